From an optimization exercise on the open Yosys and OpenROAD flow, aimed at small area; shortcuts taken in it are not production practice.
Where RTL was checked, it was by simulation tests only, not by an equivalence proof against the original.
The runs stand in the order in which they began. Some may have run side by side, so a run need not build on the results above it, and the first need not be the original design.
Some runs may be left out. An edit can pass the tests and still lose a function that they never use.
For runs 1 to 3, only the layout was checked, not whether the RTL still works.

==> design.v <==
`timescale 1ns/1ps
`default_nettype none
package signal_gen_pkg;
  localparam int PHASE_W    = 32;
  localparam int SAMPLE_W   = 16;
  localparam int LUT_ADDR_W = 6;
  localparam int FSC_MAX    = 1023;
endpackage
module sg_fa
(
  input  wire a,
  input  wire b,
  input  wire c,
  output wire s,
  output wire co
);
  assign s  = a ^ b ^ c;
  assign co = (a & b) | (a & c) | (b & c);
endmodule
module sg_ha
(
  input  wire a,
  input  wire b,
  output wire s,
  output wire co
);
  assign s  = a ^ b;
  assign co = a & b;
endmodule
module sg_hai
(
  input  wire a,
  input  wire b,
  output wire s,
  output wire co
);
  assign s  = ~(a ^ b);
  assign co = a | b;
endmodule
module sg_maj
(
  input  wire a,
  input  wire b,
  input  wire c,
  output wire y
);
  assign y = (a & b) | (a & c) | (b & c);
endmodule
`default_nettype wire
`timescale 1ns/1ps
`default_nettype none
module dac_ctrl_sync
(
  input  wire [9:0] req,
  output wire [9:0] code
);
  assign code = (req == 10'd0) ? 10'd1023 : req;
endmodule
`default_nettype wire
`timescale 1ns/1ps
`default_nettype none
module pulse_timer
(
  input  wire        clr,
  input  wire [31:0] r,
  input  wire [31:0] prt_width,
  input  wire [31:0] prt_cycle,
  output wire [31:0] r_nxt,
  output wire        gate_nxt
);
  wire q_a1;
  wire q_g2;
  wire q_g3;
  wire q_g4;
  wire q_g5;
  wire q_g6;
  wire q_g7;
  wire q_g8;
  wire q_g9;
  wire q_g10;
  wire q_g11;
  wire q_g12;
  wire q_g13;
  wire q_g14;
  wire q_g15;
  wire q_g16;
  wire q_a17;
  wire q_o18;
  wire q_g19;
  wire q_g20;
  wire q_g21;
  wire q_g22;
  wire q_g23;
  wire q_g24;
  wire q_g25;
  wire q_g26;
  wire q_g27;
  wire q_g28;
  wire q_g29;
  wire q_g30;
  wire q_g31;
  wire q_g32;
  wire q_g33;
  wire q_g34;
  wire q_g35;
  wire q_g36;
  wire q_g37;
  wire q_g38;
  wire q_g39;
  wire q_g40;
  wire q_g41;
  wire q_g42;
  wire q_g43;
  wire q_g44;
  wire q_g45;
  wire q_g46;
  wire q_g47;
  wire q_g48;
  wire q_m49;
  wire q_a50;
  wire q_g51;
  wire q_g52;
  wire q_g53;
  wire q_g54;
  wire q_g55;
  wire q_g56;
  wire q_g57;
  wire q_g58;
  wire q_g59;
  wire q_g60;
  wire q_g61;
  wire q_g62;
  wire q_g63;
  wire q_g64;
  wire q_g65;
  wire q_a66;
  wire q_o67;
  wire q_g68;
  wire q_g69;
  wire q_g70;
  wire q_g71;
  wire q_g72;
  wire q_g73;
  wire q_g74;
  wire q_g75;
  wire q_g76;
  wire q_g77;
  wire q_g78;
  wire q_g79;
  wire q_g80;
  wire q_g81;
  wire q_g82;
  wire q_g83;
  wire q_g84;
  wire q_g85;
  wire q_g86;
  wire q_g87;
  wire q_g88;
  wire q_g89;
  wire q_g90;
  wire q_g91;
  wire q_g92;
  wire q_g93;
  wire q_g94;
  wire q_g95;
  wire q_g96;
  wire q_g97;
  wire q_m98;
  wire q_n99;
  wire q_n100;
  wire q_x101;
  wire q_n102;
  wire q_a103;
  wire q_x104;
  wire q_n105;
  wire q_a106;
  wire q_x107;
  wire q_n108;
  wire q_a109;
  wire q_x110;
  wire q_n111;
  wire q_a112;
  wire q_x113;
  wire q_n114;
  wire q_a115;
  wire q_x116;
  wire q_n117;
  wire q_a118;
  wire q_x119;
  wire q_n120;
  wire q_a121;
  wire q_x122;
  wire q_n123;
  wire q_a124;
  wire q_x125;
  wire q_n126;
  wire q_a127;
  wire q_x128;
  wire q_n129;
  wire q_a130;
  wire q_x131;
  wire q_n132;
  wire q_a133;
  wire q_x134;
  wire q_n135;
  wire q_a136;
  wire q_x137;
  wire q_n138;
  wire q_a139;
  wire q_x140;
  wire q_n141;
  wire q_a142;
  wire q_x143;
  wire q_n144;
  wire q_a145;
  wire q_x146;
  wire q_n147;
  wire q_a148;
  wire q_x149;
  wire q_n150;
  wire q_a151;
  wire q_x152;
  wire q_n153;
  wire q_a154;
  wire q_x155;
  wire q_n156;
  wire q_a157;
  wire q_x158;
  wire q_n159;
  wire q_a160;
  wire q_x161;
  wire q_n162;
  wire q_a163;
  wire q_x164;
  wire q_n165;
  wire q_a166;
  wire q_x167;
  wire q_n168;
  wire q_a169;
  wire q_x170;
  wire q_n171;
  wire q_a172;
  wire q_x173;
  wire q_n174;
  wire q_a175;
  wire q_x176;
  wire q_n177;
  wire q_a178;
  wire q_x179;
  wire q_n180;
  wire q_a181;
  wire q_x182;
  wire q_n183;
  wire q_a184;
  wire q_x185;
  wire q_n186;
  wire q_a187;
  wire q_x188;
  wire q_n189;
  wire q_a190;
  wire q_x191;
  wire q_n192;
  wire q_a193;
  assign q_a1 = r[0] & prt_cycle[0];
  sg_maj u_q_g2 (.a(r[1]), .b(prt_cycle[1]), .c(q_a1), .y(q_g2));
  sg_maj u_q_g3 (.a(r[2]), .b(prt_cycle[2]), .c(q_g2), .y(q_g3));
  sg_maj u_q_g4 (.a(r[3]), .b(prt_cycle[3]), .c(q_g3), .y(q_g4));
  sg_maj u_q_g5 (.a(r[4]), .b(prt_cycle[4]), .c(q_g4), .y(q_g5));
  sg_maj u_q_g6 (.a(r[5]), .b(prt_cycle[5]), .c(q_g5), .y(q_g6));
  sg_maj u_q_g7 (.a(r[6]), .b(prt_cycle[6]), .c(q_g6), .y(q_g7));
  sg_maj u_q_g8 (.a(r[7]), .b(prt_cycle[7]), .c(q_g7), .y(q_g8));
  sg_maj u_q_g9 (.a(r[8]), .b(prt_cycle[8]), .c(q_g8), .y(q_g9));
  sg_maj u_q_g10 (.a(r[9]), .b(prt_cycle[9]), .c(q_g9), .y(q_g10));
  sg_maj u_q_g11 (.a(r[10]), .b(prt_cycle[10]), .c(q_g10), .y(q_g11));
  sg_maj u_q_g12 (.a(r[11]), .b(prt_cycle[11]), .c(q_g11), .y(q_g12));
  sg_maj u_q_g13 (.a(r[12]), .b(prt_cycle[12]), .c(q_g12), .y(q_g13));
  sg_maj u_q_g14 (.a(r[13]), .b(prt_cycle[13]), .c(q_g13), .y(q_g14));
  sg_maj u_q_g15 (.a(r[14]), .b(prt_cycle[14]), .c(q_g14), .y(q_g15));
  sg_maj u_q_g16 (.a(r[15]), .b(prt_cycle[15]), .c(q_g15), .y(q_g16));
  assign q_a17 = r[16] & prt_cycle[16];
  assign q_o18 = r[16] | prt_cycle[16];
  sg_maj u_q_g19 (.a(r[17]), .b(prt_cycle[17]), .c(q_a17), .y(q_g19));
  sg_maj u_q_g20 (.a(r[17]), .b(prt_cycle[17]), .c(q_o18), .y(q_g20));
  sg_maj u_q_g21 (.a(r[18]), .b(prt_cycle[18]), .c(q_g19), .y(q_g21));
  sg_maj u_q_g22 (.a(r[18]), .b(prt_cycle[18]), .c(q_g20), .y(q_g22));
  sg_maj u_q_g23 (.a(r[19]), .b(prt_cycle[19]), .c(q_g21), .y(q_g23));
  sg_maj u_q_g24 (.a(r[19]), .b(prt_cycle[19]), .c(q_g22), .y(q_g24));
  sg_maj u_q_g25 (.a(r[20]), .b(prt_cycle[20]), .c(q_g23), .y(q_g25));
  sg_maj u_q_g26 (.a(r[20]), .b(prt_cycle[20]), .c(q_g24), .y(q_g26));
  sg_maj u_q_g27 (.a(r[21]), .b(prt_cycle[21]), .c(q_g25), .y(q_g27));
  sg_maj u_q_g28 (.a(r[21]), .b(prt_cycle[21]), .c(q_g26), .y(q_g28));
  sg_maj u_q_g29 (.a(r[22]), .b(prt_cycle[22]), .c(q_g27), .y(q_g29));
  sg_maj u_q_g30 (.a(r[22]), .b(prt_cycle[22]), .c(q_g28), .y(q_g30));
  sg_maj u_q_g31 (.a(r[23]), .b(prt_cycle[23]), .c(q_g29), .y(q_g31));
  sg_maj u_q_g32 (.a(r[23]), .b(prt_cycle[23]), .c(q_g30), .y(q_g32));
  sg_maj u_q_g33 (.a(r[24]), .b(prt_cycle[24]), .c(q_g31), .y(q_g33));
  sg_maj u_q_g34 (.a(r[24]), .b(prt_cycle[24]), .c(q_g32), .y(q_g34));
  sg_maj u_q_g35 (.a(r[25]), .b(prt_cycle[25]), .c(q_g33), .y(q_g35));
  sg_maj u_q_g36 (.a(r[25]), .b(prt_cycle[25]), .c(q_g34), .y(q_g36));
  sg_maj u_q_g37 (.a(r[26]), .b(prt_cycle[26]), .c(q_g35), .y(q_g37));
  sg_maj u_q_g38 (.a(r[26]), .b(prt_cycle[26]), .c(q_g36), .y(q_g38));
  sg_maj u_q_g39 (.a(r[27]), .b(prt_cycle[27]), .c(q_g37), .y(q_g39));
  sg_maj u_q_g40 (.a(r[27]), .b(prt_cycle[27]), .c(q_g38), .y(q_g40));
  sg_maj u_q_g41 (.a(r[28]), .b(prt_cycle[28]), .c(q_g39), .y(q_g41));
  sg_maj u_q_g42 (.a(r[28]), .b(prt_cycle[28]), .c(q_g40), .y(q_g42));
  sg_maj u_q_g43 (.a(r[29]), .b(prt_cycle[29]), .c(q_g41), .y(q_g43));
  sg_maj u_q_g44 (.a(r[29]), .b(prt_cycle[29]), .c(q_g42), .y(q_g44));
  sg_maj u_q_g45 (.a(r[30]), .b(prt_cycle[30]), .c(q_g43), .y(q_g45));
  sg_maj u_q_g46 (.a(r[30]), .b(prt_cycle[30]), .c(q_g44), .y(q_g46));
  sg_maj u_q_g47 (.a(r[31]), .b(prt_cycle[31]), .c(q_g45), .y(q_g47));
  sg_maj u_q_g48 (.a(r[31]), .b(prt_cycle[31]), .c(q_g46), .y(q_g48));
  assign q_m49 = q_g16 ? q_g48 : q_g47;
  assign q_a50 = r[0] & prt_width[0];
  sg_maj u_q_g51 (.a(r[1]), .b(prt_width[1]), .c(q_a50), .y(q_g51));
  sg_maj u_q_g52 (.a(r[2]), .b(prt_width[2]), .c(q_g51), .y(q_g52));
  sg_maj u_q_g53 (.a(r[3]), .b(prt_width[3]), .c(q_g52), .y(q_g53));
  sg_maj u_q_g54 (.a(r[4]), .b(prt_width[4]), .c(q_g53), .y(q_g54));
  sg_maj u_q_g55 (.a(r[5]), .b(prt_width[5]), .c(q_g54), .y(q_g55));
  sg_maj u_q_g56 (.a(r[6]), .b(prt_width[6]), .c(q_g55), .y(q_g56));
  sg_maj u_q_g57 (.a(r[7]), .b(prt_width[7]), .c(q_g56), .y(q_g57));
  sg_maj u_q_g58 (.a(r[8]), .b(prt_width[8]), .c(q_g57), .y(q_g58));
  sg_maj u_q_g59 (.a(r[9]), .b(prt_width[9]), .c(q_g58), .y(q_g59));
  sg_maj u_q_g60 (.a(r[10]), .b(prt_width[10]), .c(q_g59), .y(q_g60));
  sg_maj u_q_g61 (.a(r[11]), .b(prt_width[11]), .c(q_g60), .y(q_g61));
  sg_maj u_q_g62 (.a(r[12]), .b(prt_width[12]), .c(q_g61), .y(q_g62));
  sg_maj u_q_g63 (.a(r[13]), .b(prt_width[13]), .c(q_g62), .y(q_g63));
  sg_maj u_q_g64 (.a(r[14]), .b(prt_width[14]), .c(q_g63), .y(q_g64));
  sg_maj u_q_g65 (.a(r[15]), .b(prt_width[15]), .c(q_g64), .y(q_g65));
  assign q_a66 = r[16] & prt_width[16];
  assign q_o67 = r[16] | prt_width[16];
  sg_maj u_q_g68 (.a(r[17]), .b(prt_width[17]), .c(q_a66), .y(q_g68));
  sg_maj u_q_g69 (.a(r[17]), .b(prt_width[17]), .c(q_o67), .y(q_g69));
  sg_maj u_q_g70 (.a(r[18]), .b(prt_width[18]), .c(q_g68), .y(q_g70));
  sg_maj u_q_g71 (.a(r[18]), .b(prt_width[18]), .c(q_g69), .y(q_g71));
  sg_maj u_q_g72 (.a(r[19]), .b(prt_width[19]), .c(q_g70), .y(q_g72));
  sg_maj u_q_g73 (.a(r[19]), .b(prt_width[19]), .c(q_g71), .y(q_g73));
  sg_maj u_q_g74 (.a(r[20]), .b(prt_width[20]), .c(q_g72), .y(q_g74));
  sg_maj u_q_g75 (.a(r[20]), .b(prt_width[20]), .c(q_g73), .y(q_g75));
  sg_maj u_q_g76 (.a(r[21]), .b(prt_width[21]), .c(q_g74), .y(q_g76));
  sg_maj u_q_g77 (.a(r[21]), .b(prt_width[21]), .c(q_g75), .y(q_g77));
  sg_maj u_q_g78 (.a(r[22]), .b(prt_width[22]), .c(q_g76), .y(q_g78));
  sg_maj u_q_g79 (.a(r[22]), .b(prt_width[22]), .c(q_g77), .y(q_g79));
  sg_maj u_q_g80 (.a(r[23]), .b(prt_width[23]), .c(q_g78), .y(q_g80));
  sg_maj u_q_g81 (.a(r[23]), .b(prt_width[23]), .c(q_g79), .y(q_g81));
  sg_maj u_q_g82 (.a(r[24]), .b(prt_width[24]), .c(q_g80), .y(q_g82));
  sg_maj u_q_g83 (.a(r[24]), .b(prt_width[24]), .c(q_g81), .y(q_g83));
  sg_maj u_q_g84 (.a(r[25]), .b(prt_width[25]), .c(q_g82), .y(q_g84));
  sg_maj u_q_g85 (.a(r[25]), .b(prt_width[25]), .c(q_g83), .y(q_g85));
  sg_maj u_q_g86 (.a(r[26]), .b(prt_width[26]), .c(q_g84), .y(q_g86));
  sg_maj u_q_g87 (.a(r[26]), .b(prt_width[26]), .c(q_g85), .y(q_g87));
  sg_maj u_q_g88 (.a(r[27]), .b(prt_width[27]), .c(q_g86), .y(q_g88));
  sg_maj u_q_g89 (.a(r[27]), .b(prt_width[27]), .c(q_g87), .y(q_g89));
  sg_maj u_q_g90 (.a(r[28]), .b(prt_width[28]), .c(q_g88), .y(q_g90));
  sg_maj u_q_g91 (.a(r[28]), .b(prt_width[28]), .c(q_g89), .y(q_g91));
  sg_maj u_q_g92 (.a(r[29]), .b(prt_width[29]), .c(q_g90), .y(q_g92));
  sg_maj u_q_g93 (.a(r[29]), .b(prt_width[29]), .c(q_g91), .y(q_g93));
  sg_maj u_q_g94 (.a(r[30]), .b(prt_width[30]), .c(q_g92), .y(q_g94));
  sg_maj u_q_g95 (.a(r[30]), .b(prt_width[30]), .c(q_g93), .y(q_g95));
  sg_maj u_q_g96 (.a(r[31]), .b(prt_width[31]), .c(q_g94), .y(q_g96));
  sg_maj u_q_g97 (.a(r[31]), .b(prt_width[31]), .c(q_g95), .y(q_g97));
  assign q_m98 = q_g65 ? q_g97 : q_g96;
  assign q_n99 = ~r[0];
  assign q_n100 = ~r[0];
  assign q_x101 = r[1] ^ q_n100;
  assign q_n102 = ~r[1];
  assign q_a103 = q_n100 & q_n102;
  assign q_x104 = r[2] ^ q_a103;
  assign q_n105 = ~r[2];
  assign q_a106 = q_a103 & q_n105;
  assign q_x107 = r[3] ^ q_a106;
  assign q_n108 = ~r[3];
  assign q_a109 = q_a106 & q_n108;
  assign q_x110 = r[4] ^ q_a109;
  assign q_n111 = ~r[4];
  assign q_a112 = q_a109 & q_n111;
  assign q_x113 = r[5] ^ q_a112;
  assign q_n114 = ~r[5];
  assign q_a115 = q_a112 & q_n114;
  assign q_x116 = r[6] ^ q_a115;
  assign q_n117 = ~r[6];
  assign q_a118 = q_a115 & q_n117;
  assign q_x119 = r[7] ^ q_a118;
  assign q_n120 = ~r[7];
  assign q_a121 = q_a118 & q_n120;
  assign q_x122 = r[8] ^ q_a121;
  assign q_n123 = ~r[8];
  assign q_a124 = q_a121 & q_n123;
  assign q_x125 = r[9] ^ q_a124;
  assign q_n126 = ~r[9];
  assign q_a127 = q_a124 & q_n126;
  assign q_x128 = r[10] ^ q_a127;
  assign q_n129 = ~r[10];
  assign q_a130 = q_a127 & q_n129;
  assign q_x131 = r[11] ^ q_a130;
  assign q_n132 = ~r[11];
  assign q_a133 = q_a130 & q_n132;
  assign q_x134 = r[12] ^ q_a133;
  assign q_n135 = ~r[12];
  assign q_a136 = q_a133 & q_n135;
  assign q_x137 = r[13] ^ q_a136;
  assign q_n138 = ~r[13];
  assign q_a139 = q_a136 & q_n138;
  assign q_x140 = r[14] ^ q_a139;
  assign q_n141 = ~r[14];
  assign q_a142 = q_a139 & q_n141;
  assign q_x143 = r[15] ^ q_a142;
  assign q_n144 = ~r[15];
  assign q_a145 = q_a142 & q_n144;
  assign q_x146 = r[16] ^ q_a145;
  assign q_n147 = ~r[16];
  assign q_a148 = q_a145 & q_n147;
  assign q_x149 = r[17] ^ q_a148;
  assign q_n150 = ~r[17];
  assign q_a151 = q_a148 & q_n150;
  assign q_x152 = r[18] ^ q_a151;
  assign q_n153 = ~r[18];
  assign q_a154 = q_a151 & q_n153;
  assign q_x155 = r[19] ^ q_a154;
  assign q_n156 = ~r[19];
  assign q_a157 = q_a154 & q_n156;
  assign q_x158 = r[20] ^ q_a157;
  assign q_n159 = ~r[20];
  assign q_a160 = q_a157 & q_n159;
  assign q_x161 = r[21] ^ q_a160;
  assign q_n162 = ~r[21];
  assign q_a163 = q_a160 & q_n162;
  assign q_x164 = r[22] ^ q_a163;
  assign q_n165 = ~r[22];
  assign q_a166 = q_a163 & q_n165;
  assign q_x167 = r[23] ^ q_a166;
  assign q_n168 = ~r[23];
  assign q_a169 = q_a166 & q_n168;
  assign q_x170 = r[24] ^ q_a169;
  assign q_n171 = ~r[24];
  assign q_a172 = q_a169 & q_n171;
  assign q_x173 = r[25] ^ q_a172;
  assign q_n174 = ~r[25];
  assign q_a175 = q_a172 & q_n174;
  assign q_x176 = r[26] ^ q_a175;
  assign q_n177 = ~r[26];
  assign q_a178 = q_a175 & q_n177;
  assign q_x179 = r[27] ^ q_a178;
  assign q_n180 = ~r[27];
  assign q_a181 = q_a178 & q_n180;
  assign q_x182 = r[28] ^ q_a181;
  assign q_n183 = ~r[28];
  assign q_a184 = q_a181 & q_n183;
  assign q_x185 = r[29] ^ q_a184;
  assign q_n186 = ~r[29];
  assign q_a187 = q_a184 & q_n186;
  assign q_x188 = r[30] ^ q_a187;
  assign q_n189 = ~r[30];
  assign q_a190 = q_a187 & q_n189;
  assign q_x191 = r[31] ^ q_a190;
  assign q_n192 = ~r[31];
  assign q_a193 = q_a190 & q_n192;
  wire wrap = ~q_m49;
  wire load = clr | wrap;
  wire [31:0] dec = {q_x191, q_x188, q_x185, q_x182, q_x179, q_x176, q_x173, q_x170, q_x167, q_x164, q_x161, q_x158, q_x155, q_x152, q_x149, q_x146, q_x143, q_x140, q_x137, q_x134, q_x131, q_x128, q_x125, q_x122, q_x119, q_x116, q_x113, q_x110, q_x107, q_x104, q_x101, q_n99};
  assign r_nxt    = load ? 32'hffff_fffe : dec;
  assign gate_nxt = ~clr & (wrap ? (prt_width != 32'd0) : q_m98);
endmodule
`default_nettype wire
`timescale 1ns/1ps
`default_nettype none
module sg_sine_rom
(
  input  wire [5:0]  idx,
  input  wire        nsin,
  input  wire        ncos,
  output wire [14:0] mm_sin,
  output wire [14:0] mm_cos
);
  logic [14:0] m_sin, m_cos;
  logic [4:0]  lo_sin, lo_cos;
  always_comb
  begin
    case (idx)
      6'd0: begin m_sin = 15'd402; m_cos = 15'd32765; lo_sin = 5'b11100; lo_cos = 5'b11110; end
      6'd1: begin m_sin = 15'd1206; m_cos = 15'd32745; lo_sin = 5'b11100; lo_cos = 5'b11110; end
      6'd2: begin m_sin = 15'd2009; m_cos = 15'd32705; lo_sin = 5'b11110; lo_cos = 5'b11110; end
      6'd3: begin m_sin = 15'd2811; m_cos = 15'd32646; lo_sin = 5'b11110; lo_cos = 5'b11100; end
      6'd4: begin m_sin = 15'd3612; m_cos = 15'd32567; lo_sin = 5'b11000; lo_cos = 5'b11110; end
      6'd5: begin m_sin = 15'd4410; m_cos = 15'd32469; lo_sin = 5'b11100; lo_cos = 5'b11110; end
      6'd6: begin m_sin = 15'd5205; m_cos = 15'd32351; lo_sin = 5'b11110; lo_cos = 5'b11110; end
      6'd7: begin m_sin = 15'd5998; m_cos = 15'd32213; lo_sin = 5'b11100; lo_cos = 5'b11110; end
      6'd8: begin m_sin = 15'd6786; m_cos = 15'd32057; lo_sin = 5'b11100; lo_cos = 5'b11110; end
      6'd9: begin m_sin = 15'd7571; m_cos = 15'd31880; lo_sin = 5'b11110; lo_cos = 5'b10000; end
      6'd10: begin m_sin = 15'd8351; m_cos = 15'd31685; lo_sin = 5'b11110; lo_cos = 5'b11110; end
      6'd11: begin m_sin = 15'd9126; m_cos = 15'd31470; lo_sin = 5'b11100; lo_cos = 5'b11100; end
      6'd12: begin m_sin = 15'd9896; m_cos = 15'd31237; lo_sin = 5'b10000; lo_cos = 5'b11110; end
      6'd13: begin m_sin = 15'd10659; m_cos = 15'd30985; lo_sin = 5'b11110; lo_cos = 5'b11110; end
      6'd14: begin m_sin = 15'd11417; m_cos = 15'd30714; lo_sin = 5'b11110; lo_cos = 5'b11100; end
      6'd15: begin m_sin = 15'd12167; m_cos = 15'd30424; lo_sin = 5'b11110; lo_cos = 5'b10000; end
      6'd16: begin m_sin = 15'd12910; m_cos = 15'd30117; lo_sin = 5'b11100; lo_cos = 5'b11110; end
      6'd17: begin m_sin = 15'd13645; m_cos = 15'd29791; lo_sin = 5'b11110; lo_cos = 5'b11110; end
      6'd18: begin m_sin = 15'd14372; m_cos = 15'd29447; lo_sin = 5'b11000; lo_cos = 5'b11110; end
      6'd19: begin m_sin = 15'd15090; m_cos = 15'd29085; lo_sin = 5'b11100; lo_cos = 5'b11110; end
      6'd20: begin m_sin = 15'd15800; m_cos = 15'd28706; lo_sin = 5'b10000; lo_cos = 5'b11100; end
      6'd21: begin m_sin = 15'd16499; m_cos = 15'd28310; lo_sin = 5'b11110; lo_cos = 5'b11100; end
      6'd22: begin m_sin = 15'd17189; m_cos = 15'd27896; lo_sin = 5'b11110; lo_cos = 5'b10000; end
      6'd23: begin m_sin = 15'd17869; m_cos = 15'd27466; lo_sin = 5'b11110; lo_cos = 5'b11100; end
      6'd24: begin m_sin = 15'd18537; m_cos = 15'd27019; lo_sin = 5'b11110; lo_cos = 5'b11110; end
      6'd25: begin m_sin = 15'd19195; m_cos = 15'd26556; lo_sin = 5'b11110; lo_cos = 5'b11000; end
      6'd26: begin m_sin = 15'd19841; m_cos = 15'd26077; lo_sin = 5'b11110; lo_cos = 5'b11110; end
      6'd27: begin m_sin = 15'd20475; m_cos = 15'd25582; lo_sin = 5'b11110; lo_cos = 5'b11100; end
      6'd28: begin m_sin = 15'd21096; m_cos = 15'd25072; lo_sin = 5'b10000; lo_cos = 5'b00000; end
      6'd29: begin m_sin = 15'd21705; m_cos = 15'd24547; lo_sin = 5'b11110; lo_cos = 5'b11110; end
      6'd30: begin m_sin = 15'd22301; m_cos = 15'd24007; lo_sin = 5'b11110; lo_cos = 5'b11110; end
      6'd31: begin m_sin = 15'd22884; m_cos = 15'd23452; lo_sin = 5'b11000; lo_cos = 5'b11000; end
      6'd32: begin m_sin = 15'd23452; m_cos = 15'd22884; lo_sin = 5'b11000; lo_cos = 5'b11000; end
      6'd33: begin m_sin = 15'd24007; m_cos = 15'd22301; lo_sin = 5'b11110; lo_cos = 5'b11110; end
      6'd34: begin m_sin = 15'd24547; m_cos = 15'd21705; lo_sin = 5'b11110; lo_cos = 5'b11110; end
      6'd35: begin m_sin = 15'd25072; m_cos = 15'd21096; lo_sin = 5'b00000; lo_cos = 5'b10000; end
      6'd36: begin m_sin = 15'd25582; m_cos = 15'd20475; lo_sin = 5'b11100; lo_cos = 5'b11110; end
      6'd37: begin m_sin = 15'd26077; m_cos = 15'd19841; lo_sin = 5'b11110; lo_cos = 5'b11110; end
      6'd38: begin m_sin = 15'd26556; m_cos = 15'd19195; lo_sin = 5'b11000; lo_cos = 5'b11110; end
      6'd39: begin m_sin = 15'd27019; m_cos = 15'd18537; lo_sin = 5'b11110; lo_cos = 5'b11110; end
      6'd40: begin m_sin = 15'd27466; m_cos = 15'd17869; lo_sin = 5'b11100; lo_cos = 5'b11110; end
      6'd41: begin m_sin = 15'd27896; m_cos = 15'd17189; lo_sin = 5'b10000; lo_cos = 5'b11110; end
      6'd42: begin m_sin = 15'd28310; m_cos = 15'd16499; lo_sin = 5'b11100; lo_cos = 5'b11110; end
      6'd43: begin m_sin = 15'd28706; m_cos = 15'd15800; lo_sin = 5'b11100; lo_cos = 5'b10000; end
      6'd44: begin m_sin = 15'd29085; m_cos = 15'd15090; lo_sin = 5'b11110; lo_cos = 5'b11100; end
      6'd45: begin m_sin = 15'd29447; m_cos = 15'd14372; lo_sin = 5'b11110; lo_cos = 5'b11000; end
      6'd46: begin m_sin = 15'd29791; m_cos = 15'd13645; lo_sin = 5'b11110; lo_cos = 5'b11110; end
      6'd47: begin m_sin = 15'd30117; m_cos = 15'd12910; lo_sin = 5'b11110; lo_cos = 5'b11100; end
      6'd48: begin m_sin = 15'd30424; m_cos = 15'd12167; lo_sin = 5'b10000; lo_cos = 5'b11110; end
      6'd49: begin m_sin = 15'd30714; m_cos = 15'd11417; lo_sin = 5'b11100; lo_cos = 5'b11110; end
      6'd50: begin m_sin = 15'd30985; m_cos = 15'd10659; lo_sin = 5'b11110; lo_cos = 5'b11110; end
      6'd51: begin m_sin = 15'd31237; m_cos = 15'd9896; lo_sin = 5'b11110; lo_cos = 5'b10000; end
      6'd52: begin m_sin = 15'd31470; m_cos = 15'd9126; lo_sin = 5'b11100; lo_cos = 5'b11100; end
      6'd53: begin m_sin = 15'd31685; m_cos = 15'd8351; lo_sin = 5'b11110; lo_cos = 5'b11110; end
      6'd54: begin m_sin = 15'd31880; m_cos = 15'd7571; lo_sin = 5'b10000; lo_cos = 5'b11110; end
      6'd55: begin m_sin = 15'd32057; m_cos = 15'd6786; lo_sin = 5'b11110; lo_cos = 5'b11100; end
      6'd56: begin m_sin = 15'd32213; m_cos = 15'd5998; lo_sin = 5'b11110; lo_cos = 5'b11100; end
      6'd57: begin m_sin = 15'd32351; m_cos = 15'd5205; lo_sin = 5'b11110; lo_cos = 5'b11110; end
      6'd58: begin m_sin = 15'd32469; m_cos = 15'd4410; lo_sin = 5'b11110; lo_cos = 5'b11100; end
      6'd59: begin m_sin = 15'd32567; m_cos = 15'd3612; lo_sin = 5'b11110; lo_cos = 5'b11000; end
      6'd60: begin m_sin = 15'd32646; m_cos = 15'd2811; lo_sin = 5'b11100; lo_cos = 5'b11110; end
      6'd61: begin m_sin = 15'd32705; m_cos = 15'd2009; lo_sin = 5'b11110; lo_cos = 5'b11110; end
      6'd62: begin m_sin = 15'd32745; m_cos = 15'd1206; lo_sin = 5'b11110; lo_cos = 5'b11100; end
      6'd63: begin m_sin = 15'd32765; m_cos = 15'd402; lo_sin = 5'b11110; lo_cos = 5'b11100; end
      default: begin m_sin = 15'd0; m_cos = 15'd0; lo_sin = 5'b00000; lo_cos = 5'b00000; end
    endcase
  end
  assign mm_sin = m_sin ^ ({15{nsin}} & {10'h3ff, lo_sin});
  assign mm_cos = m_cos ^ ({15{ncos}} & {10'h3ff, lo_cos});
endmodule
module sg_dds_mul
(
  input  wire [14:0] mm,
  input  wire [14:0] amp,
  input  wire        neg,
  output wire [15:0] y
);
  wire d_p1;
  wire d_p2;
  wire d_p3;
  wire d_p4;
  wire d_p5;
  wire d_p6;
  wire d_p7;
  wire d_p8;
  wire d_p9;
  wire d_p10;
  wire d_p11;
  wire d_p12;
  wire d_p13;
  wire d_p14;
  wire d_p15;
  wire d_p16;
  wire d_p17;
  wire d_p18;
  wire d_p19;
  wire d_p20;
  wire d_p21;
  wire d_p22;
  wire d_p23;
  wire d_p24;
  wire d_p25;
  wire d_p26;
  wire d_p27;
  wire d_p28;
  wire d_p29;
  wire d_p30;
  wire d_p31;
  wire d_p32;
  wire d_p33;
  wire d_p34;
  wire d_p35;
  wire d_p36;
  wire d_p37;
  wire d_p38;
  wire d_p39;
  wire d_p40;
  wire d_p41;
  wire d_p42;
  wire d_p43;
  wire d_p44;
  wire d_p45;
  wire d_p46;
  wire d_p47;
  wire d_p48;
  wire d_p49;
  wire d_p50;
  wire d_p51;
  wire d_p52;
  wire d_p53;
  wire d_p54;
  wire d_p55;
  wire d_p56;
  wire d_p57;
  wire d_p58;
  wire d_p59;
  wire d_p60;
  wire d_p61;
  wire d_p62;
  wire d_p63;
  wire d_p64;
  wire d_p65;
  wire d_p66;
  wire d_p67;
  wire d_p68;
  wire d_p69;
  wire d_p70;
  wire d_p71;
  wire d_p72;
  wire d_p73;
  wire d_p74;
  wire d_p75;
  wire d_p76;
  wire d_p77;
  wire d_p78;
  wire d_p79;
  wire d_p80;
  wire d_p81;
  wire d_p82;
  wire d_p83;
  wire d_p84;
  wire d_p85;
  wire d_p86;
  wire d_p87;
  wire d_p88;
  wire d_p89;
  wire d_p90;
  wire d_p91;
  wire d_p92;
  wire d_p93;
  wire d_p94;
  wire d_p95;
  wire d_p96;
  wire d_p97;
  wire d_p98;
  wire d_p99;
  wire d_p100;
  wire d_p101;
  wire d_p102;
  wire d_p103;
  wire d_p104;
  wire d_p105;
  wire d_p106;
  wire d_p107;
  wire d_p108;
  wire d_p109;
  wire d_p110;
  wire d_p111;
  wire d_p112;
  wire d_p113;
  wire d_p114;
  wire d_p115;
  wire d_p116;
  wire d_p117;
  wire d_p118;
  wire d_p119;
  wire d_p120;
  wire d_p121;
  wire d_p122;
  wire d_p123;
  wire d_p124;
  wire d_p125;
  wire d_p126;
  wire d_p127;
  wire d_p128;
  wire d_p129;
  wire d_p130;
  wire d_p131;
  wire d_p132;
  wire d_p133;
  wire d_p134;
  wire d_p135;
  wire d_p136;
  wire d_p137;
  wire d_p138;
  wire d_p139;
  wire d_p140;
  wire d_p141;
  wire d_p142;
  wire d_p143;
  wire d_p144;
  wire d_p145;
  wire d_p146;
  wire d_p147;
  wire d_p148;
  wire d_p149;
  wire d_p150;
  wire d_p151;
  wire d_p152;
  wire d_p153;
  wire d_p154;
  wire d_p155;
  wire d_p156;
  wire d_p157;
  wire d_p158;
  wire d_p159;
  wire d_p160;
  wire d_p161;
  wire d_p162;
  wire d_p163;
  wire d_p164;
  wire d_p165;
  wire d_p166;
  wire d_p167;
  wire d_p168;
  wire d_p169;
  wire d_p170;
  wire d_p171;
  wire d_p172;
  wire d_p173;
  wire d_p174;
  wire d_p175;
  wire d_p176;
  wire d_p177;
  wire d_p178;
  wire d_p179;
  wire d_p180;
  wire d_p181;
  wire d_p182;
  wire d_p183;
  wire d_p184;
  wire d_p185;
  wire d_p186;
  wire d_p187;
  wire d_p188;
  wire d_p189;
  wire d_p190;
  wire d_p191;
  wire d_p192;
  wire d_p193;
  wire d_p194;
  wire d_p195;
  wire d_p196;
  wire d_p197;
  wire d_p198;
  wire d_p199;
  wire d_p200;
  wire d_p201;
  wire d_p202;
  wire d_p203;
  wire d_p204;
  wire d_p205;
  wire d_p206;
  wire d_p207;
  wire d_p208;
  wire d_p209;
  wire d_p210;
  wire d_p211;
  wire d_p212;
  wire d_p213;
  wire d_p214;
  wire d_p215;
  wire d_p216;
  wire d_p217;
  wire d_p218;
  wire d_p219;
  wire d_p220;
  wire d_p221;
  wire d_p222;
  wire d_p223;
  wire d_p224;
  wire d_p225;
  wire d_p226;
  wire d_p227;
  wire d_p228;
  wire d_p229;
  wire d_p230;
  wire d_p231;
  wire d_p232;
  wire d_p233;
  wire d_p234;
  wire d_p235;
  wire d_p236;
  wire d_p237;
  wire d_p238;
  wire d_p239;
  wire d_p240;
  wire d_p241;
  wire d_p242;
  wire d_s243;
  wire d_c244;
  wire d_s245;
  wire d_c246;
  wire d_s247;
  wire d_c248;
  wire d_s249;
  wire d_c250;
  wire d_s251;
  wire d_c252;
  wire d_s253;
  wire d_c254;
  wire d_s255;
  wire d_c256;
  wire d_s257;
  wire d_c258;
  wire d_s259;
  wire d_c260;
  wire d_s261;
  wire d_c262;
  wire d_s263;
  wire d_c264;
  wire d_s265;
  wire d_c266;
  wire d_s267;
  wire d_c268;
  wire d_s269;
  wire d_c270;
  wire d_s271;
  wire d_c272;
  wire d_s273;
  wire d_c274;
  wire d_s275;
  wire d_c276;
  wire d_s277;
  wire d_c278;
  wire d_s279;
  wire d_c280;
  wire d_s281;
  wire d_c282;
  wire d_s283;
  wire d_c284;
  wire d_s285;
  wire d_c286;
  wire d_s287;
  wire d_c288;
  wire d_s289;
  wire d_c290;
  wire d_s291;
  wire d_c292;
  wire d_s293;
  wire d_c294;
  wire d_s295;
  wire d_c296;
  wire d_s297;
  wire d_c298;
  wire d_s299;
  wire d_c300;
  wire d_s301;
  wire d_c302;
  wire d_s303;
  wire d_c304;
  wire d_s305;
  wire d_c306;
  wire d_s307;
  wire d_c308;
  wire d_s309;
  wire d_c310;
  wire d_s311;
  wire d_c312;
  wire d_s313;
  wire d_c314;
  wire d_s315;
  wire d_c316;
  wire d_s317;
  wire d_c318;
  wire d_s319;
  wire d_c320;
  wire d_s321;
  wire d_c322;
  wire d_s323;
  wire d_c324;
  wire d_s325;
  wire d_c326;
  wire d_s327;
  wire d_c328;
  wire d_s329;
  wire d_c330;
  wire d_s331;
  wire d_c332;
  wire d_s333;
  wire d_c334;
  wire d_s335;
  wire d_c336;
  wire d_s337;
  wire d_c338;
  wire d_s339;
  wire d_c340;
  wire d_s341;
  wire d_c342;
  wire d_s343;
  wire d_c344;
  wire d_s345;
  wire d_c346;
  wire d_s347;
  wire d_c348;
  wire d_s349;
  wire d_c350;
  wire d_s351;
  wire d_c352;
  wire d_s353;
  wire d_c354;
  wire d_s355;
  wire d_c356;
  wire d_s357;
  wire d_c358;
  wire d_s359;
  wire d_c360;
  wire d_s361;
  wire d_c362;
  wire d_s363;
  wire d_c364;
  wire d_s365;
  wire d_c366;
  wire d_s367;
  wire d_c368;
  wire d_s369;
  wire d_c370;
  wire d_s371;
  wire d_c372;
  wire d_s373;
  wire d_c374;
  wire d_s375;
  wire d_c376;
  wire d_s377;
  wire d_c378;
  wire d_s379;
  wire d_c380;
  wire d_s381;
  wire d_c382;
  wire d_s383;
  wire d_c384;
  wire d_s385;
  wire d_c386;
  wire d_s387;
  wire d_c388;
  wire d_s389;
  wire d_c390;
  wire d_s391;
  wire d_c392;
  wire d_s393;
  wire d_c394;
  wire d_s395;
  wire d_c396;
  wire d_s397;
  wire d_c398;
  wire d_s399;
  wire d_c400;
  wire d_s401;
  wire d_c402;
  wire d_s403;
  wire d_c404;
  wire d_s405;
  wire d_c406;
  wire d_s407;
  wire d_c408;
  wire d_s409;
  wire d_c410;
  wire d_s411;
  wire d_c412;
  wire d_s413;
  wire d_c414;
  wire d_s415;
  wire d_c416;
  wire d_s417;
  wire d_c418;
  wire d_s419;
  wire d_c420;
  wire d_s421;
  wire d_c422;
  wire d_s423;
  wire d_c424;
  wire d_s425;
  wire d_c426;
  wire d_s427;
  wire d_c428;
  wire d_s429;
  wire d_c430;
  wire d_s431;
  wire d_c432;
  wire d_s433;
  wire d_c434;
  wire d_s435;
  wire d_c436;
  wire d_s437;
  wire d_c438;
  wire d_s439;
  wire d_c440;
  wire d_s441;
  wire d_c442;
  wire d_s443;
  wire d_c444;
  wire d_s445;
  wire d_c446;
  wire d_s447;
  wire d_c448;
  wire d_s449;
  wire d_c450;
  wire d_s451;
  wire d_c452;
  wire d_s453;
  wire d_c454;
  wire d_s455;
  wire d_c456;
  wire d_s457;
  wire d_c458;
  wire d_s459;
  wire d_c460;
  wire d_s461;
  wire d_c462;
  wire d_s463;
  wire d_c464;
  wire d_s465;
  wire d_c466;
  wire d_s467;
  wire d_c468;
  wire d_s469;
  wire d_c470;
  wire d_s471;
  wire d_c472;
  wire d_s473;
  wire d_c474;
  wire d_s475;
  wire d_c476;
  wire d_s477;
  wire d_c478;
  wire d_s479;
  wire d_c480;
  wire d_s481;
  wire d_c482;
  wire d_s483;
  wire d_c484;
  wire d_s485;
  wire d_c486;
  wire d_s487;
  wire d_c488;
  wire d_s489;
  wire d_c490;
  wire d_s491;
  wire d_c492;
  wire d_s493;
  wire d_c494;
  wire d_s495;
  wire d_c496;
  wire d_s497;
  wire d_c498;
  wire d_s499;
  wire d_c500;
  wire d_s501;
  wire d_c502;
  wire d_s503;
  wire d_c504;
  wire d_s505;
  wire d_c506;
  wire d_s507;
  wire d_c508;
  wire d_s509;
  wire d_c510;
  wire d_s511;
  wire d_c512;
  wire d_s513;
  wire d_c514;
  wire d_s515;
  wire d_c516;
  wire d_s517;
  wire d_c518;
  wire d_s519;
  wire d_c520;
  wire d_s521;
  wire d_c522;
  wire d_s523;
  wire d_c524;
  wire d_s525;
  wire d_c526;
  wire d_s527;
  wire d_c528;
  wire d_s529;
  wire d_c530;
  wire d_s531;
  wire d_c532;
  wire d_s533;
  wire d_c534;
  wire d_s535;
  wire d_c536;
  wire d_s537;
  wire d_c538;
  wire d_s539;
  wire d_c540;
  wire d_s541;
  wire d_c542;
  wire d_s543;
  wire d_c544;
  wire d_s545;
  wire d_c546;
  wire d_s547;
  wire d_c548;
  wire d_s549;
  wire d_c550;
  wire d_s551;
  wire d_c552;
  wire d_s553;
  wire d_c554;
  wire d_s555;
  wire d_c556;
  wire d_s557;
  wire d_c558;
  wire d_s559;
  wire d_c560;
  wire d_s561;
  wire d_c562;
  wire d_s563;
  wire d_c564;
  wire d_s565;
  wire d_c566;
  wire d_s567;
  wire d_c568;
  wire d_s569;
  wire d_c570;
  wire d_s571;
  wire d_c572;
  wire d_s573;
  wire d_c574;
  wire d_s575;
  wire d_c576;
  wire d_s577;
  wire d_c578;
  wire d_s579;
  wire d_c580;
  wire d_s581;
  wire d_c582;
  wire d_s583;
  wire d_c584;
  wire d_s585;
  wire d_c586;
  wire d_s587;
  wire d_c588;
  wire d_s589;
  wire d_c590;
  wire d_s591;
  wire d_c592;
  wire d_s593;
  wire d_c594;
  wire d_s595;
  wire d_c596;
  wire d_s597;
  wire d_c598;
  wire d_s599;
  wire d_c600;
  wire d_s601;
  wire d_c602;
  wire d_s603;
  wire d_c604;
  wire d_s605;
  wire d_c606;
  wire d_s607;
  wire d_c608;
  wire d_s609;
  wire d_c610;
  wire d_s611;
  wire d_c612;
  wire d_s613;
  wire d_c614;
  wire d_s615;
  wire d_c616;
  wire d_s617;
  wire d_c618;
  wire d_s619;
  wire d_c620;
  wire d_s621;
  wire d_c622;
  wire d_s623;
  wire d_c624;
  wire d_s625;
  wire d_c626;
  wire d_s627;
  wire d_c628;
  wire d_s629;
  wire d_c630;
  wire d_s631;
  wire d_c632;
  wire d_o633;
  wire d_g634;
  wire d_g635;
  wire d_g636;
  wire d_g637;
  wire d_g638;
  wire d_g639;
  wire d_g640;
  wire d_g641;
  wire d_g642;
  wire d_g643;
  wire d_g644;
  wire d_g645;
  wire d_g646;
  wire d_n647;
  wire d_s648;
  wire d_c649;
  wire d_s650;
  wire d_c651;
  wire d_s652;
  wire d_c653;
  wire d_s654;
  wire d_c655;
  wire d_s656;
  wire d_c657;
  wire d_s658;
  wire d_c659;
  wire d_s660;
  wire d_c661;
  wire d_s662;
  wire d_c663;
  wire d_n664;
  wire d_n665;
  wire d_n666;
  wire d_n667;
  wire d_n668;
  wire d_n669;
  wire d_n670;
  wire d_n671;
  wire d_n672;
  wire d_x673;
  wire d_a674;
  wire d_x675;
  wire d_a676;
  wire d_a677;
  wire d_x678;
  wire d_a679;
  wire d_a680;
  wire d_x681;
  wire d_a682;
  wire d_a683;
  wire d_x684;
  wire d_a685;
  wire d_a686;
  wire d_x687;
  wire d_a688;
  wire d_a689;
  wire d_x690;
  wire d_a691;
  wire d_a692;
  wire d_x693;
  wire d_a694;
  wire d_a695;
  wire d_o696;
  wire d_s697;
  wire d_c698;
  wire d_s699;
  wire d_c700;
  wire d_s701;
  wire d_c702;
  wire d_s703;
  wire d_c704;
  wire d_s705;
  wire d_c706;
  wire d_s707;
  wire d_c708;
  wire d_s709;
  wire d_c710;
  wire d_s711;
  wire d_c712;
  wire d_n713;
  wire d_n714;
  wire d_n715;
  wire d_n716;
  wire d_n717;
  wire d_n718;
  wire d_n719;
  wire d_n720;
  wire d_n721;
  wire d_x722;
  wire d_a723;
  wire d_x724;
  wire d_a725;
  wire d_a726;
  wire d_x727;
  wire d_a728;
  wire d_a729;
  wire d_x730;
  wire d_a731;
  wire d_a732;
  wire d_x733;
  wire d_a734;
  wire d_a735;
  wire d_x736;
  wire d_a737;
  wire d_a738;
  wire d_x739;
  wire d_a740;
  wire d_a741;
  wire d_x742;
  wire d_a743;
  wire d_a744;
  wire d_o745;
  assign d_p1 = ~(mm[0] & amp[0]);
  assign d_p2 = ~(mm[1] & amp[0]);
  assign d_p3 = ~(mm[2] & amp[0]);
  assign d_p4 = ~(mm[3] & amp[0]);
  assign d_p5 = ~(mm[4] & amp[0]);
  assign d_p6 = ~(mm[5] & amp[0]);
  assign d_p7 = ~(mm[6] & amp[0]);
  assign d_p8 = ~(mm[7] & amp[0]);
  assign d_p9 = ~(mm[8] & amp[0]);
  assign d_p10 = ~(mm[9] & amp[0]);
  assign d_p11 = ~(mm[10] & amp[0]);
  assign d_p12 = ~(mm[11] & amp[0]);
  assign d_p13 = ~(mm[12] & amp[0]);
  assign d_p14 = ~(mm[13] & amp[0]);
  assign d_p15 = ~(mm[14] & amp[0]);
  assign d_p16 = ~(mm[0] & amp[1]);
  assign d_p17 = ~(mm[1] & amp[1]);
  assign d_p18 = ~(mm[2] & amp[1]);
  assign d_p19 = ~(mm[3] & amp[1]);
  assign d_p20 = ~(mm[4] & amp[1]);
  assign d_p21 = ~(mm[5] & amp[1]);
  assign d_p22 = ~(mm[6] & amp[1]);
  assign d_p23 = ~(mm[7] & amp[1]);
  assign d_p24 = ~(mm[8] & amp[1]);
  assign d_p25 = ~(mm[9] & amp[1]);
  assign d_p26 = ~(mm[10] & amp[1]);
  assign d_p27 = ~(mm[11] & amp[1]);
  assign d_p28 = ~(mm[12] & amp[1]);
  assign d_p29 = ~(mm[13] & amp[1]);
  assign d_p30 = ~(mm[14] & amp[1]);
  assign d_p31 = ~(mm[0] & amp[2]);
  assign d_p32 = ~(mm[1] & amp[2]);
  assign d_p33 = ~(mm[2] & amp[2]);
  assign d_p34 = ~(mm[3] & amp[2]);
  assign d_p35 = ~(mm[4] & amp[2]);
  assign d_p36 = ~(mm[5] & amp[2]);
  assign d_p37 = ~(mm[6] & amp[2]);
  assign d_p38 = ~(mm[7] & amp[2]);
  assign d_p39 = ~(mm[8] & amp[2]);
  assign d_p40 = ~(mm[9] & amp[2]);
  assign d_p41 = ~(mm[10] & amp[2]);
  assign d_p42 = ~(mm[11] & amp[2]);
  assign d_p43 = ~(mm[12] & amp[2]);
  assign d_p44 = ~(mm[13] & amp[2]);
  assign d_p45 = ~(mm[14] & amp[2]);
  assign d_p46 = ~(mm[0] & amp[3]);
  assign d_p47 = ~(mm[1] & amp[3]);
  assign d_p48 = ~(mm[2] & amp[3]);
  assign d_p49 = ~(mm[3] & amp[3]);
  assign d_p50 = ~(mm[4] & amp[3]);
  assign d_p51 = ~(mm[5] & amp[3]);
  assign d_p52 = ~(mm[6] & amp[3]);
  assign d_p53 = ~(mm[7] & amp[3]);
  assign d_p54 = ~(mm[8] & amp[3]);
  assign d_p55 = ~(mm[9] & amp[3]);
  assign d_p56 = ~(mm[10] & amp[3]);
  assign d_p57 = ~(mm[11] & amp[3]);
  assign d_p58 = ~(mm[12] & amp[3]);
  assign d_p59 = ~(mm[13] & amp[3]);
  assign d_p60 = ~(mm[14] & amp[3]);
  assign d_p61 = ~(mm[0] & amp[4]);
  assign d_p62 = ~(mm[1] & amp[4]);
  assign d_p63 = ~(mm[2] & amp[4]);
  assign d_p64 = ~(mm[3] & amp[4]);
  assign d_p65 = ~(mm[4] & amp[4]);
  assign d_p66 = ~(mm[5] & amp[4]);
  assign d_p67 = ~(mm[6] & amp[4]);
  assign d_p68 = ~(mm[7] & amp[4]);
  assign d_p69 = ~(mm[8] & amp[4]);
  assign d_p70 = ~(mm[9] & amp[4]);
  assign d_p71 = ~(mm[10] & amp[4]);
  assign d_p72 = ~(mm[11] & amp[4]);
  assign d_p73 = ~(mm[12] & amp[4]);
  assign d_p74 = ~(mm[13] & amp[4]);
  assign d_p75 = ~(mm[14] & amp[4]);
  assign d_p76 = ~(mm[0] & amp[5]);
  assign d_p77 = ~(mm[1] & amp[5]);
  assign d_p78 = ~(mm[2] & amp[5]);
  assign d_p79 = ~(mm[3] & amp[5]);
  assign d_p80 = ~(mm[4] & amp[5]);
  assign d_p81 = ~(mm[5] & amp[5]);
  assign d_p82 = ~(mm[6] & amp[5]);
  assign d_p83 = ~(mm[7] & amp[5]);
  assign d_p84 = ~(mm[8] & amp[5]);
  assign d_p85 = ~(mm[9] & amp[5]);
  assign d_p86 = ~(mm[10] & amp[5]);
  assign d_p87 = ~(mm[11] & amp[5]);
  assign d_p88 = ~(mm[12] & amp[5]);
  assign d_p89 = ~(mm[13] & amp[5]);
  assign d_p90 = ~(mm[14] & amp[5]);
  assign d_p91 = ~(mm[0] & amp[6]);
  assign d_p92 = ~(mm[1] & amp[6]);
  assign d_p93 = ~(mm[2] & amp[6]);
  assign d_p94 = ~(mm[3] & amp[6]);
  assign d_p95 = ~(mm[4] & amp[6]);
  assign d_p96 = ~(mm[5] & amp[6]);
  assign d_p97 = ~(mm[6] & amp[6]);
  assign d_p98 = ~(mm[7] & amp[6]);
  assign d_p99 = ~(mm[8] & amp[6]);
  assign d_p100 = ~(mm[9] & amp[6]);
  assign d_p101 = ~(mm[10] & amp[6]);
  assign d_p102 = ~(mm[11] & amp[6]);
  assign d_p103 = ~(mm[12] & amp[6]);
  assign d_p104 = ~(mm[13] & amp[6]);
  assign d_p105 = ~(mm[14] & amp[6]);
  assign d_p106 = ~(mm[0] & amp[7]);
  assign d_p107 = ~(mm[1] & amp[7]);
  assign d_p108 = ~(mm[2] & amp[7]);
  assign d_p109 = ~(mm[3] & amp[7]);
  assign d_p110 = ~(mm[4] & amp[7]);
  assign d_p111 = ~(mm[5] & amp[7]);
  assign d_p112 = ~(mm[6] & amp[7]);
  assign d_p113 = ~(mm[7] & amp[7]);
  assign d_p114 = ~(mm[8] & amp[7]);
  assign d_p115 = ~(mm[9] & amp[7]);
  assign d_p116 = ~(mm[10] & amp[7]);
  assign d_p117 = ~(mm[11] & amp[7]);
  assign d_p118 = ~(mm[12] & amp[7]);
  assign d_p119 = ~(mm[13] & amp[7]);
  assign d_p120 = ~(mm[14] & amp[7]);
  assign d_p121 = ~(mm[0] & amp[8]);
  assign d_p122 = ~(mm[1] & amp[8]);
  assign d_p123 = ~(mm[2] & amp[8]);
  assign d_p124 = ~(mm[3] & amp[8]);
  assign d_p125 = ~(mm[4] & amp[8]);
  assign d_p126 = ~(mm[5] & amp[8]);
  assign d_p127 = ~(mm[6] & amp[8]);
  assign d_p128 = ~(mm[7] & amp[8]);
  assign d_p129 = ~(mm[8] & amp[8]);
  assign d_p130 = ~(mm[9] & amp[8]);
  assign d_p131 = ~(mm[10] & amp[8]);
  assign d_p132 = ~(mm[11] & amp[8]);
  assign d_p133 = ~(mm[12] & amp[8]);
  assign d_p134 = ~(mm[13] & amp[8]);
  assign d_p135 = ~(mm[14] & amp[8]);
  assign d_p136 = ~(mm[0] & amp[9]);
  assign d_p137 = ~(mm[1] & amp[9]);
  assign d_p138 = ~(mm[2] & amp[9]);
  assign d_p139 = ~(mm[3] & amp[9]);
  assign d_p140 = ~(mm[4] & amp[9]);
  assign d_p141 = ~(mm[5] & amp[9]);
  assign d_p142 = ~(mm[6] & amp[9]);
  assign d_p143 = ~(mm[7] & amp[9]);
  assign d_p144 = ~(mm[8] & amp[9]);
  assign d_p145 = ~(mm[9] & amp[9]);
  assign d_p146 = ~(mm[10] & amp[9]);
  assign d_p147 = ~(mm[11] & amp[9]);
  assign d_p148 = ~(mm[12] & amp[9]);
  assign d_p149 = ~(mm[13] & amp[9]);
  assign d_p150 = ~(mm[14] & amp[9]);
  assign d_p151 = ~(mm[0] & amp[10]);
  assign d_p152 = ~(mm[1] & amp[10]);
  assign d_p153 = ~(mm[2] & amp[10]);
  assign d_p154 = ~(mm[3] & amp[10]);
  assign d_p155 = ~(mm[4] & amp[10]);
  assign d_p156 = ~(mm[5] & amp[10]);
  assign d_p157 = ~(mm[6] & amp[10]);
  assign d_p158 = ~(mm[7] & amp[10]);
  assign d_p159 = ~(mm[8] & amp[10]);
  assign d_p160 = ~(mm[9] & amp[10]);
  assign d_p161 = ~(mm[10] & amp[10]);
  assign d_p162 = ~(mm[11] & amp[10]);
  assign d_p163 = ~(mm[12] & amp[10]);
  assign d_p164 = ~(mm[13] & amp[10]);
  assign d_p165 = ~(mm[14] & amp[10]);
  assign d_p166 = ~(mm[0] & amp[11]);
  assign d_p167 = ~(mm[1] & amp[11]);
  assign d_p168 = ~(mm[2] & amp[11]);
  assign d_p169 = ~(mm[3] & amp[11]);
  assign d_p170 = ~(mm[4] & amp[11]);
  assign d_p171 = ~(mm[5] & amp[11]);
  assign d_p172 = ~(mm[6] & amp[11]);
  assign d_p173 = ~(mm[7] & amp[11]);
  assign d_p174 = ~(mm[8] & amp[11]);
  assign d_p175 = ~(mm[9] & amp[11]);
  assign d_p176 = ~(mm[10] & amp[11]);
  assign d_p177 = ~(mm[11] & amp[11]);
  assign d_p178 = ~(mm[12] & amp[11]);
  assign d_p179 = ~(mm[13] & amp[11]);
  assign d_p180 = ~(mm[14] & amp[11]);
  assign d_p181 = ~(mm[0] & amp[12]);
  assign d_p182 = ~(mm[1] & amp[12]);
  assign d_p183 = ~(mm[2] & amp[12]);
  assign d_p184 = ~(mm[3] & amp[12]);
  assign d_p185 = ~(mm[4] & amp[12]);
  assign d_p186 = ~(mm[5] & amp[12]);
  assign d_p187 = ~(mm[6] & amp[12]);
  assign d_p188 = ~(mm[7] & amp[12]);
  assign d_p189 = ~(mm[8] & amp[12]);
  assign d_p190 = ~(mm[9] & amp[12]);
  assign d_p191 = ~(mm[10] & amp[12]);
  assign d_p192 = ~(mm[11] & amp[12]);
  assign d_p193 = ~(mm[12] & amp[12]);
  assign d_p194 = ~(mm[13] & amp[12]);
  assign d_p195 = ~(mm[14] & amp[12]);
  assign d_p196 = ~(mm[0] & amp[13]);
  assign d_p197 = ~(mm[1] & amp[13]);
  assign d_p198 = ~(mm[2] & amp[13]);
  assign d_p199 = ~(mm[3] & amp[13]);
  assign d_p200 = ~(mm[4] & amp[13]);
  assign d_p201 = ~(mm[5] & amp[13]);
  assign d_p202 = ~(mm[6] & amp[13]);
  assign d_p203 = ~(mm[7] & amp[13]);
  assign d_p204 = ~(mm[8] & amp[13]);
  assign d_p205 = ~(mm[9] & amp[13]);
  assign d_p206 = ~(mm[10] & amp[13]);
  assign d_p207 = ~(mm[11] & amp[13]);
  assign d_p208 = ~(mm[12] & amp[13]);
  assign d_p209 = ~(mm[13] & amp[13]);
  assign d_p210 = ~(mm[14] & amp[13]);
  assign d_p211 = ~(mm[0] & amp[14]);
  assign d_p212 = ~(mm[1] & amp[14]);
  assign d_p213 = ~(mm[2] & amp[14]);
  assign d_p214 = ~(mm[3] & amp[14]);
  assign d_p215 = ~(mm[4] & amp[14]);
  assign d_p216 = ~(mm[5] & amp[14]);
  assign d_p217 = ~(mm[6] & amp[14]);
  assign d_p218 = ~(mm[7] & amp[14]);
  assign d_p219 = ~(mm[8] & amp[14]);
  assign d_p220 = ~(mm[9] & amp[14]);
  assign d_p221 = ~(mm[10] & amp[14]);
  assign d_p222 = ~(mm[11] & amp[14]);
  assign d_p223 = ~(mm[12] & amp[14]);
  assign d_p224 = ~(mm[13] & amp[14]);
  assign d_p225 = ~(mm[14] & amp[14]);
  assign d_p226 = ~(neg & amp[0]);
  assign d_p227 = ~(neg & ~amp[0]);
  assign d_p228 = ~(neg & ~amp[1]);
  assign d_p229 = ~(neg & ~amp[2]);
  assign d_p230 = ~(neg & ~amp[3]);
  assign d_p231 = ~(neg & ~amp[4]);
  assign d_p232 = ~(neg & ~amp[5]);
  assign d_p233 = ~(neg & ~amp[6]);
  assign d_p234 = ~(neg & ~amp[7]);
  assign d_p235 = ~(neg & ~amp[8]);
  assign d_p236 = ~(neg & ~amp[9]);
  assign d_p237 = ~(neg & ~amp[10]);
  assign d_p238 = ~(neg & ~amp[11]);
  assign d_p239 = ~(neg & ~amp[12]);
  assign d_p240 = ~(neg & ~amp[13]);
  assign d_p241 = ~(neg & ~amp[14]);
  assign d_p242 = ~neg;
  sg_hai u_d_s243 (.a(d_p14), .b(d_p28), .s(d_s243), .co(d_c244));
  sg_fa u_d_s245 (.a(d_p15), .b(d_p29), .c(d_p43), .s(d_s245), .co(d_c246));
  sg_hai u_d_s247 (.a(d_p57), .b(d_p71), .s(d_s247), .co(d_c248));
  sg_fa u_d_s249 (.a(d_p30), .b(d_p44), .c(d_p58), .s(d_s249), .co(d_c250));
  sg_fa u_d_s251 (.a(d_p72), .b(d_p86), .c(d_p100), .s(d_s251), .co(d_c252));
  sg_fa u_d_s253 (.a(d_p45), .b(d_p59), .c(d_p73), .s(d_s253), .co(d_c254));
  sg_fa u_d_s255 (.a(d_p87), .b(d_p101), .c(d_p115), .s(d_s255), .co(d_c256));
  sg_fa u_d_s257 (.a(d_p60), .b(d_p74), .c(d_p88), .s(d_s257), .co(d_c258));
  sg_hai u_d_s259 (.a(d_p10), .b(d_p24), .s(d_s259), .co(d_c260));
  sg_fa u_d_s261 (.a(d_p11), .b(d_p25), .c(d_p39), .s(d_s261), .co(d_c262));
  sg_hai u_d_s263 (.a(d_p53), .b(d_p67), .s(d_s263), .co(d_c264));
  sg_fa u_d_s265 (.a(d_p12), .b(d_p26), .c(d_p40), .s(d_s265), .co(d_c266));
  sg_fa u_d_s267 (.a(d_p54), .b(d_p68), .c(d_p82), .s(d_s267), .co(d_c268));
  sg_hai u_d_s269 (.a(d_p96), .b(d_p110), .s(d_s269), .co(d_c270));
  sg_fa u_d_s271 (.a(d_p13), .b(d_p27), .c(d_p41), .s(d_s271), .co(d_c272));
  sg_fa u_d_s273 (.a(d_p55), .b(d_p69), .c(d_p83), .s(d_s273), .co(d_c274));
  sg_fa u_d_s275 (.a(d_p97), .b(d_p111), .c(d_p125), .s(d_s275), .co(d_c276));
  sg_hai u_d_s277 (.a(d_p139), .b(d_p153), .s(d_s277), .co(d_c278));
  sg_fa u_d_s279 (.a(d_s243), .b(d_p42), .c(d_p56), .s(d_s279), .co(d_c280));
  sg_fa u_d_s281 (.a(d_p70), .b(d_p84), .c(d_p98), .s(d_s281), .co(d_c282));
  sg_fa u_d_s283 (.a(d_p112), .b(d_p126), .c(d_p140), .s(d_s283), .co(d_c284));
  sg_fa u_d_s285 (.a(d_p154), .b(d_p168), .c(d_p182), .s(d_s285), .co(d_c286));
  sg_fa u_d_s287 (.a(d_c244), .b(d_s245), .c(d_s247), .s(d_s287), .co(d_c288));
  sg_fa u_d_s289 (.a(d_p85), .b(d_p99), .c(d_p113), .s(d_s289), .co(d_c290));
  sg_fa u_d_s291 (.a(d_p127), .b(d_p141), .c(d_p155), .s(d_s291), .co(d_c292));
  sg_fa u_d_s293 (.a(d_p169), .b(d_p183), .c(d_p197), .s(d_s293), .co(d_c294));
  sg_fa u_d_s295 (.a(d_c246), .b(d_c248), .c(d_s249), .s(d_s295), .co(d_c296));
  sg_fa u_d_s297 (.a(d_s251), .b(d_p114), .c(d_p128), .s(d_s297), .co(d_c298));
  sg_fa u_d_s299 (.a(d_p142), .b(d_p156), .c(d_p170), .s(d_s299), .co(d_c300));
  sg_fa u_d_s301 (.a(d_p184), .b(d_p198), .c(d_p212), .s(d_s301), .co(d_c302));
  sg_fa u_d_s303 (.a(d_c250), .b(d_c252), .c(d_s253), .s(d_s303), .co(d_c304));
  sg_fa u_d_s305 (.a(d_s255), .b(d_p129), .c(d_p143), .s(d_s305), .co(d_c306));
  sg_fa u_d_s307 (.a(d_p157), .b(d_p171), .c(d_p185), .s(d_s307), .co(d_c308));
  sg_fa u_d_s309 (.a(d_p199), .b(d_p213), .c(d_p227), .s(d_s309), .co(d_c310));
  sg_fa u_d_s311 (.a(d_c254), .b(d_c256), .c(d_s257), .s(d_s311), .co(d_c312));
  sg_fa u_d_s313 (.a(d_p102), .b(d_p116), .c(d_p130), .s(d_s313), .co(d_c314));
  sg_fa u_d_s315 (.a(d_p144), .b(d_p158), .c(d_p172), .s(d_s315), .co(d_c316));
  sg_fa u_d_s317 (.a(d_p186), .b(d_p200), .c(d_p214), .s(d_s317), .co(d_c318));
  sg_fa u_d_s319 (.a(d_c258), .b(d_p75), .c(d_p89), .s(d_s319), .co(d_c320));
  sg_fa u_d_s321 (.a(d_p103), .b(d_p117), .c(d_p131), .s(d_s321), .co(d_c322));
  sg_fa u_d_s323 (.a(d_p145), .b(d_p159), .c(d_p173), .s(d_s323), .co(d_c324));
  sg_fa u_d_s325 (.a(d_p187), .b(d_p201), .c(d_p215), .s(d_s325), .co(d_c326));
  sg_fa u_d_s327 (.a(d_p90), .b(d_p104), .c(d_p118), .s(d_s327), .co(d_c328));
  sg_fa u_d_s329 (.a(d_p132), .b(d_p146), .c(d_p160), .s(d_s329), .co(d_c330));
  sg_fa u_d_s331 (.a(d_p174), .b(d_p188), .c(d_p202), .s(d_s331), .co(d_c332));
  sg_fa u_d_s333 (.a(d_p105), .b(d_p119), .c(d_p133), .s(d_s333), .co(d_c334));
  sg_fa u_d_s335 (.a(d_p147), .b(d_p161), .c(d_p175), .s(d_s335), .co(d_c336));
  sg_fa u_d_s337 (.a(d_p120), .b(d_p134), .c(d_p148), .s(d_s337), .co(d_c338));
  sg_hai u_d_s339 (.a(d_p7), .b(d_p21), .s(d_s339), .co(d_c340));
  sg_fa u_d_s341 (.a(d_p8), .b(d_p22), .c(d_p36), .s(d_s341), .co(d_c342));
  sg_hai u_d_s343 (.a(d_p50), .b(d_p64), .s(d_s343), .co(d_c344));
  sg_fa u_d_s345 (.a(d_p9), .b(d_p23), .c(d_p37), .s(d_s345), .co(d_c346));
  sg_fa u_d_s347 (.a(d_p51), .b(d_p65), .c(d_p79), .s(d_s347), .co(d_c348));
  sg_hai u_d_s349 (.a(d_p93), .b(d_p107), .s(d_s349), .co(d_c350));
  sg_fa u_d_s351 (.a(d_s259), .b(d_p38), .c(d_p52), .s(d_s351), .co(d_c352));
  sg_fa u_d_s353 (.a(d_p66), .b(d_p80), .c(d_p94), .s(d_s353), .co(d_c354));
  sg_fa u_d_s355 (.a(d_p108), .b(d_p122), .c(d_p136), .s(d_s355), .co(d_c356));
  sg_fa u_d_s357 (.a(d_c260), .b(d_s261), .c(d_s263), .s(d_s357), .co(d_c358));
  sg_fa u_d_s359 (.a(d_p81), .b(d_p95), .c(d_p109), .s(d_s359), .co(d_c360));
  sg_fa u_d_s361 (.a(d_p123), .b(d_p137), .c(d_p151), .s(d_s361), .co(d_c362));
  sg_fa u_d_s363 (.a(d_c262), .b(d_c264), .c(d_s265), .s(d_s363), .co(d_c364));
  sg_fa u_d_s365 (.a(d_s267), .b(d_s269), .c(d_p124), .s(d_s365), .co(d_c366));
  sg_fa u_d_s367 (.a(d_p138), .b(d_p152), .c(d_p166), .s(d_s367), .co(d_c368));
  sg_fa u_d_s369 (.a(d_c266), .b(d_c268), .c(d_c270), .s(d_s369), .co(d_c370));
  sg_fa u_d_s371 (.a(d_s271), .b(d_s273), .c(d_s275), .s(d_s371), .co(d_c372));
  sg_fa u_d_s373 (.a(d_s277), .b(d_p167), .c(d_p181), .s(d_s373), .co(d_c374));
  sg_fa u_d_s375 (.a(d_c272), .b(d_c274), .c(d_c276), .s(d_s375), .co(d_c376));
  sg_fa u_d_s377 (.a(d_c278), .b(d_s279), .c(d_s281), .s(d_s377), .co(d_c378));
  sg_fa u_d_s379 (.a(d_s283), .b(d_s285), .c(d_p196), .s(d_s379), .co(d_c380));
  sg_fa u_d_s381 (.a(d_c280), .b(d_c282), .c(d_c284), .s(d_s381), .co(d_c382));
  sg_fa u_d_s383 (.a(d_c286), .b(d_s287), .c(d_s289), .s(d_s383), .co(d_c384));
  sg_fa u_d_s385 (.a(d_s291), .b(d_s293), .c(d_p211), .s(d_s385), .co(d_c386));
  sg_fa u_d_s387 (.a(d_c288), .b(d_c290), .c(d_c292), .s(d_s387), .co(d_c388));
  sg_fa u_d_s389 (.a(d_c294), .b(d_s295), .c(d_s297), .s(d_s389), .co(d_c390));
  sg_fa u_d_s391 (.a(d_s299), .b(d_s301), .c(d_p226), .s(d_s391), .co(d_c392));
  sg_fa u_d_s393 (.a(d_c296), .b(d_c298), .c(d_c300), .s(d_s393), .co(d_c394));
  sg_fa u_d_s395 (.a(d_c302), .b(d_s303), .c(d_s305), .s(d_s395), .co(d_c396));
  sg_fa u_d_s397 (.a(d_s307), .b(d_s309), .c(d_p228), .s(d_s397), .co(d_c398));
  sg_fa u_d_s399 (.a(d_c304), .b(d_c306), .c(d_c308), .s(d_s399), .co(d_c400));
  sg_fa u_d_s401 (.a(d_c310), .b(d_s311), .c(d_s313), .s(d_s401), .co(d_c402));
  sg_fa u_d_s403 (.a(d_s315), .b(d_s317), .c(d_p229), .s(d_s403), .co(d_c404));
  sg_fa u_d_s405 (.a(d_c312), .b(d_c314), .c(d_c316), .s(d_s405), .co(d_c406));
  sg_fa u_d_s407 (.a(d_c318), .b(d_s319), .c(d_s321), .s(d_s407), .co(d_c408));
  sg_fa u_d_s409 (.a(d_s323), .b(d_s325), .c(d_p230), .s(d_s409), .co(d_c410));
  sg_fa u_d_s411 (.a(d_c320), .b(d_c322), .c(d_c324), .s(d_s411), .co(d_c412));
  sg_fa u_d_s413 (.a(d_c326), .b(d_s327), .c(d_s329), .s(d_s413), .co(d_c414));
  sg_fa u_d_s415 (.a(d_s331), .b(d_p216), .c(d_p231), .s(d_s415), .co(d_c416));
  sg_fa u_d_s417 (.a(d_c328), .b(d_c330), .c(d_c332), .s(d_s417), .co(d_c418));
  sg_fa u_d_s419 (.a(d_s333), .b(d_s335), .c(d_p189), .s(d_s419), .co(d_c420));
  sg_fa u_d_s421 (.a(d_p203), .b(d_p217), .c(d_p232), .s(d_s421), .co(d_c422));
  sg_fa u_d_s423 (.a(d_c334), .b(d_c336), .c(d_s337), .s(d_s423), .co(d_c424));
  sg_fa u_d_s425 (.a(d_p162), .b(d_p176), .c(d_p190), .s(d_s425), .co(d_c426));
  sg_fa u_d_s427 (.a(d_p204), .b(d_p218), .c(d_p233), .s(d_s427), .co(d_c428));
  sg_fa u_d_s429 (.a(d_c338), .b(d_p135), .c(d_p149), .s(d_s429), .co(d_c430));
  sg_fa u_d_s431 (.a(d_p163), .b(d_p177), .c(d_p191), .s(d_s431), .co(d_c432));
  sg_fa u_d_s433 (.a(d_p205), .b(d_p219), .c(d_p234), .s(d_s433), .co(d_c434));
  sg_fa u_d_s435 (.a(d_p150), .b(d_p164), .c(d_p178), .s(d_s435), .co(d_c436));
  sg_fa u_d_s437 (.a(d_p192), .b(d_p206), .c(d_p220), .s(d_s437), .co(d_c438));
  sg_fa u_d_s439 (.a(d_p165), .b(d_p179), .c(d_p193), .s(d_s439), .co(d_c440));
  sg_hai u_d_s441 (.a(d_p5), .b(d_p19), .s(d_s441), .co(d_c442));
  sg_fa u_d_s443 (.a(d_p6), .b(d_p20), .c(d_p34), .s(d_s443), .co(d_c444));
  sg_hai u_d_s445 (.a(d_p48), .b(d_p62), .s(d_s445), .co(d_c446));
  sg_fa u_d_s447 (.a(d_s339), .b(d_p35), .c(d_p49), .s(d_s447), .co(d_c448));
  sg_fa u_d_s449 (.a(d_p63), .b(d_p77), .c(d_p91), .s(d_s449), .co(d_c450));
  sg_fa u_d_s451 (.a(d_c340), .b(d_s341), .c(d_s343), .s(d_s451), .co(d_c452));
  sg_fa u_d_s453 (.a(d_p78), .b(d_p92), .c(d_p106), .s(d_s453), .co(d_c454));
  sg_fa u_d_s455 (.a(d_c342), .b(d_c344), .c(d_s345), .s(d_s455), .co(d_c456));
  sg_fa u_d_s457 (.a(d_s347), .b(d_s349), .c(d_p121), .s(d_s457), .co(d_c458));
  sg_fa u_d_s459 (.a(d_c346), .b(d_c348), .c(d_c350), .s(d_s459), .co(d_c460));
  sg_fa u_d_s461 (.a(d_s351), .b(d_s353), .c(d_s355), .s(d_s461), .co(d_c462));
  sg_fa u_d_s463 (.a(d_c352), .b(d_c354), .c(d_c356), .s(d_s463), .co(d_c464));
  sg_fa u_d_s465 (.a(d_s357), .b(d_s359), .c(d_s361), .s(d_s465), .co(d_c466));
  sg_fa u_d_s467 (.a(d_c358), .b(d_c360), .c(d_c362), .s(d_s467), .co(d_c468));
  sg_fa u_d_s469 (.a(d_s363), .b(d_s365), .c(d_s367), .s(d_s469), .co(d_c470));
  sg_fa u_d_s471 (.a(d_c364), .b(d_c366), .c(d_c368), .s(d_s471), .co(d_c472));
  sg_fa u_d_s473 (.a(d_s369), .b(d_s371), .c(d_s373), .s(d_s473), .co(d_c474));
  sg_fa u_d_s475 (.a(d_c370), .b(d_c372), .c(d_c374), .s(d_s475), .co(d_c476));
  sg_fa u_d_s477 (.a(d_s375), .b(d_s377), .c(d_s379), .s(d_s477), .co(d_c478));
  sg_fa u_d_s479 (.a(d_c376), .b(d_c378), .c(d_c380), .s(d_s479), .co(d_c480));
  sg_fa u_d_s481 (.a(d_s381), .b(d_s383), .c(d_s385), .s(d_s481), .co(d_c482));
  sg_fa u_d_s483 (.a(d_c382), .b(d_c384), .c(d_c386), .s(d_s483), .co(d_c484));
  sg_fa u_d_s485 (.a(d_s387), .b(d_s389), .c(d_s391), .s(d_s485), .co(d_c486));
  sg_fa u_d_s487 (.a(d_c388), .b(d_c390), .c(d_c392), .s(d_s487), .co(d_c488));
  sg_fa u_d_s489 (.a(d_s393), .b(d_s395), .c(d_s397), .s(d_s489), .co(d_c490));
  sg_fa u_d_s491 (.a(d_c394), .b(d_c396), .c(d_c398), .s(d_s491), .co(d_c492));
  sg_fa u_d_s493 (.a(d_s399), .b(d_s401), .c(d_s403), .s(d_s493), .co(d_c494));
  sg_fa u_d_s495 (.a(d_c400), .b(d_c402), .c(d_c404), .s(d_s495), .co(d_c496));
  sg_fa u_d_s497 (.a(d_s405), .b(d_s407), .c(d_s409), .s(d_s497), .co(d_c498));
  sg_fa u_d_s499 (.a(d_c406), .b(d_c408), .c(d_c410), .s(d_s499), .co(d_c500));
  sg_fa u_d_s501 (.a(d_s411), .b(d_s413), .c(d_s415), .s(d_s501), .co(d_c502));
  sg_fa u_d_s503 (.a(d_c412), .b(d_c414), .c(d_c416), .s(d_s503), .co(d_c504));
  sg_fa u_d_s505 (.a(d_s417), .b(d_s419), .c(d_s421), .s(d_s505), .co(d_c506));
  sg_fa u_d_s507 (.a(d_c418), .b(d_c420), .c(d_c422), .s(d_s507), .co(d_c508));
  sg_fa u_d_s509 (.a(d_s423), .b(d_s425), .c(d_s427), .s(d_s509), .co(d_c510));
  sg_fa u_d_s511 (.a(d_c424), .b(d_c426), .c(d_c428), .s(d_s511), .co(d_c512));
  sg_fa u_d_s513 (.a(d_s429), .b(d_s431), .c(d_s433), .s(d_s513), .co(d_c514));
  sg_fa u_d_s515 (.a(d_c430), .b(d_c432), .c(d_c434), .s(d_s515), .co(d_c516));
  sg_fa u_d_s517 (.a(d_s435), .b(d_s437), .c(d_p235), .s(d_s517), .co(d_c518));
  sg_fa u_d_s519 (.a(d_c436), .b(d_c438), .c(d_s439), .s(d_s519), .co(d_c520));
  sg_fa u_d_s521 (.a(d_p207), .b(d_p221), .c(d_p236), .s(d_s521), .co(d_c522));
  sg_fa u_d_s523 (.a(d_c440), .b(d_p180), .c(d_p194), .s(d_s523), .co(d_c524));
  sg_fa u_d_s525 (.a(d_p208), .b(d_p222), .c(d_p237), .s(d_s525), .co(d_c526));
  sg_fa u_d_s527 (.a(d_p195), .b(d_p209), .c(d_p223), .s(d_s527), .co(d_c528));
  sg_hai u_d_s529 (.a(d_p4), .b(d_p18), .s(d_s529), .co(d_c530));
  sg_fa u_d_s531 (.a(d_s441), .b(d_p33), .c(d_p47), .s(d_s531), .co(d_c532));
  sg_fa u_d_s533 (.a(d_c442), .b(d_s443), .c(d_s445), .s(d_s533), .co(d_c534));
  sg_fa u_d_s535 (.a(d_c444), .b(d_c446), .c(d_s447), .s(d_s535), .co(d_c536));
  sg_fa u_d_s537 (.a(d_c448), .b(d_c450), .c(d_s451), .s(d_s537), .co(d_c538));
  sg_fa u_d_s539 (.a(d_c452), .b(d_c454), .c(d_s455), .s(d_s539), .co(d_c540));
  sg_fa u_d_s541 (.a(d_c456), .b(d_c458), .c(d_s459), .s(d_s541), .co(d_c542));
  sg_fa u_d_s543 (.a(d_c460), .b(d_c462), .c(d_s463), .s(d_s543), .co(d_c544));
  sg_fa u_d_s545 (.a(d_c464), .b(d_c466), .c(d_s467), .s(d_s545), .co(d_c546));
  sg_fa u_d_s547 (.a(d_c468), .b(d_c470), .c(d_s471), .s(d_s547), .co(d_c548));
  sg_fa u_d_s549 (.a(d_c472), .b(d_c474), .c(d_s475), .s(d_s549), .co(d_c550));
  sg_fa u_d_s551 (.a(d_c476), .b(d_c478), .c(d_s479), .s(d_s551), .co(d_c552));
  sg_fa u_d_s553 (.a(d_c480), .b(d_c482), .c(d_s483), .s(d_s553), .co(d_c554));
  sg_fa u_d_s555 (.a(d_c484), .b(d_c486), .c(d_s487), .s(d_s555), .co(d_c556));
  sg_fa u_d_s557 (.a(d_c488), .b(d_c490), .c(d_s491), .s(d_s557), .co(d_c558));
  sg_fa u_d_s559 (.a(d_c492), .b(d_c494), .c(d_s495), .s(d_s559), .co(d_c560));
  sg_fa u_d_s561 (.a(d_c496), .b(d_c498), .c(d_s499), .s(d_s561), .co(d_c562));
  sg_fa u_d_s563 (.a(d_c500), .b(d_c502), .c(d_s503), .s(d_s563), .co(d_c564));
  sg_fa u_d_s565 (.a(d_c504), .b(d_c506), .c(d_s507), .s(d_s565), .co(d_c566));
  sg_fa u_d_s567 (.a(d_c508), .b(d_c510), .c(d_s511), .s(d_s567), .co(d_c568));
  sg_fa u_d_s569 (.a(d_c512), .b(d_c514), .c(d_s515), .s(d_s569), .co(d_c570));
  sg_fa u_d_s571 (.a(d_c516), .b(d_c518), .c(d_s519), .s(d_s571), .co(d_c572));
  sg_fa u_d_s573 (.a(d_c520), .b(d_c522), .c(d_s523), .s(d_s573), .co(d_c574));
  sg_fa u_d_s575 (.a(d_c524), .b(d_c526), .c(d_s527), .s(d_s575), .co(d_c576));
  sg_fa u_d_s577 (.a(d_c528), .b(d_p210), .c(d_p224), .s(d_s577), .co(d_c578));
  sg_hai u_d_s579 (.a(d_p3), .b(d_p17), .s(d_s579), .co(d_c580));
  sg_fa u_d_s581 (.a(d_s529), .b(d_p32), .c(d_p46), .s(d_s581), .co(d_c582));
  sg_fa u_d_s583 (.a(d_c530), .b(d_s531), .c(d_p61), .s(d_s583), .co(d_c584));
  sg_fa u_d_s585 (.a(d_c532), .b(d_s533), .c(d_p76), .s(d_s585), .co(d_c586));
  sg_fa u_d_s587 (.a(d_c534), .b(d_s535), .c(d_s449), .s(d_s587), .co(d_c588));
  sg_fa u_d_s589 (.a(d_c536), .b(d_s537), .c(d_s453), .s(d_s589), .co(d_c590));
  sg_fa u_d_s591 (.a(d_c538), .b(d_s539), .c(d_s457), .s(d_s591), .co(d_c592));
  sg_fa u_d_s593 (.a(d_c540), .b(d_s541), .c(d_s461), .s(d_s593), .co(d_c594));
  sg_fa u_d_s595 (.a(d_c542), .b(d_s543), .c(d_s465), .s(d_s595), .co(d_c596));
  sg_fa u_d_s597 (.a(d_c544), .b(d_s545), .c(d_s469), .s(d_s597), .co(d_c598));
  sg_fa u_d_s599 (.a(d_c546), .b(d_s547), .c(d_s473), .s(d_s599), .co(d_c600));
  sg_fa u_d_s601 (.a(d_c548), .b(d_s549), .c(d_s477), .s(d_s601), .co(d_c602));
  sg_fa u_d_s603 (.a(d_c550), .b(d_s551), .c(d_s481), .s(d_s603), .co(d_c604));
  sg_fa u_d_s605 (.a(d_c552), .b(d_s553), .c(d_s485), .s(d_s605), .co(d_c606));
  sg_fa u_d_s607 (.a(d_c554), .b(d_s555), .c(d_s489), .s(d_s607), .co(d_c608));
  sg_fa u_d_s609 (.a(d_c556), .b(d_s557), .c(d_s493), .s(d_s609), .co(d_c610));
  sg_fa u_d_s611 (.a(d_c558), .b(d_s559), .c(d_s497), .s(d_s611), .co(d_c612));
  sg_fa u_d_s613 (.a(d_c560), .b(d_s561), .c(d_s501), .s(d_s613), .co(d_c614));
  sg_fa u_d_s615 (.a(d_c562), .b(d_s563), .c(d_s505), .s(d_s615), .co(d_c616));
  sg_fa u_d_s617 (.a(d_c564), .b(d_s565), .c(d_s509), .s(d_s617), .co(d_c618));
  sg_fa u_d_s619 (.a(d_c566), .b(d_s567), .c(d_s513), .s(d_s619), .co(d_c620));
  sg_fa u_d_s621 (.a(d_c568), .b(d_s569), .c(d_s517), .s(d_s621), .co(d_c622));
  sg_fa u_d_s623 (.a(d_c570), .b(d_s571), .c(d_s521), .s(d_s623), .co(d_c624));
  sg_fa u_d_s625 (.a(d_c572), .b(d_s573), .c(d_s525), .s(d_s625), .co(d_c626));
  sg_fa u_d_s627 (.a(d_c574), .b(d_s575), .c(d_p238), .s(d_s627), .co(d_c628));
  sg_fa u_d_s629 (.a(d_c576), .b(d_s577), .c(d_p239), .s(d_s629), .co(d_c630));
  sg_fa u_d_s631 (.a(d_c578), .b(d_p225), .c(d_p240), .s(d_s631), .co(d_c632));
  assign d_o633 = d_p2 | d_p16;
  sg_maj u_d_g634 (.a(d_s579), .b(d_p31), .c(d_o633), .y(d_g634));
  sg_maj u_d_g635 (.a(d_c580), .b(d_s581), .c(d_g634), .y(d_g635));
  sg_maj u_d_g636 (.a(d_c582), .b(d_s583), .c(d_g635), .y(d_g636));
  sg_maj u_d_g637 (.a(d_c584), .b(d_s585), .c(d_g636), .y(d_g637));
  sg_maj u_d_g638 (.a(d_c586), .b(d_s587), .c(d_g637), .y(d_g638));
  sg_maj u_d_g639 (.a(d_c588), .b(d_s589), .c(d_g638), .y(d_g639));
  sg_maj u_d_g640 (.a(d_c590), .b(d_s591), .c(d_g639), .y(d_g640));
  sg_maj u_d_g641 (.a(d_c592), .b(d_s593), .c(d_g640), .y(d_g641));
  sg_maj u_d_g642 (.a(d_c594), .b(d_s595), .c(d_g641), .y(d_g642));
  sg_maj u_d_g643 (.a(d_c596), .b(d_s597), .c(d_g642), .y(d_g643));
  sg_maj u_d_g644 (.a(d_c598), .b(d_s599), .c(d_g643), .y(d_g644));
  sg_maj u_d_g645 (.a(d_c600), .b(d_s601), .c(d_g644), .y(d_g645));
  sg_maj u_d_g646 (.a(d_c602), .b(d_s603), .c(d_g645), .y(d_g646));
  assign d_n647 = ~d_g646;
  sg_hai u_d_s648 (.a(d_c604), .b(d_s605), .s(d_s648), .co(d_c649));
  sg_fa u_d_s650 (.a(d_c606), .b(d_s607), .c(d_c649), .s(d_s650), .co(d_c651));
  sg_fa u_d_s652 (.a(d_c608), .b(d_s609), .c(d_c651), .s(d_s652), .co(d_c653));
  sg_fa u_d_s654 (.a(d_c610), .b(d_s611), .c(d_c653), .s(d_s654), .co(d_c655));
  sg_fa u_d_s656 (.a(d_c612), .b(d_s613), .c(d_c655), .s(d_s656), .co(d_c657));
  sg_fa u_d_s658 (.a(d_c614), .b(d_s615), .c(d_c657), .s(d_s658), .co(d_c659));
  sg_fa u_d_s660 (.a(d_c616), .b(d_s617), .c(d_c659), .s(d_s660), .co(d_c661));
  sg_fa u_d_s662 (.a(d_c618), .b(d_s619), .c(d_c661), .s(d_s662), .co(d_c663));
  assign d_n664 = ~d_s648;
  assign d_n665 = ~d_s650;
  assign d_n666 = ~d_s652;
  assign d_n667 = ~d_s654;
  assign d_n668 = ~d_s656;
  assign d_n669 = ~d_s658;
  assign d_n670 = ~d_s660;
  assign d_n671 = ~d_s662;
  assign d_n672 = ~d_c663;
  assign d_x673 = d_n664 ^ d_n647;
  assign d_a674 = d_n647 & d_n664;
  assign d_x675 = d_n665 ^ d_a674;
  assign d_a676 = d_n664 & d_n665;
  assign d_a677 = d_n647 & d_a676;
  assign d_x678 = d_n666 ^ d_a677;
  assign d_a679 = d_a676 & d_n666;
  assign d_a680 = d_n647 & d_a679;
  assign d_x681 = d_n667 ^ d_a680;
  assign d_a682 = d_a679 & d_n667;
  assign d_a683 = d_n647 & d_a682;
  assign d_x684 = d_n668 ^ d_a683;
  assign d_a685 = d_a682 & d_n668;
  assign d_a686 = d_n647 & d_a685;
  assign d_x687 = d_n669 ^ d_a686;
  assign d_a688 = d_a685 & d_n669;
  assign d_a689 = d_n647 & d_a688;
  assign d_x690 = d_n670 ^ d_a689;
  assign d_a691 = d_a688 & d_n670;
  assign d_a692 = d_n647 & d_a691;
  assign d_x693 = d_n671 ^ d_a692;
  assign d_a694 = d_a691 & d_n671;
  assign d_a695 = d_n647 & d_a694;
  assign d_o696 = d_n672 | d_a695;
  sg_hai u_d_s697 (.a(d_c620), .b(d_s621), .s(d_s697), .co(d_c698));
  sg_fa u_d_s699 (.a(d_c622), .b(d_s623), .c(d_c698), .s(d_s699), .co(d_c700));
  sg_fa u_d_s701 (.a(d_c624), .b(d_s625), .c(d_c700), .s(d_s701), .co(d_c702));
  sg_fa u_d_s703 (.a(d_c626), .b(d_s627), .c(d_c702), .s(d_s703), .co(d_c704));
  sg_fa u_d_s705 (.a(d_c628), .b(d_s629), .c(d_c704), .s(d_s705), .co(d_c706));
  sg_fa u_d_s707 (.a(d_c630), .b(d_s631), .c(d_c706), .s(d_s707), .co(d_c708));
  sg_fa u_d_s709 (.a(d_c632), .b(d_p241), .c(d_c708), .s(d_s709), .co(d_c710));
  sg_hai u_d_s711 (.a(d_p242), .b(d_c710), .s(d_s711), .co(d_c712));
  assign d_n713 = ~d_s697;
  assign d_n714 = ~d_s699;
  assign d_n715 = ~d_s701;
  assign d_n716 = ~d_s703;
  assign d_n717 = ~d_s705;
  assign d_n718 = ~d_s707;
  assign d_n719 = ~d_s709;
  assign d_n720 = ~d_s711;
  assign d_n721 = ~d_c712;
  assign d_x722 = d_n713 ^ d_o696;
  assign d_a723 = d_o696 & d_n713;
  assign d_x724 = d_n714 ^ d_a723;
  assign d_a725 = d_n713 & d_n714;
  assign d_a726 = d_o696 & d_a725;
  assign d_x727 = d_n715 ^ d_a726;
  assign d_a728 = d_a725 & d_n715;
  assign d_a729 = d_o696 & d_a728;
  assign d_x730 = d_n716 ^ d_a729;
  assign d_a731 = d_a728 & d_n716;
  assign d_a732 = d_o696 & d_a731;
  assign d_x733 = d_n717 ^ d_a732;
  assign d_a734 = d_a731 & d_n717;
  assign d_a735 = d_o696 & d_a734;
  assign d_x736 = d_n718 ^ d_a735;
  assign d_a737 = d_a734 & d_n718;
  assign d_a738 = d_o696 & d_a737;
  assign d_x739 = d_n719 ^ d_a738;
  assign d_a740 = d_a737 & d_n719;
  assign d_a741 = d_o696 & d_a740;
  assign d_x742 = d_n720 ^ d_a741;
  assign d_a743 = d_a740 & d_n720;
  assign d_a744 = d_o696 & d_a743;
  assign d_o745 = d_n721 | d_a744;
  assign y = {d_x742, d_x739, d_x736, d_x733, d_x730, d_x727, d_x724, d_x722, d_x693, d_x690, d_x687, d_x684, d_x681, d_x678, d_x675, d_x673};
endmodule
`default_nettype wire
`timescale 1ns/1ps
`default_nettype none
module sg_tri_mul
(
  input  wire [15:0] fold,
  input  wire [15:0] amp,
  input  wire [15:0] off,
  output wire [15:0] tv,
  output wire [15:0] dac
);
  wire t_p1;
  wire t_p2;
  wire t_p3;
  wire t_p4;
  wire t_p5;
  wire t_p6;
  wire t_p7;
  wire t_p8;
  wire t_p9;
  wire t_p10;
  wire t_p11;
  wire t_p12;
  wire t_p13;
  wire t_p14;
  wire t_p15;
  wire t_p16;
  wire t_p17;
  wire t_p18;
  wire t_p19;
  wire t_p20;
  wire t_p21;
  wire t_p22;
  wire t_p23;
  wire t_p24;
  wire t_p25;
  wire t_p26;
  wire t_p27;
  wire t_p28;
  wire t_p29;
  wire t_p30;
  wire t_p31;
  wire t_p32;
  wire t_p33;
  wire t_p34;
  wire t_p35;
  wire t_p36;
  wire t_p37;
  wire t_p38;
  wire t_p39;
  wire t_p40;
  wire t_p41;
  wire t_p42;
  wire t_p43;
  wire t_p44;
  wire t_p45;
  wire t_p46;
  wire t_p47;
  wire t_p48;
  wire t_p49;
  wire t_p50;
  wire t_p51;
  wire t_p52;
  wire t_p53;
  wire t_p54;
  wire t_p55;
  wire t_p56;
  wire t_p57;
  wire t_p58;
  wire t_p59;
  wire t_p60;
  wire t_p61;
  wire t_p62;
  wire t_p63;
  wire t_p64;
  wire t_p65;
  wire t_p66;
  wire t_p67;
  wire t_p68;
  wire t_p69;
  wire t_p70;
  wire t_p71;
  wire t_p72;
  wire t_p73;
  wire t_p74;
  wire t_p75;
  wire t_p76;
  wire t_p77;
  wire t_p78;
  wire t_p79;
  wire t_p80;
  wire t_p81;
  wire t_p82;
  wire t_p83;
  wire t_p84;
  wire t_p85;
  wire t_p86;
  wire t_p87;
  wire t_p88;
  wire t_p89;
  wire t_p90;
  wire t_p91;
  wire t_p92;
  wire t_p93;
  wire t_p94;
  wire t_p95;
  wire t_p96;
  wire t_p97;
  wire t_p98;
  wire t_p99;
  wire t_p100;
  wire t_p101;
  wire t_p102;
  wire t_p103;
  wire t_p104;
  wire t_p105;
  wire t_p106;
  wire t_p107;
  wire t_p108;
  wire t_p109;
  wire t_p110;
  wire t_p111;
  wire t_p112;
  wire t_p113;
  wire t_p114;
  wire t_p115;
  wire t_p116;
  wire t_p117;
  wire t_p118;
  wire t_p119;
  wire t_p120;
  wire t_p121;
  wire t_p122;
  wire t_p123;
  wire t_p124;
  wire t_p125;
  wire t_p126;
  wire t_p127;
  wire t_p128;
  wire t_p129;
  wire t_p130;
  wire t_p131;
  wire t_p132;
  wire t_p133;
  wire t_p134;
  wire t_p135;
  wire t_p136;
  wire t_p137;
  wire t_p138;
  wire t_p139;
  wire t_p140;
  wire t_p141;
  wire t_p142;
  wire t_p143;
  wire t_p144;
  wire t_p145;
  wire t_p146;
  wire t_p147;
  wire t_p148;
  wire t_p149;
  wire t_p150;
  wire t_p151;
  wire t_p152;
  wire t_p153;
  wire t_p154;
  wire t_p155;
  wire t_p156;
  wire t_p157;
  wire t_p158;
  wire t_p159;
  wire t_p160;
  wire t_p161;
  wire t_p162;
  wire t_p163;
  wire t_p164;
  wire t_p165;
  wire t_p166;
  wire t_p167;
  wire t_p168;
  wire t_p169;
  wire t_p170;
  wire t_p171;
  wire t_p172;
  wire t_p173;
  wire t_p174;
  wire t_p175;
  wire t_p176;
  wire t_p177;
  wire t_p178;
  wire t_p179;
  wire t_p180;
  wire t_p181;
  wire t_p182;
  wire t_p183;
  wire t_p184;
  wire t_p185;
  wire t_p186;
  wire t_p187;
  wire t_p188;
  wire t_p189;
  wire t_p190;
  wire t_p191;
  wire t_p192;
  wire t_p193;
  wire t_p194;
  wire t_p195;
  wire t_p196;
  wire t_p197;
  wire t_p198;
  wire t_p199;
  wire t_p200;
  wire t_p201;
  wire t_p202;
  wire t_p203;
  wire t_p204;
  wire t_p205;
  wire t_p206;
  wire t_p207;
  wire t_p208;
  wire t_p209;
  wire t_p210;
  wire t_p211;
  wire t_p212;
  wire t_p213;
  wire t_p214;
  wire t_p215;
  wire t_p216;
  wire t_p217;
  wire t_p218;
  wire t_p219;
  wire t_p220;
  wire t_p221;
  wire t_p222;
  wire t_p223;
  wire t_p224;
  wire t_p225;
  wire t_p226;
  wire t_p227;
  wire t_p228;
  wire t_p229;
  wire t_p230;
  wire t_p231;
  wire t_p232;
  wire t_p233;
  wire t_p234;
  wire t_p235;
  wire t_p236;
  wire t_p237;
  wire t_p238;
  wire t_p239;
  wire t_p240;
  wire t_p241;
  wire t_p242;
  wire t_p243;
  wire t_p244;
  wire t_p245;
  wire t_p246;
  wire t_p247;
  wire t_p248;
  wire t_p249;
  wire t_p250;
  wire t_p251;
  wire t_p252;
  wire t_p253;
  wire t_p254;
  wire t_p255;
  wire t_p256;
  wire t_s257;
  wire t_c258;
  wire t_s259;
  wire t_c260;
  wire t_s261;
  wire t_c262;
  wire t_s263;
  wire t_c264;
  wire t_s265;
  wire t_c266;
  wire t_s267;
  wire t_c268;
  wire t_s269;
  wire t_c270;
  wire t_s271;
  wire t_c272;
  wire t_s273;
  wire t_c274;
  wire t_s275;
  wire t_c276;
  wire t_s277;
  wire t_c278;
  wire t_s279;
  wire t_c280;
  wire t_s281;
  wire t_c282;
  wire t_s283;
  wire t_c284;
  wire t_s285;
  wire t_c286;
  wire t_s287;
  wire t_c288;
  wire t_s289;
  wire t_c290;
  wire t_s291;
  wire t_c292;
  wire t_s293;
  wire t_c294;
  wire t_s295;
  wire t_c296;
  wire t_s297;
  wire t_c298;
  wire t_s299;
  wire t_c300;
  wire t_s301;
  wire t_c302;
  wire t_s303;
  wire t_c304;
  wire t_s305;
  wire t_c306;
  wire t_s307;
  wire t_c308;
  wire t_s309;
  wire t_c310;
  wire t_s311;
  wire t_c312;
  wire t_s313;
  wire t_c314;
  wire t_s315;
  wire t_c316;
  wire t_s317;
  wire t_c318;
  wire t_s319;
  wire t_c320;
  wire t_s321;
  wire t_c322;
  wire t_s323;
  wire t_c324;
  wire t_s325;
  wire t_c326;
  wire t_s327;
  wire t_c328;
  wire t_s329;
  wire t_c330;
  wire t_s331;
  wire t_c332;
  wire t_s333;
  wire t_c334;
  wire t_s335;
  wire t_c336;
  wire t_s337;
  wire t_c338;
  wire t_s339;
  wire t_c340;
  wire t_s341;
  wire t_c342;
  wire t_s343;
  wire t_c344;
  wire t_s345;
  wire t_c346;
  wire t_s347;
  wire t_c348;
  wire t_s349;
  wire t_c350;
  wire t_s351;
  wire t_c352;
  wire t_s353;
  wire t_c354;
  wire t_s355;
  wire t_c356;
  wire t_s357;
  wire t_c358;
  wire t_s359;
  wire t_c360;
  wire t_s361;
  wire t_c362;
  wire t_s363;
  wire t_c364;
  wire t_s365;
  wire t_c366;
  wire t_s367;
  wire t_c368;
  wire t_s369;
  wire t_c370;
  wire t_s371;
  wire t_c372;
  wire t_s373;
  wire t_c374;
  wire t_s375;
  wire t_c376;
  wire t_s377;
  wire t_c378;
  wire t_s379;
  wire t_c380;
  wire t_s381;
  wire t_c382;
  wire t_s383;
  wire t_c384;
  wire t_s385;
  wire t_c386;
  wire t_s387;
  wire t_c388;
  wire t_s389;
  wire t_c390;
  wire t_s391;
  wire t_c392;
  wire t_s393;
  wire t_c394;
  wire t_s395;
  wire t_c396;
  wire t_s397;
  wire t_c398;
  wire t_s399;
  wire t_c400;
  wire t_s401;
  wire t_c402;
  wire t_s403;
  wire t_c404;
  wire t_s405;
  wire t_c406;
  wire t_s407;
  wire t_c408;
  wire t_s409;
  wire t_c410;
  wire t_s411;
  wire t_c412;
  wire t_s413;
  wire t_c414;
  wire t_s415;
  wire t_c416;
  wire t_s417;
  wire t_c418;
  wire t_s419;
  wire t_c420;
  wire t_s421;
  wire t_c422;
  wire t_s423;
  wire t_c424;
  wire t_s425;
  wire t_c426;
  wire t_s427;
  wire t_c428;
  wire t_s429;
  wire t_c430;
  wire t_s431;
  wire t_c432;
  wire t_s433;
  wire t_c434;
  wire t_s435;
  wire t_c436;
  wire t_s437;
  wire t_c438;
  wire t_s439;
  wire t_c440;
  wire t_s441;
  wire t_c442;
  wire t_s443;
  wire t_c444;
  wire t_s445;
  wire t_c446;
  wire t_s447;
  wire t_c448;
  wire t_s449;
  wire t_c450;
  wire t_s451;
  wire t_c452;
  wire t_s453;
  wire t_c454;
  wire t_s455;
  wire t_c456;
  wire t_s457;
  wire t_c458;
  wire t_s459;
  wire t_c460;
  wire t_s461;
  wire t_c462;
  wire t_s463;
  wire t_c464;
  wire t_s465;
  wire t_c466;
  wire t_s467;
  wire t_c468;
  wire t_s469;
  wire t_c470;
  wire t_s471;
  wire t_c472;
  wire t_s473;
  wire t_c474;
  wire t_s475;
  wire t_c476;
  wire t_s477;
  wire t_c478;
  wire t_s479;
  wire t_c480;
  wire t_s481;
  wire t_c482;
  wire t_s483;
  wire t_c484;
  wire t_s485;
  wire t_c486;
  wire t_s487;
  wire t_c488;
  wire t_s489;
  wire t_c490;
  wire t_s491;
  wire t_c492;
  wire t_s493;
  wire t_c494;
  wire t_s495;
  wire t_c496;
  wire t_s497;
  wire t_c498;
  wire t_s499;
  wire t_c500;
  wire t_s501;
  wire t_c502;
  wire t_s503;
  wire t_c504;
  wire t_s505;
  wire t_c506;
  wire t_s507;
  wire t_c508;
  wire t_s509;
  wire t_c510;
  wire t_s511;
  wire t_c512;
  wire t_s513;
  wire t_c514;
  wire t_s515;
  wire t_c516;
  wire t_s517;
  wire t_c518;
  wire t_s519;
  wire t_c520;
  wire t_s521;
  wire t_c522;
  wire t_s523;
  wire t_c524;
  wire t_s525;
  wire t_c526;
  wire t_s527;
  wire t_c528;
  wire t_s529;
  wire t_c530;
  wire t_s531;
  wire t_c532;
  wire t_s533;
  wire t_c534;
  wire t_s535;
  wire t_c536;
  wire t_s537;
  wire t_c538;
  wire t_s539;
  wire t_c540;
  wire t_s541;
  wire t_c542;
  wire t_s543;
  wire t_c544;
  wire t_s545;
  wire t_c546;
  wire t_s547;
  wire t_c548;
  wire t_s549;
  wire t_c550;
  wire t_s551;
  wire t_c552;
  wire t_s553;
  wire t_c554;
  wire t_s555;
  wire t_c556;
  wire t_s557;
  wire t_c558;
  wire t_s559;
  wire t_c560;
  wire t_s561;
  wire t_c562;
  wire t_s563;
  wire t_c564;
  wire t_s565;
  wire t_c566;
  wire t_s567;
  wire t_c568;
  wire t_s569;
  wire t_c570;
  wire t_s571;
  wire t_c572;
  wire t_s573;
  wire t_c574;
  wire t_s575;
  wire t_c576;
  wire t_s577;
  wire t_c578;
  wire t_s579;
  wire t_c580;
  wire t_s581;
  wire t_c582;
  wire t_s583;
  wire t_c584;
  wire t_s585;
  wire t_c586;
  wire t_s587;
  wire t_c588;
  wire t_s589;
  wire t_c590;
  wire t_s591;
  wire t_c592;
  wire t_s593;
  wire t_c594;
  wire t_s595;
  wire t_c596;
  wire t_s597;
  wire t_c598;
  wire t_s599;
  wire t_c600;
  wire t_s601;
  wire t_c602;
  wire t_s603;
  wire t_c604;
  wire t_s605;
  wire t_c606;
  wire t_s607;
  wire t_c608;
  wire t_s609;
  wire t_c610;
  wire t_s611;
  wire t_c612;
  wire t_s613;
  wire t_c614;
  wire t_s615;
  wire t_c616;
  wire t_s617;
  wire t_c618;
  wire t_s619;
  wire t_c620;
  wire t_s621;
  wire t_c622;
  wire t_s623;
  wire t_c624;
  wire t_s625;
  wire t_c626;
  wire t_s627;
  wire t_c628;
  wire t_s629;
  wire t_c630;
  wire t_s631;
  wire t_c632;
  wire t_s633;
  wire t_c634;
  wire t_s635;
  wire t_c636;
  wire t_s637;
  wire t_c638;
  wire t_s639;
  wire t_c640;
  wire t_s641;
  wire t_c642;
  wire t_s643;
  wire t_c644;
  wire t_s645;
  wire t_c646;
  wire t_s647;
  wire t_c648;
  wire t_s649;
  wire t_c650;
  wire t_s651;
  wire t_c652;
  wire t_s653;
  wire t_c654;
  wire t_s655;
  wire t_c656;
  wire t_s657;
  wire t_c658;
  wire t_s659;
  wire t_c660;
  wire t_s661;
  wire t_c662;
  wire t_s663;
  wire t_c664;
  wire t_s665;
  wire t_c666;
  wire t_s667;
  wire t_c668;
  wire t_s669;
  wire t_c670;
  wire t_s671;
  wire t_c672;
  wire t_s673;
  wire t_c674;
  wire t_s675;
  wire t_c676;
  wire t_o677;
  wire t_g678;
  wire t_g679;
  wire t_g680;
  wire t_g681;
  wire t_g682;
  wire t_g683;
  wire t_g684;
  wire t_g685;
  wire t_g686;
  wire t_g687;
  wire t_g688;
  wire t_g689;
  wire t_g690;
  wire t_g691;
  wire t_n692;
  wire t_s693;
  wire t_c694;
  wire t_s695;
  wire t_c696;
  wire t_s697;
  wire t_c698;
  wire t_s699;
  wire t_c700;
  wire t_s701;
  wire t_c702;
  wire t_s703;
  wire t_c704;
  wire t_s705;
  wire t_c706;
  wire t_s707;
  wire t_c708;
  wire t_n709;
  wire t_n710;
  wire t_n711;
  wire t_n712;
  wire t_n713;
  wire t_n714;
  wire t_n715;
  wire t_n716;
  wire t_n717;
  wire t_x718;
  wire t_a719;
  wire t_x720;
  wire t_a721;
  wire t_a722;
  wire t_x723;
  wire t_a724;
  wire t_a725;
  wire t_x726;
  wire t_a727;
  wire t_a728;
  wire t_x729;
  wire t_a730;
  wire t_a731;
  wire t_x732;
  wire t_a733;
  wire t_a734;
  wire t_x735;
  wire t_a736;
  wire t_a737;
  wire t_x738;
  wire t_a739;
  wire t_a740;
  wire t_o741;
  wire t_s742;
  wire t_c743;
  wire t_s744;
  wire t_c745;
  wire t_s746;
  wire t_c747;
  wire t_s748;
  wire t_c749;
  wire t_s750;
  wire t_c751;
  wire t_s752;
  wire t_c753;
  wire t_s754;
  wire t_c755;
  wire t_n756;
  wire t_n757;
  wire t_n758;
  wire t_n759;
  wire t_n760;
  wire t_n761;
  wire t_n762;
  wire t_n763;
  wire t_x764;
  wire t_a765;
  wire t_x766;
  wire t_a767;
  wire t_a768;
  wire t_x769;
  wire t_a770;
  wire t_a771;
  wire t_x772;
  wire t_a773;
  wire t_a774;
  wire t_x775;
  wire t_a776;
  wire t_a777;
  wire t_x778;
  wire t_a779;
  wire t_a780;
  wire t_x781;
  wire t_a782;
  wire t_a783;
  wire t_x784;
  wire t_a785;
  wire t_a786;
  wire t_n787;
  wire t_s788;
  wire t_c789;
  wire t_n790;
  wire t_s791;
  wire t_c792;
  wire t_n793;
  wire t_s794;
  wire t_c795;
  wire t_n796;
  wire t_s797;
  wire t_c798;
  wire t_n799;
  wire t_s800;
  wire t_c801;
  wire t_n802;
  wire t_s803;
  wire t_c804;
  wire t_n805;
  wire t_s806;
  wire t_c807;
  wire t_n808;
  wire t_s809;
  wire t_c810;
  wire t_n811;
  wire t_s812;
  wire t_c813;
  wire t_n814;
  wire t_s815;
  wire t_c816;
  wire t_n817;
  wire t_s818;
  wire t_c819;
  wire t_n820;
  wire t_s821;
  wire t_c822;
  wire t_n823;
  wire t_s824;
  wire t_c825;
  wire t_n826;
  wire t_s827;
  wire t_c828;
  wire t_n829;
  wire t_s830;
  wire t_c831;
  wire t_n832;
  wire t_n833;
  wire t_s834;
  wire t_c835;
  wire t_s836;
  wire t_c837;
  wire t_s838;
  wire t_c839;
  wire t_s840;
  wire t_c841;
  wire t_s842;
  wire t_c843;
  wire t_s844;
  wire t_c845;
  wire t_s846;
  wire t_c847;
  wire t_n848;
  wire t_n849;
  wire t_n850;
  wire t_n851;
  wire t_n852;
  wire t_n853;
  wire t_n854;
  wire t_n855;
  wire t_n856;
  wire t_x857;
  wire t_a858;
  wire t_x859;
  wire t_a860;
  wire t_a861;
  wire t_x862;
  wire t_a863;
  wire t_a864;
  wire t_x865;
  wire t_a866;
  wire t_a867;
  wire t_x868;
  wire t_a869;
  wire t_a870;
  wire t_x871;
  wire t_a872;
  wire t_a873;
  wire t_x874;
  wire t_a875;
  wire t_a876;
  wire t_x877;
  wire t_a878;
  wire t_a879;
  wire t_o880;
  wire t_s881;
  wire t_c882;
  wire t_s883;
  wire t_c884;
  wire t_s885;
  wire t_c886;
  wire t_s887;
  wire t_c888;
  wire t_s889;
  wire t_c890;
  wire t_s891;
  wire t_c892;
  wire t_s893;
  wire t_c894;
  wire t_s895;
  wire t_c896;
  wire t_n897;
  wire t_n898;
  wire t_n899;
  wire t_n900;
  wire t_n901;
  wire t_n902;
  wire t_n903;
  wire t_n904;
  wire t_n905;
  wire t_x906;
  wire t_a907;
  wire t_x908;
  wire t_a909;
  wire t_a910;
  wire t_x911;
  wire t_a912;
  wire t_a913;
  wire t_x914;
  wire t_a915;
  wire t_a916;
  wire t_x917;
  wire t_a918;
  wire t_a919;
  wire t_x920;
  wire t_a921;
  wire t_a922;
  wire t_x923;
  wire t_a924;
  wire t_a925;
  wire t_x926;
  wire t_a927;
  wire t_a928;
  wire t_x929;
  wire t_a930;
  wire t_a931;
  assign t_p1 = ~(fold[0] & amp[0]);
  assign t_p2 = ~(fold[1] & amp[0]);
  assign t_p3 = ~(fold[2] & amp[0]);
  assign t_p4 = ~(fold[3] & amp[0]);
  assign t_p5 = ~(fold[4] & amp[0]);
  assign t_p6 = ~(fold[5] & amp[0]);
  assign t_p7 = ~(fold[6] & amp[0]);
  assign t_p8 = ~(fold[7] & amp[0]);
  assign t_p9 = ~(fold[8] & amp[0]);
  assign t_p10 = ~(fold[9] & amp[0]);
  assign t_p11 = ~(fold[10] & amp[0]);
  assign t_p12 = ~(fold[11] & amp[0]);
  assign t_p13 = ~(fold[12] & amp[0]);
  assign t_p14 = ~(fold[13] & amp[0]);
  assign t_p15 = ~(fold[14] & amp[0]);
  assign t_p16 = ~(fold[15] & amp[0]);
  assign t_p17 = ~(fold[0] & amp[1]);
  assign t_p18 = ~(fold[1] & amp[1]);
  assign t_p19 = ~(fold[2] & amp[1]);
  assign t_p20 = ~(fold[3] & amp[1]);
  assign t_p21 = ~(fold[4] & amp[1]);
  assign t_p22 = ~(fold[5] & amp[1]);
  assign t_p23 = ~(fold[6] & amp[1]);
  assign t_p24 = ~(fold[7] & amp[1]);
  assign t_p25 = ~(fold[8] & amp[1]);
  assign t_p26 = ~(fold[9] & amp[1]);
  assign t_p27 = ~(fold[10] & amp[1]);
  assign t_p28 = ~(fold[11] & amp[1]);
  assign t_p29 = ~(fold[12] & amp[1]);
  assign t_p30 = ~(fold[13] & amp[1]);
  assign t_p31 = ~(fold[14] & amp[1]);
  assign t_p32 = ~(fold[15] & amp[1]);
  assign t_p33 = ~(fold[0] & amp[2]);
  assign t_p34 = ~(fold[1] & amp[2]);
  assign t_p35 = ~(fold[2] & amp[2]);
  assign t_p36 = ~(fold[3] & amp[2]);
  assign t_p37 = ~(fold[4] & amp[2]);
  assign t_p38 = ~(fold[5] & amp[2]);
  assign t_p39 = ~(fold[6] & amp[2]);
  assign t_p40 = ~(fold[7] & amp[2]);
  assign t_p41 = ~(fold[8] & amp[2]);
  assign t_p42 = ~(fold[9] & amp[2]);
  assign t_p43 = ~(fold[10] & amp[2]);
  assign t_p44 = ~(fold[11] & amp[2]);
  assign t_p45 = ~(fold[12] & amp[2]);
  assign t_p46 = ~(fold[13] & amp[2]);
  assign t_p47 = ~(fold[14] & amp[2]);
  assign t_p48 = ~(fold[15] & amp[2]);
  assign t_p49 = ~(fold[0] & amp[3]);
  assign t_p50 = ~(fold[1] & amp[3]);
  assign t_p51 = ~(fold[2] & amp[3]);
  assign t_p52 = ~(fold[3] & amp[3]);
  assign t_p53 = ~(fold[4] & amp[3]);
  assign t_p54 = ~(fold[5] & amp[3]);
  assign t_p55 = ~(fold[6] & amp[3]);
  assign t_p56 = ~(fold[7] & amp[3]);
  assign t_p57 = ~(fold[8] & amp[3]);
  assign t_p58 = ~(fold[9] & amp[3]);
  assign t_p59 = ~(fold[10] & amp[3]);
  assign t_p60 = ~(fold[11] & amp[3]);
  assign t_p61 = ~(fold[12] & amp[3]);
  assign t_p62 = ~(fold[13] & amp[3]);
  assign t_p63 = ~(fold[14] & amp[3]);
  assign t_p64 = ~(fold[15] & amp[3]);
  assign t_p65 = ~(fold[0] & amp[4]);
  assign t_p66 = ~(fold[1] & amp[4]);
  assign t_p67 = ~(fold[2] & amp[4]);
  assign t_p68 = ~(fold[3] & amp[4]);
  assign t_p69 = ~(fold[4] & amp[4]);
  assign t_p70 = ~(fold[5] & amp[4]);
  assign t_p71 = ~(fold[6] & amp[4]);
  assign t_p72 = ~(fold[7] & amp[4]);
  assign t_p73 = ~(fold[8] & amp[4]);
  assign t_p74 = ~(fold[9] & amp[4]);
  assign t_p75 = ~(fold[10] & amp[4]);
  assign t_p76 = ~(fold[11] & amp[4]);
  assign t_p77 = ~(fold[12] & amp[4]);
  assign t_p78 = ~(fold[13] & amp[4]);
  assign t_p79 = ~(fold[14] & amp[4]);
  assign t_p80 = ~(fold[15] & amp[4]);
  assign t_p81 = ~(fold[0] & amp[5]);
  assign t_p82 = ~(fold[1] & amp[5]);
  assign t_p83 = ~(fold[2] & amp[5]);
  assign t_p84 = ~(fold[3] & amp[5]);
  assign t_p85 = ~(fold[4] & amp[5]);
  assign t_p86 = ~(fold[5] & amp[5]);
  assign t_p87 = ~(fold[6] & amp[5]);
  assign t_p88 = ~(fold[7] & amp[5]);
  assign t_p89 = ~(fold[8] & amp[5]);
  assign t_p90 = ~(fold[9] & amp[5]);
  assign t_p91 = ~(fold[10] & amp[5]);
  assign t_p92 = ~(fold[11] & amp[5]);
  assign t_p93 = ~(fold[12] & amp[5]);
  assign t_p94 = ~(fold[13] & amp[5]);
  assign t_p95 = ~(fold[14] & amp[5]);
  assign t_p96 = ~(fold[15] & amp[5]);
  assign t_p97 = ~(fold[0] & amp[6]);
  assign t_p98 = ~(fold[1] & amp[6]);
  assign t_p99 = ~(fold[2] & amp[6]);
  assign t_p100 = ~(fold[3] & amp[6]);
  assign t_p101 = ~(fold[4] & amp[6]);
  assign t_p102 = ~(fold[5] & amp[6]);
  assign t_p103 = ~(fold[6] & amp[6]);
  assign t_p104 = ~(fold[7] & amp[6]);
  assign t_p105 = ~(fold[8] & amp[6]);
  assign t_p106 = ~(fold[9] & amp[6]);
  assign t_p107 = ~(fold[10] & amp[6]);
  assign t_p108 = ~(fold[11] & amp[6]);
  assign t_p109 = ~(fold[12] & amp[6]);
  assign t_p110 = ~(fold[13] & amp[6]);
  assign t_p111 = ~(fold[14] & amp[6]);
  assign t_p112 = ~(fold[15] & amp[6]);
  assign t_p113 = ~(fold[0] & amp[7]);
  assign t_p114 = ~(fold[1] & amp[7]);
  assign t_p115 = ~(fold[2] & amp[7]);
  assign t_p116 = ~(fold[3] & amp[7]);
  assign t_p117 = ~(fold[4] & amp[7]);
  assign t_p118 = ~(fold[5] & amp[7]);
  assign t_p119 = ~(fold[6] & amp[7]);
  assign t_p120 = ~(fold[7] & amp[7]);
  assign t_p121 = ~(fold[8] & amp[7]);
  assign t_p122 = ~(fold[9] & amp[7]);
  assign t_p123 = ~(fold[10] & amp[7]);
  assign t_p124 = ~(fold[11] & amp[7]);
  assign t_p125 = ~(fold[12] & amp[7]);
  assign t_p126 = ~(fold[13] & amp[7]);
  assign t_p127 = ~(fold[14] & amp[7]);
  assign t_p128 = ~(fold[15] & amp[7]);
  assign t_p129 = ~(fold[0] & amp[8]);
  assign t_p130 = ~(fold[1] & amp[8]);
  assign t_p131 = ~(fold[2] & amp[8]);
  assign t_p132 = ~(fold[3] & amp[8]);
  assign t_p133 = ~(fold[4] & amp[8]);
  assign t_p134 = ~(fold[5] & amp[8]);
  assign t_p135 = ~(fold[6] & amp[8]);
  assign t_p136 = ~(fold[7] & amp[8]);
  assign t_p137 = ~(fold[8] & amp[8]);
  assign t_p138 = ~(fold[9] & amp[8]);
  assign t_p139 = ~(fold[10] & amp[8]);
  assign t_p140 = ~(fold[11] & amp[8]);
  assign t_p141 = ~(fold[12] & amp[8]);
  assign t_p142 = ~(fold[13] & amp[8]);
  assign t_p143 = ~(fold[14] & amp[8]);
  assign t_p144 = ~(fold[15] & amp[8]);
  assign t_p145 = ~(fold[0] & amp[9]);
  assign t_p146 = ~(fold[1] & amp[9]);
  assign t_p147 = ~(fold[2] & amp[9]);
  assign t_p148 = ~(fold[3] & amp[9]);
  assign t_p149 = ~(fold[4] & amp[9]);
  assign t_p150 = ~(fold[5] & amp[9]);
  assign t_p151 = ~(fold[6] & amp[9]);
  assign t_p152 = ~(fold[7] & amp[9]);
  assign t_p153 = ~(fold[8] & amp[9]);
  assign t_p154 = ~(fold[9] & amp[9]);
  assign t_p155 = ~(fold[10] & amp[9]);
  assign t_p156 = ~(fold[11] & amp[9]);
  assign t_p157 = ~(fold[12] & amp[9]);
  assign t_p158 = ~(fold[13] & amp[9]);
  assign t_p159 = ~(fold[14] & amp[9]);
  assign t_p160 = ~(fold[15] & amp[9]);
  assign t_p161 = ~(fold[0] & amp[10]);
  assign t_p162 = ~(fold[1] & amp[10]);
  assign t_p163 = ~(fold[2] & amp[10]);
  assign t_p164 = ~(fold[3] & amp[10]);
  assign t_p165 = ~(fold[4] & amp[10]);
  assign t_p166 = ~(fold[5] & amp[10]);
  assign t_p167 = ~(fold[6] & amp[10]);
  assign t_p168 = ~(fold[7] & amp[10]);
  assign t_p169 = ~(fold[8] & amp[10]);
  assign t_p170 = ~(fold[9] & amp[10]);
  assign t_p171 = ~(fold[10] & amp[10]);
  assign t_p172 = ~(fold[11] & amp[10]);
  assign t_p173 = ~(fold[12] & amp[10]);
  assign t_p174 = ~(fold[13] & amp[10]);
  assign t_p175 = ~(fold[14] & amp[10]);
  assign t_p176 = ~(fold[15] & amp[10]);
  assign t_p177 = ~(fold[0] & amp[11]);
  assign t_p178 = ~(fold[1] & amp[11]);
  assign t_p179 = ~(fold[2] & amp[11]);
  assign t_p180 = ~(fold[3] & amp[11]);
  assign t_p181 = ~(fold[4] & amp[11]);
  assign t_p182 = ~(fold[5] & amp[11]);
  assign t_p183 = ~(fold[6] & amp[11]);
  assign t_p184 = ~(fold[7] & amp[11]);
  assign t_p185 = ~(fold[8] & amp[11]);
  assign t_p186 = ~(fold[9] & amp[11]);
  assign t_p187 = ~(fold[10] & amp[11]);
  assign t_p188 = ~(fold[11] & amp[11]);
  assign t_p189 = ~(fold[12] & amp[11]);
  assign t_p190 = ~(fold[13] & amp[11]);
  assign t_p191 = ~(fold[14] & amp[11]);
  assign t_p192 = ~(fold[15] & amp[11]);
  assign t_p193 = ~(fold[0] & amp[12]);
  assign t_p194 = ~(fold[1] & amp[12]);
  assign t_p195 = ~(fold[2] & amp[12]);
  assign t_p196 = ~(fold[3] & amp[12]);
  assign t_p197 = ~(fold[4] & amp[12]);
  assign t_p198 = ~(fold[5] & amp[12]);
  assign t_p199 = ~(fold[6] & amp[12]);
  assign t_p200 = ~(fold[7] & amp[12]);
  assign t_p201 = ~(fold[8] & amp[12]);
  assign t_p202 = ~(fold[9] & amp[12]);
  assign t_p203 = ~(fold[10] & amp[12]);
  assign t_p204 = ~(fold[11] & amp[12]);
  assign t_p205 = ~(fold[12] & amp[12]);
  assign t_p206 = ~(fold[13] & amp[12]);
  assign t_p207 = ~(fold[14] & amp[12]);
  assign t_p208 = ~(fold[15] & amp[12]);
  assign t_p209 = ~(fold[0] & amp[13]);
  assign t_p210 = ~(fold[1] & amp[13]);
  assign t_p211 = ~(fold[2] & amp[13]);
  assign t_p212 = ~(fold[3] & amp[13]);
  assign t_p213 = ~(fold[4] & amp[13]);
  assign t_p214 = ~(fold[5] & amp[13]);
  assign t_p215 = ~(fold[6] & amp[13]);
  assign t_p216 = ~(fold[7] & amp[13]);
  assign t_p217 = ~(fold[8] & amp[13]);
  assign t_p218 = ~(fold[9] & amp[13]);
  assign t_p219 = ~(fold[10] & amp[13]);
  assign t_p220 = ~(fold[11] & amp[13]);
  assign t_p221 = ~(fold[12] & amp[13]);
  assign t_p222 = ~(fold[13] & amp[13]);
  assign t_p223 = ~(fold[14] & amp[13]);
  assign t_p224 = ~(fold[15] & amp[13]);
  assign t_p225 = ~(fold[0] & amp[14]);
  assign t_p226 = ~(fold[1] & amp[14]);
  assign t_p227 = ~(fold[2] & amp[14]);
  assign t_p228 = ~(fold[3] & amp[14]);
  assign t_p229 = ~(fold[4] & amp[14]);
  assign t_p230 = ~(fold[5] & amp[14]);
  assign t_p231 = ~(fold[6] & amp[14]);
  assign t_p232 = ~(fold[7] & amp[14]);
  assign t_p233 = ~(fold[8] & amp[14]);
  assign t_p234 = ~(fold[9] & amp[14]);
  assign t_p235 = ~(fold[10] & amp[14]);
  assign t_p236 = ~(fold[11] & amp[14]);
  assign t_p237 = ~(fold[12] & amp[14]);
  assign t_p238 = ~(fold[13] & amp[14]);
  assign t_p239 = ~(fold[14] & amp[14]);
  assign t_p240 = ~(fold[15] & amp[14]);
  assign t_p241 = ~(fold[0] & amp[15]);
  assign t_p242 = ~(fold[1] & amp[15]);
  assign t_p243 = ~(fold[2] & amp[15]);
  assign t_p244 = ~(fold[3] & amp[15]);
  assign t_p245 = ~(fold[4] & amp[15]);
  assign t_p246 = ~(fold[5] & amp[15]);
  assign t_p247 = ~(fold[6] & amp[15]);
  assign t_p248 = ~(fold[7] & amp[15]);
  assign t_p249 = ~(fold[8] & amp[15]);
  assign t_p250 = ~(fold[9] & amp[15]);
  assign t_p251 = ~(fold[10] & amp[15]);
  assign t_p252 = ~(fold[11] & amp[15]);
  assign t_p253 = ~(fold[12] & amp[15]);
  assign t_p254 = ~(fold[13] & amp[15]);
  assign t_p255 = ~(fold[14] & amp[15]);
  assign t_p256 = ~(fold[15] & amp[15]);
  sg_hai u_t_s257 (.a(t_p14), .b(t_p29), .s(t_s257), .co(t_c258));
  sg_fa u_t_s259 (.a(t_p15), .b(t_p30), .c(t_p45), .s(t_s259), .co(t_c260));
  sg_hai u_t_s261 (.a(t_p60), .b(t_p75), .s(t_s261), .co(t_c262));
  sg_fa u_t_s263 (.a(t_p16), .b(t_p31), .c(t_p46), .s(t_s263), .co(t_c264));
  sg_fa u_t_s265 (.a(t_p61), .b(t_p76), .c(t_p91), .s(t_s265), .co(t_c266));
  sg_hai u_t_s267 (.a(t_p106), .b(t_p121), .s(t_s267), .co(t_c268));
  sg_fa u_t_s269 (.a(t_p32), .b(t_p47), .c(t_p62), .s(t_s269), .co(t_c270));
  sg_fa u_t_s271 (.a(t_p77), .b(t_p92), .c(t_p107), .s(t_s271), .co(t_c272));
  sg_hai u_t_s273 (.a(t_p122), .b(t_p137), .s(t_s273), .co(t_c274));
  sg_fa u_t_s275 (.a(t_p48), .b(t_p63), .c(t_p78), .s(t_s275), .co(t_c276));
  sg_fa u_t_s277 (.a(t_p93), .b(t_p108), .c(t_p123), .s(t_s277), .co(t_c278));
  sg_fa u_t_s279 (.a(t_p64), .b(t_p79), .c(t_p94), .s(t_s279), .co(t_c280));
  sg_hai u_t_s281 (.a(t_p10), .b(t_p25), .s(t_s281), .co(t_c282));
  sg_fa u_t_s283 (.a(t_p11), .b(t_p26), .c(t_p41), .s(t_s283), .co(t_c284));
  sg_hai u_t_s285 (.a(t_p56), .b(t_p71), .s(t_s285), .co(t_c286));
  sg_fa u_t_s287 (.a(t_p12), .b(t_p27), .c(t_p42), .s(t_s287), .co(t_c288));
  sg_fa u_t_s289 (.a(t_p57), .b(t_p72), .c(t_p87), .s(t_s289), .co(t_c290));
  sg_hai u_t_s291 (.a(t_p102), .b(t_p117), .s(t_s291), .co(t_c292));
  sg_fa u_t_s293 (.a(t_p13), .b(t_p28), .c(t_p43), .s(t_s293), .co(t_c294));
  sg_fa u_t_s295 (.a(t_p58), .b(t_p73), .c(t_p88), .s(t_s295), .co(t_c296));
  sg_fa u_t_s297 (.a(t_p103), .b(t_p118), .c(t_p133), .s(t_s297), .co(t_c298));
  sg_hai u_t_s299 (.a(t_p148), .b(t_p163), .s(t_s299), .co(t_c300));
  sg_fa u_t_s301 (.a(t_s257), .b(t_p44), .c(t_p59), .s(t_s301), .co(t_c302));
  sg_fa u_t_s303 (.a(t_p74), .b(t_p89), .c(t_p104), .s(t_s303), .co(t_c304));
  sg_fa u_t_s305 (.a(t_p119), .b(t_p134), .c(t_p149), .s(t_s305), .co(t_c306));
  sg_fa u_t_s307 (.a(t_p164), .b(t_p179), .c(t_p194), .s(t_s307), .co(t_c308));
  sg_fa u_t_s309 (.a(t_c258), .b(t_s259), .c(t_s261), .s(t_s309), .co(t_c310));
  sg_fa u_t_s311 (.a(t_p90), .b(t_p105), .c(t_p120), .s(t_s311), .co(t_c312));
  sg_fa u_t_s313 (.a(t_p135), .b(t_p150), .c(t_p165), .s(t_s313), .co(t_c314));
  sg_fa u_t_s315 (.a(t_p180), .b(t_p195), .c(t_p210), .s(t_s315), .co(t_c316));
  sg_fa u_t_s317 (.a(t_c260), .b(t_c262), .c(t_s263), .s(t_s317), .co(t_c318));
  sg_fa u_t_s319 (.a(t_s265), .b(t_s267), .c(t_p136), .s(t_s319), .co(t_c320));
  sg_fa u_t_s321 (.a(t_p151), .b(t_p166), .c(t_p181), .s(t_s321), .co(t_c322));
  sg_fa u_t_s323 (.a(t_p196), .b(t_p211), .c(t_p226), .s(t_s323), .co(t_c324));
  sg_fa u_t_s325 (.a(t_c264), .b(t_c266), .c(t_c268), .s(t_s325), .co(t_c326));
  sg_fa u_t_s327 (.a(t_s269), .b(t_s271), .c(t_s273), .s(t_s327), .co(t_c328));
  sg_fa u_t_s329 (.a(t_p152), .b(t_p167), .c(t_p182), .s(t_s329), .co(t_c330));
  sg_fa u_t_s331 (.a(t_p197), .b(t_p212), .c(t_p227), .s(t_s331), .co(t_c332));
  sg_fa u_t_s333 (.a(t_c270), .b(t_c272), .c(t_c274), .s(t_s333), .co(t_c334));
  sg_fa u_t_s335 (.a(t_s275), .b(t_s277), .c(t_p138), .s(t_s335), .co(t_c336));
  sg_fa u_t_s337 (.a(t_p153), .b(t_p168), .c(t_p183), .s(t_s337), .co(t_c338));
  sg_fa u_t_s339 (.a(t_p198), .b(t_p213), .c(t_p228), .s(t_s339), .co(t_c340));
  sg_fa u_t_s341 (.a(t_c276), .b(t_c278), .c(t_s279), .s(t_s341), .co(t_c342));
  sg_fa u_t_s343 (.a(t_p109), .b(t_p124), .c(t_p139), .s(t_s343), .co(t_c344));
  sg_fa u_t_s345 (.a(t_p154), .b(t_p169), .c(t_p184), .s(t_s345), .co(t_c346));
  sg_fa u_t_s347 (.a(t_p199), .b(t_p214), .c(t_p229), .s(t_s347), .co(t_c348));
  sg_fa u_t_s349 (.a(t_c280), .b(t_p80), .c(t_p95), .s(t_s349), .co(t_c350));
  sg_fa u_t_s351 (.a(t_p110), .b(t_p125), .c(t_p140), .s(t_s351), .co(t_c352));
  sg_fa u_t_s353 (.a(t_p155), .b(t_p170), .c(t_p185), .s(t_s353), .co(t_c354));
  sg_fa u_t_s355 (.a(t_p200), .b(t_p215), .c(t_p230), .s(t_s355), .co(t_c356));
  sg_fa u_t_s357 (.a(t_p96), .b(t_p111), .c(t_p126), .s(t_s357), .co(t_c358));
  sg_fa u_t_s359 (.a(t_p141), .b(t_p156), .c(t_p171), .s(t_s359), .co(t_c360));
  sg_fa u_t_s361 (.a(t_p186), .b(t_p201), .c(t_p216), .s(t_s361), .co(t_c362));
  sg_fa u_t_s363 (.a(t_p112), .b(t_p127), .c(t_p142), .s(t_s363), .co(t_c364));
  sg_fa u_t_s365 (.a(t_p157), .b(t_p172), .c(t_p187), .s(t_s365), .co(t_c366));
  sg_fa u_t_s367 (.a(t_p128), .b(t_p143), .c(t_p158), .s(t_s367), .co(t_c368));
  sg_hai u_t_s369 (.a(t_p7), .b(t_p22), .s(t_s369), .co(t_c370));
  sg_fa u_t_s371 (.a(t_p8), .b(t_p23), .c(t_p38), .s(t_s371), .co(t_c372));
  sg_hai u_t_s373 (.a(t_p53), .b(t_p68), .s(t_s373), .co(t_c374));
  sg_fa u_t_s375 (.a(t_p9), .b(t_p24), .c(t_p39), .s(t_s375), .co(t_c376));
  sg_fa u_t_s377 (.a(t_p54), .b(t_p69), .c(t_p84), .s(t_s377), .co(t_c378));
  sg_hai u_t_s379 (.a(t_p99), .b(t_p114), .s(t_s379), .co(t_c380));
  sg_fa u_t_s381 (.a(t_s281), .b(t_p40), .c(t_p55), .s(t_s381), .co(t_c382));
  sg_fa u_t_s383 (.a(t_p70), .b(t_p85), .c(t_p100), .s(t_s383), .co(t_c384));
  sg_fa u_t_s385 (.a(t_p115), .b(t_p130), .c(t_p145), .s(t_s385), .co(t_c386));
  sg_fa u_t_s387 (.a(t_c282), .b(t_s283), .c(t_s285), .s(t_s387), .co(t_c388));
  sg_fa u_t_s389 (.a(t_p86), .b(t_p101), .c(t_p116), .s(t_s389), .co(t_c390));
  sg_fa u_t_s391 (.a(t_p131), .b(t_p146), .c(t_p161), .s(t_s391), .co(t_c392));
  sg_fa u_t_s393 (.a(t_c284), .b(t_c286), .c(t_s287), .s(t_s393), .co(t_c394));
  sg_fa u_t_s395 (.a(t_s289), .b(t_s291), .c(t_p132), .s(t_s395), .co(t_c396));
  sg_fa u_t_s397 (.a(t_p147), .b(t_p162), .c(t_p177), .s(t_s397), .co(t_c398));
  sg_fa u_t_s399 (.a(t_c288), .b(t_c290), .c(t_c292), .s(t_s399), .co(t_c400));
  sg_fa u_t_s401 (.a(t_s293), .b(t_s295), .c(t_s297), .s(t_s401), .co(t_c402));
  sg_fa u_t_s403 (.a(t_s299), .b(t_p178), .c(t_p193), .s(t_s403), .co(t_c404));
  sg_fa u_t_s405 (.a(t_c294), .b(t_c296), .c(t_c298), .s(t_s405), .co(t_c406));
  sg_fa u_t_s407 (.a(t_c300), .b(t_s301), .c(t_s303), .s(t_s407), .co(t_c408));
  sg_fa u_t_s409 (.a(t_s305), .b(t_s307), .c(t_p209), .s(t_s409), .co(t_c410));
  sg_fa u_t_s411 (.a(t_c302), .b(t_c304), .c(t_c306), .s(t_s411), .co(t_c412));
  sg_fa u_t_s413 (.a(t_c308), .b(t_s309), .c(t_s311), .s(t_s413), .co(t_c414));
  sg_fa u_t_s415 (.a(t_s313), .b(t_s315), .c(t_p225), .s(t_s415), .co(t_c416));
  sg_fa u_t_s417 (.a(t_c310), .b(t_c312), .c(t_c314), .s(t_s417), .co(t_c418));
  sg_fa u_t_s419 (.a(t_c316), .b(t_s317), .c(t_s319), .s(t_s419), .co(t_c420));
  sg_fa u_t_s421 (.a(t_s321), .b(t_s323), .c(t_p241), .s(t_s421), .co(t_c422));
  sg_fa u_t_s423 (.a(t_c318), .b(t_c320), .c(t_c322), .s(t_s423), .co(t_c424));
  sg_fa u_t_s425 (.a(t_c324), .b(t_s325), .c(t_s327), .s(t_s425), .co(t_c426));
  sg_fa u_t_s427 (.a(t_s329), .b(t_s331), .c(t_p242), .s(t_s427), .co(t_c428));
  sg_fa u_t_s429 (.a(t_c326), .b(t_c328), .c(t_c330), .s(t_s429), .co(t_c430));
  sg_fa u_t_s431 (.a(t_c332), .b(t_s333), .c(t_s335), .s(t_s431), .co(t_c432));
  sg_fa u_t_s433 (.a(t_s337), .b(t_s339), .c(t_p243), .s(t_s433), .co(t_c434));
  sg_fa u_t_s435 (.a(t_c334), .b(t_c336), .c(t_c338), .s(t_s435), .co(t_c436));
  sg_fa u_t_s437 (.a(t_c340), .b(t_s341), .c(t_s343), .s(t_s437), .co(t_c438));
  sg_fa u_t_s439 (.a(t_s345), .b(t_s347), .c(t_p244), .s(t_s439), .co(t_c440));
  sg_fa u_t_s441 (.a(t_c342), .b(t_c344), .c(t_c346), .s(t_s441), .co(t_c442));
  sg_fa u_t_s443 (.a(t_c348), .b(t_s349), .c(t_s351), .s(t_s443), .co(t_c444));
  sg_fa u_t_s445 (.a(t_s353), .b(t_s355), .c(t_p245), .s(t_s445), .co(t_c446));
  sg_fa u_t_s447 (.a(t_c350), .b(t_c352), .c(t_c354), .s(t_s447), .co(t_c448));
  sg_fa u_t_s449 (.a(t_c356), .b(t_s357), .c(t_s359), .s(t_s449), .co(t_c450));
  sg_fa u_t_s451 (.a(t_s361), .b(t_p231), .c(t_p246), .s(t_s451), .co(t_c452));
  sg_fa u_t_s453 (.a(t_c358), .b(t_c360), .c(t_c362), .s(t_s453), .co(t_c454));
  sg_fa u_t_s455 (.a(t_s363), .b(t_s365), .c(t_p202), .s(t_s455), .co(t_c456));
  sg_fa u_t_s457 (.a(t_p217), .b(t_p232), .c(t_p247), .s(t_s457), .co(t_c458));
  sg_fa u_t_s459 (.a(t_c364), .b(t_c366), .c(t_s367), .s(t_s459), .co(t_c460));
  sg_fa u_t_s461 (.a(t_p173), .b(t_p188), .c(t_p203), .s(t_s461), .co(t_c462));
  sg_fa u_t_s463 (.a(t_p218), .b(t_p233), .c(t_p248), .s(t_s463), .co(t_c464));
  sg_fa u_t_s465 (.a(t_c368), .b(t_p144), .c(t_p159), .s(t_s465), .co(t_c466));
  sg_fa u_t_s467 (.a(t_p174), .b(t_p189), .c(t_p204), .s(t_s467), .co(t_c468));
  sg_fa u_t_s469 (.a(t_p219), .b(t_p234), .c(t_p249), .s(t_s469), .co(t_c470));
  sg_fa u_t_s471 (.a(t_p160), .b(t_p175), .c(t_p190), .s(t_s471), .co(t_c472));
  sg_fa u_t_s473 (.a(t_p205), .b(t_p220), .c(t_p235), .s(t_s473), .co(t_c474));
  sg_fa u_t_s475 (.a(t_p176), .b(t_p191), .c(t_p206), .s(t_s475), .co(t_c476));
  sg_hai u_t_s477 (.a(t_p5), .b(t_p20), .s(t_s477), .co(t_c478));
  sg_fa u_t_s479 (.a(t_p6), .b(t_p21), .c(t_p36), .s(t_s479), .co(t_c480));
  sg_hai u_t_s481 (.a(t_p51), .b(t_p66), .s(t_s481), .co(t_c482));
  sg_fa u_t_s483 (.a(t_s369), .b(t_p37), .c(t_p52), .s(t_s483), .co(t_c484));
  sg_fa u_t_s485 (.a(t_p67), .b(t_p82), .c(t_p97), .s(t_s485), .co(t_c486));
  sg_fa u_t_s487 (.a(t_c370), .b(t_s371), .c(t_s373), .s(t_s487), .co(t_c488));
  sg_fa u_t_s489 (.a(t_p83), .b(t_p98), .c(t_p113), .s(t_s489), .co(t_c490));
  sg_fa u_t_s491 (.a(t_c372), .b(t_c374), .c(t_s375), .s(t_s491), .co(t_c492));
  sg_fa u_t_s493 (.a(t_s377), .b(t_s379), .c(t_p129), .s(t_s493), .co(t_c494));
  sg_fa u_t_s495 (.a(t_c376), .b(t_c378), .c(t_c380), .s(t_s495), .co(t_c496));
  sg_fa u_t_s497 (.a(t_s381), .b(t_s383), .c(t_s385), .s(t_s497), .co(t_c498));
  sg_fa u_t_s499 (.a(t_c382), .b(t_c384), .c(t_c386), .s(t_s499), .co(t_c500));
  sg_fa u_t_s501 (.a(t_s387), .b(t_s389), .c(t_s391), .s(t_s501), .co(t_c502));
  sg_fa u_t_s503 (.a(t_c388), .b(t_c390), .c(t_c392), .s(t_s503), .co(t_c504));
  sg_fa u_t_s505 (.a(t_s393), .b(t_s395), .c(t_s397), .s(t_s505), .co(t_c506));
  sg_fa u_t_s507 (.a(t_c394), .b(t_c396), .c(t_c398), .s(t_s507), .co(t_c508));
  sg_fa u_t_s509 (.a(t_s399), .b(t_s401), .c(t_s403), .s(t_s509), .co(t_c510));
  sg_fa u_t_s511 (.a(t_c400), .b(t_c402), .c(t_c404), .s(t_s511), .co(t_c512));
  sg_fa u_t_s513 (.a(t_s405), .b(t_s407), .c(t_s409), .s(t_s513), .co(t_c514));
  sg_fa u_t_s515 (.a(t_c406), .b(t_c408), .c(t_c410), .s(t_s515), .co(t_c516));
  sg_fa u_t_s517 (.a(t_s411), .b(t_s413), .c(t_s415), .s(t_s517), .co(t_c518));
  sg_fa u_t_s519 (.a(t_c412), .b(t_c414), .c(t_c416), .s(t_s519), .co(t_c520));
  sg_fa u_t_s521 (.a(t_s417), .b(t_s419), .c(t_s421), .s(t_s521), .co(t_c522));
  sg_fa u_t_s523 (.a(t_c418), .b(t_c420), .c(t_c422), .s(t_s523), .co(t_c524));
  sg_fa u_t_s525 (.a(t_s423), .b(t_s425), .c(t_s427), .s(t_s525), .co(t_c526));
  sg_fa u_t_s527 (.a(t_c424), .b(t_c426), .c(t_c428), .s(t_s527), .co(t_c528));
  sg_fa u_t_s529 (.a(t_s429), .b(t_s431), .c(t_s433), .s(t_s529), .co(t_c530));
  sg_fa u_t_s531 (.a(t_c430), .b(t_c432), .c(t_c434), .s(t_s531), .co(t_c532));
  sg_fa u_t_s533 (.a(t_s435), .b(t_s437), .c(t_s439), .s(t_s533), .co(t_c534));
  sg_fa u_t_s535 (.a(t_c436), .b(t_c438), .c(t_c440), .s(t_s535), .co(t_c536));
  sg_fa u_t_s537 (.a(t_s441), .b(t_s443), .c(t_s445), .s(t_s537), .co(t_c538));
  sg_fa u_t_s539 (.a(t_c442), .b(t_c444), .c(t_c446), .s(t_s539), .co(t_c540));
  sg_fa u_t_s541 (.a(t_s447), .b(t_s449), .c(t_s451), .s(t_s541), .co(t_c542));
  sg_fa u_t_s543 (.a(t_c448), .b(t_c450), .c(t_c452), .s(t_s543), .co(t_c544));
  sg_fa u_t_s545 (.a(t_s453), .b(t_s455), .c(t_s457), .s(t_s545), .co(t_c546));
  sg_fa u_t_s547 (.a(t_c454), .b(t_c456), .c(t_c458), .s(t_s547), .co(t_c548));
  sg_fa u_t_s549 (.a(t_s459), .b(t_s461), .c(t_s463), .s(t_s549), .co(t_c550));
  sg_fa u_t_s551 (.a(t_c460), .b(t_c462), .c(t_c464), .s(t_s551), .co(t_c552));
  sg_fa u_t_s553 (.a(t_s465), .b(t_s467), .c(t_s469), .s(t_s553), .co(t_c554));
  sg_fa u_t_s555 (.a(t_c466), .b(t_c468), .c(t_c470), .s(t_s555), .co(t_c556));
  sg_fa u_t_s557 (.a(t_s471), .b(t_s473), .c(t_p250), .s(t_s557), .co(t_c558));
  sg_fa u_t_s559 (.a(t_c472), .b(t_c474), .c(t_s475), .s(t_s559), .co(t_c560));
  sg_fa u_t_s561 (.a(t_p221), .b(t_p236), .c(t_p251), .s(t_s561), .co(t_c562));
  sg_fa u_t_s563 (.a(t_c476), .b(t_p192), .c(t_p207), .s(t_s563), .co(t_c564));
  sg_fa u_t_s565 (.a(t_p222), .b(t_p237), .c(t_p252), .s(t_s565), .co(t_c566));
  sg_fa u_t_s567 (.a(t_p208), .b(t_p223), .c(t_p238), .s(t_s567), .co(t_c568));
  sg_hai u_t_s569 (.a(t_p4), .b(t_p19), .s(t_s569), .co(t_c570));
  sg_fa u_t_s571 (.a(t_s477), .b(t_p35), .c(t_p50), .s(t_s571), .co(t_c572));
  sg_fa u_t_s573 (.a(t_c478), .b(t_s479), .c(t_s481), .s(t_s573), .co(t_c574));
  sg_fa u_t_s575 (.a(t_c480), .b(t_c482), .c(t_s483), .s(t_s575), .co(t_c576));
  sg_fa u_t_s577 (.a(t_c484), .b(t_c486), .c(t_s487), .s(t_s577), .co(t_c578));
  sg_fa u_t_s579 (.a(t_c488), .b(t_c490), .c(t_s491), .s(t_s579), .co(t_c580));
  sg_fa u_t_s581 (.a(t_c492), .b(t_c494), .c(t_s495), .s(t_s581), .co(t_c582));
  sg_fa u_t_s583 (.a(t_c496), .b(t_c498), .c(t_s499), .s(t_s583), .co(t_c584));
  sg_fa u_t_s585 (.a(t_c500), .b(t_c502), .c(t_s503), .s(t_s585), .co(t_c586));
  sg_fa u_t_s587 (.a(t_c504), .b(t_c506), .c(t_s507), .s(t_s587), .co(t_c588));
  sg_fa u_t_s589 (.a(t_c508), .b(t_c510), .c(t_s511), .s(t_s589), .co(t_c590));
  sg_fa u_t_s591 (.a(t_c512), .b(t_c514), .c(t_s515), .s(t_s591), .co(t_c592));
  sg_fa u_t_s593 (.a(t_c516), .b(t_c518), .c(t_s519), .s(t_s593), .co(t_c594));
  sg_fa u_t_s595 (.a(t_c520), .b(t_c522), .c(t_s523), .s(t_s595), .co(t_c596));
  sg_fa u_t_s597 (.a(t_c524), .b(t_c526), .c(t_s527), .s(t_s597), .co(t_c598));
  sg_fa u_t_s599 (.a(t_c528), .b(t_c530), .c(t_s531), .s(t_s599), .co(t_c600));
  sg_fa u_t_s601 (.a(t_c532), .b(t_c534), .c(t_s535), .s(t_s601), .co(t_c602));
  sg_fa u_t_s603 (.a(t_c536), .b(t_c538), .c(t_s539), .s(t_s603), .co(t_c604));
  sg_fa u_t_s605 (.a(t_c540), .b(t_c542), .c(t_s543), .s(t_s605), .co(t_c606));
  sg_fa u_t_s607 (.a(t_c544), .b(t_c546), .c(t_s547), .s(t_s607), .co(t_c608));
  sg_fa u_t_s609 (.a(t_c548), .b(t_c550), .c(t_s551), .s(t_s609), .co(t_c610));
  sg_fa u_t_s611 (.a(t_c552), .b(t_c554), .c(t_s555), .s(t_s611), .co(t_c612));
  sg_fa u_t_s613 (.a(t_c556), .b(t_c558), .c(t_s559), .s(t_s613), .co(t_c614));
  sg_fa u_t_s615 (.a(t_c560), .b(t_c562), .c(t_s563), .s(t_s615), .co(t_c616));
  sg_fa u_t_s617 (.a(t_c564), .b(t_c566), .c(t_s567), .s(t_s617), .co(t_c618));
  sg_fa u_t_s619 (.a(t_c568), .b(t_p224), .c(t_p239), .s(t_s619), .co(t_c620));
  sg_hai u_t_s621 (.a(t_p3), .b(t_p18), .s(t_s621), .co(t_c622));
  sg_fa u_t_s623 (.a(t_s569), .b(t_p34), .c(t_p49), .s(t_s623), .co(t_c624));
  sg_fa u_t_s625 (.a(t_c570), .b(t_s571), .c(t_p65), .s(t_s625), .co(t_c626));
  sg_fa u_t_s627 (.a(t_c572), .b(t_s573), .c(t_p81), .s(t_s627), .co(t_c628));
  sg_fa u_t_s629 (.a(t_c574), .b(t_s575), .c(t_s485), .s(t_s629), .co(t_c630));
  sg_fa u_t_s631 (.a(t_c576), .b(t_s577), .c(t_s489), .s(t_s631), .co(t_c632));
  sg_fa u_t_s633 (.a(t_c578), .b(t_s579), .c(t_s493), .s(t_s633), .co(t_c634));
  sg_fa u_t_s635 (.a(t_c580), .b(t_s581), .c(t_s497), .s(t_s635), .co(t_c636));
  sg_fa u_t_s637 (.a(t_c582), .b(t_s583), .c(t_s501), .s(t_s637), .co(t_c638));
  sg_fa u_t_s639 (.a(t_c584), .b(t_s585), .c(t_s505), .s(t_s639), .co(t_c640));
  sg_fa u_t_s641 (.a(t_c586), .b(t_s587), .c(t_s509), .s(t_s641), .co(t_c642));
  sg_fa u_t_s643 (.a(t_c588), .b(t_s589), .c(t_s513), .s(t_s643), .co(t_c644));
  sg_fa u_t_s645 (.a(t_c590), .b(t_s591), .c(t_s517), .s(t_s645), .co(t_c646));
  sg_fa u_t_s647 (.a(t_c592), .b(t_s593), .c(t_s521), .s(t_s647), .co(t_c648));
  sg_fa u_t_s649 (.a(t_c594), .b(t_s595), .c(t_s525), .s(t_s649), .co(t_c650));
  sg_fa u_t_s651 (.a(t_c596), .b(t_s597), .c(t_s529), .s(t_s651), .co(t_c652));
  sg_fa u_t_s653 (.a(t_c598), .b(t_s599), .c(t_s533), .s(t_s653), .co(t_c654));
  sg_fa u_t_s655 (.a(t_c600), .b(t_s601), .c(t_s537), .s(t_s655), .co(t_c656));
  sg_fa u_t_s657 (.a(t_c602), .b(t_s603), .c(t_s541), .s(t_s657), .co(t_c658));
  sg_fa u_t_s659 (.a(t_c604), .b(t_s605), .c(t_s545), .s(t_s659), .co(t_c660));
  sg_fa u_t_s661 (.a(t_c606), .b(t_s607), .c(t_s549), .s(t_s661), .co(t_c662));
  sg_fa u_t_s663 (.a(t_c608), .b(t_s609), .c(t_s553), .s(t_s663), .co(t_c664));
  sg_fa u_t_s665 (.a(t_c610), .b(t_s611), .c(t_s557), .s(t_s665), .co(t_c666));
  sg_fa u_t_s667 (.a(t_c612), .b(t_s613), .c(t_s561), .s(t_s667), .co(t_c668));
  sg_fa u_t_s669 (.a(t_c614), .b(t_s615), .c(t_s565), .s(t_s669), .co(t_c670));
  sg_fa u_t_s671 (.a(t_c616), .b(t_s617), .c(t_p253), .s(t_s671), .co(t_c672));
  sg_fa u_t_s673 (.a(t_c618), .b(t_s619), .c(t_p254), .s(t_s673), .co(t_c674));
  sg_fa u_t_s675 (.a(t_c620), .b(t_p240), .c(t_p255), .s(t_s675), .co(t_c676));
  assign t_o677 = t_p2 | t_p17;
  sg_maj u_t_g678 (.a(t_s621), .b(t_p33), .c(t_o677), .y(t_g678));
  sg_maj u_t_g679 (.a(t_c622), .b(t_s623), .c(t_g678), .y(t_g679));
  sg_maj u_t_g680 (.a(t_c624), .b(t_s625), .c(t_g679), .y(t_g680));
  sg_maj u_t_g681 (.a(t_c626), .b(t_s627), .c(t_g680), .y(t_g681));
  sg_maj u_t_g682 (.a(t_c628), .b(t_s629), .c(t_g681), .y(t_g682));
  sg_maj u_t_g683 (.a(t_c630), .b(t_s631), .c(t_g682), .y(t_g683));
  sg_maj u_t_g684 (.a(t_c632), .b(t_s633), .c(t_g683), .y(t_g684));
  sg_maj u_t_g685 (.a(t_c634), .b(t_s635), .c(t_g684), .y(t_g685));
  sg_maj u_t_g686 (.a(t_c636), .b(t_s637), .c(t_g685), .y(t_g686));
  sg_maj u_t_g687 (.a(t_c638), .b(t_s639), .c(t_g686), .y(t_g687));
  sg_maj u_t_g688 (.a(t_c640), .b(t_s641), .c(t_g687), .y(t_g688));
  sg_maj u_t_g689 (.a(t_c642), .b(t_s643), .c(t_g688), .y(t_g689));
  sg_maj u_t_g690 (.a(t_c644), .b(t_s645), .c(t_g689), .y(t_g690));
  sg_maj u_t_g691 (.a(t_c646), .b(t_s647), .c(t_g690), .y(t_g691));
  assign t_n692 = ~t_g691;
  sg_hai u_t_s693 (.a(t_c648), .b(t_s649), .s(t_s693), .co(t_c694));
  sg_fa u_t_s695 (.a(t_c650), .b(t_s651), .c(t_c694), .s(t_s695), .co(t_c696));
  sg_fa u_t_s697 (.a(t_c652), .b(t_s653), .c(t_c696), .s(t_s697), .co(t_c698));
  sg_fa u_t_s699 (.a(t_c654), .b(t_s655), .c(t_c698), .s(t_s699), .co(t_c700));
  sg_fa u_t_s701 (.a(t_c656), .b(t_s657), .c(t_c700), .s(t_s701), .co(t_c702));
  sg_fa u_t_s703 (.a(t_c658), .b(t_s659), .c(t_c702), .s(t_s703), .co(t_c704));
  sg_fa u_t_s705 (.a(t_c660), .b(t_s661), .c(t_c704), .s(t_s705), .co(t_c706));
  sg_fa u_t_s707 (.a(t_c662), .b(t_s663), .c(t_c706), .s(t_s707), .co(t_c708));
  assign t_n709 = ~t_s693;
  assign t_n710 = ~t_s695;
  assign t_n711 = ~t_s697;
  assign t_n712 = ~t_s699;
  assign t_n713 = ~t_s701;
  assign t_n714 = ~t_s703;
  assign t_n715 = ~t_s705;
  assign t_n716 = ~t_s707;
  assign t_n717 = ~t_c708;
  assign t_x718 = t_n709 ^ t_n692;
  assign t_a719 = t_n692 & t_n709;
  assign t_x720 = t_n710 ^ t_a719;
  assign t_a721 = t_n709 & t_n710;
  assign t_a722 = t_n692 & t_a721;
  assign t_x723 = t_n711 ^ t_a722;
  assign t_a724 = t_a721 & t_n711;
  assign t_a725 = t_n692 & t_a724;
  assign t_x726 = t_n712 ^ t_a725;
  assign t_a727 = t_a724 & t_n712;
  assign t_a728 = t_n692 & t_a727;
  assign t_x729 = t_n713 ^ t_a728;
  assign t_a730 = t_a727 & t_n713;
  assign t_a731 = t_n692 & t_a730;
  assign t_x732 = t_n714 ^ t_a731;
  assign t_a733 = t_a730 & t_n714;
  assign t_a734 = t_n692 & t_a733;
  assign t_x735 = t_n715 ^ t_a734;
  assign t_a736 = t_a733 & t_n715;
  assign t_a737 = t_n692 & t_a736;
  assign t_x738 = t_n716 ^ t_a737;
  assign t_a739 = t_a736 & t_n716;
  assign t_a740 = t_n692 & t_a739;
  assign t_o741 = t_n717 | t_a740;
  sg_hai u_t_s742 (.a(t_c664), .b(t_s665), .s(t_s742), .co(t_c743));
  sg_fa u_t_s744 (.a(t_c666), .b(t_s667), .c(t_c743), .s(t_s744), .co(t_c745));
  sg_fa u_t_s746 (.a(t_c668), .b(t_s669), .c(t_c745), .s(t_s746), .co(t_c747));
  sg_fa u_t_s748 (.a(t_c670), .b(t_s671), .c(t_c747), .s(t_s748), .co(t_c749));
  sg_fa u_t_s750 (.a(t_c672), .b(t_s673), .c(t_c749), .s(t_s750), .co(t_c751));
  sg_fa u_t_s752 (.a(t_c674), .b(t_s675), .c(t_c751), .s(t_s752), .co(t_c753));
  sg_fa u_t_s754 (.a(t_c676), .b(t_p256), .c(t_c753), .s(t_s754), .co(t_c755));
  assign t_n756 = ~t_s742;
  assign t_n757 = ~t_s744;
  assign t_n758 = ~t_s746;
  assign t_n759 = ~t_s748;
  assign t_n760 = ~t_s750;
  assign t_n761 = ~t_s752;
  assign t_n762 = ~t_s754;
  assign t_n763 = ~t_c755;
  assign t_x764 = t_n756 ^ t_o741;
  assign t_a765 = t_o741 & t_n756;
  assign t_x766 = t_n757 ^ t_a765;
  assign t_a767 = t_n756 & t_n757;
  assign t_a768 = t_o741 & t_a767;
  assign t_x769 = t_n758 ^ t_a768;
  assign t_a770 = t_a767 & t_n758;
  assign t_a771 = t_o741 & t_a770;
  assign t_x772 = t_n759 ^ t_a771;
  assign t_a773 = t_a770 & t_n759;
  assign t_a774 = t_o741 & t_a773;
  assign t_x775 = t_n760 ^ t_a774;
  assign t_a776 = t_a773 & t_n760;
  assign t_a777 = t_o741 & t_a776;
  assign t_x778 = t_n761 ^ t_a777;
  assign t_a779 = t_a776 & t_n761;
  assign t_a780 = t_o741 & t_a779;
  assign t_x781 = t_n762 ^ t_a780;
  assign t_a782 = t_a779 & t_n762;
  assign t_a783 = t_o741 & t_a782;
  assign t_x784 = t_n763 ^ t_a783;
  assign t_a785 = t_a782 & t_n763;
  assign t_a786 = t_o741 & t_a785;
  assign t_n787 = ~off[0];
  sg_fa u_t_s788 (.a(t_c648), .b(t_s649), .c(t_n787), .s(t_s788), .co(t_c789));
  assign t_n790 = ~off[1];
  sg_fa u_t_s791 (.a(t_c650), .b(t_s651), .c(t_n790), .s(t_s791), .co(t_c792));
  assign t_n793 = ~off[2];
  sg_fa u_t_s794 (.a(t_c652), .b(t_s653), .c(t_n793), .s(t_s794), .co(t_c795));
  assign t_n796 = ~off[3];
  sg_fa u_t_s797 (.a(t_c654), .b(t_s655), .c(t_n796), .s(t_s797), .co(t_c798));
  assign t_n799 = ~off[4];
  sg_fa u_t_s800 (.a(t_c656), .b(t_s657), .c(t_n799), .s(t_s800), .co(t_c801));
  assign t_n802 = ~off[5];
  sg_fa u_t_s803 (.a(t_c658), .b(t_s659), .c(t_n802), .s(t_s803), .co(t_c804));
  assign t_n805 = ~off[6];
  sg_fa u_t_s806 (.a(t_c660), .b(t_s661), .c(t_n805), .s(t_s806), .co(t_c807));
  assign t_n808 = ~off[7];
  sg_fa u_t_s809 (.a(t_c662), .b(t_s663), .c(t_n808), .s(t_s809), .co(t_c810));
  assign t_n811 = ~off[8];
  sg_fa u_t_s812 (.a(t_c664), .b(t_s665), .c(t_n811), .s(t_s812), .co(t_c813));
  assign t_n814 = ~off[9];
  sg_fa u_t_s815 (.a(t_c666), .b(t_s667), .c(t_n814), .s(t_s815), .co(t_c816));
  assign t_n817 = ~off[10];
  sg_fa u_t_s818 (.a(t_c668), .b(t_s669), .c(t_n817), .s(t_s818), .co(t_c819));
  assign t_n820 = ~off[11];
  sg_fa u_t_s821 (.a(t_c670), .b(t_s671), .c(t_n820), .s(t_s821), .co(t_c822));
  assign t_n823 = ~off[12];
  sg_fa u_t_s824 (.a(t_c672), .b(t_s673), .c(t_n823), .s(t_s824), .co(t_c825));
  assign t_n826 = ~off[13];
  sg_fa u_t_s827 (.a(t_c674), .b(t_s675), .c(t_n826), .s(t_s827), .co(t_c828));
  assign t_n829 = ~off[14];
  sg_fa u_t_s830 (.a(t_c676), .b(t_p256), .c(t_n829), .s(t_s830), .co(t_c831));
  assign t_n832 = ~off[15];
  assign t_n833 = ~t_g691;
  sg_hai u_t_s834 (.a(t_s791), .b(t_c789), .s(t_s834), .co(t_c835));
  sg_fa u_t_s836 (.a(t_s794), .b(t_c792), .c(t_c835), .s(t_s836), .co(t_c837));
  sg_fa u_t_s838 (.a(t_s797), .b(t_c795), .c(t_c837), .s(t_s838), .co(t_c839));
  sg_fa u_t_s840 (.a(t_s800), .b(t_c798), .c(t_c839), .s(t_s840), .co(t_c841));
  sg_fa u_t_s842 (.a(t_s803), .b(t_c801), .c(t_c841), .s(t_s842), .co(t_c843));
  sg_fa u_t_s844 (.a(t_s806), .b(t_c804), .c(t_c843), .s(t_s844), .co(t_c845));
  sg_fa u_t_s846 (.a(t_s809), .b(t_c807), .c(t_c845), .s(t_s846), .co(t_c847));
  assign t_n848 = ~t_s788;
  assign t_n849 = ~t_s834;
  assign t_n850 = ~t_s836;
  assign t_n851 = ~t_s838;
  assign t_n852 = ~t_s840;
  assign t_n853 = ~t_s842;
  assign t_n854 = ~t_s844;
  assign t_n855 = ~t_s846;
  assign t_n856 = ~t_c847;
  assign t_x857 = t_n848 ^ t_n833;
  assign t_a858 = t_n833 & t_n848;
  assign t_x859 = t_n849 ^ t_a858;
  assign t_a860 = t_n848 & t_n849;
  assign t_a861 = t_n833 & t_a860;
  assign t_x862 = t_n850 ^ t_a861;
  assign t_a863 = t_a860 & t_n850;
  assign t_a864 = t_n833 & t_a863;
  assign t_x865 = t_n851 ^ t_a864;
  assign t_a866 = t_a863 & t_n851;
  assign t_a867 = t_n833 & t_a866;
  assign t_x868 = t_n852 ^ t_a867;
  assign t_a869 = t_a866 & t_n852;
  assign t_a870 = t_n833 & t_a869;
  assign t_x871 = t_n853 ^ t_a870;
  assign t_a872 = t_a869 & t_n853;
  assign t_a873 = t_n833 & t_a872;
  assign t_x874 = t_n854 ^ t_a873;
  assign t_a875 = t_a872 & t_n854;
  assign t_a876 = t_n833 & t_a875;
  assign t_x877 = t_n855 ^ t_a876;
  assign t_a878 = t_a875 & t_n855;
  assign t_a879 = t_n833 & t_a878;
  assign t_o880 = t_n856 | t_a879;
  sg_hai u_t_s881 (.a(t_s812), .b(t_c810), .s(t_s881), .co(t_c882));
  sg_fa u_t_s883 (.a(t_s815), .b(t_c813), .c(t_c882), .s(t_s883), .co(t_c884));
  sg_fa u_t_s885 (.a(t_s818), .b(t_c816), .c(t_c884), .s(t_s885), .co(t_c886));
  sg_fa u_t_s887 (.a(t_s821), .b(t_c819), .c(t_c886), .s(t_s887), .co(t_c888));
  sg_fa u_t_s889 (.a(t_s824), .b(t_c822), .c(t_c888), .s(t_s889), .co(t_c890));
  sg_fa u_t_s891 (.a(t_s827), .b(t_c825), .c(t_c890), .s(t_s891), .co(t_c892));
  sg_fa u_t_s893 (.a(t_s830), .b(t_c828), .c(t_c892), .s(t_s893), .co(t_c894));
  sg_fa u_t_s895 (.a(t_n832), .b(t_c831), .c(t_c894), .s(t_s895), .co(t_c896));
  assign t_n897 = ~t_s881;
  assign t_n898 = ~t_s883;
  assign t_n899 = ~t_s885;
  assign t_n900 = ~t_s887;
  assign t_n901 = ~t_s889;
  assign t_n902 = ~t_s891;
  assign t_n903 = ~t_s893;
  assign t_n904 = ~t_s895;
  assign t_n905 = ~t_c896;
  assign t_x906 = t_n897 ^ t_o880;
  assign t_a907 = t_o880 & t_n897;
  assign t_x908 = t_n898 ^ t_a907;
  assign t_a909 = t_n897 & t_n898;
  assign t_a910 = t_o880 & t_a909;
  assign t_x911 = t_n899 ^ t_a910;
  assign t_a912 = t_a909 & t_n899;
  assign t_a913 = t_o880 & t_a912;
  assign t_x914 = t_n900 ^ t_a913;
  assign t_a915 = t_a912 & t_n900;
  assign t_a916 = t_o880 & t_a915;
  assign t_x917 = t_n901 ^ t_a916;
  assign t_a918 = t_a915 & t_n901;
  assign t_a919 = t_o880 & t_a918;
  assign t_x920 = t_n902 ^ t_a919;
  assign t_a921 = t_a918 & t_n902;
  assign t_a922 = t_o880 & t_a921;
  assign t_x923 = t_n903 ^ t_a922;
  assign t_a924 = t_a921 & t_n903;
  assign t_a925 = t_o880 & t_a924;
  assign t_x926 = t_n904 ^ t_a925;
  assign t_a927 = t_a924 & t_n904;
  assign t_a928 = t_o880 & t_a927;
  assign t_x929 = t_n905 ^ t_a928;
  assign t_a930 = t_a927 & t_n905;
  assign t_a931 = t_o880 & t_a930;
  assign tv = {t_x784, t_x781, t_x778, t_x775, t_x772, t_x769, t_x766, t_x764, t_x738, t_x735, t_x732, t_x729, t_x726, t_x723, t_x720, t_x718};
  assign dac = {t_x926, t_x923, t_x920, t_x917, t_x914, t_x911, t_x908, t_x906, t_x877, t_x874, t_x871, t_x868, t_x865, t_x862, t_x859, t_x857} | {16{t_x929}};
endmodule
module sg_acc32
(
  input  wire [31:0] a,
  input  wire [31:0] b,
  output wire [31:0] s
);
  wire a_s1;
  wire a_c2;
  wire a_s3;
  wire a_c4;
  wire a_s5;
  wire a_c6;
  wire a_s7;
  wire a_c8;
  wire a_s9;
  wire a_c10;
  wire a_s11;
  wire a_c12;
  wire a_s13;
  wire a_c14;
  wire a_s15;
  wire a_c16;
  wire a_s17;
  wire a_c18;
  wire a_s19;
  wire a_c20;
  wire a_s21;
  wire a_c22;
  wire a_s23;
  wire a_c24;
  wire a_s25;
  wire a_c26;
  wire a_s27;
  wire a_c28;
  wire a_s29;
  wire a_c30;
  wire a_s31;
  wire a_c32;
  wire a_s33;
  wire a_c34;
  wire a_s35;
  wire a_c36;
  wire a_s37;
  wire a_c38;
  wire a_s39;
  wire a_c40;
  wire a_s41;
  wire a_c42;
  wire a_s43;
  wire a_c44;
  wire a_s45;
  wire a_c46;
  wire a_s47;
  wire a_c48;
  wire a_s49;
  wire a_c50;
  wire a_s51;
  wire a_c52;
  wire a_s53;
  wire a_c54;
  wire a_s55;
  wire a_c56;
  wire a_s57;
  wire a_c58;
  wire a_s59;
  wire a_c60;
  wire a_s61;
  wire a_c62;
  wire a_s63;
  wire a_c64;
  wire a_x65;
  wire a_a66;
  wire a_x67;
  wire a_a68;
  wire a_a69;
  wire a_x70;
  wire a_a71;
  wire a_a72;
  wire a_x73;
  wire a_a74;
  wire a_a75;
  wire a_x76;
  wire a_a77;
  wire a_a78;
  wire a_x79;
  wire a_a80;
  wire a_a81;
  wire a_x82;
  wire a_a83;
  wire a_a84;
  wire a_x85;
  wire a_a86;
  wire a_a87;
  wire a_x88;
  wire a_a89;
  wire a_a90;
  wire a_x91;
  wire a_a92;
  wire a_a93;
  wire a_x94;
  wire a_a95;
  wire a_a96;
  wire a_x97;
  wire a_a98;
  wire a_a99;
  wire a_x100;
  wire a_a101;
  wire a_a102;
  wire a_x103;
  wire a_a104;
  wire a_a105;
  wire a_x106;
  wire a_a107;
  wire a_a108;
  wire a_x109;
  wire a_a110;
  wire a_a111;
  wire a_o112;
  sg_ha u_a_s1 (.a(a[0]), .b(b[0]), .s(a_s1), .co(a_c2));
  sg_fa u_a_s3 (.a(a[1]), .b(b[1]), .c(a_c2), .s(a_s3), .co(a_c4));
  sg_fa u_a_s5 (.a(a[2]), .b(b[2]), .c(a_c4), .s(a_s5), .co(a_c6));
  sg_fa u_a_s7 (.a(a[3]), .b(b[3]), .c(a_c6), .s(a_s7), .co(a_c8));
  sg_fa u_a_s9 (.a(a[4]), .b(b[4]), .c(a_c8), .s(a_s9), .co(a_c10));
  sg_fa u_a_s11 (.a(a[5]), .b(b[5]), .c(a_c10), .s(a_s11), .co(a_c12));
  sg_fa u_a_s13 (.a(a[6]), .b(b[6]), .c(a_c12), .s(a_s13), .co(a_c14));
  sg_fa u_a_s15 (.a(a[7]), .b(b[7]), .c(a_c14), .s(a_s15), .co(a_c16));
  sg_fa u_a_s17 (.a(a[8]), .b(b[8]), .c(a_c16), .s(a_s17), .co(a_c18));
  sg_fa u_a_s19 (.a(a[9]), .b(b[9]), .c(a_c18), .s(a_s19), .co(a_c20));
  sg_fa u_a_s21 (.a(a[10]), .b(b[10]), .c(a_c20), .s(a_s21), .co(a_c22));
  sg_fa u_a_s23 (.a(a[11]), .b(b[11]), .c(a_c22), .s(a_s23), .co(a_c24));
  sg_fa u_a_s25 (.a(a[12]), .b(b[12]), .c(a_c24), .s(a_s25), .co(a_c26));
  sg_fa u_a_s27 (.a(a[13]), .b(b[13]), .c(a_c26), .s(a_s27), .co(a_c28));
  sg_fa u_a_s29 (.a(a[14]), .b(b[14]), .c(a_c28), .s(a_s29), .co(a_c30));
  sg_fa u_a_s31 (.a(a[15]), .b(b[15]), .c(a_c30), .s(a_s31), .co(a_c32));
  sg_ha u_a_s33 (.a(a[16]), .b(b[16]), .s(a_s33), .co(a_c34));
  sg_fa u_a_s35 (.a(a[17]), .b(b[17]), .c(a_c34), .s(a_s35), .co(a_c36));
  sg_fa u_a_s37 (.a(a[18]), .b(b[18]), .c(a_c36), .s(a_s37), .co(a_c38));
  sg_fa u_a_s39 (.a(a[19]), .b(b[19]), .c(a_c38), .s(a_s39), .co(a_c40));
  sg_fa u_a_s41 (.a(a[20]), .b(b[20]), .c(a_c40), .s(a_s41), .co(a_c42));
  sg_fa u_a_s43 (.a(a[21]), .b(b[21]), .c(a_c42), .s(a_s43), .co(a_c44));
  sg_fa u_a_s45 (.a(a[22]), .b(b[22]), .c(a_c44), .s(a_s45), .co(a_c46));
  sg_fa u_a_s47 (.a(a[23]), .b(b[23]), .c(a_c46), .s(a_s47), .co(a_c48));
  sg_fa u_a_s49 (.a(a[24]), .b(b[24]), .c(a_c48), .s(a_s49), .co(a_c50));
  sg_fa u_a_s51 (.a(a[25]), .b(b[25]), .c(a_c50), .s(a_s51), .co(a_c52));
  sg_fa u_a_s53 (.a(a[26]), .b(b[26]), .c(a_c52), .s(a_s53), .co(a_c54));
  sg_fa u_a_s55 (.a(a[27]), .b(b[27]), .c(a_c54), .s(a_s55), .co(a_c56));
  sg_fa u_a_s57 (.a(a[28]), .b(b[28]), .c(a_c56), .s(a_s57), .co(a_c58));
  sg_fa u_a_s59 (.a(a[29]), .b(b[29]), .c(a_c58), .s(a_s59), .co(a_c60));
  sg_fa u_a_s61 (.a(a[30]), .b(b[30]), .c(a_c60), .s(a_s61), .co(a_c62));
  sg_fa u_a_s63 (.a(a[31]), .b(b[31]), .c(a_c62), .s(a_s63), .co(a_c64));
  assign a_x65 = a_s33 ^ a_c32;
  assign a_a66 = a_c32 & a_s33;
  assign a_x67 = a_s35 ^ a_a66;
  assign a_a68 = a_s33 & a_s35;
  assign a_a69 = a_c32 & a_a68;
  assign a_x70 = a_s37 ^ a_a69;
  assign a_a71 = a_a68 & a_s37;
  assign a_a72 = a_c32 & a_a71;
  assign a_x73 = a_s39 ^ a_a72;
  assign a_a74 = a_a71 & a_s39;
  assign a_a75 = a_c32 & a_a74;
  assign a_x76 = a_s41 ^ a_a75;
  assign a_a77 = a_a74 & a_s41;
  assign a_a78 = a_c32 & a_a77;
  assign a_x79 = a_s43 ^ a_a78;
  assign a_a80 = a_a77 & a_s43;
  assign a_a81 = a_c32 & a_a80;
  assign a_x82 = a_s45 ^ a_a81;
  assign a_a83 = a_a80 & a_s45;
  assign a_a84 = a_c32 & a_a83;
  assign a_x85 = a_s47 ^ a_a84;
  assign a_a86 = a_a83 & a_s47;
  assign a_a87 = a_c32 & a_a86;
  assign a_x88 = a_s49 ^ a_a87;
  assign a_a89 = a_a86 & a_s49;
  assign a_a90 = a_c32 & a_a89;
  assign a_x91 = a_s51 ^ a_a90;
  assign a_a92 = a_a89 & a_s51;
  assign a_a93 = a_c32 & a_a92;
  assign a_x94 = a_s53 ^ a_a93;
  assign a_a95 = a_a92 & a_s53;
  assign a_a96 = a_c32 & a_a95;
  assign a_x97 = a_s55 ^ a_a96;
  assign a_a98 = a_a95 & a_s55;
  assign a_a99 = a_c32 & a_a98;
  assign a_x100 = a_s57 ^ a_a99;
  assign a_a101 = a_a98 & a_s57;
  assign a_a102 = a_c32 & a_a101;
  assign a_x103 = a_s59 ^ a_a102;
  assign a_a104 = a_a101 & a_s59;
  assign a_a105 = a_c32 & a_a104;
  assign a_x106 = a_s61 ^ a_a105;
  assign a_a107 = a_a104 & a_s61;
  assign a_a108 = a_c32 & a_a107;
  assign a_x109 = a_s63 ^ a_a108;
  assign a_a110 = a_a107 & a_s63;
  assign a_a111 = a_c32 & a_a110;
  assign a_o112 = a_c64 | a_a111;
  assign s = {a_x109, a_x106, a_x103, a_x100, a_x97, a_x94, a_x91, a_x88, a_x85, a_x82, a_x79, a_x76, a_x73, a_x70, a_x67, a_x65, a_s31, a_s29, a_s27, a_s25, a_s23, a_s21, a_s19, a_s17, a_s15, a_s13, a_s11, a_s9, a_s7, a_s5, a_s3, a_s1};
endmodule
`default_nettype wire
`timescale 1ns/1ps
`default_nettype none
module signal_gen_top
(
  input  logic          clk_user_bufg,
  input  logic          rst_glb,
  input  logic          dds_reset,
  input  logic [111:0]  dds_cfg,       
  input  logic [63:0]   vc_cfg,        
  input  logic [29:0]   fsc_req,       
  output logic [31:0]   iq,            
  output logic [29:0]   fsc,           
  output logic [15:0]   vc_triangle,
  output logic [15:0]   vc_dac_data
);
  wire        mode      = dds_cfg[111];
  wire [31:0] fcw       = dds_cfg[110:79];
  wire [14:0] amp       = dds_cfg[78:64];
  wire [31:0] prt_width = dds_cfg[63:32];
  wire [31:0] prt_cycle = dds_cfg[31:0];
  wire [31:0] vc_fcw    = vc_cfg[63:32];
  wire [15:0] vc_amp    = vc_cfg[31:16];
  wire [15:0] vc_offset = vc_cfg[15:0];
  logic rst_dds_d1;
  logic rsync;
  always_ff @(posedge clk_user_bufg or posedge rst_glb)
  begin
    if (rst_glb)
    begin
      rst_dds_d1 <= 1'b1;
      rsync      <= 1'b1;
    end
    else
    begin
      rst_dds_d1 <= dds_reset;
      rsync      <= rst_dds_d1;
    end
  end
  wire [29:0] fsc_d;
  dac_ctrl_sync u_fsc2 (.req(fsc_req[29:20]), .code(fsc_d[29:20]));
  dac_ctrl_sync u_fsc1 (.req(fsc_req[19:10]), .code(fsc_d[19:10]));
  dac_ctrl_sync u_fsc0 (.req(fsc_req[9:0]),   .code(fsc_d[9:0]));
  always_ff @(posedge clk_user_bufg or posedge rst_glb)
  begin
    if (rst_glb)
      fsc <= {30{1'b1}};
    else
      fsc <= fsc_d;
  end
  logic [31:0] cnt_r;        
  logic        gate;
  logic [31:0] phase;
  logic [5:0]  s1_idx;       
  logic        s1_nsin;      
  logic        s1_ncos;      
  logic        s1_zero;      
  logic        s1_gate;
  wire [31:0] cnt_r_nxt;
  wire        gate_nxt;
  wire [31:0] phase_sum;
  pulse_timer u_pulse (
    .clr       (rsync),
    .r         (cnt_r),
    .prt_width (prt_width),
    .prt_cycle (prt_cycle),
    .r_nxt     (cnt_r_nxt),
    .gate_nxt  (gate_nxt)
  );
  sg_acc32 u_phase_acc (.a(phase), .b(fcw), .s(phase_sum));
  always_ff @(posedge clk_user_bufg)
  begin
    cnt_r   <= cnt_r_nxt;
    gate    <= gate_nxt;
    phase   <= rsync ? 32'd0 : phase_sum;
    s1_idx  <= phase[29:24] ^ {6{phase[30]}};
    s1_nsin <= phase[31];
    s1_ncos <= phase[31] ^ phase[30];
    s1_zero <= rsync;
    s1_gate <= gate;
  end
  wire [14:0] mm_sin, mm_cos;
  wire        kill;
  wire [14:0] amp_k;
  wire [15:0] i_d, q_d;
  sg_sine_rom u_rom (.idx(s1_idx), .nsin(s1_nsin), .ncos(s1_ncos), .mm_sin(mm_sin), .mm_cos(mm_cos));
  assign kill  = rsync | s1_zero | (mode & ~s1_gate);
  assign amp_k = amp & {15{~kill}};
  sg_dds_mul u_i (.mm(mm_sin), .amp(amp_k), .neg(s1_nsin), .y(i_d));
  sg_dds_mul u_q (.mm(mm_cos), .amp(amp_k), .neg(s1_ncos), .y(q_d));
  always_ff @(posedge clk_user_bufg or posedge rst_glb)
  begin
    if (rst_glb)
      iq <= 32'd0;
    else
      iq <= {i_d, q_d};
  end
  logic [31:0] vphase;
  wire  [31:0] vphase_sum;
  wire  [15:0] fold;
  wire  [15:0] tri_val;
  wire  [15:0] dac_val;
  sg_acc32 u_vphase_acc (.a(vphase), .b(vc_fcw), .s(vphase_sum));
  assign fold = vphase[30:15] ^ {16{vphase[31]}};
  sg_tri_mul u_tri (.fold(fold), .amp(vc_amp), .off(vc_offset), .tv(tri_val), .dac(dac_val));
  always_ff @(posedge clk_user_bufg or posedge rst_glb)
  begin
    if (rst_glb)
    begin
      vphase      <= 32'd0;
      vc_triangle <= 16'd0;
      vc_dac_data <= 16'd0;
    end
    else
    begin
      vphase      <= vphase_sum;
      vc_triangle <= tri_val;
      vc_dac_data <= dac_val;
    end
  end
endmodule
`default_nettype wire
==> run.sh <==
#!/bin/bash
# synth_recipe.tcl (not shown) runs the flow's synth.tcl, then flattens the netlist and writes it again
# the make line also repeats each setting of config.mk as NAME=value (left out here)
make -C /OpenROAD-flow-scripts/flow DESIGN_CONFIG=/design/flow/config.mk WORK_HOME=/design/flow/orfs CLKGATE_MAP_FILE= SYNTH_SCRIPT=/design/flow/synth_recipe.tcl finish
==> config.mk <==
export PLATFORM = sky130hd
export DESIGN_NAME = signal_gen_top
export DESIGN_NICKNAME = signal_gen_top
export VERILOG_FILES = /design/flow/design.v
export SDC_FILE = /design/flow/constraint.sdc
export NUM_CORES = 4
export LEC_CHECK = 0
export CAP_MARGIN = 20
export CORE_MARGIN = 2
export CORE_UTILIZATION = 40
export SLEW_MARGIN = 20
export SYNTH_HIERARCHICAL = 1
export SYNTH_MINIMUM_KEEP_SIZE = 0
==> constraint.sdc <==
create_clock -name core_clock -period 12.0 [get_ports {clk_user_bufg}]
set_input_delay 2.4000 -clock core_clock [delete_from_list [all_inputs] [get_ports {clk_user_bufg}]]
set_output_delay 2.4000 -clock core_clock [all_outputs]
set_load 0.01 [all_outputs]
==> results.yml, run 1 <==
critical_path:
  cp_max_fo: 16
  reg2reg_from: "s1_idx[0]"
  end_kind: "flop"
  cp_common_cell: "fa_1"
  cp-start-kind: "input port"
  worst-setup-path-type: "input port to flop"
  crit_start: "vc_cfg[23]"
  cpPeakStageDelay_ps: 1010
  required_ps: 12440
  arrival_ps: 10860
  cp_cell_sequence: "clkdlybuf4s50_1 > nand2_1 > fa_1 > fa_1 > fa_1 > fa_1 > fa_1 > fa_1 > fa_1 > inv_1 > ha_1 > inv_1 > fa_1 > fa_1 > fa_1 > fa_1 > fa_1 > fa_1 > fa_1 > nor2_1 > nand2_1 > o31a_1 > a2bb2o_1"
  slowest_stage: "clkdlybuf4s50_1"
drt:
  ant_nets: 0
  via_per_inst: 5.30
  vias: 23700
  firstDrtPassIters: 6
  avgRoutedWirePerCell_um: 20.7
  route.detailed.drc: 0
  first_iter_violations: 1658
  wl_um: 92300
die:
  fp-row-count: 105
  core_mm2: 0.0817
  fp.dieH_um: 291
  die-area_mm2: 0.0845
  die_w_um: 291
  initial_core_util: 0.402
  ioPinCount: 303
cells_and_area:
  drive_gt1_frac: 0.126
  fin_nets: 4385
  diodes: 0
  syn_to_final_growth_pct: 13.4
  num-fill-cells: 7778
clock_tree:
  clk_latency_ps: 580
  path_clk_slew_ps: 60
  cts-root-buf: "clkbuf_16"
  hold_buffers: 0
  cts_made_buffers: 26
  cts_num_sinks: 203
  cts_tree: "done"
  clk_path_buf_depth: 3
  cts_resized: 0
  htreeDepth: 1
  post_cts_buffers: 0
place:
  dpl.hpwl_um: 71800
  io_buffers: 302
  gp_congestion: 0.890
global_route:
  grt_max_degree: 82
  grt_overflow: 0
  gr-usage-all-layers: 0.224
  antenna_found_initial: 3
  first_global_vias: 26000
  grt_pass1_wl_um: 148000
yosys:
  syn_area_per_cell_um2: 10.0
  syn_inst: 3275
  synth_area_mm2: 0.0329
  syn_nets: 4281
  synth-warning-count: 8
timing:
  finalSetupViolations: 0
  whs_ps: 336
  rsz0062_at_grt: "false"
  period_needed_ps: 10420
  slew_headroom: 0.289
  hold_viol: 0
  drv_slew: 0
  fin_worst_skew_ps: 33.9
  timing.fmax_ghz: 0.0960
  setup_tns_ps: 0
  fin_crit_sh: 0.868
  worst_pin_slew_ps: 1070
worst_hold_path:
  worst_hold_path_type: "flop to flop"
  hp-start: "gate"
run:
  cap_viol_max_count: 0
status:
  outcome: "timing/DRC/antenna clean"
[registers in the layout (all words and copies together), names as in the netlist, 6 cells and up]
| signal | flops |
|---|---|
| cnt_r | 32 |
| fsc | 30 |
| iq | 32 |
| phase | 32 |
| s1_idx | 6 |
| vc_dac_data | 16 |
| vc_triangle | 16 |
| vphase | 32 |
[layer usage]
layer  wire length, um  up-vias  GRT usage
met1             37100    12100      0.295
li1                  -    10400          -
met2             44500      993      0.369
met3              7970      156     0.0493
met4              2810        6     0.0670
met5                46        -          0
[critical path: cells and delay by family]
family                   cells  cell delay, ps
adder cells (fa/ha/maj)     15            6170
AO/OA/AOI/OAI                2             740
buffers and inverters        3            1130
AND/OR/NAND/NOR              3             410
[worst paths after layout]
path	cells after the start	slack [ps]	endpoint
min in group asynchronous	2	2360	iq[16]
worst min-delay path	0	340	s1_gate
worst max-delay path	23	1580	vc_dac_data[12]
worst max register to register	23	2260	iq[15]
worst min register to register	0	340	s1_gate
max in group asynchronous	3	8390	iq[0]
[through the flow]
stage               worst slack, ps  utilization  cell area, um^2  std cells
floorplan                      1650            -            32900       3275
global placement               1080        0.445            36300       4419
detailed placement             1030        0.445            36400       4420
CTS                            1620        0.456            37300       4468
global route                   1240        0.456            37300       4469
finish                         1580        0.456            37300       4469
[layout by cell type (no fill, tap or decap), types with 8 or more instances in the layout]
cell and n:
a211oi_1 14, a21oi_1 36, a22oi_1 8, a31oi_1 11
and2_1 12, buf_4 98, clkbuf_16 28, clkdlybuf4s50_1 302
dfrtp_1 96, dfstp_2 31, dfxtp_1 71, fa_1 686
ha_1 111, inv_1 303, maj3_2 130, nand2_1 781
nand2b_1 45, nand3_1 28, nand3b_1 9, nand4_1 11
nor2_1 56, nor2b_1 52, nor3_1 18, nor4_1 16
nor4b_4 15, o211ai_1 15, o21ai_0 38, o22ai_1 8
o311ai_0 8, o31ai_1 8, o31ai_2 29, or2_2 13
or4_1 8, xnor2_1 51, xor2_1 68, xor2_2 9
[layout make-up]
type                            instances  area (um^2)  share of cell area
Timing Repair Buffer                  402         3780               0.101
Clock buffer                           37          785              0.0210
Tap cell                             1070         1340              0.0359
Inverter                              306         1160              0.0310
Clock inverter                         11          116             0.00312
Multi-Input combinational cell       2440        25300               0.680
Sequential cell                       203         4750               0.128
Power of run 1 is not shown: default switching activity piles up to over one toggle a cycle in this logic, so the estimate is an artifact.
==> run 2, diff against run 1 <==
--- a/design.v
+++ b/design.v
@@ -29,3 +29,3 @@
 endmodule
-module sg_hai
+module sg_xnor
 (
@@ -33,7 +33,13 @@
   input  wire b,
-  output wire s,
-  output wire co
+  output wire y
+);
+  assign y = ~(a ^ b);
+endmodule
+module sg_or
+(
+  input  wire a,
+  input  wire b,
+  output wire y
 );
-  assign s  = ~(a ^ b);
-  assign co = a | b;
+  assign y = a | b;
 endmodule
@@ -1542,5 +1548,7 @@
   assign d_p242 = ~neg;
-  sg_hai u_d_s243 (.a(d_p14), .b(d_p28), .s(d_s243), .co(d_c244));
+  sg_xnor u_d_s243 (.a(d_p14), .b(d_p28), .y(d_s243));
+  sg_or u_d_c244 (.a(d_p14), .b(d_p28), .y(d_c244));
   sg_fa u_d_s245 (.a(d_p15), .b(d_p29), .c(d_p43), .s(d_s245), .co(d_c246));
-  sg_hai u_d_s247 (.a(d_p57), .b(d_p71), .s(d_s247), .co(d_c248));
+  sg_xnor u_d_s247 (.a(d_p57), .b(d_p71), .y(d_s247));
+  sg_or u_d_c248 (.a(d_p57), .b(d_p71), .y(d_c248));
   sg_fa u_d_s249 (.a(d_p30), .b(d_p44), .c(d_p58), .s(d_s249), .co(d_c250));
@@ -1550,8 +1558,11 @@
   sg_fa u_d_s257 (.a(d_p60), .b(d_p74), .c(d_p88), .s(d_s257), .co(d_c258));
-  sg_hai u_d_s259 (.a(d_p10), .b(d_p24), .s(d_s259), .co(d_c260));
+  sg_xnor u_d_s259 (.a(d_p10), .b(d_p24), .y(d_s259));
+  sg_or u_d_c260 (.a(d_p10), .b(d_p24), .y(d_c260));
   sg_fa u_d_s261 (.a(d_p11), .b(d_p25), .c(d_p39), .s(d_s261), .co(d_c262));
-  sg_hai u_d_s263 (.a(d_p53), .b(d_p67), .s(d_s263), .co(d_c264));
+  sg_xnor u_d_s263 (.a(d_p53), .b(d_p67), .y(d_s263));
+  sg_or u_d_c264 (.a(d_p53), .b(d_p67), .y(d_c264));
   sg_fa u_d_s265 (.a(d_p12), .b(d_p26), .c(d_p40), .s(d_s265), .co(d_c266));
   sg_fa u_d_s267 (.a(d_p54), .b(d_p68), .c(d_p82), .s(d_s267), .co(d_c268));
-  sg_hai u_d_s269 (.a(d_p96), .b(d_p110), .s(d_s269), .co(d_c270));
+  sg_xnor u_d_s269 (.a(d_p96), .b(d_p110), .y(d_s269));
+  sg_or u_d_c270 (.a(d_p96), .b(d_p110), .y(d_c270));
   sg_fa u_d_s271 (.a(d_p13), .b(d_p27), .c(d_p41), .s(d_s271), .co(d_c272));
@@ -1559,3 +1570,4 @@
   sg_fa u_d_s275 (.a(d_p97), .b(d_p111), .c(d_p125), .s(d_s275), .co(d_c276));
-  sg_hai u_d_s277 (.a(d_p139), .b(d_p153), .s(d_s277), .co(d_c278));
+  sg_xnor u_d_s277 (.a(d_p139), .b(d_p153), .y(d_s277));
+  sg_or u_d_c278 (.a(d_p139), .b(d_p153), .y(d_c278));
   sg_fa u_d_s279 (.a(d_s243), .b(d_p42), .c(d_p56), .s(d_s279), .co(d_c280));
@@ -1590,8 +1602,11 @@
   sg_fa u_d_s337 (.a(d_p120), .b(d_p134), .c(d_p148), .s(d_s337), .co(d_c338));
-  sg_hai u_d_s339 (.a(d_p7), .b(d_p21), .s(d_s339), .co(d_c340));
+  sg_xnor u_d_s339 (.a(d_p7), .b(d_p21), .y(d_s339));
+  sg_or u_d_c340 (.a(d_p7), .b(d_p21), .y(d_c340));
   sg_fa u_d_s341 (.a(d_p8), .b(d_p22), .c(d_p36), .s(d_s341), .co(d_c342));
-  sg_hai u_d_s343 (.a(d_p50), .b(d_p64), .s(d_s343), .co(d_c344));
+  sg_xnor u_d_s343 (.a(d_p50), .b(d_p64), .y(d_s343));
+  sg_or u_d_c344 (.a(d_p50), .b(d_p64), .y(d_c344));
   sg_fa u_d_s345 (.a(d_p9), .b(d_p23), .c(d_p37), .s(d_s345), .co(d_c346));
   sg_fa u_d_s347 (.a(d_p51), .b(d_p65), .c(d_p79), .s(d_s347), .co(d_c348));
-  sg_hai u_d_s349 (.a(d_p93), .b(d_p107), .s(d_s349), .co(d_c350));
+  sg_xnor u_d_s349 (.a(d_p93), .b(d_p107), .y(d_s349));
+  sg_or u_d_c350 (.a(d_p93), .b(d_p107), .y(d_c350));
   sg_fa u_d_s351 (.a(d_s259), .b(d_p38), .c(d_p52), .s(d_s351), .co(d_c352));
@@ -1641,5 +1656,7 @@
   sg_fa u_d_s439 (.a(d_p165), .b(d_p179), .c(d_p193), .s(d_s439), .co(d_c440));
-  sg_hai u_d_s441 (.a(d_p5), .b(d_p19), .s(d_s441), .co(d_c442));
+  sg_xnor u_d_s441 (.a(d_p5), .b(d_p19), .y(d_s441));
+  sg_or u_d_c442 (.a(d_p5), .b(d_p19), .y(d_c442));
   sg_fa u_d_s443 (.a(d_p6), .b(d_p20), .c(d_p34), .s(d_s443), .co(d_c444));
-  sg_hai u_d_s445 (.a(d_p48), .b(d_p62), .s(d_s445), .co(d_c446));
+  sg_xnor u_d_s445 (.a(d_p48), .b(d_p62), .y(d_s445));
+  sg_or u_d_c446 (.a(d_p48), .b(d_p62), .y(d_c446));
   sg_fa u_d_s447 (.a(d_s339), .b(d_p35), .c(d_p49), .s(d_s447), .co(d_c448));
@@ -1685,3 +1702,4 @@
   sg_fa u_d_s527 (.a(d_p195), .b(d_p209), .c(d_p223), .s(d_s527), .co(d_c528));
-  sg_hai u_d_s529 (.a(d_p4), .b(d_p18), .s(d_s529), .co(d_c530));
+  sg_xnor u_d_s529 (.a(d_p4), .b(d_p18), .y(d_s529));
+  sg_or u_d_c530 (.a(d_p4), .b(d_p18), .y(d_c530));
   sg_fa u_d_s531 (.a(d_s441), .b(d_p33), .c(d_p47), .s(d_s531), .co(d_c532));
@@ -1710,3 +1728,4 @@
   sg_fa u_d_s577 (.a(d_c528), .b(d_p210), .c(d_p224), .s(d_s577), .co(d_c578));
-  sg_hai u_d_s579 (.a(d_p3), .b(d_p17), .s(d_s579), .co(d_c580));
+  sg_xnor u_d_s579 (.a(d_p3), .b(d_p17), .y(d_s579));
+  sg_or u_d_c580 (.a(d_p3), .b(d_p17), .y(d_c580));
   sg_fa u_d_s581 (.a(d_s529), .b(d_p32), .c(d_p46), .s(d_s581), .co(d_c582));
@@ -1752,3 +1771,4 @@
   assign d_n647 = ~d_g646;
-  sg_hai u_d_s648 (.a(d_c604), .b(d_s605), .s(d_s648), .co(d_c649));
+  sg_xnor u_d_s648 (.a(d_c604), .b(d_s605), .y(d_s648));
+  sg_or u_d_c649 (.a(d_c604), .b(d_s605), .y(d_c649));
   sg_fa u_d_s650 (.a(d_c606), .b(d_s607), .c(d_c649), .s(d_s650), .co(d_c651));
@@ -1793,3 +1813,4 @@
   assign d_o696 = d_n672 | d_a695;
-  sg_hai u_d_s697 (.a(d_c620), .b(d_s621), .s(d_s697), .co(d_c698));
+  sg_xnor u_d_s697 (.a(d_c620), .b(d_s621), .y(d_s697));
+  sg_or u_d_c698 (.a(d_c620), .b(d_s621), .y(d_c698));
   sg_fa u_d_s699 (.a(d_c622), .b(d_s623), .c(d_c698), .s(d_s699), .co(d_c700));
@@ -1800,3 +1821,4 @@
   sg_fa u_d_s709 (.a(d_c632), .b(d_p241), .c(d_c708), .s(d_s709), .co(d_c710));
-  sg_hai u_d_s711 (.a(d_p242), .b(d_c710), .s(d_s711), .co(d_c712));
+  sg_xnor u_d_s711 (.a(d_p242), .b(d_c710), .y(d_s711));
+  sg_or u_d_c712 (.a(d_p242), .b(d_c710), .y(d_c712));
   assign d_n713 = ~d_s697;
@@ -3034,11 +3056,15 @@
   assign t_p256 = ~(fold[15] & amp[15]);
-  sg_hai u_t_s257 (.a(t_p14), .b(t_p29), .s(t_s257), .co(t_c258));
+  sg_xnor u_t_s257 (.a(t_p14), .b(t_p29), .y(t_s257));
+  sg_or u_t_c258 (.a(t_p14), .b(t_p29), .y(t_c258));
   sg_fa u_t_s259 (.a(t_p15), .b(t_p30), .c(t_p45), .s(t_s259), .co(t_c260));
-  sg_hai u_t_s261 (.a(t_p60), .b(t_p75), .s(t_s261), .co(t_c262));
+  sg_xnor u_t_s261 (.a(t_p60), .b(t_p75), .y(t_s261));
+  sg_or u_t_c262 (.a(t_p60), .b(t_p75), .y(t_c262));
   sg_fa u_t_s263 (.a(t_p16), .b(t_p31), .c(t_p46), .s(t_s263), .co(t_c264));
   sg_fa u_t_s265 (.a(t_p61), .b(t_p76), .c(t_p91), .s(t_s265), .co(t_c266));
-  sg_hai u_t_s267 (.a(t_p106), .b(t_p121), .s(t_s267), .co(t_c268));
+  sg_xnor u_t_s267 (.a(t_p106), .b(t_p121), .y(t_s267));
+  sg_or u_t_c268 (.a(t_p106), .b(t_p121), .y(t_c268));
   sg_fa u_t_s269 (.a(t_p32), .b(t_p47), .c(t_p62), .s(t_s269), .co(t_c270));
   sg_fa u_t_s271 (.a(t_p77), .b(t_p92), .c(t_p107), .s(t_s271), .co(t_c272));
-  sg_hai u_t_s273 (.a(t_p122), .b(t_p137), .s(t_s273), .co(t_c274));
+  sg_xnor u_t_s273 (.a(t_p122), .b(t_p137), .y(t_s273));
+  sg_or u_t_c274 (.a(t_p122), .b(t_p137), .y(t_c274));
   sg_fa u_t_s275 (.a(t_p48), .b(t_p63), .c(t_p78), .s(t_s275), .co(t_c276));
@@ -3046,8 +3072,11 @@
   sg_fa u_t_s279 (.a(t_p64), .b(t_p79), .c(t_p94), .s(t_s279), .co(t_c280));
-  sg_hai u_t_s281 (.a(t_p10), .b(t_p25), .s(t_s281), .co(t_c282));
+  sg_xnor u_t_s281 (.a(t_p10), .b(t_p25), .y(t_s281));
+  sg_or u_t_c282 (.a(t_p10), .b(t_p25), .y(t_c282));
   sg_fa u_t_s283 (.a(t_p11), .b(t_p26), .c(t_p41), .s(t_s283), .co(t_c284));
-  sg_hai u_t_s285 (.a(t_p56), .b(t_p71), .s(t_s285), .co(t_c286));
+  sg_xnor u_t_s285 (.a(t_p56), .b(t_p71), .y(t_s285));
+  sg_or u_t_c286 (.a(t_p56), .b(t_p71), .y(t_c286));
   sg_fa u_t_s287 (.a(t_p12), .b(t_p27), .c(t_p42), .s(t_s287), .co(t_c288));
   sg_fa u_t_s289 (.a(t_p57), .b(t_p72), .c(t_p87), .s(t_s289), .co(t_c290));
-  sg_hai u_t_s291 (.a(t_p102), .b(t_p117), .s(t_s291), .co(t_c292));
+  sg_xnor u_t_s291 (.a(t_p102), .b(t_p117), .y(t_s291));
+  sg_or u_t_c292 (.a(t_p102), .b(t_p117), .y(t_c292));
   sg_fa u_t_s293 (.a(t_p13), .b(t_p28), .c(t_p43), .s(t_s293), .co(t_c294));
@@ -3055,3 +3084,4 @@
   sg_fa u_t_s297 (.a(t_p103), .b(t_p118), .c(t_p133), .s(t_s297), .co(t_c298));
-  sg_hai u_t_s299 (.a(t_p148), .b(t_p163), .s(t_s299), .co(t_c300));
+  sg_xnor u_t_s299 (.a(t_p148), .b(t_p163), .y(t_s299));
+  sg_or u_t_c300 (.a(t_p148), .b(t_p163), .y(t_c300));
   sg_fa u_t_s301 (.a(t_s257), .b(t_p44), .c(t_p59), .s(t_s301), .co(t_c302));
@@ -3090,8 +3120,11 @@
   sg_fa u_t_s367 (.a(t_p128), .b(t_p143), .c(t_p158), .s(t_s367), .co(t_c368));
-  sg_hai u_t_s369 (.a(t_p7), .b(t_p22), .s(t_s369), .co(t_c370));
+  sg_xnor u_t_s369 (.a(t_p7), .b(t_p22), .y(t_s369));
+  sg_or u_t_c370 (.a(t_p7), .b(t_p22), .y(t_c370));
   sg_fa u_t_s371 (.a(t_p8), .b(t_p23), .c(t_p38), .s(t_s371), .co(t_c372));
-  sg_hai u_t_s373 (.a(t_p53), .b(t_p68), .s(t_s373), .co(t_c374));
+  sg_xnor u_t_s373 (.a(t_p53), .b(t_p68), .y(t_s373));
+  sg_or u_t_c374 (.a(t_p53), .b(t_p68), .y(t_c374));
   sg_fa u_t_s375 (.a(t_p9), .b(t_p24), .c(t_p39), .s(t_s375), .co(t_c376));
   sg_fa u_t_s377 (.a(t_p54), .b(t_p69), .c(t_p84), .s(t_s377), .co(t_c378));
-  sg_hai u_t_s379 (.a(t_p99), .b(t_p114), .s(t_s379), .co(t_c380));
+  sg_xnor u_t_s379 (.a(t_p99), .b(t_p114), .y(t_s379));
+  sg_or u_t_c380 (.a(t_p99), .b(t_p114), .y(t_c380));
   sg_fa u_t_s381 (.a(t_s281), .b(t_p40), .c(t_p55), .s(t_s381), .co(t_c382));
@@ -3144,5 +3177,7 @@
   sg_fa u_t_s475 (.a(t_p176), .b(t_p191), .c(t_p206), .s(t_s475), .co(t_c476));
-  sg_hai u_t_s477 (.a(t_p5), .b(t_p20), .s(t_s477), .co(t_c478));
+  sg_xnor u_t_s477 (.a(t_p5), .b(t_p20), .y(t_s477));
+  sg_or u_t_c478 (.a(t_p5), .b(t_p20), .y(t_c478));
   sg_fa u_t_s479 (.a(t_p6), .b(t_p21), .c(t_p36), .s(t_s479), .co(t_c480));
-  sg_hai u_t_s481 (.a(t_p51), .b(t_p66), .s(t_s481), .co(t_c482));
+  sg_xnor u_t_s481 (.a(t_p51), .b(t_p66), .y(t_s481));
+  sg_or u_t_c482 (.a(t_p51), .b(t_p66), .y(t_c482));
   sg_fa u_t_s483 (.a(t_s369), .b(t_p37), .c(t_p52), .s(t_s483), .co(t_c484));
@@ -3190,3 +3225,4 @@
   sg_fa u_t_s567 (.a(t_p208), .b(t_p223), .c(t_p238), .s(t_s567), .co(t_c568));
-  sg_hai u_t_s569 (.a(t_p4), .b(t_p19), .s(t_s569), .co(t_c570));
+  sg_xnor u_t_s569 (.a(t_p4), .b(t_p19), .y(t_s569));
+  sg_or u_t_c570 (.a(t_p4), .b(t_p19), .y(t_c570));
   sg_fa u_t_s571 (.a(t_s477), .b(t_p35), .c(t_p50), .s(t_s571), .co(t_c572));
@@ -3216,3 +3252,4 @@
   sg_fa u_t_s619 (.a(t_c568), .b(t_p224), .c(t_p239), .s(t_s619), .co(t_c620));
-  sg_hai u_t_s621 (.a(t_p3), .b(t_p18), .s(t_s621), .co(t_c622));
+  sg_xnor u_t_s621 (.a(t_p3), .b(t_p18), .y(t_s621));
+  sg_or u_t_c622 (.a(t_p3), .b(t_p18), .y(t_c622));
   sg_fa u_t_s623 (.a(t_s569), .b(t_p34), .c(t_p49), .s(t_s623), .co(t_c624));
@@ -3260,3 +3297,4 @@
   assign t_n692 = ~t_g691;
-  sg_hai u_t_s693 (.a(t_c648), .b(t_s649), .s(t_s693), .co(t_c694));
+  sg_xnor u_t_s693 (.a(t_c648), .b(t_s649), .y(t_s693));
+  sg_or u_t_c694 (.a(t_c648), .b(t_s649), .y(t_c694));
   sg_fa u_t_s695 (.a(t_c650), .b(t_s651), .c(t_c694), .s(t_s695), .co(t_c696));
@@ -3301,3 +3339,4 @@
   assign t_o741 = t_n717 | t_a740;
-  sg_hai u_t_s742 (.a(t_c664), .b(t_s665), .s(t_s742), .co(t_c743));
+  sg_xnor u_t_s742 (.a(t_c664), .b(t_s665), .y(t_s742));
+  sg_or u_t_c743 (.a(t_c664), .b(t_s665), .y(t_c743));
   sg_fa u_t_s744 (.a(t_c666), .b(t_s667), .c(t_c743), .s(t_s744), .co(t_c745));
@@ -3371,3 +3410,4 @@
   assign t_n833 = ~t_g691;
-  sg_hai u_t_s834 (.a(t_s791), .b(t_c789), .s(t_s834), .co(t_c835));
+  sg_xnor u_t_s834 (.a(t_s791), .b(t_c789), .y(t_s834));
+  sg_or u_t_c835 (.a(t_s791), .b(t_c789), .y(t_c835));
   sg_fa u_t_s836 (.a(t_s794), .b(t_c792), .c(t_c835), .s(t_s836), .co(t_c837));
@@ -3411,3 +3451,4 @@
   assign t_o880 = t_n856 | t_a879;
-  sg_hai u_t_s881 (.a(t_s812), .b(t_c810), .s(t_s881), .co(t_c882));
+  sg_xnor u_t_s881 (.a(t_s812), .b(t_c810), .y(t_s881));
+  sg_or u_t_c882 (.a(t_s812), .b(t_c810), .y(t_c882));
   sg_fa u_t_s883 (.a(t_s815), .b(t_c813), .c(t_c882), .s(t_s883), .co(t_c884));
--- a/config.mk
+++ b/config.mk
@@ -9,3 +9,4 @@
 export CORE_MARGIN = 2
-export CORE_UTILIZATION = 40
+export CORE_UTILIZATION = 60
+export CTS_BUF_LIST = sky130_fd_sc_hd__clkbuf_2
 export SLEW_MARGIN = 20
==> results.yml, run 2 <==
yosys:
  synth_area_mm2: 0.0322
  ys.flop_type: "dfrtp_1"
  async_flop_share: 0.631
  ys_seq_area_frac: 0.147
  syn_nets: 4077
  ys_top_cells_by_area: "fa_1 43%, nand2_1 9.1%, dfrtp_1 7.5%"
  synth-warning-count: 8
  syn_inst: 3122
  synth_edf_count: 0
  ys_types: 92
  yosysTopAreaCellShare: 0.426
  syn_area_per_cell_um2: 10.3
  synth_commonest_cells: "781 x nand2_1, 686 x fa_1, 141 x clkbuf_1, 135 x buf_4, 130 x maj3_2"
  synth_area_leader_cell: "fa_1"
  ys_seq_elements: 203
  yosysMostFrequentCell: "nand2_1"
place:
  gp_congestion: 0.963
  dpl.hpwl_um: 68100
  post-place-ws_ps: 848
  io_buffers: 302
  placed_area_mm2: 0.0351
critical_path:
  worst-setup-path-type: "input port to flop"
  cp_common_cell: "fa_1"
  critPathBufInv: 1
  required_ps: 13000
  cp-start-kind: "input port"
  cp_cell_sequence: "clkdlybuf4s50_1 > nand2_1 > fa_1 > fa_1 > fa_1 > fa_1 > fa_1 > fa_1 > fa_1 > or2_1 > fa_1 > fa_1 > fa_1 > fa_1 > fa_1 > fa_1 > fa_1 > nor2_1 > nand2_1 > o31a_1 > a2bb2o_1"
  slowest_stage: "clkdlybuf4s50_1"
  crit_family: "adder cells"
  cpPeakStageDelay_ps: 930
  cp_max_fo: 16
  end_kind: "flop"
  arrival_ps: 11070
global_route:
  grt_overflow: 0
  grt_pass1_wl_um: 142000
  gr-usage-all-layers: 0.328
  grt_max_degree: 75
  antenna_found_initial: 6
  first_global_vias: 26300
timing:
  rsz0062_at_grt: "false"
  hold_viol: 0
  worst_pin_slew_ps: 1090
  finalSetupViolations: 0
  drv_slew: 0
  period_needed_ps: 10070
  slew_headroom: 0.270
  fin_crit_sh: 0.839
  fin_worst_skew_ps: 98.6
  setup_tns_ps: 0
  layout_setup_ws_ps: 1930
  timing.fmax_ghz: 0.0993
cells_and_area:
  syn_to_final_growth_pct: 10.6
  mostFrequentLayoutCell: "nand2_1"
  final_cell_mix: "781 x nand2_1, 686 x fa_1, 302 x clkdlybuf4s50_1"
  drive_gt1_frac: 0.138
  final_util: 0.674
  postLayoutCellArea_mm2: 0.0357
  fin_nets: 4205
  num-fill-cells: 4204
clock_tree:
  cts_num_sinks: 203
  htreeDepth: 2
  cts_resized: 0
  cts_made_buffers: 58
  post_cts_buffers: 0
  cts_tree: "done"
  clk_path_buf_depth: 3
  path_clk_slew_ps: 100
  cts-root-buf: "clkbuf_2"
  hold_buffers: 0
  clk_latency_ps: 1080
die:
  initial_core_util: 0.610
  ioPinCount: 303
  die_w_um: 236
  fp-row-count: 84
  fp.dieH_um: 236
  die-area_mm2: 0.0556
  core_mm2: 0.0529
drt:
  avgRoutedWirePerCell_um: 22.3
  wl_um: 88700
  first_iter_violations: 2147
  route.detailed.drc: 0
  firstDrtPassIters: 6
  via_per_inst: 5.98
  vias: 23800
  ant_nets: 0
worst_hold_path:
  worst_hold_path_type: "flop to flop"
status:
  outcome: "timing/DRC/antenna clean"
run:
  cap_viol_max_count: 0
## run 2: cell families after synthesis
group	share of synthesized area
muxes	0.00854
xor gates and xnor gates	0.0497
adders and majority gates	0.495
and+or+nand+nor	0.169
buffers and inverters	0.0702
DFF	0.147
AOI/OAI and AO/OA	0.0608
## run 2: cell type report
cell class,count,area (um^2),share of cell area
repair buffers,394,3710,0.104
flip-flops and latches,203,4750,0.133
diodes,6,15.0,0.000421
inverters,104,398,0.0112
multi-input cells,2489,25400,0.713
clock inverters,26,130,0.00365
well taps,688,861,0.0241
clock buffers,76,380,0.0107
## run 2: worst paths after layout
path	startpoint	endpoint	slack (ps)	depth (start not counted)
min reg2reg	gate	s1_gate	350	0
max reg2reg	s1_idx[1]	iq[15]	1930	25
min in group asynchronous	rst_glb	vc_dac_data[0]	1860	2
min	gate	s1_gate	350	0
max in group asynchronous	rst_glb	vc_dac_data[13]	8930	3
max	vc_cfg[19]	vc_dac_data[12]	1930	21
## run 2: Yosys stat by module, one instance, submodules excluded, a selection
module,flip-flops and latches,times used
dac_ctrl_sync,0,3
pulse_timer,0,1
sg_acc32,0,2
sg_maj,0,130
sg_or,0,49
sg_sine_rom,0,1
sg_tri_mul,0,1
sg_xnor,0,51
## run 2: per-layer routing
layer,GRT usage,routed length [um],up-vias
met2,0.553,44200,1181
met3,0.0731,7570,238
met4,0.124,3300,2
met1,0.416,33700,12200
li1,-,-,10200
met5,0,13,-
## run 2: metrics by stage
stage          instances  hold slack [ps]
4_1_cts             3980              352
5_1_grt             3986              368
2_1_floorplan       3122              310
3_5_place_dp        3878              330
3_3_place_gp        3878              318
6_report            3986              352
Power of run 2 is left out for the same reason.
==> run 3, diff against run 2 <==
--- a/config.mk
+++ b/config.mk
@@ -9,4 +9,4 @@
 export CORE_MARGIN = 2
-export CORE_UTILIZATION = 60
-export CTS_BUF_LIST = sky130_fd_sc_hd__clkbuf_2
+export CORE_UTILIZATION = 40
+export CTS_BUF_LIST = sky130_fd_sc_hd__clkbuf_4
 export SLEW_MARGIN = 20
==> results.yml, run 3 <==
status:
  outcome: "timing/DRC/antenna clean"
drt:
  avgRoutedWirePerCell_um: 20.2
  wl_um: 88500
  route.detailed.drc: 0
  via_per_inst: 5.31
  firstDrtPassIters: 6
  ant_nets: 0
  vias: 23200
  first_iter_violations: 1765
critical_path:
  cp_common_cell: "fa_1"
  cp-start-kind: "input port"
  crit_family: "adder cells"
  ff2ff_path_depth: 27
  crit_start: "dds_cfg[111]"
  end_kind: "flop"
  cpPeakStageDelay_ps: 830
  required_ps: 12630
  arrival_ps: 10980
  worst-setup-path-type: "input port to flop"
  cp_cell_sequence: "clkdlybuf4s50_1 > nor2b_4 > nor4b_4 > buf_4 > nand2_1 > fa_1 > fa_1 > fa_1 > fa_1 > fa_1 > fa_1 > or2_1 > fa_1 > fa_1 > fa_1 > fa_1 > fa_1 > fa_1 > fa_1 > o31ai_4 > nand4b_1 > xor2_1"
  rrSetupSlack_ps: 2140
  slowest_stage: "nor2b_4"
  cp_max_fo: 22
  reg2reg_from: "s1_idx[1]"
  timing.rr.end: "iq[31]"
  critPathBufInv: 2
cells_and_area:
  num-fill-cells: 7622
  multiInputGateArea_mm2: 0.0254
  syn_to_final_growth_pct: 13.1
  final_cell_mix: "781 x nand2_1, 686 x fa_1, 302 x clkdlybuf4s50_1"
  mostFrequentLayoutCell: "nand2_1"
  ff_latch_area_mm2: 0.00475
  drive_gt1_frac: 0.143
  fin_nets: 4217
yosys:
  syn_nets: 4077
  yosysMostFrequentCell: "nand2_1"
  ys_seq_area_frac: 0.147
  synth_area_leader_cell: "fa_1"
  yosysTopAreaCellShare: 0.426
  ys_top_cells_by_area: "fa_1 43%, nand2_1 9.1%, dfrtp_1 7.5%"
  synth-warning-count: 8
  synth_edf_count: 0
  syn_inst: 3122
  synth_commonest_cells: "781 x nand2_1, 686 x fa_1, 141 x clkbuf_1, 135 x buf_4, 130 x maj3_2"
  synth_area_mm2: 0.0322
  async_flop_share: 0.631
  ys_seq_elements: 203
  syn_area_per_cell_um2: 10.3
  ys.flop_type: "dfrtp_1"
  ys_types: 92
timing:
  rsz0062_at_grt: "false"
  hold_viol: 0
  whs_ps: 328
  setup_tns_ps: 0
  slew_headroom: 0.255
  timing.fmax_ghz: 0.0966
  layout_setup_ws_ps: 1650
  finalSetupViolations: 0
  worst_pin_slew_ps: 1120
  fin_crit_sh: 0.862
  fin_worst_skew_ps: 65.9
  drv_slew: 0
  period_needed_ps: 10350
global_route:
  gr-usage-all-layers: 0.220
  first_global_vias: 25200
  grt_pass1_wl_um: 142000
  grt_max_degree: 92
  grt_overflow: 0
  antenna_found_initial: 11
clock_tree:
  cts_made_buffers: 57
  cts_tree: "done"
  cts_num_sinks: 203
  hold_buffers: 0
  cts_resized: 0
  clk_path_buf_depth: 3
  htreeDepth: 2
  clk_latency_ps: 800
  post_cts_buffers: 0
  cts-root-buf: "clkbuf_4"
  path_clk_slew_ps: 60
worst_hold_path:
  hp-start: "gate"
  worst_hold_path_type: "flop to flop"
  whs_path_depth: 0
  min_to: "s1_gate"
die:
  initial_core_util: 0.402
  die_w_um: 288
  fp.dieH_um: 288
  ioPinCount: 303
  fp-row-count: 104
  core_mm2: 0.0802
  die-area_mm2: 0.0829
place:
  post-place-ws_ps: 848
  io_buffers: 302
  dpl.hpwl_um: 69300
  gp_congestion: 0.934
run:
  cap_viol_max_count: 0
==> run 3: how the worst max path moves through the flow <==
stage                     endpoint  cells past startpoint
after global routing        iq[15]                     22
final                       iq[15]                     22
after global placement      iq[15]                     22
after floorplan             iq[15]                     22
after detailed placement    iq[31]                     22
after CTS                   iq[15]                     22
==> run 3: logic make-up (layout without fill, tap and decap cells) <==
| kind of cell | Yosys count | count (layout) | share of synthesized area |
|---|---|---|---|
| mux | 18 | 18 | 0.00854 |
| compound gates | 251 | 251 | 0.0608 |
| other cells | 0 | 7 | 0 |
| buf+inv | 430 | 616 | 0.0702 |
| xor+xnor | 183 | 183 | 0.0497 |
| simple gates | 1161 | 1161 | 0.169 |
| flops | 203 | 203 | 0.147 |
| fa+ha+maj | 876 | 876 | 0.495 |
==> run 3: metrics by stage <==
stage	utilization	area (um^2)	cells
4_1_cts	0.455	36400	4368
5_1_grt	0.455	36500	4373
6_report	0.455	36500	4375
3_3_place_gp	0.446	35700	4263
3_5_place_dp	0.446	35700	4263
2_1_floorplan	-	32200	3122
==> run 3: final cells by class <==
type / instances / share of cell area
repair buffers: 407 / 0.105
inverters: 104 / 0.0109
flip-flops and latches: 203 / 0.130
well taps: 1060 / 0.0364
clock inverters: 26 / 0.00312
clock buffers: 79 / 0.0163
multi-input cells: 2489 / 0.698
diodes: 7 / 0.000480
==> run 3: metal layers <==
metal,vias to the layer above,GRT usage,wire length [um]
met1,12000,0.288,35600
met3,146,0.0584,7800
met2,896,0.356,42500
met4,8,0.0702,2590
li1,10200,-,-
met5,-,0,48
==> run 3: per-module statistics from Yosys, one instance, submodules excluded <==
module	cells	flip-flops and latches	copies in the design	cell area [um^2]
sg_fa	1	0	686	20.0
sg_xnor	1	0	51	8.76
sg_dds_mul	323	0	2	1460
sg_ha	1	0	4	12.5
signal_gen_top	285	203	1	5470
sg_maj	1	0	130	11.3
dac_ctrl_sync	26	0	3	220
pulse_timer	118	0	1	792
sg_acc32	70	0	2	526
sg_sine_rom	485	0	1	3270
sg_tri_mul	450	0	1	2070
sg_or	1	0	49	6.26
Power of run 3 is left out for the same reason.
==> run 4, diff against run 3 <==
--- a/design.v
+++ b/design.v
@@ -471,85 +471,765 @@
 `default_nettype none
-module sg_sine_rom
-(
-  input  wire [5:0]  idx,
-  input  wire        nsin,
-  input  wire        ncos,
-  output wire [14:0] mm_sin,
-  output wire [14:0] mm_cos
-);
-  logic [14:0] m_sin, m_cos;
-  logic [4:0]  lo_sin, lo_cos;
-  always_comb
-  begin
-    case (idx)
-      6'd0: begin m_sin = 15'd402; m_cos = 15'd32765; lo_sin = 5'b11100; lo_cos = 5'b11110; end
-      6'd1: begin m_sin = 15'd1206; m_cos = 15'd32745; lo_sin = 5'b11100; lo_cos = 5'b11110; end
-      6'd2: begin m_sin = 15'd2009; m_cos = 15'd32705; lo_sin = 5'b11110; lo_cos = 5'b11110; end
-      6'd3: begin m_sin = 15'd2811; m_cos = 15'd32646; lo_sin = 5'b11110; lo_cos = 5'b11100; end
-      6'd4: begin m_sin = 15'd3612; m_cos = 15'd32567; lo_sin = 5'b11000; lo_cos = 5'b11110; end
-      6'd5: begin m_sin = 15'd4410; m_cos = 15'd32469; lo_sin = 5'b11100; lo_cos = 5'b11110; end
-      6'd6: begin m_sin = 15'd5205; m_cos = 15'd32351; lo_sin = 5'b11110; lo_cos = 5'b11110; end
-      6'd7: begin m_sin = 15'd5998; m_cos = 15'd32213; lo_sin = 5'b11100; lo_cos = 5'b11110; end
-      6'd8: begin m_sin = 15'd6786; m_cos = 15'd32057; lo_sin = 5'b11100; lo_cos = 5'b11110; end
-      6'd9: begin m_sin = 15'd7571; m_cos = 15'd31880; lo_sin = 5'b11110; lo_cos = 5'b10000; end
-      6'd10: begin m_sin = 15'd8351; m_cos = 15'd31685; lo_sin = 5'b11110; lo_cos = 5'b11110; end
-      6'd11: begin m_sin = 15'd9126; m_cos = 15'd31470; lo_sin = 5'b11100; lo_cos = 5'b11100; end
-      6'd12: begin m_sin = 15'd9896; m_cos = 15'd31237; lo_sin = 5'b10000; lo_cos = 5'b11110; end
-      6'd13: begin m_sin = 15'd10659; m_cos = 15'd30985; lo_sin = 5'b11110; lo_cos = 5'b11110; end
-      6'd14: begin m_sin = 15'd11417; m_cos = 15'd30714; lo_sin = 5'b11110; lo_cos = 5'b11100; end
-      6'd15: begin m_sin = 15'd12167; m_cos = 15'd30424; lo_sin = 5'b11110; lo_cos = 5'b10000; end
-      6'd16: begin m_sin = 15'd12910; m_cos = 15'd30117; lo_sin = 5'b11100; lo_cos = 5'b11110; end
-      6'd17: begin m_sin = 15'd13645; m_cos = 15'd29791; lo_sin = 5'b11110; lo_cos = 5'b11110; end
-      6'd18: begin m_sin = 15'd14372; m_cos = 15'd29447; lo_sin = 5'b11000; lo_cos = 5'b11110; end
-      6'd19: begin m_sin = 15'd15090; m_cos = 15'd29085; lo_sin = 5'b11100; lo_cos = 5'b11110; end
-      6'd20: begin m_sin = 15'd15800; m_cos = 15'd28706; lo_sin = 5'b10000; lo_cos = 5'b11100; end
-      6'd21: begin m_sin = 15'd16499; m_cos = 15'd28310; lo_sin = 5'b11110; lo_cos = 5'b11100; end
-      6'd22: begin m_sin = 15'd17189; m_cos = 15'd27896; lo_sin = 5'b11110; lo_cos = 5'b10000; end
-      6'd23: begin m_sin = 15'd17869; m_cos = 15'd27466; lo_sin = 5'b11110; lo_cos = 5'b11100; end
-      6'd24: begin m_sin = 15'd18537; m_cos = 15'd27019; lo_sin = 5'b11110; lo_cos = 5'b11110; end
-      6'd25: begin m_sin = 15'd19195; m_cos = 15'd26556; lo_sin = 5'b11110; lo_cos = 5'b11000; end
-      6'd26: begin m_sin = 15'd19841; m_cos = 15'd26077; lo_sin = 5'b11110; lo_cos = 5'b11110; end
-      6'd27: begin m_sin = 15'd20475; m_cos = 15'd25582; lo_sin = 5'b11110; lo_cos = 5'b11100; end
-      6'd28: begin m_sin = 15'd21096; m_cos = 15'd25072; lo_sin = 5'b10000; lo_cos = 5'b00000; end
-      6'd29: begin m_sin = 15'd21705; m_cos = 15'd24547; lo_sin = 5'b11110; lo_cos = 5'b11110; end
-      6'd30: begin m_sin = 15'd22301; m_cos = 15'd24007; lo_sin = 5'b11110; lo_cos = 5'b11110; end
-      6'd31: begin m_sin = 15'd22884; m_cos = 15'd23452; lo_sin = 5'b11000; lo_cos = 5'b11000; end
-      6'd32: begin m_sin = 15'd23452; m_cos = 15'd22884; lo_sin = 5'b11000; lo_cos = 5'b11000; end
-      6'd33: begin m_sin = 15'd24007; m_cos = 15'd22301; lo_sin = 5'b11110; lo_cos = 5'b11110; end
-      6'd34: begin m_sin = 15'd24547; m_cos = 15'd21705; lo_sin = 5'b11110; lo_cos = 5'b11110; end
-      6'd35: begin m_sin = 15'd25072; m_cos = 15'd21096; lo_sin = 5'b00000; lo_cos = 5'b10000; end
-      6'd36: begin m_sin = 15'd25582; m_cos = 15'd20475; lo_sin = 5'b11100; lo_cos = 5'b11110; end
-      6'd37: begin m_sin = 15'd26077; m_cos = 15'd19841; lo_sin = 5'b11110; lo_cos = 5'b11110; end
-      6'd38: begin m_sin = 15'd26556; m_cos = 15'd19195; lo_sin = 5'b11000; lo_cos = 5'b11110; end
-      6'd39: begin m_sin = 15'd27019; m_cos = 15'd18537; lo_sin = 5'b11110; lo_cos = 5'b11110; end
-      6'd40: begin m_sin = 15'd27466; m_cos = 15'd17869; lo_sin = 5'b11100; lo_cos = 5'b11110; end
-      6'd41: begin m_sin = 15'd27896; m_cos = 15'd17189; lo_sin = 5'b10000; lo_cos = 5'b11110; end
-      6'd42: begin m_sin = 15'd28310; m_cos = 15'd16499; lo_sin = 5'b11100; lo_cos = 5'b11110; end
-      6'd43: begin m_sin = 15'd28706; m_cos = 15'd15800; lo_sin = 5'b11100; lo_cos = 5'b10000; end
-      6'd44: begin m_sin = 15'd29085; m_cos = 15'd15090; lo_sin = 5'b11110; lo_cos = 5'b11100; end
-      6'd45: begin m_sin = 15'd29447; m_cos = 15'd14372; lo_sin = 5'b11110; lo_cos = 5'b11000; end
-      6'd46: begin m_sin = 15'd29791; m_cos = 15'd13645; lo_sin = 5'b11110; lo_cos = 5'b11110; end
-      6'd47: begin m_sin = 15'd30117; m_cos = 15'd12910; lo_sin = 5'b11110; lo_cos = 5'b11100; end
-      6'd48: begin m_sin = 15'd30424; m_cos = 15'd12167; lo_sin = 5'b10000; lo_cos = 5'b11110; end
-      6'd49: begin m_sin = 15'd30714; m_cos = 15'd11417; lo_sin = 5'b11100; lo_cos = 5'b11110; end
-      6'd50: begin m_sin = 15'd30985; m_cos = 15'd10659; lo_sin = 5'b11110; lo_cos = 5'b11110; end
-      6'd51: begin m_sin = 15'd31237; m_cos = 15'd9896; lo_sin = 5'b11110; lo_cos = 5'b10000; end
-      6'd52: begin m_sin = 15'd31470; m_cos = 15'd9126; lo_sin = 5'b11100; lo_cos = 5'b11100; end
-      6'd53: begin m_sin = 15'd31685; m_cos = 15'd8351; lo_sin = 5'b11110; lo_cos = 5'b11110; end
-      6'd54: begin m_sin = 15'd31880; m_cos = 15'd7571; lo_sin = 5'b10000; lo_cos = 5'b11110; end
-      6'd55: begin m_sin = 15'd32057; m_cos = 15'd6786; lo_sin = 5'b11110; lo_cos = 5'b11100; end
-      6'd56: begin m_sin = 15'd32213; m_cos = 15'd5998; lo_sin = 5'b11110; lo_cos = 5'b11100; end
-      6'd57: begin m_sin = 15'd32351; m_cos = 15'd5205; lo_sin = 5'b11110; lo_cos = 5'b11110; end
-      6'd58: begin m_sin = 15'd32469; m_cos = 15'd4410; lo_sin = 5'b11110; lo_cos = 5'b11100; end
-      6'd59: begin m_sin = 15'd32567; m_cos = 15'd3612; lo_sin = 5'b11110; lo_cos = 5'b11000; end
-      6'd60: begin m_sin = 15'd32646; m_cos = 15'd2811; lo_sin = 5'b11100; lo_cos = 5'b11110; end
-      6'd61: begin m_sin = 15'd32705; m_cos = 15'd2009; lo_sin = 5'b11110; lo_cos = 5'b11110; end
-      6'd62: begin m_sin = 15'd32745; m_cos = 15'd1206; lo_sin = 5'b11110; lo_cos = 5'b11100; end
-      6'd63: begin m_sin = 15'd32765; m_cos = 15'd402; lo_sin = 5'b11110; lo_cos = 5'b11100; end
-      default: begin m_sin = 15'd0; m_cos = 15'd0; lo_sin = 5'b00000; lo_cos = 5'b00000; end
-    endcase
-  end
-  assign mm_sin = m_sin ^ ({15{nsin}} & {10'h3ff, lo_sin});
-  assign mm_cos = m_cos ^ ({15{ncos}} & {10'h3ff, lo_cos});
+module sg_sine_rom (idx, nsin, ncos, mm_sin, mm_cos);
+  input [5:0] idx;
+  wire [5:0] idx;
+  input nsin;
+  wire nsin;
+  input ncos;
+  wire ncos;
+  output [14:0] mm_sin;
+  wire [14:0] mm_sin;
+  output [14:0] mm_cos;
+  wire [14:0] mm_cos;
+  wire _000_;
+  wire _001_;
+  wire _002_;
+  wire _003_;
+  wire _004_;
+  wire _005_;
+  wire _006_;
+  wire _007_;
+  wire _008_;
+  wire _009_;
+  wire _010_;
+  wire _011_;
+  wire _012_;
+  wire _013_;
+  wire _014_;
+  wire _015_;
+  wire _016_;
+  wire _017_;
+  wire _018_;
+  wire _019_;
+  wire _020_;
+  wire _021_;
+  wire _022_;
+  wire _023_;
+  wire _024_;
+  wire _025_;
+  wire _026_;
+  wire _027_;
+  wire _028_;
+  wire _029_;
+  wire _030_;
+  wire _031_;
+  wire _032_;
+  wire _033_;
+  wire _034_;
+  wire _035_;
+  wire _036_;
+  wire _037_;
+  wire _038_;
+  wire _039_;
+  wire _040_;
+  wire _041_;
+  wire _042_;
+  wire _043_;
+  wire _044_;
+  wire _045_;
+  wire _046_;
+  wire _047_;
+  wire _048_;
+  wire _049_;
+  wire _050_;
+  wire _051_;
+  wire _052_;
+  wire _053_;
+  wire _054_;
+  wire _055_;
+  wire _056_;
+  wire _057_;
+  wire _058_;
+  wire _059_;
+  wire _060_;
+  wire _061_;
+  wire _062_;
+  wire _063_;
+  wire _064_;
+  wire _065_;
+  wire _066_;
+  wire _067_;
+  wire _068_;
+  wire _069_;
+  wire _070_;
+  wire _071_;
+  wire _072_;
+  wire _073_;
+  wire _074_;
+  wire _075_;
+  wire _076_;
+  wire _077_;
+  wire _078_;
+  wire _079_;
+  wire _080_;
+  wire _081_;
+  wire _082_;
+  wire _083_;
+  wire _084_;
+  wire _085_;
+  wire _086_;
+  wire _087_;
+  wire _088_;
+  wire _089_;
+  wire _090_;
+  wire _091_;
+  wire _092_;
+  wire _093_;
+  wire _094_;
+  wire _095_;
+  wire _096_;
+  wire _097_;
+  wire _098_;
+  wire _099_;
+  wire _100_;
+  wire _101_;
+  wire _102_;
+  wire _103_;
+  wire _104_;
+  wire _105_;
+  wire _106_;
+  wire _107_;
+  wire _108_;
+  wire _109_;
+  wire _110_;
+  wire _111_;
+  wire _112_;
+  wire _113_;
+  wire _114_;
+  wire _115_;
+  wire _116_;
+  wire _117_;
+  wire _118_;
+  wire _119_;
+  wire _120_;
+  wire _121_;
+  wire _122_;
+  wire _123_;
+  wire _124_;
+  wire _125_;
+  wire _126_;
+  wire _127_;
+  wire _128_;
+  wire _129_;
+  wire _130_;
+  wire _131_;
+  wire _132_;
+  wire _133_;
+  wire _134_;
+  wire _135_;
+  wire _136_;
+  wire _137_;
+  wire _138_;
+  wire _139_;
+  wire _140_;
+  wire _141_;
+  wire _142_;
+  wire _143_;
+  wire _144_;
+  wire _145_;
+  wire _146_;
+  wire _147_;
+  wire _148_;
+  wire _149_;
+  wire _150_;
+  wire _151_;
+  wire _152_;
+  wire _153_;
+  wire _154_;
+  wire _155_;
+  wire _156_;
+  wire _157_;
+  wire _158_;
+  wire _159_;
+  wire _160_;
+  wire _161_;
+  wire _162_;
+  wire _163_;
+  wire _164_;
+  wire _165_;
+  wire _166_;
+  wire _167_;
+  wire _168_;
+  wire _169_;
+  wire _170_;
+  wire _171_;
+  wire _172_;
+  wire _173_;
+  wire _174_;
+  wire _175_;
+  wire _176_;
+  wire _177_;
+  wire _178_;
+  wire _179_;
+  wire _180_;
+  wire _181_;
+  wire _182_;
+  wire _183_;
+  wire _184_;
+  wire _185_;
+  wire _186_;
+  wire _187_;
+  wire _188_;
+  wire _189_;
+  wire _190_;
+  wire _191_;
+  wire _192_;
+  wire _193_;
+  wire _194_;
+  wire _195_;
+  wire _196_;
+  wire _197_;
+  wire _198_;
+  wire _199_;
+  wire _200_;
+  wire _201_;
+  wire _202_;
+  wire _203_;
+  wire _204_;
+  wire _205_;
+  wire _206_;
+  wire _207_;
+  wire _208_;
+  wire _209_;
+  wire _210_;
+  wire _211_;
+  wire _212_;
+  wire _213_;
+  wire _214_;
+  wire _215_;
+  wire _216_;
+  wire _217_;
+  wire _218_;
+  wire _219_;
+  wire _220_;
+  wire _221_;
+  wire _222_;
+  wire _223_;
+  wire _224_;
+  wire _225_;
+  wire _226_;
+  wire _227_;
+  wire _228_;
+  wire _229_;
+  wire _230_;
+  wire _231_;
+  wire _232_;
+  wire _233_;
+  wire _234_;
+  wire _235_;
+  wire _236_;
+  wire _237_;
+  wire _238_;
+  wire _239_;
+  wire _240_;
+  wire _241_;
+  wire _242_;
+  wire _243_;
+  wire _244_;
+  wire _245_;
+  wire _246_;
+  wire _247_;
+  wire _248_;
+  wire _249_;
+  wire _250_;
+  wire _251_;
+  wire _252_;
+  wire _253_;
+  wire _254_;
+  wire _255_;
+  wire _256_;
+  wire _257_;
+  wire _258_;
+  wire _259_;
+  wire _260_;
+  wire _261_;
+  wire _262_;
+  wire _263_;
+  wire _264_;
+  wire _265_;
+  wire _266_;
+  wire _267_;
+  wire _268_;
+  wire _269_;
+  wire _270_;
+  wire _271_;
+  wire _272_;
+  wire _273_;
+  wire _274_;
+  wire _275_;
+  wire _276_;
+  wire _277_;
+  wire _278_;
+  wire _279_;
+  wire _280_;
+  wire _281_;
+  wire _282_;
+  wire _283_;
+  wire _284_;
+  wire _285_;
+  wire _286_;
+  wire _287_;
+  wire _288_;
+  wire _289_;
+  wire _290_;
+  wire _291_;
+  wire _292_;
+  wire _293_;
+  wire _294_;
+  wire _295_;
+  wire _296_;
+  wire _297_;
+  wire _298_;
+  wire _299_;
+  wire _300_;
+  wire _301_;
+  wire _302_;
+  wire _303_;
+  wire _304_;
+  wire _305_;
+  wire _306_;
+  wire _307_;
+  wire _308_;
+  wire _309_;
+  wire _310_;
+  wire _311_;
+  wire _312_;
+  wire _313_;
+  wire _314_;
+  wire _315_;
+  wire _316_;
+  wire _317_;
+  wire _318_;
+  wire _319_;
+  wire _320_;
+  wire _321_;
+  wire _322_;
+  wire _323_;
+  wire _324_;
+  wire _325_;
+  wire _326_;
+  wire _327_;
+  wire _328_;
+  wire _329_;
+  wire _330_;
+  wire _331_;
+  wire _332_;
+  wire _333_;
+  wire _334_;
+  wire _335_;
+  wire _336_;
+  wire _337_;
+  wire _338_;
+  wire _339_;
+  wire _340_;
+  wire _341_;
+  wire _342_;
+  wire _343_;
+  wire _344_;
+  wire _345_;
+  wire _346_;
+  sgc_inv g1 (.A(idx[3]), .Y(_266_));
+  sgc_inv g2 (.A(idx[1]), .Y(_276_));
+  sgc_inv g3 (.A(idx[0]), .Y(_286_));
+  sgc_nor2 g4 (.A(_276_), .B(_286_), .Y(_290_));
+  sgc_nor2 g5 (.A(idx[1]), .B(idx[0]), .Y(_291_));
+  sgc_inv g6 (.A(_291_), .Y(_292_));
+  sgc_nand2 g7 (.A(_292_), .B(idx[2]), .Y(_293_));
+  sgc_nor2 g8 (.A(_290_), .B(_293_), .Y(_294_));
+  sgc_nor2 g9 (.A(_266_), .B(_294_), .Y(_295_));
+  sgc_nor2 g10 (.A(idx[2]), .B(idx[0]), .Y(_296_));
+  sgc_inv g11 (.A(_296_), .Y(_297_));
+  sgc_nand2 g12 (.A(_295_), .B(_297_), .Y(_298_));
+  sgc_inv g13 (.A(idx[2]), .Y(_299_));
+  sgc_nor2 g14 (.A(idx[3]), .B(_299_), .Y(_300_));
+  sgc_inv g15 (.A(_300_), .Y(_301_));
+  sgc_nand3 g16 (.A(_298_), .B(idx[4]), .C(_301_), .Y(_302_));
+  sgc_nor2 g17 (.A(_266_), .B(_276_), .Y(_303_));
+  sgc_nand2 g18 (.A(_303_), .B(idx[2]), .Y(_304_));
+  sgc_inv g19 (.A(idx[4]), .Y(_305_));
+  sgc_nand2 g20 (.A(_304_), .B(_305_), .Y(_306_));
+  sgc_inv g21 (.A(_306_), .Y(_307_));
+  sgc_nor2 g22 (.A(idx[3]), .B(idx[1]), .Y(_308_));
+  sgc_inv g23 (.A(_308_), .Y(_309_));
+  sgc_nor2 g24 (.A(idx[2]), .B(_286_), .Y(_310_));
+  sgc_nand2 g25 (.A(_309_), .B(_310_), .Y(_311_));
+  sgc_a21oi g26 (.A1(_307_), .A2(_311_), .B1(idx[5]), .Y(_312_));
+  sgc_nor2 g27 (.A(idx[3]), .B(_276_), .Y(_313_));
+  sgc_inv g28 (.A(_313_), .Y(_314_));
+  sgc_nor2 g29 (.A(_291_), .B(_290_), .Y(_315_));
+  sgc_a21oi g30 (.A1(_301_), .A2(_314_), .B1(_315_), .Y(_316_));
+  sgc_inv g31 (.A(_316_), .Y(_317_));
+  sgc_inv g32 (.A(_303_), .Y(_318_));
+  sgc_nor2 g33 (.A(idx[2]), .B(_266_), .Y(_319_));
+  sgc_inv g34 (.A(_319_), .Y(_320_));
+  sgc_nor2 g35 (.A(_292_), .B(_320_), .Y(_321_));
+  sgc_nor2 g36 (.A(_305_), .B(_321_), .Y(_322_));
+  sgc_nor2 g37 (.A(idx[2]), .B(idx[1]), .Y(_323_));
+  sgc_inv g38 (.A(_323_), .Y(_324_));
+  sgc_nand2 g39 (.A(_324_), .B(idx[3]), .Y(_325_));
+  sgc_inv g40 (.A(_325_), .Y(_326_));
+  sgc_nor2 g41 (.A(idx[0]), .B(_276_), .Y(_327_));
+  sgc_inv g42 (.A(_327_), .Y(_328_));
+  sgc_nand2 g43 (.A(_326_), .B(_328_), .Y(_329_));
+  sgc_inv g44 (.A(_315_), .Y(_330_));
+  sgc_nor2 g45 (.A(idx[2]), .B(idx[3]), .Y(_331_));
+  sgc_a21oi g46 (.A1(_330_), .A2(_331_), .B1(idx[4]), .Y(_332_));
+  sgc_a32oi g47 (.A1(_317_), .A2(_318_), .A3(_322_), .B1(_329_), .B2(_332_), .Y(_333_));
+  sgc_a22oi g48 (.A1(_302_), .A2(_312_), .B1(_333_), .B2(idx[5]), .Y(mm_cos[0]));
+  sgc_inv g49 (.A(idx[5]), .Y(_334_));
+  sgc_nor2 g50 (.A(idx[0]), .B(_301_), .Y(_335_));
+  sgc_inv g51 (.A(_331_), .Y(_336_));
+  sgc_nor2 g52 (.A(idx[1]), .B(_336_), .Y(_337_));
+  sgc_inv g53 (.A(_337_), .Y(_338_));
+  sgc_nor2 g54 (.A(idx[1]), .B(_266_), .Y(_339_));
+  sgc_nor2 g55 (.A(idx[0]), .B(_299_), .Y(_340_));
+  sgc_nand2 g56 (.A(_339_), .B(_340_), .Y(_341_));
+  sgc_and3 g57 (.A(_338_), .B(idx[4]), .C(_341_), .X(_342_));
+  sgc_a21oi g58 (.A1(_332_), .A2(_320_), .B1(_342_), .Y(_343_));
+  sgc_nor2 g59 (.A(_291_), .B(_301_), .Y(_344_));
+  sgc_inv g60 (.A(_344_), .Y(_345_));
+  sgc_nor2 g61 (.A(_305_), .B(_319_), .Y(_346_));
+  sgc_nand2 g62 (.A(_345_), .B(_346_), .Y(_000_));
+  sgc_nor2 g63 (.A(idx[2]), .B(_276_), .Y(_001_));
+  sgc_nor2 g64 (.A(idx[1]), .B(_299_), .Y(_002_));
+  sgc_nor2 g65 (.A(_001_), .B(_002_), .Y(_003_));
+  sgc_inv g66 (.A(_003_), .Y(_004_));
+  sgc_nor2 g67 (.A(idx[3]), .B(idx[0]), .Y(_005_));
+  sgc_a21oi g68 (.A1(_004_), .A2(_005_), .B1(_330_), .Y(_006_));
+  sgc_nor2 g69 (.A(_299_), .B(_286_), .Y(_007_));
+  sgc_inv g70 (.A(_001_), .Y(_008_));
+  sgc_nor2 g71 (.A(_286_), .B(_008_), .Y(_009_));
+  sgc_inv g72 (.A(_009_), .Y(_010_));
+  sgc_nor2 g73 (.A(_266_), .B(_291_), .Y(_011_));
+  sgc_a21oi g74 (.A1(_010_), .A2(_011_), .B1(idx[4]), .Y(_012_));
+  sgc_o21ai g75 (.A1(_314_), .A2(_007_), .B1(_012_), .Y(_013_));
+  sgc_o211ai g76 (.A1(_000_), .A2(_006_), .B1(_334_), .C1(_013_), .Y(_014_));
+  sgc_o31ai g77 (.A1(_334_), .A2(_335_), .A3(_343_), .B1(_014_), .Y(mm_sin[0]));
+  sgc_inv g78 (.A(nsin), .Y(_015_));
+  sgc_a21oi g79 (.A1(_004_), .A2(_005_), .B1(_305_), .Y(_016_));
+  sgc_a21oi g80 (.A1(_016_), .A2(_336_), .B1(idx[5]), .Y(_017_));
+  sgc_nand2 g81 (.A(_325_), .B(_305_), .Y(_018_));
+  sgc_nor2 g82 (.A(idx[2]), .B(_290_), .Y(_019_));
+  sgc_a31oi g83 (.A1(_019_), .A2(_266_), .A3(_305_), .B1(_334_), .Y(_020_));
+  sgc_a21oi g84 (.A1(_017_), .A2(_018_), .B1(_020_), .Y(_021_));
+  sgc_xor2 g85 (.A(_015_), .B(_021_), .X(mm_sin[13]));
+  sgc_a21oi g86 (.A1(_307_), .A2(_329_), .B1(_334_), .Y(_022_));
+  sgc_nor2 g87 (.A(idx[4]), .B(_303_), .Y(_023_));
+  sgc_o21ai g88 (.A1(_319_), .A2(_344_), .B1(_023_), .Y(_024_));
+  sgc_a31oi g89 (.A1(_024_), .A2(_334_), .A3(_000_), .B1(_020_), .Y(_025_));
+  sgc_nor2 g90 (.A(_022_), .B(_025_), .Y(_026_));
+  sgc_xor2 g91 (.A(_015_), .B(_026_), .X(mm_sin[12]));
+  sgc_nor2 g92 (.A(_344_), .B(_294_), .Y(_027_));
+  sgc_a21oi g93 (.A1(_342_), .A2(_027_), .B1(idx[5]), .Y(_028_));
+  sgc_nor2 g94 (.A(idx[2]), .B(_291_), .Y(_029_));
+  sgc_inv g95 (.A(_029_), .Y(_030_));
+  sgc_nor2 g96 (.A(_313_), .B(_339_), .Y(_031_));
+  sgc_inv g97 (.A(_031_), .Y(_032_));
+  sgc_nor2 g98 (.A(_030_), .B(_032_), .Y(_033_));
+  sgc_inv g99 (.A(_033_), .Y(_034_));
+  sgc_inv g100 (.A(_002_), .Y(_035_));
+  sgc_nor2 g101 (.A(idx[0]), .B(_035_), .Y(_036_));
+  sgc_inv g102 (.A(_036_), .Y(_037_));
+  sgc_nor2 g103 (.A(_308_), .B(_005_), .Y(_038_));
+  sgc_nand3 g104 (.A(_034_), .B(_037_), .C(_038_), .Y(_039_));
+  sgc_nand2 g105 (.A(_039_), .B(_317_), .Y(_040_));
+  sgc_nor2 g106 (.A(idx[4]), .B(_313_), .Y(_041_));
+  sgc_inv g107 (.A(_041_), .Y(_042_));
+  sgc_inv g108 (.A(_007_), .Y(_043_));
+  sgc_nand2 g109 (.A(_043_), .B(_305_), .Y(_044_));
+  sgc_nand2 g110 (.A(_042_), .B(_044_), .Y(_045_));
+  sgc_nand2 g111 (.A(_040_), .B(_045_), .Y(_046_));
+  sgc_nand2 g112 (.A(_019_), .B(_305_), .Y(_047_));
+  sgc_o21ai g113 (.A1(_337_), .A2(_045_), .B1(_047_), .Y(_048_));
+  sgc_o2bb2ai g114 (.A1_N(_028_), .A2_N(_046_), .B1(_334_), .B2(_048_), .Y(_049_));
+  sgc_xor2 g115 (.A(_015_), .B(_049_), .X(mm_sin[11]));
+  sgc_nor2 g116 (.A(idx[3]), .B(_305_), .Y(_050_));
+  sgc_inv g117 (.A(_050_), .Y(_051_));
+  sgc_nor2 g118 (.A(idx[2]), .B(_315_), .Y(_052_));
+  sgc_nor2 g119 (.A(_294_), .B(_052_), .Y(_053_));
+  sgc_inv g120 (.A(_053_), .Y(_054_));
+  sgc_nor2 g121 (.A(_296_), .B(_054_), .Y(_055_));
+  sgc_nor2 g122 (.A(_051_), .B(_055_), .Y(_056_));
+  sgc_nor3 g123 (.A(_305_), .B(_321_), .C(_056_), .Y(_057_));
+  sgc_inv g124 (.A(_340_), .Y(_058_));
+  sgc_nor2 g125 (.A(_314_), .B(_058_), .Y(_059_));
+  sgc_nor2 g126 (.A(_052_), .B(_298_), .Y(_060_));
+  sgc_nor2 g127 (.A(_059_), .B(_060_), .Y(_061_));
+  sgc_nand2 g128 (.A(_327_), .B(_331_), .Y(_062_));
+  sgc_nand2 g129 (.A(_062_), .B(_058_), .Y(_063_));
+  sgc_nor2 g130 (.A(_286_), .B(_004_), .Y(_064_));
+  sgc_o21ai g131 (.A1(_063_), .A2(_064_), .B1(_305_), .Y(_065_));
+  sgc_inv g132 (.A(_065_), .Y(_066_));
+  sgc_a21oi g133 (.A1(_057_), .A2(_061_), .B1(_066_), .Y(_067_));
+  sgc_nor2 g134 (.A(_299_), .B(_266_), .Y(_068_));
+  sgc_inv g135 (.A(_068_), .Y(_069_));
+  sgc_nor2 g136 (.A(_266_), .B(_035_), .Y(_070_));
+  sgc_a21oi g137 (.A1(_330_), .A2(_069_), .B1(_070_), .Y(_071_));
+  sgc_o221ai g138 (.A1(_003_), .A2(_051_), .B1(idx[4]), .B2(_071_), .C1(idx[5]), .Y(_072_));
+  sgc_o21ai g139 (.A1(idx[5]), .A2(_067_), .B1(_072_), .Y(_073_));
+  sgc_xor2 g140 (.A(nsin), .B(_073_), .X(mm_sin[10]));
+  sgc_nor2 g141 (.A(_296_), .B(_007_), .Y(_074_));
+  sgc_inv g142 (.A(_074_), .Y(_075_));
+  sgc_nor2 g143 (.A(_266_), .B(_075_), .Y(_076_));
+  sgc_nor2 g144 (.A(idx[5]), .B(_305_), .Y(_077_));
+  sgc_inv g145 (.A(_077_), .Y(_078_));
+  sgc_nor2 g146 (.A(_331_), .B(_313_), .Y(_079_));
+  sgc_nor2 g147 (.A(_079_), .B(_053_), .Y(_080_));
+  sgc_nor2 g148 (.A(idx[3]), .B(_286_), .Y(_081_));
+  sgc_o21ai g149 (.A1(_314_), .A2(_310_), .B1(_322_), .Y(_082_));
+  sgc_o311ai g150 (.A1(_306_), .A2(_081_), .A3(_076_), .B1(idx[5]), .C1(_082_), .Y(_083_));
+  sgc_or2 g151 (.A(_337_), .B(_006_), .X(_084_));
+  sgc_nor2 g152 (.A(idx[4]), .B(idx[5]), .Y(_085_));
+  sgc_nand2 g153 (.A(_084_), .B(_085_), .Y(_086_));
+  sgc_o311ai g154 (.A1(_076_), .A2(_078_), .A3(_080_), .B1(_083_), .C1(_086_), .Y(_087_));
+  sgc_xor2 g155 (.A(_015_), .B(_087_), .X(mm_sin[9]));
+  sgc_nor2 g156 (.A(_320_), .B(_330_), .Y(_088_));
+  sgc_inv g157 (.A(_088_), .Y(_089_));
+  sgc_nand2 g158 (.A(_008_), .B(_005_), .Y(_090_));
+  sgc_nand2 g159 (.A(_313_), .B(_310_), .Y(_091_));
+  sgc_nand3 g160 (.A(_089_), .B(_090_), .C(_091_), .Y(_092_));
+  sgc_nand2 g161 (.A(_092_), .B(idx[4]), .Y(_093_));
+  sgc_nand3 g162 (.A(_043_), .B(_305_), .C(_011_), .Y(_094_));
+  sgc_inv g163 (.A(_335_), .Y(_095_));
+  sgc_nand2 g164 (.A(_003_), .B(_081_), .Y(_096_));
+  sgc_nand4 g165 (.A(_095_), .B(idx[4]), .C(_318_), .D(_096_), .Y(_097_));
+  sgc_nor2 g166 (.A(idx[4]), .B(_266_), .Y(_098_));
+  sgc_inv g167 (.A(_098_), .Y(_099_));
+  sgc_o21ai g168 (.A1(_296_), .A2(_044_), .B1(_099_), .Y(_100_));
+  sgc_nor2 g169 (.A(_266_), .B(_286_), .Y(_101_));
+  sgc_inv g170 (.A(_101_), .Y(_102_));
+  sgc_a21oi g171 (.A1(_100_), .A2(_102_), .B1(idx[5]), .Y(_103_));
+  sgc_a32oi g172 (.A1(_093_), .A2(idx[5]), .A3(_094_), .B1(_097_), .B2(_103_), .Y(_104_));
+  sgc_xor2 g173 (.A(_015_), .B(_104_), .X(mm_sin[8]));
+  sgc_inv g174 (.A(_085_), .Y(_105_));
+  sgc_nor2 g175 (.A(_299_), .B(_276_), .Y(_106_));
+  sgc_inv g176 (.A(_106_), .Y(_107_));
+  sgc_a21oi g177 (.A1(_107_), .A2(_011_), .B1(_316_), .Y(_108_));
+  sgc_nor2 g178 (.A(_266_), .B(_305_), .Y(_109_));
+  sgc_a21oi g179 (.A1(_109_), .A2(_310_), .B1(_334_), .Y(_110_));
+  sgc_o21ai g180 (.A1(_286_), .A2(_320_), .B1(idx[4]), .Y(_111_));
+  sgc_inv g181 (.A(_111_), .Y(_112_));
+  sgc_nand3 g182 (.A(_112_), .B(_313_), .C(_090_), .Y(_113_));
+  sgc_o211ai g183 (.A1(_099_), .A2(_053_), .B1(_110_), .C1(_113_), .Y(_114_));
+  sgc_o221ai g184 (.A1(_300_), .A2(_105_), .B1(_078_), .B2(_108_), .C1(_114_), .Y(_115_));
+  sgc_xor2 g185 (.A(nsin), .B(_115_), .X(mm_sin[7]));
+  sgc_a21oi g186 (.A1(_095_), .A2(_328_), .B1(_305_), .Y(_116_));
+  sgc_nor2 g187 (.A(_106_), .B(_019_), .Y(_117_));
+  sgc_inv g188 (.A(_117_), .Y(_118_));
+  sgc_nor2 g189 (.A(_266_), .B(_118_), .Y(_119_));
+  sgc_inv g190 (.A(_119_), .Y(_120_));
+  sgc_nor2 g191 (.A(_075_), .B(_120_), .Y(_121_));
+  sgc_o21ai g192 (.A1(_313_), .A2(_121_), .B1(idx[4]), .Y(_122_));
+  sgc_nand2 g193 (.A(_329_), .B(_320_), .Y(_123_));
+  sgc_nand3 g194 (.A(_123_), .B(_305_), .C(_324_), .Y(_124_));
+  sgc_nand4 g195 (.A(_030_), .B(_266_), .C(_305_), .D(_035_), .Y(_125_));
+  sgc_nand4 g196 (.A(_122_), .B(idx[5]), .C(_124_), .D(_125_), .Y(_126_));
+  sgc_o31ai g197 (.A1(idx[5]), .A2(_041_), .A3(_116_), .B1(_126_), .Y(_127_));
+  sgc_xor2 g198 (.A(nsin), .B(_127_), .X(mm_sin[6]));
+  sgc_nor3 g199 (.A(idx[4]), .B(_081_), .C(_119_), .Y(_128_));
+  sgc_a21oi g200 (.A1(_326_), .A2(_315_), .B1(idx[5]), .Y(_129_));
+  sgc_a21oi g201 (.A1(_129_), .A2(_096_), .B1(_085_), .Y(_130_));
+  sgc_nor2 g202 (.A(_007_), .B(_314_), .Y(_131_));
+  sgc_o21ai g203 (.A1(_101_), .A2(_131_), .B1(_035_), .Y(_132_));
+  sgc_nor2 g204 (.A(idx[4]), .B(_335_), .Y(_133_));
+  sgc_nand2 g205 (.A(_132_), .B(_133_), .Y(_134_));
+  sgc_o21ai g206 (.A1(_276_), .A2(_296_), .B1(_109_), .Y(_135_));
+  sgc_nand3 g207 (.A(_134_), .B(idx[5]), .C(_135_), .Y(_136_));
+  sgc_o22ai g208 (.A1(_128_), .A2(_130_), .B1(_136_), .B2(_056_), .Y(_137_));
+  sgc_xor2 g209 (.A(nsin), .B(_137_), .X(mm_sin[5]));
+  sgc_nor2 g210 (.A(idx[4]), .B(_334_), .Y(_138_));
+  sgc_inv g211 (.A(_138_), .Y(_139_));
+  sgc_o21ai g212 (.A1(_139_), .A2(_091_), .B1(nsin), .Y(_140_));
+  sgc_o21ai g213 (.A1(idx[2]), .A2(_286_), .B1(_123_), .Y(_141_));
+  sgc_nor2 g214 (.A(_079_), .B(_009_), .Y(_142_));
+  sgc_inv g215 (.A(_142_), .Y(_143_));
+  sgc_a21oi g216 (.A1(_326_), .A2(_328_), .B1(_321_), .Y(_144_));
+  sgc_a32oi g217 (.A1(_141_), .A2(idx[4]), .A3(_143_), .B1(_045_), .B2(_144_), .Y(_145_));
+  sgc_nor2 g218 (.A(_038_), .B(_293_), .Y(_146_));
+  sgc_inv g219 (.A(_146_), .Y(_147_));
+  sgc_nand2 g220 (.A(_332_), .B(_147_), .Y(_148_));
+  sgc_o21ai g221 (.A1(idx[0]), .A2(_069_), .B1(_089_), .Y(_149_));
+  sgc_o21ai g222 (.A1(_340_), .A2(_004_), .B1(_346_), .Y(_150_));
+  sgc_o211ai g223 (.A1(_148_), .A2(_149_), .B1(idx[5]), .C1(_150_), .Y(_151_));
+  sgc_o21ai g224 (.A1(idx[5]), .A2(_145_), .B1(_151_), .Y(_152_));
+  sgc_xnor2 g225 (.A(_140_), .B(_152_), .Y(mm_sin[4]));
+  sgc_nor2 g226 (.A(idx[4]), .B(_070_), .Y(_153_));
+  sgc_nor2 g227 (.A(_296_), .B(_327_), .Y(_154_));
+  sgc_nor3 g228 (.A(_305_), .B(_001_), .C(_154_), .Y(_155_));
+  sgc_nor2 g229 (.A(_334_), .B(_109_), .Y(_156_));
+  sgc_nor3 g230 (.A(_303_), .B(_139_), .C(_311_), .Y(_157_));
+  sgc_a211oi g231 (.A1(_155_), .A2(_156_), .B1(_015_), .C1(_157_), .Y(_158_));
+  sgc_o31ai g232 (.A1(idx[5]), .A2(_037_), .A3(_153_), .B1(_158_), .Y(_159_));
+  sgc_nor2 g233 (.A(_029_), .B(_044_), .Y(_160_));
+  sgc_a21oi g234 (.A1(_003_), .A2(_297_), .B1(_005_), .Y(_161_));
+  sgc_o21ai g235 (.A1(_305_), .A2(_161_), .B1(_024_), .Y(_162_));
+  sgc_o21ai g236 (.A1(_160_), .A2(_162_), .B1(idx[5]), .Y(_163_));
+  sgc_nor3 g237 (.A(_323_), .B(_101_), .C(_059_), .Y(_164_));
+  sgc_nor2 g238 (.A(_318_), .B(_074_), .Y(_165_));
+  sgc_nor4 g239 (.A(_131_), .B(_078_), .C(_146_), .D(_165_), .Y(_166_));
+  sgc_a21oi g240 (.A1(_085_), .A2(_164_), .B1(_166_), .Y(_167_));
+  sgc_nand2 g241 (.A(_163_), .B(_167_), .Y(_168_));
+  sgc_xnor2 g242 (.A(_159_), .B(_168_), .Y(mm_sin[3]));
+  sgc_nand3 g243 (.A(_095_), .B(_318_), .C(_096_), .Y(_169_));
+  sgc_a21oi g244 (.A1(_069_), .A2(_336_), .B1(idx[0]), .Y(_170_));
+  sgc_nor2 g245 (.A(idx[4]), .B(_170_), .Y(_171_));
+  sgc_a22oi g246 (.A1(_346_), .A2(_118_), .B1(_169_), .B2(_171_), .Y(_172_));
+  sgc_o21ai g247 (.A1(_299_), .A2(_081_), .B1(_138_), .Y(_173_));
+  sgc_nor2 g248 (.A(_101_), .B(_032_), .Y(_174_));
+  sgc_nor2 g249 (.A(_331_), .B(_308_), .Y(_175_));
+  sgc_nor2 g250 (.A(_305_), .B(_334_), .Y(_176_));
+  sgc_o21ai g251 (.A1(_175_), .A2(_019_), .B1(_176_), .Y(_177_));
+  sgc_o22ai g252 (.A1(_173_), .A2(_174_), .B1(_177_), .B2(_295_), .Y(_178_));
+  sgc_a21oi g253 (.A1(_172_), .A2(_334_), .B1(_178_), .Y(_179_));
+  sgc_inv g254 (.A(_080_), .Y(_180_));
+  sgc_nand2 g255 (.A(_330_), .B(_068_), .Y(_181_));
+  sgc_nor2 g256 (.A(idx[4]), .B(_036_), .Y(_182_));
+  sgc_a21oi g257 (.A1(_016_), .A2(_181_), .B1(_182_), .Y(_183_));
+  sgc_nand2 g258 (.A(_183_), .B(_334_), .Y(_184_));
+  sgc_o211ai g259 (.A1(_139_), .A2(_180_), .B1(_158_), .C1(_184_), .Y(_185_));
+  sgc_xnor2 g260 (.A(_179_), .B(_185_), .Y(mm_sin[2]));
+  sgc_nand2 g261 (.A(mm_sin[0]), .B(nsin), .Y(_186_));
+  sgc_inv g262 (.A(_176_), .Y(_187_));
+  sgc_a21oi g263 (.A1(_320_), .A2(idx[1]), .B1(_187_), .Y(_188_));
+  sgc_o21ai g264 (.A1(_175_), .A2(_053_), .B1(_112_), .Y(_189_));
+  sgc_a21oi g265 (.A1(_063_), .A2(_305_), .B1(idx[5]), .Y(_190_));
+  sgc_nor3 g266 (.A(_334_), .B(_148_), .C(_060_), .Y(_191_));
+  sgc_a221oi g267 (.A1(_074_), .A2(_188_), .B1(_189_), .B2(_190_), .C1(_191_), .Y(_192_));
+  sgc_xor2 g268 (.A(_186_), .B(_192_), .X(mm_sin[1]));
+  sgc_inv g269 (.A(ncos), .Y(_193_));
+  sgc_nand2 g270 (.A(_175_), .B(idx[4]), .Y(_194_));
+  sgc_nor2 g271 (.A(_291_), .B(_069_), .Y(_195_));
+  sgc_nor2 g272 (.A(idx[5]), .B(_195_), .Y(_196_));
+  sgc_a211oi g273 (.A1(_022_), .A2(_194_), .B1(_085_), .C1(_196_), .Y(_197_));
+  sgc_xor2 g274 (.A(_193_), .B(_197_), .X(mm_cos[13]));
+  sgc_a21oi g275 (.A1(idx[3]), .A2(_286_), .B1(_032_), .Y(_198_));
+  sgc_nor3 g276 (.A(_068_), .B(_331_), .C(_198_), .Y(_199_));
+  sgc_nand3 g277 (.A(_016_), .B(_336_), .C(_196_), .Y(_200_));
+  sgc_o21ai g278 (.A1(_300_), .A2(_199_), .B1(_138_), .Y(_201_));
+  sgc_o211ai g279 (.A1(_187_), .A2(_199_), .B1(_200_), .C1(_201_), .Y(_202_));
+  sgc_xor2 g280 (.A(_193_), .B(_202_), .X(mm_cos[12]));
+  sgc_a22oi g281 (.A1(_098_), .A2(_106_), .B1(_322_), .B2(_293_), .Y(_203_));
+  sgc_nand2 g282 (.A(_143_), .B(_176_), .Y(_204_));
+  sgc_nand4 g283 (.A(_120_), .B(_301_), .C(_090_), .D(_138_), .Y(_205_));
+  sgc_o221ai g284 (.A1(idx[5]), .A2(_203_), .B1(_204_), .B2(_121_), .C1(_205_), .Y(_206_));
+  sgc_xor2 g285 (.A(_193_), .B(_206_), .X(mm_cos[11]));
+  sgc_nor2 g286 (.A(_099_), .B(_003_), .Y(_207_));
+  sgc_nor2 g287 (.A(_305_), .B(_084_), .Y(_208_));
+  sgc_o21ai g288 (.A1(_207_), .A2(_208_), .B1(_334_), .Y(_209_));
+  sgc_nor2 g289 (.A(idx[4]), .B(_052_), .Y(_210_));
+  sgc_nand2 g290 (.A(_123_), .B(_210_), .Y(_211_));
+  sgc_nand3 g291 (.A(_211_), .B(_332_), .C(_125_), .Y(_212_));
+  sgc_nand4 g292 (.A(_107_), .B(_301_), .C(idx[4]), .D(idx[0]), .Y(_213_));
+  sgc_nor2 g293 (.A(_334_), .B(_155_), .Y(_214_));
+  sgc_nand3 g294 (.A(_212_), .B(_213_), .C(_214_), .Y(_215_));
+  sgc_nand2 g295 (.A(_209_), .B(_215_), .Y(_216_));
+  sgc_xor2 g296 (.A(_193_), .B(_216_), .X(mm_cos[10]));
+  sgc_o21ai g297 (.A1(_266_), .A2(_055_), .B1(_100_), .Y(_217_));
+  sgc_a21oi g298 (.A1(_336_), .A2(idx[0]), .B1(_305_), .Y(_218_));
+  sgc_nand2 g299 (.A(_218_), .B(_062_), .Y(_219_));
+  sgc_nand3 g300 (.A(_023_), .B(_058_), .C(_175_), .Y(_220_));
+  sgc_nand3 g301 (.A(_219_), .B(_334_), .C(_220_), .Y(_221_));
+  sgc_o221ai g302 (.A1(_071_), .A2(_187_), .B1(_334_), .B2(_217_), .C1(_221_), .Y(_222_));
+  sgc_xor2 g303 (.A(ncos), .B(_222_), .X(mm_cos[9]));
+  sgc_or3 g304 (.A(_081_), .B(_187_), .C(_076_), .X(_223_));
+  sgc_o31ai g305 (.A1(_305_), .A2(_296_), .A3(_038_), .B1(_334_), .Y(_224_));
+  sgc_inv g306 (.A(_165_), .Y(_225_));
+  sgc_nand3 g307 (.A(_225_), .B(_153_), .C(_314_), .Y(_226_));
+  sgc_a21oi g308 (.A1(_298_), .A2(_147_), .B1(_105_), .Y(_227_));
+  sgc_a31oi g309 (.A1(_223_), .A2(_224_), .A3(_226_), .B1(_227_), .Y(_228_));
+  sgc_xor2 g310 (.A(ncos), .B(_228_), .X(mm_cos[8]));
+  sgc_o21ai g311 (.A1(_327_), .A2(_079_), .B1(_012_), .Y(_229_));
+  sgc_nor2 g312 (.A(_334_), .B(_346_), .Y(_230_));
+  sgc_a21oi g313 (.A1(_308_), .A2(_075_), .B1(_088_), .Y(_231_));
+  sgc_nand3 g314 (.A(_231_), .B(_318_), .C(_336_), .Y(_232_));
+  sgc_inv g315 (.A(_232_), .Y(_233_));
+  sgc_nand2 g316 (.A(_233_), .B(_100_), .Y(_234_));
+  sgc_o21ai g317 (.A1(_054_), .A2(_051_), .B1(_234_), .Y(_235_));
+  sgc_a22oi g318 (.A1(_229_), .A2(_230_), .B1(_235_), .B2(_334_), .Y(_236_));
+  sgc_xor2 g319 (.A(ncos), .B(_236_), .X(mm_cos[7]));
+  sgc_o32ai g320 (.A1(_286_), .A2(_106_), .A3(_042_), .B1(_305_), .B2(_339_), .Y(_237_));
+  sgc_o211ai g321 (.A1(_299_), .A2(_198_), .B1(idx[4]), .C1(_034_), .Y(_238_));
+  sgc_nor2 g322 (.A(_286_), .B(_309_), .Y(_239_));
+  sgc_nor2 g323 (.A(idx[4]), .B(_239_), .Y(_240_));
+  sgc_nand3 g324 (.A(_143_), .B(_318_), .C(_240_), .Y(_241_));
+  sgc_a21oi g325 (.A1(_238_), .A2(_241_), .B1(idx[5]), .Y(_242_));
+  sgc_a21oi g326 (.A1(idx[5]), .A2(_237_), .B1(_242_), .Y(_243_));
+  sgc_xor2 g327 (.A(ncos), .B(_243_), .X(mm_cos[6]));
+  sgc_o21ai g328 (.A1(_154_), .A2(_092_), .B1(_240_), .Y(_244_));
+  sgc_a31oi g329 (.A1(_345_), .A2(_338_), .A3(_218_), .B1(_334_), .Y(_245_));
+  sgc_nand3 g330 (.A(_120_), .B(_090_), .C(_112_), .Y(_246_));
+  sgc_nand3 g331 (.A(_182_), .B(_266_), .C(_324_), .Y(_247_));
+  sgc_a31oi g332 (.A1(_246_), .A2(_211_), .A3(_247_), .B1(idx[5]), .Y(_248_));
+  sgc_a21oi g333 (.A1(_244_), .A2(_245_), .B1(_248_), .Y(_249_));
+  sgc_xor2 g334 (.A(ncos), .B(_249_), .X(mm_cos[5]));
+  sgc_o21ai g335 (.A1(_078_), .A2(_341_), .B1(ncos), .Y(_250_));
+  sgc_nor2 g336 (.A(_305_), .B(_061_), .Y(_251_));
+  sgc_nand2 g337 (.A(_089_), .B(_091_), .Y(_252_));
+  sgc_o21ai g338 (.A1(_239_), .A2(_252_), .B1(idx[4]), .Y(_253_));
+  sgc_o311ai g339 (.A1(idx[4]), .A2(_029_), .A3(_207_), .B1(_334_), .C1(_253_), .Y(_254_));
+  sgc_nand2 g340 (.A(_039_), .B(_100_), .Y(_255_));
+  sgc_o21ai g341 (.A1(idx[3]), .A2(_006_), .B1(_322_), .Y(_256_));
+  sgc_nand3 g342 (.A(_255_), .B(idx[5]), .C(_256_), .Y(_257_));
+  sgc_o21ai g343 (.A1(_251_), .A2(_254_), .B1(_257_), .Y(_258_));
+  sgc_xor2 g344 (.A(_250_), .B(_258_), .X(mm_cos[4]));
+  sgc_nor3 g345 (.A(_334_), .B(_109_), .C(_010_), .Y(_259_));
+  sgc_nand2 g346 (.A(_064_), .B(_098_), .Y(_260_));
+  sgc_nor2 g347 (.A(idx[5]), .B(_260_), .Y(_261_));
+  sgc_a2111oi g348 (.A1(_059_), .A2(_077_), .B1(_250_), .C1(_259_), .D1(_261_), .Y(_262_));
+  sgc_a21oi g349 (.A1(_164_), .A2(_304_), .B1(_105_), .Y(_263_));
+  sgc_nor3 g350 (.A(_002_), .B(_078_), .C(_170_), .Y(_264_));
+  sgc_nand2 g351 (.A(_231_), .B(_153_), .Y(_265_));
+  sgc_o21ai g352 (.A1(_161_), .A2(_033_), .B1(_016_), .Y(_267_));
+  sgc_a21oi g353 (.A1(_265_), .A2(_267_), .B1(_334_), .Y(_268_));
+  sgc_nor3 g354 (.A(_263_), .B(_264_), .C(_268_), .Y(_269_));
+  sgc_xnor2 g355 (.A(_262_), .B(_269_), .Y(mm_cos[3]));
+  sgc_a21oi g356 (.A1(_232_), .A2(_066_), .B1(idx[5]), .Y(_270_));
+  sgc_nand2 g357 (.A(_233_), .B(_065_), .Y(_271_));
+  sgc_nor3 g358 (.A(idx[4]), .B(_323_), .C(_195_), .Y(_272_));
+  sgc_o21ai g359 (.A1(_101_), .A2(_032_), .B1(idx[2]), .Y(_273_));
+  sgc_a21oi g360 (.A1(_273_), .A2(_030_), .B1(_111_), .Y(_274_));
+  sgc_nor3 g361 (.A(_334_), .B(_272_), .C(_274_), .Y(_275_));
+  sgc_a21oi g362 (.A1(_270_), .A2(_271_), .B1(_275_), .Y(_277_));
+  sgc_inv g363 (.A(_251_), .Y(_278_));
+  sgc_o21ai g364 (.A1(_102_), .A2(_003_), .B1(_332_), .Y(_279_));
+  sgc_o22ai g365 (.A1(_009_), .A2(_187_), .B1(_334_), .B2(_279_), .Y(_280_));
+  sgc_a31oi g366 (.A1(_278_), .A2(_334_), .A3(_260_), .B1(_280_), .Y(_281_));
+  sgc_nor2 g367 (.A(_193_), .B(_281_), .Y(_282_));
+  sgc_xnor2 g368 (.A(_277_), .B(_282_), .Y(mm_cos[2]));
+  sgc_nand2 g369 (.A(mm_cos[0]), .B(ncos), .Y(_283_));
+  sgc_o211ai g370 (.A1(_266_), .A2(_054_), .B1(idx[4]), .C1(_180_), .Y(_284_));
+  sgc_o211ai g371 (.A1(idx[1]), .A2(_005_), .B1(_305_), .C1(_074_), .Y(_285_));
+  sgc_nand3 g372 (.A(_225_), .B(_133_), .C(_181_), .Y(_287_));
+  sgc_a21oi g373 (.A1(_287_), .A2(_213_), .B1(_334_), .Y(_288_));
+  sgc_a31oi g374 (.A1(_284_), .A2(_334_), .A3(_285_), .B1(_288_), .Y(_289_));
+  sgc_xnor2 g375 (.A(_283_), .B(_289_), .Y(mm_cos[1]));
+  sgc_xor2 g376 (.A(_193_), .B(_022_), .X(mm_cos[14]));
+  sgc_xor2 g377 (.A(_015_), .B(_017_), .X(mm_sin[14]));
 endmodule
+module sgc_a2111oi (input wire A1, input wire A2, input wire B1, input wire C1, input wire D1, output wire Y); assign Y = (~A1&~B1&~C1&~D1) | (~A2&~B1&~C1&~D1); endmodule
+module sgc_a211oi (input wire A1, input wire A2, input wire B1, input wire C1, output wire Y); assign Y = (~A1&~B1&~C1) | (~A2&~B1&~C1); endmodule
+module sgc_a21oi (input wire A1, input wire A2, input wire B1, output wire Y); assign Y = (~A1&~B1) | (~A2&~B1); endmodule
+module sgc_a221oi (input wire A1, input wire A2, input wire B1, input wire B2, input wire C1, output wire Y); assign Y = (~A1&~B1&~C1) | (~A1&~B2&~C1) | (~A2&~B1&~C1) | (~A2&~B2&~C1); endmodule
+module sgc_a22oi (input wire A1, input wire A2, input wire B1, input wire B2, output wire Y); assign Y = (~A1&~B1) | (~A1&~B2) | (~A2&~B1) | (~A2&~B2); endmodule
+module sgc_a31oi (input wire A1, input wire A2, input wire A3, input wire B1, output wire Y); assign Y = (~A1&~B1) | (~A2&~B1) | (~A3&~B1); endmodule
+module sgc_a32oi (input wire A1, input wire A2, input wire A3, input wire B1, input wire B2, output wire Y); assign Y = (~A1&~B1) | (~A1&~B2) | (~A2&~B1) | (~A3&~B1) | (~A2&~B2) | (~A3&~B2); endmodule
+module sgc_and3 (input wire A, input wire B, input wire C, output wire X); assign X = (A&B&C); endmodule
+module sgc_inv (input wire A, output wire Y); assign Y = (~A); endmodule
+module sgc_nand2 (input wire A, input wire B, output wire Y); assign Y = (~A) | (~B); endmodule
+module sgc_nand3 (input wire A, input wire B, input wire C, output wire Y); assign Y = (~A) | (~B) | (~C); endmodule
+module sgc_nand4 (input wire A, input wire B, input wire C, input wire D, output wire Y); assign Y = (~A) | (~B) | (~C) | (~D); endmodule
+module sgc_nor2 (input wire A, input wire B, output wire Y); assign Y = (~A&~B); endmodule
+module sgc_nor3 (input wire A, input wire B, input wire C, output wire Y); assign Y = (~A&~B&~C); endmodule
+module sgc_nor4 (input wire A, input wire B, input wire C, input wire D, output wire Y); assign Y = (~A&~B&~C&~D); endmodule
+module sgc_o211ai (input wire A1, input wire A2, input wire B1, input wire C1, output wire Y); assign Y = (~A1&~A2) | (~B1) | (~C1); endmodule
+module sgc_o21ai (input wire A1, input wire A2, input wire B1, output wire Y); assign Y = (~A1&~A2) | (~B1); endmodule
+module sgc_o221ai (input wire A1, input wire A2, input wire B1, input wire B2, input wire C1, output wire Y); assign Y = (~B1&~B2) | (~A1&~A2) | (~C1); endmodule
+module sgc_o22ai (input wire A1, input wire A2, input wire B1, input wire B2, output wire Y); assign Y = (~B1&~B2) | (~A1&~A2); endmodule
+module sgc_o2bb2ai (input wire A1_N, input wire A2_N, input wire B1, input wire B2, output wire Y); assign Y = (~B1&~B2) | (A1_N&A2_N); endmodule
+module sgc_o311ai (input wire A1, input wire A2, input wire A3, input wire B1, input wire C1, output wire Y); assign Y = (~A1&~A2&~A3) | (~B1) | (~C1); endmodule
+module sgc_o31ai (input wire A1, input wire A2, input wire A3, input wire B1, output wire Y); assign Y = (~A1&~A2&~A3) | (~B1); endmodule
+module sgc_o32ai (input wire A1, input wire A2, input wire A3, input wire B1, input wire B2, output wire Y); assign Y = (~A1&~A2&~A3) | (~B1&~B2); endmodule
+module sgc_or2 (input wire A, input wire B, output wire X); assign X = (A) | (B); endmodule
+module sgc_or3 (input wire A, input wire B, input wire C, output wire X); assign X = (A) | (B) | (C); endmodule
+module sgc_xnor2 (input wire A, input wire B, output wire Y); assign Y = (~A&~B) | (A&B); endmodule
+module sgc_xor2 (input wire A, input wire B, output wire X); assign X = (A&~B) | (~A&B); endmodule
 module sg_dds_mul
@@ -3738,5 +4418,5 @@
   wire [29:0] fsc_d;
-  dac_ctrl_sync u_fsc2 (.req(fsc_req[29:20]), .code(fsc_d[29:20]));
-  dac_ctrl_sync u_fsc1 (.req(fsc_req[19:10]), .code(fsc_d[19:10]));
-  dac_ctrl_sync u_fsc0 (.req(fsc_req[9:0]),   .code(fsc_d[9:0]));
+  assign fsc_d[29:20] = (fsc_req[29:20] == 10'd0) ? 10'd1023 : fsc_req[29:20];
+  assign fsc_d[19:10] = (fsc_req[19:10] == 10'd0) ? 10'd1023 : fsc_req[19:10];
+  assign fsc_d[9:0]   = (fsc_req[9:0]   == 10'd0) ? 10'd1023 : fsc_req[9:0];
   always_ff @(posedge clk_user_bufg or posedge rst_glb)
==> flow/run.sh (new file) <==
#!/bin/bash
# Layout: the standard ORFS flow (standard.sh, which runs the standard
# synthesis unchanged), with two settings of its own:
#  - the port buffers that buffer_ports puts on every input and output are
#    the platform's smallest buffer (buf_1) instead of its default pick;
#  - after global routing, repair_timing -recover_power downsizes gates on
#    paths with positive slack (ORFS's RECOVER_POWER step).
# make's full output goes to flow_make.log here; each ORFS step keeps its own
# log under orfs/logs/.
set -euo pipefail
cd "$(dirname "$0")/.."
bash standard.sh \
  "BUFFER_PORTS_ARGS=-buffer_cell sky130_fd_sc_hd__buf_1" \
  "RECOVER_POWER=100" \
  finish > flow_make.log 2>&1
==> standard.sh (new file) <==
#!/bin/bash
# synth_recipe.tcl (not shown) runs the flow's synth.tcl, then flattens the netlist and writes it again
# the make line also repeats each setting of config.mk as NAME=value (left out here)
make -C /OpenROAD-flow-scripts/flow DESIGN_CONFIG=/design/flow/config.mk WORK_HOME=/design/flow/orfs CLKGATE_MAP_FILE= SYNTH_SCRIPT=/design/flow/synth_recipe.tcl "${@:-finish}"
--- a/config.mk
+++ b/config.mk
@@ -9,3 +9,3 @@
 export CORE_MARGIN = 2
-export CORE_UTILIZATION = 40
+export CORE_UTILIZATION = 60
 export CTS_BUF_LIST = sky130_fd_sc_hd__clkbuf_4
removed: run.sh
==> results.yml, run 4 <==
run:
  cap_viol_max_count: 5
critical_path:
  critPathBufInv: 3
  crit_family: "adder cells"
  worst-setup-path-type: "flop to flop"
  cp-start-kind: "flop"
  cpPeakStageDelay_ps: 1010
  arrival_ps: 11770
  end_kind: "flop"
  slowest_stage: "xor2_1"
  required_ps: 12630
  cp_common_cell: "maj3_1"
  cp_max_fo: 14
yosys:
  ys_seq_elements: 203
  synth_edf_count: 0
  synth_commonest_cells: "787 x nand2_1, 686 x fa_1, 153 x inv_1, 138 x clkbuf_1, 130 x maj3_2"
  ys.flop_type: "dfrtp_1"
  synth_area_leader_cell: "fa_1"
  syn_inst: 3014
  yosys.area_share.adder: 0.508
  syn_nets: 3953
  synth_compound_area_frac: 0.0531
  async_flop_share: 0.631
  yosysTopAreaCellShare: 0.443
  synth-simple-area-share: 0.170
  synthMuxAreaShare: 0.000444
  ys_top_cells_by_area: "fa_1 44%, nand2_1 9.5%, dfrtp_1 7.7%"
  ys_types: 70
  synth_area_mm2: 0.0310
  syn_area_per_cell_um2: 10.3
  synthXorXnorAreaFrac: 0.0500
  yosysMostFrequentCell: "nand2_1"
  synth-warning-count: 7
  synth_comb_area_leader: "adder cells"
  ys_seq_area_frac: 0.153
timing:
  timing.fmax_ghz: 0.0898
  drv_slew: 231
  fin_worst_skew_ps: 57.3
  fin_crit_sh: 0.928
  period_needed_ps: 11130
  rsz0062_at_grt: "false"
  worst_pin_slew_ps: 4060
  slew_headroom: -1.72
  hold_viol: 0
  finalSetupViolations: 0
  setup_tns_ps: 0
drt:
  via_per_inst: 5.81
  vias: 22800
  ant_nets: 0
  route.detailed.drc: 0
  avgRoutedWirePerCell_um: 20.9
  firstDrtPassIters: 5
  first_iter_violations: 1651
  wl_um: 82000
die:
  ioPinCount: 303
  die-area_mm2: 0.0535
  core_mm2: 0.0512
  fp-row-count: 83
  initial_core_util: 0.606
  die_w_um: 231
  fp.dieH_um: 231
clock_tree:
  post_cts_buffers: 0
  hold_buffers: 0
  clk_latency_ps: 800
  cts_num_sinks: 203
  cts-root-buf: "clkbuf_4"
  cts_resized: 0
  path_clk_slew_ps: 70
  cts_tree: "done"
  htreeDepth: 2
  clk_path_buf_depth: 3
  cts_made_buffers: 58
global_route:
  grt_pass1_wl_um: 132000
  first_global_vias: 25400
  antenna_found_initial: 9
  grt_overflow: 0
  grt_max_degree: 88
  gr-usage-all-layers: 0.318
place:
  io_buffers: 302
  dpl.cell_count: 3811
  dpl.hpwl_um: 64000
  gp_congestion: 1.00
cells_and_area:
  fin_nets: 4130
  final_cell_mix: "787 x nand2_1, 686 x fa_1, 295 x buf_1"
  mostFrequentLayoutCell: "nand2_1"
  syn_to_final_growth_pct: 5.62
  stdcell_count: 3925
  drive_gt1_frac: 0.126
worst_hold_path:
  worst_hold_path_type: "flop to flop"
status:
  check.faults: "capacitance limit, slew limit"
  outcome: "complete, but fails checks"
## run 4: cell types whose count changed in the layout (fill, tap and decap cells not counted), sizes merged, moves of 9 or more
cell and change:
inv +46, nand3 +9, nand2b -16, nor2 +62, buf +265, nor2b -20
xnor2 -11, a211oi -12, clkinv +9, ha -16, clkbuf +9, clkdlybuf4s50 -302
## run 4: layer usage
| metal | track usage | part of all wire | vias up |
|---|---|---|---|
| li1 | - | - | 9769 |
| met1 | 0.397 | 0.38 | 11700 |
| met2 | 0.547 | 0.51 | 1027 |
| met3 | 0.0594 | 0.073 | 246 |
| met4 | 0.131 | 0.042 | 6 |
| met5 | 0 | 0.00056 | - |
## run 4: layout make-up
cell class,count,area [um^2]
antenna,6,15.0
clock buffer,76,571
clock inverter,32,148
fill,4235,18400
inverter,153,576
multi-input combinational,2393,24100
sequential,203,4740
tap,680,851
timing repair buffer,382,1730
## run 4: cell families after synthesis
logic type,Yosys count
buffers and inverters,418
multiplexers,1
flip-flops,203
XOR/XNOR,177
AO/OA/AOI/OAI,181
AND/OR/NAND/NOR,1174
adder cells (fa/ha/maj),860
## run 4: per-module statistics from Yosys (local to each module, per instance), a selection
module / flops+latches / area (um^2) / times used / cells
pulse_timer: 0 / 792 / 1 / 118
sg_acc32: 0 / 526 / 2 / 70
sg_ha: 0 / 12.5 / 4 / 1
sg_maj: 0 / 11.3 / 130 / 1
sg_tri_mul: 0 / 2070 / 1 / 450
sgc_a211oi: 0 / 12.5 / 2 / 1
sgc_a21oi: 0 / 8.76 / 40 / 1
sgc_nand2: 0 / 3.75 / 41 / 1
sgc_nand3: 0 / 5.00 / 20 / 1
sgc_nor3: 0 / 10.0 / 12 / 1
sgc_nor4: 0 / 12.5 / 1 / 1
sgc_o221ai: 0 / 15.0 / 4 / 1
sgc_xor2: 0 / 8.76 / 22 / 1
signal_gen_top: 203 / 5950 / 1 / 363
## run 4: path summary, 6_finish.rpt
path                                        to       from  slack [ps]  depth (start not counted)
worst max-delay path                    iq[31]  s1_idx[2]         870                         28
worst min-delay path                   s1_gate       gate         360                          0
worst max register to register          iq[31]  s1_idx[2]         870                         28
worst min register to register         s1_gate       gate         360                          0
max in group asynchronous           vphase[18]    rst_glb        5840                          3
min in group asynchronous       vc_dac_data[8]    rst_glb        2810                          2
## run 4: through the flow
step	instance area [um^2]	util	setup WS [ps]	hold WS [ps]
after floorplan	31000	-	1150	310
after global placement	32300	0.631	1260	313
after detailed placement	32300	0.631	1080	315
after CTS	33000	0.645	1680	357
after global routing	32700	0.640	589	355
final	32800	0.640	867	361
Power of run 4 is left out for the same reason.
==> run 5, diff against run 4 <==
==> run.sh (new file) <==
#!/bin/bash
# synth_recipe.tcl (not shown) runs the flow's synth.tcl, then flattens the netlist and writes it again
# the make line also repeats each setting of config.mk as NAME=value (left out here)
make -C /OpenROAD-flow-scripts/flow DESIGN_CONFIG=/design/flow/config.mk WORK_HOME=/design/flow/orfs CLKGATE_MAP_FILE= SYNTH_SCRIPT=/design/flow/synth_recipe.tcl finish
--- a/config.mk
+++ b/config.mk
@@ -7,3 +7,3 @@
 export LEC_CHECK = 0
-export CAP_MARGIN = 20
+export CAP_MARGIN = 0
 export CORE_MARGIN = 2
@@ -11,3 +11,3 @@
 export CTS_BUF_LIST = sky130_fd_sc_hd__clkbuf_4
-export SLEW_MARGIN = 20
+export SLEW_MARGIN = 0
 export SYNTH_HIERARCHICAL = 1
removed: flow/run.sh
removed: standard.sh
==> results.yml, run 5 <==
worst_hold_path:
  min_to: "s1_gate"
  hp-start: "gate"
  whs_path_depth: 0
  worst_hold_path_type: "flop to flop"
critical_path:
  slowest_stage: "nor2_1"
  cp-start-kind: "flop"
  cp_max_fo: 12
  timing.rr.end: "iq[31]"
  end_kind: "flop"
  arrival_ps: 11160
  rrSetupSlack_ps: 1470
  worst-setup-path-type: "flop to flop"
  cpPeakStageDelay_ps: 610
  required_ps: 12620
  reg2reg_from: "s1_idx[0]"
  cp_common_cell: "fa_1"
  ff2ff_path_depth: 28
  crit_start: "s1_idx[0]"
clock_tree:
  hold_buffers: 0
  path_clk_slew_ps: 80
  cts_tree: "done"
  htreeDepth: 2
  cts-root-buf: "clkbuf_4"
  cts_num_sinks: 203
  clk_latency_ps: 790
  cts_resized: 0
  clk_path_buf_depth: 3
  cts_made_buffers: 54
  post_cts_buffers: 0
die:
  fp.dieH_um: 231
  initial_core_util: 0.606
  ioPinCount: 303
  die_w_um: 231
  core_mm2: 0.0512
  die-area_mm2: 0.0535
  fp-row-count: 83
timing:
  drv_slew: 0
  period_needed_ps: 10530
  fin_worst_skew_ps: 54.6
  rsz0062_at_grt: "false"
  finalSetupViolations: 0
  worst_pin_slew_ps: 1200
  timing.fmax_ghz: 0.0949
  fin_crit_sh: 0.878
  setup_tns_ps: 0
  slew_headroom: 0.196
  hold_viol: 0
yosys:
  synth_area_leader_cell: "fa_1"
  syn_nets: 3953
  yosysTopAreaCellShare: 0.443
  synth_commonest_cells: "787 x nand2_1, 686 x fa_1, 153 x inv_1, 138 x clkbuf_1, 130 x maj3_2"
  ys_types: 70
  yosysMostFrequentCell: "nand2_1"
  synth-warning-count: 7
  synth_area_mm2: 0.0310
  synth_edf_count: 0
  async_flop_share: 0.631
  ys.flop_type: "dfrtp_1"
  ys_seq_area_frac: 0.153
  ys_seq_elements: 203
  ys_top_cells_by_area: "fa_1 44%, nand2_1 9.5%, dfrtp_1 7.7%"
  syn_inst: 3014
  syn_area_per_cell_um2: 10.3
cells_and_area:
  drive_gt1_frac: 0.155
  ff_latch_area_mm2: 0.00475
  mostFrequentLayoutCell: "nand2_1"
  fin_nets: 4133
  final_cell_mix: "787 x nand2_1, 686 x fa_1, 302 x clkdlybuf4s50_1"
  num-fill-cells: 3924
  postLayoutCellArea_mm2: 0.0350
  multiInputGateArea_mm2: 0.0244
  syn_to_final_growth_pct: 12.7
status:
  outcome: "timing/DRC/antenna clean"
global_route:
  grt_overflow: 0
  grt_max_degree: 75
  grt_pass1_wl_um: 137000
  gr-usage-all-layers: 0.330
  first_global_vias: 26100
  antenna_found_initial: 10
drt:
  ant_nets: 0
  firstDrtPassIters: 6
  first_iter_violations: 1739
  wl_um: 84800
  via_per_inst: 5.84
  avgRoutedWirePerCell_um: 21.6
  route.detailed.drc: 0
  vias: 22900
run:
  cap_viol_max_count: 0
place:
  io_buffers: 302
  gp_congestion: 0.989
  placed_area_mm2: 0.0342
  dpl.hpwl_um: 66400
## run 5: worst max-delay path: cells and delay by family, from the launching register on
family / cells / cell delay (ps)
buf+inv: 1 / 130
fa+ha+maj: 13 / 5850
flops: 1 / 520
compound gates: 3 / 730
simple gates: 9 / 2440
xor+xnor: 2 / 700
## run 5: how the worst max path moves through the flow
stage,to,slack [ps],cells past startpoint
floorplan,iq[15],1150,22
global placement,iq[31],980,22
detailed placement,iq[13],790,22
CTS,iq[13],1630,27
global route,iq[9],1140,27
finish,iq[31],1470,28
## run 5: area by class of cell
class / count / share of cell area
clock buffers: 75 / 0.0161
clock inverters: 26 / 0.00362
flip-flops and latches: 203 / 0.136
well taps: 680 / 0.0243
repair buffers: 389 / 0.105
diodes: 8 / 0.000573
multi-input cells: 2393 / 0.698
inverters: 153 / 0.0166
## run 5: layer usage
metal	track usage	share of wire	routed length [um]
met5	0	0.00054	46
met4	0.154	0.047	3950
met3	0.0711	0.080	6790
met2	0.563	0.51	42900
met1	0.402	0.37	31100
## run 5: cells by family (layout without fill, tap and decap cells)
group	Yosys count	after routing	share of synthesized area
buffers and inverters	418	643	0.0659
multiplexers	1	1	0.000444
adder cells (fa/ha/maj)	860	860	0.508
XOR/XNOR	177	177	0.0500
other	0	8	0
AO/OA/AOI/OAI	181	181	0.0531
AND/OR/NAND/NOR	1174	1174	0.170
flip-flops	203	203	0.153
## run 5: per-module statistics from Yosys, one instance, submodules excluded, a selection
module | times used | flip-flops and latches
sgc_o32ai | 1 | 0
sgc_nor4 | 1 | 0
sgc_nand3 | 20 | 0
sg_fa | 686 | 0
sgc_a31oi | 7 | 0
sgc_a32oi | 3 | 0
sg_tri_mul | 1 | 0
sgc_nand4 | 5 | 0
sg_dds_mul | 2 | 0
## run 5: through the flow
stage          setup WS (ps)  utilization  hold slack (ps)  instances
3_5_place_dp             788        0.669              345       3818
4_1_cts                 1630        0.682              352       3919
6_report                1470        0.683              355       3927
2_1_floorplan           1150            -              310       3014
3_3_place_gp             983        0.669              346       3818
5_1_grt                 1140        0.683              360       3925
Power of run 5 is left out for the same reason.
==> run 6, diff against run 5 <==
==> flow/run.sh (new file) <==
#!/bin/bash
# Layout: the standard ORFS flow (standard.sh, which also runs the
# standard synthesis unchanged), with one change: buffer_ports, which puts a
# buffer on every input and output port, uses the platform's smallest buffer
# (sky130_fd_sc_hd__buf_1) instead of its default pick. repair_design still
# sizes or buffers those nets where slew or capacitance needs it.
# make's full output goes to flow_make.log in this folder; each ORFS step
# keeps its own log under orfs/logs/.
set -euo pipefail
cd "$(dirname "$0")/.."
bash standard.sh "BUFFER_PORTS_ARGS=-buffer_cell sky130_fd_sc_hd__buf_1" finish > flow_make.log 2>&1
==> standard.sh (new file) <==
#!/bin/bash
# synth_recipe.tcl (not shown) runs the flow's synth.tcl, then flattens the netlist and writes it again
# the make line also repeats each setting of config.mk as NAME=value (left out here)
make -C /OpenROAD-flow-scripts/flow DESIGN_CONFIG=/design/flow/config.mk WORK_HOME=/design/flow/orfs CLKGATE_MAP_FILE= SYNTH_SCRIPT=/design/flow/synth_recipe.tcl "${@:-finish}"
--- a/config.mk
+++ b/config.mk
@@ -7,3 +7,3 @@
 export LEC_CHECK = 0
-export CAP_MARGIN = 0
+export CAP_MARGIN = 20
 export CORE_MARGIN = 2
@@ -11,3 +11,3 @@
 export CTS_BUF_LIST = sky130_fd_sc_hd__clkbuf_4
-export SLEW_MARGIN = 0
+export SLEW_MARGIN = 20
 export SYNTH_HIERARCHICAL = 1
removed: run.sh
==> results.yml, run 6 <==
timing:
  fin_worst_skew_ps: 55.5
  rsz0062_at_grt: "false"
  drv_slew: 0
  period_needed_ps: 10370
  slew_headroom: 0.281
  fin_crit_sh: 0.864
  finalSetupViolations: 0
  hold_viol: 0
  worst_pin_slew_ps: 1080
  timing.fmax_ghz: 0.0964
  setup_tns_ps: 0
drt:
  avgRoutedWirePerCell_um: 20.9
  firstDrtPassIters: 5
  vias: 22800
  via_per_inst: 5.80
  route.detailed.drc: 0
  first_iter_violations: 1664
  wl_um: 82000
  ant_nets: 0
cells_and_area:
  mostFrequentLayoutCell: "nand2_1"
  syn_to_final_growth_pct: 6.54
  fin_nets: 4130
  ff_latch_area_mm2: 0.00474
  num-fill-cells: 4171
  final_cell_mix: "787 x nand2_1, 686 x fa_1, 302 x buf_1"
  final_util: 0.645
  multiInputGateArea_mm2: 0.0244
  drive_gt1_frac: 0.151
clock_tree:
  cts_num_sinks: 203
  post_cts_buffers: 0
  path_clk_slew_ps: 60
  cts_tree: "done"
  cts-root-buf: "clkbuf_4"
  cts_made_buffers: 58
  cts_resized: 0
  clk_path_buf_depth: 3
  htreeDepth: 2
  clk_latency_ps: 800
  hold_buffers: 0
yosys:
  synth_area_mm2: 0.0310
  synth-warning-count: 7
  yosysTopAreaCellShare: 0.443
  ys_seq_elements: 203
  syn_area_per_cell_um2: 10.3
  synth_area_leader_cell: "fa_1"
  yosysMostFrequentCell: "nand2_1"
  ys.flop_type: "dfrtp_1"
  ys_top_cells_by_area: "fa_1 44%, nand2_1 9.5%, dfrtp_1 7.7%"
  syn_inst: 3014
  synth_edf_count: 0
  async_flop_share: 0.631
  syn_nets: 3953
  synth_commonest_cells: "787 x nand2_1, 686 x fa_1, 153 x inv_1, 138 x clkbuf_1, 130 x maj3_2"
  ys_types: 70
  ys_seq_area_frac: 0.153
critical_path:
  worst-setup-path-type: "flop to flop"
  required_ps: 12630
  timing.rr.end: "iq[31]"
  cp-start-kind: "flop"
  ff2ff_path_depth: 30
  cp_common_cell: "fa_1"
  cp_max_fo: 12
  reg2reg_from: "s1_idx[0]"
  end_kind: "flop"
  arrival_ps: 11000
  cpPeakStageDelay_ps: 610
  rrSetupSlack_ps: 1630
  slowest_stage: "xor2_1"
run:
  cap_viol_max_count: 0
status:
  outcome: "timing/DRC/antenna clean"
global_route:
  grt_pass1_wl_um: 132000
  antenna_found_initial: 9
  grt_max_degree: 88
  gr-usage-all-layers: 0.318
  grt_overflow: 0
  first_global_vias: 25400
worst_hold_path:
  min_to: "rsync"
  hp-start: "rst_dds_d1"
  whs_path_depth: 0
  worst_hold_path_type: "flop to flop"
die:
  die-area_mm2: 0.0535
  ioPinCount: 303
  die_w_um: 231
  fp.dieH_um: 231
  fp-row-count: 83
  initial_core_util: 0.606
  core_mm2: 0.0512
place:
  gp_congestion: 1.00
  dpl.hpwl_um: 64000
  io_buffers: 302
## run 6: critical path: cells and delay by family, from the launching register on
kind,cells,cell delay (ps)
compound gates,3,810
fa+ha+maj,12,5270
flops,1,460
xor+xnor,3,1080
buf+inv,2,560
simple gates,10,2040
## run 6: cell families (layout without fill, tap and decap cells)
group | count (synthesis) | after routing | synth area share
AO/OA/AOI/OAI | 181 | 181 | 0.0531
AND/OR/NAND/NOR | 1174 | 1174 | 0.170
XOR/XNOR | 177 | 177 | 0.0500
flip-flops | 203 | 203 | 0.153
adder cells (fa/ha/maj) | 860 | 860 | 0.508
buffers and inverters | 418 | 643 | 0.0659
multiplexers | 1 | 1 | 0.000444
other | 0 | 6 | 0
## run 6: area by class of cell
type / instances / area share
multi-input cells: 2393 / 0.738
flip-flops and latches: 203 / 0.144
repair buffers: 382 / 0.0529
well taps: 680 / 0.0258
inverters: 153 / 0.0175
clock buffers: 76 / 0.0173
clock inverters: 32 / 0.00447
diodes: 6 / 0.000454
## run 6: per-stage QoR
stage,cells,hold slack [ps],area (um^2),setup WS [ps]
after floorplan,3014,310,31000,1150
after global placement,3811,313,32300,1260
after detailed placement,3811,315,32300,1080
after CTS,3919,357,33000,1680
after global routing,3924,355,33000,1110
final,3925,358,33000,1630
## run 6: how the worst max path moves through the flow
stage	from	to	slack, ps	cells past startpoint
2_1_floorplan	dds_cfg[111]	iq[15]	1150	22
3_3_place_gp	vc_cfg[23]	vc_dac_data[12]	1260	21
3_5_place_dp	vc_cfg[23]	vc_dac_data[12]	1080	21
4_1_cts	s1_idx[0]	iq[31]	1680	29
5_1_grt	s1_idx[0]	iq[31]	1110	30
6_report	s1_idx[0]	iq[31]	1630	30
## run 6: routing by layer
layer / up-vias / global-route usage / share of wire / routed length, um
met3: 231 / 0.0594 / 0.072 / 5920
li1: 9770 / - / - / -
met2: 1021 / 0.547 / 0.51 / 41900
met4: 6 / 0.131 / 0.040 / 3300
met5: - / 0 / 0.00044 / 36
met1: 11700 / 0.397 / 0.38 / 30800
## run 6: Yosys stat by module, one instance, submodules excluded, a selection
module	flip-flops and latches	cells inside	cell area (um^2)	times used
sgc_nor2	0	1	3.75	93
sgc_o2bb2ai	0	1	15.0	1
sg_xnor	0	1	8.76	51
sgc_or2	0	1	6.26	1
sg_maj	0	1	11.3	130
sgc_and3	0	1	6.26	1
sgc_nand3	0	1	5.00	20
sgc_o311ai	0	1	8.76	3
sgc_xor2	0	1	8.76	22
sgc_a32oi	0	1	8.76	3
sgc_o31ai	0	1	12.5	4
sg_dds_mul	0	323	1460	2
sgc_nand4	0	1	6.26	5
sgc_a22oi	0	1	12.5	4
sgc_or3	0	1	6.26	1
sgc_o211ai	0	1	12.5	8
Power of run 6 is left out for the same reason.
==> run 7, diff against run 6 <==
==> flow/run.sh (replaced) <==
#!/bin/bash
set -euo pipefail
cd "$(dirname "$0")/.."
bash standard.sh "BUFFER_PORTS_ARGS=-buffer_cell sky130_fd_sc_hd__buf_1" \
  "CTS_ARGS=-sink_clustering_enable -repair_clock_nets -dont_use_dummy_load -buf_list sky130_fd_sc_hd__clkbuf_4 -sink_clustering_size 30" \
  finish > flow_make.log 2>&1
==> results.yml, run 7 <==
global_route:
  grt_max_degree: 88
  first_global_vias: 25300
  busiest_layer: "met2"
  grt_pass1_wl_um: 132000
  gr-usage-met1: 0.396
  met2_usage: 0.544
  gr-usage-met3: 0.0602
  gr-usage-all-layers: 0.317
  grt_overflow: 0
  antenna_found_initial: 9
cells_and_area:
  fin_nets: 4130
  syn_to_final_growth_pct: 5.62
  final_cell_mix: "787 x nand2_1, 686 x fa_1, 302 x buf_1"
  drive_gt1_frac: 0.146
  final_util: 0.640
  postLayoutCellArea_mm2: 0.0328
  mostFrequentLayoutCell: "nand2_1"
die:
  fp-row-count: 83
  die-area_mm2: 0.0535
  core_mm2: 0.0512
  ioPinCount: 303
  fp.dieH_um: 231
  initial_core_util: 0.606
  die_w_um: 231
yosys:
  ys_types: 70
  synth-warning-count: 7
  synth_edf_count: 0
  async_flop_share: 0.631
  yosysTopAreaCellShare: 0.443
  syn_inst: 3014
  ys_seq_area_frac: 0.153
  synth_commonest_cells: "787 x nand2_1, 686 x fa_1, 153 x inv_1, 138 x clkbuf_1, 130 x maj3_2"
  yosysMostFrequentCell: "nand2_1"
  ys.flop_type: "dfrtp_1"
  synth_area_leader_cell: "fa_1"
  ys_seq_elements: 203
  ys_top_cells_by_area: "fa_1 44%, nand2_1 9.5%, dfrtp_1 7.7%"
  syn_area_per_cell_um2: 10.3
  syn_nets: 3953
  synth_area_mm2: 0.0310
timing:
  hold_viol: 0
  drv_slew: 0
  slew_headroom: 0.295
  timing.fmax_ghz: 0.0963
  fin_worst_skew_ps: 69.4
  fin_crit_sh: 0.865
  finalSetupViolations: 0
  period_needed_ps: 10380
  worst_pin_slew_ps: 1060
  layout_setup_ws_ps: 1620
  rsz0062_at_grt: "false"
  setup_tns_ps: 0
critical_path:
  worst-setup-path-type: "flop to flop"
  cp_common_cell: "fa_1"
  end_kind: "flop"
  cp_max_fo: 12
  required_ps: 12580
  crit_start: "s1_idx[0]"
  slowest_stage: "xor2_1"
  arrival_ps: 10960
  reg2reg_from: "s1_idx[0]"
  rrSetupSlack_ps: 1620
  cp-start-kind: "flop"
  cpPeakStageDelay_ps: 640
worst_hold_path:
  worst_hold_path_type: "flop to flop"
  hp-start: "rst_dds_d1"
run:
  cap_viol_max_count: 0
drt:
  ant_nets: 0
  avgRoutedWirePerCell_um: 21.0
  firstDrtPassIters: 6
  vias: 22600
  first_iter_violations: 1686
  via_per_inst: 5.84
  route.detailed.drc: 0
  wl_um: 81600
place:
  gp_congestion: 1.00
  io_buffers: 302
  placed_area_mm2: 0.0323
  post-place-ws_ps: 1080
  dpl.hpwl_um: 64000
clock_tree:
  cts_num_sinks: 203
  clk_path_buf_depth: 3
  cts_resized: 0
  cts_made_buffers: 58
  htreeDepth: 2
  clk_latency_ps: 760
  hold_buffers: 0
  path_clk_slew_ps: 60
  cts-root-buf: "clkbuf_4"
  cts_tree: "done"
  post_cts_buffers: 0
status:
  outcome: "timing/DRC/antenna clean"
[run 7: cell types whose count changed in the layout (fill, tap and decap cells not counted), sizes merged]
cell      change
clkinv       -31
clkbuf       -18
clkinvlp      -1
[run 7: critical path, delay by kind of cell, from the launching register on]
kind / cells / cell delay, ps
AND/OR/NAND/NOR: 10 / 2020
XOR/XNOR: 3 / 1100
AO/OA/AOI/OAI: 3 / 810
buffers and inverters: 2 / 580
adder cells (fa/ha/maj): 12 / 5270
flip-flops: 1 / 460
[run 7: worst paths after layout]
check                                  to  depth (start not counted)
max in group asynchronous      vphase[21]                          3
max                                iq[31]                         30
max reg2reg                        iq[31]                         30
min in group asynchronous  vc_dac_data[8]                          2
min                                 rsync                          0
min reg2reg                         rsync                          0
[run 7: metal layers]
metal  wire length [um]  vias to the layer above
li1                   -                     9723
met4               3260                        6
met2              41700                     1005
met1              30600                    11600
met3               5920                      249
met5                 36                        -
[run 7: Yosys stat by module, one instance, submodules excluded, a selection]
module | times used | cells
sg_acc32 | 2 | 70
sg_dds_mul | 2 | 323
sg_or | 49 | 1
sgc_a2111oi | 1 | 1
sgc_a22oi | 4 | 1
sgc_and3 | 1 | 1
sgc_inv | 58 | 1
sgc_nand2 | 41 | 1
sgc_nor2 | 93 | 1
sgc_nor3 | 12 | 1
sgc_o211ai | 8 | 1
sgc_o2bb2ai | 1 | 1
sgc_o32ai | 1 | 1
sgc_or2 | 1 | 1
sgc_or3 | 1 | 1
[run 7: kinds of logic after synthesis]
logic type	synth area share
AO/OA/AOI/OAI	0.0531
XOR/XNOR	0.0500
adder cells (fa/ha/maj)	0.508
buffers and inverters	0.0659
flip-flops	0.153
multiplexers	0.000444
AND/OR/NAND/NOR	0.170
[run 7: metrics by stage]
stage / hold slack (ps) / cells
floorplan: 310 / 3014
global placement: 313 / 3811
detailed placement: 315 / 3811
CTS: 358 / 3869
global route: 367 / 3874
finish: 360 / 3875
[run 7: cell type report]
type                            instances  area (um^2)
Multi-Input combinational cell       2393        24400
Fill cell                            4172        18400
Sequential cell                       203         4740
Timing Repair Buffer                  382         1750
Tap cell                              680          851
Inverter                              153          579
Clock buffer                           58          435
Antenna cell                            6         15.0
Power of run 7 is left out for the same reason.
==> run 8, diff against run 7 <==
--- a/design.v
+++ b/design.v
@@ -54,2 +54,29 @@
 endmodule
+module sgc_a2111oi (input wire A1, input wire A2, input wire B1, input wire C1, input wire D1, output wire Y); assign Y = (~A1&~B1&~C1&~D1) | (~A2&~B1&~C1&~D1); endmodule
+module sgc_a211oi (input wire A1, input wire A2, input wire B1, input wire C1, output wire Y); assign Y = (~A1&~B1&~C1) | (~A2&~B1&~C1); endmodule
+module sgc_a21oi (input wire A1, input wire A2, input wire B1, output wire Y); assign Y = (~A1&~B1) | (~A2&~B1); endmodule
+module sgc_a221oi (input wire A1, input wire A2, input wire B1, input wire B2, input wire C1, output wire Y); assign Y = (~A1&~B1&~C1) | (~A1&~B2&~C1) | (~A2&~B1&~C1) | (~A2&~B2&~C1); endmodule
+module sgc_a22oi (input wire A1, input wire A2, input wire B1, input wire B2, output wire Y); assign Y = (~A1&~B1) | (~A1&~B2) | (~A2&~B1) | (~A2&~B2); endmodule
+module sgc_a31oi (input wire A1, input wire A2, input wire A3, input wire B1, output wire Y); assign Y = (~A1&~B1) | (~A2&~B1) | (~A3&~B1); endmodule
+module sgc_a32oi (input wire A1, input wire A2, input wire A3, input wire B1, input wire B2, output wire Y); assign Y = (~A1&~B1) | (~A1&~B2) | (~A2&~B1) | (~A3&~B1) | (~A2&~B2) | (~A3&~B2); endmodule
+module sgc_and3 (input wire A, input wire B, input wire C, output wire X); assign X = A & B & C; endmodule
+module sgc_inv (input wire A, output wire Y); assign Y = (~A); endmodule
+module sgc_nand2 (input wire A, input wire B, output wire Y); assign Y = (~A) | (~B); endmodule
+module sgc_nand3 (input wire A, input wire B, input wire C, output wire Y); assign Y = (~A) | (~B) | (~C); endmodule
+module sgc_nand4 (input wire A, input wire B, input wire C, input wire D, output wire Y); assign Y = (~A) | (~B) | (~C) | (~D); endmodule
+module sgc_nor2 (input wire A, input wire B, output wire Y); assign Y = ~(A | B); endmodule
+module sgc_nor3 (input wire A, input wire B, input wire C, output wire Y); assign Y = (~A&~B&~C); endmodule
+module sgc_nor4 (input wire A, input wire B, input wire C, input wire D, output wire Y); assign Y = ~(A | B | C | D); endmodule
+module sgc_o211ai (input wire A1, input wire A2, input wire B1, input wire C1, output wire Y); assign Y = (~A1&~A2) | (~B1) | (~C1); endmodule
+module sgc_o21ai (input wire A1, input wire A2, input wire B1, output wire Y); assign Y = (~A1&~A2) | (~B1); endmodule
+module sgc_o221ai (input wire A1, input wire A2, input wire B1, input wire B2, input wire C1, output wire Y); assign Y = (~B1&~B2) | (~A1&~A2) | (~C1); endmodule
+module sgc_o22ai (input wire A1, input wire A2, input wire B1, input wire B2, output wire Y); assign Y = (~B1&~B2) | (~A1&~A2); endmodule
+module sgc_o2bb2ai (input wire A1_N, input wire A2_N, input wire B1, input wire B2, output wire Y); assign Y = (~B1&~B2) | (A1_N&A2_N); endmodule
+module sgc_o311ai (input wire A1, input wire A2, input wire A3, input wire B1, input wire C1, output wire Y); assign Y = (~A1&~A2&~A3) | (~B1) | (~C1); endmodule
+module sgc_o31ai (input wire A1, input wire A2, input wire A3, input wire B1, output wire Y); assign Y = (~A1&~A2&~A3) | (~B1); endmodule
+module sgc_o32ai (input wire A1, input wire A2, input wire A3, input wire B1, input wire B2, output wire Y); assign Y = (~A1&~A2&~A3) | (~B1&~B2); endmodule
+module sgc_or2 (input wire A, input wire B, output wire X); assign X = A | B; endmodule
+module sgc_or3 (input wire A, input wire B, input wire C, output wire X); assign X = (A) | (B) | (C); endmodule
+module sgc_xnor2 (input wire A, input wire B, output wire Y); assign Y = (~A&~B) | (A&B); endmodule
+module sgc_xor2 (input wire A, input wire B, output wire X); assign X = (A&~B) | (~A&B); endmodule
 `default_nettype wire
@@ -62,3 +89,12 @@
 );
-  assign code = (req == 10'd0) ? 10'd1023 : req;
+  wire z_lo, z_mid, z_hi, zero;
+  sgc_nor4 u_z0 (.A(req[0]), .B(req[1]), .C(req[2]), .D(req[3]), .Y(z_lo));
+  sgc_nor4 u_z1 (.A(req[4]), .B(req[5]), .C(req[6]), .D(req[7]), .Y(z_mid));
+  sgc_nor2 u_z2 (.A(req[8]), .B(req[9]), .Y(z_hi));
+  sgc_and3 u_z  (.A(z_lo), .B(z_mid), .C(z_hi), .X(zero));
+  genvar k;
+  for (k = 0; k < 10; k++)
+  begin : g_bit
+    sgc_or2 u_or (.A(req[k]), .B(zero), .X(code[k]));
+  end
 endmodule
@@ -92,4 +128,4 @@
   wire q_g16;
-  wire q_a17;
-  wire q_o18;
+  wire q_g17;
+  wire q_g18;
   wire q_g19;
@@ -98,4 +134,4 @@
   wire q_g22;
-  wire q_g23;
-  wire q_g24;
+  wire q_a23;
+  wire q_o24;
   wire q_g25;
@@ -118,4 +154,4 @@
   wire q_g42;
-  wire q_g43;
-  wire q_g44;
+  wire q_m43;
+  wire q_a44;
   wire q_g45;
@@ -124,4 +160,4 @@
   wire q_g48;
-  wire q_m49;
-  wire q_a50;
+  wire q_g49;
+  wire q_g50;
   wire q_g51;
@@ -161,17 +197,17 @@
   wire q_g85;
-  wire q_g86;
-  wire q_g87;
-  wire q_g88;
-  wire q_g89;
-  wire q_g90;
-  wire q_g91;
-  wire q_g92;
-  wire q_g93;
-  wire q_g94;
-  wire q_g95;
-  wire q_g96;
-  wire q_g97;
-  wire q_m98;
+  wire q_m86;
+  wire q_n87;
+  wire q_n88;
+  wire q_x89;
+  wire q_n90;
+  wire q_a91;
+  wire q_x92;
+  wire q_n93;
+  wire q_a94;
+  wire q_x95;
+  wire q_n96;
+  wire q_a97;
+  wire q_x98;
   wire q_n99;
-  wire q_n100;
+  wire q_a100;
   wire q_x101;
@@ -257,14 +293,2 @@
   wire q_a181;
-  wire q_x182;
-  wire q_n183;
-  wire q_a184;
-  wire q_x185;
-  wire q_n186;
-  wire q_a187;
-  wire q_x188;
-  wire q_n189;
-  wire q_a190;
-  wire q_x191;
-  wire q_n192;
-  wire q_a193;
   assign q_a1 = r[0] & prt_cycle[0];
@@ -285,184 +309,172 @@
   sg_maj u_q_g16 (.a(r[15]), .b(prt_cycle[15]), .c(q_g15), .y(q_g16));
-  assign q_a17 = r[16] & prt_cycle[16];
-  assign q_o18 = r[16] | prt_cycle[16];
-  sg_maj u_q_g19 (.a(r[17]), .b(prt_cycle[17]), .c(q_a17), .y(q_g19));
-  sg_maj u_q_g20 (.a(r[17]), .b(prt_cycle[17]), .c(q_o18), .y(q_g20));
-  sg_maj u_q_g21 (.a(r[18]), .b(prt_cycle[18]), .c(q_g19), .y(q_g21));
-  sg_maj u_q_g22 (.a(r[18]), .b(prt_cycle[18]), .c(q_g20), .y(q_g22));
-  sg_maj u_q_g23 (.a(r[19]), .b(prt_cycle[19]), .c(q_g21), .y(q_g23));
-  sg_maj u_q_g24 (.a(r[19]), .b(prt_cycle[19]), .c(q_g22), .y(q_g24));
-  sg_maj u_q_g25 (.a(r[20]), .b(prt_cycle[20]), .c(q_g23), .y(q_g25));
-  sg_maj u_q_g26 (.a(r[20]), .b(prt_cycle[20]), .c(q_g24), .y(q_g26));
-  sg_maj u_q_g27 (.a(r[21]), .b(prt_cycle[21]), .c(q_g25), .y(q_g27));
-  sg_maj u_q_g28 (.a(r[21]), .b(prt_cycle[21]), .c(q_g26), .y(q_g28));
-  sg_maj u_q_g29 (.a(r[22]), .b(prt_cycle[22]), .c(q_g27), .y(q_g29));
-  sg_maj u_q_g30 (.a(r[22]), .b(prt_cycle[22]), .c(q_g28), .y(q_g30));
-  sg_maj u_q_g31 (.a(r[23]), .b(prt_cycle[23]), .c(q_g29), .y(q_g31));
-  sg_maj u_q_g32 (.a(r[23]), .b(prt_cycle[23]), .c(q_g30), .y(q_g32));
-  sg_maj u_q_g33 (.a(r[24]), .b(prt_cycle[24]), .c(q_g31), .y(q_g33));
-  sg_maj u_q_g34 (.a(r[24]), .b(prt_cycle[24]), .c(q_g32), .y(q_g34));
-  sg_maj u_q_g35 (.a(r[25]), .b(prt_cycle[25]), .c(q_g33), .y(q_g35));
-  sg_maj u_q_g36 (.a(r[25]), .b(prt_cycle[25]), .c(q_g34), .y(q_g36));
-  sg_maj u_q_g37 (.a(r[26]), .b(prt_cycle[26]), .c(q_g35), .y(q_g37));
-  sg_maj u_q_g38 (.a(r[26]), .b(prt_cycle[26]), .c(q_g36), .y(q_g38));
-  sg_maj u_q_g39 (.a(r[27]), .b(prt_cycle[27]), .c(q_g37), .y(q_g39));
-  sg_maj u_q_g40 (.a(r[27]), .b(prt_cycle[27]), .c(q_g38), .y(q_g40));
-  sg_maj u_q_g41 (.a(r[28]), .b(prt_cycle[28]), .c(q_g39), .y(q_g41));
-  sg_maj u_q_g42 (.a(r[28]), .b(prt_cycle[28]), .c(q_g40), .y(q_g42));
-  sg_maj u_q_g43 (.a(r[29]), .b(prt_cycle[29]), .c(q_g41), .y(q_g43));
-  sg_maj u_q_g44 (.a(r[29]), .b(prt_cycle[29]), .c(q_g42), .y(q_g44));
-  sg_maj u_q_g45 (.a(r[30]), .b(prt_cycle[30]), .c(q_g43), .y(q_g45));
-  sg_maj u_q_g46 (.a(r[30]), .b(prt_cycle[30]), .c(q_g44), .y(q_g46));
-  sg_maj u_q_g47 (.a(r[31]), .b(prt_cycle[31]), .c(q_g45), .y(q_g47));
-  sg_maj u_q_g48 (.a(r[31]), .b(prt_cycle[31]), .c(q_g46), .y(q_g48));
-  assign q_m49 = q_g16 ? q_g48 : q_g47;
-  assign q_a50 = r[0] & prt_width[0];
-  sg_maj u_q_g51 (.a(r[1]), .b(prt_width[1]), .c(q_a50), .y(q_g51));
-  sg_maj u_q_g52 (.a(r[2]), .b(prt_width[2]), .c(q_g51), .y(q_g52));
-  sg_maj u_q_g53 (.a(r[3]), .b(prt_width[3]), .c(q_g52), .y(q_g53));
-  sg_maj u_q_g54 (.a(r[4]), .b(prt_width[4]), .c(q_g53), .y(q_g54));
-  sg_maj u_q_g55 (.a(r[5]), .b(prt_width[5]), .c(q_g54), .y(q_g55));
-  sg_maj u_q_g56 (.a(r[6]), .b(prt_width[6]), .c(q_g55), .y(q_g56));
-  sg_maj u_q_g57 (.a(r[7]), .b(prt_width[7]), .c(q_g56), .y(q_g57));
-  sg_maj u_q_g58 (.a(r[8]), .b(prt_width[8]), .c(q_g57), .y(q_g58));
-  sg_maj u_q_g59 (.a(r[9]), .b(prt_width[9]), .c(q_g58), .y(q_g59));
-  sg_maj u_q_g60 (.a(r[10]), .b(prt_width[10]), .c(q_g59), .y(q_g60));
-  sg_maj u_q_g61 (.a(r[11]), .b(prt_width[11]), .c(q_g60), .y(q_g61));
-  sg_maj u_q_g62 (.a(r[12]), .b(prt_width[12]), .c(q_g61), .y(q_g62));
-  sg_maj u_q_g63 (.a(r[13]), .b(prt_width[13]), .c(q_g62), .y(q_g63));
-  sg_maj u_q_g64 (.a(r[14]), .b(prt_width[14]), .c(q_g63), .y(q_g64));
-  sg_maj u_q_g65 (.a(r[15]), .b(prt_width[15]), .c(q_g64), .y(q_g65));
-  assign q_a66 = r[16] & prt_width[16];
-  assign q_o67 = r[16] | prt_width[16];
-  sg_maj u_q_g68 (.a(r[17]), .b(prt_width[17]), .c(q_a66), .y(q_g68));
-  sg_maj u_q_g69 (.a(r[17]), .b(prt_width[17]), .c(q_o67), .y(q_g69));
-  sg_maj u_q_g70 (.a(r[18]), .b(prt_width[18]), .c(q_g68), .y(q_g70));
-  sg_maj u_q_g71 (.a(r[18]), .b(prt_width[18]), .c(q_g69), .y(q_g71));
-  sg_maj u_q_g72 (.a(r[19]), .b(prt_width[19]), .c(q_g70), .y(q_g72));
-  sg_maj u_q_g73 (.a(r[19]), .b(prt_width[19]), .c(q_g71), .y(q_g73));
-  sg_maj u_q_g74 (.a(r[20]), .b(prt_width[20]), .c(q_g72), .y(q_g74));
-  sg_maj u_q_g75 (.a(r[20]), .b(prt_width[20]), .c(q_g73), .y(q_g75));
-  sg_maj u_q_g76 (.a(r[21]), .b(prt_width[21]), .c(q_g74), .y(q_g76));
-  sg_maj u_q_g77 (.a(r[21]), .b(prt_width[21]), .c(q_g75), .y(q_g77));
-  sg_maj u_q_g78 (.a(r[22]), .b(prt_width[22]), .c(q_g76), .y(q_g78));
-  sg_maj u_q_g79 (.a(r[22]), .b(prt_width[22]), .c(q_g77), .y(q_g79));
-  sg_maj u_q_g80 (.a(r[23]), .b(prt_width[23]), .c(q_g78), .y(q_g80));
-  sg_maj u_q_g81 (.a(r[23]), .b(prt_width[23]), .c(q_g79), .y(q_g81));
-  sg_maj u_q_g82 (.a(r[24]), .b(prt_width[24]), .c(q_g80), .y(q_g82));
-  sg_maj u_q_g83 (.a(r[24]), .b(prt_width[24]), .c(q_g81), .y(q_g83));
-  sg_maj u_q_g84 (.a(r[25]), .b(prt_width[25]), .c(q_g82), .y(q_g84));
-  sg_maj u_q_g85 (.a(r[25]), .b(prt_width[25]), .c(q_g83), .y(q_g85));
-  sg_maj u_q_g86 (.a(r[26]), .b(prt_width[26]), .c(q_g84), .y(q_g86));
-  sg_maj u_q_g87 (.a(r[26]), .b(prt_width[26]), .c(q_g85), .y(q_g87));
-  sg_maj u_q_g88 (.a(r[27]), .b(prt_width[27]), .c(q_g86), .y(q_g88));
-  sg_maj u_q_g89 (.a(r[27]), .b(prt_width[27]), .c(q_g87), .y(q_g89));
-  sg_maj u_q_g90 (.a(r[28]), .b(prt_width[28]), .c(q_g88), .y(q_g90));
-  sg_maj u_q_g91 (.a(r[28]), .b(prt_width[28]), .c(q_g89), .y(q_g91));
-  sg_maj u_q_g92 (.a(r[29]), .b(prt_width[29]), .c(q_g90), .y(q_g92));
-  sg_maj u_q_g93 (.a(r[29]), .b(prt_width[29]), .c(q_g91), .y(q_g93));
-  sg_maj u_q_g94 (.a(r[30]), .b(prt_width[30]), .c(q_g92), .y(q_g94));
-  sg_maj u_q_g95 (.a(r[30]), .b(prt_width[30]), .c(q_g93), .y(q_g95));
-  sg_maj u_q_g96 (.a(r[31]), .b(prt_width[31]), .c(q_g94), .y(q_g96));
-  sg_maj u_q_g97 (.a(r[31]), .b(prt_width[31]), .c(q_g95), .y(q_g97));
-  assign q_m98 = q_g65 ? q_g97 : q_g96;
-  assign q_n99 = ~r[0];
-  assign q_n100 = ~r[0];
-  assign q_x101 = r[1] ^ q_n100;
-  assign q_n102 = ~r[1];
-  assign q_a103 = q_n100 & q_n102;
-  assign q_x104 = r[2] ^ q_a103;
-  assign q_n105 = ~r[2];
+  sg_maj u_q_g17 (.a(r[16]), .b(prt_cycle[16]), .c(q_g16), .y(q_g17));
+  sg_maj u_q_g18 (.a(r[17]), .b(prt_cycle[17]), .c(q_g17), .y(q_g18));
+  sg_maj u_q_g19 (.a(r[18]), .b(prt_cycle[18]), .c(q_g18), .y(q_g19));
+  sg_maj u_q_g20 (.a(r[19]), .b(prt_cycle[19]), .c(q_g19), .y(q_g20));
+  sg_maj u_q_g21 (.a(r[20]), .b(prt_cycle[20]), .c(q_g20), .y(q_g21));
+  sg_maj u_q_g22 (.a(r[21]), .b(prt_cycle[21]), .c(q_g21), .y(q_g22));
+  assign q_a23 = r[22] & prt_cycle[22];
+  assign q_o24 = r[22] | prt_cycle[22];
+  sg_maj u_q_g25 (.a(r[23]), .b(prt_cycle[23]), .c(q_a23), .y(q_g25));
+  sg_maj u_q_g26 (.a(r[23]), .b(prt_cycle[23]), .c(q_o24), .y(q_g26));
+  sg_maj u_q_g27 (.a(r[24]), .b(prt_cycle[24]), .c(q_g25), .y(q_g27));
+  sg_maj u_q_g28 (.a(r[24]), .b(prt_cycle[24]), .c(q_g26), .y(q_g28));
+  sg_maj u_q_g29 (.a(r[25]), .b(prt_cycle[25]), .c(q_g27), .y(q_g29));
+  sg_maj u_q_g30 (.a(r[25]), .b(prt_cycle[25]), .c(q_g28), .y(q_g30));
+  sg_maj u_q_g31 (.a(r[26]), .b(prt_cycle[26]), .c(q_g29), .y(q_g31));
+  sg_maj u_q_g32 (.a(r[26]), .b(prt_cycle[26]), .c(q_g30), .y(q_g32));
+  sg_maj u_q_g33 (.a(r[27]), .b(prt_cycle[27]), .c(q_g31), .y(q_g33));
+  sg_maj u_q_g34 (.a(r[27]), .b(prt_cycle[27]), .c(q_g32), .y(q_g34));
+  sg_maj u_q_g35 (.a(r[28]), .b(prt_cycle[28]), .c(q_g33), .y(q_g35));
+  sg_maj u_q_g36 (.a(r[28]), .b(prt_cycle[28]), .c(q_g34), .y(q_g36));
+  sg_maj u_q_g37 (.a(r[29]), .b(prt_cycle[29]), .c(q_g35), .y(q_g37));
+  sg_maj u_q_g38 (.a(r[29]), .b(prt_cycle[29]), .c(q_g36), .y(q_g38));
+  sg_maj u_q_g39 (.a(r[30]), .b(prt_cycle[30]), .c(q_g37), .y(q_g39));
+  sg_maj u_q_g40 (.a(r[30]), .b(prt_cycle[30]), .c(q_g38), .y(q_g40));
+  sg_maj u_q_g41 (.a(r[31]), .b(prt_cycle[31]), .c(q_g39), .y(q_g41));
+  sg_maj u_q_g42 (.a(r[31]), .b(prt_cycle[31]), .c(q_g40), .y(q_g42));
+  assign q_m43 = q_g22 ? q_g42 : q_g41;
+  assign q_a44 = r[0] & prt_width[0];
+  sg_maj u_q_g45 (.a(r[1]), .b(prt_width[1]), .c(q_a44), .y(q_g45));
+  sg_maj u_q_g46 (.a(r[2]), .b(prt_width[2]), .c(q_g45), .y(q_g46));
+  sg_maj u_q_g47 (.a(r[3]), .b(prt_width[3]), .c(q_g46), .y(q_g47));
+  sg_maj u_q_g48 (.a(r[4]), .b(prt_width[4]), .c(q_g47), .y(q_g48));
+  sg_maj u_q_g49 (.a(r[5]), .b(prt_width[5]), .c(q_g48), .y(q_g49));
+  sg_maj u_q_g50 (.a(r[6]), .b(prt_width[6]), .c(q_g49), .y(q_g50));
+  sg_maj u_q_g51 (.a(r[7]), .b(prt_width[7]), .c(q_g50), .y(q_g51));
+  sg_maj u_q_g52 (.a(r[8]), .b(prt_width[8]), .c(q_g51), .y(q_g52));
+  sg_maj u_q_g53 (.a(r[9]), .b(prt_width[9]), .c(q_g52), .y(q_g53));
+  sg_maj u_q_g54 (.a(r[10]), .b(prt_width[10]), .c(q_g53), .y(q_g54));
+  sg_maj u_q_g55 (.a(r[11]), .b(prt_width[11]), .c(q_g54), .y(q_g55));
+  sg_maj u_q_g56 (.a(r[12]), .b(prt_width[12]), .c(q_g55), .y(q_g56));
+  sg_maj u_q_g57 (.a(r[13]), .b(prt_width[13]), .c(q_g56), .y(q_g57));
+  sg_maj u_q_g58 (.a(r[14]), .b(prt_width[14]), .c(q_g57), .y(q_g58));
+  sg_maj u_q_g59 (.a(r[15]), .b(prt_width[15]), .c(q_g58), .y(q_g59));
+  sg_maj u_q_g60 (.a(r[16]), .b(prt_width[16]), .c(q_g59), .y(q_g60));
+  sg_maj u_q_g61 (.a(r[17]), .b(prt_width[17]), .c(q_g60), .y(q_g61));
+  sg_maj u_q_g62 (.a(r[18]), .b(prt_width[18]), .c(q_g61), .y(q_g62));
+  sg_maj u_q_g63 (.a(r[19]), .b(prt_width[19]), .c(q_g62), .y(q_g63));
+  sg_maj u_q_g64 (.a(r[20]), .b(prt_width[20]), .c(q_g63), .y(q_g64));
+  sg_maj u_q_g65 (.a(r[21]), .b(prt_width[21]), .c(q_g64), .y(q_g65));
+  assign q_a66 = r[22] & prt_width[22];
+  assign q_o67 = r[22] | prt_width[22];
+  sg_maj u_q_g68 (.a(r[23]), .b(prt_width[23]), .c(q_a66), .y(q_g68));
+  sg_maj u_q_g69 (.a(r[23]), .b(prt_width[23]), .c(q_o67), .y(q_g69));
+  sg_maj u_q_g70 (.a(r[24]), .b(prt_width[24]), .c(q_g68), .y(q_g70));
+  sg_maj u_q_g71 (.a(r[24]), .b(prt_width[24]), .c(q_g69), .y(q_g71));
+  sg_maj u_q_g72 (.a(r[25]), .b(prt_width[25]), .c(q_g70), .y(q_g72));
+  sg_maj u_q_g73 (.a(r[25]), .b(prt_width[25]), .c(q_g71), .y(q_g73));
+  sg_maj u_q_g74 (.a(r[26]), .b(prt_width[26]), .c(q_g72), .y(q_g74));
+  sg_maj u_q_g75 (.a(r[26]), .b(prt_width[26]), .c(q_g73), .y(q_g75));
+  sg_maj u_q_g76 (.a(r[27]), .b(prt_width[27]), .c(q_g74), .y(q_g76));
+  sg_maj u_q_g77 (.a(r[27]), .b(prt_width[27]), .c(q_g75), .y(q_g77));
+  sg_maj u_q_g78 (.a(r[28]), .b(prt_width[28]), .c(q_g76), .y(q_g78));
+  sg_maj u_q_g79 (.a(r[28]), .b(prt_width[28]), .c(q_g77), .y(q_g79));
+  sg_maj u_q_g80 (.a(r[29]), .b(prt_width[29]), .c(q_g78), .y(q_g80));
+  sg_maj u_q_g81 (.a(r[29]), .b(prt_width[29]), .c(q_g79), .y(q_g81));
+  sg_maj u_q_g82 (.a(r[30]), .b(prt_width[30]), .c(q_g80), .y(q_g82));
+  sg_maj u_q_g83 (.a(r[30]), .b(prt_width[30]), .c(q_g81), .y(q_g83));
+  sg_maj u_q_g84 (.a(r[31]), .b(prt_width[31]), .c(q_g82), .y(q_g84));
+  sg_maj u_q_g85 (.a(r[31]), .b(prt_width[31]), .c(q_g83), .y(q_g85));
+  assign q_m86 = q_g65 ? q_g85 : q_g84;
+  assign q_n87 = ~r[0];
+  assign q_n88 = ~r[0];
+  assign q_x89 = r[1] ^ q_n88;
+  assign q_n90 = ~r[1];
+  assign q_a91 = q_n88 & q_n90;
+  assign q_x92 = r[2] ^ q_a91;
+  assign q_n93 = ~r[2];
+  assign q_a94 = q_a91 & q_n93;
+  assign q_x95 = r[3] ^ q_a94;
+  assign q_n96 = ~r[3];
+  assign q_a97 = q_a94 & q_n96;
+  assign q_x98 = r[4] ^ q_a97;
+  assign q_n99 = ~r[4];
+  assign q_a100 = q_a97 & q_n99;
+  assign q_x101 = r[5] ^ q_a100;
+  assign q_n102 = ~r[5];
+  assign q_a103 = q_a100 & q_n102;
+  assign q_x104 = r[6] ^ q_a103;
+  assign q_n105 = ~r[6];
   assign q_a106 = q_a103 & q_n105;
-  assign q_x107 = r[3] ^ q_a106;
-  assign q_n108 = ~r[3];
+  assign q_x107 = r[7] ^ q_a106;
+  assign q_n108 = ~r[7];
   assign q_a109 = q_a106 & q_n108;
-  assign q_x110 = r[4] ^ q_a109;
-  assign q_n111 = ~r[4];
+  assign q_x110 = r[8] ^ q_a109;
+  assign q_n111 = ~r[8];
   assign q_a112 = q_a109 & q_n111;
-  assign q_x113 = r[5] ^ q_a112;
-  assign q_n114 = ~r[5];
+  assign q_x113 = r[9] ^ q_a112;
+  assign q_n114 = ~r[9];
   assign q_a115 = q_a112 & q_n114;
-  assign q_x116 = r[6] ^ q_a115;
-  assign q_n117 = ~r[6];
+  assign q_x116 = r[10] ^ q_a115;
+  assign q_n117 = ~r[10];
   assign q_a118 = q_a115 & q_n117;
-  assign q_x119 = r[7] ^ q_a118;
-  assign q_n120 = ~r[7];
+  assign q_x119 = r[11] ^ q_a118;
+  assign q_n120 = ~r[11];
   assign q_a121 = q_a118 & q_n120;
-  assign q_x122 = r[8] ^ q_a121;
-  assign q_n123 = ~r[8];
+  assign q_x122 = r[12] ^ q_a121;
+  assign q_n123 = ~r[12];
   assign q_a124 = q_a121 & q_n123;
-  assign q_x125 = r[9] ^ q_a124;
-  assign q_n126 = ~r[9];
+  assign q_x125 = r[13] ^ q_a124;
+  assign q_n126 = ~r[13];
   assign q_a127 = q_a124 & q_n126;
-  assign q_x128 = r[10] ^ q_a127;
-  assign q_n129 = ~r[10];
+  assign q_x128 = r[14] ^ q_a127;
+  assign q_n129 = ~r[14];
   assign q_a130 = q_a127 & q_n129;
-  assign q_x131 = r[11] ^ q_a130;
-  assign q_n132 = ~r[11];
+  assign q_x131 = r[15] ^ q_a130;
+  assign q_n132 = ~r[15];
   assign q_a133 = q_a130 & q_n132;
-  assign q_x134 = r[12] ^ q_a133;
-  assign q_n135 = ~r[12];
+  assign q_x134 = r[16] ^ q_a133;
+  assign q_n135 = ~r[16];
   assign q_a136 = q_a133 & q_n135;
-  assign q_x137 = r[13] ^ q_a136;
-  assign q_n138 = ~r[13];
+  assign q_x137 = r[17] ^ q_a136;
+  assign q_n138 = ~r[17];
   assign q_a139 = q_a136 & q_n138;
-  assign q_x140 = r[14] ^ q_a139;
-  assign q_n141 = ~r[14];
+  assign q_x140 = r[18] ^ q_a139;
+  assign q_n141 = ~r[18];
   assign q_a142 = q_a139 & q_n141;
-  assign q_x143 = r[15] ^ q_a142;
-  assign q_n144 = ~r[15];
+  assign q_x143 = r[19] ^ q_a142;
+  assign q_n144 = ~r[19];
   assign q_a145 = q_a142 & q_n144;
-  assign q_x146 = r[16] ^ q_a145;
-  assign q_n147 = ~r[16];
+  assign q_x146 = r[20] ^ q_a145;
+  assign q_n147 = ~r[20];
   assign q_a148 = q_a145 & q_n147;
-  assign q_x149 = r[17] ^ q_a148;
-  assign q_n150 = ~r[17];
+  assign q_x149 = r[21] ^ q_a148;
+  assign q_n150 = ~r[21];
   assign q_a151 = q_a148 & q_n150;
-  assign q_x152 = r[18] ^ q_a151;
-  assign q_n153 = ~r[18];
+  assign q_x152 = r[22] ^ q_a151;
+  assign q_n153 = ~r[22];
   assign q_a154 = q_a151 & q_n153;
-  assign q_x155 = r[19] ^ q_a154;
-  assign q_n156 = ~r[19];
+  assign q_x155 = r[23] ^ q_a154;
+  assign q_n156 = ~r[23];
   assign q_a157 = q_a154 & q_n156;
-  assign q_x158 = r[20] ^ q_a157;
-  assign q_n159 = ~r[20];
+  assign q_x158 = r[24] ^ q_a157;
+  assign q_n159 = ~r[24];
   assign q_a160 = q_a157 & q_n159;
-  assign q_x161 = r[21] ^ q_a160;
-  assign q_n162 = ~r[21];
+  assign q_x161 = r[25] ^ q_a160;
+  assign q_n162 = ~r[25];
   assign q_a163 = q_a160 & q_n162;
-  assign q_x164 = r[22] ^ q_a163;
-  assign q_n165 = ~r[22];
+  assign q_x164 = r[26] ^ q_a163;
+  assign q_n165 = ~r[26];
   assign q_a166 = q_a163 & q_n165;
-  assign q_x167 = r[23] ^ q_a166;
-  assign q_n168 = ~r[23];
+  assign q_x167 = r[27] ^ q_a166;
+  assign q_n168 = ~r[27];
   assign q_a169 = q_a166 & q_n168;
-  assign q_x170 = r[24] ^ q_a169;
-  assign q_n171 = ~r[24];
+  assign q_x170 = r[28] ^ q_a169;
+  assign q_n171 = ~r[28];
   assign q_a172 = q_a169 & q_n171;
-  assign q_x173 = r[25] ^ q_a172;
-  assign q_n174 = ~r[25];
+  assign q_x173 = r[29] ^ q_a172;
+  assign q_n174 = ~r[29];
   assign q_a175 = q_a172 & q_n174;
-  assign q_x176 = r[26] ^ q_a175;
-  assign q_n177 = ~r[26];
+  assign q_x176 = r[30] ^ q_a175;
+  assign q_n177 = ~r[30];
   assign q_a178 = q_a175 & q_n177;
-  assign q_x179 = r[27] ^ q_a178;
-  assign q_n180 = ~r[27];
+  assign q_x179 = r[31] ^ q_a178;
+  assign q_n180 = ~r[31];
   assign q_a181 = q_a178 & q_n180;
-  assign q_x182 = r[28] ^ q_a181;
-  assign q_n183 = ~r[28];
-  assign q_a184 = q_a181 & q_n183;
-  assign q_x185 = r[29] ^ q_a184;
-  assign q_n186 = ~r[29];
-  assign q_a187 = q_a184 & q_n186;
-  assign q_x188 = r[30] ^ q_a187;
-  assign q_n189 = ~r[30];
-  assign q_a190 = q_a187 & q_n189;
-  assign q_x191 = r[31] ^ q_a190;
-  assign q_n192 = ~r[31];
-  assign q_a193 = q_a190 & q_n192;
-  wire wrap = ~q_m49;
+  wire wrap = ~q_m43;
   wire load = clr | wrap;
-  wire [31:0] dec = {q_x191, q_x188, q_x185, q_x182, q_x179, q_x176, q_x173, q_x170, q_x167, q_x164, q_x161, q_x158, q_x155, q_x152, q_x149, q_x146, q_x143, q_x140, q_x137, q_x134, q_x131, q_x128, q_x125, q_x122, q_x119, q_x116, q_x113, q_x110, q_x107, q_x104, q_x101, q_n99};
+  wire [31:0] dec = {q_x179, q_x176, q_x173, q_x170, q_x167, q_x164, q_x161, q_x158, q_x155, q_x152, q_x149, q_x146, q_x143, q_x140, q_x137, q_x134, q_x131, q_x128, q_x125, q_x122, q_x119, q_x116, q_x113, q_x110, q_x107, q_x104, q_x101, q_x98, q_x95, q_x92, q_x89, q_n87};
   assign r_nxt    = load ? 32'hffff_fffe : dec;
-  assign gate_nxt = ~clr & (wrap ? (prt_width != 32'd0) : q_m98);
+  assign gate_nxt = ~clr & (wrap ? (prt_width != 32'd0) : q_m86);
 endmodule
@@ -1207,29 +1219,2 @@
 endmodule
-module sgc_a2111oi (input wire A1, input wire A2, input wire B1, input wire C1, input wire D1, output wire Y); assign Y = (~A1&~B1&~C1&~D1) | (~A2&~B1&~C1&~D1); endmodule
-module sgc_a211oi (input wire A1, input wire A2, input wire B1, input wire C1, output wire Y); assign Y = (~A1&~B1&~C1) | (~A2&~B1&~C1); endmodule
-module sgc_a21oi (input wire A1, input wire A2, input wire B1, output wire Y); assign Y = (~A1&~B1) | (~A2&~B1); endmodule
-module sgc_a221oi (input wire A1, input wire A2, input wire B1, input wire B2, input wire C1, output wire Y); assign Y = (~A1&~B1&~C1) | (~A1&~B2&~C1) | (~A2&~B1&~C1) | (~A2&~B2&~C1); endmodule
-module sgc_a22oi (input wire A1, input wire A2, input wire B1, input wire B2, output wire Y); assign Y = (~A1&~B1) | (~A1&~B2) | (~A2&~B1) | (~A2&~B2); endmodule
-module sgc_a31oi (input wire A1, input wire A2, input wire A3, input wire B1, output wire Y); assign Y = (~A1&~B1) | (~A2&~B1) | (~A3&~B1); endmodule
-module sgc_a32oi (input wire A1, input wire A2, input wire A3, input wire B1, input wire B2, output wire Y); assign Y = (~A1&~B1) | (~A1&~B2) | (~A2&~B1) | (~A3&~B1) | (~A2&~B2) | (~A3&~B2); endmodule
-module sgc_and3 (input wire A, input wire B, input wire C, output wire X); assign X = (A&B&C); endmodule
-module sgc_inv (input wire A, output wire Y); assign Y = (~A); endmodule
-module sgc_nand2 (input wire A, input wire B, output wire Y); assign Y = (~A) | (~B); endmodule
-module sgc_nand3 (input wire A, input wire B, input wire C, output wire Y); assign Y = (~A) | (~B) | (~C); endmodule
-module sgc_nand4 (input wire A, input wire B, input wire C, input wire D, output wire Y); assign Y = (~A) | (~B) | (~C) | (~D); endmodule
-module sgc_nor2 (input wire A, input wire B, output wire Y); assign Y = (~A&~B); endmodule
-module sgc_nor3 (input wire A, input wire B, input wire C, output wire Y); assign Y = (~A&~B&~C); endmodule
-module sgc_nor4 (input wire A, input wire B, input wire C, input wire D, output wire Y); assign Y = (~A&~B&~C&~D); endmodule
-module sgc_o211ai (input wire A1, input wire A2, input wire B1, input wire C1, output wire Y); assign Y = (~A1&~A2) | (~B1) | (~C1); endmodule
-module sgc_o21ai (input wire A1, input wire A2, input wire B1, output wire Y); assign Y = (~A1&~A2) | (~B1); endmodule
-module sgc_o221ai (input wire A1, input wire A2, input wire B1, input wire B2, input wire C1, output wire Y); assign Y = (~B1&~B2) | (~A1&~A2) | (~C1); endmodule
-module sgc_o22ai (input wire A1, input wire A2, input wire B1, input wire B2, output wire Y); assign Y = (~B1&~B2) | (~A1&~A2); endmodule
-module sgc_o2bb2ai (input wire A1_N, input wire A2_N, input wire B1, input wire B2, output wire Y); assign Y = (~B1&~B2) | (A1_N&A2_N); endmodule
-module sgc_o311ai (input wire A1, input wire A2, input wire A3, input wire B1, input wire C1, output wire Y); assign Y = (~A1&~A2&~A3) | (~B1) | (~C1); endmodule
-module sgc_o31ai (input wire A1, input wire A2, input wire A3, input wire B1, output wire Y); assign Y = (~A1&~A2&~A3) | (~B1); endmodule
-module sgc_o32ai (input wire A1, input wire A2, input wire A3, input wire B1, input wire B2, output wire Y); assign Y = (~A1&~A2&~A3) | (~B1&~B2); endmodule
-module sgc_or2 (input wire A, input wire B, output wire X); assign X = (A) | (B); endmodule
-module sgc_or3 (input wire A, input wire B, input wire C, output wire X); assign X = (A) | (B) | (C); endmodule
-module sgc_xnor2 (input wire A, input wire B, output wire Y); assign Y = (~A&~B) | (A&B); endmodule
-module sgc_xor2 (input wire A, input wire B, output wire X); assign X = (A&~B) | (~A&B); endmodule
 module sg_dds_mul
@@ -4418,5 +4403,5 @@
   wire [29:0] fsc_d;
-  assign fsc_d[29:20] = (fsc_req[29:20] == 10'd0) ? 10'd1023 : fsc_req[29:20];
-  assign fsc_d[19:10] = (fsc_req[19:10] == 10'd0) ? 10'd1023 : fsc_req[19:10];
-  assign fsc_d[9:0]   = (fsc_req[9:0]   == 10'd0) ? 10'd1023 : fsc_req[9:0];
+  dac_ctrl_sync u_fsc2 (.req(fsc_req[29:20]), .code(fsc_d[29:20]));
+  dac_ctrl_sync u_fsc1 (.req(fsc_req[19:10]), .code(fsc_d[19:10]));
+  dac_ctrl_sync u_fsc0 (.req(fsc_req[9:0]),   .code(fsc_d[9:0]));
   always_ff @(posedge clk_user_bufg or posedge rst_glb)
--- a/flow/run.sh
+++ b/flow/run.sh
@@ -1,2 +1,12 @@
 #!/bin/bash
+# Layout: the standard ORFS flow (standard.sh, which also runs the
+# standard synthesis unchanged), with two changes:
+#  - buffer_ports, which puts a buffer on every input and output port, uses
+#    the platform's smallest buffer (sky130_fd_sc_hd__buf_1) instead of its
+#    default pick; repair_design still sizes or buffers those nets where slew
+#    or capacitance needs it;
+#  - clock tree synthesis runs with its ORFS arguments plus the ones below
+#    (no dummy loads, larger sink clusters).
+# make's full output goes to flow_make.log in this folder; each ORFS step
+# keeps its own log under orfs/logs/.
 set -euo pipefail
==> results.yml, run 8 <==
status:
  outcome: "timing/DRC/antenna clean"
yosys:
  async_flop_share: 0.631
  synth_edf_count: 0
  synth-warning-count: 7
  syn_inst: 2966
  syn_area_per_cell_um2: 10.3
  ys.flop_type: "dfrtp_1"
  ys_types: 71
  ys_top_cells_by_area: "fa_1 45%, nand2_1 9.6%, dfrtp_1 7.8%"
  yosysTopAreaCellShare: 0.447
  syn_nets: 3905
  synth_area_leader_cell: "fa_1"
  synth_commonest_cells: "787 x nand2_1, 686 x fa_1, 128 x clkbuf_1, 123 x inv_1, 121 x nor2_1"
  yosysMostFrequentCell: "nand2_1"
  ys_seq_area_frac: 0.155
  synth_area_mm2: 0.0307
  ys_seq_elements: 203
die:
  die_w_um: 230
  fp-row-count: 82
  initial_core_util: 0.609
  die-area_mm2: 0.0530
  core_mm2: 0.0504
  ioPinCount: 303
  fp.dieH_um: 230
drt:
  wl_um: 84300
  route.detailed.drc: 0
  via_per_inst: 5.85
  firstDrtPassIters: 6
  first_iter_violations: 1702
  vias: 22400
  avgRoutedWirePerCell_um: 22.0
  ant_nets: 0
place:
  dpl.hpwl_um: 66700
  io_buffers: 302
  gp_congestion: 0.991
  post-place-ws_ps: 1110
clock_tree:
  cts_made_buffers: 55
  hold_buffers: 0
  cts-root-buf: "clkbuf_4"
  cts_num_sinks: 203
  htreeDepth: 2
  clk_latency_ps: 770
  clk_path_buf_depth: 3
  path_clk_slew_ps: 60
  post_cts_buffers: 0
  cts_tree: "done"
  cts_resized: 0
cells_and_area:
  ff_latch_area_mm2: 0.00475
  num-fill-cells: 4079
  multiInputGateArea_mm2: 0.0242
  final_cell_mix: "787 x nand2_1, 686 x fa_1, 302 x buf_1"
  drive_gt1_frac: 0.136
  fin_nets: 4096
  mostFrequentLayoutCell: "nand2_1"
  syn_to_final_growth_pct: 5.94
timing:
  rsz0062_at_grt: "false"
  period_needed_ps: 10410
  setup_tns_ps: 0
  hold_viol: 0
  fin_worst_skew_ps: 110
  finalSetupViolations: 0
  slew_headroom: 0.274
  worst_pin_slew_ps: 1080
  timing.fmax_ghz: 0.0961
  drv_slew: 0
  layout_setup_ws_ps: 1590
  fin_crit_sh: 0.867
critical_path:
  arrival_ps: 11010
  cp_max_fo: 14
  required_ps: 12610
  timing.rr.end: "iq[9]"
  reg2reg_from: "s1_idx[2]"
  worst-setup-path-type: "flop to flop"
  rrSetupSlack_ps: 1590
  ff2ff_path_depth: 26
  crit_start: "s1_idx[2]"
  cp-start-kind: "flop"
  end_kind: "flop"
  crit_path_end: "iq[9]"
global_route:
  grt_max_degree: 78
  first_global_vias: 25300
  grt_overflow: 0
  antenna_found_initial: 10
  gr-usage-all-layers: 0.332
  grt_pass1_wl_um: 135000
run:
  cap_viol_max_count: 0
worst_hold_path:
  worst_hold_path_type: "flop to flop"
## run 8: modules after synthesis (local to each module, per instance), excerpt
module	copies in the design	area (um^2)
sgc_nand2	41	3.75
sgc_o211ai	8	12.5
sgc_a211oi	2	12.5
sg_acc32	2	526
sgc_a31oi	7	6.26
sgc_a32oi	3	8.76
sg_xnor	51	8.76
sg_maj	118	11.3
sgc_o22ai	3	6.26
sgc_o21ai	34	5.00
sgc_o31ai	4	12.5
sg_tri_mul	1	2070
sg_ha	4	12.5
sgc_nand4	5	6.26
sgc_or3	1	6.26
## run 8: stage by stage
stage	hold WS [ps]	util	std cells	instance area, um^2
2_1_floorplan	310	-	2966	30700
5_1_grt	327	0.645	3834	32500
3_5_place_dp	326	0.637	3772	32100
4_1_cts	333	0.645	3827	32500
6_report	331	0.645	3834	32500
3_3_place_gp	315	0.637	3772	32100
## run 8: layout make-up
cell class              instances  share of cell area
multi-input cells            2384               0.745
diodes                          7            0.000539
clock buffers                  55              0.0127
flip-flops and latches        203               0.146
inverters                     123              0.0144
repair buffers                390              0.0556
well taps                     672              0.0259
## run 8: critical path: stages, from the launching register on
cell	delay, ps
dfxtp_1	490
inv_1	350
nor2_1	140
nor2_1	740
inv_1	260
a21oi_2	380
nand3_1	140
o211ai_2	130
xor2_1	570
nand2_1	150
fa_1	510
fa_1	590
fa_1	460
fa_1	440
fa_1	490
fa_1	510
or2_1	260
fa_1	380
fa_1	390
fa_1	390
fa_1	390
fa_1	400
fa_1	400
fa_1	520
o31ai_4	420
ha_1	250
xnor2_1	140
## run 8: layer usage
layer,global-route usage,share of wire
met2,0.568,0.51
met1,0.401,0.37
met3,0.0728,0.078
met5,0,0.00065
met4,0.153,0.048
## run 8: cells by family after synthesis
kind of cell	count (synthesis)	synth area share
and+or+nand+nor	1207	0.182
adders and majority gates	848	0.509
buffers and inverters	379	0.0624
DFF	203	0.155
xor gates and xnor gates	177	0.0505
AOI/OAI and AO/OA	151	0.0414
muxes	1	0.000448
## run 8: worst min-delay path by stage
stage / from / slack [ps] / cells past startpoint / to
CTS: gate / 330 / 0 / s1_gate
finish: gate / 330 / 0 / s1_gate
detailed placement: gate / 330 / 0 / s1_gate
floorplan: gate / 310 / 0 / s1_gate
global route: gate / 330 / 0 / s1_gate
global placement: gate / 320 / 0 / s1_gate
Power of run 8 is left out for the same reason.
## Run 9: large edit since run 8, in outline
design.v: 4485 -> 3844 lines; modules unchanged: 36
  sg_pp4: new, 12 lines
  sg_dds_mul: edited, 1304 -> 982 lines, not shown
  sg_tri_mul: edited, 1637 -> 1295 lines, shown in part
  signal_gen_top: edited, 118 -> 129 lines
==> module sg_pp4 as of run 9 <==
module sg_pp4
(
  input  wire s1,
  input  wire a,
  input  wire s2,
  input  wire b,
  input  wire s3,
  input  wire c,
  output wire y
);
  assign y = ~((s1 & a) | (s2 & b) | (s3 & c));
endmodule
==> module sg_tri_mul, changes in run 9, first 120 of 2560 lines <==
@@ -8,111 +8,111 @@
 );
-  wire t_p1;
-  wire t_p2;
-  wire t_p3;
-  wire t_p4;
-  wire t_p5;
-  wire t_p6;
-  wire t_p7;
-  wire t_p8;
-  wire t_p9;
-  wire t_p10;
-  wire t_p11;
-  wire t_p12;
-  wire t_p13;
-  wire t_p14;
-  wire t_p15;
-  wire t_p16;
-  wire t_p17;
-  wire t_p18;
-  wire t_p19;
-  wire t_p20;
-  wire t_p21;
-  wire t_p22;
-  wire t_p23;
-  wire t_p24;
-  wire t_p25;
-  wire t_p26;
-  wire t_p27;
-  wire t_p28;
-  wire t_p29;
-  wire t_p30;
-  wire t_p31;
-  wire t_p32;
-  wire t_p33;
-  wire t_p34;
-  wire t_p35;
-  wire t_p36;
-  wire t_p37;
-  wire t_p38;
-  wire t_p39;
-  wire t_p40;
-  wire t_p41;
-  wire t_p42;
-  wire t_p43;
-  wire t_p44;
-  wire t_p45;
-  wire t_p46;
-  wire t_p47;
-  wire t_p48;
-  wire t_p49;
-  wire t_p50;
-  wire t_p51;
-  wire t_p52;
-  wire t_p53;
-  wire t_p54;
-  wire t_p55;
-  wire t_p56;
-  wire t_p57;
-  wire t_p58;
-  wire t_p59;
-  wire t_p60;
-  wire t_p61;
-  wire t_p62;
-  wire t_p63;
-  wire t_p64;
-  wire t_p65;
-  wire t_p66;
-  wire t_p67;
-  wire t_p68;
-  wire t_p69;
-  wire t_p70;
-  wire t_p71;
-  wire t_p72;
-  wire t_p73;
-  wire t_p74;
-  wire t_p75;
-  wire t_p76;
-  wire t_p77;
-  wire t_p78;
-  wire t_p79;
-  wire t_p80;
-  wire t_p81;
-  wire t_p82;
-  wire t_p83;
-  wire t_p84;
-  wire t_p85;
-  wire t_p86;
-  wire t_p87;
-  wire t_p88;
-  wire t_p89;
-  wire t_p90;
-  wire t_p91;
-  wire t_p92;
-  wire t_p93;
-  wire t_p94;
-  wire t_p95;
-  wire t_p96;
-  wire t_p97;
-  wire t_p98;
-  wire t_p99;
-  wire t_p100;
-  wire t_p101;
-  wire t_p102;
-  wire t_p103;
-  wire t_p104;
-  wire t_p105;
-  wire t_p106;
-  wire t_p107;
-  wire t_p108;
-  wire t_p109;
+  wire t_s1;
+  wire t_c2;
+  wire t_s3;
+  wire t_c4;
+  wire t_s5;
+  wire t_c6;
+  wire t_s7;
+  wire t_c8;
+  wire t_s9;
==> module signal_gen_top, changes in run 9 <==
@@ -50,3 +50,4 @@
   logic [31:0] phase;
-  logic [5:0]  s1_idx;       
+  logic [14:0] s1_mm_sin;    
+  logic [14:0] s1_mm_cos;    
   logic        s1_nsin;      
@@ -67,2 +68,5 @@
   sg_acc32 u_phase_acc (.a(phase), .b(fcw), .s(phase_sum));
+  wire [14:0] mm_sin, mm_cos;
+  sg_sine_rom u_rom (.idx(phase[29:24] ^ {6{phase[30]}}), .nsin(phase[31]), .ncos(phase[31] ^ phase[30]),
+                     .mm_sin(mm_sin), .mm_cos(mm_cos));
   always_ff @(posedge clk_user_bufg)
@@ -72,3 +76,4 @@
     phase   <= rsync ? 32'd0 : phase_sum;
-    s1_idx  <= phase[29:24] ^ {6{phase[30]}};
+    s1_mm_sin <= mm_sin;
+    s1_mm_cos <= mm_cos;
     s1_nsin <= phase[31];
@@ -78,11 +83,17 @@
   end
-  wire [14:0] mm_sin, mm_cos;
   wire        kill;
   wire [14:0] amp_k;
+  wire [6:0]  sel1, sel2, sel3;
   wire [15:0] i_d, q_d;
-  sg_sine_rom u_rom (.idx(s1_idx), .nsin(s1_nsin), .ncos(s1_ncos), .mm_sin(mm_sin), .mm_cos(mm_cos));
   assign kill  = rsync | s1_zero | (mode & ~s1_gate);
-  assign amp_k = amp & {15{~kill}};
-  sg_dds_mul u_i (.mm(mm_sin), .amp(amp_k), .neg(s1_nsin), .y(i_d));
-  sg_dds_mul u_q (.mm(mm_cos), .amp(amp_k), .neg(s1_ncos), .y(q_d));
+  assign amp_k = amp;
+  genvar j;
+  for (j = 0; j < 7; j++)
+  begin : g_dig
+    assign sel1[j] =  amp_k[2*j] & ~amp_k[2*j+1];
+    assign sel2[j] = ~amp_k[2*j] &  amp_k[2*j+1];
+    assign sel3[j] =  amp_k[2*j] &  amp_k[2*j+1];
+  end
+  sg_dds_mul u_i (.mm(s1_mm_sin), .amp(amp_k), .sel1(sel1), .sel2(sel2), .sel3(sel3), .neg(s1_nsin), .y(i_d));
+  sg_dds_mul u_q (.mm(s1_mm_cos), .amp(amp_k), .sel1(sel1), .sel2(sel2), .sel3(sel3), .neg(s1_ncos), .y(q_d));
   always_ff @(posedge clk_user_bufg or posedge rst_glb)
@@ -92,3 +103,3 @@
     else
-      iq <= {i_d, q_d};
+      iq <= {i_d, q_d} & {32{~kill}};
   end
==> results.yml, run 9 <==
status:
  outcome: "timing/DRC/antenna clean"
yosys:
  ys_seq_area_frac: 0.188
  ys_seq_elements: 227
  synth_area_mm2: 0.0277
  syn_inst: 2468
  yosysTopAreaCellShare: 0.309
  synth_edf_count: 0
  yosysMostFrequentCell: "fa_1"
  synth-warning-count: 7
  ys.flop_type: "dfxtp_1"
  synth_commonest_cells: "428 x fa_1, 313 x a222oi_1, 163 x nand2_1, 128 x inv_1, 121 x nor2_1"
  async_flop_share: 0.564
  ys_top_cells_by_area: "fa_1 31%, a222oi_1 11%, dfrtp_1 8.7%"
  syn_area_per_cell_um2: 11.2
  ys_types: 77
  synth_area_leader_cell: "fa_1"
  syn_nets: 3165
timing:
  timing.fmax_ghz: 0.0885
  hold_viol: 0
  finalSetupViolations: 0
  drv_slew: 0
  worst_pin_slew_ps: 1200
  fin_worst_skew_ps: 57.2
  fin_crit_sh: 0.941
  slew_headroom: 0.192
  period_needed_ps: 11300
  rsz0062_at_grt: "false"
  setup_tns_ps: 0
critical_path:
  slowest_stage: "xor2_1"
  worst-setup-path-type: "flop to flop"
  arrival_ps: 11900
  cp_common_cell: "fa_1"
  reg2reg_from: "vphase[31]"
  required_ps: 12600
  cpPeakStageDelay_ps: 690
  crit_family: "adder cells"
  cp-start-kind: "flop"
  critPathBufInv: 3
  cp_max_fo: 18
  crit_start: "vphase[31]"
  end_kind: "flop"
place:
  dpl.hpwl_um: 64800
  gp_congestion: 1.04
  io_buffers: 302
worst_hold_path:
  hp-start: "gate"
  worst_hold_path_type: "flop to flop"
clock_tree:
  path_clk_slew_ps: 70
  cts-root-buf: "clkbuf_4"
  cts_tree: "done"
  post_cts_buffers: 0
  cts_made_buffers: 59
  hold_buffers: 0
  htreeDepth: 2
  cts_resized: 0
  clk_latency_ps: 760
  cts_num_sinks: 227
  clk_path_buf_depth: 3
drt:
  first_iter_violations: 5500
  route.detailed.drc: 0
  avgRoutedWirePerCell_um: 25.5
  via_per_inst: 6.96
  firstDrtPassIters: 22
  wl_um: 85600
  vias: 23400
  ant_nets: 0
cells_and_area:
  final_cell_mix: "428 x fa_1, 313 x a222oi_1, 302 x buf_1"
  num-fill-cells: 3686
  syn_to_final_growth_pct: 7.07
  mostFrequentLayoutCell: "fa_1"
  fin_nets: 3457
  drive_gt1_frac: 0.161
global_route:
  grt_pass1_wl_um: 133000
  grt_overflow: 0
  gr-usage-all-layers: 0.358
  grt_max_degree: 79
  antenna_found_initial: 3
  first_global_vias: 24400
die:
  die-area_mm2: 0.0479
  fp-row-count: 78
  core_mm2: 0.0455
  initial_core_util: 0.610
  ioPinCount: 303
  die_w_um: 219
  fp.dieH_um: 219
run:
  cap_viol_max_count: 0
[run 9: metal layers]
metal,up-vias,part of all wire,global-route usage
met5,-,0,0
met4,0,0.058,0.178
met3,411,0.11,0.0909
met2,1779,0.49,0.599
met1,11500,0.34,0.429
li1,9727,-,-
[run 9: worst paths after layout]
| kind | slack, ps | endpoint | depth (start not counted) |
|---|---|---|---|
| setup reg to reg | 700 | vc_dac_data[2] | 29 |
| min in group asynchronous | 1680 | vc_triangle[9] | 2 |
| hold / removal | 380 | s1_gate | 0 |
| setup / recovery | 700 | vc_dac_data[2] | 29 |
| hold reg to reg | 380 | s1_gate | 0 |
| max in group asynchronous | 9110 | fsc[28] | 4 |
[run 9: layout make-up]
| cell class | instances | area [um^2] | area share |
|---|---|---|---|
| multi-input cells | 1972 | 21100 | 0.710 |
| flip-flops and latches | 227 | 5230 | 0.176 |
| repair buffers | 372 | 1690 | 0.0570 |
| well taps | 600 | 751 | 0.0253 |
| inverters | 128 | 485 | 0.0164 |
| clock buffers | 59 | 443 | 0.0149 |
| diodes | 4 | 10.0 | 0.000337 |
[run 9: stage by stage]
stage | cell area, um^2 | utilization | worst slack [ps] | hold slack (ps) | std cells
2_1_floorplan | 27700 | - | 1650 | 310 | 2468
3_3_place_gp | 29200 | 0.641 | 963 | 325 | 3297
3_5_place_dp | 29200 | 0.641 | 744 | 324 | 3297
4_1_cts | 29600 | 0.651 | 763 | 403 | 3356
5_1_grt | 29700 | 0.653 | 52.5 | 422 | 3360
6_report | 29700 | 0.653 | 704 | 384 | 3362
[run 9: Yosys stat by module (local to each module, per instance), a selection]
module,flip-flops and latches,copies in the design,cell area (um^2),cells
sgc_o21ai,0,34,5.00,1
sgc_a211oi,0,2,12.5,1
sgc_nor3,0,12,10.0,1
sgc_nand3,0,20,5.00,1
sgc_nor2,0,96,3.75,1
sgc_o32ai,0,1,16.3,1
sg_acc32,0,2,526,70
sgc_o2bb2ai,0,1,15.0,1
sgc_nand2,0,41,3.75,1
[run 9: logic make-up after synthesis]
| family | share of synthesized area |
|---|---|
| buffers and inverters | 0.0546 |
| AO/OA/AOI/OAI | 0.166 |
| flip-flops | 0.188 |
| multiplexers | 0.000496 |
| AND/OR/NAND/NOR | 0.141 |
| adder cells (fa/ha/maj) | 0.383 |
| XOR/XNOR | 0.0660 |
Power of run 9 is left out for the same reason.
==> run 10, diff against run 9 <==
--- a/design.v
+++ b/design.v
@@ -3802,3 +3802,3 @@
   assign kill  = rsync | s1_zero | (mode & ~s1_gate);
-  assign amp_k = amp;
+  assign amp_k = {amp[14] & ~kill, amp[13:0]};
   genvar j;
@@ -3806,8 +3806,8 @@
   begin : g_dig
-    assign sel1[j] =  amp_k[2*j] & ~amp_k[2*j+1];
-    assign sel2[j] = ~amp_k[2*j] &  amp_k[2*j+1];
-    assign sel3[j] =  amp_k[2*j] &  amp_k[2*j+1];
+    assign sel1[j] =  amp_k[2*j] & ~amp_k[2*j+1] & ~kill;
+    assign sel2[j] = ~amp_k[2*j] &  amp_k[2*j+1] & ~kill;
+    assign sel3[j] =  amp_k[2*j] &  amp_k[2*j+1] & ~kill;
   end
-  sg_dds_mul u_i (.mm(s1_mm_sin), .amp(amp_k), .sel1(sel1), .sel2(sel2), .sel3(sel3), .neg(s1_nsin), .y(i_d));
-  sg_dds_mul u_q (.mm(s1_mm_cos), .amp(amp_k), .sel1(sel1), .sel2(sel2), .sel3(sel3), .neg(s1_ncos), .y(q_d));
+  sg_dds_mul u_i (.mm(s1_mm_sin), .amp(amp_k), .sel1(sel1), .sel2(sel2), .sel3(sel3), .neg(s1_nsin & ~kill), .y(i_d));
+  sg_dds_mul u_q (.mm(s1_mm_cos), .amp(amp_k), .sel1(sel1), .sel2(sel2), .sel3(sel3), .neg(s1_ncos & ~kill), .y(q_d));
   always_ff @(posedge clk_user_bufg or posedge rst_glb)
@@ -3817,3 +3817,3 @@
     else
-      iq <= {i_d, q_d} & {32{~kill}};
+      iq <= {i_d, q_d};
   end
--- a/config.mk
+++ b/config.mk
@@ -8,4 +8,6 @@
 export CAP_MARGIN = 20
+export CELL_PAD_IN_SITES_DETAIL_PLACEMENT = 1
+export CELL_PAD_IN_SITES_GLOBAL_PLACEMENT = 2
 export CORE_MARGIN = 2
-export CORE_UTILIZATION = 60
+export CORE_UTILIZATION = 50
 export CTS_BUF_LIST = sky130_fd_sc_hd__clkbuf_4
==> results.yml, run 10 <==
global_route:
  grt_max_degree: 69
  first_global_vias: 24900
  gr-usage-all-layers: 0.329
  grt_pass1_wl_um: 145000
  antenna_found_initial: 6
  grt_overflow: 0
timing:
  period_needed_ps: 11200
  timing.fmax_ghz: 0.0893
  setup_tns_ps: 0
  hold_viol: 0
  finalSetupViolations: 0
  fin_crit_sh: 0.933
  rsz0062_at_grt: "false"
  worst_pin_slew_ps: 1230
  drv_slew: 0
  fin_worst_skew_ps: 93.6
  slew_headroom: 0.180
yosys:
  ys_seq_area_frac: 0.191
  syn_area_per_cell_um2: 11.2
  ys_top_cells_by_area: "fa_1 31%, a222oi_1 11%, dfrtp_1 8.8%"
  synth_commonest_cells: "428 x fa_1, 313 x a222oi_1, 170 x nand2_1, 128 x inv_1, 121 x nor2_1"
  ys_types: 79
  ys_seq_elements: 227
  syn_nets: 3139
  synth_area_leader_cell: "fa_1"
  syn_inst: 2442
  yosysMostFrequentCell: "fa_1"
  yosysTopAreaCellShare: 0.313
  synth_area_mm2: 0.0274
  synth_edf_count: 0
  synth-warning-count: 7
  async_flop_share: 0.564
  ys.flop_type: "dfxtp_1"
die:
  initial_core_util: 0.508
  fp.dieH_um: 238
  die_w_um: 238
  core_mm2: 0.0539
  ioPinCount: 303
  fp-row-count: 85
  die-area_mm2: 0.0566
run:
  cap_viol_max_count: 0
cells_and_area:
  ff_latch_area_mm2: 0.00523
  fin_nets: 3453
  final_util: 0.550
  drive_gt1_frac: 0.159
  syn_to_final_growth_pct: 8.40
  num-fill-cells: 5901
  stdcell_count: 3455
  multiInputGateArea_mm2: 0.0208
  mostFrequentLayoutCell: "fa_1"
  final_cell_mix: "428 x fa_1, 313 x a222oi_1, 302 x buf_1"
critical_path:
  crit_family: "adder cells"
  cpPeakStageDelay_ps: 640
  cp_max_fo: 18
  cp_common_cell: "fa_1"
  arrival_ps: 11810
  required_ps: 12610
  slowest_stage: "xor2_1"
  critPathBufInv: 1
  worst-setup-path-type: "flop to flop"
  end_kind: "flop"
  cp-start-kind: "flop"
place:
  io_buffers: 302
  gp_congestion: 0.985
  dpl.cell_count: 3384
  dpl.hpwl_um: 71400
drt:
  firstDrtPassIters: 15
  vias: 23300
  first_iter_violations: 4363
  avgRoutedWirePerCell_um: 27.0
  ant_nets: 0
  wl_um: 93400
  via_per_inst: 6.75
  route.detailed.drc: 0
clock_tree:
  path_clk_slew_ps: 60
  hold_buffers: 0
  cts_tree: "done"
  cts_num_sinks: 227
  clk_latency_ps: 760
  htreeDepth: 3
  clk_path_buf_depth: 3
  cts-root-buf: "clkbuf_4"
  cts_resized: 0
  post_cts_buffers: 0
  cts_made_buffers: 66
status:
  outcome: "timing/DRC/antenna clean"
worst_hold_path:
  worst_hold_path_type: "flop to flop"
==> run 10: cell count changes after synthesis, moves of 2 or more <==
cell	before	now
nor3b_1	0	3
nor2b_1	63	48
nor4b_2	27	5
and2_1	22	15
nor4b_1	3	5
nand2_1	163	170
buf_4	120	115
clkbuf_1	8	11
buf_6	6	3
and2b_1	0	2
nor3_1	12	19
nor4b_4	3	5
==> run 10: cells by family after synthesis <==
family	synth area share
adders and majority gates	0.388
xor gates and xnor gates	0.0669
buffers and inverters	0.0537
DFF	0.191
muxes	0.000503
and+or+nand+nor	0.131
AOI/OAI and AO/OA	0.169
==> run 10: per-layer routing <==
| layer | GRT usage | up-vias | routed length [um] |
|---|---|---|---|
| met5 | 0 | - | 41 |
| met4 | 0.125 | 6 | 3610 |
| met3 | 0.0936 | 267 | 10500 |
| met2 | 0.524 | 1602 | 42900 |
| met1 | 0.428 | 11800 | 36300 |
| li1 | - | 9668 | - |
==> run 10: Yosys stat by module, one instance, submodules excluded, excerpt <==
module	flops+latches	area (um^2)	cells
sgc_or2	0	6.26	1
sgc_o311ai	0	8.76	1
sgc_nand4	0	6.26	1
signal_gen_top	227	6050	328
sg_fa	0	20.0	1
sgc_inv	0	3.75	1
==> run 10: final timing paths <==
check	startpoint	to	slack (ps)	cells after the start
worst max-delay path	vphase[31]	vc_dac_data[4]	800	28
worst min-delay path	gate	s1_gate	350	0
worst max register to register	vphase[31]	vc_dac_data[4]	800	28
worst min register to register	gate	s1_gate	350	0
max in group asynchronous	rst_glb	vc_triangle[12]	8940	3
min in group asynchronous	rst_glb	iq[24]	1740	2
==> run 10: worst register-to-register path: cells and delay by family, from the launching register on <==
| kind | cells | cell delay [ps] |
|---|---|---|
| adders and majority gates | 16 | 6960 |
| xor gates and xnor gates | 3 | 1310 |
| and+or+nand+nor | 4 | 1240 |
| AOI/OAI and AO/OA | 4 | 950 |
| DFF | 1 | 420 |
| buffers and inverters | 1 | 210 |
==> run 10: stage by stage <==
stage	hold WS, ps	setup WS (ps)	area (um^2)
3_5_place_dp	325	564	29100
4_1_cts	355	569	29600
3_3_place_gp	316	1030	29100
2_1_floorplan	310	724	27400
5_1_grt	358	147	29700
6_report	346	800	29700
==> run 10: final cells by class <==
| type | instances | area share |
|---|---|---|
| timing repair buffer | 382 | 0.0585 |
| clock buffer | 66 | 0.0167 |
| antenna | 5 | 0.000422 |
| sequential | 227 | 0.176 |
| inverter | 128 | 0.0164 |
| multi-input combinational | 1951 | 0.703 |
| tap | 696 | 0.0294 |
Power of run 10 is left out for the same reason.

==> afterwards: timing with drivers on the ports <==
No port has a modelled driver above. Below, the same layouts with a new extraction and two added sets of constraints.
Step 1 (the two cells are an assumption about what drives the block):
set clk [get_ports {clk_user_bufg}]
set_driving_cell -lib_cell sky130_fd_sc_hd__clkbuf_16 $clk
set_driving_cell -lib_cell sky130_fd_sc_hd__buf_2 [delete_from_list [all_inputs] $clk]
Step 2, shift: input delay + t, output delay - t, t = (earliest + latest rising clock arrival at the registers) / 2. This alone moves slack from input paths to output paths.
a / b / c = no drivers / after step 1 / after step 2; a / b = the first two.
run	t, ns	slack for setup (ns)	worst setup path after step 2	latest minus earliest clock arrival (ns)
run 1	0.617	1.580 / 1.613 / 0.996	input to register	0.036 / 0.035
run 2	1.096	1.929 / 1.931 / 0.860	input to register	0.132 / 0.132
run 3	0.823	1.652 / 1.625 / 0.803	input to register	0.067 / 0.067
run 4	0.837	0.867 / 0.867 / 0.867	register to register	0.073 / 0.072
run 5	0.824	1.466 / 1.466 / 0.686	input to register	0.071 / 0.071
run 6	0.834	1.627 / 1.627 / 1.142	input to register	0.071 / 0.071
run 7	0.792	1.621 / 1.621 / 1.166	input to register	0.083 / 0.083
run 8	0.777	1.593 / 1.593 / 1.087	input to register	0.110 / 0.111
run 9	0.784	0.704 / 0.704 / 0.704	register to register	0.077 / 0.076
run 10	0.791	0.800 / 0.800 / 0.800	register to register	0.129 / 0.129
The setup slack of run 2, which loses most, moves by +0.002 ns with the drivers and by -1.069 ns with both steps.
